From an optimization exercise on the open Yosys and OpenROAD flow, aimed at small area, a short achievable clock period and few clock cycles per item; shortcuts taken in it are not production practice.
RTL that was checked went through simulation tests only; none was proved equivalent to the original.
Order is by start time. A run may have started before the one above it ended, and the first run may already hold edits.
Not every run is shown, and edits may drop behaviour that the tests do not exercise.
The RTL of runs 2, 3, 8, 9, 16, 27 and 30 was laid out without a check of its function.

===== run.sh =====
#!/bin/bash
# synth_recipe.tcl (not shown) runs the flow's synth.tcl, then flattens the netlist and writes it again
# the make line also repeats each setting of config.mk as NAME=value (left out here)
make -C /OpenROAD-flow-scripts/flow DESIGN_CONFIG=/design/flow/config.mk WORK_HOME=/design/flow/orfs CLKGATE_MAP_FILE= SYNTH_SCRIPT=/design/flow/synth_recipe.tcl finish

===== config.mk =====
export PLATFORM = sky130hd
export DESIGN_NAME = rms_top
export DESIGN_NICKNAME = rms_top
export VERILOG_FILES = /design/flow/design.v
export SDC_FILE = /design/flow/constraint.sdc
export NUM_CORES = 4
export LEC_CHECK = 0
export CAP_MARGIN = 20
export CORE_MARGIN = 2
export CORE_UTILIZATION = 40
export SLEW_MARGIN = 20

===== constraint.sdc =====
create_clock -name core_clock -period 10.0 [get_ports {CLOCK_50}]
set_input_delay 2.0000 -clock core_clock [delete_from_list [all_inputs] [get_ports {CLOCK_50}]]
set_output_delay 2.0000 -clock core_clock [all_outputs]
set_load 0.01 [all_outputs]

===== design.v =====
`default_nettype none
package rms_pkg;
	localparam int WORD_W = 32;
	localparam int SAMPLE_W = 16;
	localparam int SUM_W = 40;
	localparam int MEAN_W = 32;
	localparam int ROOT_W = 16;
	localparam int WINDOW_LEN = 8;
	localparam int COUNT_W = 4;
	localparam int DIV_ITER_W = $clog2(SUM_W + 1);
	localparam int SQRT_ITER_W = $clog2(ROOT_W + 1);
	localparam int SQRT_REM_W = ROOT_W + 3;
	typedef enum logic [1:0]
	{
		RD_IDLE,
		RD_READ,
		RD_CAPTURE,
		RD_WAIT_PROC
	} reader_state_t;
	typedef enum logic [2:0]
	{
		PROC_IDLE,
		PROC_ACCUM,
		PROC_DIVIDE,
		PROC_ROOT,
		PROC_EMIT
	} proc_state_t;
	typedef enum logic [1:0]
	{
		WR_IDLE,
		WR_WAIT_SPACE,
		WR_WRITE
	} writer_state_t;
	function automatic logic [6:0] seg_of_nibble(input logic [3:0] nibble);
		logic [6:0] seg;
		case (nibble)
			4'h0: seg = 7'h40;
			4'h1: seg = 7'h79;
			4'h2: seg = 7'h24;
			4'h3: seg = 7'h30;
			4'h4: seg = 7'h19;
			4'h5: seg = 7'h12;
			4'h6: seg = 7'h02;
			4'h7: seg = 7'h78;
			4'h8: seg = 7'h00;
			4'h9: seg = 7'h10;
			4'ha: seg = 7'h08;
			4'hb: seg = 7'h03;
			4'hc: seg = 7'h46;
			4'hd: seg = 7'h21;
			4'he: seg = 7'h06;
			default: seg = 7'h0e;
		endcase
		seg_of_nibble = seg;
	endfunction
endpackage
`default_nettype wire
`default_nettype none
module fifo_sample_reader
(
	input  logic                CLOCK_50,
	input  logic                rst_n,
	input  logic                src_empty,
	input  logic [rms_pkg::WORD_W-1:0]   src_readdata,
	input  logic                busy,
	output logic                src_read,
	output logic                sample_strobe,
	output logic [rms_pkg::SAMPLE_W-1:0] sample
);
	rms_pkg::reader_state_t state_q;
	always_ff @(posedge CLOCK_50 or negedge rst_n)
	begin
		if (!rst_n)
		begin
			state_q <= rms_pkg::RD_IDLE;
			src_read <= 1'b0;
			sample_strobe <= 1'b0;
		end
		else
		begin
			src_read <= 1'b0;
			sample_strobe <= 1'b0;
			case (state_q)
				rms_pkg::RD_IDLE:
				begin
					if (!src_empty && !busy)
					begin
						src_read <= 1'b1;
						state_q <= rms_pkg::RD_READ;
					end
				end
				rms_pkg::RD_READ:
				begin
					state_q <= rms_pkg::RD_CAPTURE;
				end
				rms_pkg::RD_CAPTURE:
				begin
					sample_strobe <= 1'b1;
					state_q <= rms_pkg::RD_WAIT_PROC;
				end
				default:
				begin
					if (!sample_strobe && !busy)
						state_q <= rms_pkg::RD_IDLE;
				end
			endcase
		end
	end
	always_ff @(posedge CLOCK_50)
	begin
		if (state_q == rms_pkg::RD_CAPTURE)
			sample <= src_readdata[rms_pkg::SAMPLE_W-1:0];
	end
endmodule
`default_nettype wire
`default_nettype none
module rms_accumulator
(
	input  logic                CLOCK_50,
	input  logic                rst_n,
	input  logic                sample_strobe,
	input  logic [rms_pkg::SAMPLE_W-1:0] sample,
	input  logic                div_done,
	input  logic [rms_pkg::MEAN_W-1:0]   quotient,
	input  logic                sqrt_done,
	input  logic [rms_pkg::ROOT_W-1:0]   root,
	input  logic                writer_busy,
	output logic                busy,
	output logic                div_start,
	output logic [rms_pkg::SUM_W-1:0]    sum,
	output logic [rms_pkg::COUNT_W-1:0]  count,
	output logic                sqrt_start,
	output logic [rms_pkg::MEAN_W-1:0]   mean_out,
	output logic                result_strobe,
	output logic [rms_pkg::ROOT_W-1:0]   result_root,
	output logic [rms_pkg::COUNT_W-1:0]  window_pos
);
	rms_pkg::proc_state_t state_q;
	logic [2*rms_pkg::SAMPLE_W-1:0] square;
	logic emit_now;
	always_comb
	begin
		square = sample * sample;
		emit_now = (state_q == rms_pkg::PROC_EMIT) && !writer_busy;
	end
	always_ff @(posedge CLOCK_50 or negedge rst_n)
	begin
		if (!rst_n)
		begin
			state_q <= rms_pkg::PROC_IDLE;
			busy <= 1'b0;
			div_start <= 1'b0;
			sqrt_start <= 1'b0;
			result_strobe <= 1'b0;
			sum <= '0;
			count <= '0;
		end
		else
		begin
			div_start <= 1'b0;
			sqrt_start <= 1'b0;
			result_strobe <= 1'b0;
			case (state_q)
				rms_pkg::PROC_IDLE:
				begin
					if (sample_strobe)
					begin
						busy <= 1'b1;
						state_q <= rms_pkg::PROC_ACCUM;
					end
				end
				rms_pkg::PROC_ACCUM:
				begin
					sum <= sum + rms_pkg::SUM_W'(square);
					count <= count + 1'b1;
					div_start <= 1'b1;
					state_q <= rms_pkg::PROC_DIVIDE;
				end
				rms_pkg::PROC_DIVIDE:
				begin
					if (div_done)
					begin
						sqrt_start <= 1'b1;
						state_q <= rms_pkg::PROC_ROOT;
					end
				end
				rms_pkg::PROC_ROOT:
				begin
					if (sqrt_done)
						state_q <= rms_pkg::PROC_EMIT;
				end
				default:
				begin
					if (emit_now)
					begin
						result_strobe <= 1'b1;
						busy <= 1'b0;
						state_q <= rms_pkg::PROC_IDLE;
						if (count == rms_pkg::COUNT_W'(rms_pkg::WINDOW_LEN))
						begin
							sum <= '0;
							count <= '0;
						end
					end
				end
			endcase
		end
	end
	always_ff @(posedge CLOCK_50)
	begin
		if (div_done && state_q == rms_pkg::PROC_DIVIDE)
			mean_out <= quotient;
		if (sqrt_done && state_q == rms_pkg::PROC_ROOT)
			result_root <= root;
		if (emit_now)
			window_pos <= count;
	end
endmodule
`default_nettype wire
`default_nettype none
module int_divider
(
	input  logic               CLOCK_50,
	input  logic               rst_n,
	input  logic               div_start,
	input  logic [rms_pkg::SUM_W-1:0]   dividend,
	input  logic [rms_pkg::COUNT_W-1:0] divisor,
	output logic               div_done,
	output logic [rms_pkg::MEAN_W-1:0]  quotient
);
	logic active_q;
	logic [rms_pkg::DIV_ITER_W-1:0] iter_q;
	logic [rms_pkg::SUM_W-1:0] dvd_q;
	logic [rms_pkg::COUNT_W-1:0] rem_q;
	logic [rms_pkg::COUNT_W-1:0] dsr_q;
	logic [rms_pkg::COUNT_W:0] rem_shift;
	logic [rms_pkg::COUNT_W:0] rem_diff;
	logic q_bit;
	logic [rms_pkg::COUNT_W-1:0] rem_next;
	logic [rms_pkg::SUM_W-1:0] dvd_next;
	logic last_iter;
	always_comb
	begin
		rem_shift = {rem_q, dvd_q[rms_pkg::SUM_W-1]};
		rem_diff = rem_shift - {1'b0, dsr_q};
		q_bit = ~rem_diff[rms_pkg::COUNT_W];
		rem_next = q_bit ? rem_diff[rms_pkg::COUNT_W-1:0] : rem_shift[rms_pkg::COUNT_W-1:0];
		dvd_next = {dvd_q[rms_pkg::SUM_W-2:0], q_bit};
		last_iter = active_q && (iter_q == rms_pkg::DIV_ITER_W'(1));
	end
	always_ff @(posedge CLOCK_50 or negedge rst_n)
	begin
		if (!rst_n)
		begin
			active_q <= 1'b0;
			iter_q <= '0;
			div_done <= 1'b0;
		end
		else
		begin
			div_done <= last_iter;
			if (div_start)
			begin
				active_q <= 1'b1;
				iter_q <= rms_pkg::DIV_ITER_W'(rms_pkg::SUM_W);
			end
			else if (active_q)
			begin
				iter_q <= iter_q - 1'b1;
				if (last_iter)
					active_q <= 1'b0;
			end
		end
	end
	always_ff @(posedge CLOCK_50)
	begin
		if (div_start)
		begin
			dvd_q <= dividend;
			rem_q <= '0;
			dsr_q <= divisor;
		end
		else if (active_q)
		begin
			dvd_q <= dvd_next;
			rem_q <= rem_next;
		end
		if (last_iter)
			quotient <= dvd_next[rms_pkg::MEAN_W-1:0];
	end
endmodule
`default_nettype wire
`default_nettype none
module int_sqrt
(
	input  logic              CLOCK_50,
	input  logic              rst_n,
	input  logic              sqrt_start,
	input  logic [rms_pkg::MEAN_W-1:0] radicand,
	output logic              sqrt_done,
	output logic [rms_pkg::ROOT_W-1:0] root
);
	logic active_q;
	logic [rms_pkg::SQRT_ITER_W-1:0] iter_q;
	logic [rms_pkg::MEAN_W-1:0] rad_q;
	logic [rms_pkg::SQRT_REM_W-1:0] rem_q;
	logic [rms_pkg::ROOT_W-1:0] root_q;
	logic [rms_pkg::SQRT_REM_W-1:0] rem_shift;
	logic [rms_pkg::SQRT_REM_W-1:0] rem_next;
	logic [rms_pkg::ROOT_W-1:0] root_next;
	logic last_iter;
	always_comb
	begin
		rem_shift = {rem_q[rms_pkg::SQRT_REM_W-3:0], rad_q[rms_pkg::MEAN_W-1:rms_pkg::MEAN_W-2]};
		if (rem_q[rms_pkg::SQRT_REM_W-1])
			rem_next = rem_shift + {1'b0, root_q, 2'b11};
		else
			rem_next = rem_shift - {1'b0, root_q, 2'b01};
		root_next = {root_q[rms_pkg::ROOT_W-2:0], ~rem_next[rms_pkg::SQRT_REM_W-1]};
		last_iter = active_q && (iter_q == rms_pkg::SQRT_ITER_W'(1));
	end
	always_ff @(posedge CLOCK_50 or negedge rst_n)
	begin
		if (!rst_n)
		begin
			active_q <= 1'b0;
			iter_q <= '0;
			sqrt_done <= 1'b0;
		end
		else
		begin
			sqrt_done <= last_iter;
			if (sqrt_start)
			begin
				active_q <= 1'b1;
				iter_q <= rms_pkg::SQRT_ITER_W'(rms_pkg::ROOT_W);
			end
			else if (active_q)
			begin
				iter_q <= iter_q - 1'b1;
				if (last_iter)
					active_q <= 1'b0;
			end
		end
	end
	always_ff @(posedge CLOCK_50)
	begin
		if (sqrt_start)
		begin
			rad_q <= radicand;
			rem_q <= '0;
			root_q <= '0;
		end
		else if (active_q)
		begin
			rad_q <= {rad_q[rms_pkg::MEAN_W-3:0], 2'b00};
			rem_q <= rem_next;
			root_q <= root_next;
		end
		if (last_iter)
			root <= root_next;
	end
endmodule
`default_nettype wire
`default_nettype none
module fifo_result_writer
(
	input  logic              CLOCK_50,
	input  logic              rst_n,
	input  logic              result_strobe,
	input  logic [rms_pkg::ROOT_W-1:0] result_root,
	input  logic              snk_full,
	output logic              writer_busy,
	output logic              snk_write,
	output logic [rms_pkg::WORD_W-1:0] snk_writedata
);
	rms_pkg::writer_state_t state_q;
	always_comb
	begin
		snk_write = (state_q == rms_pkg::WR_WAIT_SPACE) && !snk_full;
		writer_busy = (state_q != rms_pkg::WR_IDLE);
	end
	always_ff @(posedge CLOCK_50 or negedge rst_n)
	begin
		if (!rst_n)
			state_q <= rms_pkg::WR_IDLE;
		else
		begin
			case (state_q)
				rms_pkg::WR_IDLE:
				begin
					if (result_strobe)
						state_q <= rms_pkg::WR_WAIT_SPACE;
				end
				rms_pkg::WR_WAIT_SPACE:
				begin
					if (!snk_full)
						state_q <= rms_pkg::WR_WRITE;
				end
				default:
				begin
					state_q <= rms_pkg::WR_IDLE;
				end
			endcase
		end
	end
	always_ff @(posedge CLOCK_50)
	begin
		if (result_strobe && state_q == rms_pkg::WR_IDLE)
			snk_writedata <= rms_pkg::WORD_W'(result_root);
	end
endmodule
`default_nettype wire
`default_nettype none
module hex_display
(
	input  logic               CLOCK_50,
	input  logic               rst_n,
	input  logic               result_strobe,
	input  logic [rms_pkg::ROOT_W-1:0]  result_root,
	input  logic [rms_pkg::COUNT_W-1:0] window_pos,
	output logic [6:0]         hex0,
	output logic [6:0]         hex1,
	output logic [6:0]         hex2,
	output logic [6:0]         hex3,
	output logic [6:0]         hex4,
	output logic [6:0]         hex5
);
	logic [rms_pkg::ROOT_W-1:0] root_q;
	logic [rms_pkg::COUNT_W-1:0] pos_q;
	always_ff @(posedge CLOCK_50 or negedge rst_n)
	begin
		if (!rst_n)
		begin
			root_q <= '0;
			pos_q <= '0;
		end
		else if (result_strobe)
		begin
			root_q <= result_root;
			pos_q <= window_pos;
		end
	end
	always_comb
	begin
		hex0 = rms_pkg::seg_of_nibble(root_q[3:0]);
		hex1 = rms_pkg::seg_of_nibble(root_q[7:4]);
		hex2 = rms_pkg::seg_of_nibble(root_q[11:8]);
		hex3 = rms_pkg::seg_of_nibble(root_q[15:12]);
		hex4 = rms_pkg::seg_of_nibble(pos_q);
		hex5 = rms_pkg::seg_of_nibble(4'h0);
	end
endmodule
`default_nettype wire
`default_nettype none
module rms_top
(
	input  logic              CLOCK_50,
	input  logic              rst_n,
	input  logic              src_empty,
	input  logic [rms_pkg::WORD_W-1:0] src_readdata,
	input  logic              snk_full,
	output logic              src_read,
	output logic              snk_write,
	output logic [rms_pkg::WORD_W-1:0] snk_writedata,
	output logic [6:0]        hex0,
	output logic [6:0]        hex1,
	output logic [6:0]        hex2,
	output logic [6:0]        hex3,
	output logic [6:0]        hex4,
	output logic [6:0]        hex5
);
	logic sample_strobe;
	logic [rms_pkg::SAMPLE_W-1:0] sample;
	logic busy;
	logic div_start;
	logic div_done;
	logic [rms_pkg::SUM_W-1:0] sum;
	logic [rms_pkg::COUNT_W-1:0] count;
	logic [rms_pkg::MEAN_W-1:0] quotient;
	logic sqrt_start;
	logic sqrt_done;
	logic [rms_pkg::MEAN_W-1:0] mean_out;
	logic [rms_pkg::ROOT_W-1:0] root;
	logic result_strobe;
	logic [rms_pkg::ROOT_W-1:0] result_root;
	logic [rms_pkg::COUNT_W-1:0] window_pos;
	logic writer_busy;
	fifo_sample_reader u_reader (
		.CLOCK_50      (CLOCK_50),
		.rst_n         (rst_n),
		.src_empty     (src_empty),
		.src_readdata  (src_readdata),
		.busy          (busy),
		.src_read      (src_read),
		.sample_strobe (sample_strobe),
		.sample        (sample)
	);
	rms_accumulator u_accum (
		.CLOCK_50      (CLOCK_50),
		.rst_n         (rst_n),
		.sample_strobe (sample_strobe),
		.sample        (sample),
		.div_done      (div_done),
		.quotient      (quotient),
		.sqrt_done     (sqrt_done),
		.root          (root),
		.writer_busy   (writer_busy),
		.busy          (busy),
		.div_start     (div_start),
		.sum           (sum),
		.count         (count),
		.sqrt_start    (sqrt_start),
		.mean_out      (mean_out),
		.result_strobe (result_strobe),
		.result_root   (result_root),
		.window_pos    (window_pos)
	);
	int_divider u_div (
		.CLOCK_50  (CLOCK_50),
		.rst_n     (rst_n),
		.div_start (div_start),
		.dividend  (sum),
		.divisor   (count),
		.div_done  (div_done),
		.quotient  (quotient)
	);
	int_sqrt u_sqrt (
		.CLOCK_50   (CLOCK_50),
		.rst_n      (rst_n),
		.sqrt_start (sqrt_start),
		.radicand   (mean_out),
		.sqrt_done  (sqrt_done),
		.root       (root)
	);
	fifo_result_writer u_writer (
		.CLOCK_50      (CLOCK_50),
		.rst_n         (rst_n),
		.result_strobe (result_strobe),
		.result_root   (result_root),
		.snk_full      (snk_full),
		.writer_busy   (writer_busy),
		.snk_write     (snk_write),
		.snk_writedata (snk_writedata)
	);
	hex_display u_hex (
		.CLOCK_50      (CLOCK_50),
		.rst_n         (rst_n),
		.result_strobe (result_strobe),
		.result_root   (result_root),
		.window_pos    (window_pos),
		.hex0          (hex0),
		.hex1          (hex1),
		.hex2          (hex2),
		.hex3          (hex3),
		.hex4          (hex4),
		.hex5          (hex5)
	);
endmodule
`default_nettype wire

==> summary.txt, run 1 <==
Yosys
  – Top-area cell type share of the netlist area: 27.02%
  – Top area cells in the synthesized netlist: edfxtp_1 (27%), fa_1 (17%), dfrtp_1 (10%)
  – Most common cell in the synthesized netlist: inv_1
  – Sequential share of the synthesized area: 40.27%
  – Predominant post-synthesis flop cell: edfxtp_1
  – #FFs+latches synth: 338
  – Post-synthesis async set-or-reset flop share: 27.22%
  – Ys Warns: 6
  – Yosys top cell by area: edfxtp_1
  – Post-synth top cells: inv_1 (395), edfxtp_1 (208), fa_1 (193)
  – Post-synth cell types: 75
  – EDFF count, synth: 208
  – Mean Syn Cell Area: 10.96 µm²
  – Post-Syn Area: 0.02312 mm²
  – Post-Synthesis Cells: 2,110

Floorplanning
  – Die Height: 244.4 µm
  – Core area: 0.05737 mm²
  – Num ports: 112
  – Initial Util: 40.30%
  – Row Count: 88
  – Die X: 244.4 µm
  – Die area: 0.05973 mm²

Route
  – 1st-iter DRT viols: 753
  – Post-DR vias/cell: 4.845
  – Post-DR wirelength/cell: 14.71 µm
  – Vias after detailed routing: 14,316
  – Detail Route Antenna Nets: 0
  – Pre-antenna DRT Iters: 5
  – WL final: 43,480 µm
  – DRC errors left: 0

Cells and area
  – Fin util: 44.88%
  – Finished Layout Cells: 2,955
  – Nets: 2,557
  – Area Overhead vs Synth: 11.37%
  – Antenna diodes: 0
  – Share of cells above drive strength 1: 8.311%

Placed design
  – Port Buffer Count: 72
  – DP Wirelength: 32,990 µm
  – Pre-CTS WS: 3.000 ns
  – Placer's final routability congestion estimate: 0.8944
  – Dpl cells: 2,885

STA
  – Final setup violation count: 0
  – Worst-margin pin slew: 1.011 ns
  – Relative slew slack: 32.60%
  – Final Cycle Share: 70.45%
  – Worst Skew: 0.008444 ns
  – Final Critical Period: 7.045 ns
  – Setup TNS: 0 ns
  – Final hold viol count: 0
  – Max Clock Freq: 141.9 MHz
  – Slew Viols, Final: 0
  – RSZ-0062 raised after global routing: no
  – Setup ws final: 2.955 ns

GRT
  – Pin count of the biggest net entering global routing: 63
  – Vias in the first global route: 14,967
  – All-layer global routing usage: 15.12%
  – Grt ovf: 0
  – First-pass GRT wire length: 74,390 µm
  – Initial antenna violation count: 1

Min path
  – Min-Delay Endpoint: u_accum.mean_out[26]$_DFFE_PP_
  – Hold crit path type: reg2reg
  – Hold path cells: 0
  – Hold Startpoint: u_div.quotient[26]$_DFFE_PP_

Clocking
  – Clk root buf: clkbuf_16
  – CTS tree: done
  – CTS Buf Count: 38
  – Clock latency (worst-skew pair): 0.55 ns
  – Clock buffer depth: 3
  – CTS Hold Bufs: 0
  – Post-CTS Setup Bufs: 0
  – Worst-path clk slew: 0.06 ns
  – Resize count post-CTS: 0
  – H-tree lvl count: 2
  – Clock sinks: 338

Flow run
  – Max-cap violations: 0

Critical path
  – Setup crit start kind: flop
  – CP Data Arrival Time: 7.47 ns
  – R2r startpoint: u_reader.sample[4]$_DFFE_PP_
  – Capturing point of the worst reg2reg path: u_accum.sum[38]$_DFFE_PN0P_
  – R2r setup slk: 2.95 ns
  – Reg2reg path depth: 22
  – Worst Setup End Kind: flop
  – Crit-path max FO: 18
  – WP data required: 10.43 ns
  – CP Class: reg2reg

Run status
  – Status: no timing/DRC/antenna violations
## routing by layer
layer / global-route usage [%] / wire length (µm)
met5: 0 / 0
met4: 4.842 / 1145
met3: 2.579 / 1957
met2: 25.08 / 20340
met1: 20.17 / 20030
## per-stage QoR
step | hold WS (ns) | cell area, µm²
after floorplan | 0.4003 | 23200
after global placement | 0.4007 | 24540
after detailed placement | 0.4045 | 24540
after CTS | 0.4181 | 25750
after global routing | 0.4154 | 25750
final | 0.4171 | 25750
## worst max path at each step
stage / startpoint / endpoint / slack (ns) / depth (start not counted)
after floorplan: u_reader.sample[4]$_DFFE_PP_ / u_accum.sum[32]$_DFFE_PN0P_ / 3.98 / 23
after global placement: u_reader.sample[4]$_DFFE_PP_ / u_accum.sum[38]$_DFFE_PN0P_ / 3.07 / 22
after detailed placement: u_reader.sample[4]$_DFFE_PP_ / u_accum.sum[38]$_DFFE_PN0P_ / 3.00 / 22
after CTS: u_reader.sample[4]$_DFFE_PP_ / u_accum.sum[38]$_DFFE_PN0P_ / 2.98 / 22
after global routing: u_reader.sample[4]$_DFFE_PP_ / u_accum.sum[38]$_DFFE_PN0P_ / 2.63 / 22
final: u_reader.sample[4]$_DFFE_PP_ / u_accum.sum[38]$_DFFE_PN0P_ / 2.95 / 22
## kinds of logic after synthesis
group	Yosys count	synth area share, %
xor gates and xnor gates	79	2.993
adders and majority gates	361	25.81
and+or+nand+nor	433	8.725
muxes	134	6.425
other	2	0.03249
DFF	338	40.27
buffers and inverters	493	8.389
AOI/OAI and AO/OA	270	7.361
## state kept, by name, indices dropped and copies added, names as in the netlist, 5 cells and up
register and count:
u_accum.mean_out 32, u_accum.result_root 16, u_div.iter_q 6, u_sqrt.rad_q 32, u_accum.sum 40, u_sqrt.root_q 16
u_div.dvd_q 40, u_sqrt.rem_q 18, u_sqrt.root 16, u_writer.snk_writedata 16, u_div.quotient 32, u_sqrt.iter_q 5
u_hex.root_q 16, u_reader.sample 16
## critical path: stages, from the launching register on
cell and delay, ns:
edfxtp_1 0.84, inv_1 0.24, nor2_1 0.24, inv_1 0.10, fa_1 0.55, inv_1 0.06, fa_1 0.52, inv_1 0.05
fa_1 0.51, inv_1 0.05, fa_1 0.47, fa_1 0.56, inv_1 0.06, fa_1 0.52, inv_1 0.04, ha_1 0.36
nand2_1 0.09, or3_1 0.39, o21ai_2 0.30, a31oi_1 0.21, o21ai_0 0.42, nand4_1 0.18, mux2i_1 0.15
## cells in the final DEF (no fill, tap or decap), types with 5 or more instances in the layout
cell / synthesis / final
a211oi_1: 14 / 14
a21o_1: 25 / 25
edfxtp_1: 208 / 208
mux2i_1: 46 / 46
nor3_1: 10 / 10
conb_1: 2 / 23
clkbuf_16: 0 / 39
o211ai_1: 6 / 6
o21ai_0: 95 / 95
buf_4: 23 / 14
a31oi_1: 6 / 6
xor2_1: 21 / 21
nor2_1: 108 / 107
or3_1: 7 / 7
o21a_1: 5 / 5
dfxtp_1: 38 / 38
mux2_2: 85 / 85
and2_1: 43 / 43
clkbuf_1: 66 / 11
nor3b_1: 8 / 7
a22o_1: 7 / 7
clkinv_1: 1 / 6
nand3_1: 28 / 28
a21oi_1: 60 / 60
o21bai_1: 13 / 13
nand2_1: 169 / 169
ha_1: 168 / 168
clkinv_2: 0 / 6
inv_1: 395 / 395
nor2b_1: 12 / 12
and3_1: 9 / 9
clkdlybuf4s50_1: 0 / 71
nand4_1: 12 / 12
nand2b_1: 10 / 9
xnor2_1: 58 / 58
fa_1: 193 / 193
dfrtp_1: 92 / 89
## cell type report
cell class | instances | area, µm²
clock buffer | 51 | 1031
clock inverter | 19 | 175.2
fill | 5282 | 31620
inverter | 397 | 1490
multi-input combinational | 1300 | 11960
sequential | 338 | 9313
tap | 765 | 957.2
timing repair buffer | 85 | 815.8
Testbench counts, summed over its fixed seeds: cycles 274,440, items 4,096.
Power of run 1 is not shown: default switching activity piles up to over one toggle a cycle in this logic, so the estimate is an artifact.
==> inputs of run 2 (changes only) <==
==> design.v (replaced) <==
`default_nettype none
package rms_pkg;
	function automatic logic [6:0] seg_of_nibble(input logic [3:0] nibble);
		logic [6:0] seg;
		case (nibble)
			4'h0: seg = 7'h40;
			4'h1: seg = 7'h79;
			4'h2: seg = 7'h24;
			4'h3: seg = 7'h30;
			4'h4: seg = 7'h19;
			4'h5: seg = 7'h12;
			4'h6: seg = 7'h02;
			4'h7: seg = 7'h78;
			4'h8: seg = 7'h00;
			4'h9: seg = 7'h10;
			4'ha: seg = 7'h08;
			4'hb: seg = 7'h03;
			4'hc: seg = 7'h46;
			4'hd: seg = 7'h21;
			4'he: seg = 7'h06;
			default: seg = 7'h0e;
		endcase
		seg_of_nibble = seg;
	endfunction
endpackage
`default_nettype wire
`default_nettype none
module rms_top
(
	input  logic        CLOCK_50,
	input  logic        rst_n,
	input  logic        src_empty,
	input  logic [31:0] src_readdata,
	input  logic        snk_full,
	output logic        src_read,
	output logic        snk_write,
	output logic [31:0] snk_writedata,
	output logic [6:0]  hex0,
	output logic [6:0]  hex1,
	output logic [6:0]  hex2,
	output logic [6:0]  hex3,
	output logic [6:0]  hex4,
	output logic [6:0]  hex5
);
	localparam logic [14:0] BND = 15'b010_0100_1001_0000;
	logic        run_q;
	logic        pend_q;
	logic        vsk_q;
	logic [15:0] xs_q;
	logic        va_q;
	logic [15:0] xa_q;
	logic        vs_q;
	logic [34:0] s_q;
	logic [2:0]  ks_q;
	logic [2:0]  wcnt_q;
	logic        ov_q;
	logic [15:0] out_q;
	logic [3:0]  pos_q;
	logic        adv;
	logic [34:0] acc;
	assign adv = !ov_q || !snk_full;
	assign snk_write = ov_q && !snk_full;
	assign src_read = run_q && !src_empty && !vsk_q && adv;
	assign snk_writedata = {16'h0000, out_q};
	always_ff @(posedge CLOCK_50 or negedge rst_n)
	begin
		if (!rst_n)
		begin
			run_q <= 1'b0;
			pend_q <= 1'b0;
			vsk_q <= 1'b0;
			va_q <= 1'b0;
			vs_q <= 1'b0;
			wcnt_q <= '0;
		end
		else
		begin
			run_q <= 1'b1;
			pend_q <= src_read;
			if (adv)
			begin
				va_q <= pend_q || vsk_q;
				vsk_q <= 1'b0;
				vs_q <= va_q;
				if (va_q)
					wcnt_q <= wcnt_q + 3'd1;
			end
			else if (pend_q)
				vsk_q <= 1'b1;
		end
	end
	assign acc = ((wcnt_q == 3'd0) ? 35'd0 : s_q) + 35'(xa_q * xa_q);
	always_ff @(posedge CLOCK_50)
	begin
		if (pend_q && !adv)
			xs_q <= src_readdata[15:0];
		if (adv)
		begin
			xa_q <= pend_q ? src_readdata[15:0] : xs_q;
			if (va_q)
			begin
				s_q <= acc;
				ks_q <= wcnt_q;
			end
		end
	end
	logic [15:0][17:0] rem_i;
	logic [15:0][15:0] r_i;
	logic [15:0][2:0]  dr_i;
	logic [15:0][31:0] sb_i;
	logic [15:0][2:0]  kk_i;
	logic [15:0]       v_i;
	logic [15:0][17:0] rem_o;
	logic [15:0][15:0] r_o;
	logic [15:0][2:0]  dr_o;
	for (genvar j = 0; j < 16; j++)
	begin : g_step
		if (j == 0)
		begin : g_src
			assign rem_i[j] = '0;
			assign r_i[j] = '0;
			assign dr_i[j] = s_q[34:32];
			assign sb_i[j] = s_q[31:0];
			assign kk_i[j] = ks_q;
			assign v_i[j] = vs_q;
		end
		else if (BND[j-1])
		begin : g_reg
			logic [17:0] rem_q;
			logic [15:0] r_q;
			logic [2:0]  dr_q;
			logic [31:0] sb_q;
			logic [2:0]  kk_q;
			logic        v_q;
			always_ff @(posedge CLOCK_50)
			begin
				if (adv)
				begin
					rem_q <= rem_o[j-1];
					r_q <= r_o[j-1];
					dr_q <= dr_o[j-1];
					sb_q <= sb_i[j-1] & (32'hffffffff >> (2 * j));
					kk_q <= kk_i[j-1];
				end
			end
			always_ff @(posedge CLOCK_50 or negedge rst_n)
			begin
				if (!rst_n)
					v_q <= 1'b0;
				else if (adv)
					v_q <= v_i[j-1];
			end
			assign rem_i[j] = rem_q;
			assign r_i[j] = r_q;
			assign dr_i[j] = dr_q;
			assign sb_i[j] = sb_q;
			assign kk_i[j] = kk_q;
			assign v_i[j] = v_q;
		end
		else
		begin : g_pass
			assign rem_i[j] = rem_o[j-1];
			assign r_i[j] = r_o[j-1];
			assign dr_i[j] = dr_o[j-1];
			assign sb_i[j] = sb_i[j-1];
			assign kk_i[j] = kk_i[j-1];
			assign v_i[j] = v_i[j-1];
		end
		logic [3:0] v1;
		logic [3:0] v2;
		logic       q1;
		logic       q2;
		logic [2:0] d1;
		assign v1 = {dr_i[j], sb_i[j][31-2*j]};
		assign q1 = v1 > {1'b0, kk_i[j]};
		assign d1 = q1 ? 3'(v1 - {1'b0, kk_i[j]} - 4'd1) : v1[2:0];
		assign v2 = {d1, sb_i[j][30-2*j]};
		assign q2 = v2 > {1'b0, kk_i[j]};
		assign dr_o[j] = q2 ? 3'(v2 - {1'b0, kk_i[j]} - 4'd1) : v2[2:0];
		logic [j+2:0] rs;
		logic [j+1:0] tr;
		logic [j+3:0] diff;
		logic         t;
		assign rs = {rem_i[j][j:0], q1, q2};
		if (j == 0)
		begin : g_t0
			assign tr = 2'b01;
		end
		else
		begin : g_tn
			assign tr = {r_i[j][j-1:0], 2'b01};
		end
		assign diff = {1'b0, rs} - {2'b00, tr};
		assign t = !diff[j+3];
		assign rem_o[j] = 18'(t ? diff[j+1:0] : rs[j+1:0]);
		assign r_o[j] = 16'({r_i[j][14:0], t});
	end
	always_ff @(posedge CLOCK_50 or negedge rst_n)
	begin
		if (!rst_n)
		begin
			ov_q <= 1'b0;
			out_q <= '0;
			pos_q <= '0;
		end
		else if (adv)
		begin
			ov_q <= v_i[15];
			if (v_i[15])
			begin
				out_q <= r_o[15];
				pos_q <= {1'b0, kk_i[15]} + 4'd1;
			end
		end
	end
	assign hex0 = rms_pkg::seg_of_nibble(out_q[3:0]);
	assign hex1 = rms_pkg::seg_of_nibble(out_q[7:4]);
	assign hex2 = rms_pkg::seg_of_nibble(out_q[11:8]);
	assign hex3 = rms_pkg::seg_of_nibble(out_q[15:12]);
	assign hex4 = rms_pkg::seg_of_nibble(pos_q);
	assign hex5 = rms_pkg::seg_of_nibble(4'h0);
endmodule
`default_nettype wire
==> run 2 against run 1 <==
Now fails the layout checks on negative setup slack. Non-clock buffer count grew 309. First-iteration DRC count grew 2.1%. Flip-flop and latch count shrank 79. Register-to-register slack lost 6.4 ns. Routed wire length grew 54%. Sequential share of layout area shrank 15 points. Clock skew grew 0.014 ns. Synthesized cell count grew 45%. Global-route usage grew 2.3 points. Critical path type unchanged.
==> summary.txt, run 2 <==
Run status
  – Status: finished with violations
  – SO Viols: negative setup slack

Clocking
  – CTS Buf Count: 36
  – CTS tree: done
  – Clock latency (worst-skew pair): 0.54 ns
  – Clock sinks: 259
  – Clk root buf: clkbuf_16
  – H-tree lvl count: 2
  – Clock buffer depth: 3
  – Worst-path clk slew: 0.05 ns

Placed design
  – Placement-stage cell area: 0.03375 mm²
  – Dpl cells: 4,300
  – DP Wirelength: 53,390 µm
  – Placer's final routability congestion estimate: 0.8618
  – Port Buffer Count: 72

Route
  – DRC errors left: 0
  – Pre-antenna DRT Iters: 6
  – 1st-iter DRT viols: 769
  – WL final: 66,790 µm
  – Vias after detailed routing: 22,339
  – Post-DR wirelength/cell: 15.05 µm
  – Post-DR vias/cell: 5.032
  – Detail Route Antenna Nets: 0

STA
  – Setup ws final: -3.427 ns
  – Worst-margin pin slew: 0.8934 ns
  – Slew Viols, Final: 0
  – Worst hold margin: 0.4162 ns
  – Max Clock Freq: 74.48 MHz
  – Final Cycle Share: 134.3%
  – Relative slew slack: 40.44%
  – Final Critical Period: 13.43 ns
  – Final hold viol count: 0
  – Worst Skew: 0.02257 ns
  – Final setup violation count: 11
  – RSZ-0062 raised after global routing: yes

Floorplanning
  – Num ports: 112
  – Core area: 0.07407 mm²
  – Row Count: 100
  – Die Height: 277.0 µm
  – Die area: 0.07675 mm²
  – Initial Util: 40.26%
  – Die X: 277.0 µm

Critical path
  – Worst Setup End Kind: flop
  – CP Class: reg2reg
  – Crit-path max FO: 5
  – Delay-heaviest family, CP: compound AO/OA/AOI/OAI gates
  – Slowest-stage cell, CP: a311o_2
  – WP data required: 10.29 ns
  – CP Data Arrival Time: 13.71 ns
  – Setup crit start kind: flop
  – Critical path's most frequent cell: ha_4
  – Buf+Inv Stages, Crit Path: 8
  – Crit-path max cell delay: 0.43 ns
  – R2r setup slk: -3.43 ns

Yosys
  – Post-synth top cells: inv_1 (507), ha_1 (397), edfxtp_1 (226), fa_1 (226), nand2_1 (200)
  – Post-Synthesis Cells: 3,069
  – Sequential share of the synthesized area: 25.53%
  – Ys Warns: 1
  – #FFs+latches synth: 259
  – Post-synthesis async set-or-reset flop share: 12.74%
  – Predominant post-synthesis flop cell: edfxtp_1
  – Yosys top cell by area: edfxtp_1
  – Post-synth cell types: 114
  – Most common cell in the synthesized netlist: inv_1
  – EDFF count, synth: 226
  – Post-Syn Area: 0.02982 mm²
  – Top-area cell type share of the netlist area: 22.76%
  – Mean Syn Cell Area: 9.717 µm²
  – Top area cells in the synthesized netlist: edfxtp_1 (23%), ha_1 (17%), fa_1 (15%)

Cells and area
  – Fill cells: 6,964
  – Biggest regs: g_step.genblk1.g_reg.sb_q (52), g_step.genblk1.g_reg.rem_q (42), g_step.genblk1.g_reg.r_q (38)
  – Nets: 4,103
  – Antenna diodes: 0
  – Fin util: 48.90%
  – Area Overhead vs Synth: 21.45%
  – Finished Layout Cells: 4,439
  – Most common cell after layout, fill and taps aside: inv_1
  – Multi-input gate area: 0.02100 mm²
  – Max reg flops: 52
  – Largest reg by FF count: g_step.genblk1.g_reg.sb_q
  – Most frequent cells in the layout: inv_1 (491), ha_1 (372), buf_4 (310), fa_1 (226), edfxtp_1 (226)
  – FF+latch area: 0.007612 mm²
  – Final instance area: 0.03622 mm²
  – Share of cells above drive strength 1: 19.42%

GRT
  – Initial antenna violation count: 1
  – Pin count of the biggest net entering global routing: 162
  – First-pass GRT wire length: 111,600 µm
  – All-layer global routing usage: 17.42%
  – Vias in the first global route: 22,696
  – Grt ovf: 0

Min path
  – Hold crit path type: reg2reg

Flow run
  – Max-cap violations: 0
-- run 2: final cells by class --
| class | instances | share of cell area [%] |
|---|---|---|
| Inverter | 516 | 5.414 |
| Timing Repair Buffer | 394 | 8.799 |
| Clock buffer | 42 | 2.636 |
| Sequential cell | 259 | 21.02 |
| Clock inverter | 22 | 0.7842 |
| Tap cell | 969 | 3.348 |
| Multi-Input combinational cell | 2236 | 57.98 |
| Timing Repair inverter | 1 | 0.02073 |
-- run 2: logic make-up (layout without fill, tap and decap cells) --
| logic type | after synthesis | after routing | synth area share [%] |
|---|---|---|---|
| AOI/OAI and AO/OA | 597 | 597 | 13.38 |
| xor gates and xnor gates | 140 | 140 | 4.112 |
| adders and majority gates | 623 | 623 | 31.83 |
| buffers and inverters | 597 | 975 | 7.901 |
| DFF | 259 | 259 | 25.53 |
| muxes | 135 | 135 | 5.140 |
| other | 2 | 24 | 0.02518 |
| and+or+nand+nor | 716 | 717 | 12.09 |
-- run 2: final timing paths --
kind | cells past startpoint | from | endpoint
min in group asynchronous | 2 | rst_n | out_q[10]$_DFFE_PN0P_
worst max-delay path | 78 | ks_q[2]$_DFFE_PP_ | g_step[5].genblk1.g_reg.rem_q[4]$_DFFE_PN_
worst min-delay path | 0 | g_step[5].genblk1.g_reg.sb_q[9]$_DFFE_PN_ | g_step[8].genblk1.g_reg.sb_q[9]$_DFFE_PN_
max in group asynchronous | 2 | rst_n | vsk_q$_DFFE_PN0P_
worst min register to register | 0 | g_step[5].genblk1.g_reg.sb_q[9]$_DFFE_PN_ | g_step[8].genblk1.g_reg.sb_q[9]$_DFFE_PN_
worst max register to register | 78 | ks_q[2]$_DFFE_PP_ | g_step[5].genblk1.g_reg.rem_q[4]$_DFFE_PN_
-- run 2: routing by layer --
layer  vias to the layer above  global-route usage [%]  share of wire [%]
met2                       296                   30.38                 49
met4                         0                   5.128                2.7
met3                       112                   2.253                3.0
met1                     10668                   22.54                 45
met5                         -                       0                  0
li1                      11263                       -                  -
-- run 2: metrics by stage --
stage	setup TNS [ns]	worst slack [ns]
floorplan	-46.88	-4.655
global placement	-36.70	-3.571
detailed placement	-40.37	-3.917
CTS	-34.03	-3.477
global route	-44.35	-4.073
finish	-33.56	-3.427
-- run 2: worst reg2reg max path: cells and delay by family, from the launching register on --
family                     cells  cell delay [ns]
and+or+nand+nor               21             2.77
AOI/OAI and AO/OA             33             5.79
xor gates and xnor gates       1             0.12
muxes                          4             0.81
buffers and inverters          8             0.72
adders and majority gates     11             2.55
DFF                            1             0.39
-- run 2: repair_timing --
item / 4_1_cts / 5_1_grt
gates cloned: 1 / 1
hold buffers: 0 / 0
endpoints found under the setup margin: 23 / 50
resized for setup: 38 / 101
setup buffers: 43 / 34
pin swaps: 53 / 86
Power of run 2 is left out for the same reason.
==> inputs of run 3 (changes only) <==
--- a/config.mk
+++ b/config.mk
@@ -7,2 +7,3 @@
 export LEC_CHECK = 0
+export ABC_CLOCK_PERIOD_IN_PS = 4000
 export CAP_MARGIN = 20
@@ -10,2 +11,3 @@
 export CORE_UTILIZATION = 40
+export SETUP_SLACK_MARGIN = 5
 export SLEW_MARGIN = 20
==> run 3 against run 2 <==
The layout still fails its checks (negative setup slack). Design area rose by 11%. Synthesized cell count did not move. Routed wire length rose by 14%. Critical endpoint unchanged.
==> summary.txt, run 3 <==
Yosys
  – EDFF count, synth: 226
  – Most common cell in the synthesized netlist: inv_1
  – Mean Syn Cell Area: 9.717 µm²
  – Post-synth cell types: 114
  – Post-Synthesis Cells: 3,069
  – Top-area cell type share of the netlist area: 22.76%
  – Post-synth top cells: inv_1 (507), ha_1 (397), edfxtp_1 (226), fa_1 (226), nand2_1 (200)
  – Top area cells in the synthesized netlist: edfxtp_1 (23%), ha_1 (17%), fa_1 (15%)
  – Yosys top cell by area: edfxtp_1
  – Post-synthesis async set-or-reset flop share: 12.74%
  – Predominant post-synthesis flop cell: edfxtp_1
  – Ys Warns: 1
  – Post-Syn Area: 0.02982 mm²
  – #FFs+latches synth: 259
  – Sequential share of the synthesized area: 25.53%

Floorplanning
  – Initial Util: 40.26%
  – Die X: 277.0 µm
  – Die area: 0.07675 mm²
  – Num ports: 112
  – Die Height: 277.0 µm
  – Row Count: 100
  – Core area: 0.07407 mm²

STA
  – Relative slew slack: 35.78%
  – Worst-margin pin slew: 0.9633 ns
  – Final setup violation count: 11
  – Setup ws final: -3.565 ns
  – Max Clock Freq: 73.72 MHz
  – Worst Skew: 0.01782 ns
  – Final Critical Period: 13.56 ns
  – Final hold viol count: 0
  – Slew Viols, Final: 0
  – Worst hold margin: 0.4166 ns
  – RSZ-0062 raised after global routing: yes
  – Final Cycle Share: 135.6%

Critical path
  – Setup crit start kind: flop
  – Capturing point of the worst reg2reg path: g_step[5].genblk1.g_reg.rem_q[4]$_DFFE_PN_
  – Critical path's most frequent cell: ha_4
  – WP data required: 10.34 ns
  – Crit-path max cell delay: 0.43 ns
  – R2r setup slk: -3.56 ns
  – Reg2reg path depth: 79
  – Worst Setup End Kind: flop
  – CP Data Arrival Time: 13.90 ns
  – Crit-path max FO: 6
  – R2r startpoint: ks_q[1]$_DFFE_PP_
  – Slowest-stage cell, CP: a311o_2
  – CP Class: reg2reg

Cells and area
  – Antenna diodes: 0
  – Nets: 4,299
  – Largest reg by FF count: g_step.genblk1.g_reg.sb_q
  – Area Overhead vs Synth: 34.62%
  – Biggest regs: g_step.genblk1.g_reg.sb_q (52), g_step.genblk1.g_reg.rem_q (42), g_step.genblk1.g_reg.r_q (38)
  – Most frequent cells in the layout: inv_1 (449), buf_4 (401), ha_1 (325), edfxtp_1 (226), fa_1 (217)
  – Max reg flops: 52
  – Most common cell after layout, fill and taps aside: inv_1
  – Share of cells above drive strength 1: 32.01%

Placed design
  – Port Buffer Count: 72
  – Placer's final routability congestion estimate: 0.8682
  – Pre-CTS WS: -3.801 ns
  – DP Wirelength: 56,120 µm

Route
  – Post-DR vias/cell: 5.042
  – Pre-antenna DRT Iters: 5
  – WL final: 76,110 µm
  – Post-DR wirelength/cell: 16.42 µm
  – Detail Route Antenna Nets: 0
  – 1st-iter DRT viols: 994
  – Vias after detailed routing: 23,363
  – DRC errors left: 0

GRT
  – Pin count of the biggest net entering global routing: 78
  – Initial antenna violation count: 1
  – Vias in the first global route: 23,736
  – All-layer global routing usage: 19.11%
  – First-pass GRT wire length: 120,900 µm
  – Grt ovf: 0

Run status
  – Status: finished with violations
  – SO Viols: negative setup slack

Min path
  – Hold Startpoint: g_step[5].genblk1.g_reg.sb_q[4]$_DFFE_PN_
  – Hold crit path type: reg2reg
  – Hold path cells: 0
  – Min-Delay Endpoint: g_step[8].genblk1.g_reg.sb_q[4]$_DFFE_PN_

Clocking
  – Clk root buf: clkbuf_16
  – CTS tree: done
  – Clock sinks: 259
  – Clock buffer depth: 3
  – Clock latency (worst-skew pair): 0.60 ns
  – Worst-path clk slew: 0.07 ns
  – CTS Buf Count: 31
  – H-tree lvl count: 1

Flow run
  – Max-cap violations: 0
-- run 3: cell counts after synthesis --
No cell type changed its count.
-- run 3: per-layer routing --
layer | GRT usage, % | wire, µm | up-vias
li1 | - | - | 11642
met1 | 24.15 | 33280 | 11347
met2 | 34.78 | 39090 | 265
met3 | 1.578 | 1559 | 109
met4 | 5.449 | 2181 | 0
met5 | 0 | 0 | -
-- run 3: metrics by stage --
| step | util (%) | cells | TNS, ns | area (µm²) |
|---|---|---|---|---|
| after global placement | 46.46 | 4291 | -38.39 | 34420 |
| after CTS | 52.13 | 4560 | -34.79 | 38610 |
| after global routing | 54.20 | 4634 | -43.38 | 40140 |
| final | 54.20 | 4634 | -35.52 | 40140 |
| after floorplan | - | 3091 | -46.89 | 31320 |
| after detailed placement | 46.46 | 4291 | -42.22 | 34420 |
-- run 3: area by class of cell --
class,instances,area [µm²]
Tap cell,969,1212
Sequential cell,259,7612
Timing Repair Buffer,595,5175
Inverter,516,2009
Timing Repair inverter,1,11.26
Multi-Input combinational cell,2236,23040
Clock buffer,35,800.8
Clock inverter,23,284.0
Fill cell,6438,33930
-- run 3: cells by family (layout without fill, tap and decap cells) --
family	count (synthesis)	count (layout)	share of synthesized area, %
AO/OA/AOI/OAI	597	597	13.38
XOR/XNOR	140	140	4.112
adder cells (fa/ha/maj)	623	623	31.83
buffers and inverters	597	1170	7.901
flip-flops	259	259	25.53
multiplexers	135	135	5.140
other	2	24	0.02518
AND/OR/NAND/NOR	716	717	12.09
-- run 3: timing repair --
action | in CTS | in global routing
pin swaps | 247 | 184
hold endpoints to repair | 0 | 0
setup buffers | 209 | 73
gates cloned | 2 | 1
endpoints found under the setup margin | 94 | 91
hold buffers | 0 | 0
resized for setup | 334 | 204
-- run 3: worst max-delay path: cells and delay by family (launching register included) --
kind	cells	cell delay, ns
buffers and inverters	9	0.81
adders and majority gates	11	2.69
AOI/OAI and AO/OA	34	5.58
DFF	1	0.39
muxes	5	1.16
xor gates and xnor gates	1	0.12
and+or+nand+nor	19	2.57
-- run 3: how the worst max path moves through the flow --
stage / from / endpoint / depth (start not counted)
global route: ks_q[1]$_DFFE_PP_ / g_step[5].genblk1.g_reg.rem_q[4]$_DFFE_PN_ / 79
CTS: ks_q[1]$_DFFE_PP_ / g_step[5].genblk1.g_reg.rem_q[4]$_DFFE_PN_ / 76
detailed placement: s_q[33]$_DFFE_PP_ / g_step[5].genblk1.g_reg.rem_q[3]$_DFFE_PN_ / 71
finish: ks_q[1]$_DFFE_PP_ / g_step[5].genblk1.g_reg.rem_q[4]$_DFFE_PN_ / 79
floorplan: ks_q[1]$_DFFE_PP_ / g_step[5].genblk1.g_reg.rem_q[4]$_DFFE_PN_ / 76
global placement: s_q[33]$_DFFE_PP_ / g_step[5].genblk1.g_reg.rem_q[4]$_DFFE_PN_ / 71
Power of run 3 is left out for the same reason.
==> inputs of run 4 (changes only) <==
--- a/design.v
+++ b/design.v
@@ -44,3 +44,3 @@
 );
-	localparam logic [14:0] BND = 15'b010_0100_1001_0000;
+	localparam logic [14:0] BND = 15'b010_1010_1010_1010;
 	logic        run_q;
--- a/config.mk
+++ b/config.mk
@@ -7,3 +7,2 @@
 export LEC_CHECK = 0
-export ABC_CLOCK_PERIOD_IN_PS = 4000
 export CAP_MARGIN = 20
==> run 4 against run 3 <==
Now clean on timing, DRC and antenna. Worst hold slack worse by 0.0040 ns. Critical path type unchanged. Synthesized cell count is 3.5% higher. Sequential share of layout area is 7.0 points higher. Design area is 7.7% higher. Final cell count is 3.4% higher. Non-clock buffer count is 79 lower. Maximum frequency is 110% higher. Routed wire length is 2.6% higher. Worst setup slack better by 7.2 ns.
==> summary.txt, run 4 <==
Placed design
  – DP Wirelength: 53,370 µm
  – Placer's final routability congestion estimate: 0.8547
  – Port Buffer Count: 72
  – Placement-stage cell area: 0.03604 mm²

STA
  – Slew Viols, Final: 0
  – Final setup violation count: 0
  – Relative slew slack: 34.81%
  – Final hold viol count: 0
  – Worst Skew: 0.01565 ns
  – Worst-margin pin slew: 0.9779 ns
  – Setup TNS: 0 ns
  – Final Cycle Share: 63.70%
  – RSZ-0062 raised after global routing: yes
  – Final Critical Period: 6.370 ns
  – Max Clock Freq: 157.0 MHz

Flow run
  – Max-cap violations: 0

Floorplanning
  – Initial Util: 40.53%
  – Row Count: 105
  – Num ports: 112
  – Core area: 0.08224 mm²
  – Die X: 292.7 µm
  – Die area: 0.08566 mm²
  – Die Height: 292.7 µm

GRT
  – Initial antenna violation count: 0
  – Pin count of the biggest net entering global routing: 75
  – First-pass GRT wire length: 125,400 µm
  – All-layer global routing usage: 17.85%
  – Vias in the first global route: 24,729
  – Grt ovf: 0

Min path
  – Hold crit path type: reg2reg

Critical path
  – CP Data Arrival Time: 6.69 ns
  – WP data required: 10.32 ns
  – CP Class: reg2reg
  – Setup crit start kind: flop
  – Worst Setup End Kind: flop
  – Crit-path max FO: 7

Yosys
  – Mean Syn Cell Area: 10.49 µm²
  – Sequential share of the synthesized area: 33.60%
  – #FFs+latches synth: 379
  – Post-synth cell types: 101
  – XOR/XNOR Fraction of Synth Area: 3.941%
  – Predominant post-synthesis flop cell: edfxtp_1
  – Yosys top cell by area: edfxtp_1
  – Top area cells in the synthesized netlist: edfxtp_1 (31%), ha_1 (15%), fa_1 (14%)
  – Post-synthesis adder-cell area fraction: 28.62%
  – Post-Syn Area: 0.03334 mm²
  – Most common cell in the synthesized netlist: inv_1
  – Largest family of logic cells by synthesized area: adder cells
  – EDFF count, synth: 343
  – Post-synth top cells: inv_1 (510), ha_1 (401), edfxtp_1 (343)
  – Top-area cell type share of the netlist area: 30.90%
  – Post-Synthesis Cells: 3,177
  – Ys Warns: 1
  – Post-synthesis async set-or-reset flop share: 9.499%
  – Post-synthesis compound-gate area fraction: 11.92%
  – Multiplexer share of the synthesized area: 4.557%
  – Post-synthesis simple-gate area fraction: 10.28%

Clocking
  – CTS Buf Count: 42
  – CTS tree: done
  – Clock sinks: 379
  – H-tree lvl count: 2
  – CTS Hold Bufs: 0
  – Clk root buf: clkbuf_16
  – Worst-path clk slew: 0.06 ns
  – Clock latency (worst-skew pair): 0.58 ns
  – Clock buffer depth: 3

Cells and area
  – Largest reg by FF count: g_step.genblk1.g_reg.sb_q
  – Share of cells above drive strength 1: 28.86%
  – Most common cell after layout, fill and taps aside: inv_1
  – Antenna diodes: 0
  – FF+latch area: 0.01120 mm²
  – Nets: 4,351
  – Area Overhead vs Synth: 29.66%
  – Multi-input gate area: 0.02279 mm²
  – Max reg flops: 112
  – Biggest regs: g_step.genblk1.g_reg.sb_q (112), g_step.genblk1.g_reg.rem_q (63), g_step.genblk1.g_reg.r_q (56)
  – Final instance area: 0.04322 mm²
  – Most frequent cells in the layout: inv_1 (453), buf_4 (356), edfxtp_1 (343), ha_1 (321), fa_1 (217)
  – Fill cells: 7,046

Route
  – Vias after detailed routing: 24,287
  – 1st-iter DRT viols: 1,084
  – DRC errors left: 0
  – Pre-antenna DRT Iters: 6
  – Post-DR wirelength/cell: 16.29 µm
  – WL final: 78,050 µm
  – Post-DR vias/cell: 5.069
  – Detail Route Antenna Nets: 0

Run status
  – Status: no timing/DRC/antenna violations
## run 4: cell types whose count changed in the layout (fill, tap and decap cells not counted), sizes merged, moves of 8 or more
| cell | previous run | this run |
|---|---|---|
| nor2 | 159 | 180 |
| nand2 | 203 | 218 |
| nand3 | 53 | 41 |
| buf | 524 | 446 |
| inv | 512 | 522 |
| a21o | 57 | 47 |
| clkbuf | 36 | 50 |
| edfxtp | 226 | 343 |
| a211o | 14 | 5 |
| a21oi | 146 | 159 |
| and2 | 93 | 83 |
| o21ai | 143 | 151 |
| a21boi | 7 | 17 |
## run 4: worst paths after layout
path	from	endpoint	slack, ns	cells after the start
min in group asynchronous	rst_n	run_q$_DFF_PN0_	1.53	1
max in group asynchronous	rst_n	out_q[8]$_DFFE_PN0P_	7.88	1
hold / removal	g_step[2].genblk1.g_reg.sb_q[15]$_DFFE_PN_	g_step[4].genblk1.g_reg.sb_q[15]$_DFFE_PN_	0.41	0
hold reg to reg	g_step[2].genblk1.g_reg.sb_q[15]$_DFFE_PN_	g_step[4].genblk1.g_reg.sb_q[15]$_DFFE_PN_	0.41	0
setup reg to reg	xa_q[9]$_DFFE_PN_	s_q[33]$_DFFE_PP_	3.63	24
setup / recovery	xa_q[9]$_DFFE_PN_	s_q[33]$_DFFE_PP_	3.63	24
## run 4: worst max-delay path, cell delays in order (launching register included)
cell	delay, ns
edfxtp_1	0.42
buf_12	0.16
buf_12	0.13
and2_4	0.13
fa_1	0.47
fa_1	0.51
inv_1	0.05
fa_1	0.48
inv_1	0.05
fa_1	0.47
inv_1	0.05
fa_1	0.51
inv_2	0.05
fa_1	0.51
ha_4	0.32
nand2_2	0.05
or3_4	0.38
a21oi_4	0.15
o211ai_1	0.11
buf_4	0.16
o211ai_1	0.27
a41o_1	0.33
nand3_2	0.11
a21oi_2	0.17
xor2_1	0.07
## run 4: routing by layer
metal	global-route usage (%)	wire length [µm]
met5	0	0
met2	32.52	40180
met4	5.016	1986
met3	1.745	2008
met1	22.41	33880
## run 4: logic make-up (layout without fill, tap and decap cells)
logic type,count (synthesis),after routing
AND/OR/NAND/NOR,705,707
adder cells (fa/ha/maj),627,627
buffers and inverters,593,1111
AO/OA/AOI/OAI,586,588
flip-flops,379,379
XOR/XNOR,150,150
multiplexers,135,135
other,2,24
## run 4: metrics by stage
stage                     cells  util [%]  worst slack, ns  hold slack (ns)
final                      4791     52.56            3.630           0.4126
after global routing       4791     52.56            3.309           0.4236
after CTS                  4701     50.53            3.597           0.4150
after detailed placement   4273     43.82            2.106           0.4045
after global placement     4273     43.82            2.112           0.4011
after floorplan            3199         -            3.282           0.4003
## run 4: cell type report
class / instances / share of cell area [%]
clock inverter: 27 / 0.6224
clock buffer: 50 / 2.597
multi-input combinational: 2231 / 52.73
tap: 1070 / 3.097
timing repair inverter: 1 / 0.02026
sequential: 379 / 25.91
inverter: 517 / 4.620
timing repair buffer: 516 / 10.40
## run 4: repair_timing
item / in CTS / in global routing
setup endpoints to repair: 120 / 118
resized for setup: 291 / 203
cloned: 5 / 1
setup buffers: 346 / 89
pin swaps: 193 / 176
Testbench counts for the RTL of run 4, summed over its fixed seeds: cycles 4,184, items 4,096.
Power of run 4 is left out for the same reason.
==> inputs of run 5 (changes only) <==
--- a/design.v
+++ b/design.v
@@ -44,3 +44,3 @@
 );
-	localparam logic [14:0] BND = 15'b010_1010_1010_1010;
+	localparam logic [14:0] BND = 15'b010_1010_1010_0100;
 	logic        run_q;
@@ -91,3 +91,19 @@
 	end
-	assign acc = ((wcnt_q == 3'd0) ? 35'd0 : s_q) + 35'(xa_q * xa_q);
+	assign acc = ((wcnt_q == 3'd0) ? 35'd0 : s_q) +
+		35'({32{xa_q[0]}} & (((32'(xa_q) >> 1) << 2) | (32'd1 << 0))) +
+		35'({32{xa_q[1]}} & (((32'(xa_q) >> 2) << 4) | (32'd1 << 2))) +
+		35'({32{xa_q[2]}} & (((32'(xa_q) >> 3) << 6) | (32'd1 << 4))) +
+		35'({32{xa_q[3]}} & (((32'(xa_q) >> 4) << 8) | (32'd1 << 6))) +
+		35'({32{xa_q[4]}} & (((32'(xa_q) >> 5) << 10) | (32'd1 << 8))) +
+		35'({32{xa_q[5]}} & (((32'(xa_q) >> 6) << 12) | (32'd1 << 10))) +
+		35'({32{xa_q[6]}} & (((32'(xa_q) >> 7) << 14) | (32'd1 << 12))) +
+		35'({32{xa_q[7]}} & (((32'(xa_q) >> 8) << 16) | (32'd1 << 14))) +
+		35'({32{xa_q[8]}} & (((32'(xa_q) >> 9) << 18) | (32'd1 << 16))) +
+		35'({32{xa_q[9]}} & (((32'(xa_q) >> 10) << 20) | (32'd1 << 18))) +
+		35'({32{xa_q[10]}} & (((32'(xa_q) >> 11) << 22) | (32'd1 << 20))) +
+		35'({32{xa_q[11]}} & (((32'(xa_q) >> 12) << 24) | (32'd1 << 22))) +
+		35'({32{xa_q[12]}} & (((32'(xa_q) >> 13) << 26) | (32'd1 << 24))) +
+		35'({32{xa_q[13]}} & (((32'(xa_q) >> 14) << 28) | (32'd1 << 26))) +
+		35'({32{xa_q[14]}} & (((32'(xa_q) >> 15) << 30) | (32'd1 << 28))) +
+		35'({32{xa_q[15]}} & (((32'(xa_q) >> 16) << 32) | (32'd1 << 30)));
 	always_ff @(posedge CLOCK_50)
@@ -106,2 +122,20 @@
 	end
+	function automatic logic [3:0] dstep(input logic [2:0] r, input logic b, input logic [1:0] mm);
+		logic q;
+		logic [2:0] n;
+		logic c1;
+		logic c2;
+		c1 = !mm[0];
+		c2 = !mm[1];
+		case (mm)
+			2'd0: q = b;
+			2'd1: q = r[1] | (r[0] & b);
+			2'd2: q = r[2] | (r[1] & (r[0] | b));
+			default: q = r[2] | (r[1] & r[0] & b);
+		endcase
+		n[0] = b ^ q;
+		n[1] = r[0] ^ (q & (c1 ^ b));
+		n[2] = r[1] ^ (q & (c2 ^ ((r[0] & c1) | (r[0] & b) | (c1 & b))));
+		dstep = {q, n};
+	endfunction
 	logic [15:0][17:0] rem_i;
@@ -109,3 +143,4 @@
 	logic [15:0][2:0]  dr_i;
-	logic [15:0][31:0] sb_i;
+	logic [15:0][31:0] qs_i;
+	logic [15:0][1:0]  mm_i;
 	logic [15:0][2:0]  kk_i;
@@ -115,2 +150,18 @@
 	logic [15:0][2:0]  dr_o;
+	logic [15:0][31:0] qs_o;
+	logic [34:0] sh;
+	logic [1:0]  mm0;
+	always_comb
+	begin
+		case (ks_q)
+			3'd0: begin sh = s_q;       mm0 = 2'd0; end
+			3'd1: begin sh = s_q >> 1;  mm0 = 2'd0; end
+			3'd2: begin sh = s_q;       mm0 = 2'd1; end
+			3'd3: begin sh = s_q >> 2;  mm0 = 2'd0; end
+			3'd4: begin sh = s_q;       mm0 = 2'd2; end
+			3'd5: begin sh = s_q >> 1;  mm0 = 2'd1; end
+			3'd6: begin sh = s_q;       mm0 = 2'd3; end
+			default: begin sh = s_q >> 3; mm0 = 2'd0; end
+		endcase
+	end
 	for (genvar j = 0; j < 16; j++)
@@ -119,6 +170,11 @@
 		begin : g_src
+			logic [3:0] a1;
+			logic [3:0] a2;
+			assign a1 = dstep(sh[34:32], sh[31], mm0);
+			assign a2 = dstep(a1[2:0], sh[30], mm0);
 			assign rem_i[j] = '0;
 			assign r_i[j] = '0;
-			assign dr_i[j] = s_q[34:32];
-			assign sb_i[j] = s_q[31:0];
+			assign dr_i[j] = a2[2:0];
+			assign qs_i[j] = {a1[3], a2[3], sh[29:0]};
+			assign mm_i[j] = mm0;
 			assign kk_i[j] = ks_q;
@@ -131,3 +187,4 @@
 			logic [2:0]  dr_q;
-			logic [31:0] sb_q;
+			logic [31:0] qs_q;
+			logic [1:0]  mm_q;
 			logic [2:0]  kk_q;
@@ -141,3 +198,4 @@
 					dr_q <= dr_o[j-1];
-					sb_q <= sb_i[j-1] & (32'hffffffff >> (2 * j));
+					qs_q <= qs_o[j-1] & (32'hffffffff >> (2 * j));
+					mm_q <= mm_i[j-1];
 					kk_q <= kk_i[j-1];
@@ -155,3 +213,4 @@
 			assign dr_i[j] = dr_q;
-			assign sb_i[j] = sb_q;
+			assign qs_i[j] = qs_q;
+			assign mm_i[j] = mm_q;
 			assign kk_i[j] = kk_q;
@@ -164,3 +223,4 @@
 			assign dr_i[j] = dr_o[j-1];
-			assign sb_i[j] = sb_i[j-1];
+			assign qs_i[j] = qs_o[j-1];
+			assign mm_i[j] = mm_i[j-1];
 			assign kk_i[j] = kk_i[j-1];
@@ -168,13 +228,21 @@
 		end
-		logic [3:0] v1;
-		logic [3:0] v2;
-		logic       q1;
-		logic       q2;
-		logic [2:0] d1;
-		assign v1 = {dr_i[j], sb_i[j][31-2*j]};
-		assign q1 = v1 > {1'b0, kk_i[j]};
-		assign d1 = q1 ? 3'(v1 - {1'b0, kk_i[j]} - 4'd1) : v1[2:0];
-		assign v2 = {d1, sb_i[j][30-2*j]};
-		assign q2 = v2 > {1'b0, kk_i[j]};
-		assign dr_o[j] = q2 ? 3'(v2 - {1'b0, kk_i[j]} - 4'd1) : v2[2:0];
+		if (j < 15)
+		begin : g_div
+			logic [3:0] b1;
+			logic [3:0] b2;
+			assign b1 = dstep(dr_i[j], qs_i[j][29-2*j], mm_i[j]);
+			assign b2 = dstep(b1[2:0], qs_i[j][28-2*j], mm_i[j]);
+			assign dr_o[j] = b2[2:0];
+			always_comb
+			begin
+				qs_o[j] = qs_i[j];
+				qs_o[j][29-2*j] = b1[3];
+				qs_o[j][28-2*j] = b2[3];
+			end
+		end
+		else
+		begin : g_nodiv
+			assign dr_o[j] = '0;
+			assign qs_o[j] = qs_i[j];
+		end
 		logic [j+2:0] rs;
@@ -183,3 +251,3 @@
 		logic         t;
-		assign rs = {rem_i[j][j:0], q1, q2};
+		assign rs = {rem_i[j][j:0], qs_i[j][31-2*j -: 2]};
 		if (j == 0)
==> run 5 against run 4 <==
Critical endpoint is now g_step[3].genblk1.g_reg.dr_q[2]$_DFFE_PN_. Die area decreased by 12%. Worst setup slack got worse by 0.44 ns. Highest routed layer unchanged. Final cell count decreased by 11%. Maximum frequency decreased by 6.5%.
==> summary.txt, run 5 <==
Run status
  – Status: no timing/DRC/antenna violations

STA
  – Slew Viols, Final: 0
  – Final setup violation count: 0
  – Worst Skew: 0.01845 ns
  – Final hold viol count: 0
  – Relative slew slack: 32.60%
  – Max Clock Freq: 146.8 MHz
  – Final Critical Period: 6.813 ns
  – Worst-margin pin slew: 1.007 ns
  – RSZ-0062 raised after global routing: yes
  – Setup TNS: 0 ns
  – Final Cycle Share: 68.13%

Clocking
  – Worst-path clk slew: 0.06 ns
  – Clk root buf: clkbuf_16
  – CTS Buf Count: 42
  – Clock buffer depth: 3
  – CTS tree: done
  – Clock latency (worst-skew pair): 0.59 ns
  – Clock sinks: 351
  – H-tree lvl count: 2

Cells and area
  – FF+latch area: 0.01037 mm²
  – Biggest regs: g_step.genblk1.g_reg.qs_q (86), g_step.genblk1.g_reg.rem_q (59), g_step.genblk1.g_reg.r_q (53)
  – Max reg flops: 86
  – Antenna diodes: 0
  – Multi-input gate area: 0.01965 mm²
  – Area Overhead vs Synth: 27.13%
  – Most frequent cells in the layout: edfxtp_1 (316), ha_1 (273), buf_4 (242), inv_1 (233), nor2_1 (209)
  – Final instance area: 0.03718 mm²
  – Share of cells above drive strength 1: 23.65%
  – Fin util: 51.13%
  – Largest reg by FF count: g_step.genblk1.g_reg.qs_q
  – Fill cells: 6,309
  – Most common cell after layout, fill and taps aside: edfxtp_1
  – Nets: 3,731

Min path
  – Hold Startpoint: g_step[3].genblk1.g_reg.qs_q[5]$_DFFE_PN_
  – Hold path cells: 0
  – Hold crit path type: reg2reg

Yosys
  – Post-synth top cells: edfxtp_1 (316), ha_1 (304), inv_1 (255)
  – Post-synth cell types: 103
  – Post-Syn Area: 0.02924 mm²
  – Ys Warns: 2
  – Post-synthesis async set-or-reset flop share: 9.972%
  – Top-area cell type share of the netlist area: 32.45%
  – Mean Syn Cell Area: 9.873 µm²
  – Most common cell in the synthesized netlist: edfxtp_1
  – Post-Synthesis Cells: 2,962
  – #FFs+latches synth: 351
  – Top area cells in the synthesized netlist: edfxtp_1 (32%), ha_1 (13%), fa_1 (7.3%)
  – Yosys top cell by area: edfxtp_1
  – EDFF count, synth: 316
  – Sequential share of the synthesized area: 35.44%
  – Predominant post-synthesis flop cell: edfxtp_1

Route
  – Pre-antenna DRT Iters: 5
  – DRC errors left: 0
  – 1st-iter DRT viols: 1,156
  – Post-DR vias/cell: 5.350
  – Vias after detailed routing: 22,889
  – Post-DR wirelength/cell: 16.55 µm
  – WL final: 70,790 µm
  – Detail Route Antenna Nets: 0

Critical path
  – Buf+Inv Stages, Crit Path: 2
  – Capturing point of the worst reg2reg path: g_step[3].genblk1.g_reg.dr_q[2]$_DFFE_PN_
  – R2r setup slk: 3.19 ns
  – Reg2reg path depth: 26
  – R2r startpoint: s_q[32]$_DFFE_PP_
  – Slowest-stage cell, CP: edfxtp_1
  – Critical path's most frequent cell: a2111oi_4
  – Crit-path max cell delay: 0.56 ns
  – CP Data Arrival Time: 7.14 ns
  – Levels on crit path: 26
  – CP endpoint: g_step[3].genblk1.g_reg.dr_q[2]$_DFFE_PN_
  – Delay-heaviest family, CP: compound AO/OA/AOI/OAI gates
  – Crit path launch: s_q[32]$_DFFE_PP_
  – WP data required: 10.32 ns
  – Crit-path max FO: 8
  – Worst Setup End Kind: flop
  – Setup crit start kind: flop
  – CP Class: reg2reg

Flow run
  – Max-cap violations: 0

Floorplanning
  – Num ports: 112
  – Die Height: 274.4 µm
  – Die X: 274.4 µm
  – Row Count: 99
  – Initial Util: 40.22%
  – Core area: 0.07271 mm²
  – Die area: 0.07529 mm²

GRT
  – All-layer global routing usage: 18.49%
  – Grt ovf: 0
  – First-pass GRT wire length: 115,100 µm
  – Pin count of the biggest net entering global routing: 171
  – Vias in the first global route: 23,212
  – Initial antenna violation count: 0

Placed design
  – Placement-stage cell area: 0.03133 mm²
  – DP Wirelength: 46,410 µm
  – Port Buffer Count: 72
  – Placer's final routability congestion estimate: 0.8659
run 5: changes by cell type after synthesis, moves of 23 or more:
cell	delta
ha_1	-97
o31ai_1	+23
nor2_1	+51
o22ai_1	+36
inv_1	-255
clkbuf_1	+38
fa_1	-120
xnor2_1	+46
and2_1	+30
edfxtp_1	-27
or3_1	+24
nand2b_1	+28
mux2_2	-25
a21oi_1	+45
run 5: worst min path at each step:
stage / endpoint
finish: g_step[6].genblk1.g_reg.qs_q[5]$_DFFE_PN_
global route: g_step[6].genblk1.g_reg.qs_q[5]$_DFFE_PN_
CTS: g_step[8].genblk1.g_reg.qs_q[12]$_DFFE_PN_
detailed placement: g_step[12].genblk1.g_reg.kk_q[0]$_DFFE_PN_
global placement: g_step[8].genblk1.g_reg.kk_q[0]$_DFFE_PN_
floorplan: g_step[10].genblk1.g_reg.kk_q[0]$_DFFE_PN_
run 5: timing repair:
action                     4_1_cts  5_1_grt
pin swaps                      151      183
gates cloned                    17        0
setup buffers                  180       96
resized for setup              256      158
setup endpoints to repair      109      107
hold buffers                     0        0
run 5: stage by stage:
stage / hold slack (ns) / setup WS, ns / std cells
finish: 0.4071 / 3.187 / 4278
global route: 0.4012 / 2.866 / 4278
CTS: 0.3964 / 3.195 / 4182
detailed placement: 0.4045 / 2.041 / 3907
global placement: 0.4010 / 2.146 / 3907
floorplan: 0.4003 / 3.476 / 2984
run 5: kinds of logic (layout without fill, tap and decap cells):
logic type / count (synthesis) / in the layout / synth area share (%)
buffers and inverters: 386 / 714 / 5.353
flip-flops: 351 / 351 / 35.44
multiplexers: 85 / 85 / 3.320
AND/OR/NAND/NOR: 822 / 829 / 13.54
XOR/XNOR: 188 / 188 / 5.721
adder cells (fa/ha/maj): 411 / 411 / 20.30
AO/OA/AOI/OAI: 717 / 717 / 16.30
other: 2 / 24 / 0.02568
run 5: routing by layer:
| layer | part of all wire, % | track usage [%] |
|---|---|---|
| met3 | 3.2 | 2.259 |
| met2 | 53 | 34.67 |
| met5 | 0 | 0 |
| met1 | 41 | 21.58 |
| met4 | 3.2 | 6.364 |
run 5: worst reg2reg max path: cells and delay by family, from the launching register on:
kind | cells | cell delay [ns]
xor+xnor | 3 | 0.53
simple gates | 4 | 0.57
flops | 1 | 0.56
mux | 1 | 0.11
buf+inv | 2 | 0.34
compound gates | 16 | 4.45
run 5: cell type report:
| class | count | area share (%) |
|---|---|---|
| Clock buffer | 51 | 2.972 |
| Clock inverter | 27 | 1.154 |
| Inverter | 262 | 2.783 |
| Multi-Input combinational cell | 2254 | 52.85 |
| Sequential cell | 351 | 27.88 |
| Tap cell | 959 | 3.228 |
| Timing Repair Buffer | 371 | 9.081 |
| Timing Repair inverter | 3 | 0.04375 |
Testbench counts for the RTL of run 5, summed over its fixed seeds: cycles 4,176, items 4,096.
Power of run 5 is left out for the same reason.
==> inputs of run 6 (changes only) <==
--- a/config.mk
+++ b/config.mk
@@ -7,2 +7,3 @@
 export LEC_CHECK = 0
+export ABC_AREA = 1
 export CAP_MARGIN = 20
==> run 6 against run 5 <==
Synthesized cell count rose by 9.1%. Flip-flop and latch count did not move. First-iteration DRC count fell by 11%. Critical path type unchanged. Routed wire length fell by 8.6%. Critical path depth rose by 8. Via count fell by 1.3%. Global-route usage fell by 1.4 points. Critical endpoint is now s_q[28]$_DFFE_PP_. Area after synthesis fell by 2.8%. Register-to-register slack improved by 0.45 ns.
==> summary.txt, run 6 <==
Clocking
  – CTS Buf Count: 41
  – Worst-path clk slew: 0.06 ns
  – Clock buffer depth: 3
  – Clock sinks: 351
  – CTS Hold Bufs: 0
  – H-tree lvl count: 2
  – CTS tree: done
  – Clk root buf: clkbuf_16
  – Clock latency (worst-skew pair): 0.58 ns

STA
  – Relative slew slack: 33.29%
  – Final hold viol count: 0
  – Slew Viols, Final: 0
  – RSZ-0062 raised after global routing: yes
  – Final setup violation count: 0
  – Worst-margin pin slew: 0.9901 ns
  – Worst Skew: 0.01885 ns
  – Max Clock Freq: 157.3 MHz
  – Setup TNS: 0 ns
  – Final Cycle Share: 63.58%
  – Final Critical Period: 6.358 ns

Critical path
  – Delay-heaviest family, CP: adder cells
  – Slowest-stage cell, CP: fa_1
  – R2r startpoint: wcnt_q[0]$_DFFE_PN0P_
  – CP Class: reg2reg
  – CP Data Arrival Time: 6.68 ns
  – Worst Setup End Kind: flop
  – Crit-path max cell delay: 0.58 ns
  – WP data required: 10.32 ns
  – R2r setup slk: 3.64 ns
  – CP endpoint: s_q[28]$_DFFE_PP_
  – Crit path launch: wcnt_q[0]$_DFFE_PN0P_
  – Levels on crit path: 34
  – Capturing point of the worst reg2reg path: s_q[28]$_DFFE_PP_
  – Buf+Inv Stages, Crit Path: 7
  – Reg2reg path depth: 34
  – Critical path's most frequent cell: a21oi_2
  – Crit-path max FO: 6
  – Setup crit start kind: flop

Floorplanning
  – Core area: 0.07015 mm²
  – Initial Util: 40.53%
  – Die area: 0.07323 mm²
  – Die X: 270.6 µm
  – Row Count: 97
  – Num ports: 112
  – Die Height: 270.6 µm

Yosys
  – Sequential share of the synthesized area: 36.45%
  – Top-area cell type share of the netlist area: 33.37%
  – Predominant post-synthesis flop cell: edfxtp_1
  – Yosys top cell by area: edfxtp_1
  – Post-Syn Area: 0.02843 mm²
  – Most common cell in the synthesized netlist: nand2_1
  – Mean Syn Cell Area: 8.800 µm²
  – #FFs+latches synth: 351
  – EDFF count, synth: 316
  – Post-synth cell types: 64
  – Top area cells in the synthesized netlist: edfxtp_1 (33%), ha_1 (13%), nand2_1 (9.3%)
  – Ys Warns: 2
  – Post-Synthesis Cells: 3,231
  – Post-synthesis async set-or-reset flop share: 9.972%
  – Post-synth top cells: nand2_1 (702), inv_1 (485), edfxtp_1 (316)

Cells and area
  – Share of cells above drive strength 1: 23.07%
  – Finished Layout Cells: 4,598
  – Antenna diodes: 0
  – Max reg flops: 86
  – Most common cell after layout, fill and taps aside: nand2_1
  – Area Overhead vs Synth: 27.94%
  – Largest reg by FF count: g_step.genblk1.g_reg.qs_q
  – Fin util: 51.86%
  – Most frequent cells in the layout: nand2_1 (621), inv_1 (454), edfxtp_1 (316), ha_1 (277), buf_4 (273)
  – Nets: 4,072
  – Biggest regs: g_step.genblk1.g_reg.qs_q (86), g_step.genblk1.g_reg.rem_q (59), g_step.genblk1.g_reg.r_q (53)

Route
  – Vias after detailed routing: 22,586
  – WL final: 64,720 µm
  – Pre-antenna DRT Iters: 5
  – 1st-iter DRT viols: 1,028
  – DRC errors left: 0
  – Post-DR wirelength/cell: 14.08 µm
  – Post-DR vias/cell: 4.912
  – Detail Route Antenna Nets: 0

Run status
  – Status: no timing/DRC/antenna violations

GRT
  – First-pass GRT wire length: 105,200 µm
  – Pin count of the biggest net entering global routing: 89
  – All-layer global routing usage: 17.09%
  – Grt ovf: 0
  – Initial antenna violation count: 1
  – Vias in the first global route: 22,118

Placed design
  – Port Buffer Count: 72
  – DP Wirelength: 40,770 µm
  – Dpl cells: 4,185
  – Placer's final routability congestion estimate: 0.8234

Flow run
  – Max-cap violations: 0

Min path
  – Hold crit path type: reg2reg
-- run 6: cell count changes after synthesis, moves of 32 or more --
cell,before,now
nand2b_1,57,0
mux2_2,43,0
and2_1,113,6
xnor2_1,135,44
nor2_1,227,156
nand2_1,227,702
mux2i_1,36,0
or3_1,36,1
o31ai_1,44,10
o21ai_0,147,220
nor3_1,41,9
inv_1,255,485
nand3_1,31,106
xor2_1,51,153
-- run 6: worst min-delay path by stage --
stage                                               start                                    endpoint  slack [ns]  cells past startpoint
2_1_floorplan   g_step[8].genblk1.g_reg.kk_q[0]$_DFFE_PN_  g_step[10].genblk1.g_reg.kk_q[0]$_DFFE_PN_        0.40                      0
6_report        g_step[3].genblk1.g_reg.qs_q[0]$_DFFE_PN_   g_step[6].genblk1.g_reg.qs_q[0]$_DFFE_PN_        0.41                      0
3_5_place_dp    g_step[8].genblk1.g_reg.qs_q[8]$_DFFE_PN_  g_step[10].genblk1.g_reg.qs_q[8]$_DFFE_PN_        0.40                      0
3_3_place_gp   g_step[10].genblk1.g_reg.qs_q[1]$_DFFE_PN_  g_step[12].genblk1.g_reg.qs_q[1]$_DFFE_PN_        0.40                      0
4_1_cts        g_step[10].genblk1.g_reg.qs_q[5]$_DFFE_PN_  g_step[12].genblk1.g_reg.qs_q[5]$_DFFE_PN_        0.41                      0
5_1_grt        g_step[10].genblk1.g_reg.qs_q[5]$_DFFE_PN_  g_step[12].genblk1.g_reg.qs_q[5]$_DFFE_PN_        0.43                      0
-- run 6: cell families (layout without fill, tap and decap cells) --
logic type	Yosys count	count (layout)	share of synthesized area, %
simple gates	1065	1073	15.86
other cells	2	24	0.02641
buf+inv	597	994	8.238
compound gates	605	605	12.29
fa+ha+maj	410	410	20.84
flops	351	351	36.45
xor+xnor	201	201	6.297
-- run 6: area by class of cell --
class | instances | area, µm²
Clock buffer | 51 | 1105
Clock inverter | 24 | 286.5
Fill cell | 6408 | 33770
Inverter | 504 | 1971
Multi-Input combinational cell | 2313 | 17720
Sequential cell | 351 | 10360
Tap cell | 940 | 1176
Timing Repair Buffer | 412 | 3730
Timing Repair inverter | 3 | 21.27
-- run 6: what timing repair did --
| action | CTS | global route |
|---|---|---|
| setup buffers | 226 | 91 |
| pin swaps | 132 | 206 |
| resized for setup | 216 | 255 |
| cloned | 15 | 5 |
| setup endpoints to repair | 88 | 101 |
-- run 6: per-layer routing --
metal / wire (µm) / share of wire, % / GRT usage, %
met5: 0 / 0 / 0
met2: 32780 / 51 / 30.72
met4: 2037 / 3.1 / 5.946
met3: 2066 / 3.2 / 2.130
met1: 27840 / 43 / 21.02
-- run 6: worst register-to-register path, delay by kind of cell (launching register included) --
family	cells	cell delay [ns]
xor gates and xnor gates	1	0.13
and+or+nand+nor	6	0.49
adders and majority gates	7	2.70
AOI/OAI and AO/OA	13	1.72
DFF	1	0.37
buffers and inverters	7	0.69
-- run 6: metrics by stage --
stage                     setup WS, ns  instance area (µm²)  hold slack, ns
final                            3.642                36380          0.4132
after global routing             3.209                36380          0.4252
after CTS                        3.694                34690          0.4120
after detailed placement         2.891                30480          0.4045
after global placement           2.926                30480          0.4008
after floorplan                  3.802                29020          0.4003
Power of run 6 is left out for the same reason.
==> inputs of run 7 (changes only) <==
--- a/config.mk
+++ b/config.mk
@@ -11,3 +11,2 @@
 export CORE_UTILIZATION = 40
-export SETUP_SLACK_MARGIN = 5
 export SLEW_MARGIN = 20
==> run 7 against run 6 <==
Routed wire length down 18%. Non-clock buffer count decreased by 324. First-iteration DRC count is 11% lower. Worst setup slack worse by 1.2 ns. Design area shrank 14%. Global-route usage decreased by 2.2 points. Via count fell by 9.7%. Final cell count is 7.3% lower. Sequential share of layout area rose by 4.5 points. Die area did not move.
==> summary.txt, run 7 <==
STA
  – Max Clock Freq: 131.6 MHz
  – Setup ws final: 2.401 ns
  – Final setup violation count: 0
  – Worst Skew: 0.01874 ns
  – RSZ-0062 raised after global routing: no
  – Final Cycle Share: 75.99%
  – Relative slew slack: 38.16%
  – Worst hold margin: 0.4138 ns
  – Worst-margin pin slew: 0.9276 ns
  – Final Critical Period: 7.599 ns
  – Slew Viols, Final: 0
  – Setup TNS: 0 ns
  – Final hold viol count: 0

Route
  – Pre-antenna DRT Iters: 5
  – Detail Route Antenna Nets: 0
  – Post-DR vias/cell: 4.785
  – DRC errors left: 0
  – 1st-iter DRT viols: 919
  – WL final: 52,950 µm
  – Post-DR wirelength/cell: 12.43 µm
  – Vias after detailed routing: 20,387

GRT
  – Initial antenna violation count: 0
  – Vias in the first global route: 20,267
  – All-layer global routing usage: 14.92%
  – First-pass GRT wire length: 93,210 µm
  – Pin count of the biggest net entering global routing: 79
  – Grt ovf: 0

Cells and area
  – Area Overhead vs Synth: 10.47%
  – Share of cells above drive strength 1: 5.480%
  – Antenna diodes: 0
  – Finished Layout Cells: 4,261
  – Biggest regs: g_step.genblk1.g_reg.qs_q (86), g_step.genblk1.g_reg.rem_q (59), g_step.genblk1.g_reg.r_q (53)
  – Max reg flops: 86
  – FF+latch area: 0.01036 mm²
  – Multi-input gate area: 0.01583 mm²
  – Nets: 3,737
  – Most frequent cells in the layout: nand2_1 (701), inv_1 (485), edfxtp_1 (316), ha_1 (304), o21ai_0 (220)
  – Fill cells: 6,894
  – Largest reg by FF count: g_step.genblk1.g_reg.qs_q
  – Most common cell after layout, fill and taps aside: nand2_1

Clocking
  – CTS Buf Count: 41
  – Clock sinks: 351
  – Clock latency (worst-skew pair): 0.59 ns
  – Resize count post-CTS: 0
  – H-tree lvl count: 2
  – Clk root buf: clkbuf_16
  – Post-CTS Setup Bufs: 0
  – Clock buffer depth: 3
  – CTS Hold Bufs: 0
  – CTS tree: done
  – Worst-path clk slew: 0.06 ns

Floorplanning
  – Initial Util: 40.53%
  – Die area: 0.07323 mm²
  – Row Count: 97
  – Die Height: 270.6 µm
  – Core area: 0.07015 mm²
  – Num ports: 112
  – Die X: 270.6 µm

Critical path
  – Crit-path max cell delay: 0.47 ns
  – Reg2reg path depth: 40
  – R2r startpoint: wcnt_q[0]$_DFFE_PN0P_
  – CP Class: reg2reg
  – WP data required: 10.33 ns
  – Worst Setup End Kind: flop
  – Capturing point of the worst reg2reg path: s_q[33]$_DFFE_PP_
  – Critical path's most frequent cell: a21oi_1
  – Slowest-stage cell, CP: fa_1
  – Crit path launch: wcnt_q[0]$_DFFE_PN0P_
  – Setup crit start kind: flop
  – CP Data Arrival Time: 7.93 ns
  – Crit-path max FO: 22
  – R2r setup slk: 2.40 ns
  – CP endpoint: s_q[33]$_DFFE_PP_

Yosys
  – Ys Warns: 2
  – Post-synthesis async set-or-reset flop share: 9.972%
  – Most common cell in the synthesized netlist: nand2_1
  – Post-synth top cells: nand2_1 (702), inv_1 (485), edfxtp_1 (316)
  – Mean Syn Cell Area: 8.800 µm²
  – Yosys top cell by area: edfxtp_1
  – Post-Synthesis Cells: 3,231
  – Top area cells in the synthesized netlist: edfxtp_1 (33%), ha_1 (13%), nand2_1 (9.3%)
  – EDFF count, synth: 316
  – Top-area cell type share of the netlist area: 33.37%
  – Post-synth cell types: 64
  – Predominant post-synthesis flop cell: edfxtp_1
  – #FFs+latches synth: 351
  – Sequential share of the synthesized area: 36.45%
  – Post-Syn Area: 0.02843 mm²

Placed design
  – Port Buffer Count: 72
  – Placer's final routability congestion estimate: 0.8286
  – Dpl cells: 4,188
  – Pre-CTS WS: 2.410 ns
  – DP Wirelength: 40,610 µm

Min path
  – Hold crit path type: reg2reg

Run status
  – Status: no timing/DRC/antenna violations

Flow run
  – Max-cap violations: 0
==> run 7: cell counts after synthesis <==
No cell type changed its count.
==> run 7: critical path, delay by kind of cell (launching register included) <==
| kind | cells | cell delay (ns) |
|---|---|---|
| simple gates | 12 | 1.21 |
| xor+xnor | 1 | 0.11 |
| buf+inv | 5 | 0.66 |
| fa+ha+maj | 7 | 2.53 |
| flops | 1 | 0.41 |
| compound gates | 15 | 2.38 |
==> run 7: worst min-delay path by stage <==
stage / endpoint / cells past startpoint / from
after floorplan: g_step[10].genblk1.g_reg.kk_q[0]$_DFFE_PN_ / 0 / g_step[8].genblk1.g_reg.kk_q[0]$_DFFE_PN_
after global placement: g_step[8].genblk1.g_reg.kk_q[1]$_DFFE_PN_ / 0 / g_step[6].genblk1.g_reg.kk_q[1]$_DFFE_PN_
final: g_step[12].genblk1.g_reg.qs_q[4]$_DFFE_PN_ / 0 / g_step[10].genblk1.g_reg.qs_q[4]$_DFFE_PN_
after CTS: g_step[12].genblk1.g_reg.qs_q[4]$_DFFE_PN_ / 0 / g_step[10].genblk1.g_reg.qs_q[4]$_DFFE_PN_
after global routing: g_step[12].genblk1.g_reg.qs_q[4]$_DFFE_PN_ / 0 / g_step[10].genblk1.g_reg.qs_q[4]$_DFFE_PN_
after detailed placement: g_step[10].genblk1.g_reg.qs_q[6]$_DFFE_PN_ / 0 / g_step[8].genblk1.g_reg.qs_q[6]$_DFFE_PN_
==> run 7: kinds of logic after synthesis <==
kind of cell	Yosys count	share of synthesized area, %
AO/OA/AOI/OAI	605	12.29
XOR/XNOR	201	6.297
adder cells (fa/ha/maj)	410	20.84
buffers and inverters	597	8.238
flip-flops	351	36.45
other	2	0.02641
AND/OR/NAND/NOR	1065	15.86
==> run 7: layout make-up <==
type                            instances  area share, %
Clock buffer                           54          3.422
Clock inverter                         19         0.7409
Inverter                              504          6.023
Multi-Input combinational cell       2305          50.41
Sequential cell                       351          33.00
Tap cell                              940          3.744
Timing Repair Buffer                   88          2.661
==> run 7: per-layer routing <==
layer	GRT usage, %	vias up	wire length [µm]
met2	26.98	222	25950
met1	18.55	9314	24250
li1	-	10783	-
met3	1.970	68	1668
met4	4.158	0	1091
met5	0	-	0
==> run 7: through the flow <==
step	util (%)	cell area [µm²]
floorplan	-	28520
global placement	42.91	30100
detailed placement	42.91	30100
CTS	44.77	31410
global route	44.78	31410
finish	44.78	31410
Power of run 7 is left out for the same reason.
==> inputs of run 8 (changes only) <==
--- a/design.v
+++ b/design.v
@@ -51,4 +51,6 @@
 	logic [15:0] xa_q;
+	logic        vq_q;
+	logic [31:0] sq_q;
+	logic [34:0] s_q;
 	logic        vs_q;
-	logic [34:0] s_q;
 	logic [2:0]  ks_q;
@@ -59,3 +61,4 @@
 	logic        adv;
-	logic [34:0] acc;
+	logic [31:0] sq;
+	logic [34:0] s_new;
 	assign adv = !ov_q || !snk_full;
@@ -72,2 +75,3 @@
 			va_q <= 1'b0;
+			vq_q <= 1'b0;
 			vs_q <= 1'b0;
@@ -83,4 +87,5 @@
 				vsk_q <= 1'b0;
-				vs_q <= va_q;
-				if (va_q)
+				vq_q <= va_q;
+				vs_q <= vq_q;
+				if (vq_q)
 					wcnt_q <= wcnt_q + 3'd1;
@@ -91,19 +96,20 @@
 	end
-	assign acc = ((wcnt_q == 3'd0) ? 35'd0 : s_q) +
-		35'({32{xa_q[0]}} & (((32'(xa_q) >> 1) << 2) | (32'd1 << 0))) +
-		35'({32{xa_q[1]}} & (((32'(xa_q) >> 2) << 4) | (32'd1 << 2))) +
-		35'({32{xa_q[2]}} & (((32'(xa_q) >> 3) << 6) | (32'd1 << 4))) +
-		35'({32{xa_q[3]}} & (((32'(xa_q) >> 4) << 8) | (32'd1 << 6))) +
-		35'({32{xa_q[4]}} & (((32'(xa_q) >> 5) << 10) | (32'd1 << 8))) +
-		35'({32{xa_q[5]}} & (((32'(xa_q) >> 6) << 12) | (32'd1 << 10))) +
-		35'({32{xa_q[6]}} & (((32'(xa_q) >> 7) << 14) | (32'd1 << 12))) +
-		35'({32{xa_q[7]}} & (((32'(xa_q) >> 8) << 16) | (32'd1 << 14))) +
-		35'({32{xa_q[8]}} & (((32'(xa_q) >> 9) << 18) | (32'd1 << 16))) +
-		35'({32{xa_q[9]}} & (((32'(xa_q) >> 10) << 20) | (32'd1 << 18))) +
-		35'({32{xa_q[10]}} & (((32'(xa_q) >> 11) << 22) | (32'd1 << 20))) +
-		35'({32{xa_q[11]}} & (((32'(xa_q) >> 12) << 24) | (32'd1 << 22))) +
-		35'({32{xa_q[12]}} & (((32'(xa_q) >> 13) << 26) | (32'd1 << 24))) +
-		35'({32{xa_q[13]}} & (((32'(xa_q) >> 14) << 28) | (32'd1 << 26))) +
-		35'({32{xa_q[14]}} & (((32'(xa_q) >> 15) << 30) | (32'd1 << 28))) +
-		35'({32{xa_q[15]}} & (((32'(xa_q) >> 16) << 32) | (32'd1 << 30)));
+	assign sq =
+		({32{xa_q[0]}} & (((32'(xa_q) >> 1) << 2) | (32'd1 << 0))) +
+		({32{xa_q[1]}} & (((32'(xa_q) >> 2) << 4) | (32'd1 << 2))) +
+		({32{xa_q[2]}} & (((32'(xa_q) >> 3) << 6) | (32'd1 << 4))) +
+		({32{xa_q[3]}} & (((32'(xa_q) >> 4) << 8) | (32'd1 << 6))) +
+		({32{xa_q[4]}} & (((32'(xa_q) >> 5) << 10) | (32'd1 << 8))) +
+		({32{xa_q[5]}} & (((32'(xa_q) >> 6) << 12) | (32'd1 << 10))) +
+		({32{xa_q[6]}} & (((32'(xa_q) >> 7) << 14) | (32'd1 << 12))) +
+		({32{xa_q[7]}} & (((32'(xa_q) >> 8) << 16) | (32'd1 << 14))) +
+		({32{xa_q[8]}} & (((32'(xa_q) >> 9) << 18) | (32'd1 << 16))) +
+		({32{xa_q[9]}} & (((32'(xa_q) >> 10) << 20) | (32'd1 << 18))) +
+		({32{xa_q[10]}} & (((32'(xa_q) >> 11) << 22) | (32'd1 << 20))) +
+		({32{xa_q[11]}} & (((32'(xa_q) >> 12) << 24) | (32'd1 << 22))) +
+		({32{xa_q[12]}} & (((32'(xa_q) >> 13) << 26) | (32'd1 << 24))) +
+		({32{xa_q[13]}} & (((32'(xa_q) >> 14) << 28) | (32'd1 << 26))) +
+		({32{xa_q[14]}} & (((32'(xa_q) >> 15) << 30) | (32'd1 << 28))) +
+		({32{xa_q[15]}} & (((32'(xa_q) >> 16) << 32) | (32'd1 << 30)));
+	assign s_new = ((wcnt_q == 3'd0) ? 35'd0 : s_q) + 35'(sq_q);
 	always_ff @(posedge CLOCK_50)
@@ -115,5 +121,6 @@
 			xa_q <= pend_q ? src_readdata[15:0] : xs_q;
-			if (va_q)
-			begin
-				s_q <= acc;
+			sq_q <= sq;
+			if (vq_q)
+			begin
+				s_q <= s_new;
 				ks_q <= wcnt_q;
@@ -145,3 +152,2 @@
 	logic [15:0][1:0]  mm_i;
-	logic [15:0][2:0]  kk_i;
 	logic [15:0]       v_i;
@@ -179,3 +185,2 @@
 			assign mm_i[j] = mm0;
-			assign kk_i[j] = ks_q;
 			assign v_i[j] = vs_q;
@@ -189,3 +194,2 @@
 			logic [1:0]  mm_q;
-			logic [2:0]  kk_q;
 			logic        v_q;
@@ -200,3 +204,2 @@
 					mm_q <= mm_i[j-1];
-					kk_q <= kk_i[j-1];
 				end
@@ -215,3 +218,2 @@
 			assign mm_i[j] = mm_q;
-			assign kk_i[j] = kk_q;
 			assign v_i[j] = v_q;
@@ -225,3 +227,2 @@
 			assign mm_i[j] = mm_i[j-1];
-			assign kk_i[j] = kk_i[j-1];
 			assign v_i[j] = v_i[j-1];
@@ -279,3 +280,3 @@
 				out_q <= r_o[15];
-				pos_q <= {1'b0, kk_i[15]} + 4'd1;
+				pos_q <= (pos_q[2:0] == 3'd0) ? 4'd1 : pos_q + 4'd1;
 			end
--- a/config.mk
+++ b/config.mk
@@ -11,2 +11,3 @@
 export CORE_UTILIZATION = 40
+export SETUP_SLACK_MARGIN = 5
 export SLEW_MARGIN = 20
==> run 8 against run 7 <==
Die area increased by 2.2%. First-iteration DRC count increased by 33%. Count of clock-buffer cells in the layout increased by 5. Worst hold slack got worse by 0.0051 ns.
==> summary.txt, run 8 <==
Yosys
  – Top area cells in the synthesized netlist: edfxtp_1 (34%), ha_1 (13%), nand2_1 (9.5%)
  – Post-Synthesis Cells: 3,361
  – Sequential share of the synthesized area: 37.09%
  – Top-area cell type share of the netlist area: 33.99%
  – Post-synthesis async set-or-reset flop share: 9.863%
  – Post-synth top cells: nand2_1 (734), inv_1 (481), edfxtp_1 (329)
  – Post-synth cell types: 71
  – Mean Syn Cell Area: 8.648 µm²
  – Yosys top cell by area: edfxtp_1
  – #FFs+latches synth: 365
  – EDFF count, synth: 329
  – Predominant post-synthesis flop cell: edfxtp_1
  – Post-Syn Area: 0.02907 mm²
  – Most common cell in the synthesized netlist: nand2_1
  – Ys Warns: 2

Route
  – Detail Route Antenna Nets: 0
  – Vias after detailed routing: 24,334
  – WL final: 69,080 µm
  – Post-DR wirelength/cell: 14.09 µm
  – Post-DR vias/cell: 4.963
  – DRC errors left: 0
  – Pre-antenna DRT Iters: 6
  – 1st-iter DRT viols: 1,225

Cells and area
  – Biggest regs: g_step.genblk1.g_reg.qs_q (86), g_step.genblk1.g_reg.rem_q (59), g_step.genblk1.g_reg.r_q (53)
  – Nets: 4,332
  – Area Overhead vs Synth: 32.31%
  – Antenna diodes: 0
  – Share of cells above drive strength 1: 26.03%
  – Most frequent cells in the layout: nand2_1 (644), inv_1 (456), buf_4 (332), edfxtp_1 (329), ha_1 (269)
  – Max reg flops: 86
  – Most common cell after layout, fill and taps aside: nand2_1
  – Largest reg by FF count: g_step.genblk1.g_reg.qs_q

GRT
  – Initial antenna violation count: 1
  – Met2 usage: 32.26%
  – Grt ovf: 0
  – GR peak layer: met2
  – All-layer global routing usage: 17.12%
  – Vias in the first global route: 23,551
  – Pin count of the biggest net entering global routing: 87
  – First-pass GRT wire length: 108,500 µm
  – GR Layer Usage met3: 2.132%
  – GR Layer Usage met1: 19.94%

Critical path
  – Crit-path max FO: 8
  – Critical path's most frequent cell: nand2_2
  – CP Class: reg2reg
  – Setup crit start kind: flop
  – CP Data Arrival Time: 6.21 ns
  – Worst Setup End Kind: flop
  – Slowest-stage cell, CP: edfxtp_1
  – Crit-path max cell delay: 0.38 ns
  – WP data required: 10.34 ns

Min path
  – Hold crit path type: reg2reg

Clocking
  – Clk root buf: clkbuf_16
  – CTS Buf Count: 43
  – CTS tree: done
  – CTS Hold Bufs: 0
  – Clock latency (worst-skew pair): 0.59 ns
  – Clock sinks: 365
  – H-tree lvl count: 2
  – Clock buffer depth: 3
  – Worst-path clk slew: 0.06 ns

Placed design
  – Port Buffer Count: 72
  – Placer's final routability congestion estimate: 0.8399
  – Pre-CTS WS: 3.475 ns
  – DP Wirelength: 39,680 µm

Flow run
  – Max-cap violations: 0

Floorplanning
  – Die area: 0.07484 mm²
  – Num ports: 112
  – Die Height: 273.6 µm
  – Row Count: 98
  – Initial Util: 40.52%
  – Die X: 273.6 µm
  – Core area: 0.07173 mm²

STA
  – Setup ws final: 4.135 ns
  – Relative slew slack: 31.08%
  – Final setup violation count: 0
  – Slew Viols, Final: 0
  – Final hold viol count: 0
  – Worst Skew: 0.01547 ns
  – Worst hold margin: 0.4086 ns
  – Setup TNS: 0 ns
  – Final Cycle Share: 58.65%
  – Max Clock Freq: 170.5 MHz
  – RSZ-0062 raised after global routing: yes
  – Worst-margin pin slew: 1.023 ns
  – Final Critical Period: 5.865 ns

Run status
  – Status: no timing/DRC/antenna violations
## run 8: final timing paths
check / from / depth (start not counted) / slack, ns / endpoint
worst max-delay path: ks_q[0]$_DFFE_PP_ / 56 / 4.14 / g_step[3].genblk1.g_reg.qs_q[24]$_DFFE_PN_
worst min-delay path: g_step[3].genblk1.g_reg.qs_q[14]$_DFFE_PN_ / 0 / 0.41 / g_step[6].genblk1.g_reg.qs_q[14]$_DFFE_PN_
worst max register to register: ks_q[0]$_DFFE_PP_ / 56 / 4.14 / g_step[3].genblk1.g_reg.qs_q[24]$_DFFE_PN_
worst min register to register: g_step[3].genblk1.g_reg.qs_q[14]$_DFFE_PN_ / 0 / 0.41 / g_step[6].genblk1.g_reg.qs_q[14]$_DFFE_PN_
max in group asynchronous: rst_n / 1 / 8.20 / out_q[10]$_DFFE_PN0P_
min in group asynchronous: rst_n / 1 / 1.41 / g_step[6].genblk1.g_reg.v_q$_DFFE_PN0N_
## run 8: through the flow
stage	cell area (µm²)	util, %	std cells
2_1_floorplan	29380	-	3383
3_3_place_gp	30840	42.99	4325
3_5_place_dp	30840	42.99	4325
4_1_cts	36050	50.25	4796
5_1_grt	38460	53.61	4903
6_report	38460	53.61	4903
## run 8: kinds of logic (layout without fill, tap and decap cells)
logic type,Yosys count,count (layout),synth area share (%)
simple gates,1163,1170,17.09
compound gates,632,632,12.55
buf+inv,599,1162,8.127
fa+ha+maj,378,378,18.31
flops,365,365,37.09
xor+xnor,221,221,6.763
other cells,2,24,0.02584
mux,1,1,0.03444
## run 8: per-layer routing
metal	share of wire (%)	wire (µm)
met5	0	0
met2	53	36380
met3	3.5	2429
met1	41	28360
met4	2.8	1907
## run 8: worst max-delay path: cells and delay by family (launching register included)
| family | cells | cell delay (ns) |
|---|---|---|
| simple gates | 48 | 4.06 |
| buf+inv | 5 | 0.59 |
| compound gates | 3 | 0.53 |
| flops | 1 | 0.38 |
## run 8: layout make-up
cell class,instances,area [µm²]
fillers,6251,33280
multi-input cells,2426,17920
flip-flops and latches,365,10780
repair buffers,575,5229
inverters,504,1956
well taps,950,1189
clock buffers,59,1156
clock inverters,21,211.5
repair inverters,3,15.01
## run 8: timing repair
item,CTS,global route
cloned,14,4
hold endpoints to repair,0,0
endpoints found under the setup margin,81,106
resized for setup,231,409
pin swaps,169,234
setup buffers,377,102
Power of run 8 is left out for the same reason.
==> inputs of run 9 (changes only) <==
--- a/design.v
+++ b/design.v
@@ -44,3 +44,3 @@
 );
-	localparam logic [14:0] BND = 15'b010_1010_1010_0100;
+	localparam logic [14:0] BND = 15'b101_0101_0101_0010;
 	logic        run_q;
@@ -61,3 +61,6 @@
 	logic        adv;
-	logic [31:0] sq;
+	logic [15:0] sqh;
+	logic [15:0] sql;
+	logic [15:0] sqm;
+	logic [15:0] sqm_q;
 	logic [34:0] s_new;
@@ -96,20 +99,30 @@
 	end
-	assign sq =
-		({32{xa_q[0]}} & (((32'(xa_q) >> 1) << 2) | (32'd1 << 0))) +
-		({32{xa_q[1]}} & (((32'(xa_q) >> 2) << 4) | (32'd1 << 2))) +
-		({32{xa_q[2]}} & (((32'(xa_q) >> 3) << 6) | (32'd1 << 4))) +
-		({32{xa_q[3]}} & (((32'(xa_q) >> 4) << 8) | (32'd1 << 6))) +
-		({32{xa_q[4]}} & (((32'(xa_q) >> 5) << 10) | (32'd1 << 8))) +
-		({32{xa_q[5]}} & (((32'(xa_q) >> 6) << 12) | (32'd1 << 10))) +
-		({32{xa_q[6]}} & (((32'(xa_q) >> 7) << 14) | (32'd1 << 12))) +
-		({32{xa_q[7]}} & (((32'(xa_q) >> 8) << 16) | (32'd1 << 14))) +
-		({32{xa_q[8]}} & (((32'(xa_q) >> 9) << 18) | (32'd1 << 16))) +
-		({32{xa_q[9]}} & (((32'(xa_q) >> 10) << 20) | (32'd1 << 18))) +
-		({32{xa_q[10]}} & (((32'(xa_q) >> 11) << 22) | (32'd1 << 20))) +
-		({32{xa_q[11]}} & (((32'(xa_q) >> 12) << 24) | (32'd1 << 22))) +
-		({32{xa_q[12]}} & (((32'(xa_q) >> 13) << 26) | (32'd1 << 24))) +
-		({32{xa_q[13]}} & (((32'(xa_q) >> 14) << 28) | (32'd1 << 26))) +
-		({32{xa_q[14]}} & (((32'(xa_q) >> 15) << 30) | (32'd1 << 28))) +
-		({32{xa_q[15]}} & (((32'(xa_q) >> 16) << 32) | (32'd1 << 30)));
-	assign s_new = ((wcnt_q == 3'd0) ? 35'd0 : s_q) + 35'(sq_q);
+	assign sqh =
+		({16{xa_q[15:8][0]}} & (((16'(xa_q[15:8]) >> 1) << 2) | (16'd1 << 0))) +
+		({16{xa_q[15:8][1]}} & (((16'(xa_q[15:8]) >> 2) << 4) | (16'd1 << 2))) +
+		({16{xa_q[15:8][2]}} & (((16'(xa_q[15:8]) >> 3) << 6) | (16'd1 << 4))) +
+		({16{xa_q[15:8][3]}} & (((16'(xa_q[15:8]) >> 4) << 8) | (16'd1 << 6))) +
+		({16{xa_q[15:8][4]}} & (((16'(xa_q[15:8]) >> 5) << 10) | (16'd1 << 8))) +
+		({16{xa_q[15:8][5]}} & (((16'(xa_q[15:8]) >> 6) << 12) | (16'd1 << 10))) +
+		({16{xa_q[15:8][6]}} & (((16'(xa_q[15:8]) >> 7) << 14) | (16'd1 << 12))) +
+		({16{xa_q[15:8][7]}} & (((16'(xa_q[15:8]) >> 8) << 16) | (16'd1 << 14)));
+	assign sql =
+		({16{xa_q[7:0][0]}} & (((16'(xa_q[7:0]) >> 1) << 2) | (16'd1 << 0))) +
+		({16{xa_q[7:0][1]}} & (((16'(xa_q[7:0]) >> 2) << 4) | (16'd1 << 2))) +
+		({16{xa_q[7:0][2]}} & (((16'(xa_q[7:0]) >> 3) << 6) | (16'd1 << 4))) +
+		({16{xa_q[7:0][3]}} & (((16'(xa_q[7:0]) >> 4) << 8) | (16'd1 << 6))) +
+		({16{xa_q[7:0][4]}} & (((16'(xa_q[7:0]) >> 5) << 10) | (16'd1 << 8))) +
+		({16{xa_q[7:0][5]}} & (((16'(xa_q[7:0]) >> 6) << 12) | (16'd1 << 10))) +
+		({16{xa_q[7:0][6]}} & (((16'(xa_q[7:0]) >> 7) << 14) | (16'd1 << 12))) +
+		({16{xa_q[7:0][7]}} & (((16'(xa_q[7:0]) >> 8) << 16) | (16'd1 << 14)));
+	assign sqm =
+		({16{xa_q[8]}} & (16'(xa_q[7:0]) << 0)) +
+		({16{xa_q[9]}} & (16'(xa_q[7:0]) << 1)) +
+		({16{xa_q[10]}} & (16'(xa_q[7:0]) << 2)) +
+		({16{xa_q[11]}} & (16'(xa_q[7:0]) << 3)) +
+		({16{xa_q[12]}} & (16'(xa_q[7:0]) << 4)) +
+		({16{xa_q[13]}} & (16'(xa_q[7:0]) << 5)) +
+		({16{xa_q[14]}} & (16'(xa_q[7:0]) << 6)) +
+		({16{xa_q[15]}} & (16'(xa_q[7:0]) << 7));
+	assign s_new = ((wcnt_q == 3'd0) ? 35'd0 : s_q) + 35'(sq_q) + (35'(sqm_q) << 9);
 	always_ff @(posedge CLOCK_50)
@@ -121,3 +134,4 @@
 			xa_q <= pend_q ? src_readdata[15:0] : xs_q;
-			sq_q <= sq;
+			sq_q <= {sqh, sql};
+			sqm_q <= sqm;
 			if (vq_q)
==> run 9 against run 8 <==
Routed wire length is 11% lower. Critical path depth decreased by 51. Register-to-register slack better by 0.99 ns. Design area fell by 3.7%. First-iteration DRC count is 15% lower. Area after synthesis grew 6.6%. Core utilization down 5.6 points. Still clean on timing, DRC and antenna. Synthesized cell count is 2.9% higher. Die area grew 6.5%. Maximum frequency up 20%. Via count fell by 5.5%.
==> summary.txt, run 9 <==
Yosys
  – Post-Syn Area: 0.03099 mm²
  – Post-synth top cells: nand2_1 (735), inv_1 (480), edfxtp_1 (376)
  – Top-area cell type share of the netlist area: 36.43%
  – Predominant post-synthesis flop cell: edfxtp_1
  – #FFs+latches synth: 413
  – Mean Syn Cell Area: 8.959 µm²
  – Post-synth cell types: 69
  – Yosys top cell by area: edfxtp_1
  – EDFF count, synth: 376
  – Most common cell in the synthesized netlist: nand2_1
  – Post-synthesis async set-or-reset flop share: 8.959%
  – Post-Synthesis Cells: 3,459
  – Sequential share of the synthesized area: 39.42%
  – Top area cells in the synthesized netlist: edfxtp_1 (36%), ha_1 (13%), nand2_1 (8.9%)
  – Ys Warns: 2

STA
  – Final hold viol count: 0
  – RSZ-0062 raised after global routing: yes
  – Final Cycle Share: 48.94%
  – Worst-margin pin slew: 0.9603 ns
  – Final setup violation count: 0
  – Relative slew slack: 35.98%
  – Worst Skew: 0.02274 ns
  – Final Critical Period: 4.894 ns
  – Slew Viols, Final: 0
  – Max Clock Freq: 204.3 MHz
  – Setup TNS: 0 ns

Critical path
  – Crit-path max cell delay: 0.29 ns
  – Cells along the critical path: clkbuf_4 > nand2_8 > clkinvlp_4 > nor4_4 > buf_2
  – Setup crit start kind: input pin
  – Slowest-stage cell, CP: nor4_4
  – Crit-path max FO: 4
  – Worst Setup End Kind: primary output
  – WP data required: 8.00 ns
  – CP Data Arrival Time: 2.89 ns
  – Buf+Inv Stages, Crit Path: 3
  – CP Class: in2out
  – Delay-heaviest family, CP: buffers and inverters

Cells and area
  – Largest reg by FF count: g_step.genblk1.g_reg.qs_q
  – Most common cell after layout, fill and taps aside: nand2_1
  – Final instance area: 0.03701 mm²
  – Area Overhead vs Synth: 19.44%
  – Fill cells: 7,284
  – Nets: 4,131
  – Biggest regs: g_step.genblk1.g_reg.qs_q (100), g_step.genblk1.g_reg.rem_q (69), g_step.genblk1.g_reg.r_q (62)
  – Most frequent cells in the layout: nand2_1 (667), inv_1 (460), edfxtp_1 (376), ha_1 (312), a21oi_1 (204)
  – Antenna diodes: 0
  – Share of cells above drive strength 1: 16.32%
  – Max reg flops: 100

Placed design
  – DP Wirelength: 43,090 µm
  – Placement-stage cell area: 0.03275 mm²
  – Placer's final routability congestion estimate: 0.8229
  – Port Buffer Count: 72

GRT
  – Vias in the first global route: 22,273
  – All-layer global routing usage: 15.12%
  – Initial antenna violation count: 0
  – First-pass GRT wire length: 101,600 µm
  – Grt ovf: 0
  – Pin count of the biggest net entering global routing: 83

Route
  – 1st-iter DRT viols: 1,046
  – WL final: 61,380 µm
  – Post-DR wirelength/cell: 12.88 µm
  – Post-DR vias/cell: 4.825
  – Pre-antenna DRT Iters: 4
  – Vias after detailed routing: 22,996
  – DRC errors left: 0
  – Detail Route Antenna Nets: 0

Min path
  – Hold crit path type: reg2reg

Clocking
  – CTS Buf Count: 45
  – CTS tree: done
  – Clock sinks: 413
  – Clk root buf: clkbuf_16
  – Clock buffer depth: 3
  – Clock latency (worst-skew pair): 0.59 ns
  – Worst-path clk slew: 0.06 ns
  – CTS Hold Bufs: 0
  – H-tree lvl count: 2

Floorplanning
  – Die Height: 282.3 µm
  – Row Count: 102
  – Die X: 282.3 µm
  – Core area: 0.07708 mm²
  – Die area: 0.07972 mm²
  – Num ports: 112
  – Initial Util: 40.20%

Flow run
  – Max-cap violations: 0

Run status
  – Status: no timing/DRC/antenna violations
==> run 9: cell types whose count changed in the layout (fill, tap and decap cells not counted), moves of 14 or more <==
cell,before,now
buf_4,332,150
buf_6,157,14
edfxtp_1,329,376
ha_1,269,312
o21ai_0,158,199
nor2_1,149,175
nand2_1,644,667
nand2_2,92,70
a21oi_2,46,27
o21bai_1,36,22
xnor2_1,42,56
==> run 9: layout make-up <==
type / count / area (µm²) / share of cell area, %
tap: 1040 / 1301 / 3.516
clock buffer: 55 / 1226 / 3.313
timing repair inverter: 5 / 30.03 / 0.08113
clock inverter: 28 / 295.3 / 0.7978
sequential: 413 / 12220 / 33.01
multi-input combinational: 2468 / 17680 / 47.77
inverter: 506 / 1969 / 5.321
timing repair buffer: 251 / 2295 / 6.200
==> run 9: kinds of logic after synthesis <==
logic type      count (synthesis)  synth area share [%]
simple gates                 1138                 15.52
flops                         413                 39.42
other cells                     2               0.02423
xor+xnor                      232                 6.726
buf+inv                       603                 7.764
fa+ha+maj                     405                 18.19
mux                             1               0.03230
compound gates                665                 12.32
==> run 9: routing by layer <==
layer  global-route usage [%]  share of wire (%)  vias to the layer above
met5                        0                  0                        -
li1                         -                  -                    11987
met1                    17.64                 43                    10692
met2                    28.85                 52                      227
met4                    4.368                2.6                        0
met3                    1.743                2.5                       90
==> run 9: path summary, 6_finish.rpt <==
check	end	slack, ns	depth (start not counted)	from
max	src_read	5.11	5	snk_full
min	g_step[5].genblk1.g_reg.qs_q[7]$_DFFE_PN_	0.41	0	g_step[2].genblk1.g_reg.qs_q[7]$_DFFE_PN_
max reg2reg	g_step[13].genblk1.g_reg.rem_q[10]$_DFFE_PN_	5.13	36	g_step[11].genblk1.g_reg.r_q[1]$_DFFE_PN_
min reg2reg	g_step[5].genblk1.g_reg.qs_q[7]$_DFFE_PN_	0.41	0	g_step[2].genblk1.g_reg.qs_q[7]$_DFFE_PN_
max in group asynchronous	run_q$_DFF_PN0_	8.06	2	rst_n
min in group asynchronous	pos_q[2]$_DFFE_PN0P_	1.52	2	rst_n
==> run 9: worst register-to-register path, delay by kind of cell, from the launching register on <==
kind / cells / cell delay (ns)
compound gates: 11 / 1.43
simple gates: 16 / 1.28
buf+inv: 7 / 0.93
fa+ha+maj: 2 / 0.63
flops: 1 / 0.35
==> run 9: repair_timing <==
action	4_1_cts	5_1_grt
setup buffers	55	99
setup endpoints to repair	77	99
pin swaps	25	127
cloned	8	8
resized for setup	72	307
==> run 9: metrics by stage <==
stage / util [%] / hold slack [ns] / setup WS, ns / cells
3_5_place_dp: 42.48 / 0.4045 / 3.703 / 4513
2_1_floorplan: - / 0.4003 / 5.020 / 3481
4_1_cts: 45.46 / 0.4102 / 4.935 / 4659
5_1_grt: 48.02 / 0.4069 / 4.749 / 4766
3_3_place_gp: 42.48 / 0.4002 / 3.764 / 4513
6_report: 48.02 / 0.4145 / 5.106 / 4766
Power of run 9 is left out for the same reason.
==> inputs of run 10 (changes only) <==
--- a/design.v
+++ b/design.v
@@ -61,6 +61,3 @@
 	logic        adv;
-	logic [15:0] sqh;
-	logic [15:0] sql;
-	logic [15:0] sqm;
-	logic [15:0] sqm_q;
+	logic [31:0] sq;
 	logic [34:0] s_new;
@@ -99,30 +96,20 @@
 	end
-	assign sqh =
-		({16{xa_q[15:8][0]}} & (((16'(xa_q[15:8]) >> 1) << 2) | (16'd1 << 0))) +
-		({16{xa_q[15:8][1]}} & (((16'(xa_q[15:8]) >> 2) << 4) | (16'd1 << 2))) +
-		({16{xa_q[15:8][2]}} & (((16'(xa_q[15:8]) >> 3) << 6) | (16'd1 << 4))) +
-		({16{xa_q[15:8][3]}} & (((16'(xa_q[15:8]) >> 4) << 8) | (16'd1 << 6))) +
-		({16{xa_q[15:8][4]}} & (((16'(xa_q[15:8]) >> 5) << 10) | (16'd1 << 8))) +
-		({16{xa_q[15:8][5]}} & (((16'(xa_q[15:8]) >> 6) << 12) | (16'd1 << 10))) +
-		({16{xa_q[15:8][6]}} & (((16'(xa_q[15:8]) >> 7) << 14) | (16'd1 << 12))) +
-		({16{xa_q[15:8][7]}} & (((16'(xa_q[15:8]) >> 8) << 16) | (16'd1 << 14)));
-	assign sql =
-		({16{xa_q[7:0][0]}} & (((16'(xa_q[7:0]) >> 1) << 2) | (16'd1 << 0))) +
-		({16{xa_q[7:0][1]}} & (((16'(xa_q[7:0]) >> 2) << 4) | (16'd1 << 2))) +
-		({16{xa_q[7:0][2]}} & (((16'(xa_q[7:0]) >> 3) << 6) | (16'd1 << 4))) +
-		({16{xa_q[7:0][3]}} & (((16'(xa_q[7:0]) >> 4) << 8) | (16'd1 << 6))) +
-		({16{xa_q[7:0][4]}} & (((16'(xa_q[7:0]) >> 5) << 10) | (16'd1 << 8))) +
-		({16{xa_q[7:0][5]}} & (((16'(xa_q[7:0]) >> 6) << 12) | (16'd1 << 10))) +
-		({16{xa_q[7:0][6]}} & (((16'(xa_q[7:0]) >> 7) << 14) | (16'd1 << 12))) +
-		({16{xa_q[7:0][7]}} & (((16'(xa_q[7:0]) >> 8) << 16) | (16'd1 << 14)));
-	assign sqm =
-		({16{xa_q[8]}} & (16'(xa_q[7:0]) << 0)) +
-		({16{xa_q[9]}} & (16'(xa_q[7:0]) << 1)) +
-		({16{xa_q[10]}} & (16'(xa_q[7:0]) << 2)) +
-		({16{xa_q[11]}} & (16'(xa_q[7:0]) << 3)) +
-		({16{xa_q[12]}} & (16'(xa_q[7:0]) << 4)) +
-		({16{xa_q[13]}} & (16'(xa_q[7:0]) << 5)) +
-		({16{xa_q[14]}} & (16'(xa_q[7:0]) << 6)) +
-		({16{xa_q[15]}} & (16'(xa_q[7:0]) << 7));
-	assign s_new = ((wcnt_q == 3'd0) ? 35'd0 : s_q) + 35'(sq_q) + (35'(sqm_q) << 9);
+	assign sq =
+		({32{xa_q[0]}} & (((32'(xa_q) >> 1) << 2) | (32'd1 << 0))) +
+		({32{xa_q[1]}} & (((32'(xa_q) >> 2) << 4) | (32'd1 << 2))) +
+		({32{xa_q[2]}} & (((32'(xa_q) >> 3) << 6) | (32'd1 << 4))) +
+		({32{xa_q[3]}} & (((32'(xa_q) >> 4) << 8) | (32'd1 << 6))) +
+		({32{xa_q[4]}} & (((32'(xa_q) >> 5) << 10) | (32'd1 << 8))) +
+		({32{xa_q[5]}} & (((32'(xa_q) >> 6) << 12) | (32'd1 << 10))) +
+		({32{xa_q[6]}} & (((32'(xa_q) >> 7) << 14) | (32'd1 << 12))) +
+		({32{xa_q[7]}} & (((32'(xa_q) >> 8) << 16) | (32'd1 << 14))) +
+		({32{xa_q[8]}} & (((32'(xa_q) >> 9) << 18) | (32'd1 << 16))) +
+		({32{xa_q[9]}} & (((32'(xa_q) >> 10) << 20) | (32'd1 << 18))) +
+		({32{xa_q[10]}} & (((32'(xa_q) >> 11) << 22) | (32'd1 << 20))) +
+		({32{xa_q[11]}} & (((32'(xa_q) >> 12) << 24) | (32'd1 << 22))) +
+		({32{xa_q[12]}} & (((32'(xa_q) >> 13) << 26) | (32'd1 << 24))) +
+		({32{xa_q[13]}} & (((32'(xa_q) >> 14) << 28) | (32'd1 << 26))) +
+		({32{xa_q[14]}} & (((32'(xa_q) >> 15) << 30) | (32'd1 << 28))) +
+		({32{xa_q[15]}} & (((32'(xa_q) >> 16) << 32) | (32'd1 << 30)));
+	assign s_new = ((wcnt_q == 3'd0) ? 35'd0 : s_q) + 35'(sq_q);
 	always_ff @(posedge CLOCK_50)
@@ -134,4 +121,3 @@
 			xa_q <= pend_q ? src_readdata[15:0] : xs_q;
-			sq_q <= {sqh, sql};
-			sqm_q <= sqm;
+			sq_q <= sq;
 			if (vq_q)
--- a/config.mk
+++ b/config.mk
@@ -10,3 +10,3 @@
 export CORE_MARGIN = 2
-export CORE_UTILIZATION = 40
+export CORE_UTILIZATION = 65
 export SETUP_SLACK_MARGIN = 5
==> run 10 against run 9 <==
Final cell count shrank 6.2%. Area after synthesis down 2.3%. First-iteration DRC count increased by 67%. Via count up 11%. Core utilization up 33 points. Maximum frequency shrank 15%. Flip-flop and latch count down 14. Synthesized cell count is 0.38% lower. Routed wire length up 22%. Critical path type is now reg2reg. Highest routed layer unchanged.
==> summary.txt, run 10 <==
Run status
  – Status: no timing/DRC/antenna violations

Critical path
  – Critical path's most frequent cell: buf_4
  – CP endpoint: sq_q[15]$_DFFE_PN_
  – CP Data Arrival Time: 6.09 ns
  – Crit path launch: xa_q[1]$_DFFE_PN_
  – R2r setup slk: 4.24 ns
  – Reg2reg path depth: 31
  – CP Class: reg2reg
  – Slowest-stage cell, CP: fa_2
  – WP data required: 10.34 ns
  – Setup crit start kind: flop
  – Worst Setup End Kind: flop
  – Crit-path max cell delay: 0.54 ns
  – R2r startpoint: xa_q[1]$_DFFE_PN_
  – Crit-path max FO: 4
  – Capturing point of the worst reg2reg path: sq_q[15]$_DFFE_PN_

GRT
  – First-pass GRT wire length: 113,100 µm
  – Initial antenna violation count: 0
  – Grt ovf: 0
  – All-layer global routing usage: 28.52%
  – Vias in the first global route: 24,479
  – Pin count of the biggest net entering global routing: 193

Yosys
  – EDFF count, synth: 362
  – #FFs+latches synth: 399
  – Top area cells in the synthesized netlist: edfxtp_1 (36%), ha_1 (12%), nand2_1 (9.6%)
  – Post-Syn Area: 0.03028 mm²
  – Sequential share of the synthesized area: 38.96%
  – Post-synth cell types: 68
  – Predominant post-synthesis flop cell: edfxtp_1
  – Most common cell in the synthesized netlist: nand2_1
  – Post-synth top cells: nand2_1 (771), inv_1 (493), edfxtp_1 (362)
  – Post-synthesis async set-or-reset flop share: 9.273%
  – Mean Syn Cell Area: 8.786 µm²
  – Post-Synthesis Cells: 3,446
  – Top-area cell type share of the netlist area: 35.90%
  – Ys Warns: 2
  – Yosys top cell by area: edfxtp_1

Route
  – Detail Route Antenna Nets: 0
  – Post-DR vias/cell: 5.687
  – Vias after detailed routing: 25,433
  – WL final: 75,070 µm
  – DRC errors left: 0
  – Pre-antenna DRT Iters: 6
  – Post-DR wirelength/cell: 16.79 µm
  – 1st-iter DRT viols: 1,748

STA
  – Final hold viol count: 0
  – Relative slew slack: 30.36%
  – Max Clock Freq: 173.7 MHz
  – Final Cycle Share: 57.57%
  – Worst-margin pin slew: 1.045 ns
  – Final Critical Period: 5.757 ns
  – Final setup violation count: 0
  – Worst Skew: 0.02887 ns
  – Slew Viols, Final: 0
  – Setup TNS: 0 ns
  – RSZ-0062 raised after global routing: yes

Cells and area
  – Area Overhead vs Synth: 23.60%
  – Fill cells: 2,800
  – Multi-input gate area: 0.01772 mm²
  – Share of cells above drive strength 1: 21.32%
  – Nets: 4,246
  – FF+latch area: 0.01180 mm²
  – Max reg flops: 100
  – Most frequent cells in the layout: nand2_1 (691), inv_1 (462), edfxtp_1 (362), buf_4 (281), ha_1 (270)
  – Largest reg by FF count: g_step.genblk1.g_reg.qs_q
  – Biggest regs: g_step.genblk1.g_reg.qs_q (100), g_step.genblk1.g_reg.rem_q (69), g_step.genblk1.g_reg.r_q (62)
  – Antenna diodes: 0
  – Most common cell after layout, fill and taps aside: nand2_1

Clocking
  – CTS tree: done
  – H-tree lvl count: 2
  – CTS Hold Bufs: 0
  – CTS Buf Count: 44
  – Clock buffer depth: 3
  – Clock sinks: 399
  – Clock latency (worst-skew pair): 0.59 ns
  – Worst-path clk slew: 0.07 ns
  – Clk root buf: clkbuf_16

Floorplanning
  – Die X: 219.8 µm
  – Die area: 0.04832 mm²
  – Initial Util: 65.45%
  – Num ports: 112
  – Row Count: 79
  – Die Height: 219.8 µm
  – Core area: 0.04626 mm²

Placed design
  – DP Wirelength: 45,390 µm
  – Placer's final routability congestion estimate: 0.8680
  – Port Buffer Count: 72

Flow run
  – Max-cap violations: 0

Min path
  – Hold crit path type: reg2reg
run 10: cell count changes after synthesis, moves of 6 or more:
cell,change
inv_2,+6
a22oi_1,-9
nor2_1,-20
o31ai_1,+7
xnor2_1,-9
inv_1,+13
a31oi_1,-7
nand3_1,+17
ha_1,-27
edfxtp_1,-14
a21oi_1,+11
o21ai_0,-17
nand2_1,+36
run 10: cell families after synthesis:
family / Yosys count / share of synthesized area, %
AOI/OAI and AO/OA: 658 / 12.51
muxes: 1 / 0.03306
adders and majority gates: 381 / 17.70
buffers and inverters: 621 / 8.100
and+or+nand+nor: 1161 / 16.12
DFF: 399 / 38.96
xor gates and xnor gates: 223 / 6.550
other: 2 / 0.02480
run 10: layout make-up:
class	instances	area share [%]
timing repair inverter	5	0.09695
timing repair buffer	399	9.351
sequential	399	31.52
multi-input combinational	2453	47.35
tap	607	2.029
clock buffer	62	3.477
inverter	527	5.513
clock inverter	20	0.6653
run 10: layer usage:
| metal | wire length [µm] | GRT usage [%] | up-vias | part of all wire (%) |
|---|---|---|---|---|
| met5 | 0 | 0 | - | 0 |
| met4 | 3537 | 11.74 | 0 | 4.7 |
| met3 | 3361 | 3.299 | 260 | 4.5 |
| met2 | 39630 | 54.43 | 800 | 53 |
| met1 | 28550 | 31.99 | 12176 | 38 |
| li1 | - | - | 12197 | - |
run 10: how the worst min path moves through the flow:
stage | startpoint | end | slack [ns] | cells past startpoint
after floorplan | g_step[9].genblk1.g_reg.qs_q[0]$_DFFE_PN_ | g_step[11].genblk1.g_reg.qs_q[0]$_DFFE_PN_ | 0.40 | 0
after global placement | g_step[7].genblk1.g_reg.qs_q[3]$_DFFE_PN_ | g_step[9].genblk1.g_reg.qs_q[3]$_DFFE_PN_ | 0.40 | 0
after detailed placement | g_step[9].genblk1.g_reg.qs_q[2]$_DFFE_PN_ | g_step[11].genblk1.g_reg.qs_q[2]$_DFFE_PN_ | 0.40 | 0
after CTS | g_step[2].genblk1.g_reg.qs_q[12]$_DFFE_PN_ | g_step[5].genblk1.g_reg.qs_q[12]$_DFFE_PN_ | 0.41 | 0
after global routing | g_step[2].genblk1.g_reg.qs_q[12]$_DFFE_PN_ | g_step[5].genblk1.g_reg.qs_q[12]$_DFFE_PN_ | 0.42 | 0
final | g_step[2].genblk1.g_reg.qs_q[12]$_DFFE_PN_ | g_step[5].genblk1.g_reg.qs_q[12]$_DFFE_PN_ | 0.41 | 0
run 10: stage by stage:
stage | area, µm² | std cells | util (%) | worst slack, ns | hold WS, ns
floorplan | 30680 | 3468 | - | 4.564 | 0.4003
global placement | 31650 | 4061 | 68.41 | 3.678 | 0.4003
detailed placement | 31670 | 4062 | 68.46 | 3.542 | 0.4045
CTS | 35260 | 4333 | 76.22 | 4.591 | 0.4111
global route | 37420 | 4472 | 80.90 | 4.120 | 0.4196
finish | 37420 | 4472 | 80.90 | 4.243 | 0.4074
run 10: critical path: cells and delay by family (launching register included):
kind / cells / cell delay (ns)
buffers and inverters: 17 / 2.11
adders and majority gates: 5 / 1.73
AOI/OAI and AO/OA: 5 / 0.84
DFF: 1 / 0.47
and+or+nand+nor: 3 / 0.21
xor gates and xnor gates: 1 / 0.15
run 10: repair_timing:
action,4_1_cts,5_1_grt
setup buffers,180,131
cloned,9,8
resized for setup,141,304
endpoints found under the setup margin,76,113
pin swaps,88,165
Testbench counts for the RTL of run 10, summed over its fixed seeds: cycles 4,192, items 4,096.
Power of run 10 is left out for the same reason.
==> inputs of run 11 (changes only) <==
--- a/config.mk
+++ b/config.mk
@@ -10,3 +10,3 @@
 export CORE_MARGIN = 2
-export CORE_UTILIZATION = 65
+export CORE_UTILIZATION = 40
 export SETUP_SLACK_MARGIN = 5
==> run 11 against run 10 <==
Flip-flop and latch count stayed put. Register-to-register slack gained 0.27 ns. Clock skew shrank 0.012 ns. Final cell count rose by 7.8%. Sequential share of layout area about the same. Design area is 0.15% lower. Maximum frequency increased by 4.9%. Global-route usage down 13 points. Core utilization is 31 points lower.
==> summary.txt, run 11 <==
Route
  – Pre-antenna DRT Iters: 5
  – 1st-iter DRT viols: 775
  – WL final: 63,570 µm
  – Post-DR vias/cell: 4.889
  – Detail Route Antenna Nets: 0
  – DRC errors left: 0
  – Vias after detailed routing: 23,565
  – Post-DR wirelength/cell: 13.19 µm

Critical path
  – Crit-path max FO: 5
  – WP data required: 10.34 ns
  – Capturing point of the worst reg2reg path: sq_q[30]$_DFFE_PN_
  – Slowest-stage cell, CP: fa_1
  – Crit-path max cell delay: 0.52 ns
  – CP Data Arrival Time: 5.82 ns
  – Worst Setup End Kind: flop
  – R2r setup slk: 4.51 ns
  – CP Class: reg2reg
  – Setup crit start kind: flop
  – Reg2reg path depth: 29
  – R2r startpoint: xa_q[8]$_DFFE_PN_
  – Critical path's most frequent cell: nand2_2

Clocking
  – H-tree lvl count: 2
  – CTS Hold Bufs: 0
  – Clock sinks: 399
  – Clock buffer depth: 3
  – Clock latency (worst-skew pair): 0.59 ns
  – CTS tree: done
  – Worst-path clk slew: 0.05 ns
  – Clk root buf: clkbuf_16
  – CTS Buf Count: 45

Floorplanning
  – Die area: 0.07791 mm²
  – Die X: 279.1 µm
  – Num ports: 112
  – Initial Util: 40.53%
  – Row Count: 100
  – Die Height: 279.1 µm
  – Core area: 0.07470 mm²

STA
  – Worst hold margin: 0.4156 ns
  – Max Clock Freq: 182.3 MHz
  – Slew Viols, Final: 0
  – Final Critical Period: 5.487 ns
  – Worst Skew: 0.01729 ns
  – Final hold viol count: 0
  – Setup TNS: 0 ns
  – Final Cycle Share: 54.87%
  – RSZ-0062 raised after global routing: yes
  – Relative slew slack: 35.62%
  – Worst-margin pin slew: 0.9657 ns
  – Final setup violation count: 0

GRT
  – Pin count of the biggest net entering global routing: 126
  – All-layer global routing usage: 15.77%
  – Vias in the first global route: 22,901
  – Grt ovf: 0
  – Initial antenna violation count: 0
  – First-pass GRT wire length: 104,300 µm

Yosys
  – Post-synth top cells: nand2_1 (771), inv_1 (493), edfxtp_1 (362)
  – Mean Syn Cell Area: 8.786 µm²
  – #FFs+latches synth: 399
  – Yosys top cell by area: edfxtp_1
  – Sequential share of the synthesized area: 38.96%
  – EDFF count, synth: 362
  – Most common cell in the synthesized netlist: nand2_1
  – Predominant post-synthesis flop cell: edfxtp_1
  – Top-area cell type share of the netlist area: 35.90%
  – Ys Warns: 2
  – Post-synth cell types: 68
  – Post-synthesis async set-or-reset flop share: 9.273%
  – Post-Synthesis Cells: 3,446
  – Post-Syn Area: 0.03028 mm²
  – Top area cells in the synthesized netlist: edfxtp_1 (36%), ha_1 (12%), nand2_1 (9.6%)

Cells and area
  – Multi-input gate area: 0.01745 mm²
  – Antenna diodes: 0
  – Biggest regs: g_step.genblk1.g_reg.qs_q (100), g_step.genblk1.g_reg.rem_q (69), g_step.genblk1.g_reg.r_q (62)
  – Most common cell after layout, fill and taps aside: nand2_1
  – Max reg flops: 100
  – Largest reg by FF count: g_step.genblk1.g_reg.qs_q
  – FF+latch area: 0.01180 mm²
  – Nets: 4,232
  – Fill cells: 6,916
  – Most frequent cells in the layout: nand2_1 (694), inv_1 (475), edfxtp_1 (362), ha_1 (275), buf_4 (267)
  – Share of cells above drive strength 1: 19.97%
  – Area Overhead vs Synth: 23.42%

Placed design
  – Port Buffer Count: 72
  – Placer's final routability congestion estimate: 0.8267
  – DP Wirelength: 41,100 µm

Min path
  – Hold Startpoint: g_step[2].genblk1.g_reg.qs_q[14]$_DFFE_PN_
  – Min-Delay Endpoint: g_step[5].genblk1.g_reg.qs_q[14]$_DFFE_PN_
  – Hold path cells: 0
  – Hold crit path type: reg2reg

Run status
  – Status: no timing/DRC/antenna violations

Flow run
  – Max-cap violations: 0
==> run 11: cell types whose count changed in the layout (fill, tap and decap cells not counted), sizes merged <==
cell | before | now
buf | 323 | 306
clkbuf | 68 | 56
clkinv | 13 | 23
clkinvlp | 15 | 19
inv | 519 | 517
bufinv | 5 | 6
dlymetal6s2s | 0 | 1
nor2 | 175 | 176
==> run 11: final cells by class <==
class | count | share of cell area, %
Multi-Input combinational cell | 2454 | 46.70
Tap cell | 969 | 3.244
Timing Repair Buffer | 378 | 8.702
Timing Repair inverter | 10 | 0.1775
Clock buffer | 55 | 3.221
Clock inverter | 28 | 0.8806
Sequential cell | 399 | 31.57
Inverter | 527 | 5.504
==> run 11: timing repair <==
action                     in CTS  in global routing
setup endpoints to repair      71                110
gates cloned                   14                  7
pin swaps                      56                169
gates resized for setup        98                279
setup buffers                 159                130
==> run 11: worst max path at each step <==
stage / slack, ns / end / cells past startpoint / start
after floorplan: 4.56 / sq_q[31]$_DFFE_PN_ / 30 / xa_q[2]$_DFFE_PN_
after global placement: 3.69 / src_read / 5 / snk_full
after detailed placement: 3.71 / src_read / 5 / snk_full
after CTS: 4.62 / sq_q[31]$_DFFE_PN_ / 30 / xa_q[8]$_DFFE_PN_
after global routing: 4.19 / sq_q[30]$_DFFE_PN_ / 32 / xa_q[2]$_DFFE_PN_
final: 4.51 / sq_q[30]$_DFFE_PN_ / 29 / xa_q[8]$_DFFE_PN_
==> run 11: critical path: cells and delay by family, from the launching register on <==
kind                       cells  cell delay (ns)
xor gates and xnor gates       1             0.14
AOI/OAI and AO/OA              8             1.17
DFF                            1             0.41
adders and majority gates      5             2.25
and+or+nand+nor               12             0.92
buffers and inverters          3             0.31
==> run 11: metal layers <==
layer / GRT usage, % / vias up / routed length [µm]
li1: - / 12177 / -
met1: 18.15 / 10970 / 26530
met2: 29.84 / 311 / 33350
met3: 2.134 / 107 / 1898
met4: 5.211 / 0 / 1801
met5: 0 / - / 0
==> run 11: cells by family after synthesis <==
logic type      after synthesis  synth area share (%)
simple gates               1161                 16.12
compound gates              658                 12.51
buf+inv                     621                 8.100
flops                       399                 38.96
fa+ha+maj                   381                 17.70
xor+xnor                    223                 6.550
other cells                   2               0.02480
mux                           1               0.03306
==> run 11: metrics by stage <==
stage,worst slack (ns),util (%),cells,cell area (µm²)
3_5_place_dp,3.714,43.01,4427,32130
4_1_cts,4.617,47.33,4683,35350
6_report,4.513,50.03,4820,37370
2_1_floorplan,4.564,-,3468,30680
3_3_place_gp,3.686,43.01,4427,32130
5_1_grt,4.190,50.03,4820,37370
Power of run 11 is left out for the same reason.
==> inputs of run 12 (changes only) <==
--- a/design.v
+++ b/design.v
@@ -55,3 +55,6 @@
 	logic        vs_q;
-	logic [2:0]  ks_q;
+	logic [3:0]  es_q;
+	logic [1:0]  ms_q;
+	logic [3:0]  e_of_k;
+	logic [1:0]  m_of_k;
 	logic [2:0]  wcnt_q;
@@ -61,3 +64,8 @@
 	logic        adv;
-	logic [31:0] sq;
+	logic [7:0]  xh;
+	logic [7:0]  xl;
+	logic [15:0] sqh;
+	logic [15:0] sql;
+	logic [15:0] sqm;
+	logic [15:0] sqm_q;
 	logic [34:0] s_new;
@@ -96,20 +104,32 @@
 	end
-	assign sq =
-		({32{xa_q[0]}} & (((32'(xa_q) >> 1) << 2) | (32'd1 << 0))) +
-		({32{xa_q[1]}} & (((32'(xa_q) >> 2) << 4) | (32'd1 << 2))) +
-		({32{xa_q[2]}} & (((32'(xa_q) >> 3) << 6) | (32'd1 << 4))) +
-		({32{xa_q[3]}} & (((32'(xa_q) >> 4) << 8) | (32'd1 << 6))) +
-		({32{xa_q[4]}} & (((32'(xa_q) >> 5) << 10) | (32'd1 << 8))) +
-		({32{xa_q[5]}} & (((32'(xa_q) >> 6) << 12) | (32'd1 << 10))) +
-		({32{xa_q[6]}} & (((32'(xa_q) >> 7) << 14) | (32'd1 << 12))) +
-		({32{xa_q[7]}} & (((32'(xa_q) >> 8) << 16) | (32'd1 << 14))) +
-		({32{xa_q[8]}} & (((32'(xa_q) >> 9) << 18) | (32'd1 << 16))) +
-		({32{xa_q[9]}} & (((32'(xa_q) >> 10) << 20) | (32'd1 << 18))) +
-		({32{xa_q[10]}} & (((32'(xa_q) >> 11) << 22) | (32'd1 << 20))) +
-		({32{xa_q[11]}} & (((32'(xa_q) >> 12) << 24) | (32'd1 << 22))) +
-		({32{xa_q[12]}} & (((32'(xa_q) >> 13) << 26) | (32'd1 << 24))) +
-		({32{xa_q[13]}} & (((32'(xa_q) >> 14) << 28) | (32'd1 << 26))) +
-		({32{xa_q[14]}} & (((32'(xa_q) >> 15) << 30) | (32'd1 << 28))) +
-		({32{xa_q[15]}} & (((32'(xa_q) >> 16) << 32) | (32'd1 << 30)));
-	assign s_new = ((wcnt_q == 3'd0) ? 35'd0 : s_q) + 35'(sq_q);
+	assign xh = xa_q[15:8];
+	assign xl = xa_q[7:0];
+	assign sqh =
+		({16{xh[0]}} & (((16'(xh) >> 1) << 2) | (16'd1 << 0))) +
+		({16{xh[1]}} & (((16'(xh) >> 2) << 4) | (16'd1 << 2))) +
+		({16{xh[2]}} & (((16'(xh) >> 3) << 6) | (16'd1 << 4))) +
+		({16{xh[3]}} & (((16'(xh) >> 4) << 8) | (16'd1 << 6))) +
+		({16{xh[4]}} & (((16'(xh) >> 5) << 10) | (16'd1 << 8))) +
+		({16{xh[5]}} & (((16'(xh) >> 6) << 12) | (16'd1 << 10))) +
+		({16{xh[6]}} & (((16'(xh) >> 7) << 14) | (16'd1 << 12))) +
+		({16{xh[7]}} & (((16'(xh) >> 8) << 16) | (16'd1 << 14)));
+	assign sql =
+		({16{xl[0]}} & (((16'(xl) >> 1) << 2) | (16'd1 << 0))) +
+		({16{xl[1]}} & (((16'(xl) >> 2) << 4) | (16'd1 << 2))) +
+		({16{xl[2]}} & (((16'(xl) >> 3) << 6) | (16'd1 << 4))) +
+		({16{xl[3]}} & (((16'(xl) >> 4) << 8) | (16'd1 << 6))) +
+		({16{xl[4]}} & (((16'(xl) >> 5) << 10) | (16'd1 << 8))) +
+		({16{xl[5]}} & (((16'(xl) >> 6) << 12) | (16'd1 << 10))) +
+		({16{xl[6]}} & (((16'(xl) >> 7) << 14) | (16'd1 << 12))) +
+		({16{xl[7]}} & (((16'(xl) >> 8) << 16) | (16'd1 << 14)));
+	assign sqm =
+		({16{xa_q[8]}} & (16'(xl) << 0)) +
+		({16{xa_q[9]}} & (16'(xl) << 1)) +
+		({16{xa_q[10]}} & (16'(xl) << 2)) +
+		({16{xa_q[11]}} & (16'(xl) << 3)) +
+		({16{xa_q[12]}} & (16'(xl) << 4)) +
+		({16{xa_q[13]}} & (16'(xl) << 5)) +
+		({16{xa_q[14]}} & (16'(xl) << 6)) +
+		({16{xa_q[15]}} & (16'(xl) << 7));
+	assign s_new = ((wcnt_q == 3'd0) ? 35'd0 : s_q) + 35'(sq_q) + (35'(sqm_q) << 9);
 	always_ff @(posedge CLOCK_50)
@@ -121,3 +141,4 @@
 			xa_q <= pend_q ? src_readdata[15:0] : xs_q;
-			sq_q <= sq;
+			sq_q <= {sqh, sql};
+			sqm_q <= sqm;
 			if (vq_q)
@@ -125,3 +146,4 @@
 				s_q <= s_new;
-				ks_q <= wcnt_q;
+				es_q <= e_of_k;
+				ms_q <= m_of_k;
 			end
@@ -157,17 +179,20 @@
 	logic [15:0][31:0] qs_o;
-	logic [34:0] sh;
-	logic [1:0]  mm0;
 	always_comb
 	begin
-		case (ks_q)
-			3'd0: begin sh = s_q;       mm0 = 2'd0; end
-			3'd1: begin sh = s_q >> 1;  mm0 = 2'd0; end
-			3'd2: begin sh = s_q;       mm0 = 2'd1; end
-			3'd3: begin sh = s_q >> 2;  mm0 = 2'd0; end
-			3'd4: begin sh = s_q;       mm0 = 2'd2; end
-			3'd5: begin sh = s_q >> 1;  mm0 = 2'd1; end
-			3'd6: begin sh = s_q;       mm0 = 2'd3; end
-			default: begin sh = s_q >> 3; mm0 = 2'd0; end
+		case (wcnt_q)
+			3'd0: begin e_of_k = 4'b0001; m_of_k = 2'd0; end
+			3'd1: begin e_of_k = 4'b0010; m_of_k = 2'd0; end
+			3'd2: begin e_of_k = 4'b0001; m_of_k = 2'd1; end
+			3'd3: begin e_of_k = 4'b0100; m_of_k = 2'd0; end
+			3'd4: begin e_of_k = 4'b0001; m_of_k = 2'd2; end
+			3'd5: begin e_of_k = 4'b0010; m_of_k = 2'd1; end
+			3'd6: begin e_of_k = 4'b0001; m_of_k = 2'd3; end
+			default: begin e_of_k = 4'b1000; m_of_k = 2'd0; end
 		endcase
 	end
+	logic [34:0] sh;
+	logic [1:0]  mm0;
+	assign sh = ({35{es_q[0]}} & s_q) | ({35{es_q[1]}} & (s_q >> 1)) |
+		({35{es_q[2]}} & (s_q >> 2)) | ({35{es_q[3]}} & (s_q >> 3));
+	assign mm0 = ms_q;
 	for (genvar j = 0; j < 16; j++)
==> run 12 against run 11 <==
Die area rose by 2.6%. Area after synthesis rose by 2.7%. First-iteration DRC count increased by 47%. Worst setup slack better by 0.54 ns. Synthesized cell count up 1.8%.
==> summary.txt, run 12 <==
Run status
  – Status: no timing/DRC/antenna violations

Cells and area
  – Share of cells above drive strength 1: 12.34%
  – FF+latch area: 0.01234 mm²
  – Biggest regs: g_step.genblk1.g_reg.qs_q (100), g_step.genblk1.g_reg.rem_q (69), g_step.genblk1.g_reg.r_q (62)
  – Final instance area: 0.03635 mm²
  – Fin util: 47.08%
  – Nets: 4,161
  – Largest reg by FF count: g_step.genblk1.g_reg.qs_q
  – Max reg flops: 100
  – Multi-input gate area: 0.01711 mm²
  – Area Overhead vs Synth: 16.96%
  – Antenna diodes: 0
  – Most frequent cells in the layout: nand2_1 (705), inv_1 (484), edfxtp_1 (380), ha_1 (327), a21oi_1 (213)
  – Fill cells: 7,330
  – Most common cell after layout, fill and taps aside: nand2_1

Critical path
  – Setup crit start kind: input pin
  – R2r startpoint: g_step[13].genblk1.g_reg.rem_q[1]$_DFFE_PN_
  – WP data required: 8.00 ns
  – Crit-path max FO: 2
  – CP Data Arrival Time: 2.95 ns
  – CP Class: in2out
  – R2r setup slk: 5.19 ns
  – Crit path launch: src_empty
  – Worst Setup End Kind: primary output

STA
  – RSZ-0062 raised after global routing: yes
  – Setup TNS: 0 ns
  – Final hold viol count: 0
  – Worst Skew: 0.02706 ns
  – Final Cycle Share: 49.49%
  – Final setup violation count: 0
  – Worst-margin pin slew: 1.036 ns
  – Max Clock Freq: 202.0 MHz
  – Slew Viols, Final: 0
  – Relative slew slack: 30.92%
  – Final Critical Period: 4.949 ns

Yosys
  – Post-synthesis async set-or-reset flop share: 8.873%
  – Sequential share of the synthesized area: 39.69%
  – Ys Warns: 2
  – Post-synth top cells: nand2_1 (743), inv_1 (498), edfxtp_1 (380)
  – #FFs+latches synth: 417
  – Predominant post-synthesis flop cell: edfxtp_1
  – Post-synth cell types: 59
  – Post-Synthesis Cells: 3,509
  – Top-area cell type share of the netlist area: 36.71%
  – Post-Syn Area: 0.03108 mm²
  – Top area cells in the synthesized netlist: edfxtp_1 (37%), ha_1 (13%), nand2_1 (9.0%)
  – Mean Syn Cell Area: 8.858 µm²
  – EDFF count, synth: 380
  – Yosys top cell by area: edfxtp_1
  – Most common cell in the synthesized netlist: nand2_1

Route
  – Pre-antenna DRT Iters: 4
  – WL final: 61,680 µm
  – DRC errors left: 0
  – 1st-iter DRT viols: 1,142
  – Vias after detailed routing: 23,115
  – Post-DR wirelength/cell: 12.87 µm
  – Detail Route Antenna Nets: 0
  – Post-DR vias/cell: 4.824

Floorplanning
  – Die Height: 282.8 µm
  – Core area: 0.07721 mm²
  – Num ports: 112
  – Initial Util: 40.25%
  – Row Count: 102
  – Die area: 0.07995 mm²
  – Die X: 282.8 µm

Min path
  – Hold crit path type: reg2reg
  – Hold Startpoint: g_step[5].genblk1.g_reg.qs_q[15]$_DFFE_PN_

Clocking
  – Worst-path clk slew: 0.06 ns
  – CTS tree: done
  – Clock latency (worst-skew pair): 0.59 ns
  – CTS Buf Count: 47
  – Clock buffer depth: 3
  – Clock sinks: 417
  – H-tree lvl count: 2
  – Clk root buf: clkbuf_16

Flow run
  – Max-cap violations: 0

GRT
  – Pin count of the biggest net entering global routing: 186
  – First-pass GRT wire length: 102,000 µm
  – Initial antenna violation count: 0
  – Vias in the first global route: 22,053
  – Grt ovf: 0
  – All-layer global routing usage: 15.20%

Placed design
  – Placement-stage cell area: 0.03280 mm²
  – Port Buffer Count: 72
  – Placer's final routability congestion estimate: 0.8219
  – DP Wirelength: 42,350 µm
[run 12: path summary, 6_finish.rpt]
check                                                              end  cells after the start
max                                                           src_read                      3
min                         g_step[7].genblk1.g_reg.qs_q[15]$_DFFE_PN_                      0
max reg2reg                g_step[15].genblk1.g_reg.rem_q[3]$_DFFE_PN_                     32
min reg2reg                 g_step[7].genblk1.g_reg.qs_q[15]$_DFFE_PN_                      0
max in group asynchronous                        wcnt_q[0]$_DFFE_PN0P_                      2
min in group asynchronous                             vq_q$_DFFE_PN0N_                      2
[run 12: cell families after synthesis]
group                    share of synthesized area [%]
AND/OR/NAND/NOR                                  15.45
AO/OA/AOI/OAI                                    12.08
buffers and inverters                            7.918
flip-flops                                       39.69
adder cells (fa/ha/maj)                          18.32
XOR/XNOR                                         6.477
other                                          0.02416
multiplexers                                   0.03221
[run 12: what timing repair did]
action	in CTS	in global routing
hold buffers	0	0
pin swaps	12	67
setup buffers	26	108
endpoints found under the setup margin	63	93
cloned	8	9
resized for setup	46	173
[run 12: per-layer routing]
layer  vias to the layer above  wire (µm)  track usage, %
li1                      12062          -               -
met1                     10717      26900           18.09
met2                       241      31470           28.39
met3                        95       1660           1.820
met4                         0       1647           4.708
met5                         -          0               0
[run 12: stage by stage]
step           hold WS, ns  cells  setup WS (ns)
2_1_floorplan       0.4003   3531          5.083
3_3_place_gp        0.4008   4555          3.329
3_5_place_dp        0.4045   4555          3.239
4_1_cts             0.4111   4675          4.976
5_1_grt             0.4142   4792          4.871
6_report            0.4068   4792          5.051
[run 12: layout make-up]
class,instances,area share [%]
Clock inverter,20,0.6712
Timing Repair Buffer,221,5.331
Sequential cell,417,33.94
Tap cell,1040,3.580
Multi-Input combinational cell,2494,47.07
Inverter,527,5.621
Clock buffer,66,3.659
Timing Repair inverter,7,0.1308
[run 12: critical path, cell delays in order]
cell	delay (ns)
clkdlybuf4s50_1	0.46
nor4_4	0.31
clkbuf_2	0.18
Testbench counts for the RTL of run 12, summed over its fixed seeds: cycles 4,192, items 4,096.
Power of run 12 is left out for the same reason.
==> inputs of run 13 (changes only) <==
--- a/config.mk
+++ b/config.mk
@@ -10,3 +10,4 @@
 export CORE_MARGIN = 2
-export CORE_UTILIZATION = 40
+export CORE_UTILIZATION = 50
+export PLACE_DENSITY = 0.7
 export SETUP_SLACK_MARGIN = 5
==> run 13 against run 12 <==
Sequential share of layout area grew 0.16 points. Flip-flop and latch count is the same. Routed wire length shrank 0.84%. Maximum frequency shrank 0.91%. Count of clock-buffer cells in the layout shrank 3. Critical endpoint is now g_step[13].genblk1.g_reg.rem_q[7]$_DFFE_PN_. Synthesized cell count is the same. Design area shrank 0.47%. Critical path depth grew 32. Core utilization grew 12 points. Worst setup slack lost 0.045 ns. Worst hold slack gained 0.0040 ns.
==> summary.txt, run 13 <==
Route
  – Post-DR vias/cell: 5.155
  – DRC errors left: 0
  – 1st-iter DRT viols: 1,280
  – Post-DR wirelength/cell: 13.33 µm
  – WL final: 61,160 µm
  – Vias after detailed routing: 23,644
  – Detail Route Antenna Nets: 0
  – Pre-antenna DRT Iters: 7

Flow run
  – Max-cap violations: 0

Critical path
  – R2r setup slk: 5.01 ns
  – WP data required: 10.31 ns
  – Buf+Inv Stages, Crit Path: 7
  – CP Class: reg2reg
  – Delay-heaviest family, CP: compound AO/OA/AOI/OAI gates
  – R2r startpoint: g_step[11].genblk1.g_reg.r_q[0]$_DFFE_PN_
  – Worst Setup End Kind: flop
  – Crit-path max cell delay: 0.37 ns
  – Slowest-stage cell, CP: edfxtp_1
  – Critical path's most frequent cell: o21ai_1
  – Setup crit start kind: flop
  – Crit-path max FO: 6
  – CP Data Arrival Time: 5.31 ns
  – Crit path launch: g_step[11].genblk1.g_reg.r_q[0]$_DFFE_PN_

Placed design
  – DP Wirelength: 41,110 µm
  – Port Buffer Count: 72
  – Placer's final routability congestion estimate: 0.8229
  – Placement-stage cell area: 0.03254 mm²

GRT
  – Grt ovf: 0
  – All-layer global routing usage: 18.20%
  – Initial antenna violation count: 0
  – First-pass GRT wire length: 98,660 µm
  – Vias in the first global route: 22,131
  – Pin count of the biggest net entering global routing: 180

Yosys
  – Post-Synthesis Cells: 3,509
  – Most common cell in the synthesized netlist: nand2_1
  – Predominant post-synthesis flop cell: edfxtp_1
  – Yosys top cell by area: edfxtp_1
  – Post-Syn Area: 0.03108 mm²
  – Top area cells in the synthesized netlist: edfxtp_1 (37%), ha_1 (13%), nand2_1 (9.0%)
  – Post-synth cell types: 59
  – Post-synthesis async set-or-reset flop share: 8.873%
  – Mean Syn Cell Area: 8.858 µm²
  – #FFs+latches synth: 417
  – Ys Warns: 2
  – Post-synth top cells: nand2_1 (743), inv_1 (498), edfxtp_1 (380)
  – Top-area cell type share of the netlist area: 36.71%
  – EDFF count, synth: 380
  – Sequential share of the synthesized area: 39.69%

Clocking
  – Clk root buf: clkbuf_16
  – CTS tree: done
  – H-tree lvl count: 2
  – Clock sinks: 417
  – Worst-path clk slew: 0.06 ns
  – CTS Hold Bufs: 0
  – Clock buffer depth: 3
  – Clock latency (worst-skew pair): 0.58 ns
  – CTS Buf Count: 46

Cells and area
  – Final instance area: 0.03618 mm²
  – Area Overhead vs Synth: 16.41%
  – Biggest regs: g_step.genblk1.g_reg.qs_q (100), g_step.genblk1.g_reg.rem_q (69), g_step.genblk1.g_reg.r_q (62)
  – Max reg flops: 100
  – Share of cells above drive strength 1: 12.91%
  – Largest reg by FF count: g_step.genblk1.g_reg.qs_q
  – Nets: 4,159
  – Most frequent cells in the layout: nand2_1 (701), inv_1 (483), edfxtp_1 (380), ha_1 (325), a21oi_1 (211)
  – Most common cell after layout, fill and taps aside: nand2_1
  – Antenna diodes: 0

STA
  – Slew Viols, Final: 0
  – Final setup violation count: 0
  – Worst-margin pin slew: 1.042 ns
  – Worst Skew: 0.01695 ns
  – Final Cycle Share: 49.95%
  – Final Critical Period: 4.995 ns
  – Relative slew slack: 30.50%
  – Final hold viol count: 0
  – Max Clock Freq: 200.2 MHz
  – RSZ-0062 raised after global routing: yes
  – Setup TNS: 0 ns

Floorplanning
  – Die X: 253.3 µm
  – Initial Util: 50.46%
  – Die area: 0.06417 mm²
  – Num ports: 112
  – Die Height: 253.3 µm
  – Core area: 0.06160 mm²
  – Row Count: 91

Min path
  – Hold Startpoint: g_step[9].genblk1.g_reg.qs_q[3]$_DFFE_PN_
  – Hold crit path type: reg2reg

Run status
  – Status: no timing/DRC/antenna violations
==> run 13: cell counts after synthesis <==
No cell type changed its count.
==> run 13: worst paths after layout <==
check                                                               to  depth (start not counted)
max                        g_step[13].genblk1.g_reg.rem_q[7]$_DFFE_PN_                         35
min                         g_step[11].genblk1.g_reg.qs_q[3]$_DFFE_PN_                          0
max reg2reg                g_step[13].genblk1.g_reg.rem_q[7]$_DFFE_PN_                         35
min reg2reg                 g_step[11].genblk1.g_reg.qs_q[3]$_DFFE_PN_                          0
max in group asynchronous                        wcnt_q[0]$_DFFE_PN0P_                          1
min in group asynchronous                         pos_q[2]$_DFFE_PN0P_                          1
==> run 13: cell families (layout without fill, tap and decap cells) <==
group           Yosys count  after routing  synth area share [%]
flops                   417            417                 39.69
other cells               2             24               0.02416
xor+xnor                229            229                 6.477
fa+ha+maj               410            410                 18.32
compound gates          664            664                 12.08
mux                       1              1               0.03221
simple gates           1162           1166                 15.45
buf+inv                 624            839                 7.918
==> run 13: stage by stage <==
step	instances	util (%)	setup WS, ns	hold WS (ns)
6_report	4587	58.74	5.005	0.4107
4_1_cts	4467	56.04	4.931	0.4141
3_5_place_dp	4351	52.82	3.316	0.4045
2_1_floorplan	3531	-	5.083	0.4003
3_3_place_gp	4351	52.82	3.400	0.4005
5_1_grt	4587	58.74	4.760	0.4238
==> run 13: cell type report <==
class	count	area, µm²
fill	5164	25420
clock inverter	22	270.3
timing repair buffer	220	1911
sequential	417	12340
tap	837	1047
timing repair inverter	7	47.55
inverter	527	2037
clock buffer	63	1336
multi-input combinational	2494	17190
==> run 13: what timing repair did <==
action                                  4_1_cts  5_1_grt
pin swaps                                     8       85
endpoints found under the setup margin       63       93
resized for setup                            50      192
setup buffers                                24      112
cloned                                        7        8
==> run 13: layer usage <==
metal / share of wire, % / track usage, % / wire [µm]
met1: 41 / 20.74 / 25360
met2: 52 / 34.83 / 31940
met3: 3.1 / 1.994 / 1905
met4: 3.2 / 6.492 / 1947
met5: 0 / 0 / 0
Power of run 13 is left out for the same reason.
==> inputs of run 14 (changes only) <==
==> flow/run.sh (new file) <==
#!/bin/bash
set -euo pipefail
bash standard.sh SETUP_SLACK_MARGIN=5.5 finish > make_finish.log 2>&1
==> standard.sh (new file) <==
#!/bin/bash
# synth_recipe.tcl (not shown) runs the flow's synth.tcl, then flattens the netlist and writes it again
# the make line also repeats each setting of config.mk as NAME=value (left out here)
make -C /OpenROAD-flow-scripts/flow DESIGN_CONFIG=/design/flow/config.mk WORK_HOME=/design/flow/orfs CLKGATE_MAP_FILE= SYNTH_SCRIPT=/design/flow/synth_recipe.tcl "${@:-finish}"
--- a/config.mk
+++ b/config.mk
@@ -10,4 +10,4 @@
 export CORE_MARGIN = 2
-export CORE_UTILIZATION = 50
-export PLACE_DENSITY = 0.7
+export CORE_UTILIZATION = 40
+export CTS_BUF_LIST = sky130_fd_sc_hd__clkbuf_8
 export SETUP_SLACK_MARGIN = 5
removed: run.sh
==> run 14 against run 13 <==
Register-to-register slack better by 0.39 ns. Worst hold slack barely moved. Critical path depth decreased by 32. Core utilization is 8.1 points lower. Routed wire length rose by 9.4%. Design area grew 8.0%.
==> summary.txt, run 14 <==
Route
  – Pre-antenna DRT Iters: 5
  – Vias after detailed routing: 24,356
  – Detail Route Antenna Nets: 0
  – WL final: 66,920 µm
  – Post-DR vias/cell: 4.840
  – 1st-iter DRT viols: 1,200
  – Post-DR wirelength/cell: 13.30 µm
  – DRC errors left: 0

Yosys
  – Post-synthesis async set-or-reset flop share: 8.873%
  – Most common cell in the synthesized netlist: nand2_1
  – #FFs+latches synth: 417
  – Top area cells in the synthesized netlist: edfxtp_1 (37%), ha_1 (13%), nand2_1 (9.0%)
  – Top-area cell type share of the netlist area: 36.71%
  – Yosys top cell by area: edfxtp_1
  – Mean Syn Cell Area: 8.858 µm²
  – Post-Synthesis Cells: 3,509
  – EDFF count, synth: 380
  – Ys Warns: 2
  – Sequential share of the synthesized area: 39.69%
  – Post-Syn Area: 0.03108 mm²
  – Predominant post-synthesis flop cell: edfxtp_1
  – Post-synth cell types: 59
  – Post-synth top cells: nand2_1 (743), inv_1 (498), edfxtp_1 (380)

Critical path
  – Crit-path max cell delay: 0.28 ns
  – Delay-heaviest family, CP: buffers and inverters
  – CP endpoint: src_read
  – R2r startpoint: es_q[1]$_SDFFCE_PP0P_
  – CP Class: in2out
  – CP Data Arrival Time: 2.66 ns
  – Crit-path max FO: 2
  – Reg2reg path depth: 37
  – Slowest-stage cell, CP: nor4_4
  – Levels on crit path: 3
  – Worst Setup End Kind: primary output
  – Capturing point of the worst reg2reg path: g_step[2].genblk1.g_reg.qs_q[26]$_DFFE_PN_
  – WP data required: 8.00 ns
  – Cells along the critical path: clkdlybuf4s15_1 > nor4_4 > buf_2
  – Setup crit start kind: input pin
  – Crit path launch: src_empty
  – R2r setup slk: 5.40 ns
  – Buf+Inv Stages, Crit Path: 2

Min path
  – Hold crit path type: reg2reg

Clocking
  – Clock sinks: 417
  – CTS Buf Count: 75
  – Clk root buf: clkbuf_8
  – Clock buffer depth: 3
  – CTS tree: done
  – H-tree lvl count: 3
  – Clock latency (worst-skew pair): 0.66 ns
  – Worst-path clk slew: 0.06 ns

GRT
  – Grt ovf: 0
  – Pin count of the biggest net entering global routing: 93
  – Met2 usage: 30.64%
  – GR peak layer: met2
  – GR Layer Usage met3: 2.643%
  – Initial antenna violation count: 1
  – Vias in the first global route: 23,231
  – First-pass GRT wire length: 107,400 µm
  – GR Layer Usage met1: 18.07%
  – All-layer global routing usage: 16.23%

Cells and area
  – Most frequent cells in the layout: nand2_1 (634), inv_1 (486), edfxtp_1 (380), buf_4 (301), ha_1 (296)
  – Most common cell after layout, fill and taps aside: nand2_1
  – Share of cells above drive strength 1: 23.80%
  – Nets: 4,379
  – Area Overhead vs Synth: 25.74%
  – Biggest regs: g_step.genblk1.g_reg.qs_q (100), g_step.genblk1.g_reg.rem_q (69), g_step.genblk1.g_reg.r_q (62)
  – Max reg flops: 100
  – Largest reg by FF count: g_step.genblk1.g_reg.qs_q

Floorplanning
  – Num ports: 112
  – Die Height: 282.8 µm
  – Die area: 0.07995 mm²
  – Die X: 282.8 µm
  – Initial Util: 40.25%
  – Core area: 0.07721 mm²
  – Row Count: 102

Placed design
  – DP Wirelength: 42,730 µm
  – Port Buffer Count: 72
  – Placer's final routability congestion estimate: 0.8207

STA
  – Final Cycle Share: 46.56%
  – Worst hold margin: 0.4108 ns
  – Worst Skew: 0.01980 ns
  – Final Critical Period: 4.656 ns
  – Worst-margin pin slew: 0.9528 ns
  – RSZ-0062 raised after global routing: yes
  – Setup TNS: 0 ns
  – Final setup violation count: 0
  – Relative slew slack: 36.48%
  – Slew Viols, Final: 0
  – Max Clock Freq: 214.8 MHz
  – Final hold viol count: 0

Run status
  – Status: no timing/DRC/antenna violations

Flow run
  – Max-cap violations: 0
==> run 14: metal layers <==
layer | vias up | wire length (µm)
li1 | 12509 | -
met3 | 158 | 2073
met4 | 0 | 2659
met2 | 380 | 34760
met5 | - | 0
met1 | 11309 | 27420
==> run 14: how the worst min path moves through the flow <==
stage,startpoint,endpoint,slack [ns],cells past startpoint
2_1_floorplan,g_step[9].genblk1.g_reg.qs_q[0]$_DFFE_PN_,g_step[11].genblk1.g_reg.qs_q[0]$_DFFE_PN_,0.40,0
3_3_place_gp,g_step[2].genblk1.g_reg.qs_q[5]$_DFFE_PN_,g_step[5].genblk1.g_reg.qs_q[5]$_DFFE_PN_,0.40,0
3_5_place_dp,g_step[9].genblk1.g_reg.qs_q[1]$_DFFE_PN_,g_step[11].genblk1.g_reg.qs_q[1]$_DFFE_PN_,0.40,0
4_1_cts,g_step[11].genblk1.g_reg.qs_q[1]$_DFFE_PN_,g_step[13].genblk1.g_reg.qs_q[1]$_DFFE_PN_,0.42,0
5_1_grt,g_step[2].genblk1.g_reg.qs_q[15]$_DFFE_PN_,g_step[5].genblk1.g_reg.qs_q[15]$_DFFE_PN_,0.42,0
6_report,g_step[11].genblk1.g_reg.qs_q[1]$_DFFE_PN_,g_step[13].genblk1.g_reg.qs_q[1]$_DFFE_PN_,0.41,0
==> run 14: cells by family after synthesis <==
group / share of synthesized area (%)
xor gates and xnor gates: 6.477
adders and majority gates: 18.32
and+or+nand+nor: 15.45
buffers and inverters: 7.918
DFF: 39.69
other: 0.02416
AOI/OAI and AO/OA: 12.08
muxes: 0.03221
==> run 14: area by class of cell <==
cell class	instances	area, µm²
Fill cell	7062	38130
Multi-Input combinational cell	2494	18420
Sequential cell	417	12350
Timing Repair Buffer	411	3486
Inverter	527	2085
Tap cell	1040	1301
Clock buffer	83	1142
Clock inverter	52	250.2
Timing Repair inverter	7	52.55
Antenna cell	1	2.502
==> run 14: per-stage QoR <==
stage,worst slack (ns),area (µm²),utilization (%),instances
global placement,3.846,32920,42.64,4556
floorplan,5.375,31390,-,3531
detailed placement,3.813,32920,42.64,4556
CTS,5.301,36630,47.44,4900
finish,5.344,39080,50.62,5032
global route,5.054,39080,50.62,5032
==> run 14: what timing repair did <==
item                                    in CTS  in global routing
cloned                                      14                  2
setup buffers                              195                129
gates resized for setup                    179                413
endpoints found under the setup margin     114                124
hold buffers                                 0                  0
pin swaps                                  104                233
Power of run 14 is left out for the same reason.
==> inputs of run 15 (changes only) <==
==> run.sh (new file) <==
#!/bin/bash
# synth_recipe.tcl (not shown) runs the flow's synth.tcl, then flattens the netlist and writes it again
# the make line also repeats each setting of config.mk as NAME=value (left out here)
make -C /OpenROAD-flow-scripts/flow DESIGN_CONFIG=/design/flow/config.mk WORK_HOME=/design/flow/orfs CLKGATE_MAP_FILE= SYNTH_SCRIPT=/design/flow/synth_recipe.tcl finish
--- a/config.mk
+++ b/config.mk
@@ -11,3 +11,4 @@
 export CORE_UTILIZATION = 40
-export CTS_BUF_LIST = sky130_fd_sc_hd__clkbuf_8
+export CTS_BUF_LIST = sky130_fd_sc_hd__clkbuf_4
+export CTS_CLUSTER_SIZE = 30
 export SETUP_SLACK_MARGIN = 5
removed: flow/run.sh
removed: standard.sh
==> run 15 against run 14 <==
Still clean. Flip-flop and latch count unchanged. Worst setup slack lost 0.26 ns. Via count down 3.3%. Synthesized cell count unchanged. Routed wire length shrank 7.9%. Critical path type unchanged. Largest cell class unchanged.
==> summary.txt, run 15 <==
Run status
  – Status: no timing/DRC/antenna violations

Cells and area
  – Most common cell after layout, fill and taps aside: nand2_1
  – Largest reg by FF count: g_step.genblk1.g_reg.qs_q
  – Nets: 4,228
  – Biggest regs: g_step.genblk1.g_reg.qs_q (100), g_step.genblk1.g_reg.rem_q (69), g_step.genblk1.g_reg.r_q (62)
  – Max reg flops: 100
  – Share of cells above drive strength 1: 14.62%
  – Area Overhead vs Synth: 16.43%
  – Fin util: 46.87%
  – Most frequent cells in the layout: nand2_1 (709), inv_1 (484), edfxtp_1 (380), ha_1 (327), a21oi_1 (212)

Floorplanning
  – Die area: 0.07995 mm²
  – Row Count: 102
  – Num ports: 112
  – Initial Util: 40.25%
  – Core area: 0.07721 mm²
  – Die Height: 282.8 µm
  – Die X: 282.8 µm

Critical path
  – Cells along the critical path: buf_2 > nand2_8 > clkinvlp_4 > nor4_4 > clkbuf_2
  – Buf+Inv Stages, Crit Path: 3
  – R2r startpoint: g_step[11].genblk1.g_reg.rem_q[1]$_DFFE_PN_
  – CP Data Arrival Time: 2.91 ns
  – Worst Setup End Kind: primary output
  – Crit path launch: snk_full
  – Setup crit start kind: input pin
  – Crit-path max FO: 4
  – WP data required: 8.00 ns
  – Delay-heaviest family, CP: buffers and inverters
  – Crit-path max cell delay: 0.29 ns
  – CP Class: in2out
  – Slowest-stage cell, CP: nor4_4

Route
  – Vias after detailed routing: 23,561
  – Detail Route Antenna Nets: 0
  – WL final: 61,630 µm
  – Post-DR wirelength/cell: 12.53 µm
  – DRC errors left: 0
  – Post-DR vias/cell: 4.792
  – Pre-antenna DRT Iters: 4
  – 1st-iter DRT viols: 1,124

Yosys
  – Mean Syn Cell Area: 8.858 µm²
  – EDFF count, synth: 380
  – Post-synth top cells: nand2_1 (743), inv_1 (498), edfxtp_1 (380)
  – Yosys top cell by area: edfxtp_1
  – Most common cell in the synthesized netlist: nand2_1
  – Post-Synthesis Cells: 3,509
  – Predominant post-synthesis flop cell: edfxtp_1
  – #FFs+latches synth: 417
  – Post-synthesis async set-or-reset flop share: 8.873%
  – Sequential share of the synthesized area: 39.69%
  – Top-area cell type share of the netlist area: 36.71%
  – Post-synth cell types: 59
  – Top area cells in the synthesized netlist: edfxtp_1 (37%), ha_1 (13%), nand2_1 (9.0%)
  – Post-Syn Area: 0.03108 mm²
  – Ys Warns: 2

STA
  – Max Clock Freq: 203.6 MHz
  – Worst-margin pin slew: 0.9440 ns
  – Final Critical Period: 4.912 ns
  – Setup ws final: 5.088 ns
  – Worst Skew: 0.04318 ns
  – Final hold viol count: 0
  – Final Cycle Share: 49.12%
  – Final setup violation count: 0
  – RSZ-0062 raised after global routing: yes
  – Worst hold margin: 0.4122 ns
  – Relative slew slack: 37.00%
  – Setup TNS: 0 ns
  – Slew Viols, Final: 0

Min path
  – Hold crit path type: reg2reg
  – Hold Startpoint: g_step[5].genblk1.g_reg.qs_q[15]$_DFFE_PN_

Placed design
  – Pre-CTS WS: 3.239 ns
  – DP Wirelength: 42,350 µm
  – Placer's final routability congestion estimate: 0.8219
  – Port Buffer Count: 72

Flow run
  – Max-cap violations: 0

Clocking
  – Clock sinks: 417
  – Clk root buf: clkbuf_4
  – Clock buffer depth: 3
  – CTS Hold Bufs: 0
  – CTS tree: done
  – CTS Buf Count: 113
  – Clock latency (worst-skew pair): 0.86 ns
  – Worst-path clk slew: 0.06 ns
  – H-tree lvl count: 3

GRT
  – All-layer global routing usage: 15.32%
  – Pin count of the biggest net entering global routing: 186
  – Vias in the first global route: 22,608
  – Grt ovf: 0
  – Initial antenna violation count: 2
  – First-pass GRT wire length: 102,600 µm
==> run 15: metal layers <==
layer	share of wire, %	wire length, µm	GRT usage [%]	vias up
li1	-	-	-	12284
met1	43	26430	17.62	10867
met2	51	31710	28.48	293
met3	3.0	1860	2.725	117
met4	2.6	1629	5.155	0
met5	0	0	0	-
==> run 15: worst paths after layout <==
check,to,slack [ns],cells past startpoint
setup / recovery,src_read,5.09,5
hold / removal,g_step[7].genblk1.g_reg.qs_q[15]$_DFFE_PN_,0.41,0
setup reg to reg,g_step[13].genblk1.g_reg.rem_q[0]$_DFFE_PN_,5.09,32
hold reg to reg,g_step[7].genblk1.g_reg.qs_q[15]$_DFFE_PN_,0.41,0
max in group asynchronous,wcnt_q[0]$_DFFE_PN0P_,8.25,2
min in group asynchronous,run_q$_DFF_PN0_,1.26,2
==> run 15: logic make-up (layout without fill, tap and decap cells) <==
kind of cell,count (synthesis),count (layout),share of synthesized area [%]
and+or+nand+nor,1162,1166,15.45
other,2,29,0.02416
muxes,1,1,0.03221
AOI/OAI and AO/OA,664,664,12.08
buffers and inverters,624,961,7.918
DFF,417,417,39.69
xor gates and xnor gates,229,229,6.477
adders and majority gates,410,410,18.32
==> run 15: layout make-up <==
class	count	area, µm²
Clock buffer	157	1179
Timing Repair Buffer	222	1906
Multi-Input combinational cell	2494	17110
Fill cell	7462	41020
Clock inverter	48	254.0
Timing Repair inverter	7	47.55
Antenna cell	5	12.51
Sequential cell	417	12340
Tap cell	1040	1301
Inverter	527	2039
==> run 15: per-stage QoR <==
| stage | cells | cell area (µm²) |
|---|---|---|
| floorplan | 3531 | 31180 |
| global placement | 4555 | 32800 |
| detailed placement | 4555 | 32800 |
| CTS | 4800 | 34670 |
| global route | 4917 | 36190 |
| finish | 4917 | 36190 |
==> run 15: repair_timing <==
item	4_1_cts	5_1_grt
pin swaps	12	73
setup endpoints to repair	62	93
setup buffers	32	104
cloned	8	8
resized for setup	45	173
==> run 15: worst register-to-register path, delay by kind of cell (launching register included) <==
| family | cells | cell delay, ns |
|---|---|---|
| AO/OA/AOI/OAI | 12 | 1.77 |
| adder cells (fa/ha/maj) | 2 | 0.66 |
| XOR/XNOR | 1 | 0.14 |
| buffers and inverters | 5 | 0.50 |
| AND/OR/NAND/NOR | 12 | 1.14 |
| flip-flops | 1 | 0.44 |
Power of run 15 is left out for the same reason.
==> inputs of run 16 (changes only) <==
--- a/design.v
+++ b/design.v
@@ -45,2 +45,4 @@
 	localparam logic [14:0] BND = 15'b101_0101_0101_0010;
+	localparam logic [84:0] CS = {5'd16, 5'd16, 5'd16, 5'd16, 5'd16, 5'd16, 5'd16,
+		5'd15, 5'd13, 5'd12, 5'd10, 5'd8, 5'd6, 5'd5, 5'd4, 5'd3, 5'd2, 5'd1};
 	logic        run_q;
@@ -226,5 +228,5 @@
 					r_q <= r_o[j-1];
-					dr_q <= dr_o[j-1];
+					dr_q <= (CS[5*j +: 5] < 5'd16) ? dr_o[j-1] : 3'd0;
+					mm_q <= (CS[5*j +: 5] < 5'd16) ? mm_i[j-1] : 2'd0;
 					qs_q <= qs_o[j-1] & (32'hffffffff >> (2 * j));
-					mm_q <= mm_i[j-1];
 				end
@@ -254,9 +256,17 @@
 		end
-		if (j < 15)
+		localparam int C0 = CS[5*j +: 5];
+		localparam int C1 = CS[5*(j+1) +: 5];
+		if (C1 > C0)
 		begin : g_div
-			logic [3:0] b1;
-			logic [3:0] b2;
-			assign b1 = dstep(dr_i[j], qs_i[j][29-2*j], mm_i[j]);
-			assign b2 = dstep(b1[2:0], qs_i[j][28-2*j], mm_i[j]);
-			assign dr_o[j] = b2[2:0];
+			logic [6*(C1-C0)+2:0] dc;
+			logic [31:0] qn;
+			assign dc[2:0] = dr_i[j];
+			for (genvar n = 0; n < 2 * (C1 - C0); n++)
+			begin : g_ds
+				logic [3:0] o;
+				assign o = dstep(dc[3*n +: 3], qs_i[j][31-2*C0-n], mm_i[j]);
+				assign dc[3*n+3 +: 3] = o[2:0];
+				assign qn[31-2*C0-n] = o[3];
+			end
+			assign dr_o[j] = dc[6*(C1-C0) +: 3];
 			always_comb
@@ -264,4 +274,3 @@
 				qs_o[j] = qs_i[j];
-				qs_o[j][29-2*j] = b1[3];
-				qs_o[j][28-2*j] = b2[3];
+				qs_o[j][31-2*C0 -: 2*(C1-C0)] = qn[31-2*C0 -: 2*(C1-C0)];
 			end
--- a/config.mk
+++ b/config.mk
@@ -11,4 +11,3 @@
 export CORE_UTILIZATION = 40
-export CTS_BUF_LIST = sky130_fd_sc_hd__clkbuf_4
-export CTS_CLUSTER_SIZE = 30
+export CTS_BUF_LIST = sky130_fd_sc_hd__clkbuf_8
 export SETUP_SLACK_MARGIN = 5
==> run 16 against run 15 <==
Synthesized cell count fell by 0.74%. Critical endpoint is now g_step[7].genblk1.g_reg.dr_q[1]$_DFFE_PN_. Final cell count rose by 2.1%. Global-route usage rose by 1.4 points. Maximum frequency fell by 13%. Largest cell class unchanged. Design area rose by 8.1%. Worst hold slack got worse by 0.0027 ns. Critical path depth rose by 49. Routed wire length rose by 12%. Register-to-register slack got worse by 0.76 ns.
==> summary.txt, run 16 <==
Route
  – WL final: 68,750 µm
  – Post-DR wirelength/cell: 13.69 µm
  – Post-DR vias/cell: 4.860
  – Detail Route Antenna Nets: 0
  – Vias after detailed routing: 24,404
  – DRC errors left: 0
  – 1st-iter DRT viols: 1,069
  – Pre-antenna DRT Iters: 5

STA
  – RSZ-0062 raised after global routing: yes
  – Worst Skew: 0.03603 ns
  – Worst-margin pin slew: 0.9657 ns
  – Final setup violation count: 0
  – Slew Viols, Final: 0
  – Max Clock Freq: 176.2 MHz
  – Final Critical Period: 5.675 ns
  – Final hold viol count: 0
  – Setup TNS: 0 ns
  – Final Cycle Share: 56.75%
  – Relative slew slack: 35.62%

Clocking
  – CTS Buf Count: 75
  – Worst-path clk slew: 0.06 ns
  – Clock sinks: 407
  – H-tree lvl count: 3
  – Clk root buf: clkbuf_8
  – CTS tree: done
  – Clock buffer depth: 3
  – Clock latency (worst-skew pair): 0.66 ns
  – CTS Hold Bufs: 0

Cells and area
  – Final instance area: 0.03912 mm²
  – Biggest regs: g_step.genblk1.g_reg.qs_q (100), g_step.genblk1.g_reg.rem_q (69), g_step.genblk1.g_reg.r_q (62)
  – Area Overhead vs Synth: 27.55%
  – Largest reg by FF count: g_step.genblk1.g_reg.qs_q
  – Most common cell after layout, fill and taps aside: nand2_1
  – Most frequent cells in the layout: nand2_1 (622), inv_1 (469), edfxtp_1 (370), ha_1 (317), buf_4 (315)
  – Share of cells above drive strength 1: 24.19%
  – Nets: 4,377
  – Max reg flops: 100
  – Fill cells: 6,688

Yosys
  – Mean Syn Cell Area: 8.805 µm²
  – Post-Syn Area: 0.03067 mm²
  – Most common cell in the synthesized netlist: nand2_1
  – Post-synth cell types: 61
  – Top area cells in the synthesized netlist: edfxtp_1 (36%), ha_1 (14%), nand2_1 (9.5%)
  – EDFF count, synth: 370
  – Post-synth top cells: nand2_1 (774), inv_1 (484), edfxtp_1 (370)
  – Top-area cell type share of the netlist area: 36.23%
  – Post-Synthesis Cells: 3,483
  – Post-synthesis async set-or-reset flop share: 9.091%
  – #FFs+latches synth: 407
  – Sequential share of the synthesized area: 39.25%
  – Predominant post-synthesis flop cell: edfxtp_1
  – Ys Warns: 6
  – Yosys top cell by area: edfxtp_1

Floorplanning
  – Die X: 280.9 µm
  – Initial Util: 40.38%
  – Core area: 0.07595 mm²
  – Row Count: 101
  – Num ports: 112
  – Die Height: 280.9 µm
  – Die area: 0.07890 mm²

Min path
  – Hold path cells: 0
  – Hold crit path type: reg2reg

Run status
  – Status: no timing/DRC/antenna violations

Placed design
  – Port Buffer Count: 72
  – Placement-stage cell area: 0.03238 mm²
  – DP Wirelength: 42,040 µm
  – Placer's final routability congestion estimate: 0.8079

Critical path
  – Worst Setup End Kind: flop
  – Crit path launch: g_step[5].genblk1.g_reg.mm_q[1]$_DFFE_PN_
  – Setup crit start kind: flop
  – R2r setup slk: 4.33 ns
  – Crit-path max cell delay: 0.43 ns
  – Slowest-stage cell, CP: edfxtp_1
  – CP Class: reg2reg
  – WP data required: 10.41 ns
  – Reg2reg path depth: 54
  – Critical path's most frequent cell: nand2_1
  – Crit-path max FO: 8
  – Capturing point of the worst reg2reg path: g_step[7].genblk1.g_reg.dr_q[1]$_DFFE_PN_
  – R2r startpoint: g_step[5].genblk1.g_reg.mm_q[1]$_DFFE_PN_
  – CP Data Arrival Time: 6.08 ns
  – CP endpoint: g_step[7].genblk1.g_reg.dr_q[1]$_DFFE_PN_

Flow run
  – Max-cap violations: 0

GRT
  – Grt ovf: 0
  – Initial antenna violation count: 1
  – GR Layer Usage met3: 2.511%
  – Vias in the first global route: 23,936
  – GR Layer Usage met1: 17.99%
  – Met2 usage: 32.25%
  – All-layer global routing usage: 16.71%
  – GR peak layer: met2
  – Pin count of the biggest net entering global routing: 180
  – First-pass GRT wire length: 110,200 µm
-- run 16: metal layers --
layer,wire length [µm],up-vias
li1,-,12472
met1,27220,11383
met2,36500,371
met3,1833,178
met4,3198,0
met5,0,-
-- run 16: worst min path at each step --
| stage | from | to |
|---|---|---|
| floorplan | g_step[9].genblk1.g_reg.qs_q[6]$_DFFE_PN_ | g_step[11].genblk1.g_reg.qs_q[6]$_DFFE_PN_ |
| global placement | g_step[5].genblk1.g_reg.qs_q[8]$_DFFE_PN_ | g_step[7].genblk1.g_reg.qs_q[8]$_DFFE_PN_ |
| detailed placement | g_step[5].genblk1.g_reg.qs_q[0]$_DFFE_PN_ | g_step[7].genblk1.g_reg.qs_q[0]$_DFFE_PN_ |
| CTS | g_step[11].genblk1.g_reg.qs_q[4]$_DFFE_PN_ | g_step[13].genblk1.g_reg.qs_q[4]$_DFFE_PN_ |
| global route | g_step[11].genblk1.g_reg.qs_q[2]$_DFFE_PN_ | g_step[13].genblk1.g_reg.qs_q[2]$_DFFE_PN_ |
| finish | g_step[11].genblk1.g_reg.qs_q[3]$_DFFE_PN_ | g_step[13].genblk1.g_reg.qs_q[3]$_DFFE_PN_ |
-- run 16: critical path: cells and delay by family (launching register included) --
| family | cells | cell delay, ns |
|---|---|---|
| flops | 1 | 0.43 |
| xor+xnor | 1 | 0.19 |
| buf+inv | 4 | 0.51 |
| compound gates | 1 | 0.06 |
| simple gates | 48 | 4.17 |
-- run 16: through the flow --
stage	util [%]	cells	hold WS, ns	worst slack [ns]
3_3_place_gp	42.64	4511	0.4007	3.368
5_1_grt	51.50	5021	0.4141	3.933
2_1_floorplan	-	3505	0.4003	5.003
4_1_cts	48.51	4890	0.4117	4.680
3_5_place_dp	42.64	4511	0.4045	3.339
6_report	51.50	5021	0.4095	4.325
-- run 16: kinds of logic after synthesis --
| logic type | after synthesis | synth area share [%] |
|---|---|---|
| DFF | 407 | 39.25 |
| buffers and inverters | 608 | 7.837 |
| xor gates and xnor gates | 232 | 6.772 |
| muxes | 1 | 0.03264 |
| adders and majority gates | 409 | 18.52 |
| and+or+nand+nor | 1173 | 15.87 |
| AOI/OAI and AO/OA | 651 | 11.70 |
| other | 2 | 0.02449 |
-- run 16: cell type report --
class                      instances  area (µm²)  area share, %
clock buffer                      77        1060          2.709
multi-input combinational       2495       18520          47.34
sequential                       407       12040          30.77
inverter                         504        1999          5.111
antenna                            1       2.502       0.006397
timing repair buffer             442        3801          9.717
clock inverter                    58       371.6         0.9500
tap                             1030        1289          3.295
timing repair inverter             7       40.04         0.1024
-- run 16: timing repair --
action,in CTS,in global routing
pin swaps,115,200
setup buffers,230,127
resized for setup,286,354
endpoints found under the setup margin,85,93
cloned,14,3
Power of run 16 is left out for the same reason.
==> inputs of run 17 (changes only) <==
--- a/design.v
+++ b/design.v
@@ -45,4 +45,2 @@
 	localparam logic [14:0] BND = 15'b101_0101_0101_0010;
-	localparam logic [84:0] CS = {5'd16, 5'd16, 5'd16, 5'd16, 5'd16, 5'd16, 5'd16,
-		5'd15, 5'd13, 5'd12, 5'd10, 5'd8, 5'd6, 5'd5, 5'd4, 5'd3, 5'd2, 5'd1};
 	logic        run_q;
@@ -228,5 +226,5 @@
 					r_q <= r_o[j-1];
-					dr_q <= (CS[5*j +: 5] < 5'd16) ? dr_o[j-1] : 3'd0;
-					mm_q <= (CS[5*j +: 5] < 5'd16) ? mm_i[j-1] : 2'd0;
+					dr_q <= dr_o[j-1];
 					qs_q <= qs_o[j-1] & (32'hffffffff >> (2 * j));
+					mm_q <= mm_i[j-1];
 				end
@@ -256,17 +254,9 @@
 		end
-		localparam int C0 = CS[5*j +: 5];
-		localparam int C1 = CS[5*(j+1) +: 5];
-		if (C1 > C0)
+		if (j < 15)
 		begin : g_div
-			logic [6*(C1-C0)+2:0] dc;
-			logic [31:0] qn;
-			assign dc[2:0] = dr_i[j];
-			for (genvar n = 0; n < 2 * (C1 - C0); n++)
-			begin : g_ds
-				logic [3:0] o;
-				assign o = dstep(dc[3*n +: 3], qs_i[j][31-2*C0-n], mm_i[j]);
-				assign dc[3*n+3 +: 3] = o[2:0];
-				assign qn[31-2*C0-n] = o[3];
-			end
-			assign dr_o[j] = dc[6*(C1-C0) +: 3];
+			logic [3:0] b1;
+			logic [3:0] b2;
+			assign b1 = dstep(dr_i[j], qs_i[j][29-2*j], mm_i[j]);
+			assign b2 = dstep(b1[2:0], qs_i[j][28-2*j], mm_i[j]);
+			assign dr_o[j] = b2[2:0];
 			always_comb
@@ -274,3 +264,4 @@
 				qs_o[j] = qs_i[j];
-				qs_o[j][31-2*C0 -: 2*(C1-C0)] = qn[31-2*C0 -: 2*(C1-C0)];
+				qs_o[j][29-2*j] = b1[3];
+				qs_o[j][28-2*j] = b2[3];
 			end
==> run 17 against run 16 <==
Synthesized cell count up 0.75%. Design area shrank 7.7%. Non-clock buffer count fell by 220. Core utilization is 4.7 points lower. Area after synthesis grew 1.3%. Highest routed layer unchanged. Still clean on timing, DRC and antenna. Critical endpoint is now src_read. Worst hold slack got worse by 0.0058 ns. Die area increased by 1.3%. Flip-flop and latch count up 10. Worst setup slack better by 0.75 ns.
==> summary.txt, run 17 <==
Yosys
  – Top area cells in the synthesized netlist: edfxtp_1 (37%), ha_1 (13%), nand2_1 (9.0%)
  – EDFF count, synth: 380
  – #FFs+latches synth: 417
  – Ys Warns: 2
  – Post-Synthesis Cells: 3,509
  – Post-Syn Area: 0.03108 mm²
  – Most common cell in the synthesized netlist: nand2_1
  – Post-synth cell types: 59
  – Top-area cell type share of the netlist area: 36.71%
  – Sequential share of the synthesized area: 39.69%
  – Post-synthesis async set-or-reset flop share: 8.873%
  – Post-synth top cells: nand2_1 (743), inv_1 (498), edfxtp_1 (380)
  – Predominant post-synthesis flop cell: edfxtp_1
  – Yosys top cell by area: edfxtp_1
  – Mean Syn Cell Area: 8.858 µm²

Critical path
  – Capturing point of the worst reg2reg path: g_step[15].genblk1.g_reg.rem_q[3]$_DFFE_PN_
  – CP Class: in2out
  – Reg2reg path depth: 32
  – Crit-path max cell delay: 0.29 ns
  – Delay-heaviest family, CP: buffers and inverters
  – WP data required: 8.00 ns
  – Buf+Inv Stages, Crit Path: 3
  – Crit-path max FO: 4
  – R2r setup slk: 5.19 ns
  – Worst Setup End Kind: primary output
  – Slowest-stage cell, CP: nor4_4
  – Setup crit start kind: input pin
  – Cells along the critical path: clkbuf_4 > nand2_8 > clkinvlp_4 > nor4_4 > clkbuf_2
  – CP Data Arrival Time: 2.92 ns
  – R2r startpoint: g_step[13].genblk1.g_reg.rem_q[1]$_DFFE_PN_

Cells and area
  – Most common cell after layout, fill and taps aside: nand2_1
  – Max reg flops: 100
  – Biggest regs: g_step.genblk1.g_reg.qs_q (100), g_step.genblk1.g_reg.rem_q (69), g_step.genblk1.g_reg.r_q (62)
  – Final instance area: 0.03611 mm²
  – Share of cells above drive strength 1: 12.63%
  – Fin util: 46.77%
  – Finished Layout Cells: 4,842
  – Nets: 4,191
  – Fill cells: 7,413
  – Largest reg by FF count: g_step.genblk1.g_reg.qs_q
  – Area Overhead vs Synth: 16.18%
  – Most frequent cells in the layout: nand2_1 (711), inv_1 (507), edfxtp_1 (380), ha_1 (325), o21ai_0 (218)

Run status
  – Status: no timing/DRC/antenna violations

STA
  – Setup TNS: 0 ns
  – RSZ-0062 raised after global routing: yes
  – Worst-margin pin slew: 0.9414 ns
  – Relative slew slack: 37.17%
  – Final hold viol count: 0
  – Worst Skew: 0.02399 ns
  – Final Critical Period: 4.921 ns
  – Max Clock Freq: 203.2 MHz
  – Final Cycle Share: 49.21%
  – Final setup violation count: 0
  – Slew Viols, Final: 0

Placed design
  – DP Wirelength: 42,350 µm
  – Port Buffer Count: 72
  – Placer's final routability congestion estimate: 0.8219
  – Placement-stage cell area: 0.03280 mm²
  – Dpl cells: 4,555

Route
  – Met3 WL post-DR: 1991 µm
  – Post-DR vias/cell: 4.812
  – WL final: 62,060 µm
  – Detail Route Antenna Nets: 0
  – Wire length on met1: 26,700 µm
  – DRC errors left: 0
  – Vias after detailed routing: 23,300
  – Met2 wire len: 31,780 µm
  – Pre-antenna DRT Iters: 5
  – Max Used Layer: met4
  – 1st-iter DRT viols: 1,066
  – Post-DR wirelength/cell: 12.82 µm

Floorplanning
  – Num ports: 112
  – Die X: 282.8 µm
  – Core area: 0.07721 mm²
  – Die area: 0.07995 mm²
  – Initial Util: 40.25%
  – Row Count: 102
  – Die Height: 282.8 µm

Clocking
  – H-tree lvl count: 3
  – Clock buffer depth: 3
  – Worst-path clk slew: 0.06 ns
  – Clk root buf: clkbuf_8
  – CTS Buf Count: 76
  – Clock latency (worst-skew pair): 0.65 ns
  – CTS Hold Bufs: 0
  – CTS tree: done
  – Clock sinks: 417

GRT
  – Vias in the first global route: 22,396
  – Initial antenna violation count: 1
  – All-layer global routing usage: 15.43%
  – Pin count of the biggest net entering global routing: 186
  – Grt ovf: 0
  – First-pass GRT wire length: 103,100 µm

Min path
  – Hold path cells: 0
  – Hold crit path type: reg2reg
  – Hold Startpoint: g_step[2].genblk1.g_reg.qs_q[14]$_DFFE_PN_
  – Min-Delay Endpoint: g_step[5].genblk1.g_reg.qs_q[14]$_DFFE_PN_

Flow run
  – Max-cap violations: 0
==> run 17: cell count changes in the layout (fill, tap and decap cells not counted), moves of 35 or more <==
cell,previous run,this run
nand2_2,137,41
nand3_1,76,117
buf_4,315,136
buf_6,46,4
inv_1,469,507
nand3_2,46,10
nor2_1,149,193
nand2_1,622,711
nand2_4,49,14
==> run 17: metrics by stage <==
stage	setup WS [ns]	hold WS (ns)
2_1_floorplan	5.083	0.4003
3_3_place_gp	3.329	0.4008
3_5_place_dp	3.239	0.4045
4_1_cts	4.976	0.3996
5_1_grt	4.891	0.4187
6_report	5.079	0.4036
==> run 17: worst max path at each step <==
stage | startpoint | endpoint | slack, ns | cells after the start
floorplan | g_step[11].genblk1.g_reg.rem_q[1]$_DFFE_PN_ | g_step[13].genblk1.g_reg.rem_q[3]$_DFFE_PN_ | 5.08 | 33
global route | g_step[13].genblk1.g_reg.rem_q[1]$_DFFE_PN_ | g_step[15].genblk1.g_reg.rem_q[0]$_DFFE_PN_ | 4.89 | 31
CTS | src_empty | src_read | 4.98 | 3
detailed placement | snk_full | src_read | 3.24 | 5
global placement | snk_full | src_read | 3.33 | 5
finish | snk_full | src_read | 5.08 | 5
==> run 17: cells by family (layout without fill, tap and decap cells) <==
| group | count (synthesis) | in the layout | share of synthesized area (%) |
|---|---|---|---|
| AOI/OAI and AO/OA | 664 | 664 | 12.08 |
| xor gates and xnor gates | 229 | 229 | 6.477 |
| adders and majority gates | 410 | 410 | 18.32 |
| buffers and inverters | 624 | 890 | 7.918 |
| DFF | 417 | 417 | 39.69 |
| muxes | 1 | 1 | 0.03221 |
| other | 2 | 25 | 0.02416 |
| and+or+nand+nor | 1162 | 1166 | 15.45 |
==> run 17: what timing repair did <==
action | in CTS | in global routing
pin swaps | 12 | 63
setup buffers | 30 | 106
cloned | 8 | 8
resized for setup | 47 | 156
setup endpoints to repair | 63 | 92
==> run 17: cell type report <==
class | instances | area [µm²] | share of cell area (%)
clock inverter | 54 | 255.2 | 0.7069
timing repair buffer | 222 | 1929 | 5.343
inverter | 527 | 2037 | 5.641
sequential | 417 | 12340 | 34.17
antenna | 1 | 2.502 | 0.006930
timing repair inverter | 7 | 47.55 | 0.1317
tap | 1040 | 1301 | 3.604
clock buffer | 80 | 1101 | 3.049
multi-input combinational | 2494 | 17100 | 47.35
==> run 17: layer usage <==
metal | GRT usage, % | vias up
li1 | - | 12135
met1 | 18.06 | 10765
met2 | 28.62 | 296
met3 | 2.651 | 104
met4 | 4.694 | 0
met5 | 0 | -
==> run 17: worst reg2reg max path: cells and delay by family (launching register included) <==
family                     cells  cell delay [ns]
AOI/OAI and AO/OA             12             1.79
and+or+nand+nor               13             1.21
adders and majority gates      2             0.62
DFF                            1             0.43
buffers and inverters          4             0.31
xor gates and xnor gates       1             0.18
Testbench counts for the RTL of run 17, summed over its fixed seeds: cycles 4,192, items 4,096.
Power of run 17 is left out for the same reason.
==> inputs of run 18 (changes only) <==
--- a/config.mk
+++ b/config.mk
@@ -14 +14,2 @@
 export SLEW_MARGIN = 20
+export TNS_END_PERCENT = 5
==> run 18 against run 17 <==
Still clean. Flip-flop and latch count stayed put. Final cell count down 0.39%. Maximum frequency is 2.1% lower. Register-to-register slack about the same. Sequential share of layout area is 0.36 points higher. Non-clock buffer count down 15. Critical endpoint unchanged.
==> summary.txt, run 18 <==
Run status
  – Status: no timing/DRC/antenna violations

Cells and area
  – Biggest regs: g_step.genblk1.g_reg.qs_q (100), g_step.genblk1.g_reg.rem_q (69), g_step.genblk1.g_reg.r_q (62)
  – Most common cell after layout, fill and taps aside: nand2_1
  – Nets: 4,171
  – Max reg flops: 100
  – Share of cells above drive strength 1: 11.66%
  – Area Overhead vs Synth: 14.97%
  – Most frequent cells in the layout: nand2_1 (718), inv_1 (505), edfxtp_1 (380), ha_1 (327), o21ai_0 (218)
  – Largest reg by FF count: g_step.genblk1.g_reg.qs_q
  – Finished Layout Cells: 4,823
  – Fill cells: 7,479

Floorplanning
  – Die Height: 282.8 µm
  – Die X: 282.8 µm
  – Die area: 0.07995 mm²
  – Initial Util: 40.25%
  – Row Count: 102
  – Num ports: 112
  – Core area: 0.07721 mm²

Placed design
  – DP Wirelength: 42,280 µm
  – Port Buffer Count: 72
  – Placer's final routability congestion estimate: 0.8122
  – Dpl cells: 4,556

STA
  – Worst hold margin: 0.4049 ns
  – Relative slew slack: 34.27%
  – Worst Skew: 0.02723 ns
  – RSZ-0062 raised after global routing: yes
  – Setup TNS: 0 ns
  – Max Clock Freq: 198.9 MHz
  – Worst-margin pin slew: 0.9860 ns
  – Final hold viol count: 0
  – Final Cycle Share: 50.28%
  – Slew Viols, Final: 0
  – Final Critical Period: 5.028 ns
  – Final setup violation count: 0

Flow run
  – Max-cap violations: 0

Yosys
  – Ys Warns: 2
  – Post-synth cell types: 59
  – Multiplexer share of the synthesized area: 0.03220%
  – Post-synthesis adder-cell area fraction: 18.32%
  – Post-synthesis async set-or-reset flop share: 8.873%
  – #FFs+latches synth: 417
  – EDFF count, synth: 380
  – Top area cells in the synthesized netlist: edfxtp_1 (37%), ha_1 (13%), nand2_1 (9.0%)
  – Post-synthesis compound-gate area fraction: 12.08%
  – Largest family of logic cells by synthesized area: adder cells
  – Most common cell in the synthesized netlist: nand2_1
  – Post-Syn Area: 0.03108 mm²
  – Yosys top cell by area: edfxtp_1
  – Top-area cell type share of the netlist area: 36.71%
  – Post-synth top cells: nand2_1 (743), inv_1 (498), edfxtp_1 (380)
  – Predominant post-synthesis flop cell: edfxtp_1
  – Mean Syn Cell Area: 8.858 µm²
  – Post-Synthesis Cells: 3,509
  – XOR/XNOR Fraction of Synth Area: 6.477%
  – Post-synthesis simple-gate area fraction: 15.45%
  – Sequential share of the synthesized area: 39.69%

Critical path
  – R2r setup slk: 5.20 ns
  – CP Data Arrival Time: 3.03 ns
  – CP Class: in2out
  – Cells along the critical path: clkdlybuf4s50_1 > nor4_1 > dlygate4sd2_1
  – Worst Setup End Kind: primary output
  – WP data required: 8.00 ns
  – Crit-path max FO: 2
  – Capturing point of the worst reg2reg path: g_step[13].genblk1.g_reg.rem_q[2]$_DFFE_PN_
  – R2r startpoint: g_step[11].genblk1.g_reg.rem_q[0]$_DFFE_PN_
  – Crit-path max cell delay: 0.40 ns
  – Reg2reg path depth: 34
  – Slowest-stage cell, CP: clkdlybuf4s50_1
  – Setup crit start kind: input pin

GRT
  – All-layer global routing usage: 15.00%
  – Initial antenna violation count: 2
  – First-pass GRT wire length: 100,300 µm
  – Pin count of the biggest net entering global routing: 187
  – Vias in the first global route: 22,148
  – Grt ovf: 0

Clocking
  – H-tree lvl count: 3
  – CTS tree: done
  – Worst-path clk slew: 0.06 ns
  – Clock buffer depth: 3
  – Clock latency (worst-skew pair): 0.66 ns
  – Clk root buf: clkbuf_8
  – CTS Buf Count: 74
  – CTS Hold Bufs: 0
  – Clock sinks: 417

Route
  – 1st-iter DRT viols: 1,016
  – DRC errors left: 0
  – Pre-antenna DRT Iters: 5
  – WL final: 60,370 µm
  – Vias after detailed routing: 23,131
  – Post-DR vias/cell: 4.796
  – Post-DR wirelength/cell: 12.52 µm
  – Detail Route Antenna Nets: 0

Min path
  – Hold crit path type: reg2reg
  – Hold path cells: 0
  – Min-Delay Endpoint: g_step[5].genblk1.g_reg.qs_q[10]$_DFFE_PN_
  – Hold Startpoint: g_step[2].genblk1.g_reg.qs_q[10]$_DFFE_PN_
## run 18: changes by cell type in the layout (fill, tap and decap cells not counted), moves of 5 or more
cell      previous run  this run
buf_4              136       124
nor2_4               9         3
nand2_2             41        35
clkbuf_8            80        75
nand2_1            711       718
## run 18: worst max-delay path by stage
stage | startpoint | endpoint | slack (ns) | depth (start not counted)
after floorplan | g_step[9].genblk1.g_reg.rem_q[1]$_DFFE_PN_ | g_step[11].genblk1.g_reg.rem_q[10]$_DFFE_PN_ | 4.97 | 36
after global placement | snk_full | src_read | 3.33 | 5
after detailed placement | snk_full | src_read | 3.29 | 5
after CTS | wcnt_q[1]$_DFFE_PN0P_ | s_q[33]$_DFFE_PP_ | 4.87 | 30
after global routing | wcnt_q[1]$_DFFE_PN0P_ | s_q[34]$_DFFE_PP_ | 4.81 | 36
final | src_empty | src_read | 4.97 | 3
## run 18: what timing repair did
item | in CTS | in global routing
gates cloned | 6 | 7
pin swaps | 11 | 69
setup buffers | 16 | 104
resized for setup | 37 | 129
setup endpoints to repair | 62 | 99
endpoints found under the hold margin | 0 | 0
## run 18: per-stage QoR
step / util, % / cell area, µm² / setup WS, ns
detailed placement: 42.48 / 32800 / 3.288
CTS: 44.57 / 34420 / 4.873
global placement: 42.48 / 32800 / 3.331
floorplan: - / 31170 / 4.970
finish: 46.28 / 35730 / 4.972
global route: 46.28 / 35730 / 4.811
## run 18: critical path: cells and delay by family
kind / cells / cell delay [ns]
buffers and inverters: 2 / 0.71
AND/OR/NAND/NOR: 1 / 0.32
## run 18: layer usage
metal  GRT usage (%)  vias to the layer above  part of all wire (%)
li1                -                    12097                     -
met1           17.38                    10664                    43
met2           27.60                      263                    51
met5               0                        -                     0
met3           2.577                      107                   3.1
met4           5.495                        0                   2.8
## run 18: cell type report
cell class / instances / area, µm² / share of cell area (%)
timing repair inverter: 5 / 30.03 / 0.08403
clock buffer: 75 / 1032 / 2.889
multi-input combinational: 2493 / 16910 / 47.32
antenna: 2 / 5.005 / 0.01401
inverter: 527 / 2024 / 5.665
sequential: 417 / 12340 / 34.53
clock inverter: 57 / 306.5 / 0.8578
timing repair buffer: 207 / 1787 / 5.000
tap: 1040 / 1301 / 3.641
## run 18: logic make-up (layout without fill, tap and decap cells)
group                      count (synthesis)  in the layout
adders and majority gates                410            410
muxes                                      1              1
DFF                                      417            417
xor gates and xnor gates                 229            229
AOI/OAI and AO/OA                        664            664
other                                      2             26
and+or+nand+nor                         1162           1165
buffers and inverters                    624            871
Power of run 18 is left out for the same reason.
==> inputs of run 19 (changes only) <==
==> flow/run.sh (new file) <==
#!/bin/bash
set -euo pipefail
bash standard.sh SETUP_SLACK_MARGIN=5.25 finish > make_finish.log 2>&1
==> standard.sh (new file) <==
#!/bin/bash
# synth_recipe.tcl (not shown) runs the flow's synth.tcl, then flattens the netlist and writes it again
# the make line also repeats each setting of config.mk as NAME=value (left out here)
make -C /OpenROAD-flow-scripts/flow DESIGN_CONFIG=/design/flow/config.mk WORK_HOME=/design/flow/orfs CLKGATE_MAP_FILE= SYNTH_SCRIPT=/design/flow/synth_recipe.tcl "${@:-finish}"
--- a/config.mk
+++ b/config.mk
@@ -14,2 +14 @@
 export SLEW_MARGIN = 20
-export TNS_END_PERCENT = 5
removed: run.sh
==> run 19 against run 18 <==
Die area is the same. First-iteration DRC count grew 4.2%. Largest cell class unchanged. Non-clock buffer count grew 121. Critical path depth grew 2. Critical path type unchanged. Synthesized cell count is the same. Worst setup slack gained 0.26 ns. Final cell count grew 2.6%. Design area grew 6.3%. Still clean. Global-route usage grew 0.70 points. Via count grew 4.2%.
==> summary.txt, run 19 <==
Run status
  – Status: no timing/DRC/antenna violations

Critical path
  – CP Data Arrival Time: 2.77 ns
  – Setup crit start kind: input pin
  – Worst Setup End Kind: primary output
  – WP data required: 8.00 ns
  – CP Class: in2out
  – Crit-path max FO: 3

GRT
  – Vias in the first global route: 22,772
  – First-pass GRT wire length: 104,400 µm
  – Pin count of the biggest net entering global routing: 76
  – Grt ovf: 0
  – Initial antenna violation count: 1
  – All-layer global routing usage: 15.70%

STA
  – Slew Viols, Final: 0
  – RSZ-0062 raised after global routing: yes
  – Worst Skew: 0.02202 ns
  – Final setup violation count: 0
  – Final Cycle Share: 47.69%
  – Max Clock Freq: 209.7 MHz
  – Final Critical Period: 4.769 ns
  – Relative slew slack: 40.44%
  – Final hold viol count: 0
  – Worst-margin pin slew: 0.8935 ns
  – Setup TNS: 0 ns

Route
  – Pre-antenna DRT Iters: 5
  – Vias after detailed routing: 24,095
  – DRC errors left: 0
  – WL final: 64,780 µm
  – Detail Route Antenna Nets: 0
  – 1st-iter DRT viols: 1,059
  – Post-DR vias/cell: 4.869
  – Post-DR wirelength/cell: 13.09 µm

Clocking
  – Worst-path clk slew: 0.06 ns
  – Clock sinks: 417
  – CTS Hold Bufs: 0
  – CTS Buf Count: 75
  – Clock buffer depth: 3
  – Clock latency (worst-skew pair): 0.66 ns
  – CTS tree: done
  – H-tree lvl count: 3
  – Clk root buf: clkbuf_8

Yosys
  – Post-synth cell types: 59
  – Predominant post-synthesis flop cell: edfxtp_1
  – Most common cell in the synthesized netlist: nand2_1
  – Ys Warns: 2
  – Post-synth top cells: nand2_1 (743), inv_1 (498), edfxtp_1 (380)
  – EDFF count, synth: 380
  – Post-synthesis async set-or-reset flop share: 8.873%
  – Sequential share of the synthesized area: 39.69%
  – Yosys top cell by area: edfxtp_1
  – Top area cells in the synthesized netlist: edfxtp_1 (37%), ha_1 (13%), nand2_1 (9.0%)
  – Post-Syn Area: 0.03108 mm²
  – #FFs+latches synth: 417
  – Mean Syn Cell Area: 8.858 µm²
  – Top-area cell type share of the netlist area: 36.71%
  – Post-Synthesis Cells: 3,509

Floorplanning
  – Num ports: 112
  – Die Height: 282.8 µm
  – Die area: 0.07995 mm²
  – Initial Util: 40.25%
  – Row Count: 102
  – Die X: 282.8 µm
  – Core area: 0.07721 mm²

Cells and area
  – Most frequent cells in the layout: nand2_1 (638), inv_1 (489), edfxtp_1 (380), ha_1 (311), buf_4 (238)
  – Nets: 4,298
  – Biggest regs: g_step.genblk1.g_reg.qs_q (100), g_step.genblk1.g_reg.rem_q (69), g_step.genblk1.g_reg.r_q (62)
  – Most common cell after layout, fill and taps aside: nand2_1
  – Share of cells above drive strength 1: 19.93%
  – Area Overhead vs Synth: 22.27%
  – Max reg flops: 100
  – Largest reg by FF count: g_step.genblk1.g_reg.qs_q
  – Fill cells: 7,174

Min path
  – Hold crit path type: reg2reg

Flow run
  – Max-cap violations: 0

Placed design
  – Port Buffer Count: 72
  – Placer's final routability congestion estimate: 0.8063
  – DP Wirelength: 42,740 µm
[run 19: cell counts after synthesis]
Identical to the previous run, type by type.
[run 19: cell type report]
cell class / instances / area, µm² / area share, %
Clock buffer: 79 / 1087 / 2.861
Antenna cell: 1 / 2.502 / 0.006585
Clock inverter: 54 / 305.3 / 0.8034
Timing Repair inverter: 7 / 50.05 / 0.1317
Sequential cell: 417 / 12340 / 32.47
Tap cell: 1040 / 1301 / 3.424
Multi-Input combinational cell: 2496 / 18050 / 47.49
Timing Repair Buffer: 328 / 2803 / 7.375
Inverter: 527 / 2066 / 5.436
[run 19: kinds of logic after synthesis]
family	synth area share, %
mux	0.03221
compound gates	12.08
xor+xnor	6.477
buf+inv	7.918
simple gates	15.45
fa+ha+maj	18.32
flops	39.69
other cells	0.02416
[run 19: worst max-delay path, cell delays in order]
cell and delay (ns):
buf_16 0.11, nand2_8 0.07, clkinvlp_4 0.13, nor4_4 0.29
buf_2 0.17
[run 19: through the flow]
stage                     setup slack (ns)  area, µm²  cells  util (%)  hold WS [ns]
after floorplan                      5.262      31230   3531         -        0.4003
after global placement               3.449      32850   4558     42.54        0.4004
after detailed placement             3.437      32850   4558     42.54        0.4045
after CTS                            4.979      35370   4797     45.80        0.4127
after global routing                 5.001      38000   4949     49.22        0.4196
final                                5.231      38000   4949     49.22        0.4067
[run 19: final timing paths]
path,from,endpoint,slack [ns],depth (start not counted)
setup / recovery,snk_full,src_read,5.23,5
min in group asynchronous,rst_n,pos_q[0]$_DFFE_PN0P_,1.45,2
max in group asynchronous,rst_n,wcnt_q[0]$_DFFE_PN0P_,8.08,2
setup reg to reg,g_step[11].genblk1.g_reg.r_q[1]$_DFFE_PN_,g_step[13].genblk1.g_reg.rem_q[2]$_DFFE_PN_,5.28,35
hold reg to reg,g_step[11].genblk1.g_reg.qs_q[1]$_DFFE_PN_,g_step[13].genblk1.g_reg.qs_q[1]$_DFFE_PN_,0.41,0
hold / removal,g_step[11].genblk1.g_reg.qs_q[1]$_DFFE_PN_,g_step[13].genblk1.g_reg.qs_q[1]$_DFFE_PN_,0.41,0
[run 19: timing repair]
item,in CTS,in global routing
pin swaps,38,175
setup endpoints to repair,84,105
resized for setup,98,377
setup buffers,91,147
cloned,15,4
[run 19: per-layer routing]
metal | share of wire [%] | routed length (µm) | GRT usage, % | vias up
li1 | - | - | - | 12337
met1 | 42 | 26910 | 17.78 | 11278
met2 | 52 | 33830 | 29.59 | 349
met3 | 3.1 | 1995 | 2.585 | 131
met4 | 3.2 | 2043 | 5.495 | 0
met5 | 0 | 0 | 0 | -
Power of run 19 is left out for the same reason.
==> inputs of run 20 (changes only) <==
==> run.sh (new file) <==
#!/bin/bash
# synth_recipe.tcl (not shown) runs the flow's synth.tcl, then flattens the netlist and writes it again
# the make line also repeats each setting of config.mk as NAME=value (left out here)
make -C /OpenROAD-flow-scripts/flow DESIGN_CONFIG=/design/flow/config.mk WORK_HOME=/design/flow/orfs CLKGATE_MAP_FILE= SYNTH_SCRIPT=/design/flow/synth_recipe.tcl finish
--- a/config.mk
+++ b/config.mk
@@ -10,3 +10,3 @@
 export CORE_MARGIN = 2
-export CORE_UTILIZATION = 40
+export CORE_UTILIZATION = 45
 export CTS_BUF_LIST = sky130_fd_sc_hd__clkbuf_8
removed: flow/run.sh
removed: standard.sh
==> run 20 against run 19 <==
Still clean on timing, DRC and antenna. Worst setup slack worse by 0.15 ns. Count of clock-buffer cells in the layout grew 9. Routed wire length shrank 4.9%. Design area down 4.4%. Critical path type unchanged. Largest cell class unchanged.
==> summary.txt, run 20 <==
Min path
  – Hold Startpoint: g_step[9].genblk1.g_reg.qs_q[7]$_DFFE_PN_
  – Hold crit path type: reg2reg
  – Min-Delay Endpoint: g_step[11].genblk1.g_reg.qs_q[7]$_DFFE_PN_
  – Hold path cells: 0

Critical path
  – CP Class: in2out
  – CP Data Arrival Time: 2.92 ns
  – Capturing point of the worst reg2reg path: g_step[13].genblk1.g_reg.rem_q[0]$_DFFE_PN_
  – R2r setup slk: 5.11 ns
  – Cells along the critical path: clkdlybuf4s50_1 > nor4_4 > clkbuf_2
  – WP data required: 8.00 ns
  – Worst Setup End Kind: primary output
  – Reg2reg path depth: 34
  – Setup crit start kind: input pin
  – Slowest-stage cell, CP: clkdlybuf4s50_1
  – Crit-path max cell delay: 0.44 ns
  – Crit-path max FO: 2
  – R2r startpoint: g_step[11].genblk1.g_reg.rem_q[0]$_DFFE_PN_

Yosys
  – #FFs+latches synth: 417
  – Most common cell in the synthesized netlist: nand2_1
  – Mean Syn Cell Area: 8.858 µm²
  – Predominant post-synthesis flop cell: edfxtp_1
  – Post-synth top cells: nand2_1 (743), inv_1 (498), edfxtp_1 (380)
  – Sequential share of the synthesized area: 39.69%
  – Post-Synthesis Cells: 3,509
  – Post-synthesis async set-or-reset flop share: 8.873%
  – Top-area cell type share of the netlist area: 36.71%
  – Ys Warns: 2
  – Post-synth cell types: 59
  – Post-Syn Area: 0.03108 mm²
  – Yosys top cell by area: edfxtp_1
  – EDFF count, synth: 380
  – Top area cells in the synthesized netlist: edfxtp_1 (37%), ha_1 (13%), nand2_1 (9.0%)

Placed design
  – DP Wirelength: 42,360 µm
  – Placer's final routability congestion estimate: 0.8042
  – Port Buffer Count: 72

STA
  – Max Clock Freq: 203.2 MHz
  – Worst Skew: 0.02192 ns
  – Final Cycle Share: 49.21%
  – Worst-margin pin slew: 0.9155 ns
  – Setup TNS: 0 ns
  – RSZ-0062 raised after global routing: yes
  – Final setup violation count: 0
  – Slew Viols, Final: 0
  – Final hold viol count: 0
  – Final Critical Period: 4.921 ns
  – Relative slew slack: 38.97%

Route
  – 1st-iter DRT viols: 927
  – Vias after detailed routing: 23,488
  – Post-DR wirelength/cell: 13.10 µm
  – Pre-antenna DRT Iters: 5
  – Detail Route Antenna Nets: 0
  – WL final: 61,610 µm
  – Post-DR vias/cell: 4.994
  – DRC errors left: 0

Clocking
  – Clk root buf: clkbuf_8
  – Clock latency (worst-skew pair): 0.65 ns
  – Clock sinks: 417
  – Clock buffer depth: 3
  – Worst-path clk slew: 0.06 ns
  – CTS tree: done
  – CTS Buf Count: 77
  – H-tree lvl count: 3

Floorplanning
  – Row Count: 96
  – Die Height: 266.8 µm
  – Num ports: 112
  – Core area: 0.06847 mm²
  – Die area: 0.07119 mm²
  – Die X: 266.8 µm
  – Initial Util: 45.40%

Cells and area
  – Max reg flops: 100
  – Nets: 4,202
  – Fin util: 53.06%
  – Biggest regs: g_step.genblk1.g_reg.qs_q (100), g_step.genblk1.g_reg.rem_q (69), g_step.genblk1.g_reg.r_q (62)
  – Fill cells: 6,321
  – Share of cells above drive strength 1: 13.80%
  – Most frequent cells in the layout: nand2_1 (706), inv_1 (499), edfxtp_1 (380), ha_1 (321)
  – Largest reg by FF count: g_step.genblk1.g_reg.qs_q
  – Most common cell after layout, fill and taps aside: nand2_1
  – Area Overhead vs Synth: 16.87%

GRT
  – Pin count of the biggest net entering global routing: 78
  – First-pass GRT wire length: 101,400 µm
  – Grt ovf: 0
  – Initial antenna violation count: 1
  – All-layer global routing usage: 16.95%
  – Vias in the first global route: 22,464

Flow run
  – Max-cap violations: 0

Run status
  – Status: no timing/DRC/antenna violations
[run 20: cell counts after synthesis]
Identical to the previous run, type by type.
[run 20: logic make-up (layout without fill, tap and decap cells)]
| logic type | after synthesis | count (layout) | share of synthesized area, % |
|---|---|---|---|
| fa+ha+maj | 410 | 410 | 18.32 |
| flops | 417 | 417 | 39.69 |
| xor+xnor | 229 | 229 | 6.477 |
| simple gates | 1162 | 1166 | 15.45 |
| mux | 1 | 1 | 0.03221 |
| other cells | 2 | 25 | 0.02416 |
| compound gates | 664 | 664 | 12.08 |
| buf+inv | 624 | 909 | 7.918 |
[run 20: worst max-delay path: cells and delay by family]
family,cells,cell delay [ns]
buffers and inverters,2,0.61
and+or+nand+nor,1,0.30
[run 20: per-stage QoR]
step	instance area, µm²	setup slack, ns	std cells	hold slack (ns)
global route	36320	4.772	4703	0.4142
detailed placement	32610	3.430	4400	0.4045
finish	36320	5.079	4703	0.4010
global placement	32610	3.440	4400	0.4005
floorplan	31180	5.083	3531	0.4003
CTS	34640	4.966	4585	0.4103
[run 20: how the worst max path moves through the flow]
| stage | start | endpoint | slack [ns] | depth (start not counted) |
|---|---|---|---|---|
| 6_report | src_empty | src_read | 5.08 | 3 |
| 5_1_grt | g_step[11].genblk1.g_reg.rem_q[0]$_DFFE_PN_ | g_step[13].genblk1.g_reg.rem_q[0]$_DFFE_PN_ | 4.77 | 34 |
| 4_1_cts | src_empty | src_read | 4.97 | 3 |
| 3_5_place_dp | snk_full | src_read | 3.43 | 5 |
| 3_3_place_gp | snk_full | src_read | 3.44 | 5 |
| 2_1_floorplan | g_step[11].genblk1.g_reg.rem_q[1]$_DFFE_PN_ | g_step[13].genblk1.g_reg.rem_q[3]$_DFFE_PN_ | 5.08 | 33 |
[run 20: area by class of cell]
| cell class | instances | area (µm²) | area share (%) |
|---|---|---|---|
| Multi-Input combinational cell | 2494 | 17220 | 47.42 |
| Sequential cell | 417 | 12340 | 33.97 |
| Inverter | 527 | 2049 | 5.642 |
| Timing Repair Buffer | 233 | 2033 | 5.597 |
| Clock buffer | 88 | 1211 | 3.334 |
| Tap cell | 882 | 1104 | 3.038 |
| Clock inverter | 55 | 322.8 | 0.8887 |
| Timing Repair inverter | 6 | 40.04 | 0.1102 |
| Antenna cell | 1 | 2.502 | 0.006889 |
[run 20: timing repair]
action                     CTS  global route
hold endpoints to repair     0             0
pin swaps                   15            86
cloned                       8             8
resized for setup           54           184
hold buffers                 0             0
setup buffers               34           109
setup endpoints to repair   62            93
[run 20: layer usage]
| layer | track usage, % | up-vias | part of all wire (%) |
|---|---|---|---|
| met5 | 0 | - | 0 |
| met2 | 31.86 | 298 | 52 |
| met3 | 2.694 | 108 | 3.0 |
| met4 | 6.043 | 0 | 3.4 |
| li1 | - | 12167 | - |
| met1 | 19.26 | 10915 | 42 |
Power of run 20 is left out for the same reason.
==> inputs of run 21 (changes only) <==
--- a/config.mk
+++ b/config.mk
@@ -8,7 +8,7 @@
 export ABC_AREA = 1
-export CAP_MARGIN = 20
+export CAP_MARGIN = 0
 export CORE_MARGIN = 2
-export CORE_UTILIZATION = 45
+export CORE_UTILIZATION = 40
 export CTS_BUF_LIST = sky130_fd_sc_hd__clkbuf_8
 export SETUP_SLACK_MARGIN = 5
-export SLEW_MARGIN = 20
+export SLEW_MARGIN = 0
==> run 21 against run 20 <==
Register-to-register slack better by 0.08 ns. Non-clock buffer count down 11. Largest cell class unchanged. Clock skew up 0.0021 ns. Final cell count up 3.0%. Worst setup slack about the same.
==> summary.txt, run 21 <==
Run status
  – Status: no timing/DRC/antenna violations

Critical path
  – Capturing point of the worst reg2reg path: g_step[15].genblk1.g_reg.rem_q[3]$_DFFE_PN_
  – Setup crit start kind: input pin
  – Delay-heaviest family, CP: buffers and inverters
  – Crit-path max cell delay: 0.29 ns
  – Reg2reg path depth: 32
  – R2r startpoint: g_step[13].genblk1.g_reg.rem_q[1]$_DFFE_PN_
  – Worst Setup End Kind: primary output
  – Slowest-stage cell, CP: nor4_4
  – WP data required: 8.00 ns
  – CP Class: in2out
  – Cells along the critical path: clkbuf_4 > nand2_8 > clkinvlp_4 > nor4_4 > clkbuf_2
  – R2r setup slk: 5.19 ns
  – Buf+Inv Stages, Crit Path: 3
  – Crit-path max FO: 4
  – CP Data Arrival Time: 2.92 ns

Floorplanning
  – Initial Util: 40.25%
  – Core area: 0.07721 mm²
  – Die X: 282.8 µm
  – Die area: 0.07995 mm²
  – Num ports: 112
  – Die Height: 282.8 µm
  – Row Count: 102

STA
  – Setup TNS: 0 ns
  – RSZ-0062 raised after global routing: yes
  – Slew Viols, Final: 0
  – Relative slew slack: 37.17%
  – Worst-margin pin slew: 0.9414 ns
  – Final Critical Period: 4.921 ns
  – Final Cycle Share: 49.21%
  – Final setup violation count: 0
  – Final hold viol count: 0
  – Worst Skew: 0.02399 ns
  – Max Clock Freq: 203.2 MHz

GRT
  – Pin count of the biggest net entering global routing: 186
  – Initial antenna violation count: 1
  – All-layer global routing usage: 15.43%
  – First-pass GRT wire length: 103,100 µm
  – Vias in the first global route: 22,396
  – Grt ovf: 0

Cells and area
  – Most common cell after layout, fill and taps aside: nand2_1
  – Largest reg by FF count: g_step.genblk1.g_reg.qs_q
  – Share of cells above drive strength 1: 12.63%
  – Most frequent cells in the layout: nand2_1 (711), inv_1 (507), edfxtp_1 (380), ha_1 (325), o21ai_0 (218)
  – Final instance area: 0.03611 mm²
  – Area Overhead vs Synth: 16.18%
  – Finished Layout Cells: 4,842
  – Max reg flops: 100
  – Biggest regs: g_step.genblk1.g_reg.qs_q (100), g_step.genblk1.g_reg.rem_q (69), g_step.genblk1.g_reg.r_q (62)
  – Nets: 4,191
  – Fin util: 46.77%

Clocking
  – Clock sinks: 417
  – Clock buffer depth: 3
  – Clock latency (worst-skew pair): 0.65 ns
  – CTS Hold Bufs: 0
  – Worst-path clk slew: 0.06 ns
  – CTS Buf Count: 76
  – CTS tree: done
  – H-tree lvl count: 3
  – Clk root buf: clkbuf_8

Min path
  – Hold Startpoint: g_step[2].genblk1.g_reg.qs_q[14]$_DFFE_PN_
  – Min-Delay Endpoint: g_step[5].genblk1.g_reg.qs_q[14]$_DFFE_PN_
  – Hold crit path type: reg2reg
  – Hold path cells: 0

Flow run
  – Max-cap violations: 0

Placed design
  – Placement-stage cell area: 0.03280 mm²
  – DP Wirelength: 42,350 µm
  – Placer's final routability congestion estimate: 0.8219
  – Dpl cells: 4,555
  – Port Buffer Count: 72

Yosys
  – Mean Syn Cell Area: 8.858 µm²
  – #FFs+latches synth: 417
  – Post-synth top cells: nand2_1 (743), inv_1 (498), edfxtp_1 (380)
  – Post-Syn Area: 0.03108 mm²
  – Yosys top cell by area: edfxtp_1
  – Top-area cell type share of the netlist area: 36.71%
  – Post-Synthesis Cells: 3,509
  – Predominant post-synthesis flop cell: edfxtp_1
  – Post-synthesis async set-or-reset flop share: 8.873%
  – Most common cell in the synthesized netlist: nand2_1
  – Sequential share of the synthesized area: 39.69%
  – Ys Warns: 2
  – Post-synth cell types: 59
  – EDFF count, synth: 380
  – Top area cells in the synthesized netlist: edfxtp_1 (37%), ha_1 (13%), nand2_1 (9.0%)

Route
  – DRC errors left: 0
  – Pre-antenna DRT Iters: 5
  – 1st-iter DRT viols: 1,066
  – Vias after detailed routing: 23,300
  – WL final: 62,060 µm
  – Post-DR wirelength/cell: 12.82 µm
  – Detail Route Antenna Nets: 0
  – Post-DR vias/cell: 4.812
run 21: cell counts after synthesis:
Identical to the previous run, type by type.
run 21: area by class of cell:
cell class	count	area (µm²)
inverters	527	2037
well taps	1040	1301
repair inverters	7	47.55
diodes	1	2.502
flip-flops and latches	417	12340
clock inverters	54	255.2
multi-input cells	2494	17100
fillers	7413	41100
clock buffers	80	1101
repair buffers	222	1929
run 21: per-stage QoR:
stage / hold slack (ns) / setup WS (ns)
2_1_floorplan: 0.4003 / 5.083
3_3_place_gp: 0.4008 / 3.329
3_5_place_dp: 0.4045 / 3.239
4_1_cts: 0.3996 / 4.976
5_1_grt: 0.4187 / 4.891
6_report: 0.4036 / 5.079
run 21: worst max path at each step:
stage                                                            from                                          end  slack (ns)  cells past startpoint
after floorplan           g_step[11].genblk1.g_reg.rem_q[1]$_DFFE_PN_  g_step[13].genblk1.g_reg.rem_q[3]$_DFFE_PN_        5.08                     33
after global placement                                       snk_full                                     src_read        3.33                      5
after detailed placement                                     snk_full                                     src_read        3.24                      5
after CTS                                                   src_empty                                     src_read        4.98                      3
after global routing      g_step[13].genblk1.g_reg.rem_q[1]$_DFFE_PN_  g_step[15].genblk1.g_reg.rem_q[0]$_DFFE_PN_        4.89                     31
final                                                        snk_full                                     src_read        5.08                      5
run 21: per-layer routing:
metal  part of all wire, %  vias to the layer above  track usage (%)
li1                      -                    12135                -
met1                    43                    10765            18.06
met2                    51                      296            28.62
met3                   3.2                      104            2.651
met4                   2.6                        0            4.694
met5                     0                        -                0
run 21: what timing repair did:
item	CTS	global route
setup buffers	30	106
cloned	8	8
resized for setup	47	156
setup endpoints to repair	63	92
pin swaps	12	63
run 21: cells by family after synthesis:
group | count (synthesis) | synth area share, %
buffers and inverters | 624 | 7.918
xor gates and xnor gates | 229 | 6.477
adders and majority gates | 410 | 18.32
muxes | 1 | 0.03221
DFF | 417 | 39.69
other | 2 | 0.02416
and+or+nand+nor | 1162 | 15.45
AOI/OAI and AO/OA | 664 | 12.08
Power of run 21 is left out for the same reason.
==> inputs of run 22 (changes only) <==
--- a/config.mk
+++ b/config.mk
@@ -8,3 +8,3 @@
 export ABC_AREA = 1
-export CAP_MARGIN = 0
+export CAP_MARGIN = 20
 export CORE_MARGIN = 2
@@ -12,3 +12,3 @@
 export CTS_BUF_LIST = sky130_fd_sc_hd__clkbuf_8
-export SETUP_SLACK_MARGIN = 5
-export SLEW_MARGIN = 0
+export SETUP_SLACK_MARGIN = 4.5
+export SLEW_MARGIN = 20
==> run 22 against run 21 <==
Final cell count fell by 2.4%. Highest routed layer unchanged. Count of clock-buffer cells in the layout decreased by 5. Die area unchanged. Worst setup slack worse by 0.41 ns. Routed wire length fell by 6.3%. Design area down 4.3%. Clock skew is 0.00075 ns higher. Via count is 2.8% lower. Non-clock buffer count decreased by 113. Core utilization fell by 2.0 points.
==> summary.txt, run 22 <==
Run status
  – Status: no timing/DRC/antenna violations

Yosys
  – Post-synth cell types: 59
  – Yosys top cell by area: edfxtp_1
  – Post-synth top cells: nand2_1 (743), inv_1 (498), edfxtp_1 (380)
  – Most common cell in the synthesized netlist: nand2_1
  – Ys Warns: 2
  – Post-Synthesis Cells: 3,509
  – Post-Syn Area: 0.03108 mm²
  – Top-area cell type share of the netlist area: 36.71%
  – Sequential share of the synthesized area: 39.69%
  – Top area cells in the synthesized netlist: edfxtp_1 (37%), ha_1 (13%), nand2_1 (9.0%)
  – Post-synthesis async set-or-reset flop share: 8.873%
  – Predominant post-synthesis flop cell: edfxtp_1
  – Mean Syn Cell Area: 8.858 µm²
  – #FFs+latches synth: 417
  – EDFF count, synth: 380

Clocking
  – CTS Hold Bufs: 0
  – CTS Buf Count: 74
  – Clock buffer depth: 3
  – CTS tree: done
  – Clock sinks: 417
  – Worst-path clk slew: 0.06 ns
  – Clock latency (worst-skew pair): 0.66 ns
  – H-tree lvl count: 3
  – Clk root buf: clkbuf_8

Critical path
  – Setup crit start kind: input pin
  – CP Data Arrival Time: 3.33 ns
  – Crit-path max FO: 2
  – WP data required: 8.00 ns
  – Worst Setup End Kind: primary output
  – CP Class: in2out

Cells and area
  – Largest reg by FF count: g_step.genblk1.g_reg.qs_q
  – Max reg flops: 100
  – Area Overhead vs Synth: 11.13%
  – Most common cell after layout, fill and taps aside: nand2_1
  – Final instance area: 0.03454 mm²
  – Fin util: 44.73%
  – Most frequent cells in the layout: nand2_1 (740), inv_1 (516), edfxtp_1 (380), ha_1 (335)
  – Nets: 4,072
  – Biggest regs: g_step.genblk1.g_reg.qs_q (100), g_step.genblk1.g_reg.rem_q (69), g_step.genblk1.g_reg.r_q (62)
  – Share of cells above drive strength 1: 7.061%

GRT
  – All-layer global routing usage: 14.86%
  – Grt ovf: 0
  – First-pass GRT wire length: 99,510 µm
  – Pin count of the biggest net entering global routing: 187
  – Initial antenna violation count: 2
  – Vias in the first global route: 22,011

STA
  – Setup TNS: 0 ns
  – Relative slew slack: 33.86%
  – RSZ-0062 raised after global routing: yes
  – Final Cycle Share: 53.30%
  – Final hold viol count: 0
  – Worst Skew: 0.02474 ns
  – Final Critical Period: 5.330 ns
  – Worst hold margin: 0.4047 ns
  – Worst-margin pin slew: 0.9921 ns
  – Slew Viols, Final: 0
  – Max Clock Freq: 187.6 MHz
  – Final setup violation count: 0

Floorplanning
  – Core area: 0.07721 mm²
  – Die area: 0.07995 mm²
  – Row Count: 102
  – Initial Util: 40.25%
  – Die X: 282.8 µm
  – Num ports: 112
  – Die Height: 282.8 µm

Route
  – WL final: 58,130 µm
  – Pre-antenna DRT Iters: 5
  – Post-DR vias/cell: 4.794
  – Post-DR wirelength/cell: 12.31 µm
  – Vias after detailed routing: 22,649
  – DRC errors left: 0
  – 1st-iter DRT viols: 1,068
  – Detail Route Antenna Nets: 0

Placed design
  – Port Buffer Count: 72
  – Placement-stage cell area: 0.03280 mm²
  – DP Wirelength: 42,280 µm
  – Placer's final routability congestion estimate: 0.8122

Min path
  – Hold crit path type: reg2reg

Flow run
  – Max-cap violations: 0
==> run 22: repair_timing <==
action / 4_1_cts / 5_1_grt
setup endpoints to repair: 33 / 62
pin swaps: 2 / 5
setup buffers: 4 / 22
gates cloned: 4 / 4
gates resized for setup: 13 / 33
==> run 22: critical path, cell delays in order <==
cell and delay, ns:
clkdlybuf4s50_1 0.40, nor4_1 0.33, clkdlybuf4s50_1 0.60
==> run 22: metrics by stage <==
stage,cells,setup slack (ns)
floorplan,3531,4.970
finish,4724,4.670
CTS,4696,4.460
global route,4723,4.313
global placement,4556,3.331
detailed placement,4556,3.288
==> run 22: logic make-up after synthesis <==
family	after synthesis	synth area share, %
AOI/OAI and AO/OA	664	12.08
xor gates and xnor gates	229	6.477
adders and majority gates	410	18.32
buffers and inverters	624	7.918
DFF	417	39.69
muxes	1	0.03221
other	2	0.02416
and+or+nand+nor	1162	15.45
==> run 22: final cells by class <==
class                   count  area (µm²)
flip-flops and latches    417       12340
repair inverters            4       22.52
clock inverters            57       306.5
clock buffers              75        1032
inverters                 527        2002
well taps                1040        1301
multi-input cells        2493       16510
repair buffers            109        1018
fillers                  7564       42670
diodes                      2       5.005
==> run 22: path summary, 6_finish.rpt <==
| kind | slack [ns] | start | to | cells after the start |
|---|---|---|---|---|
| hold reg to reg | 0.40 | g_step[2].genblk1.g_reg.qs_q[10]$_DFFE_PN_ | g_step[5].genblk1.g_reg.qs_q[10]$_DFFE_PN_ | 0 |
| hold / removal | 0.40 | g_step[2].genblk1.g_reg.qs_q[10]$_DFFE_PN_ | g_step[5].genblk1.g_reg.qs_q[10]$_DFFE_PN_ | 0 |
| max in group asynchronous | 8.10 | rst_n | wcnt_q[0]$_DFFE_PN0P_ | 2 |
| min in group asynchronous | 1.44 | rst_n | pos_q[0]$_DFFE_PN0P_ | 2 |
| setup reg to reg | 4.91 | wcnt_q[1]$_DFFE_PN0P_ | s_q[34]$_DFFE_PP_ | 36 |
| setup / recovery | 4.67 | src_empty | src_read | 3 |
==> run 22: metal layers <==
layer	vias up	wire [µm]	global-route usage (%)	part of all wire (%)
li1	11899	-	-	-
met1	10368	25390	17.28	44
met2	278	29240	27.34	50
met3	104	1908	2.577	3.3
met4	0	1598	5.264	2.7
met5	-	0	0	0
Power of run 22 is left out for the same reason.
==> inputs of run 23 (changes only) <==
--- a/config.mk
+++ b/config.mk
@@ -12,3 +12,3 @@
 export CTS_BUF_LIST = sky130_fd_sc_hd__clkbuf_8
-export SETUP_SLACK_MARGIN = 4.5
+export SETUP_SLACK_MARGIN = 4.0
 export SLEW_MARGIN = 20
==> run 23 against run 22 <==
Non-clock buffer count shrank 23. Final cell count fell by 0.49%. Still clean. Core utilization decreased by 0.12 points. Via count down 0.73%. Highest routed layer unchanged.
==> summary.txt, run 23 <==
STA
  – Max Clock Freq: 176.5 MHz
  – Slew Viols, Final: 0
  – Final setup violation count: 0
  – Worst Skew: 0.01945 ns
  – Setup TNS: 0 ns
  – Final Critical Period: 5.666 ns
  – Relative slew slack: 35.30%
  – Worst hold margin: 0.4143 ns
  – Final Cycle Share: 56.66%
  – RSZ-0062 raised after global routing: no
  – Final hold viol count: 0
  – Setup ws final: 4.334 ns
  – Worst-margin pin slew: 0.9705 ns

Yosys
  – Mean Syn Cell Area: 8.858 µm²
  – Most common cell in the synthesized netlist: nand2_1
  – Post-synth top cells: nand2_1 (743), inv_1 (498), edfxtp_1 (380)
  – Post-Synthesis Cells: 3,509
  – Ys Warns: 2
  – Top area cells in the synthesized netlist: edfxtp_1 (37%), ha_1 (13%), nand2_1 (9.0%)
  – Post-Syn Area: 0.03108 mm²
  – Predominant post-synthesis flop cell: edfxtp_1
  – Sequential share of the synthesized area: 39.69%
  – EDFF count, synth: 380
  – #FFs+latches synth: 417
  – Top-area cell type share of the netlist area: 36.71%
  – Post-synth cell types: 59
  – Yosys top cell by area: edfxtp_1
  – Post-synthesis async set-or-reset flop share: 8.873%

Clocking
  – Clock buffer depth: 3
  – CTS Buf Count: 75
  – Worst-path clk slew: 0.06 ns
  – Clock latency (worst-skew pair): 0.64 ns
  – CTS tree: done
  – Clk root buf: clkbuf_8
  – H-tree lvl count: 3
  – Clock sinks: 417

Route
  – DRC errors left: 0
  – Vias after detailed routing: 22,483
  – WL final: 56,580 µm
  – Detail Route Antenna Nets: 0
  – Post-DR vias/cell: 4.783
  – Post-DR wirelength/cell: 12.04 µm
  – 1st-iter DRT viols: 1,035
  – Pre-antenna DRT Iters: 5

Cells and area
  – Most frequent cells in the layout: nand2_1 (741), inv_1 (519), edfxtp_1 (380), ha_1 (335), o21ai_0 (231)
  – Max reg flops: 100
  – Biggest regs: g_step.genblk1.g_reg.qs_q (100), g_step.genblk1.g_reg.rem_q (69), g_step.genblk1.g_reg.r_q (62)
  – Fin util: 44.61%
  – Largest reg by FF count: g_step.genblk1.g_reg.qs_q
  – Area Overhead vs Synth: 10.82%
  – Share of cells above drive strength 1: 6.286%
  – Most common cell after layout, fill and taps aside: nand2_1
  – Nets: 4,047

Floorplanning
  – Num ports: 112
  – Row Count: 102
  – Die Height: 282.8 µm
  – Die area: 0.07995 mm²
  – Core area: 0.07721 mm²
  – Initial Util: 40.25%
  – Die X: 282.8 µm

Critical path
  – Crit-path max cell delay: 0.60 ns
  – Cells along the critical path: dlymetal6s2s_1 > nand2_8 > inv_1 > nor4_1 > clkdlybuf4s50_1
  – Levels on crit path: 5
  – Buf+Inv Stages, Crit Path: 3
  – WP data required: 8.00 ns
  – Setup crit start kind: input pin
  – CP endpoint: src_read
  – R2r startpoint: g_step[11].genblk1.g_reg.r_q[1]$_DFFE_PN_
  – CP Class: in2out
  – Reg2reg path depth: 35
  – Delay-heaviest family, CP: buffers and inverters
  – Capturing point of the worst reg2reg path: g_step[13].genblk1.g_reg.rem_q[2]$_DFFE_PN_
  – R2r setup slk: 4.66 ns
  – Worst Setup End Kind: primary output
  – Slowest-stage cell, CP: clkdlybuf4s50_1
  – Crit-path max FO: 15
  – Crit path launch: snk_full
  – CP Data Arrival Time: 3.67 ns

GRT
  – Pin count of the biggest net entering global routing: 81
  – All-layer global routing usage: 14.57%
  – Initial antenna violation count: 2
  – Vias in the first global route: 22,139
  – Grt ovf: 0
  – First-pass GRT wire length: 98,690 µm

Min path
  – Hold path cells: 0
  – Hold crit path type: reg2reg

Placed design
  – Pre-CTS WS: 3.607 ns
  – DP Wirelength: 42,720 µm
  – Port Buffer Count: 72
  – Placer's final routability congestion estimate: 0.8276

Flow run
  – Max-cap violations: 0

Run status
  – Status: no timing/DRC/antenna violations
==> run 23: cell families after synthesis <==
family / share of synthesized area, %
AND/OR/NAND/NOR: 15.45
XOR/XNOR: 6.477
adder cells (fa/ha/maj): 18.32
buffers and inverters: 7.918
flip-flops: 39.69
multiplexers: 0.03221
other: 0.02416
AO/OA/AOI/OAI: 12.08
==> run 23: layer usage <==
layer	share of wire [%]	global-route usage, %	vias to the layer above	wire length [µm]
li1	-	-	11852	-
met1	44	17.06	10299	25150
met2	50	26.96	241	28460
met3	2.7	2.346	91	1541
met4	2.5	4.816	0	1431
met5	0	0	-	0
==> run 23: repair_timing <==
action | CTS | global route
cloned | 0 | 4
pin swaps | 0 | 1
setup endpoints to repair | 15 | 40
setup buffers | 0 | 2
hold buffers | 0 | 0
hold endpoints to repair | 0 | 0
gates resized for setup | 2 | 11
==> run 23: stage by stage <==
step	cell area, µm²	instances
after global routing	34440	4700
after CTS	34360	4693
after floorplan	31170	3531
after global placement	32810	4558
final	34440	4701
after detailed placement	32810	4558
==> run 23: layout make-up <==
cell class                      count  area [µm²]
Antenna cell                        2       5.005
Clock buffer                       81        1115
Clock inverter                     54       427.9
Fill cell                        7632       42770
Inverter                          527        1988
Multi-Input combinational cell   2492       16430
Sequential cell                   417       12340
Tap cell                         1040        1301
Timing Repair Buffer               86       827.0
Timing Repair inverter              2       10.01
==> run 23: worst min-delay path by stage <==
stage,startpoint,end,slack (ns)
5_1_grt,g_step[7].genblk1.g_reg.qs_q[2]$_DFFE_PN_,g_step[9].genblk1.g_reg.qs_q[2]$_DFFE_PN_,0.42
6_report,g_step[7].genblk1.g_reg.qs_q[5]$_DFFE_PN_,g_step[9].genblk1.g_reg.qs_q[5]$_DFFE_PN_,0.41
3_5_place_dp,g_step[11].genblk1.g_reg.qs_q[3]$_DFFE_PN_,g_step[13].genblk1.g_reg.qs_q[3]$_DFFE_PN_,0.40
2_1_floorplan,g_step[9].genblk1.g_reg.qs_q[0]$_DFFE_PN_,g_step[11].genblk1.g_reg.qs_q[0]$_DFFE_PN_,0.40
4_1_cts,g_step[7].genblk1.g_reg.qs_q[5]$_DFFE_PN_,g_step[9].genblk1.g_reg.qs_q[5]$_DFFE_PN_,0.41
3_3_place_gp,g_step[7].genblk1.g_reg.qs_q[11]$_DFFE_PN_,g_step[9].genblk1.g_reg.qs_q[11]$_DFFE_PN_,0.40
Power of run 23 is left out for the same reason.
==> inputs of run 24 (changes only) <==
--- a/config.mk
+++ b/config.mk
@@ -12,3 +12,4 @@
 export CTS_BUF_LIST = sky130_fd_sc_hd__clkbuf_8
-export SETUP_SLACK_MARGIN = 4.0
+export GPL_ROUTABILITY_DRIVEN = 0
+export SETUP_SLACK_MARGIN = 4.8
 export SLEW_MARGIN = 20
==> run 24 against run 23 <==
Area after synthesis unchanged. Sequential share of layout area down 0.85 points. Critical path depth shrank 2. Count of clock-buffer cells in the layout is 6 lower. Synthesized cell count unchanged. Non-clock buffer count grew 86. Register-to-register slack gained 0.49 ns. Highest routed layer unchanged. Worst hold slack got worse by 0.0085 ns. Global-route usage up 0.37 points. Clock skew is 0.0073 ns higher.
==> summary.txt, run 24 <==
Clocking
  – CTS tree: done
  – H-tree lvl count: 3
  – CTS Buf Count: 74
  – Clk root buf: clkbuf_8
  – Worst-path clk slew: 0.06 ns
  – CTS Hold Bufs: 0
  – Clock sinks: 417
  – Clock latency (worst-skew pair): 0.66 ns
  – Clock buffer depth: 3

Run status
  – Status: no timing/DRC/antenna violations

Yosys
  – Predominant post-synthesis flop cell: edfxtp_1
  – Post-synth cell types: 59
  – Post-Syn Area: 0.03108 mm²
  – XOR/XNOR Fraction of Synth Area: 6.477%
  – Post-synthesis simple-gate area fraction: 15.45%
  – Sequential share of the synthesized area: 39.69%
  – Post-synthesis compound-gate area fraction: 12.08%
  – Ys Warns: 2
  – #FFs+latches synth: 417
  – Mean Syn Cell Area: 8.858 µm²
  – Post-synthesis async set-or-reset flop share: 8.873%
  – Post-synth top cells: nand2_1 (743), inv_1 (498), edfxtp_1 (380)
  – Largest family of logic cells by synthesized area: adder cells
  – Top area cells in the synthesized netlist: edfxtp_1 (37%), ha_1 (13%), nand2_1 (9.0%)
  – Top-area cell type share of the netlist area: 36.71%
  – Multiplexer share of the synthesized area: 0.03220%
  – Yosys top cell by area: edfxtp_1
  – Post-Synthesis Cells: 3,509
  – Most common cell in the synthesized netlist: nand2_1
  – Post-synthesis adder-cell area fraction: 18.32%
  – EDFF count, synth: 380

Route
  – Detail Route Antenna Nets: 0
  – WL final: 59,500 µm
  – 1st-iter DRT viols: 1,007
  – Post-DR vias/cell: 4.784
  – Pre-antenna DRT Iters: 5
  – Vias after detailed routing: 22,907
  – DRC errors left: 0
  – Post-DR wirelength/cell: 12.43 µm

Cells and area
  – Max reg flops: 100
  – Most frequent cells in the layout: nand2_1 (734), inv_1 (512), edfxtp_1 (380), ha_1 (329), o21ai_0 (220)
  – Most common cell after layout, fill and taps aside: nand2_1
  – Biggest regs: g_step.genblk1.g_reg.qs_q (100), g_step.genblk1.g_reg.rem_q (69), g_step.genblk1.g_reg.r_q (62)
  – Largest reg by FF count: g_step.genblk1.g_reg.qs_q
  – Multi-input gate area: 0.01675 mm²
  – Share of cells above drive strength 1: 9.931%
  – Area Overhead vs Synth: 13.52%
  – FF+latch area: 0.01234 mm²
  – Fill cells: 7,524
  – Fin util: 45.70%
  – Nets: 4,136

STA
  – Relative slew slack: 33.37%
  – RSZ-0062 raised after global routing: no
  – Worst Skew: 0.02673 ns
  – Final Cycle Share: 50.28%
  – Worst-margin pin slew: 0.9994 ns
  – Setup ws final: 4.972 ns
  – Final Critical Period: 5.028 ns
  – Max Clock Freq: 198.9 MHz
  – Worst hold margin: 0.4059 ns
  – Final setup violation count: 0
  – Final hold viol count: 0
  – Setup TNS: 0 ns
  – Slew Viols, Final: 0

Floorplanning
  – Num ports: 112
  – Die X: 282.8 µm
  – Row Count: 102
  – Die area: 0.07995 mm²
  – Initial Util: 40.25%
  – Core area: 0.07721 mm²
  – Die Height: 282.8 µm

Flow run
  – Max-cap violations: 0

Critical path
  – Cells along the critical path: clkdlybuf4s50_1 > nor4_1 > dlygate4sd2_1
  – Worst Setup End Kind: primary output
  – R2r startpoint: g_step[13].genblk1.g_reg.rem_q[1]$_DFFE_PN_
  – Delay-heaviest family, CP: buffers and inverters
  – Setup crit start kind: input pin
  – CP Class: in2out
  – Buf+Inv Stages, Crit Path: 2
  – Crit-path max FO: 2
  – CP Data Arrival Time: 3.03 ns
  – Crit-path max cell delay: 0.40 ns
  – Slowest-stage cell, CP: clkdlybuf4s50_1
  – Crit path launch: src_empty
  – WP data required: 8.00 ns

GRT
  – Vias in the first global route: 22,051
  – Grt ovf: 0
  – First-pass GRT wire length: 99,930 µm
  – Initial antenna violation count: 2
  – All-layer global routing usage: 14.95%
  – Pin count of the biggest net entering global routing: 187

Placed design
  – Pre-CTS WS: 3.288 ns
  – Port Buffer Count: 72
  – DP Wirelength: 42,280 µm

Min path
  – Hold crit path type: reg2reg
  – Hold Startpoint: g_step[11].genblk1.g_reg.qs_q[1]$_DFFE_PN_
## run 24: cell counts after synthesis
Identical to the previous run, type by type.
## run 24: worst paths after layout
path | endpoint | slack [ns] | cells past startpoint
max | src_read | 4.97 | 3
min | g_step[13].genblk1.g_reg.qs_q[1]$_DFFE_PN_ | 0.41 | 0
max reg2reg | g_step[15].genblk1.g_reg.rem_q[13]$_DFFE_PN_ | 5.15 | 32
min reg2reg | g_step[13].genblk1.g_reg.qs_q[1]$_DFFE_PN_ | 0.41 | 0
max in group asynchronous | wcnt_q[0]$_DFFE_PN0P_ | 8.08 | 2
min in group asynchronous | pos_q[0]$_DFFE_PN0P_ | 1.45 | 2
## run 24: kinds of logic (layout without fill, tap and decap cells)
kind of cell / count (synthesis) / after routing
adder cells (fa/ha/maj): 410 / 410
flip-flops: 417 / 417
buffers and inverters: 624 / 836
multiplexers: 1 / 1
XOR/XNOR: 229 / 229
AO/OA/AOI/OAI: 664 / 664
other: 2 / 26
AND/OR/NAND/NOR: 1162 / 1165
## run 24: final cells by class
| type | count | area share (%) |
|---|---|---|
| multi-input cells | 2493 | 47.48 |
| diodes | 2 | 0.01418 |
| well taps | 1040 | 3.688 |
| repair inverters | 5 | 0.08511 |
| repair buffers | 172 | 4.248 |
| clock inverters | 57 | 0.8688 |
| inverters | 527 | 5.717 |
| flip-flops and latches | 417 | 34.97 |
| clock buffers | 75 | 2.926 |
## run 24: timing repair
item	in CTS	in global routing
pin swaps	2	26
setup buffers	7	80
endpoints found under the setup margin	52	84
cloned	6	5
gates resized for setup	31	84
## run 24: through the flow
stage          cell area, µm²  std cells
2_1_floorplan           31170       3531
3_3_place_gp            32800       4556
3_5_place_dp            32800       4556
4_1_cts                 34320       4701
5_1_grt                 35280       4787
6_report                35280       4788
## run 24: routing by layer
layer | track usage (%) | vias up | wire [µm]
li1 | - | 12032 | -
met1 | 17.36 | 10508 | 25800
met2 | 27.53 | 262 | 30250
met5 | 0 | - | 0
met3 | 2.577 | 105 | 1913
met4 | 5.264 | 0 | 1533
Power of run 24 is left out for the same reason.
==> inputs of run 25 (changes only) <==
--- a/config.mk
+++ b/config.mk
@@ -12,3 +12,3 @@
 export CTS_BUF_LIST = sky130_fd_sc_hd__clkbuf_8
-export GPL_ROUTABILITY_DRIVEN = 0
+export GPL_TIMING_DRIVEN = 0
 export SETUP_SLACK_MARGIN = 4.8
==> run 25 against run 24 <==
Die area unchanged. Flip-flop and latch count unchanged. Worst hold slack better by 0.0026 ns. Via count rose by 2.0%. Worst setup slack better by 0.029 ns. Maximum frequency rose by 0.58%. Area after synthesis did not move. Routed wire length rose by 3.7%. Still clean.
==> summary.txt, run 25 <==
Min path
  – Hold crit path type: reg2reg
  – Hold path cells: 0

Cells and area
  – Max reg flops: 100
  – Area Overhead vs Synth: 16.49%
  – Finished Layout Cells: 4,875
  – Fill cells: 7,397
  – Nets: 4,227
  – Most common cell after layout, fill and taps aside: nand2_1
  – Largest reg by FF count: g_step.genblk1.g_reg.qs_q
  – Share of cells above drive strength 1: 12.26%
  – Biggest regs: g_step.genblk1.g_reg.qs_q (100), g_step.genblk1.g_reg.rem_q (69), g_step.genblk1.g_reg.r_q (62)
  – Most frequent cells in the layout: nand2_1 (726), inv_1 (510), edfxtp_1 (380), ha_1 (321), o21ai_0 (218)

Run status
  – Status: no timing/DRC/antenna violations

GRT
  – Grt ovf: 0
  – Initial antenna violation count: 2
  – First-pass GRT wire length: 104,200 µm
  – Pin count of the biggest net entering global routing: 141
  – All-layer global routing usage: 15.71%
  – Vias in the first global route: 22,776

Floorplanning
  – Die Height: 282.8 µm
  – Die X: 282.8 µm
  – Num ports: 112
  – Core area: 0.07721 mm²
  – Initial Util: 40.25%
  – Row Count: 102
  – Die area: 0.07995 mm²

Critical path
  – Slowest-stage cell, CP: edfxtp_1
  – Critical path's most frequent cell: nand2_1
  – WP data required: 10.38 ns
  – Setup crit start kind: flop
  – Crit-path max cell delay: 0.42 ns
  – Reg2reg path depth: 32
  – CP Data Arrival Time: 5.38 ns
  – Crit-path max FO: 9
  – Worst Setup End Kind: flop
  – CP Class: reg2reg

Route
  – WL final: 61,730 µm
  – DRC errors left: 0
  – Pre-antenna DRT Iters: 5
  – Vias after detailed routing: 23,355
  – 1st-iter DRT viols: 1,106
  – Post-DR vias/cell: 4.791
  – Detail Route Antenna Nets: 0
  – Post-DR wirelength/cell: 12.66 µm

Yosys
  – Most common cell in the synthesized netlist: nand2_1
  – Post-synth cell types: 59
  – #FFs+latches synth: 417
  – EDFF count, synth: 380
  – Top area cells in the synthesized netlist: edfxtp_1 (37%), ha_1 (13%), nand2_1 (9.0%)
  – Yosys top cell by area: edfxtp_1
  – Post-Synthesis Cells: 3,509
  – Post-synth top cells: nand2_1 (743), inv_1 (498), edfxtp_1 (380)
  – Sequential share of the synthesized area: 39.69%
  – Mean Syn Cell Area: 8.858 µm²
  – Ys Warns: 2
  – Post-Syn Area: 0.03108 mm²
  – Top-area cell type share of the netlist area: 36.71%
  – Predominant post-synthesis flop cell: edfxtp_1
  – Post-synthesis async set-or-reset flop share: 8.873%

Placed design
  – Dpl cells: 4,647
  – Placer's final routability congestion estimate: 0.8480
  – Port Buffer Count: 72
  – DP Wirelength: 45,830 µm

Flow run
  – Max-cap violations: 0

STA
  – Slew Viols, Final: 0
  – Worst Skew: 0.02954 ns
  – RSZ-0062 raised after global routing: yes
  – Final hold viol count: 0
  – Relative slew slack: 46.06%
  – Max Clock Freq: 200.0 MHz
  – Worst-margin pin slew: 0.8061 ns
  – Final Cycle Share: 49.99%
  – Setup TNS: 0 ns
  – Final setup violation count: 0
  – Final Critical Period: 4.999 ns

Clocking
  – CTS Buf Count: 74
  – Clock buffer depth: 3
  – Clk root buf: clkbuf_8
  – Clock latency (worst-skew pair): 0.66 ns
  – H-tree lvl count: 3
  – CTS tree: done
  – Worst-path clk slew: 0.06 ns
  – Clock sinks: 417
  – CTS Hold Bufs: 0
[run 25: final cells by class]
class                   count  area [µm²]  area share [%]
diodes                      2       5.005         0.01382
plain buffers              97       658.1           1.818
clock buffers              80        1101           3.041
clock inverters            48       279.0          0.7706
inverters                 527        2006           5.539
multi-input cells        2491       16970           46.86
flip-flops and latches    417       12340           34.08
well taps                1040        1301           3.594
repair buffers            173        1553           4.288
[run 25: logic make-up after synthesis]
| family | count (synthesis) | share of synthesized area [%] |
|---|---|---|
| xor+xnor | 229 | 6.477 |
| flops | 417 | 39.69 |
| other cells | 2 | 0.02416 |
| mux | 1 | 0.03221 |
| buf+inv | 624 | 7.918 |
| simple gates | 1162 | 15.45 |
| compound gates | 664 | 12.08 |
| fa+ha+maj | 410 | 18.32 |
[run 25: final timing paths]
| path | from | to | slack, ns |
|---|---|---|---|
| min in group asynchronous | rst_n | out_q[8]$_DFFE_PN0P_ | 1.33 |
| min | g_step[5].genblk1.g_reg.qs_q[0]$_DFFE_PN_ | g_step[7].genblk1.g_reg.qs_q[0]$_DFFE_PN_ | 0.41 |
| min reg2reg | g_step[5].genblk1.g_reg.qs_q[0]$_DFFE_PN_ | g_step[7].genblk1.g_reg.qs_q[0]$_DFFE_PN_ | 0.41 |
| max | g_step[13].genblk1.g_reg.rem_q[0]$_DFFE_PN_ | g_step[15].genblk1.g_reg.rem_q[2]$_DFFE_PN_ | 5.00 |
| max reg2reg | g_step[13].genblk1.g_reg.rem_q[0]$_DFFE_PN_ | g_step[15].genblk1.g_reg.rem_q[2]$_DFFE_PN_ | 5.00 |
| max in group asynchronous | rst_n | wcnt_q[0]$_DFFE_PN0P_ | 8.11 |
[run 25: routing by layer]
| metal | global-route usage, % | vias to the layer above | wire length (µm) |
|---|---|---|---|
| li1 | - | 12199 | - |
| met1 | 18.23 | 10726 | 26580 |
| met2 | 28.97 | 329 | 31330 |
| met3 | 2.478 | 101 | 1949 |
| met4 | 5.915 | 0 | 1863 |
| met5 | 0 | - | 0 |
[run 25: critical path, delay by kind of cell (launching register included)]
| kind | cells | cell delay [ns] |
|---|---|---|
| AOI/OAI and AO/OA | 12 | 1.70 |
| DFF | 1 | 0.42 |
| buffers and inverters | 6 | 0.88 |
| and+or+nand+nor | 12 | 1.05 |
| adders and majority gates | 2 | 0.66 |
[run 25: repair_timing]
| item | 4_1_cts | 5_1_grt |
|---|---|---|
| endpoints found under the setup margin | 68 | 80 |
| gates cloned | 1 | 1 |
| resized for setup | 80 | 189 |
| setup buffers | 34 | 62 |
| pin swaps | 17 | 66 |
[run 25: per-stage QoR]
stage	setup slack, ns	instance area [µm²]	utilization [%]	hold WS, ns
after floorplan	4.970	31170	-	0.4003
after global placement	3.116	33200	42.99	0.4002
after detailed placement	3.671	33310	43.14	0.4045
after CTS	4.747	35170	45.55	0.4077
after global routing	4.722	36210	46.89	0.4182
final	5.001	36210	46.89	0.4085
Power of run 25 is left out for the same reason.
==> inputs of run 26 (changes only) <==
--- a/config.mk
+++ b/config.mk
@@ -12,3 +12,2 @@
 export CTS_BUF_LIST = sky130_fd_sc_hd__clkbuf_8
-export GPL_TIMING_DRIVEN = 0
 export SETUP_SLACK_MARGIN = 4.8
==> run 26 against run 25 <==
Maximum frequency fell by 0.58%. Non-clock buffer count fell by 98. Critical path depth fell by 29. Still clean on timing, DRC and antenna. Via count fell by 1.9%. Critical path type is now in2out. Core utilization fell by 1.2 points. Flip-flop and latch count did not move.
==> summary.txt, run 26 <==
Critical path
  – Crit-path max FO: 2
  – CP Data Arrival Time: 3.03 ns
  – Crit-path max cell delay: 0.40 ns
  – CP Class: in2out
  – Delay-heaviest family, CP: buffers and inverters
  – Cells along the critical path: clkdlybuf4s50_1 > nor4_1 > dlygate4sd2_1
  – Setup crit start kind: input pin
  – WP data required: 8.00 ns
  – Buf+Inv Stages, Crit Path: 2
  – Worst Setup End Kind: primary output
  – Slowest-stage cell, CP: clkdlybuf4s50_1

STA
  – Setup TNS: 0 ns
  – Final setup violation count: 0
  – Final hold viol count: 0
  – RSZ-0062 raised after global routing: no
  – Final Cycle Share: 50.28%
  – Worst-margin pin slew: 0.9994 ns
  – Worst Skew: 0.02673 ns
  – Max Clock Freq: 198.9 MHz
  – Worst hold margin: 0.4059 ns
  – Final Critical Period: 5.028 ns
  – Slew Viols, Final: 0
  – Setup ws final: 4.972 ns
  – Relative slew slack: 33.37%

Yosys
  – EDFF count, synth: 380
  – Top-area cell type share of the netlist area: 36.71%
  – Post-Synthesis Cells: 3,509
  – Ys Warns: 2
  – Post-synthesis async set-or-reset flop share: 8.873%
  – Top area cells in the synthesized netlist: edfxtp_1 (37%), ha_1 (13%), nand2_1 (9.0%)
  – Most common cell in the synthesized netlist: nand2_1
  – Post-Syn Area: 0.03108 mm²
  – #FFs+latches synth: 417
  – Sequential share of the synthesized area: 39.69%
  – Mean Syn Cell Area: 8.858 µm²
  – Post-synth top cells: nand2_1 (743), inv_1 (498), edfxtp_1 (380)
  – Predominant post-synthesis flop cell: edfxtp_1
  – Post-synth cell types: 59
  – Yosys top cell by area: edfxtp_1

Placed design
  – Port Buffer Count: 72
  – DP Wirelength: 42,280 µm
  – Placement-stage cell area: 0.03280 mm²
  – Pre-CTS WS: 3.288 ns
  – Placer's final routability congestion estimate: 0.8122

GRT
  – Grt ovf: 0
  – All-layer global routing usage: 14.95%
  – Initial antenna violation count: 2
  – First-pass GRT wire length: 99,930 µm
  – Pin count of the biggest net entering global routing: 187
  – Vias in the first global route: 22,051

Clocking
  – CTS Hold Bufs: 0
  – CTS Buf Count: 74
  – Clock latency (worst-skew pair): 0.66 ns
  – Clock buffer depth: 3
  – Clock sinks: 417
  – CTS tree: done
  – Worst-path clk slew: 0.06 ns
  – H-tree lvl count: 3
  – Clk root buf: clkbuf_8

Floorplanning
  – Die Height: 282.8 µm
  – Die area: 0.07995 mm²
  – Num ports: 112
  – Row Count: 102
  – Die X: 282.8 µm
  – Core area: 0.07721 mm²
  – Initial Util: 40.25%

Route
  – Post-DR wirelength/cell: 12.43 µm
  – Post-DR vias/cell: 4.784
  – Vias after detailed routing: 22,907
  – WL final: 59,500 µm
  – 1st-iter DRT viols: 1,007
  – Pre-antenna DRT Iters: 5
  – DRC errors left: 0
  – Detail Route Antenna Nets: 0

Cells and area
  – Biggest regs: g_step.genblk1.g_reg.qs_q (100), g_step.genblk1.g_reg.rem_q (69), g_step.genblk1.g_reg.r_q (62)
  – Most common cell after layout, fill and taps aside: nand2_1
  – Most frequent cells in the layout: nand2_1 (734), inv_1 (512), edfxtp_1 (380), ha_1 (329), o21ai_0 (220)
  – Nets: 4,136
  – Area Overhead vs Synth: 13.52%
  – Share of cells above drive strength 1: 9.931%
  – Final instance area: 0.03528 mm²
  – Largest reg by FF count: g_step.genblk1.g_reg.qs_q
  – Max reg flops: 100

Flow run
  – Max-cap violations: 0

Min path
  – Hold crit path type: reg2reg

Run status
  – Status: no timing/DRC/antenna violations
==> run 26: changes by cell type in the layout (fill, tap and decap cells not counted), moves of 6 or more <==
| cell | change |
|---|---|
| a21oi_1 | +10 |
| a21oi_2 | -8 |
| buf_4 | -33 |
| clkbuf_1 | -30 |
| clkbuf_2 | -17 |
| clkbuf_4 | -7 |
| clkinv_1 | +6 |
| clkinv_2 | +7 |
| clkinvlp_4 | +10 |
| ha_1 | +8 |
| ha_4 | -6 |
| inv_2 | -8 |
| nand2_1 | +8 |
| nand2_2 | -7 |
==> run 26: path summary, 6_finish.rpt <==
| check | start | endpoint | slack (ns) | cells after the start |
|---|---|---|---|---|
| worst max-delay path | src_empty | src_read | 4.97 | 3 |
| worst min-delay path | g_step[11].genblk1.g_reg.qs_q[1]$_DFFE_PN_ | g_step[13].genblk1.g_reg.qs_q[1]$_DFFE_PN_ | 0.41 | 0 |
| worst max register to register | g_step[13].genblk1.g_reg.rem_q[1]$_DFFE_PN_ | g_step[15].genblk1.g_reg.rem_q[13]$_DFFE_PN_ | 5.15 | 32 |
| worst min register to register | g_step[11].genblk1.g_reg.qs_q[1]$_DFFE_PN_ | g_step[13].genblk1.g_reg.qs_q[1]$_DFFE_PN_ | 0.41 | 0 |
| max in group asynchronous | rst_n | wcnt_q[0]$_DFFE_PN0P_ | 8.08 | 2 |
| min in group asynchronous | rst_n | pos_q[0]$_DFFE_PN0P_ | 1.45 | 2 |
==> run 26: layout make-up <==
cell class | count | area (µm²)
repair buffers | 172 | 1499
multi-input cells | 2493 | 16750
flip-flops and latches | 417 | 12340
inverters | 527 | 2017
diodes | 2 | 5.005
clock buffers | 75 | 1032
fillers | 7524 | 41930
repair inverters | 5 | 30.03
well taps | 1040 | 1301
clock inverters | 57 | 306.5
==> run 26: repair_timing <==
item	CTS	global route
gates resized for setup	31	84
cloned	6	5
endpoints found under the setup margin	52	84
setup buffers	7	80
pin swaps	2	26
==> run 26: kinds of logic (layout without fill, tap and decap cells) <==
| family | after synthesis | in the layout | share of synthesized area (%) |
|---|---|---|---|
| AOI/OAI and AO/OA | 664 | 664 | 12.08 |
| xor gates and xnor gates | 229 | 229 | 6.477 |
| adders and majority gates | 410 | 410 | 18.32 |
| buffers and inverters | 624 | 836 | 7.918 |
| DFF | 417 | 417 | 39.69 |
| muxes | 1 | 1 | 0.03221 |
| other | 2 | 26 | 0.02416 |
| and+or+nand+nor | 1162 | 1165 | 15.45 |
==> run 26: routing by layer <==
metal  vias up  GRT usage, %  wire (µm)
li1      12032             -          -
met1     10508         17.36      25800
met5         -             0          0
met2       262         27.53      30250
met3       105         2.577       1913
met4         0         5.264       1533
==> run 26: stage by stage <==
stage / util [%] / instances
after CTS: 44.45 / 4701
after floorplan: - / 3531
after global routing: 45.69 / 4787
after detailed placement: 42.48 / 4556
after global placement: 42.48 / 4556
final: 45.70 / 4788
Power of run 26 is left out for the same reason.
==> inputs of run 27 (changes only) <==
--- a/design.v
+++ b/design.v
@@ -44,3 +44,3 @@
 );
-	localparam logic [14:0] BND = 15'b101_0101_0101_0010;
+	localparam logic [14:0] BND = 15'b010_1010_1010_1010;
 	logic        run_q;
==> run 27 against run 26 <==
Still clean. Global-route usage down 0.33 points. Critical path depth up 2. Via count down 0.80%. Count of clock-buffer cells in the layout up 6. Design area about the same. Routed wire length down 1.6%. Core utilization about the same. Final cell count down 1.0%. Critical path type unchanged. Critical endpoint unchanged. Highest routed layer is now met5.
==> summary.txt, run 27 <==
Clocking
  – CTS Buf Count: 76
  – Clock buffer depth: 3
  – CTS Hold Bufs: 0
  – Worst-path clk slew: 0.06 ns
  – Clock sinks: 422
  – Clk root buf: clkbuf_8
  – Clock latency (worst-skew pair): 0.66 ns
  – H-tree lvl count: 3
  – CTS tree: done

Cells and area
  – Max reg flops: 112
  – Fill cells: 7,532
  – Biggest regs: g_step.genblk1.g_reg.qs_q (112), g_step.genblk1.g_reg.rem_q (63), g_step.genblk1.g_reg.r_q (56)
  – Share of cells above drive strength 1: 9.813%
  – Most frequent cells in the layout: nand2_1 (686), inv_1 (529), edfxtp_1 (385), ha_1 (327), a21oi_1 (238)
  – Largest reg by FF count: g_step.genblk1.g_reg.qs_q
  – Nets: 4,086
  – FF+latch area: 0.01249 mm²
  – Area Overhead vs Synth: 13.59%
  – Final instance area: 0.03531 mm²
  – Multi-input gate area: 0.01652 mm²
  – Most common cell after layout, fill and taps aside: nand2_1

Yosys
  – Top-area cell type share of the netlist area: 37.19%
  – Multiplexer share of the synthesized area: 0%
  – Yosys top cell by area: edfxtp_1
  – Top area cells in the synthesized netlist: edfxtp_1 (37%), ha_1 (13%), nand2_1 (8.4%)
  – #FFs+latches synth: 422
  – Post-synth cell types: 63
  – Predominant post-synthesis flop cell: edfxtp_1
  – EDFF count, synth: 385
  – Post-Synthesis Cells: 3,467
  – Mean Syn Cell Area: 8.967 µm²
  – XOR/XNOR Fraction of Synth Area: 6.508%
  – Post-synthesis async set-or-reset flop share: 8.768%
  – Post-synthesis simple-gate area fraction: 14.66%
  – Sequential share of the synthesized area: 40.17%
  – Post-Syn Area: 0.03109 mm²
  – Ys Warns: 2
  – Largest family of logic cells by synthesized area: adder cells
  – Post-synth top cells: nand2_1 (694), inv_1 (514), edfxtp_1 (385)
  – Post-synthesis adder-cell area fraction: 18.27%
  – Post-synthesis compound-gate area fraction: 12.31%
  – Most common cell in the synthesized netlist: nand2_1

Critical path
  – CP Class: in2out
  – Reg2reg path depth: 33
  – WP data required: 8.00 ns
  – Setup crit start kind: input pin
  – Levels on crit path: 5
  – Delay-heaviest family, CP: buffers and inverters
  – Worst Setup End Kind: primary output
  – Buf+Inv Stages, Crit Path: 3
  – Crit-path max cell delay: 0.31 ns
  – CP Data Arrival Time: 3.06 ns
  – Slowest-stage cell, CP: dlygate4sd2_1
  – Cells along the critical path: clkdlybuf4s15_2 > nand2_8 > clkinvlp_4 > nor4_1 > dlygate4sd2_1
  – Crit-path max FO: 3

Floorplanning
  – Die Height: 282.8 µm
  – Core area: 0.07721 mm²
  – Row Count: 102
  – Initial Util: 40.26%
  – Die area: 0.07997 mm²
  – Num ports: 112
  – Die X: 282.8 µm

STA
  – Worst Skew: 0.02144 ns
  – Relative slew slack: 32.14%
  – Final hold viol count: 0
  – Final setup violation count: 0
  – Final Critical Period: 5.063 ns
  – Setup TNS: 0 ns
  – Final Cycle Share: 50.63%
  – Worst-margin pin slew: 1.018 ns
  – Slew Viols, Final: 0
  – RSZ-0062 raised after global routing: yes
  – Max Clock Freq: 197.5 MHz

Run status
  – Status: no timing/DRC/antenna violations

GRT
  – Pin count of the biggest net entering global routing: 195
  – Grt ovf: 0
  – Vias in the first global route: 21,959
  – Initial antenna violation count: 2
  – All-layer global routing usage: 14.62%
  – First-pass GRT wire length: 98,340 µm

Route
  – Vias after detailed routing: 22,724
  – Pre-antenna DRT Iters: 5
  – Post-DR vias/cell: 4.794
  – Detail Route Antenna Nets: 0
  – WL final: 58,580 µm
  – DRC errors left: 0
  – 1st-iter DRT viols: 935
  – Post-DR wirelength/cell: 12.36 µm

Placed design
  – Placement-stage cell area: 0.03285 mm²
  – DP Wirelength: 42,000 µm
  – Port Buffer Count: 72
  – Placer's final routability congestion estimate: 0.8282

Min path
  – Hold crit path type: reg2reg
  – Hold path cells: 0

Flow run
  – Max-cap violations: 0
-- run 27: cell count changes in the layout (fill, tap and decap cells not counted), sizes merged, moves of 8 or more --
cell,delta
a21oi,+16
inv,+12
xor2,+12
clkbuf,+9
xnor2,-10
nand3,-34
o21ai,-8
buf,-11
nand2,-49
-- run 27: timing repair --
action	4_1_cts	5_1_grt
gates resized for setup	28	70
setup endpoints to repair	36	67
gates cloned	6	6
setup buffers	7	67
pin swaps	2	29
-- run 27: cell families after synthesis --
kind of cell	count (synthesis)
adder cells (fa/ha/maj)	409
buffers and inverters	637
AND/OR/NAND/NOR	1091
flip-flops	422
XOR/XNOR	231
AO/OA/AOI/OAI	675
other	2
-- run 27: final cells by class --
class | instances | share of cell area (%)
Multi-Input combinational cell | 2431 | 46.79
Sequential cell | 422 | 35.36
Inverter | 539 | 5.836
Timing Repair Buffer | 165 | 4.213
Tap cell | 1040 | 3.685
Clock buffer | 81 | 3.157
Clock inverter | 55 | 0.8362
Timing Repair inverter | 6 | 0.1134
Antenna cell | 1 | 0.007086
-- run 27: path summary, 6_finish.rpt --
check / start / slack (ns) / to
setup / recovery: snk_full / 4.94 / src_read
hold / removal: g_step[6].genblk1.g_reg.qs_q[9]$_DFFE_PN_ / 0.42 / g_step[8].genblk1.g_reg.qs_q[9]$_DFFE_PN_
setup reg to reg: wcnt_q[0]$_DFFE_PN0P_ / 5.09 / s_q[34]$_DFFE_PP_
hold reg to reg: g_step[6].genblk1.g_reg.qs_q[9]$_DFFE_PN_ / 0.42 / g_step[8].genblk1.g_reg.qs_q[9]$_DFFE_PN_
max in group asynchronous: rst_n / 8.14 / wcnt_q[1]$_DFFE_PN0P_
min in group asynchronous: rst_n / 1.45 / pos_q[3]$_DFFE_PN0P_
-- run 27: layer usage --
layer	GRT usage (%)	up-vias	routed length, µm	part of all wire, %
met1	16.90	10511	25530	44
met2	27.34	255	29870	51
met5	0	-	13	0.022
met4	4.491	2	1413	2.4
li1	-	11861	-	-
met3	2.519	95	1754	3.0
-- run 27: metrics by stage --
step	setup WS (ns)	instances	utilization (%)	hold slack (ns)
final	4.937	4740	45.73	0.4160
after global routing	4.575	4740	45.73	0.4171
after CTS	4.804	4666	44.63	0.4058
after detailed placement	3.905	4517	42.55	0.4045
after global placement	3.940	4517	42.55	0.4010
after floorplan	5.052	3489	-	0.4003
Power of run 27 is left out for the same reason.
==> inputs of run 28 (changes only) <==
--- a/design.v
+++ b/design.v
@@ -44,3 +44,3 @@
 );
-	localparam logic [14:0] BND = 15'b010_1010_1010_1010;
+	localparam logic [14:0] BND = 15'b101_0101_0101_0010;
 	logic        run_q;
--- a/config.mk
+++ b/config.mk
@@ -7,3 +7,3 @@
 export LEC_CHECK = 0
-export ABC_AREA = 1
+export ABC_AREA = 0
 export CAP_MARGIN = 20
==> run 28 against run 27 <==
Still clean. Core utilization up 2.8 points. Sequential share of layout area down 4.3 points. Flip-flop and latch count down 5. Register-to-register slack worse by 0.59 ns. Final cell count up 0.13%. Critical path depth up 20. Synthesized cell count down 4.1%. Worst hold slack worse by 0.0095 ns. Routed wire length up 21%. Area after synthesis up 6.0%. Non-clock buffer count up 152. First-iteration DRC count up 25%.
==> summary.txt, run 28 <==
Route
  – WL final: 70,810 µm
  – Pre-antenna DRT Iters: 7
  – Post-DR vias/cell: 5.296
  – Detail Route Antenna Nets: 0
  – Post-DR wirelength/cell: 14.92 µm
  – 1st-iter DRT viols: 1,173
  – DRC errors left: 0
  – Vias after detailed routing: 25,133

Floorplanning
  – Die X: 291.0 µm
  – Die Height: 291.0 µm
  – Die area: 0.08469 mm²
  – Core area: 0.08185 mm²
  – Row Count: 105
  – Initial Util: 40.26%
  – Num ports: 112

STA
  – Final hold viol count: 0
  – Setup ws final: 4.500 ns
  – Setup TNS: 0 ns
  – Relative slew slack: 30.86%
  – Max Clock Freq: 181.8 MHz
  – Final setup violation count: 0
  – Worst Skew: 0.03189 ns
  – Final Critical Period: 5.500 ns
  – Slew Viols, Final: 0
  – Worst-margin pin slew: 1.037 ns
  – RSZ-0062 raised after global routing: yes
  – Final Cycle Share: 55.00%

Cells and area
  – Nets: 4,058
  – Area Overhead vs Synth: 20.55%
  – Largest reg by FF count: g_step.genblk1.g_reg.qs_q
  – Biggest regs: g_step.genblk1.g_reg.qs_q (100), g_step.genblk1.g_reg.rem_q (69), g_step.genblk1.g_reg.r_q (62)
  – Max reg flops: 100
  – Share of cells above drive strength 1: 17.99%
  – Most common cell after layout, fill and taps aside: edfxtp_1
  – Final instance area: 0.03972 mm²
  – Most frequent cells in the layout: edfxtp_1 (380), ha_1 (314), inv_1 (277), nand2_1 (276), buf_4 (213)
  – Finished Layout Cells: 4,746

Clocking
  – CTS Buf Count: 78
  – Worst-path clk slew: 0.06 ns
  – H-tree lvl count: 3
  – CTS tree: done
  – Clock latency (worst-skew pair): 0.66 ns
  – CTS Hold Bufs: 0
  – Clock buffer depth: 3
  – Clock sinks: 417
  – Clk root buf: clkbuf_8

Critical path
  – WP data required: 10.40 ns
  – Slowest-stage cell, CP: edfxtp_1
  – Setup crit start kind: flop
  – Critical path's most frequent cell: a211oi_2
  – Reg2reg path depth: 25
  – CP Class: reg2reg
  – Worst Setup End Kind: flop
  – CP Data Arrival Time: 5.90 ns
  – Crit-path max FO: 6
  – Crit-path max cell delay: 0.42 ns

GRT
  – GR Layer Usage met1: 19.69%
  – Vias in the first global route: 24,348
  – GR peak layer: met2
  – Pin count of the biggest net entering global routing: 80
  – Initial antenna violation count: 1
  – All-layer global routing usage: 16.07%
  – Grt ovf: 0
  – First-pass GRT wire length: 116,200 µm
  – GR Layer Usage met3: 2.306%
  – Met2 usage: 28.95%

Yosys
  – Top area cells in the synthesized netlist: edfxtp_1 (35%), ha_1 (13%), fa_1 (4.6%)
  – Post-synth top cells: edfxtp_1 (380), ha_1 (335), nand2_1 (282)
  – EDFF count, synth: 380
  – #FFs+latches synth: 417
  – Sequential share of the synthesized area: 37.44%
  – Post-synth cell types: 109
  – Yosys top cell by area: edfxtp_1
  – Mean Syn Cell Area: 9.910 µm²
  – Most common cell in the synthesized netlist: edfxtp_1
  – Post-synthesis async set-or-reset flop share: 8.873%
  – Post-Synthesis Cells: 3,325
  – Top-area cell type share of the netlist area: 34.63%
  – Ys Warns: 2
  – Post-Syn Area: 0.03295 mm²
  – Predominant post-synthesis flop cell: edfxtp_1

Run status
  – Status: no timing/DRC/antenna violations

Flow run
  – Max-cap violations: 0

Placed design
  – Port Buffer Count: 72
  – Pre-CTS WS: 3.439 ns
  – Placement-stage cell area: 0.03463 mm²
  – Placer's final routability congestion estimate: 0.8217
  – DP Wirelength: 45,360 µm
  – Dpl cells: 4,368

Min path
  – Hold path cells: 0
  – Hold crit path type: reg2reg
## run 28: changes by cell type in the layout (fill, tap and decap cells not counted), moves of 90 or more
cell	delta
nand2_1	-410
buf_4	+132
inv_1	-252
xnor2_1	+90
xor2_1	-111
and2_1	+131
o21ai_0	-106
## run 28: path summary, 6_finish.rpt
path	start	slack, ns	end
max in group asynchronous	rst_n	8.08	wcnt_q[1]$_DFFE_PN0P_
min in group asynchronous	rst_n	1.46	out_q[4]$_DFFE_PN0P_
setup reg to reg	es_q[1]$_SDFFCE_PP0P_	4.50	g_step[2].genblk1.g_reg.dr_q[2]$_DFFE_PN_
hold / removal	g_step[11].genblk1.g_reg.qs_q[2]$_DFFE_PN_	0.41	g_step[13].genblk1.g_reg.qs_q[2]$_DFFE_PN_
setup / recovery	es_q[1]$_SDFFCE_PP0P_	4.50	g_step[2].genblk1.g_reg.dr_q[2]$_DFFE_PN_
hold reg to reg	g_step[11].genblk1.g_reg.qs_q[2]$_DFFE_PN_	0.41	g_step[13].genblk1.g_reg.qs_q[2]$_DFFE_PN_
## run 28: logic make-up after synthesis
| family | after synthesis | share of synthesized area [%] |
|---|---|---|
| simple gates | 957 | 14.40 |
| buf+inv | 400 | 4.955 |
| other cells | 2 | 0.02279 |
| compound gates | 851 | 17.51 |
| fa+ha+maj | 410 | 17.28 |
| mux | 73 | 2.582 |
| xor+xnor | 215 | 5.817 |
| flops | 417 | 37.44 |
## run 28: worst max-delay path, delay by kind of cell (launching register included)
family                   cells  cell delay (ns)
adder cells (fa/ha/maj)      1             0.16
flip-flops                   1             0.42
AO/OA/AOI/OAI               12             2.76
buffers and inverters        4             0.48
multiplexers                 3             0.74
AND/OR/NAND/NOR              5             0.69
## run 28: final cells by class
type | instances | area (µm²)
Timing Repair Buffer | 317 | 2944
Clock inverter | 64 | 367.9
Fill cell | 7553 | 42120
Antenna cell | 1 | 2.502
Multi-Input combinational cell | 2534 | 20600
Clock buffer | 79 | 1087
Timing Repair inverter | 2 | 15.01
Tap cell | 1070 | 1339
Inverter | 262 | 1028
Sequential cell | 417 | 12340
## run 28: layer usage
layer / wire length (µm) / vias up
li1: - / 12635
met1: 30920 / 11958
met2: 35750 / 415
met3: 2143 / 125
met4: 2000 / 0
met5: 0 / -
## run 28: timing repair
item                                   4_1_cts  5_1_grt
endpoints found under the hold margin        0        0
gates cloned                                12        6
pin swaps                                   67      108
setup buffers                              115      101
setup endpoints to repair                   82       90
resized for setup                          179      173
## run 28: stage by stage
step	hold slack (ns)	util (%)
finish	0.4065	48.53
floorplan	0.4003	-
detailed placement	0.4045	42.31
CTS	0.4146	46.41
global placement	0.4008	42.31
global route	0.4227	48.53
Testbench counts for the RTL of run 28, summed over its fixed seeds: cycles 4,192, items 4,096.
Power of run 28 is left out for the same reason.
==> inputs of run 29 (changes only) <==
--- a/config.mk
+++ b/config.mk
@@ -7,3 +7,3 @@
 export LEC_CHECK = 0
-export ABC_AREA = 0
+export ABC_AREA = 1
 export CAP_MARGIN = 20
@@ -11,3 +11,5 @@
 export CORE_UTILIZATION = 40
-export CTS_BUF_LIST = sky130_fd_sc_hd__clkbuf_8
+export CTS_BUF_LIST = sky130_fd_sc_hd__clkbuf_8 sky130_fd_sc_hd__clkbuf_16
+export CTS_CLUSTER_DIAMETER = 80
+export CTS_CLUSTER_SIZE = 40
 export SETUP_SLACK_MARGIN = 4.8
==> run 29 against run 28 <==
Core utilization fell by 3.1 points. Critical path depth fell by 22. Area after synthesis fell by 5.7%. Flip-flop and latch count did not move. Critical endpoint is now src_read. Via count fell by 10%. Final cell count fell by 0.80%. Highest routed layer unchanged. Worst setup slack improved by 0.47 ns. Still clean. Register-to-register slack improved by 0.60 ns.
==> summary.txt, run 29 <==
Route
  – Detail Route Antenna Nets: 0
  – Pre-antenna DRT Iters: 5
  – DRC errors left: 0
  – Post-DR wirelength/cell: 12.43 µm
  – 1st-iter DRT viols: 1,009
  – Vias after detailed routing: 22,614
  – WL final: 58,540 µm
  – Post-DR vias/cell: 4.803

Clocking
  – Clock buffer depth: 3
  – CTS tree: done
  – CTS Buf Count: 27
  – Clock latency (worst-skew pair): 0.62 ns
  – H-tree lvl count: 1
  – Worst-path clk slew: 0.12 ns
  – Clock sinks: 417
  – CTS Hold Bufs: 0
  – Clk root buf: clkbuf_16

Critical path
  – Setup crit start kind: input pin
  – Reg2reg path depth: 33
  – Worst Setup End Kind: primary output
  – WP data required: 8.00 ns
  – CP endpoint: src_read
  – R2r startpoint: g_step[11].genblk1.g_reg.rem_q[0]$_DFFE_PN_
  – CP Class: in2out
  – Crit-path max FO: 2
  – Capturing point of the worst reg2reg path: g_step[13].genblk1.g_reg.rem_q[8]$_DFFE_PN_
  – CP Data Arrival Time: 3.03 ns
  – Crit path launch: src_empty
  – R2r setup slk: 5.10 ns

STA
  – Final hold viol count: 0
  – Setup TNS: 0 ns
  – Final Critical Period: 5.028 ns
  – Worst Skew: 0.03320 ns
  – RSZ-0062 raised after global routing: yes
  – Max Clock Freq: 198.9 MHz
  – Worst-margin pin slew: 0.9809 ns
  – Final Cycle Share: 50.28%
  – Relative slew slack: 34.60%
  – Slew Viols, Final: 0
  – Final setup violation count: 0

Placed design
  – Placement-stage cell area: 0.03280 mm²
  – DP Wirelength: 42,280 µm
  – Port Buffer Count: 72
  – Dpl cells: 4,556
  – Placer's final routability congestion estimate: 0.8122

Yosys
  – Post-synth top cells: nand2_1 (743), inv_1 (498), edfxtp_1 (380)
  – Ys Warns: 2
  – Mean Syn Cell Area: 8.858 µm²
  – Post-Syn Area: 0.03108 mm²
  – Top-area cell type share of the netlist area: 36.71%
  – Most common cell in the synthesized netlist: nand2_1
  – Sequential share of the synthesized area: 39.69%
  – #FFs+latches synth: 417
  – Post-synthesis async set-or-reset flop share: 8.873%
  – Yosys top cell by area: edfxtp_1
  – EDFF count, synth: 380
  – Predominant post-synthesis flop cell: edfxtp_1
  – Post-Synthesis Cells: 3,509
  – Post-synth cell types: 59
  – Top area cells in the synthesized netlist: edfxtp_1 (37%), ha_1 (13%), nand2_1 (9.0%)

GRT
  – All-layer global routing usage: 14.51%
  – Pin count of the biggest net entering global routing: 187
  – Initial antenna violation count: 1
  – Grt ovf: 0
  – Vias in the first global route: 21,681
  – First-pass GRT wire length: 98,620 µm

Floorplanning
  – Die area: 0.07995 mm²
  – Die X: 282.8 µm
  – Die Height: 282.8 µm
  – Num ports: 112
  – Row Count: 102
  – Core area: 0.07721 mm²
  – Initial Util: 40.25%

Min path
  – Hold Startpoint: g_step[2].genblk1.g_reg.qs_q[0]$_DFFE_PN_
  – Hold crit path type: reg2reg

Cells and area
  – Area Overhead vs Synth: 12.89%
  – Nets: 4,092
  – Largest reg by FF count: g_step.genblk1.g_reg.qs_q
  – Max reg flops: 100
  – Most common cell after layout, fill and taps aside: nand2_1
  – Final instance area: 0.03509 mm²
  – Biggest regs: g_step.genblk1.g_reg.qs_q (100), g_step.genblk1.g_reg.rem_q (69), g_step.genblk1.g_reg.r_q (62)
  – Share of cells above drive strength 1: 8.808%
  – Finished Layout Cells: 4,708
  – Most frequent cells in the layout: nand2_1 (737), inv_1 (491), edfxtp_1 (380), ha_1 (328), o21ai_0 (219)

Flow run
  – Max-cap violations: 0

Run status
  – Status: no timing/DRC/antenna violations
run 29: changes by cell type after synthesis, moves of 78 or more:
cell     before  now
nand2_1     282  743
xor2_1       71  170
xnor2_1     141   58
inv_1       252  498
and2_1      139    3
o21ai_0     155  233
run 29: per-stage QoR:
stage                     setup slack [ns]  hold slack (ns)  util, %
final                                4.972           0.3921    45.44
after global routing                 4.694           0.4031    45.44
after CTS                            4.812           0.3946    44.20
after detailed placement             3.288           0.4045    42.48
after global placement               3.331           0.4007    42.48
after floorplan                      4.970           0.4003        -
run 29: area by class of cell:
class	instances	area, µm²
repair inverters	5	30.03
flip-flops and latches	417	12340
multi-input cells	2493	16740
fillers	7486	42130
well taps	1040	1301
repair buffers	175	1514
diodes	1	2.502
inverters	527	2016
clock inverters	23	471.7
clock buffers	27	675.6
run 29: critical path, stage by stage:
cell	delay, ns
clkdlybuf4s50_1	0.40
nor4_1	0.32
dlygate4sd2_1	0.31
run 29: worst min-delay path by stage:
| stage | to | slack [ns] | cells after the start |
|---|---|---|---|
| 4_1_cts | g_step[5].genblk1.g_reg.qs_q[0]$_DFFE_PN_ | 0.39 | 0 |
| 6_report | g_step[5].genblk1.g_reg.qs_q[0]$_DFFE_PN_ | 0.39 | 0 |
| 3_3_place_gp | g_step[13].genblk1.g_reg.qs_q[2]$_DFFE_PN_ | 0.40 | 0 |
| 3_5_place_dp | g_step[11].genblk1.g_reg.qs_q[3]$_DFFE_PN_ | 0.40 | 0 |
| 5_1_grt | g_step[5].genblk1.g_reg.qs_q[9]$_DFFE_PN_ | 0.40 | 0 |
| 2_1_floorplan | g_step[11].genblk1.g_reg.qs_q[0]$_DFFE_PN_ | 0.40 | 0 |
run 29: kinds of logic (layout without fill, tap and decap cells):
logic type | after synthesis | count (layout) | synth area share (%)
fa+ha+maj | 410 | 410 | 18.32
xor+xnor | 229 | 229 | 6.477
flops | 417 | 417 | 39.69
other cells | 2 | 25 | 0.02416
mux | 1 | 1 | 0.03221
buf+inv | 624 | 757 | 7.918
compound gates | 664 | 664 | 12.08
simple gates | 1162 | 1165 | 15.45
run 29: what timing repair did:
item | CTS | global route
resized for setup | 30 | 75
setup buffers | 7 | 83
gates cloned | 6 | 5
pin swaps | 2 | 23
setup endpoints to repair | 52 | 85
run 29: layer usage:
metal / track usage [%] / routed length, µm / vias up
met5: 0 / 0 / -
met4: 3.541 / 1228 / 0
met3: 1.433 / 1226 / 62
met2: 27.60 / 30190 / 194
met1: 17.43 / 25890 / 10446
li1: - / - / 11912
Power of run 29 is left out for the same reason.
==> inputs of run 30 (changes only) <==
--- a/design.v
+++ b/design.v
@@ -44,3 +44,3 @@
 );
-	localparam logic [14:0] BND = 15'b101_0101_0101_0010;
+	localparam logic [14:0] BND = 15'b001_0101_0101_0010;
 	logic        run_q;
@@ -61,3 +61,6 @@
 	logic        ov_q;
-	logic [15:0] out_q;
+	logic [15:0] orem_q;
+	logic [14:0] oroot_q;
+	logic [1:0]  oq_q;
+	logic [15:0] root;
 	logic [3:0]  pos_q;
@@ -74,3 +77,3 @@
 	assign src_read = run_q && !src_empty && !vsk_q && adv;
-	assign snk_writedata = {16'h0000, out_q};
+	assign snk_writedata = {16'h0000, root};
 	always_ff @(posedge CLOCK_50 or negedge rst_n)
@@ -296,3 +299,5 @@
 			ov_q <= 1'b0;
-			out_q <= '0;
+			orem_q <= '0;
+			oroot_q <= '0;
+			oq_q <= '0;
 			pos_q <= '0;
@@ -304,3 +309,5 @@
 			begin
-				out_q <= r_o[15];
+				orem_q <= rem_i[15][15:0];
+				oroot_q <= r_i[15][14:0];
+				oq_q <= qs_i[15][1:0];
 				pos_q <= (pos_q[2:0] == 3'd0) ? 4'd1 : pos_q + 4'd1;
@@ -309,6 +316,7 @@
 	end
-	assign hex0 = rms_pkg::seg_of_nibble(out_q[3:0]);
-	assign hex1 = rms_pkg::seg_of_nibble(out_q[7:4]);
-	assign hex2 = rms_pkg::seg_of_nibble(out_q[11:8]);
-	assign hex3 = rms_pkg::seg_of_nibble(out_q[15:12]);
+	assign root = {oroot_q, {orem_q, oq_q} >= {1'b0, oroot_q, 2'b01}};
+	assign hex0 = rms_pkg::seg_of_nibble(root[3:0]);
+	assign hex1 = rms_pkg::seg_of_nibble(root[7:4]);
+	assign hex2 = rms_pkg::seg_of_nibble(root[11:8]);
+	assign hex3 = rms_pkg::seg_of_nibble(root[15:12]);
 	assign hex4 = rms_pkg::seg_of_nibble(pos_q);
--- a/config.mk
+++ b/config.mk
@@ -11,5 +11,3 @@
 export CORE_UTILIZATION = 40
-export CTS_BUF_LIST = sky130_fd_sc_hd__clkbuf_8 sky130_fd_sc_hd__clkbuf_16
-export CTS_CLUSTER_DIAMETER = 80
-export CTS_CLUSTER_SIZE = 40
+export CTS_BUF_LIST = sky130_fd_sc_hd__clkbuf_8
 export SETUP_SLACK_MARGIN = 4.8
==> run 30 against run 29 <==
Core utilization rose by 0.91 points. Largest cell class unchanged. Critical path type is now reg2out. Still clean. Register-to-register slack about the same. Final cell count is 0.32% lower.
==> summary.txt, run 30 <==
Run status
  – Status: no timing/DRC/antenna violations

Critical path
  – Worst Setup End Kind: primary output
  – Capturing point of the worst reg2reg path: g_step[13].genblk1.g_reg.rem_q[2]$_DFFE_PN_
  – Setup crit start kind: flop
  – Reg2reg path depth: 34
  – R2r startpoint: g_step[11].genblk1.g_reg.rem_q[1]$_DFFE_PN_
  – Slowest-stage cell, CP: dfrtp_1
  – Crit-path max cell delay: 0.39 ns
  – Critical path's most frequent cell: nand3_1
  – Crit-path max FO: 6
  – CP Data Arrival Time: 3.28 ns
  – Cells along the critical path: inv_4 > ha_4 > nand4_1 > a21oi_2 > a2111oi_4 > o221a_2 > o21ai_2 > nand3_1 > a21boi_1 > nor3_1 > buf_4 > buf_8 > ha_1 > nand3_1 > nand2_1 > buf_2
  – WP data required: 8.00 ns
  – R2r setup slk: 5.11 ns
  – CP Class: reg2out

Route
  – Post-DR wirelength/cell: 12.77 µm
  – DRC errors left: 0
  – Post-DR vias/cell: 4.896
  – WL final: 59,940 µm
  – Pre-antenna DRT Iters: 7
  – Vias after detailed routing: 22,979
  – Detail Route Antenna Nets: 0
  – 1st-iter DRT viols: 915

GRT
  – Vias in the first global route: 22,145
  – Initial antenna violation count: 1
  – Pin count of the biggest net entering global routing: 84
  – All-layer global routing usage: 15.12%
  – Grt ovf: 0
  – First-pass GRT wire length: 100,400 µm

Floorplanning
  – Die Height: 279.6 µm
  – Row Count: 101
  – Num ports: 112
  – Die area: 0.07819 mm²
  – Die X: 279.6 µm
  – Core area: 0.07557 mm²
  – Initial Util: 40.21%

Cells and area
  – Most frequent cells in the layout: nand2_1 (695), inv_1 (468), edfxtp_1 (347), ha_1 (322), o21ai_0 (230)
  – Area Overhead vs Synth: 15.25%
  – Share of cells above drive strength 1: 11.96%
  – Max reg flops: 98
  – Nets: 4,098
  – Biggest regs: g_step.genblk1.g_reg.qs_q (98), g_step.genblk1.g_reg.rem_q (53), g_step.genblk1.g_reg.r_q (47)
  – Most common cell after layout, fill and taps aside: nand2_1
  – Largest reg by FF count: g_step.genblk1.g_reg.qs_q

STA
  – Final hold viol count: 0
  – Final Cycle Share: 52.78%
  – Final setup violation count: 0
  – Worst-margin pin slew: 1.016 ns
  – Final Critical Period: 5.278 ns
  – Setup TNS: 0 ns
  – Relative slew slack: 32.26%
  – Slew Viols, Final: 0
  – Max Clock Freq: 189.5 MHz
  – Worst Skew: 0.03890 ns
  – RSZ-0062 raised after global routing: yes

Placed design
  – Placer's final routability congestion estimate: 0.8332
  – DP Wirelength: 42,100 µm
  – Port Buffer Count: 72

Yosys
  – Predominant post-synthesis flop cell: edfxtp_1
  – Sequential share of the synthesized area: 38.65%
  – Mean Syn Cell Area: 8.811 µm²
  – Top area cells in the synthesized netlist: edfxtp_1 (34%), ha_1 (14%), nand2_1 (8.8%)
  – Multiplexer share of the synthesized area: 0.03294%
  – Yosys top cell by area: edfxtp_1
  – Top-area cell type share of the netlist area: 34.29%
  – EDFF count, synth: 347
  – XOR/XNOR Fraction of Synth Area: 6.633%
  – #FFs+latches synth: 400
  – Post-synthesis adder-cell area fraction: 18.65%
  – Post-synthesis async set-or-reset flop share: 13.25%
  – Ys Warns: 2
  – Post-Synthesis Cells: 3,449
  – Post-synthesis simple-gate area fraction: 15.40%
  – Post-Syn Area: 0.03039 mm²
  – Most common cell in the synthesized netlist: nand2_1
  – Post-synthesis compound-gate area fraction: 13.06%
  – Post-synth top cells: nand2_1 (714), inv_1 (454), edfxtp_1 (347)
  – Post-synth cell types: 62
  – Largest family of logic cells by synthesized area: adder cells

Min path
  – Hold crit path type: reg2reg
  – Hold Startpoint: g_step[9].genblk1.g_reg.qs_q[1]$_DFFE_PN_
  – Min-Delay Endpoint: g_step[11].genblk1.g_reg.qs_q[1]$_DFFE_PN_
  – Hold path cells: 0

Clocking
  – CTS tree: done
  – CTS Buf Count: 74
  – Clock buffer depth: 3
  – H-tree lvl count: 3
  – Clock latency (worst-skew pair): 0.67 ns
  – Worst-path clk slew: 0.06 ns
  – Clk root buf: clkbuf_8
  – Clock sinks: 400

Flow run
  – Max-cap violations: 0
run 30: per-layer routing:
layer | wire [µm] | global-route usage, % | vias up
li1 | - | - | 11979
met1 | 26540 | 18.22 | 10655
met2 | 30200 | 27.42 | 253
met3 | 1738 | 2.544 | 92
met4 | 1467 | 4.689 | 0
met5 | 0 | 0 | -
run 30: through the flow:
| step | std cells | cell area (µm²) | hold WS [ns] | utilization, % | setup WS [ns] |
|---|---|---|---|---|---|
| finish | 4693 | 35020 | 0.4054 | 46.35 | 4.722 |
| global route | 4692 | 35020 | 0.4150 | 46.34 | 4.497 |
| CTS | 4592 | 33870 | 0.4046 | 44.82 | 4.489 |
| detailed placement | 4434 | 32060 | 0.4045 | 42.43 | 3.273 |
| global placement | 4434 | 32060 | 0.4008 | 42.43 | 3.289 |
| floorplan | 3471 | 30480 | 0.4003 | - | 4.865 |
run 30: layout make-up:
| cell class | count | area [µm²] |
|---|---|---|
| Antenna cell | 2 | 5.005 |
| Clock buffer | 80 | 1101 |
| Clock inverter | 55 | 249.0 |
| Fill cell | 7260 | 40550 |
| Inverter | 484 | 1868 |
| Multi-Input combinational cell | 2487 | 16960 |
| Sequential cell | 400 | 11760 |
| Tap cell | 978 | 1224 |
| Timing Repair Buffer | 203 | 1842 |
| Timing Repair inverter | 4 | 25.02 |
run 30: how the worst max path moves through the flow:
stage | to | startpoint | cells after the start | slack, ns
finish | hex0[1] | oroot_q[3]$_DFFE_PN0P_ | 16 | 4.72
floorplan | hex0[4] | oroot_q[2]$_DFFE_PN0P_ | 15 | 4.86
CTS | hex0[1] | oroot_q[1]$_DFFE_PN0P_ | 16 | 4.49
global route | hex0[1] | oroot_q[0]$_DFFE_PN0P_ | 16 | 4.50
detailed placement | src_read | snk_full | 6 | 3.27
global placement | src_read | snk_full | 6 | 3.29
run 30: cells by family (layout without fill, tap and decap cells):
logic type      count (synthesis)  in the layout
other cells                     2             26
xor+xnor                      228            228
simple gates                 1131           1132
flops                         400            400
fa+ha+maj                     408            408
mux                             1              1
compound gates                694            694
buf+inv                       585            826
run 30: what timing repair did:
action                     4_1_cts  5_1_grt
hold buffers                     0        0
pin swaps                       15       50
gates cloned                     4        8
gates resized for setup        108      105
setup endpoints to repair       62       80
setup buffers                   19       91
run 30: critical path, delay by kind of cell (launching register included):
family	cells	cell delay [ns]
DFF	1	0.39
AOI/OAI and AO/OA	5	0.74
adders and majority gates	2	0.58
and+or+nand+nor	5	0.40
buffers and inverters	4	0.50
Power of run 30 is left out for the same reason.
==> inputs of run 31 (changes only) <==
--- a/design.v
+++ b/design.v
@@ -44,3 +44,3 @@
 );
-	localparam logic [14:0] BND = 15'b001_0101_0101_0010;
+	localparam logic [14:0] BND = 15'b101_0101_0101_0010;
 	logic        run_q;
@@ -61,6 +61,3 @@
 	logic        ov_q;
-	logic [15:0] orem_q;
-	logic [14:0] oroot_q;
-	logic [1:0]  oq_q;
-	logic [15:0] root;
+	logic [15:0] out_q;
 	logic [3:0]  pos_q;
@@ -77,3 +74,3 @@
 	assign src_read = run_q && !src_empty && !vsk_q && adv;
-	assign snk_writedata = {16'h0000, root};
+	assign snk_writedata = {16'h0000, out_q};
 	always_ff @(posedge CLOCK_50 or negedge rst_n)
@@ -299,5 +296,3 @@
 			ov_q <= 1'b0;
-			orem_q <= '0;
-			oroot_q <= '0;
-			oq_q <= '0;
+			out_q <= '0;
 			pos_q <= '0;
@@ -309,5 +304,3 @@
 			begin
-				orem_q <= rem_i[15][15:0];
-				oroot_q <= r_i[15][14:0];
-				oq_q <= qs_i[15][1:0];
+				out_q <= r_o[15];
 				pos_q <= (pos_q[2:0] == 3'd0) ? 4'd1 : pos_q + 4'd1;
@@ -316,7 +309,6 @@
 	end
-	assign root = {oroot_q, {orem_q, oq_q} >= {1'b0, oroot_q, 2'b01}};
-	assign hex0 = rms_pkg::seg_of_nibble(root[3:0]);
-	assign hex1 = rms_pkg::seg_of_nibble(root[7:4]);
-	assign hex2 = rms_pkg::seg_of_nibble(root[11:8]);
-	assign hex3 = rms_pkg::seg_of_nibble(root[15:12]);
+	assign hex0 = rms_pkg::seg_of_nibble(out_q[3:0]);
+	assign hex1 = rms_pkg::seg_of_nibble(out_q[7:4]);
+	assign hex2 = rms_pkg::seg_of_nibble(out_q[11:8]);
+	assign hex3 = rms_pkg::seg_of_nibble(out_q[15:12]);
 	assign hex4 = rms_pkg::seg_of_nibble(pos_q);
--- a/config.mk
+++ b/config.mk
@@ -12,2 +12,4 @@
 export CTS_BUF_LIST = sky130_fd_sc_hd__clkbuf_8
+export CTS_CLUSTER_DIAMETER = 50
+export CTS_CLUSTER_SIZE = 25
 export SETUP_SLACK_MARGIN = 4.8
==> run 31 against run 30 <==
Maximum frequency up 5.0%. Still clean on timing, DRC and antenna. Largest cell class unchanged. First-iteration DRC count grew 13%. Area after synthesis rose by 2.3%. Via count shrank 0.63%. Routed wire length shrank 0.97%. Die area increased by 2.2%.
==> summary.txt, run 31 <==
Min path
  – Hold path cells: 0
  – Hold Startpoint: g_step[2].genblk1.g_reg.qs_q[9]$_DFFE_PN_
  – Hold crit path type: reg2reg
  – Min-Delay Endpoint: g_step[5].genblk1.g_reg.qs_q[9]$_DFFE_PN_

Critical path
  – Crit-path max FO: 2
  – Crit-path max cell delay: 0.40 ns
  – R2r setup slk: 5.10 ns
  – Capturing point of the worst reg2reg path: g_step[15].genblk1.g_reg.rem_q[13]$_DFFE_PN_
  – R2r startpoint: g_step[13].genblk1.g_reg.rem_q[1]$_DFFE_PN_
  – Setup crit start kind: input pin
  – Buf+Inv Stages, Crit Path: 2
  – Worst Setup End Kind: primary output
  – CP Data Arrival Time: 3.03 ns
  – Reg2reg path depth: 32
  – Cells along the critical path: clkdlybuf4s50_1 > nor4_1 > dlygate4sd2_1
  – WP data required: 8.00 ns
  – Slowest-stage cell, CP: clkdlybuf4s50_1
  – CP Class: in2out
  – Delay-heaviest family, CP: buffers and inverters

Yosys
  – Post-synth top cells: nand2_1 (743), inv_1 (498), edfxtp_1 (380)
  – Top area cells in the synthesized netlist: edfxtp_1 (37%), ha_1 (13%), nand2_1 (9.0%)
  – XOR/XNOR Fraction of Synth Area: 6.477%
  – Top-area cell type share of the netlist area: 36.71%
  – Post-synth cell types: 59
  – Yosys top cell by area: edfxtp_1
  – EDFF count, synth: 380
  – Predominant post-synthesis flop cell: edfxtp_1
  – Most common cell in the synthesized netlist: nand2_1
  – Post-Syn Area: 0.03108 mm²
  – Post-Synthesis Cells: 3,509
  – #FFs+latches synth: 417
  – Post-synthesis simple-gate area fraction: 15.45%
  – Ys Warns: 2
  – Multiplexer share of the synthesized area: 0.03220%
  – Mean Syn Cell Area: 8.858 µm²
  – Sequential share of the synthesized area: 39.69%
  – Post-synthesis compound-gate area fraction: 12.08%
  – Post-synthesis async set-or-reset flop share: 8.873%
  – Largest family of logic cells by synthesized area: adder cells
  – Post-synthesis adder-cell area fraction: 18.32%

Route
  – Post-DR vias/cell: 4.800
  – DRC errors left: 0
  – Pre-antenna DRT Iters: 6
  – Detail Route Antenna Nets: 0
  – Post-DR wirelength/cell: 12.48 µm
  – 1st-iter DRT viols: 1,030
  – Vias after detailed routing: 22,834
  – WL final: 59,360 µm

Placed design
  – DP Wirelength: 42,280 µm
  – Port Buffer Count: 72
  – Placer's final routability congestion estimate: 0.8122
  – Pre-CTS WS: 3.288 ns

STA
  – Worst-margin pin slew: 1.036 ns
  – Final Cycle Share: 50.28%
  – Worst hold margin: 0.4134 ns
  – Max Clock Freq: 198.9 MHz
  – Final hold viol count: 0
  – RSZ-0062 raised after global routing: no
  – Setup TNS: 0 ns
  – Relative slew slack: 30.92%
  – Worst Skew: 0.02930 ns
  – Final Critical Period: 5.028 ns
  – Slew Viols, Final: 0
  – Setup ws final: 4.972 ns
  – Final setup violation count: 0

Floorplanning
  – Die X: 282.8 µm
  – Core area: 0.07721 mm²
  – Die Height: 282.8 µm
  – Die area: 0.07995 mm²
  – Row Count: 102
  – Initial Util: 40.25%
  – Num ports: 112

Run status
  – Status: no timing/DRC/antenna violations

GRT
  – Grt ovf: 0
  – Vias in the first global route: 21,940
  – Pin count of the biggest net entering global routing: 187
  – First-pass GRT wire length: 99,500 µm
  – All-layer global routing usage: 14.77%
  – Initial antenna violation count: 2

Cells and area
  – Most common cell after layout, fill and taps aside: nand2_1
  – Share of cells above drive strength 1: 10.17%
  – Max reg flops: 100
  – Area Overhead vs Synth: 13.28%
  – Biggest regs: g_step.genblk1.g_reg.qs_q (100), g_step.genblk1.g_reg.rem_q (69), g_step.genblk1.g_reg.r_q (62)
  – Largest reg by FF count: g_step.genblk1.g_reg.qs_q
  – Nets: 4,117
  – Most frequent cells in the layout: nand2_1 (734), inv_1 (492), edfxtp_1 (380), ha_1 (328), o21ai_0 (220)

Clocking
  – CTS Buf Count: 52
  – Worst-path clk slew: 0.10 ns
  – Clk root buf: clkbuf_8
  – CTS tree: done
  – Clock buffer depth: 3
  – Clock sinks: 417
  – Clock latency (worst-skew pair): 0.68 ns
  – H-tree lvl count: 2

Flow run
  – Max-cap violations: 0
## run 31: changes by cell type in the layout (fill, tap and decap cells not counted), sizes merged, moves of 9 or more
cell	change
o211ai	-11
edfxtp	+33
a21oi	-13
nand3	-9
nand2	+31
o21ai	+10
inv	+38
nor2	+10
buf	-31
clkbuf	-29
dfrtp	-16
## run 31: kinds of logic (layout without fill, tap and decap cells)
family	count (synthesis)	after routing
buf+inv	624	805
fa+ha+maj	410	410
mux	1	1
other cells	2	26
xor+xnor	229	229
compound gates	664	664
simple gates	1162	1165
flops	417	417
## run 31: layer usage
layer  wire (µm)  share of wire, %  vias up  global-route usage, %
met5           0                 0        -                      0
met4        1495               2.5        0                  4.979
met3        1661               2.8       91                  1.852
met2       30390                51      250                  27.61
met1       25820                43    10498                  17.34
li1            -                 -    11995                      -
## run 31: through the flow
stage          instances  utilization [%]  instance area, µm²
2_1_floorplan       3531                -               31170
3_3_place_gp        4556            42.48               32800
3_5_place_dp        4556            42.48               32800
4_1_cts             4667            44.31               34210
5_1_grt             4756            45.60               35210
6_report            4757            45.60               35210
## run 31: cell type report
| type | count | area, µm² |
|---|---|---|
| diodes | 2 | 5.005 |
| inverters | 527 | 2016 |
| fillers | 7517 | 42000 |
| clock inverters | 45 | 501.7 |
| repair inverters | 5 | 30.03 |
| multi-input cells | 2493 | 16770 |
| flip-flops and latches | 417 | 12340 |
| repair buffers | 175 | 1520 |
| clock buffers | 53 | 729.5 |
| well taps | 1040 | 1301 |
## run 31: how the worst max path moves through the flow
stage | from | cells past startpoint | slack [ns] | end
final | src_empty | 3 | 4.97 | src_read
after global routing | wcnt_q[1]$_DFFE_PN0P_ | 36 | 4.72 | s_q[34]$_DFFE_PP_
after CTS | g_step[11].genblk1.g_reg.r_q[1]$_DFFE_PN_ | 35 | 4.81 | g_step[13].genblk1.g_reg.rem_q[12]$_DFFE_PN_
after detailed placement | snk_full | 5 | 3.29 | src_read
after global placement | snk_full | 5 | 3.33 | src_read
after floorplan | g_step[9].genblk1.g_reg.rem_q[1]$_DFFE_PN_ | 36 | 4.97 | g_step[11].genblk1.g_reg.rem_q[10]$_DFFE_PN_
## run 31: what timing repair did
item / 4_1_cts / 5_1_grt
setup buffers: 7 / 83
pin swaps: 2 / 25
setup endpoints to repair: 52 / 85
endpoints found under the hold margin: 0 / 0
hold buffers: 0 / 0
gates cloned: 6 / 5
gates resized for setup: 31 / 84
## run 31: worst register-to-register path, delay by kind of cell (launching register included)
| kind | cells | cell delay, ns |
|---|---|---|
| compound gates | 12 | 1.81 |
| simple gates | 13 | 1.25 |
| fa+ha+maj | 2 | 0.58 |
| flops | 1 | 0.46 |
| buf+inv | 4 | 0.37 |
| xor+xnor | 1 | 0.19 |
Testbench counts for the RTL of run 31, summed over its fixed seeds: cycles 4,192, items 4,096.
Power of run 31 is left out for the same reason.
==> inputs of run 32 (changes only) <==
--- a/config.mk
+++ b/config.mk
@@ -11,5 +11,5 @@
 export CORE_UTILIZATION = 40
-export CTS_BUF_LIST = sky130_fd_sc_hd__clkbuf_8
-export CTS_CLUSTER_DIAMETER = 50
-export CTS_CLUSTER_SIZE = 25
+export CTS_BUF_LIST = sky130_fd_sc_hd__clkbuf_8 sky130_fd_sc_hd__clkbuf_16
+export CTS_CLUSTER_DIAMETER = 60
+export CTS_CLUSTER_SIZE = 30
 export SETUP_SLACK_MARGIN = 4.8
==> run 32 against run 31 <==
Synthesized cell count is the same. Design area grew 1.2%. Global-route usage shrank 0.052 points. Die area is the same. Still clean on timing, DRC and antenna. Flip-flop and latch count is the same. Register-to-register slack lost 0.03 ns.
==> summary.txt, run 32 <==
GRT
  – Vias in the first global route: 21,911
  – Pin count of the biggest net entering global routing: 187
  – All-layer global routing usage: 14.71%
  – First-pass GRT wire length: 99,440 µm
  – Initial antenna violation count: 1
  – Grt ovf: 0

Cells and area
  – Largest reg by FF count: g_step.genblk1.g_reg.qs_q
  – Max reg flops: 100
  – Biggest regs: g_step.genblk1.g_reg.qs_q (100), g_step.genblk1.g_reg.rem_q (69), g_step.genblk1.g_reg.r_q (62)
  – Fill cells: 7,418
  – Most common cell after layout, fill and taps aside: nand2_1
  – Most frequent cells in the layout: nand2_1 (734), inv_1 (490), edfxtp_1 (380), ha_1 (330), o21ai_0 (219)
  – Share of cells above drive strength 1: 9.724%
  – Nets: 4,105
  – Area Overhead vs Synth: 14.59%

Clocking
  – CTS tree: done
  – CTS Buf Count: 41
  – Clock sinks: 417
  – Worst-path clk slew: 0.09 ns
  – Clk root buf: clkbuf_16
  – Clock buffer depth: 3
  – H-tree lvl count: 2
  – Clock latency (worst-skew pair): 0.59 ns

Floorplanning
  – Core area: 0.07721 mm²
  – Die area: 0.07995 mm²
  – Num ports: 112
  – Row Count: 102
  – Die X: 282.8 µm
  – Die Height: 282.8 µm
  – Initial Util: 40.25%

Yosys
  – Predominant post-synthesis flop cell: edfxtp_1
  – EDFF count, synth: 380
  – Most common cell in the synthesized netlist: nand2_1
  – Top-area cell type share of the netlist area: 36.71%
  – Post-synthesis async set-or-reset flop share: 8.873%
  – Post-Synthesis Cells: 3,509
  – Top area cells in the synthesized netlist: edfxtp_1 (37%), ha_1 (13%), nand2_1 (9.0%)
  – #FFs+latches synth: 417
  – Post-synth top cells: nand2_1 (743), inv_1 (498), edfxtp_1 (380)
  – Mean Syn Cell Area: 8.858 µm²
  – Yosys top cell by area: edfxtp_1
  – Post-Syn Area: 0.03108 mm²
  – Ys Warns: 2
  – Sequential share of the synthesized area: 39.69%
  – Post-synth cell types: 59

STA
  – Worst hold margin: 0.3958 ns
  – Worst-margin pin slew: 0.9940 ns
  – Relative slew slack: 33.73%
  – RSZ-0062 raised after global routing: no
  – Worst Skew: 0.03191 ns
  – Max Clock Freq: 198.1 MHz
  – Setup TNS: 0 ns
  – Setup ws final: 4.951 ns
  – Final Critical Period: 5.049 ns
  – Final Cycle Share: 50.49%
  – Final setup violation count: 0
  – Slew Viols, Final: 0
  – Final hold viol count: 0

Route
  – Post-DR vias/cell: 4.816
  – Post-DR wirelength/cell: 12.43 µm
  – Detail Route Antenna Nets: 0
  – Vias after detailed routing: 22,792
  – 1st-iter DRT viols: 987
  – DRC errors left: 0
  – WL final: 58,840 µm
  – Pre-antenna DRT Iters: 5

Critical path
  – Setup crit start kind: input pin
  – CP Class: in2out
  – WP data required: 8.00 ns
  – Crit-path max FO: 10
  – CP Data Arrival Time: 3.05 ns
  – Worst Setup End Kind: primary output

Placed design
  – Port Buffer Count: 72
  – DP Wirelength: 42,280 µm
  – Placer's final routability congestion estimate: 0.8122
  – Pre-CTS WS: 3.288 ns

Run status
  – Status: no timing/DRC/antenna violations

Flow run
  – Max-cap violations: 0

Min path
  – Hold crit path type: reg2reg
[run 32: cell counts after synthesis]
No cell type changed its count.
[run 32: critical path, cell delays in order]
cell and delay [ns]:
buf_2 0.22, nand2_8 0.19, clkinvlp_4 0.16, nor4_2 0.17
dlygate4sd2_1 0.30
[run 32: metal layers]
| metal | up-vias | routed length, µm | GRT usage, % |
|---|---|---|---|
| li1 | 11964 | - | - |
| met5 | - | 0 | 0 |
| met4 | 0 | 1409 | 4.274 |
| met2 | 236 | 30050 | 27.75 |
| met1 | 10514 | 25710 | 17.36 |
| met3 | 78 | 1661 | 1.844 |
[run 32: cells by family after synthesis]
| group | Yosys count | synth area share (%) |
|---|---|---|
| mux | 1 | 0.03221 |
| buf+inv | 624 | 7.918 |
| other cells | 2 | 0.02416 |
| simple gates | 1162 | 15.45 |
| fa+ha+maj | 410 | 18.32 |
| flops | 417 | 39.69 |
| xor+xnor | 229 | 6.477 |
| compound gates | 664 | 12.08 |
[run 32: cell type report]
type                       instances  area (µm²)  share of cell area [%]
clock inverter                    33       521.8                   1.465
timing repair buffer             174        1516                   4.258
inverter                         527        2017                   5.663
multi-input combinational       2493       16810                   47.21
clock buffer                      43        1076                   3.021
timing repair inverter             5       30.03                 0.08431
tap                             1040        1301                   3.653
sequential                       417       12340                   34.64
antenna                            1       2.502                0.007026
[run 32: worst paths after layout]
kind / startpoint / endpoint / slack, ns / cells after the start
worst max-delay path: snk_full / src_read / 4.95 / 5
worst min-delay path: g_step[5].genblk1.g_reg.qs_q[12]$_DFFE_PN_ / g_step[7].genblk1.g_reg.qs_q[12]$_DFFE_PN_ / 0.40 / 0
worst max register to register: g_step[13].genblk1.g_reg.r_q[1]$_DFFE_PN_ / g_step[15].genblk1.g_reg.rem_q[13]$_DFFE_PN_ / 5.07 / 33
worst min register to register: g_step[5].genblk1.g_reg.qs_q[12]$_DFFE_PN_ / g_step[7].genblk1.g_reg.qs_q[12]$_DFFE_PN_ / 0.40 / 0
max in group asynchronous: rst_n / wcnt_q[0]$_DFFE_PN0P_ / 8.02 / 2
min in group asynchronous: rst_n / pos_q[0]$_DFFE_PN0P_ / 1.51 / 2
[run 32: what timing repair did]
action	in CTS	in global routing
setup endpoints to repair	52	86
resized for setup	30	97
setup buffers	7	82
endpoints found under the hold margin	0	0
cloned	6	5
hold buffers	0	0
pin swaps	3	27
[run 32: metrics by stage]
step           instance area (µm²)  cells  utilization (%)
4_1_cts                      34580   4645            44.78
2_1_floorplan                31170   3531                -
5_1_grt                      35610   4732            46.13
6_report                     35620   4733            46.13
3_3_place_gp                 32800   4556            42.48
3_5_place_dp                 32800   4556            42.48
Power of run 32 is left out for the same reason.

[port drivers added, routing unchanged]
The flow's constraints put no driver on any port. The routed layouts listed below were extracted and timed again, unchanged, in two steps. Step 1 (the two cells are an assumption about what drives the block):
set clk [get_ports {CLOCK_50}]
set_driving_cell -lib_cell sky130_fd_sc_hd__clkbuf_16 $clk
set_driving_cell -lib_cell sky130_fd_sc_hd__buf_2 [delete_from_list [all_inputs] $clk]
Step 2 times the ports against the registers' clock, not the clock port: input delays grow and output delays shrink by t, the midpoint of the rising clock arrivals with the driver on. Three values: ideal, step 1, step 2; two values: the first two.
| run | t, ns | setup WS [ns] | hold slack, ns | cell pins on the clock port's net |
|---|---|---|---|---|
| run 1 | 0.599 | 2.955 / 2.955 / 2.955 | 0.417 / 0.417 / 0.417 | 1 |
| run 2 | 0.589 | -3.427 / -3.427 / -3.427 | 0.416 / 0.416 / 0.416 | 1 |
| run 3 | 0.650 | -3.565 / -3.565 / -3.565 | 0.417 / 0.417 / 0.417 | 1 |
| run 4 | 0.625 | 3.630 / 3.630 / 3.630 | 0.413 / 0.413 / 0.413 | 1 |
| run 5 | 0.639 | 3.187 / 3.187 / 3.187 | 0.407 / 0.407 / 0.407 | 1 |
| run 6 | 0.629 | 3.642 / 3.642 / 3.642 | 0.413 / 0.413 / 0.413 | 1 |
| run 7 | 0.637 | 2.401 / 2.401 / 2.401 | 0.414 / 0.414 / 0.414 | 1 |
| run 8 | 0.644 | 4.135 / 4.135 / 4.135 | 0.409 / 0.409 / 0.409 | 1 |
| run 9 | 0.637 | 5.106 / 5.083 / 5.083 | 0.414 / 0.414 / 0.414 | 1 |
| run 10 | 0.635 | 4.243 / 4.243 / 4.243 | 0.407 / 0.407 / 0.407 | 1 |
| run 11 | 0.642 | 4.513 / 4.513 / 4.513 | 0.416 / 0.416 / 0.416 | 1 |
| run 12 | 0.637 | 5.051 / 5.031 / 5.031 | 0.407 / 0.407 / 0.407 | 1 |
| run 13 | 0.634 | 5.005 / 5.005 / 5.005 | 0.411 / 0.411 / 0.411 | 1 |
| run 14 | 0.705 | 5.344 / 5.320 / 5.320 | 0.411 / 0.411 / 0.411 | 1 |
| run 15 | 0.885 | 5.088 / 5.070 / 5.070 | 0.412 / 0.412 / 0.412 | 1 |
| run 16 | 0.700 | 4.325 / 4.325 / 4.325 | 0.409 / 0.409 / 0.409 | 1 |
| run 17 | 0.699 | 5.079 / 5.059 / 5.059 | 0.404 / 0.404 / 0.404 | 1 |
| run 18 | 0.702 | 4.972 / 4.952 / 4.952 | 0.405 / 0.405 / 0.405 | 1 |
| run 19 | 0.706 | 5.231 / 5.170 / 5.170 | 0.407 / 0.407 / 0.407 | 1 |
| run 20 | 0.695 | 5.079 / 5.058 / 5.058 | 0.401 / 0.401 / 0.401 | 1 |
| run 21 | 0.699 | 5.079 / 5.059 / 5.059 | 0.404 / 0.404 / 0.404 | 1 |
| run 22 | 0.701 | 4.670 / 4.649 / 4.649 | 0.405 / 0.405 / 0.405 | 1 |
| run 23 | 0.694 | 4.334 / 4.313 / 4.313 | 0.414 / 0.414 / 0.414 | 1 |
| run 24 | 0.700 | 4.972 / 4.952 / 4.952 | 0.406 / 0.406 / 0.406 | 1 |
| run 25 | 0.701 | 5.001 / 5.001 / 5.001 | 0.408 / 0.408 / 0.408 | 1 |
| run 26 | 0.700 | 4.972 / 4.952 / 4.952 | 0.406 / 0.406 / 0.406 | 1 |
| run 27 | 0.703 | 4.937 / 4.912 / 4.912 | 0.416 / 0.416 / 0.416 | 1 |
| run 28 | 0.699 | 4.500 / 4.500 / 4.500 | 0.407 / 0.407 / 0.407 | 1 |
| run 29 | 0.663 | 4.972 / 4.952 / 4.952 | 0.392 / 0.392 / 0.392 | 1 |
| run 30 | 0.708 | 4.722 / 4.662 / 4.825 | 0.405 / 0.405 / 0.405 | 1 |
| run 31 | 0.724 | 4.972 / 4.952 / 4.952 | 0.413 / 0.413 / 0.413 | 1 |
| run 32 | 0.633 | 4.951 / 4.933 / 4.933 | 0.396 / 0.396 / 0.396 | 1 |
For run 19, which loses most, drivers alone change the setup slack by -0.061 ns; drivers and shift together by -0.061 ns.
